Background: an optimization exercise with open tools, aiming at small area, a short achievable clock period and few clock cycles. Do not read the settings as production practice.
At most, simulation tests tie the RTL to the original design; equivalence was not proved.
Runs are listed by start time; runs that overlapped did not see each other's results, and the first one shown may already differ from the original design.
Not every run is shown, and edits may drop behaviour that the tests do not exercise.
For runs 1, 2, 5 to 12, 16 to 19, 28 and 32, only the layout was checked, not whether the RTL still works.

[design/flow/run.sh]
#!/bin/bash
# synth_recipe.tcl (not shown) runs the flow's synth.tcl, then flattens the netlist and writes it again
# the make line also repeats each setting of config.mk as NAME=value (left out here)
make -C /OpenROAD-flow-scripts/flow DESIGN_CONFIG=/design/flow/config.mk WORK_HOME=/design/flow/orfs CLKGATE_MAP_FILE= SYNTH_SCRIPT=/design/flow/synth_recipe.tcl finish
[design/flow/config.mk]
export PLATFORM = sky130hd
export DESIGN_NAME = current_level_classifier
export DESIGN_NICKNAME = current_level_classifier
export VERILOG_FILES = /design/flow/design.v
export SDC_FILE = /design/flow/constraint.sdc
export NUM_CORES = 4
export LEC_CHECK = 0
export CAP_MARGIN = 20
export CORE_MARGIN = 2
export CORE_UTILIZATION = 40
export SLEW_MARGIN = 20
[design/flow/design.v]
`timescale 1ns / 1ps
package clc_pkg;
    localparam int SAMPLE_W   = 16;
    localparam int CUR_W      = 16;
    localparam int STATUS_W   = 3;
    localparam int CFG_IDX_W  = 2;
    localparam int TDATA_IN_W = 16;
    localparam int TDATA_OUT_W = 8;
    localparam int MAX_SAMPLES_DEF = 1024;
    localparam int TOP_COUNT_DEF   = 3;
    localparam int QUEUE_DEPTH     = 2;
    localparam logic [CUR_W-1:0] RATED_RESET = 16'd1000;
    localparam logic [CUR_W-1:0] MINW_RESET  = 16'd200;
    localparam int OFF_LIMIT_MA = 100;
    localparam int OVER_NUM     = 5;
    localparam int OVER_DEN     = 4;
    localparam logic MODE_PEAK = 1'b0;
    localparam logic MODE_MEAN = 1'b1;
    typedef enum logic [STATUS_W-1:0] {
        ST_NORMAL  = 3'd0,
        ST_OVER    = 3'd1,
        ST_UNDER   = 3'd2,
        ST_OFF     = 3'd3,
        ST_INVALID = 3'd4
    } status_t;
    typedef enum logic [CFG_IDX_W-1:0] {
        CFG_RATED = 2'd0,
        CFG_MINW  = 2'd1,
        CFG_MODE  = 2'd2
    } cfg_index_t;
    function automatic integer cnt_width(input integer max_samples);
        cnt_width = $clog2(max_samples + 1);
    endfunction
    function automatic integer sum_width(input integer max_samples);
        sum_width = cnt_width(max_samples) + SAMPLE_W - 1;
    endfunction
    function automatic integer entry_width(input integer max_samples, input integer top_count);
        entry_width = sum_width(max_samples) + cnt_width(max_samples) + top_count * SAMPLE_W;
    endfunction
    function automatic logic [SAMPLE_W-1:0] mag16(input logic [SAMPLE_W-1:0] v);
        mag16 = v[SAMPLE_W-1] ? (~v + 1'b1) : v;
    endfunction
endpackage
`timescale 1ns / 1ps
module clc_front #(
    parameter int MAX_SAMPLES = clc_pkg::MAX_SAMPLES_DEF,
    parameter int TOP_COUNT   = clc_pkg::TOP_COUNT_DEF
) (
    input  logic                                    aclk,
    input  logic                                    aresetn,
    input  logic                                    s_tvalid,
    output logic                                    s_tready,
    input  logic [clc_pkg::TDATA_IN_W-1:0]          s_tdata,    
    input  logic                                    s_tuser,    
    input  logic                                    s_tlast,
    output logic                                    q_valid,
    input  logic                                    q_ready,
    output logic [clc_pkg::entry_width(MAX_SAMPLES, TOP_COUNT)-1:0] q_data
);
    localparam int CNT_W = clc_pkg::cnt_width(MAX_SAMPLES);
    localparam int SUM_W = clc_pkg::sum_width(MAX_SAMPLES);
    logic signed [clc_pkg::SAMPLE_W-1:0] top_reg  [TOP_COUNT];
    logic signed [clc_pkg::SAMPLE_W-1:0] top_next [TOP_COUNT];
    logic signed [clc_pkg::SAMPLE_W-1:0] prev     [TOP_COUNT];
    logic [TOP_COUNT-1:0]       ge;
    logic [TOP_COUNT-1:0]       ge_ext;
    logic [TOP_COUNT*clc_pkg::SAMPLE_W-1:0] top_flat;
    logic [CNT_W-1:0]           cnt_reg, cnt_next, cnt_upd;
    logic [SUM_W-1:0]           sum_reg, sum_next, sum_upd;
    logic signed [clc_pkg::SAMPLE_W-1:0] sample;
    logic                       take;
    logic                       add;
    assign sample   = signed'(s_tdata[clc_pkg::SAMPLE_W-1:0]);
    assign s_tready = q_ready;
    assign take     = s_tvalid && s_tready;
    assign add      = s_tuser && (cnt_reg < CNT_W'(MAX_SAMPLES));
    always_comb begin
        ge_ext[0] = 1'b1;
        prev[0]   = sample;
        for (int i = 1; i < TOP_COUNT; i++) begin
            prev[i] = top_reg[i-1];
        end
        for (int i = 0; i < TOP_COUNT; i++) begin
            ge[i] = (int'(cnt_reg) > i) && (top_reg[i] >= sample);
        end
        for (int i = 1; i < TOP_COUNT; i++) begin
            ge_ext[i] = ge[i-1];
        end
        for (int i = 0; i < TOP_COUNT; i++) begin
            if (!add || ge[i]) begin
                top_next[i] = top_reg[i];
            end else if (ge_ext[i]) begin
                top_next[i] = sample;
            end else begin
                top_next[i] = prev[i];
            end
            top_flat[i*clc_pkg::SAMPLE_W +: clc_pkg::SAMPLE_W] = top_next[i];
        end
    end
    always_comb begin
        cnt_upd  = add ? cnt_reg + 1'b1 : cnt_reg;
        sum_upd  = add ? sum_reg + SUM_W'(clc_pkg::mag16(sample)) : sum_reg;
        cnt_next = cnt_reg;
        sum_next = sum_reg;
        if (take) begin
            cnt_next = s_tlast ? '0 : cnt_upd;
            sum_next = s_tlast ? '0 : sum_upd;
        end
    end
    assign q_valid = take && s_tlast;
    assign q_data  = {sum_upd, cnt_upd, top_flat};
    always_ff @(posedge aclk) begin
        if (!aresetn) begin
            cnt_reg <= '0;
            sum_reg <= '0;
        end else begin
            cnt_reg <= cnt_next;
            sum_reg <= sum_next;
        end
    end
    always_ff @(posedge aclk) begin
        if (take) begin
            for (int i = 0; i < TOP_COUNT; i++) begin
                top_reg[i] <= top_next[i];
            end
        end
    end
endmodule
`timescale 1ns / 1ps
module clc_queue #(
    parameter int WIDTH = 8,
    parameter int DEPTH = clc_pkg::QUEUE_DEPTH
) (
    input  logic             aclk,
    input  logic             aresetn,
    input  logic             in_valid,
    output logic             in_ready,
    input  logic [WIDTH-1:0] in_data,
    output logic             out_valid,
    input  logic             out_ready,
    output logic [WIDTH-1:0] out_data
);
    localparam int PTR_W = $clog2(DEPTH);
    localparam int CNT_W = $clog2(DEPTH + 1);
    logic [WIDTH-1:0] slot_reg [DEPTH];
    logic [PTR_W-1:0] wr_ptr_reg, wr_ptr_next;
    logic [PTR_W-1:0] rd_ptr_reg, rd_ptr_next;
    logic [CNT_W-1:0] count_reg, count_next;
    logic             push, pop;
    assign in_ready  = (count_reg != CNT_W'(DEPTH));
    assign out_valid = (count_reg != '0);
    assign out_data  = slot_reg[rd_ptr_reg];
    assign push      = in_valid && in_ready;
    assign pop       = out_valid && out_ready;
    always_comb begin
        wr_ptr_next = wr_ptr_reg;
        rd_ptr_next = rd_ptr_reg;
        count_next  = count_reg;
        if (push) begin
            wr_ptr_next = (wr_ptr_reg == PTR_W'(DEPTH - 1)) ? '0 : wr_ptr_reg + 1'b1;
        end
        if (pop) begin
            rd_ptr_next = (rd_ptr_reg == PTR_W'(DEPTH - 1)) ? '0 : rd_ptr_reg + 1'b1;
        end
        if (push && !pop) begin
            count_next = count_reg + 1'b1;
        end else if (pop && !push) begin
            count_next = count_reg - 1'b1;
        end
    end
    always_ff @(posedge aclk) begin
        if (!aresetn) begin
            wr_ptr_reg <= '0;
            rd_ptr_reg <= '0;
            count_reg  <= '0;
        end else begin
            wr_ptr_reg <= wr_ptr_next;
            rd_ptr_reg <= rd_ptr_next;
            count_reg  <= count_next;
        end
    end
    always_ff @(posedge aclk) begin
        if (push) begin
            slot_reg[wr_ptr_reg] <= in_data;
        end
    end
endmodule
`timescale 1ns / 1ps
module clc_back #(
    parameter int MAX_SAMPLES = clc_pkg::MAX_SAMPLES_DEF,
    parameter int TOP_COUNT   = clc_pkg::TOP_COUNT_DEF
) (
    input  logic                                    aclk,
    input  logic                                    aresetn,
    input  logic                                    q_valid,
    output logic                                    q_ready,
    input  logic [clc_pkg::entry_width(MAX_SAMPLES, TOP_COUNT)-1:0] q_data,
    input  logic [clc_pkg::CUR_W-1:0]               rated_ma,
    input  logic [clc_pkg::CUR_W-1:0]               minw_ma,
    input  logic                                    decision_mode,
    output logic                                    out_valid,
    input  logic                                    out_ready,
    output clc_pkg::status_t                        status
);
    localparam int CNT_W = clc_pkg::cnt_width(MAX_SAMPLES);
    localparam int SUM_W = clc_pkg::sum_width(MAX_SAMPLES);
    localparam int K_W   = $clog2(TOP_COUNT + 1);
    localparam int TS_W  = K_W + clc_pkg::SAMPLE_W - 1;
    localparam int KR_W  = K_W + clc_pkg::CUR_W;
    localparam int KO_W  = K_W + $clog2(clc_pkg::OFF_LIMIT_MA + 1);
    localparam int NR_W  = CNT_W + clc_pkg::CUR_W;
    localparam int PW    = TS_W + 3;
    localparam int TOP_LSB = 0;
    localparam int CNT_LSB = TOP_COUNT * clc_pkg::SAMPLE_W;
    localparam int SUM_LSB = CNT_LSB + CNT_W;
    logic [CNT_W-1:0] in_cnt;
    logic [SUM_W-1:0] in_sum;
    logic [K_W-1:0]   k;
    logic [TS_W-1:0]  tsum;
    logic             a_load, b_adv;
    logic             a_valid_reg, a_valid_next;
    logic             a_n_zero_reg, a_rated_zero_reg;
    logic [TS_W-1:0]  a_tsum_reg;
    logic [KR_W-1:0]  a_kr_reg, a_kminw_reg;
    logic [KO_W-1:0]  a_koff_reg;
    logic [SUM_W-1:0] a_sum_reg;
    logic [NR_W-1:0]  a_nr_reg, a_nminw_reg;
    logic             out_valid_reg, out_valid_next;
    clc_pkg::status_t          status_reg, status_next;
    logic [PW-1:0]    over_lhs, over_rhs;
    assign b_adv   = !out_valid_reg || out_ready;
    assign a_load  = !a_valid_reg || b_adv;
    assign q_ready = a_load;
    assign in_cnt = q_data[CNT_LSB +: CNT_W];
    assign in_sum = q_data[SUM_LSB +: SUM_W];
    always_comb begin
        k    = K_W'((int'(in_cnt) < TOP_COUNT) ? int'(in_cnt) : TOP_COUNT);
        tsum = '0;
        for (int i = 0; i < TOP_COUNT; i++) begin
            if (i < int'(k)) begin
                tsum = tsum + TS_W'(clc_pkg::mag16(signed'(q_data[TOP_LSB + i*clc_pkg::SAMPLE_W +: clc_pkg::SAMPLE_W])));
            end
        end
    end
    assign a_valid_next = a_load ? q_valid : a_valid_reg;
    always_ff @(posedge aclk) begin
        if (!aresetn) begin
            a_valid_reg <= 1'b0;
        end else begin
            a_valid_reg <= a_valid_next;
        end
    end
    always_ff @(posedge aclk) begin
        if (q_valid && a_load) begin
            a_n_zero_reg     <= (in_cnt == '0);
            a_rated_zero_reg <= (rated_ma == '0);
            a_tsum_reg       <= tsum;
            a_kr_reg         <= KR_W'(k) * KR_W'(rated_ma);
            a_kminw_reg      <= KR_W'(k) * KR_W'(minw_ma);
            a_koff_reg       <= KO_W'(k) * KO_W'(clc_pkg::OFF_LIMIT_MA);
            a_sum_reg        <= in_sum;
            a_nr_reg         <= NR_W'(in_cnt) * NR_W'(rated_ma);
            a_nminw_reg      <= NR_W'(in_cnt) * NR_W'(minw_ma);
        end
    end
    always_comb begin
        over_lhs = PW'(a_tsum_reg) * PW'(clc_pkg::OVER_NUM);
        over_rhs = PW'(a_kr_reg) * PW'(clc_pkg::OVER_DEN);
        if (decision_mode == clc_pkg::MODE_PEAK) begin
            if (a_rated_zero_reg || a_n_zero_reg) begin
                status_next = clc_pkg::ST_INVALID;
            end else if (over_lhs >= over_rhs) begin
                status_next = clc_pkg::ST_OVER;
            end else if (a_tsum_reg <= TS_W'(a_koff_reg)) begin
                status_next = clc_pkg::ST_OFF;
            end else if (KR_W'(a_tsum_reg) < a_kminw_reg) begin
                status_next = clc_pkg::ST_UNDER;
            end else begin
                status_next = clc_pkg::ST_NORMAL;
            end
        end else begin
            if (a_n_zero_reg) begin
                status_next = clc_pkg::ST_INVALID;
            end else if (NR_W'(a_sum_reg) >= a_nr_reg) begin
                status_next = clc_pkg::ST_OVER;
            end else if (NR_W'(a_sum_reg) >= a_nminw_reg) begin
                status_next = clc_pkg::ST_NORMAL;
            end else begin
                status_next = clc_pkg::ST_UNDER;
            end
        end
    end
    assign out_valid_next = b_adv ? a_valid_reg : out_valid_reg;
    always_ff @(posedge aclk) begin
        if (!aresetn) begin
            out_valid_reg <= 1'b0;
        end else begin
            out_valid_reg <= out_valid_next;
        end
    end
    always_ff @(posedge aclk) begin
        if (a_valid_reg && b_adv) begin
            status_reg <= status_next;
        end
    end
    assign out_valid = out_valid_reg;
    assign status    = status_reg;
endmodule
`timescale 1ns / 1ps
module current_level_classifier #(
    parameter int MAX_SAMPLES = clc_pkg::MAX_SAMPLES_DEF,
    parameter int TOP_COUNT   = clc_pkg::TOP_COUNT_DEF
) (
    input  logic                              aclk,
    input  logic                              aresetn,
    input  logic                              s_tvalid,
    output logic                              s_tready,
    input  logic [clc_pkg::TDATA_IN_W-1:0]    s_tdata,    
    input  logic                              s_tuser,    
    input  logic                              s_tlast,
    output logic                              m_tvalid,
    input  logic                              m_tready,
    output logic [clc_pkg::TDATA_OUT_W-1:0]   m_tdata,    
    input  logic                              cfg_valid,
    output logic                              cfg_ready,
    input  logic [clc_pkg::CFG_IDX_W-1:0]     cfg_index,
    input  logic [clc_pkg::CUR_W-1:0]         cfg_data
);
    localparam int ENTRY_W = clc_pkg::entry_width(MAX_SAMPLES, TOP_COUNT);
    logic [clc_pkg::CUR_W-1:0]   rated_reg, rated_next;
    logic [clc_pkg::CUR_W-1:0]   minw_reg, minw_next;
    logic               mode_reg, mode_next;
    logic               fq_valid, fq_ready;
    logic [ENTRY_W-1:0] fq_data;
    logic               qb_valid, qb_ready;
    logic [ENTRY_W-1:0] qb_data;
    clc_pkg::status_t            status;
    assign cfg_ready = 1'b1;
    always_comb begin
        rated_next = rated_reg;
        minw_next  = minw_reg;
        mode_next  = mode_reg;
        if (cfg_valid && cfg_ready) begin
            case (cfg_index)
                clc_pkg::CFG_RATED: rated_next = cfg_data;
                clc_pkg::CFG_MINW:  minw_next  = cfg_data;
                clc_pkg::CFG_MODE:  mode_next  = cfg_data[0];
                default:   ;
            endcase
        end
    end
    always_ff @(posedge aclk) begin
        if (!aresetn) begin
            rated_reg <= clc_pkg::RATED_RESET;
            minw_reg  <= clc_pkg::MINW_RESET;
            mode_reg  <= clc_pkg::MODE_PEAK;
        end else begin
            rated_reg <= rated_next;
            minw_reg  <= minw_next;
            mode_reg  <= mode_next;
        end
    end
    clc_front #(
        .MAX_SAMPLES(MAX_SAMPLES),
        .TOP_COUNT  (TOP_COUNT)
    ) u_front (
        .aclk    (aclk),
        .aresetn (aresetn),
        .s_tvalid(s_tvalid),
        .s_tready(s_tready),
        .s_tdata (s_tdata),
        .s_tuser (s_tuser),
        .s_tlast (s_tlast),
        .q_valid (fq_valid),
        .q_ready (fq_ready),
        .q_data  (fq_data)
    );
    clc_queue #(
        .WIDTH(ENTRY_W),
        .DEPTH(clc_pkg::QUEUE_DEPTH)
    ) u_queue (
        .aclk     (aclk),
        .aresetn  (aresetn),
        .in_valid (fq_valid),
        .in_ready (fq_ready),
        .in_data  (fq_data),
        .out_valid(qb_valid),
        .out_ready(qb_ready),
        .out_data (qb_data)
    );
    clc_back #(
        .MAX_SAMPLES(MAX_SAMPLES),
        .TOP_COUNT  (TOP_COUNT)
    ) u_back (
        .aclk         (aclk),
        .aresetn      (aresetn),
        .q_valid      (qb_valid),
        .q_ready      (qb_ready),
        .q_data       (qb_data),
        .rated_ma     (rated_reg),
        .minw_ma      (minw_reg),
        .decision_mode(mode_reg),
        .out_valid    (m_tvalid),
        .out_ready    (m_tready),
        .status       (status)
    );
    assign m_tdata = {{(clc_pkg::TDATA_OUT_W - clc_pkg::STATUS_W){1'b0}}, status};
endmodule
[design/flow/constraint.sdc]
create_clock -name core_clock -period 6.5 [get_ports {aclk}]
set_input_delay 1.3000 -clock core_clock [delete_from_list [all_inputs] [get_ports {aclk}]]
set_output_delay 1.3000 -clock core_clock [all_outputs]
set_load 0.01 [all_outputs]
==> metrics.md, run 1 <==
| Metric | Value |
|---|---|
| Status | complete, no violations |
| Critical path fanouts, max | 16 |
| Skew final | 0.0446 ns |
| Final Util | 0.445 |
| Row cnt | between 100 and 150 |
| Synth Cell Area | between 0.03 and 0.04 mm² |
| Setup TNS | 0 ns |
| Initial antenna violation count | 0 |
| Netlist cell types | 81 |
| Die X | ~310 µm |
| Reg clk slew, reported paths | about 0.070 ns |
| Final period util | 0.952 |
| Commonest non-fill, non-tap cell in the layout | inv_1 |
| H-tree levels | 2 |
| Global route overflow | 0 |
| Antenna Violating Nets Remaining | 0 |
| Asr flop ratio synth | 0 |
| Slew @ Worst Pin | 1.19 ns |
| Register area share after synthesis | 0.329 |
| EDFF count, synth | 361 |
| Number of port buffers | 45 |
| Core area | between 0.09 and 0.1 mm² |
| Critical path type | reg -> reg |
| First-pass GRT wire length | 151 mm |
| Starting density of the core | 0.404 |
| CP required | roughly 7 ns |
| HPWL Detailed | 72.1 mm |
| Most used DFF post-synth | edfxtp_1 |
| Drt wl/cell | ~18 µm |
| Most frequent cells in the layout | inv_1 (428), nand2_1 (398), ha_1 (391) |
| Critical path launch point type | flop |
| Hold Crit Class | reg -> reg |
| Post-CTS Setup Bufs | 0 |
| Number of DRC markers in iteration 0 | approximately 1.6k |
| WL final | around 93 mm |
| Crit path time final | 6.19 ns |
| CTS tree | done |
| Synthesis-stage register bit count | roughly 440 |
| Inserted Diodes | 0 |
| Avg Cell Area, Syn | 9.98 µm² |
| Avg Vias per Cell | around 5.2 |
| P&R area growth vs syn | 10.2% |
| Setup-failing EPs final | 0 |
| Clk buf depth | 3 |
| Number of max-cap violations | 0 |
| Largest net degree at the start of global routing | 70 |
| Final hold vios | 0 |
| Max reg flops | between 150 and 200 |
| Cells after Synth | 3775 |
| TritonCTS Buffers | 50 |
| # DRC | 0 |
| Synth warn | 7 |
| Die Y | just over 300 µm |
| Share of layout cells above drive strength 1 | 0.0794 |
| Global Route Usage Sum | 0.195 |
| F_max | around 160 MHz |
| Max-slew headroom | 0.205 |
| Via Count | ~27k |
| Pins Over Slew Limit | 0 |
| Worst Setup End Kind | flop |
| IO Count | 52 |
| Root buf cell | clkbuf_16 |
| CTS Sinks | about 440 |
| Vias in the first global route | between 20k and 30k |
| CP arrival | ~6.7 ns |
| Nets | 4503 |
| Routability congestion estimate | slightly below 0.9 |
| TritonRoute pass-1 iters | 5 |
| RSZ-0062 raised after global routing | no |
| Die area | around 0.097 mm² |
| Worst skew pair latency | around 0.63 ns |
==> area by class of cell <==
class	instances	area, µm²
clock buffer	66	1350
fill	8944	51800
timing repair buffer	136	1180
sequential	438	12400
multi-input combinational	2757	23200
inverter	432	1630
clock inverter	26	279
tap	1254	1570
==> final timing paths <==
check	slack [ns]	end	cells after the start	start
hold / removal	0.48	u_front.sum_reg[11]$_SDFFE_PN0P_	2	u_front.sum_reg[11]$_SDFFE_PN0P_
hold reg to reg	0.48	u_front.sum_reg[11]$_SDFFE_PN0P_	2	u_front.sum_reg[11]$_SDFFE_PN0P_
setup / recovery	0.31	u_back.a_nminw_reg[26]$_DFFE_PP_	18	flop
setup reg to reg	0.31	u_back.a_nminw_reg[26]$_DFFE_PP_	18	flop
==> critical path, cell delays in order (launching register included) <==
cell,delay (ns)
dfxtp_4,0.42
mux2_2,0.52
and2_1,0.25
fa_1,0.53
inv_1,0.05
fa_1,0.46
fa_1,0.56
fa_1,0.59
inv_1,0.07
fa_1,0.47
ha_1,0.36
nand2_1,0.08
nor3_1,0.05
a221oi_2,0.36
a31oi_1,0.24
a41oi_1,0.38
o31ai_2,0.15
or4_1,0.41
nand3_1,0.09
==> stage by stage <==
| step | hold slack, ns | area (µm²) | setup slack, ns | std cells |
|---|---|---|---|---|
| after global routing | 0.492 | 41500 | 0.000752 | 5109 |
| after global placement | 0.473 | 39800 | 0.218 | 5016 |
| final | 0.478 | 41500 | 0.310 | 5109 |
| after CTS | 0.479 | 41500 | 0.164 | 5109 |
| after detailed placement | 0.470 | 39900 | 0.238 | 5017 |
| after floorplan | 0.449 | 37700 | 0.0420 | 3779 |
==> per-layer routing <==
metal / up-vias / routed length [µm] / track usage
li1: 13100 / - / -
met5: - / 0 / 0
met4: 0 / 1980 / 0.0452
met3: 116 / 3490 / 0.0201
met1: 13000 / 46000 / 0.288
met2: 499 / 41900 / 0.308
==> cell families (layout without fill, tap and decap cells) <==
kind of cell             after synthesis  count (layout)  share of synthesized area
AO/OA/AOI/OAI                        590             590                      0.101
XOR/XNOR                             188             188                     0.0437
adder cells (fa/ha/maj)              647             647                      0.266
buffers and inverters                584             660                     0.0597
flip-flops                           438             438                      0.329
multiplexers                         163             163                     0.0469
other                                  2               6                   0.000199
AND/OR/NAND/NOR                     1163            1163                      0.154
==> Yosys cell counts, types with 8 or more instances <==
master      n  area [µm²]
a22oi_1    23         173
xor2_1     58         508
a21oi_1   159         796
o32ai_1    12         105
or3_1      16         100
o211ai_1   16         120
xnor2_1   130        1140
nor4_1     14        87.6
nand4b_1   17         149
buf_2      17        85.1
nor2_1    177         664
o21ai_0   123         616
a211oi_1   19         143
inv_1     431        1620
fa_1      256        5120
o31ai_1    26         195
o21bai_1   10        75.1
nand4_1    30         188
nor3_1     55         275
nand2b_1   35         219
a21o_1     62         465
a211o_1     8        70.1
and3_1     15        93.8
nand3_1    76         380
nand2_1   398        1490
and4_1      8        70.1
mux2_2    100        1130
edfxtp_1  361       10800
o21a_1     33         248
dfxtp_1    77        1540
or4_1      11        82.6
and2_1    237        1480
nand3b_1    9        67.6
ha_1      391        4890
a31oi_1    25         156
nor2b_1    40         250
mux2i_1    57         571
clkbuf_1  121         454
==> what timing repair did <==
action                                  CTS  global route
resized for setup                         0            14
endpoints found under the setup margin    0             9
hold buffers                              0             0
Power of run 1 is not shown: the default activity estimate is doubtful for this run.
==> run 2: changes to the inputs <==
==> design/flow/design.v (replaced) <==
`timescale 1ns / 1ps
package clc_pkg;
    localparam int SAMPLE_W   = 16;
    localparam int CUR_W      = 16;
    localparam int STATUS_W   = 3;
    localparam int CFG_IDX_W  = 2;
    localparam int TDATA_IN_W = 16;
    localparam int TDATA_OUT_W = 8;
    localparam int MAX_SAMPLES_DEF = 1024;
    localparam int TOP_COUNT_DEF   = 3;
    localparam int QUEUE_DEPTH     = 2;
    localparam logic [CUR_W-1:0] RATED_RESET = 16'd1000;
    localparam logic [CUR_W-1:0] MINW_RESET  = 16'd200;
    localparam int OFF_LIMIT_MA = 100;
    localparam int OVER_NUM     = 5;
    localparam int OVER_DEN     = 4;
    localparam logic MODE_PEAK = 1'b0;
    localparam logic MODE_MEAN = 1'b1;
    typedef enum logic [STATUS_W-1:0] {
        ST_NORMAL  = 3'd0,
        ST_OVER    = 3'd1,
        ST_UNDER   = 3'd2,
        ST_OFF     = 3'd3,
        ST_INVALID = 3'd4
    } status_t;
    typedef enum logic [CFG_IDX_W-1:0] {
        CFG_RATED = 2'd0,
        CFG_MINW  = 2'd1,
        CFG_MODE  = 2'd2
    } cfg_index_t;
    function automatic integer cnt_width(input integer max_samples);
        cnt_width = $clog2(max_samples + 1);
    endfunction
    function automatic integer sum_width(input integer max_samples);
        sum_width = cnt_width(max_samples) + SAMPLE_W - 1;
    endfunction
    function automatic integer entry_width(input integer max_samples, input integer top_count);
        entry_width = sum_width(max_samples) + cnt_width(max_samples) + top_count * SAMPLE_W;
    endfunction
    function automatic logic [SAMPLE_W-1:0] mag16(input logic [SAMPLE_W-1:0] v);
        mag16 = v[SAMPLE_W-1] ? (~v + 1'b1) : v;
    endfunction
endpackage
`timescale 1ns / 1ps
module current_level_classifier #(
    parameter int MAX_SAMPLES = clc_pkg::MAX_SAMPLES_DEF,
    parameter int TOP_COUNT   = clc_pkg::TOP_COUNT_DEF
) (
    input  logic                              aclk,
    input  logic                              aresetn,
    input  logic                              s_tvalid,
    output logic                              s_tready,
    input  logic [clc_pkg::TDATA_IN_W-1:0]    s_tdata,    
    input  logic                              s_tuser,    
    input  logic                              s_tlast,
    output logic                              m_tvalid,
    input  logic                              m_tready,
    output logic [clc_pkg::TDATA_OUT_W-1:0]   m_tdata,    
    input  logic                              cfg_valid,
    output logic                              cfg_ready,
    input  logic [clc_pkg::CFG_IDX_W-1:0]     cfg_index,
    input  logic [clc_pkg::CUR_W-1:0]         cfg_data
);
    localparam bit IREG = 1'b1;
    logic [15:0] rated_reg, minw_reg;
    logic        mode_reg;
    assign cfg_ready = 1'b1;
    always_ff @(posedge aclk) begin
        if (!aresetn) begin
            rated_reg <= 16'd1000;
            minw_reg  <= 16'd200;
            mode_reg  <= 1'b0;
        end else if (cfg_valid) begin
            if (cfg_index == 2'd0) rated_reg <= cfg_data;
            if (cfg_index == 2'd1) minw_reg  <= cfg_data;
            if (cfg_index == 2'd2) mode_reg  <= cfg_data[0];
        end
    end
    wire peak = !mode_reg;
    logic        pend_reg;       
    logic        bv_reg;         
    logic        out_v_reg;
    logic [2:0]  out_st_reg;
    logic [10:0] cnt_reg;
    logic [53:0] acc_reg;
    wire out_acc = !out_v_reg || m_tready;
    wire b_free  = !bv_reg || out_acc;
    wire c_free  = peak ? b_free : (!pend_reg || out_acc);
    wire c_free_safe = peak ? (!bv_reg || !out_v_reg) : (!pend_reg || !out_v_reg);
    wire pend_go = pend_reg && c_free;
    logic        b_v;            
    logic [15:0] b_d;
    logic        b_u, b_l;
    generate
        if (IREG) begin : g_ireg
            logic        iv_reg, iu_reg, il_reg;
            logic [15:0] id_reg;
            assign s_tready = !iv_reg || c_free_safe;
            always_ff @(posedge aclk) begin
                if (!aresetn) begin
                    iv_reg <= 1'b0;
                end else if (s_tready) begin
                    iv_reg <= s_tvalid;
                end else if (c_free) begin
                    iv_reg <= 1'b0;
                end
            end
            always_ff @(posedge aclk) begin
                if (s_tready) begin
                    id_reg <= s_tdata;
                    iu_reg <= s_tuser;
                    il_reg <= s_tlast;
                end
            end
            assign b_v = iv_reg && c_free;
            assign b_d = id_reg;
            assign b_u = iu_reg;
            assign b_l = il_reg;
        end else begin : g_noireg
            assign s_tready = c_free_safe;
            assign b_v = s_tvalid && s_tready;
            assign b_d = s_tdata;
            assign b_u = s_tuser;
            assign b_l = s_tlast;
        end
    endgenerate
    wire [10:0] cb  = pend_reg ? 11'd0 : cnt_reg;    
    wire        add = b_v && b_u && !cb[10];
    wire signed [15:0] v  = b_d;
    wire        [14:0] vu = b_d[14:0] ^ {15{b_d[15]}};   
    wire               vs = b_d[15];
    wire signed [15:0] t0 = acc_reg[15:0];
    wire signed [15:0] t1 = acc_reg[31:16];
    wire signed [15:0] t2 = acc_reg[47:32];
    wire ge0 = (cb != 11'd0) && (t0 >= v);
    wire ge1 = (cb >  11'd1) && (t1 >= v);
    wire ge2 = (cb >  11'd2) && (t2 >= v);
    wire hold2 = ge2 || (cb < 11'd2);
    wire [15:0] t0_ins = ge0 ? t0 : v;
    wire [15:0] t1_ins = ge1 ? t1 : (ge0 ? v : t0);
    wire [15:0] t2_ins = hold2 ? t2 : (ge1 ? v : t1);
    wire [26:0] dr = acc_reg[26:0];
    wire [26:0] dm = acc_reg[53:27];
    wire        first = (cb == 11'd0);
    wire [26:0] dr_base = first ? 27'd0 : dr;
    wire [26:0] dm_base = first ? 27'd0 : dm;
    wire [26:0] dr_ins = dr_base + {12'd0, vu} + {11'h7ff, ~rated_reg} + {26'd0, vs} + 27'd1;
    wire [26:0] dm_ins = dm_base + {12'd0, vu} + {11'h7ff, ~minw_reg}  + {26'd0, vs} + 27'd1;
    wire [1:0]  k_c = (cnt_reg > 11'd2) ? 2'd3 : cnt_reg[1:0];
    wire [15:0] m0 = t0[15] ? -t0 : t0;
    wire [15:0] m1 = t1[15] ? -t1 : t1;
    wire [15:0] m2 = t2[15] ? -t2 : t2;
    wire [17:0] tsum = {2'd0, m0} + ((k_c[1]) ? {2'd0, m1} : 18'd0)
                                  + ((k_c == 2'd3) ? {2'd0, m2} : 18'd0);
    logic [53:0] acc_next;
    always_comb begin
        acc_next = acc_reg;
        if (peak) begin
            if (add) begin
                acc_next[15:0]  = t0_ins;
                acc_next[31:16] = t1_ins;
                acc_next[47:32] = t2_ins;
            end
            if (pend_go) begin
                acc_next[49:32] = tsum;
                acc_next[51:50] = k_c;
            end
        end else if (add) begin
            acc_next[26:0]  = dr_ins;
            acc_next[53:27] = dm_ins;
        end
    end
    always_ff @(posedge aclk) begin
        acc_reg <= acc_next;
    end
    always_ff @(posedge aclk) begin
        if (!aresetn) begin
            cnt_reg  <= 11'd0;
            pend_reg <= 1'b0;
        end else if (!pend_reg || pend_go) begin
            cnt_reg  <= cb + {10'd0, add};
            pend_reg <= b_v && b_l;
        end
    end
    logic [2:0] st_mean;
    always_comb begin
        if (cnt_reg == 11'd0)   st_mean = 3'd4;
        else if (!dr[26])       st_mean = 3'd1;
        else if (!dm[26])       st_mean = 3'd0;
        else                    st_mean = 3'd2;
    end
    wire [17:0] tb_t = acc_reg[49:32];
    wire [1:0]  tb_k = acc_reg[51:50];
    wire [20:0] lhs5 = {1'b0, tb_t, 2'b00} + {3'b000, tb_t};              
    wire [19:0] r_k  = (tb_k[0] ? {4'd0, rated_reg} : 20'd0)
                     + (tb_k[1] ? {3'd0, rated_reg, 1'b0} : 20'd0);      
    wire [18:0] m_k  = (tb_k[0] ? {3'd0, minw_reg} : 19'd0)
                     + (tb_k[1] ? {2'd0, minw_reg, 1'b0} : 19'd0);       
    wire [8:0]  off_k = (tb_k[0] ? 9'd100 : 9'd0) + (tb_k[1] ? 9'd200 : 9'd0);
    logic [2:0] st_peak;
    always_comb begin
        if (rated_reg == 16'd0 || tb_k == 2'd0)        st_peak = 3'd4;
        else if (lhs5 >= {r_k, 2'b00})                 st_peak = 3'd1;
        else if (tb_t <= {9'd0, off_k})                st_peak = 3'd3;
        else if ({1'b0, tb_t} < m_k)                   st_peak = 3'd2;
        else                                           st_peak = 3'd0;
    end
    always_ff @(posedge aclk) begin
        if (!aresetn) begin
            bv_reg <= 1'b0;
        end else if (b_free) begin
            bv_reg <= peak && pend_go;
        end
    end
    always_ff @(posedge aclk) begin
        if (!aresetn) begin
            out_v_reg <= 1'b0;
        end else if (out_acc) begin
            out_v_reg <= peak ? bv_reg : pend_reg;
        end
    end
    always_ff @(posedge aclk) begin
        if (out_acc) begin
            out_st_reg <= peak ? st_peak : st_mean;
        end
    end
    assign m_tvalid = out_v_reg;
    assign m_tdata  = {5'd0, out_st_reg};
endmodule
==> run 2 against run 1 <==
Final cell count shrank 52%. Sequential cell count shrank 315. Clock skew shrank 0.029 ns. First-iteration DRC count shrank 31%. Register-to-register slack gained 0.62 ns. Core utilization shrank 0.15 points. Global-route usage grew 5.8 points. Non-clock buffer count shrank 78.
==> metrics.md, run 2 <==
| Metric | Value |
|---|---|
| Synth warn | 1 (-6) |
| Die Y | 201 µm (-35%) |
| Area leader, netlist | ha_1 |
| IO Count | 52 (unchanged) |
| R2r setup slk | 0.93 ns (+0.62 ns) |
| Pins Over Slew Limit | 0 (unchanged) |
| Slew @ Worst Pin | 1.02 ns (-0.167 ns) |
| DP Area | 0.0165 mm² (-59%) |
| Synthesis-stage register bit count | 123 (-72%) |
| Max reg flops | 54 (-68%) |
| Asr flop ratio synth | 0 (unchanged) |
| Cell mode on critical path | a21oi_1 |
| Most used DFF post-synth | edfxtp_1 |
| Via Count | 14.3k (-47%) |
| Die X | 201 µm (-35%) |
| Setup-failing EPs final | 0 (unchanged) |
| CP max stage delay | 0.69 ns (+0.10 ns) |
| Finished Cell Area | 0.0171 mm² (-59%) |
| Setup TNS | 0 ns (unchanged) |
| Crit path time final | 5.57 ns (-0.620 ns) |
| HPWL Detailed | 39.7 mm (-45%) |
| Max-slew headroom | 0.316 (+0.111) |
| Synth top area cells | ha_1 (17%), edfxtp_1 (14%), fa_1 (6.7%) |
| Largest net degree at the start of global routing | 75 (+7.1%) |
| Avg Vias per Cell | 5.80 (+11%) |
| Pre-CTS setup slack | 0.933 ns (+0.695 ns) |
| Critical path type | reg -> reg |
| Netlist cell types | 73 (-9.9%) |
| Starting density of the core | 0.404 (about the same) |
| CTS tree | done |
| # DRC | 0 (unchanged) |
| Final period util | 0.857 (-0.0953) |
| Worst hold margin | 0.499 ns (+0.0212 ns) |
| Final WS setup | 0.929 ns (+0.620 ns) |
| Share of layout cells above drive strength 1 | 0.0370 (-0.0424) |
| Vias in the first global route | 13.8k (-49%) |
| TritonRoute pass-1 iters | 5 (unchanged) |
| CP arrival | 5.84 ns (-0.82 ns) |
| Core area | 0.0386 mm² (-59%) |
| Post-CTS Setup Bufs | 0 (unchanged) |
| Skew final | 0.0152 ns (-0.0294 ns) |
| Register area share after synthesis | 0.206 (-0.122) |
| Fillers | 3938 (-56%) |
| Cell Chain, Critical Path | buf_4, and2_1, ha_1, fa_1, a21o_1, a21oi_1, o21bai_1, a2111oi_0, o31a_1, a21oi_1, a21oi_1, xnor2_1, ha_1, a21o_1, a211oi_1, nand3_1, a21oi_1, o31ai_1, o21ai_0 |
| Clk buf depth | 2 (-1) |
| Commonest non-fill, non-tap cell in the layout | nand2_1 |
| WP buf/inv | 1 (-1) |
| F_max | 180 MHz (+11%) |
| Worst reg2reg endpoint | out_st_reg[1]$_DFFE_PP_ |
| Global Route Usage Sum | 0.254 (+0.0584) |
| Root buf cell | clkbuf_16 |
| First-pass GRT wire length | 78.8 mm (-48%) |
| P&R area growth vs syn | 9.80% |
| TritonCTS Buffers | 17 (-66%) |
| Avg Cell Area, Syn | 8.11 µm² (-19%) |
| Largest delay share family, worst path | compound AO/OA/AOI/OAI gates |
| Number of DRC markers in iteration 0 | 1117 (-31%) |
| Synth Cell Area | 0.0156 mm² (-59%) |
| CP required | 6.77 ns (-0.20 ns) |
| CTS Sinks | 123 (-72%) |
| Yosys top cell area share | 0.169 (-0.118) |
| Reg clk slew, reported paths | 0.05 ns (-0.02 ns) |
| Path depth of the worst reg2reg path | 19 (+1) |
| Final hold vios | 0 (unchanged) |
| Die area | 0.0405 mm² (-58%) |
| Worst Setup End Kind | flop |
| Post-synth top cells | nand2_1 (241), ha_1 (211), inv_1 (179), a21oi_1 (134), xnor2_1 (101) |
| Routability congestion estimate | 0.969 (+10%) |
| Number of port buffers | 45 (unchanged) |
| Inserted Diodes | 0 (unchanged) |
| Hold Path Origin | minw_reg[15]$_SDFFE_PN0P_ |
| Nets | 2238 (-50%) |
| Drt wl/cell | 20.7 µm (+13%) |
| Number of max-cap violations | 0 (unchanged) |
| Critical path fanouts, max | 21 (+5) |
| Hold path cells | 2 (unchanged) |
| Global route overflow | 0 (unchanged) |
| Hold_buf cts | 0 (unchanged) |
| EDFF count, synth | 75 (-79%) |
| Initial antenna violation count | 0 (unchanged) |
| RSZ-0062 raised after global routing | no |
| Hold Crit Class | reg -> reg |
| Row cnt | 72 (-36%) |
| Most frequent cell after synthesis | nand2_1 |
| H-tree levels | 4 (+2) |
| Worst skew pair latency | 0.47 ns (-0.16 ns) |
| WL final | 51.1 mm (-45%) |
| Critical path launch point type | flop |
| CTS resizes | 0 (unchanged) |
| Slowest CP cell | a2111oi_0 |
| Status | complete, no violations |
| Most frequent cells in the layout | nand2_1 (241), ha_1 (211), inv_1 (179) |
| Cells after Synth | 1922 (-49%) |
| Worst Hold End | minw_reg[15]$_SDFFE_PN0P_ |
| Antenna Violating Nets Remaining | 0 (unchanged) |
| Reg2Reg Launch Point | acc_reg[50]$_DFFE_PP_ |
-- run 2: layout make-up --
cell class,count,area [µm²],share of cell area
clock buffer,20,437,0.0255
multi-input combinational,1555,11400,0.669
inverter,179,672,0.0393
timing repair buffer,58,548,0.0320
sequential,123,3210,0.188
tap,518,648,0.0379
clock inverter,11,146,0.00856
-- run 2: worst max path at each step --
| stage | depth (start not counted) | slack [ns] | to | start |
|---|---|---|---|---|
| 2_1_floorplan | 19 | 2.02 | out_st_reg[0]$_DFFE_PP_ | acc_reg[51]$_DFFE_PP_ |
| 3_3_place_gp | 19 | 0.99 | out_st_reg[1]$_DFFE_PP_ | acc_reg[50]$_DFFE_PP_ |
| 3_5_place_dp | 19 | 0.93 | out_st_reg[1]$_DFFE_PP_ | acc_reg[50]$_DFFE_PP_ |
| 4_1_cts | 19 | 0.90 | out_st_reg[1]$_DFFE_PP_ | acc_reg[50]$_DFFE_PP_ |
| 5_1_grt | 19 | 0.61 | out_st_reg[1]$_DFFE_PP_ | acc_reg[50]$_DFFE_PP_ |
| 6_report | 19 | 0.93 | out_st_reg[1]$_DFFE_PP_ | acc_reg[50]$_DFFE_PP_ |
-- run 2: stage by stage --
stage,cells,util
3_5_place_dp,2433,0.428
3_3_place_gp,2433,0.428
5_1_grt,2464,0.444
6_report,2464,0.444
4_1_cts,2464,0.443
2_1_floorplan,1926,-
-- run 2: cells by family after synthesis --
| family | count (synthesis) | share of synthesized area |
|---|---|---|
| DFF | 123 | 0.206 |
| muxes | 17 | 0.0117 |
| AOI/OAI and AO/OA | 486 | 0.202 |
| other | 2 | 0.000482 |
| adders and majority gates | 263 | 0.236 |
| xor gates and xnor gates | 151 | 0.0849 |
| buffers and inverters | 248 | 0.0623 |
| and+or+nand+nor | 632 | 0.196 |
-- run 2: per-layer routing --
layer / share of wire / global-route usage / wire [µm]
met5: 0 / 0 / 0
met1: 0.44 / 0.342 / 22700
met4: 0.044 / 0.115 / 2230
met3: 0.069 / 0.0389 / 3530
met2: 0.44 / 0.400 / 22600
-- run 2: worst reg2reg max path, cell delays in order, from the launching register on --
cell and delay, ns:
edfxtp_1 0.64, buf_4 0.34, and2_1 0.19, ha_1 0.22
fa_1 0.42, a21o_1 0.19, a21oi_1 0.22, o21bai_1 0.12
a2111oi_0 0.69, o31a_1 0.32, a21oi_1 0.12, a21oi_1 0.18
xnor2_1 0.14, ha_1 0.26, a21o_1 0.16, a211oi_1 0.43
nand3_1 0.13, a21oi_1 0.26, o31ai_1 0.13, o21ai_0 0.24
Power of run 2 is not shown: the default activity estimate is doubtful for this run.
==> run 3: changes to the inputs <==
--- a/design/flow/design.v
+++ b/design/flow/design.v
@@ -133,8 +133,11 @@
     wire signed [15:0] t1 = acc_reg[31:16];
     wire signed [15:0] t2 = acc_reg[47:32];
-    wire ge0 = (cb != 11'd0) && (t0 >= v);
-    wire ge1 = (cb >  11'd1) && (t1 >= v);
-    wire ge2 = (cb >  11'd2) && (t2 >= v);
-    wire hold2 = ge2 || (cb < 11'd2);
+    wire cb_ge1 = |cb;
+    wire cb_ge2 = |cb[10:1];
+    wire cb_ge3 = (|cb[10:2]) | (&cb[1:0]);
+    wire ge0 = cb_ge1 && (t0 >= v);
+    wire ge1 = cb_ge2 && (t1 >= v);
+    wire ge2 = cb_ge3 && (t2 >= v);
+    wire hold2 = ge2 || !cb_ge2;
     wire [15:0] t0_ins = ge0 ? t0 : v;
     wire [15:0] t1_ins = ge1 ? t1 : (ge0 ? v : t0);
@@ -142,15 +145,32 @@
     wire [26:0] dr = acc_reg[26:0];
     wire [26:0] dm = acc_reg[53:27];
-    wire        first = (cb == 11'd0);
-    wire [26:0] dr_base = first ? 27'd0 : dr;
-    wire [26:0] dm_base = first ? 27'd0 : dm;
-    wire [26:0] dr_ins = dr_base + {12'd0, vu} + {11'h7ff, ~rated_reg} + {26'd0, vs} + 27'd1;
-    wire [26:0] dm_ins = dm_base + {12'd0, vu} + {11'h7ff, ~minw_reg}  + {26'd0, vs} + 27'd1;
-    wire [1:0]  k_c = (cnt_reg > 11'd2) ? 2'd3 : cnt_reg[1:0];
-    wire [15:0] m0 = t0[15] ? -t0 : t0;
-    wire [15:0] m1 = t1[15] ? -t1 : t1;
-    wire [15:0] m2 = t2[15] ? -t2 : t2;
-    wire [17:0] tsum = {2'd0, m0} + ((k_c[1]) ? {2'd0, m1} : 18'd0)
-                                  + ((k_c == 2'd3) ? {2'd0, m2} : 18'd0);
+    wire        first = !cb_ge1;
+    logic [5:0] cyr_reg, cym_reg;
+    logic [26:0] dr_ins, dm_ins;
+    logic [5:0]  cyr_ins, cym_ins;
+    clc_csacc u_accr (.d(dr), .cy(cyr_reg), .first(first), .vu(vu), .vs(vs),
+                      .cur(rated_reg), .d_new(dr_ins), .cy_new(cyr_ins));
+    clc_csacc u_accm (.d(dm), .cy(cym_reg), .first(first), .vu(vu), .vs(vs),
+                      .cur(minw_reg), .d_new(dm_ins), .cy_new(cym_ins));
+    always_ff @(posedge aclk) begin
+        if (add && !peak) begin
+            cyr_reg <= cyr_ins;
+            cym_reg <= cym_ins;
+        end
+    end
+    wire dr_neg, dm_neg;
+    clc_cssign u_sgnr (.d(dr), .cy(cyr_reg), .neg(dr_neg));
+    clc_cssign u_sgnm (.d(dm), .cy(cym_reg), .neg(dm_neg));
+    wire n_ge2 = |cnt_reg[10:1];
+    wire n_ge3 = (|cnt_reg[10:2]) | (&cnt_reg[1:0]);
+    wire [1:0]  k_c = n_ge3 ? 2'd3 : cnt_reg[1:0];
+    wire        s0 = t0[15];
+    wire        s1 = t1[15] & n_ge2;
+    wire        s2 = t2[15] & n_ge3;
+    wire [14:0] x0 = t0[14:0] ^ {15{s0}};
+    wire [14:0] x1 = (t1[14:0] ^ {15{t1[15]}}) & {15{n_ge2}};
+    wire [14:0] x2 = (t2[14:0] ^ {15{t2[15]}}) & {15{n_ge3}};
+    wire [17:0] tsum = {3'd0, x0} + {3'd0, x1} + {3'd0, x2}
+                     + {17'd0, s0} + {17'd0, s1} + {17'd0, s2};
     logic [53:0] acc_next;
     always_comb begin
@@ -186,22 +206,24 @@
     always_comb begin
         if (cnt_reg == 11'd0)   st_mean = 3'd4;
-        else if (!dr[26])       st_mean = 3'd1;
-        else if (!dm[26])       st_mean = 3'd0;
+        else if (!dr_neg)       st_mean = 3'd1;
+        else if (!dm_neg)       st_mean = 3'd0;
         else                    st_mean = 3'd2;
     end
     wire [17:0] tb_t = acc_reg[49:32];
     wire [1:0]  tb_k = acc_reg[51:50];
-    wire [20:0] lhs5 = {1'b0, tb_t, 2'b00} + {3'b000, tb_t};              
-    wire [19:0] r_k  = (tb_k[0] ? {4'd0, rated_reg} : 20'd0)
-                     + (tb_k[1] ? {3'd0, rated_reg, 1'b0} : 20'd0);      
-    wire [18:0] m_k  = (tb_k[0] ? {3'd0, minw_reg} : 19'd0)
-                     + (tb_k[1] ? {2'd0, minw_reg, 1'b0} : 19'd0);       
-    wire [8:0]  off_k = (tb_k[0] ? 9'd100 : 9'd0) + (tb_k[1] ? 9'd200 : 9'd0);
+    wire [21:0] d_over  = {2'd0, tb_t, 2'b00} + {4'd0, tb_t}
+                        - (tb_k[0] ? {4'd0, rated_reg, 2'b00} : 22'd0)
+                        - (tb_k[1] ? {3'd0, rated_reg, 3'b000} : 22'd0);
+    wire [19:0] d_under = {2'd0, tb_t}
+                        - (tb_k[0] ? {4'd0, minw_reg} : 20'd0)
+                        - (tb_k[1] ? {3'd0, minw_reg, 1'b0} : 20'd0);
+    wire        is_off  = (tb_k == 2'd1) ? (tb_t <= 18'd100) :
+                          (tb_k == 2'd2) ? (tb_t <= 18'd200) : (tb_t <= 18'd300);
     logic [2:0] st_peak;
     always_comb begin
         if (rated_reg == 16'd0 || tb_k == 2'd0)        st_peak = 3'd4;
-        else if (lhs5 >= {r_k, 2'b00})                 st_peak = 3'd1;
-        else if (tb_t <= {9'd0, off_k})                st_peak = 3'd3;
-        else if ({1'b0, tb_t} < m_k)                   st_peak = 3'd2;
+        else if (!d_over[21])                          st_peak = 3'd1;
+        else if (is_off)                               st_peak = 3'd3;
+        else if (d_under[19])                          st_peak = 3'd2;
         else                                           st_peak = 3'd0;
     end
@@ -228,2 +250,54 @@
     assign m_tdata  = {5'd0, out_st_reg};
 endmodule
+module clc_csacc (
+    input  logic [26:0] d,
+    input  logic [5:0]  cy,
+    input  logic        first,
+    input  logic [14:0] vu,        
+    input  logic        vs,
+    input  logic [15:0] cur,
+    output logic [26:0] d_new,
+    output logic [5:0]  cy_new
+);
+    logic [26:0] a, b, s;
+    logic [27:0] c;
+    logic        k;
+    always_comb begin
+        a = first ? 27'd0 : d;
+        b = {11'h7ff, ~cur};
+        c[0] = vs;
+        for (int i = 0; i < 27; i++) begin
+            logic x;
+            x = (i < 15) ? vu[i] : 1'b0;
+            s[i]   = a[i] ^ b[i] ^ x;
+            c[i+1] = (a[i] & b[i]) | (a[i] & x) | (b[i] & x);
+        end
+        k = 1'b1;
+        for (int i = 0; i < 27; i++) begin
+            if (i > 0 && i % 4 == 0) begin
+                cy_new[i/4 - 1] = k;
+                k = first ? 1'b0 : cy[i/4 - 1];
+            end
+            d_new[i] = s[i] ^ c[i] ^ k;
+            k = (s[i] & c[i]) | (s[i] & k) | (c[i] & k);
+        end
+    end
+endmodule
+module clc_cssign (
+    input  logic [26:0] d,
+    input  logic [5:0]  cy,
+    output logic        neg
+);
+    logic       r;
+    logic [4:0] t;
+    logic [3:0] u;
+    always_comb begin
+        r = 1'b0;
+        for (int j = 1; j < 6; j++) begin
+            t = {1'b0, d[4*j +: 4]} + {4'd0, cy[j-1]} + {4'd0, r};
+            r = t[4];
+        end
+        u = {1'b0, d[26:24]} + {3'd0, cy[5]} + {3'd0, r};
+        neg = u[2];
+    end
+endmodule
==> run 3 against run 2 <==
Area after synthesis shrank 9.4%. Die area decreased by 9.2%. Non-clock buffer count grew 8. Worst setup slack improved by 0.56 ns. Sequential share of layout area increased by 4.1 points. Wire length decreased by 14%. Clock-buffer cell count grew 3. Critical endpoint is now acc_reg[42]$_DFFE_PP_. Register-to-register slack better by 0.56 ns. Clock skew fell by 0.0063 ns. Hold slack worse by 0.019 ns. Largest cell class unchanged.
==> metrics.md, run 3 <==
| Metric | Value |
|---|---|
| Status | complete, no violations |
| Adder-Cell Fraction of Synth Area | 0.313 (+0.0764) |
| Finished Cell Area | 0.0156 mm² (-8.7%) |
| HPWL Detailed | 34.2 mm (-14%) |
| Hold path cells | 2 (unchanged) |
| Synth warn | 3 (+2) |
| # DRC | 0 (unchanged) |
| Skew final | 0.00889 ns (-0.00634 ns) |
| Synth Cell Area | 0.0141 mm² (-9.4%) |
| CTS resizes | 0 (unchanged) |
| Combinational family with the most area after synthesis | adder cells |
| Max reg flops | 54 (unchanged) |
| GR Util met1 | 0.336 (-0.00680) |
| Most frequent cells in the layout | nand2_1 (252), ha_1 (148), inv_1 (140) |
| Met3 Use GR | 0.0365 (-0.00233) |
| Reg clk slew, reported paths | 0.06 ns (about the same) |
| Antenna Violating Nets Remaining | 0 (unchanged) |
| F_max | 200 MHz (+11%) |
| EDFF count, synth | 87 (+16%) |
| H-tree levels | 4 (unchanged) |
| Hold Crit Class | reg -> reg |
| Global Route Usage Sum | 0.244 (-0.00989) |
| CP startpoint | cnt_reg[4]$_SDFFE_PN0P_ |
| Initial antenna violation count | 0 (unchanged) |
| Critical path fanouts, max | 46 (+120%) |
| Via Count | 11.4k (-20%) |
| Register area | 0.00357 mm² (+11%) |
| Cells after Synth | 1524 (-21%) |
| Setup-failing EPs final | 0 (unchanged) |
| Drt wl/cell | 21.7 µm (+4.7%) |
| Commonest non-fill, non-tap cell in the layout | nand2_1 |
| Asr flop ratio synth | 0 (unchanged) |
| RSZ-0062 raised after global routing | no |
| Area of the multi-input gates | 0.00975 mm² (-15%) |
| First-pass GRT wire length | 66.5 mm (-16%) |
| P&R area growth vs syn | 10.7% |
| Clk buf depth | 2 (unchanged) |
| Max-slew headroom | 0.278 (-0.0380) |
| TritonCTS Buffers | 17 (unchanged) |
| Nets | 1865 (-17%) |
| Worst Hold End | bv_reg$_SDFFE_PN0N_ |
| Critical path type | reg -> reg |
| Avg Vias per Cell | 5.68 (-2.1%) |
| Final period util | 0.770 (-0.0868) |
| Yosys top cell area share | 0.185 (+0.0156) |
| Core area | 0.0346 mm² (-10%) |
| Netlist cell types | 69 (-5.5%) |
| Routability congestion estimate | 0.918 (-5.2%) |
| Number of DRC markers in iteration 0 | 981 (-12%) |
| Share of layout cells above drive strength 1 | 0.0397 (+0.00272) |
| Synthesis-stage register bit count | 135 (+9.8%) |
| Synth top area cells | edfxtp_1 (19%), fa_1 (18%), ha_1 (13%) |
| Worst skew pair latency | 0.44 ns (-0.03 ns) |
| Die X | 192 µm (-4.7%) |
| Busiest grt layer | met2 |
| Fillers | 3304 (-16%) |
| Post-synth top cells | nand2_1 (252), ha_1 (148), inv_1 (140), fa_1 (128), edfxtp_1 (87) |
| Crit path time final | 5.01 ns (-0.564 ns) |
| Root buf cell | clkbuf_16 |
| Final Util | 0.451 (+0.00752) |
| Worst reg2reg endpoint | acc_reg[42]$_DFFE_PP_ |
| IO Count | 52 (unchanged) |
| Register area share after synthesis | 0.253 (+0.0469) |
| Most frequent cell after synthesis | nand2_1 |
| Inserted Diodes | 0 (unchanged) |
| CP required | 6.65 ns (-0.12 ns) |
| Path depth of the worst reg2reg path | 12 (-7) |
| CTS Sinks | 135 (+9.8%) |
| Post-CTS Setup Bufs | 0 (unchanged) |
| R2r setup slk | 1.49 ns (+0.56 ns) |
| Final hold vios | 0 (unchanged) |
| DP Area | 0.0150 mm² (-9.0%) |
| Worst Setup End Kind | flop |
| Compound-Gate Fraction of Synth Area | 0.124 (-0.0787) |
| Reg2Reg Launch Point | cnt_reg[4]$_SDFFE_PN0P_ |
| Post-synthesis simple-gate area fraction | 0.165 (-0.0311) |
| CP arrival | 5.16 ns (-0.68 ns) |
| Hold Path Origin | bv_reg$_SDFFE_PN0N_ |
| Vias in the first global route | 11.2k (-19%) |
| Number of max-cap violations | 0 (unchanged) |
| Mux cell area share after synthesis | 0.0320 (+0.0203) |
| Number of port buffers | 45 (unchanged) |
| Slew @ Worst Pin | 1.08 ns (+0.0595 ns) |
| Largest net degree at the start of global routing | 49 (-35%) |
| WL final | 43.7 mm (-14%) |
| Hold_buf cts | 0 (unchanged) |
| Setup TNS | 0 ns (unchanged) |
| Most used DFF post-synth | edfxtp_1 |
| Global route overflow | 0 (unchanged) |
| Area leader, netlist | edfxtp_1 |
| M2 GR Usage | 0.377 (-0.0232) |
| TritonRoute pass-1 iters | 5 (unchanged) |
| Die area | 0.0368 mm² (-9.2%) |
| Avg Cell Area, Syn | 9.26 µm² (+14%) |
| Critical path launch point type | flop |
| Die Y | 192 µm (-4.7%) |
| Row cnt | 68 (-5.6%) |
| Pins Over Slew Limit | 0 (unchanged) |
| Starting density of the core | 0.408 (+0.00361) |
| CTS tree | done |
| Xor/xnor share of the synthesized area | 0.0552 (-0.0297) |
run 3: routing by layer:
layer  part of all wire  routed length, µm
met5                  0                  0
met4              0.045               1970
met3              0.081               3560
met2               0.44              19400
met1               0.43              18800
run 3: final cells by class:
type | instances | share of cell area
multi-input combinational | 1188 | 0.624
sequential | 135 | 0.229
timing repair buffer | 66 | 0.0389
tap | 455 | 0.0364
inverter | 140 | 0.0336
clock buffer | 23 | 0.0313
clock inverter | 9 | 0.00705
run 3: cell families (layout without fill, tap and decap cells):
| family | Yosys count | count (layout) |
|---|---|---|
| simple gates | 501 | 501 |
| xor+xnor | 89 | 89 |
| flops | 135 | 135 |
| buf+inv | 205 | 238 |
| mux | 45 | 45 |
| other cells | 2 | 6 |
| fa+ha+maj | 276 | 276 |
| compound gates | 271 | 271 |
run 3: worst max path at each step:
stage / endpoint / slack (ns) / depth (start not counted)
global route: acc_reg[38]$_DFFE_PP_ / 1.35 / 12
detailed placement: acc_reg[38]$_DFFE_PP_ / 1.60 / 12
finish: acc_reg[42]$_DFFE_PP_ / 1.49 / 12
floorplan: out_st_reg[1]$_DFFE_PP_ / 2.12 / 25
global placement: acc_reg[38]$_DFFE_PP_ / 1.66 / 12
CTS: acc_reg[42]$_DFFE_PP_ / 1.57 / 12
run 3: metrics by stage:
step	worst slack (ns)	std cells	hold WS [ns]
finish	1.49	2016	0.480
floorplan	2.12	1528	0.452
global route	1.35	2016	0.527
CTS	1.57	2016	0.489
detailed placement	1.60	1984	0.481
global placement	1.66	1984	0.467
run 3: critical path, stage by stage, from the launching register on:
cell and delay (ns):
dfxtp_1 0.34, nor4_1 0.34, nand3_1 0.36, o21a_1 0.34
or2_2 0.60, and2_1 0.32, fa_1 0.48, fa_1 0.45
fa_1 0.39, fa_1 0.42, fa_1 0.46, nand2_1 0.09
o221ai_1 0.11
Testbench counts for the RTL of run 3, summed over its fixed seeds: cycles 36,491.
Power of run 3 is not shown: the default activity estimate is doubtful for this run.
==> run 4: changes to the inputs <==
--- a/design/flow/config.mk
+++ b/design/flow/config.mk
@@ -9,3 +9,4 @@
 export CORE_MARGIN = 2
 export CORE_UTILIZATION = 40
+export SETUP_SLACK_MARGIN = 2.7
 export SLEW_MARGIN = 20
==> run 4 against run 3 <==
Still clean on timing, DRC and antenna. Global-route usage rose by 2.5 points. Clock-buffer cell count fell by 4. Sequential share of layout area is 1.8 points lower. Design area rose by 8.8%. Sequential cell count stayed put. First-iteration DRC count is 22% higher.
==> metrics.md, run 4 <==
| Metric | Value |
|---|---|
| Status | complete, no violations |
| Number of DRC markers in iteration 0 | 1194 (+22%) |
| Netlist cell types | 69 (unchanged) |
| Register area share after synthesis | 0.253 (unchanged) |
| Avg Cell Area, Syn | 9.26 µm² (unchanged) |
| Core area | 0.0346 mm² (unchanged) |
| Max-slew headroom | 0.330 (+0.0522) |
| Drt wl/cell | 23.1 µm (+6.6%) |
| Synth top area cells | edfxtp_1 (19%), fa_1 (18%), ha_1 (13%) |
| TritonRoute pass-1 iters | 6 (+1) |
| WL final | 48.4 mm (+11%) |
| Worst reg2reg endpoint | acc_reg[44]$_DFFE_PP_ |
| CTS tree | done |
| Commonest non-fill, non-tap cell in the layout | nand2_1 |
| First-pass GRT wire length | 72.6 mm (+9.1%) |
| CP arrival | 4.35 ns (-0.81 ns) |
| Area leader, netlist | edfxtp_1 |
| Root buf cell | clkbuf_16 |
| TritonCTS Buffers | 17 (unchanged) |
| Clk buf depth | 2 (unchanged) |
| Share of layout cells above drive strength 1 | 0.173 (+0.134) |
| H-tree levels | 4 (unchanged) |
| Yosys top cell area share | 0.185 (unchanged) |
| Setup TNS | 0 ns (unchanged) |
| Routability congestion estimate | 0.952 (+3.7%) |
| Slew @ Worst Pin | 0.997 ns (-0.0859 ns) |
| Finished Cell Area | 0.0170 mm² (+8.8%) |
| CP required | 6.66 ns (about the same) |
| Largest net degree at the start of global routing | 72 (+47%) |
| Die Y | 192 µm (unchanged) |
| RSZ-0062 raised after global routing | yes |
| Worst Hold End | bv_reg$_SDFFE_PN0N_ |
| Worst Setup End Kind | flop |
| Final hold vios | 0 (unchanged) |
| Critical path type | reg -> reg |
| Reg2Reg Launch Point | cnt_reg[5]$_SDFFE_PN0P_ |
| Asr flop ratio synth | 0 (unchanged) |
| Critical path fanouts, max | 5 (-89%) |
| Hold path cells | 2 (unchanged) |
| CTS Sinks | 135 (unchanged) |
| Starting density of the core | 0.408 (unchanged) |
| Inserted Diodes | 0 (unchanged) |
| Synthesis-stage register bit count | 135 (unchanged) |
| Pins Over Slew Limit | 0 (unchanged) |
| Nets | 1941 (+4.1%) |
| Global Route Usage Sum | 0.269 (+0.0250) |
| Critical path launch point type | flop |
| Max reg flops | 54 (unchanged) |
| EDFF count, synth | 87 (unchanged) |
| Setup-failing EPs final | 0 (unchanged) |
| Die X | 192 µm (unchanged) |
| Global route overflow | 0 (unchanged) |
| Worst skew pair latency | 0.45 ns (about the same) |
| Hold Crit Class | reg -> reg |
| Path depth of the worst reg2reg path | 17 (+5) |
| Initial antenna violation count | 1 (+1) |
| Most frequent cell after synthesis | nand2_1 |
| # DRC | 0 (unchanged) |
| Most used DFF post-synth | edfxtp_1 |
| Die area | 0.0368 mm² (unchanged) |
| Most frequent cells in the layout | nand2_1 (234), ha_1 (132), inv_1 (131) |
| P&R area growth vs syn | 20.4% |
| Cells after Synth | 1524 (unchanged) |
| HPWL Detailed | 35.5 mm (+3.8%) |
| Synth warn | 3 (unchanged) |
| Final Util | 0.491 (+0.0395) |
| DP Area | 0.0152 mm² (+0.95%) |
| Crit path time final | 4.19 ns (-0.814 ns) |
| Reg clk slew, reported paths | 0.07 ns (about the same) |
| Post-synth top cells | nand2_1 (252), ha_1 (148), inv_1 (140), fa_1 (128), edfxtp_1 (87) |
| Avg Vias per Cell | 5.70 (+0.46%) |
| IO Count | 52 (unchanged) |
| F_max | 238 MHz (+19%) |
| Hold_buf cts | 0 (unchanged) |
| Vias in the first global route | 12.0k (+7.0%) |
| Row cnt | 68 (unchanged) |
| Antenna Violating Nets Remaining | 0 (unchanged) |
| Synth Cell Area | 0.0141 mm² (unchanged) |
| Via Count | 11.9k (+4.2%) |
| Hold Path Origin | bv_reg$_SDFFE_PN0N_ |
| R2r setup slk | 2.31 ns (+0.81 ns) |
| Number of port buffers | 45 (unchanged) |
| Final period util | 0.645 (-0.125) |
| Number of max-cap violations | 0 (unchanged) |
| Skew final | 0.0107 ns (+0.00185 ns) |
[run 4: worst max-delay path by stage]
| stage | start | to | slack, ns | depth (start not counted) |
|---|---|---|---|---|
| finish | cnt_reg[5]$_SDFFE_PN0P_ | acc_reg[44]$_DFFE_PP_ | 2.31 | 17 |
| global route | cnt_reg[5]$_SDFFE_PN0P_ | acc_reg[46]$_DFFE_PP_ | 2.12 | 17 |
| CTS | cnt_reg[5]$_SDFFE_PN0P_ | acc_reg[44]$_DFFE_PP_ | 2.35 | 17 |
| detailed placement | cnt_reg[5]$_SDFFE_PN0P_ | acc_reg[46]$_DFFE_PP_ | 1.83 | 18 |
| global placement | cnt_reg[5]$_SDFFE_PN0P_ | acc_reg[7]$_DFFE_PP_ | 1.97 | 12 |
| floorplan | cnt_reg[5]$_SDFFE_PN0P_ | acc_reg[34]$_DFFE_PP_ | 2.48 | 14 |
[run 4: cells by family (layout without fill, tap and decap cells)]
family / Yosys count / after routing / share of synthesized area
AND/OR/NAND/NOR: 501 / 506 / 0.165
buffers and inverters: 205 / 308 / 0.0581
adder cells (fa/ha/maj): 276 / 276 / 0.313
XOR/XNOR: 89 / 89 / 0.0552
other: 2 / 6 / 0.000532
flip-flops: 135 / 135 / 0.253
AO/OA/AOI/OAI: 271 / 272 / 0.124
multiplexers: 45 / 45 / 0.0320
[run 4: cell type report]
cell class / count / area (µm²)
clock buffers: 19 / 475
flip-flops and latches: 135 / 3580
fillers: 3186 / 17600
repair buffers: 136 / 1260
clock inverters: 13 / 130
well taps: 455 / 569
multi-input cells: 1194 / 10400
inverters: 140 / 526
[run 4: critical path: stages (launching register included)]
cell and delay [ns]:
dfxtp_4 0.36, nor4_4 0.26, nand3_2 0.15, buf_6 0.16, a21o_4 0.23, nand2_2 0.08, fa_1 0.43, inv_2 0.08
ha_4 0.20, ha_4 0.21, a21o_1 0.17, or3_4 0.39, o2111ai_4 0.24, a21oi_2 0.11, o21a_1 0.20, or3_1 0.36
a21oi_2 0.21, a221oi_2 0.06
[run 4: per-layer routing]
metal / GRT usage / part of all wire
met1: 0.370 / 0.41
met2: 0.412 / 0.45
met3: 0.0543 / 0.10
met4: 0.112 / 0.039
met5: 0 / 0.00014
[run 4: what timing repair did]
| action | CTS | global route |
|---|---|---|
| setup buffers | 48 | 17 |
| cloned | 7 | 1 |
| setup endpoints to repair | 81 | 56 |
| pin swaps | 47 | 30 |
| hold endpoints to repair | 0 | 0 |
| gates resized for setup | 94 | 58 |
[run 4: per-stage QoR]
| stage | std cells | hold WS, ns | setup slack (ns) |
|---|---|---|---|
| after floorplan | 1528 | 0.452 | 2.48 |
| after global placement | 1987 | 0.471 | 1.97 |
| after detailed placement | 1987 | 0.475 | 1.83 |
| after CTS | 2074 | 0.493 | 2.35 |
| after global routing | 2092 | 0.530 | 2.12 |
| final | 2092 | 0.497 | 2.31 |
Power of run 4 is not shown: the default activity estimate is doubtful for this run.
==> run 5: changes to the inputs <==
--- a/design/flow/design.v
+++ b/design/flow/design.v
@@ -212,10 +212,28 @@
     wire [17:0] tb_t = acc_reg[49:32];
     wire [1:0]  tb_k = acc_reg[51:50];
-    wire [21:0] d_over  = {2'd0, tb_t, 2'b00} + {4'd0, tb_t}
-                        - (tb_k[0] ? {4'd0, rated_reg, 2'b00} : 22'd0)
-                        - (tb_k[1] ? {3'd0, rated_reg, 3'b000} : 22'd0);
-    wire [19:0] d_under = {2'd0, tb_t}
-                        - (tb_k[0] ? {4'd0, minw_reg} : 20'd0)
-                        - (tb_k[1] ? {3'd0, minw_reg, 1'b0} : 20'd0);
+    logic [21:0] xa, xb, xc, xd, xs1, xc1, xs2, xc2;
+    logic [19:0] ya, yb, yc, ys1, yc1;
+    logic        kx, ky, x_neg, y_neg;
+    always_comb begin
+        xa  = {2'd0, tb_t, 2'b00};
+        xb  = {4'd0, tb_t};
+        xc  = ~(tb_k[0] ? {4'd0, rated_reg, 2'b00} : 22'd0);
+        xd  = ~(tb_k[1] ? {3'd0, rated_reg, 3'b000} : 22'd0);
+        xs1 = xa ^ xb ^ xc;
+        xc1 = {(xa[20:0] & xb[20:0]) | (xa[20:0] & xc[20:0]) | (xb[20:0] & xc[20:0]), 1'b1};
+        xs2 = xs1 ^ xc1 ^ xd;
+        xc2 = {(xs1[20:0] & xc1[20:0]) | (xs1[20:0] & xd[20:0]) | (xc1[20:0] & xd[20:0]), 1'b0};
+        kx  = 1'b1;
+        for (int i = 0; i < 21; i++) kx = (xs2[i] & xc2[i]) | (kx & (xs2[i] | xc2[i]));
+        x_neg = xs2[21] ^ xc2[21] ^ kx;
+        ya  = {2'd0, tb_t};
+        yb  = ~(tb_k[0] ? {4'd0, minw_reg} : 20'd0);
+        yc  = ~(tb_k[1] ? {3'd0, minw_reg, 1'b0} : 20'd0);
+        ys1 = ya ^ yb ^ yc;
+        yc1 = {(ya[18:0] & yb[18:0]) | (ya[18:0] & yc[18:0]) | (yb[18:0] & yc[18:0]), 1'b1};
+        ky  = 1'b1;
+        for (int i = 0; i < 19; i++) ky = (ys1[i] & yc1[i]) | (ky & (ys1[i] | yc1[i]));
+        y_neg = ys1[19] ^ yc1[19] ^ ky;
+    end
     wire        is_off  = (tb_k == 2'd1) ? (tb_t <= 18'd100) :
                           (tb_k == 2'd2) ? (tb_t <= 18'd200) : (tb_t <= 18'd300);
@@ -223,7 +241,7 @@
     always_comb begin
         if (rated_reg == 16'd0 || tb_k == 2'd0)        st_peak = 3'd4;
-        else if (!d_over[21])                          st_peak = 3'd1;
+        else if (!x_neg)                          st_peak = 3'd1;
         else if (is_off)                               st_peak = 3'd3;
-        else if (d_under[19])                          st_peak = 3'd2;
+        else if (y_neg)                          st_peak = 3'd2;
         else                                           st_peak = 3'd0;
     end
==> run 5 against run 4 <==
Still clean. Global-route usage fell by 0.83 points. Sequential share of layout area rose by 0.47 points. Worst setup slack improved by 0.14 ns. Final cell count fell by 3.4%. Fmax rose by 3.3%. Clock-buffer cell count rose by 1. Critical endpoint is now acc_reg[38]$_DFFE_PP_. Highest routed layer is now met4.
==> metrics.md, run 5 <==
| Metric | Value |
|---|---|
| Critical path fanouts, max | 5 (unchanged) |
| Path depth of the worst reg2reg path | 14 (-3) |
| Status | complete, no violations |
| Critical path launch point type | flop |
| F_max | 246 MHz (+3.3%) |
| Antenna Violating Nets Remaining | 0 (unchanged) |
| Global route overflow | 0 (unchanged) |
| Most used DFF post-synth | edfxtp_1 |
| Number of port buffers | 45 (unchanged) |
| WL final | 45.6 mm (-5.9%) |
| Via Count | 11.4k (-4.8%) |
| Avg Cell Area, Syn | 9.31 µm² (+0.48%) |
| Root buf cell | clkbuf_16 |
| P&R area growth vs syn | 22.1% |
| First-pass GRT wire length | 69.2 mm (-4.6%) |
| EDFF count, synth | 87 (unchanged) |
| Synthesis-stage register bit count | 135 (unchanged) |
| Skew final | 0.0265 ns (+0.0157 ns) |
| Commonest non-fill, non-tap cell in the layout | nand2_1 |
| Finished Cell Area | 0.0167 mm² (-1.9%) |
| Number of DRC markers in iteration 0 | 1174 (-1.7%) |
| Inserted Diodes | 0 (unchanged) |
| DP Area | 0.0146 mm² (-4.0%) |
| TritonRoute pass-1 iters | 5 (-1) |
| RSZ-0062 raised after global routing | yes |
| CP required | 6.79 ns (+0.13 ns) |
| Netlist cell types | 77 (+12%) |
| IO Count | 52 (unchanged) |
| Final hold vios | 0 (unchanged) |
| Final Instance Count excl. Fillers | 2020 (-3.4%) |
| Reg clk slew, reported paths | 0.07 ns (about the same) |
| Worst skew pair latency | 0.45 ns (about the same) |
| Clk buf depth | 2 (unchanged) |
| Vias in the first global route | 11.4k (-5.1%) |
| Global Route Usage Sum | 0.260 (-0.00830) |
| Critical path type | reg -> reg |
| Cells after Synth | 1466 (-3.8%) |
| Hold_buf cts | 0 (unchanged) |
| Initial antenna violation count | 0 (-1) |
| Avg Vias per Cell | 5.62 (-1.4%) |
| Fillers | 3139 (-1.5%) |
| Final Util | 0.497 (+0.00630) |
| Dpl cells | 1910 (-3.9%) |
| # DRC | 0 (unchanged) |
| CTS tree | done |
| Register area | 0.00359 mm² (+0.24%) |
| H-tree levels | 4 (unchanged) |
| Yosys top cell area share | 0.210 (+0.0247) |
| Post-synth top cells | nand2_1 (271), fa_1 (143), inv_1 (140), ha_1 (103), edfxtp_1 (87) |
| CTS Sinks | 135 (unchanged) |
| Synth Cell Area | 0.0136 mm² (-3.3%) |
| Reg2Reg Launch Point | cnt_reg[5]$_SDFFE_PN0P_ |
| Nets | 1846 (-4.9%) |
| Synth warn | 3 (unchanged) |
| Core area | 0.0335 mm² (-3.2%) |
| Share of layout cells above drive strength 1 | 0.191 (+0.0180) |
| Most frequent cells in the layout | nand2_1 (256), inv_1 (126), fa_1 (108) |
| R2r setup slk | 2.44 ns (+0.14 ns) |
| Area of the multi-input gates | 0.0101 mm² (-3.6%) |
| Register area share after synthesis | 0.262 (+0.00875) |
| TritonCTS Buffers | 17 (unchanged) |
| Hold path cells | 2 (unchanged) |
| Routability congestion estimate | 0.942 (-1.1%) |
| Worst reg2reg endpoint | acc_reg[38]$_DFFE_PP_ |
| Max-slew headroom | 0.205 (-0.125) |
| Worst Setup End Kind | flop |
| Slew @ Worst Pin | 1.18 ns (+0.185 ns) |
| Final period util | 0.624 (-0.0209) |
| Asr flop ratio synth | 0 (unchanged) |
| Most frequent cell after synthesis | nand2_1 |
| Die area | 0.0356 mm² (-3.3%) |
| Hold Path Origin | minw_reg[15]$_SDFFE_PN0P_ |
| CP arrival | 4.35 ns (about the same) |
| Max reg flops | 54 (unchanged) |
| HPWL Detailed | 32.2 mm (-9.4%) |
| Pins Over Slew Limit | 0 (unchanged) |
| Worst Hold End | minw_reg[15]$_SDFFE_PN0P_ |
| Die X | 189 µm (-1.6%) |
| Die Y | 189 µm (-1.6%) |
| Row cnt | 67 (-1.5%) |
| Hold Crit Class | reg -> reg |
| Largest net degree at the start of global routing | 49 (-32%) |
| Drt wl/cell | 22.5 µm (-2.5%) |
| Area leader, netlist | fa_1 |
| Number of max-cap violations | 0 (unchanged) |
| Synth top area cells | fa_1 (21%), edfxtp_1 (19%), ha_1 (9.4%) |
| Starting density of the core | 0.407 (-0.000741) |
| Setup TNS | 0 ns (unchanged) |
| Crit path time final | 4.06 ns (-0.136 ns) |
| Setup-failing EPs final | 0 (unchanged) |
run 5: cell families (layout without fill, tap and decap cells):
kind of cell | after synthesis | in the layout | share of synthesized area
buffers and inverters | 213 | 311 | 0.0630
adders and majority gates | 249 | 249 | 0.307
xor gates and xnor gates | 78 | 78 | 0.0501
muxes | 18 | 18 | 0.0138
AOI/OAI and AO/OA | 240 | 241 | 0.124
DFF | 135 | 135 | 0.262
and+or+nand+nor | 531 | 534 | 0.180
other | 2 | 6 | 0.000550
run 5: layout make-up:
cell class / count / area share
clock buffer: 20 / 0.0288
clock inverter: 12 / 0.00676
inverter: 140 / 0.0315
multi-input combinational: 1126 / 0.604
sequential: 135 / 0.216
tap: 448 / 0.0336
timing repair buffer: 139 / 0.0799
run 5: worst max-delay path, stage by stage (launching register included):
cell and delay (ns):
dfxtp_4 0.36, nor4_4 0.26, nand3_2 0.13, or2_4 0.32, nor2_4 0.13, nor2_4 0.08
buf_12 0.16, and2_4 0.15, fa_1 0.50, fa_2 0.36, fa_2 0.35, fa_2 0.35
fa_2 0.52, nor2_1 0.05, a221oi_2 0.18
run 5: how the worst max path moves through the flow:
| stage | cells past startpoint | startpoint | to | slack (ns) |
|---|---|---|---|---|
| finish | 14 | cnt_reg[5]$_SDFFE_PN0P_ | acc_reg[38]$_DFFE_PP_ | 2.44 |
| global route | 18 | cnt_reg[5]$_SDFFE_PN0P_ | acc_reg[47]$_DFFE_PP_ | 2.27 |
| CTS | 14 | cnt_reg[5]$_SDFFE_PN0P_ | acc_reg[42]$_DFFE_PP_ | 2.38 |
| detailed placement | 14 | cnt_reg[6]$_SDFFE_PN0P_ | acc_reg[42]$_DFFE_PP_ | 1.40 |
| global placement | 14 | cnt_reg[6]$_SDFFE_PN0P_ | acc_reg[42]$_DFFE_PP_ | 1.51 |
| floorplan | 14 | cnt_reg[5]$_SDFFE_PN0P_ | acc_reg[34]$_DFFE_PP_ | 2.39 |
run 5: timing repair:
action	in CTS	in global routing
endpoints found under the setup margin	89	44
pin swaps	55	55
resized for setup	129	65
setup buffers	53	18
cloned	7	0
run 5: routing by layer:
metal  vias to the layer above  GRT usage  wire length, µm
li1                       5147          -                -
met3                        88     0.0464             3820
met4                         0      0.109             1910
met1                      5652      0.357            19400
met2                       466      0.406            20500
met5                         -          0                0
run 5: stage by stage:
step                setup slack (ns)  hold slack (ns)
floorplan                       2.39            0.465
global placement                1.51            0.493
detailed placement              1.40            0.504
CTS                             2.38            0.509
global route                    2.27            0.545
finish                          2.44            0.509
Power of run 5 is not shown: the default activity estimate is doubtful for this run.
==> run 6: changes to the inputs <==
--- a/design/flow/design.v
+++ b/design/flow/design.v
@@ -126,5 +126,5 @@
     endgenerate
     wire [10:0] cb  = pend_reg ? 11'd0 : cnt_reg;    
-    wire        add = b_v && b_u && !cb[10];
+    wire        add = b_v && b_u && !(cnt_reg[10] && !pend_reg);
     wire signed [15:0] v  = b_d;
     wire        [14:0] vu = b_d[14:0] ^ {15{b_d[15]}};   
@@ -133,7 +133,8 @@
     wire signed [15:0] t1 = acc_reg[31:16];
     wire signed [15:0] t2 = acc_reg[47:32];
-    wire cb_ge1 = |cb;
-    wire cb_ge2 = |cb[10:1];
-    wire cb_ge3 = (|cb[10:2]) | (&cb[1:0]);
+    logic f1_reg, f2_reg, f3_reg;
+    wire cb_ge1 = !pend_reg && f1_reg;
+    wire cb_ge2 = !pend_reg && f2_reg;
+    wire cb_ge3 = !pend_reg && f3_reg;
     wire ge0 = cb_ge1 && (t0 >= v);
     wire ge1 = cb_ge2 && (t1 >= v);
@@ -162,7 +163,7 @@
     clc_cssign u_sgnr (.d(dr), .cy(cyr_reg), .neg(dr_neg));
     clc_cssign u_sgnm (.d(dm), .cy(cym_reg), .neg(dm_neg));
-    wire n_ge2 = |cnt_reg[10:1];
-    wire n_ge3 = (|cnt_reg[10:2]) | (&cnt_reg[1:0]);
-    wire [1:0]  k_c = n_ge3 ? 2'd3 : cnt_reg[1:0];
+    wire n_ge2 = f2_reg;
+    wire n_ge3 = f3_reg;
+    wire [1:0]  k_c = f3_reg ? 2'd3 : {f2_reg, f1_reg && !f2_reg};
     wire        s0 = t0[15];
     wire        s1 = t1[15] & n_ge2;
@@ -197,7 +198,13 @@
         if (!aresetn) begin
             cnt_reg  <= 11'd0;
+            f1_reg   <= 1'b0;
+            f2_reg   <= 1'b0;
+            f3_reg   <= 1'b0;
             pend_reg <= 1'b0;
         end else if (!pend_reg || pend_go) begin
             cnt_reg  <= cb + {10'd0, add};
+            f1_reg   <= cb_ge1 || add;
+            f2_reg   <= cb_ge2 || (cb_ge1 && add);
+            f3_reg   <= cb_ge3 || (cb_ge2 && add);
             pend_reg <= b_v && b_l;
         end
@@ -205,5 +212,5 @@
     logic [2:0] st_mean;
     always_comb begin
-        if (cnt_reg == 11'd0)   st_mean = 3'd4;
+        if (!f1_reg)            st_mean = 3'd4;
         else if (!dr_neg)       st_mean = 3'd1;
         else if (!dm_neg)       st_mean = 3'd0;
@@ -307,15 +314,14 @@
     output logic        neg
 );
-    logic       r;
-    logic [4:0] t;
-    logic [3:0] u;
+    logic r, inc1, inc2;
     always_comb begin
         r = 1'b0;
         for (int j = 1; j < 6; j++) begin
-            t = {1'b0, d[4*j +: 4]} + {4'd0, cy[j-1]} + {4'd0, r};
-            r = t[4];
+            r = ((&d[4*j +: 4]) & (cy[j-1] | r))
+              | ((d[4*j +: 4] == 4'd14) & cy[j-1] & r);
         end
-        u = {1'b0, d[26:24]} + {3'd0, cy[5]} + {3'd0, r};
-        neg = u[2];
+        inc1 = cy[5] ^ r;     
+        inc2 = cy[5] & r;     
+        neg = d[26] ^ ((&d[25:24] & (inc1 | inc2)) | (d[25] & !d[24] & inc2));
     end
 endmodule
--- a/design/flow/config.mk
+++ b/design/flow/config.mk
@@ -9,4 +9,4 @@
 export CORE_MARGIN = 2
 export CORE_UTILIZATION = 40
-export SETUP_SLACK_MARGIN = 2.7
+export SETUP_SLACK_MARGIN = 3.3
 export SLEW_MARGIN = 20
==> run 6 against run 5 <==
Still clean. Hold slack got worse by 0.060 ns. Worst setup slack improved by 0.18 ns. Final cell count rose by 5.4%. First-iteration DRC count rose by 20%. Clock skew fell by 0.015 ns. Fmax rose by 4.6%. Critical path type is now reg -> out. Highest routed layer unchanged.
==> metrics.md, run 6 <==
| Metric | Value |
|---|---|
| Area leader, netlist | fa_1 |
| Most frequent cells in the layout | nand2_1 (250), inv_1 (135), fa_1 (108), buf_4 (108), edfxtp_1 (87) |
| Synth Cell Area | 0.0139 mm² (+2.2%) |
| Avg Vias per Cell | 5.65 (+0.50%) |
| TritonCTS Buffers | 17 (unchanged) |
| Synthesis-stage register bit count | 138 (+2.2%) |
| Slowest CP cell | dfxtp_4 |
| CTS tree | done |
| Global route overflow | 0 (unchanged) |
| Number of max-cap violations | 0 (unchanged) |
| Netlist cell types | 75 (-2.6%) |
| Cell Chain, Critical Path | mux2_2, nand3_1, buf_4, clkdlybuf4s50_1 |
| Fillers | 3173 (+1.1%) |
| Share of layout cells above drive strength 1 | 0.185 (-0.00629) |
| R2r setup slk | 2.63 ns (+0.19 ns) |
| H-tree levels | 4 (unchanged) |
| Number of DRC markers in iteration 0 | 1410 (+20%) |
| Clk buf depth | 2 (unchanged) |
| F_max | 258 MHz (+4.6%) |
| Pins Over Slew Limit | 0 (unchanged) |
| Final WS setup | 2.62 ns (+0.177 ns) |
| Most used DFF post-synth | edfxtp_1 |
| Critical path type | reg -> out |
| Via Count | 12.0k (+5.9%) |
| Pre-CTS setup slack | 2.03 ns (+0.623 ns) |
| Core area | 0.0345 mm² (+2.8%) |
| Largest delay share family, worst path | buffers and inverters |
| Avg Cell Area, Syn | 9.14 µm² (-1.8%) |
| Initial antenna violation count | 0 (unchanged) |
| Setup-failing EPs final | 0 (unchanged) |
| Final Instance Count excl. Fillers | 2129 (+5.4%) |
| Asr flop ratio synth | 0 (unchanged) |
| CP arrival | 2.58 ns (-1.77 ns) |
| TritonRoute pass-1 iters | 6 (+1) |
| Die X | 191 µm (+1.1%) |
| Synth top area cells | fa_1 (21%), edfxtp_1 (19%), ha_1 (8.3%) |
| # DRC | 0 (unchanged) |
| CP max stage delay | 0.77 ns (+0.25 ns) |
| Final Util | 0.502 (+0.00458) |
| Most frequent cell after synthesis | nand2_1 |
| Dpl cells | 1969 (+3.1%) |
| Hold_buf cts | 0 (unchanged) |
| Nets | 1938 (+5.0%) |
| Antenna Violating Nets Remaining | 0 (unchanged) |
| Hold Crit Class | reg -> reg |
| Critical path launch point type | flop |
| Number of port buffers | 45 (unchanged) |
| Crit path time final | 3.88 ns (-0.177 ns) |
| WP buf/inv | 2 (+1) |
| Worst skew pair latency | 0.44 ns (about the same) |
| Post-synth top cells | nand2_1 (255), inv_1 (144), fa_1 (143), ha_1 (93), edfxtp_1 (87) |
| Final period util | 0.597 (-0.0272) |
| Slew @ Worst Pin | 0.792 ns (-0.390 ns) |
| Drt wl/cell | 22.4 µm (-0.80%) |
| HPWL Detailed | 32.8 mm (+1.8%) |
| Die area | 0.0364 mm² (+2.2%) |
| WL final | 47.6 mm (+4.6%) |
| RSZ-0062 raised after global routing | yes |
| Critical path fanouts, max | 59 (+54) |
| Status | complete, no violations |
| Max reg flops | 54 (unchanged) |
| Setup TNS | 0 ns (unchanged) |
| Skew final | 0.0115 ns (-0.0150 ns) |
| Commonest non-fill, non-tap cell in the layout | nand2_1 |
| P&R area growth vs syn | 23.9% |
| Vias in the first global route | 11.8k (+3.6%) |
| EDFF count, synth | 87 (unchanged) |
| Reg clk slew, reported paths | 0.06 ns (about the same) |
| Max-slew headroom | 0.471 (+0.267) |
| Row cnt | 68 (+1.5%) |
| IO Count | 52 (unchanged) |
| CTS Sinks | 138 (+2.2%) |
| Cells after Synth | 1525 (+4.0%) |
| Yosys top cell area share | 0.205 (-0.00452) |
| Global Route Usage Sum | 0.266 (+0.00524) |
| Starting density of the core | 0.405 (-0.00222) |
| Die Y | 191 µm (+1.1%) |
| Worst Setup End Kind | output port |
| Inserted Diodes | 0 (unchanged) |
| Root buf cell | clkbuf_16 |
| CP required | 5.20 ns (-1.59 ns) |
| Largest net degree at the start of global routing | 60 (+22%) |
| Synth warn | 3 (unchanged) |
| First-pass GRT wire length | 71.3 mm (+3.0%) |
| Register area share after synthesis | 0.261 (-0.00133) |
| Routability congestion estimate | 0.978 (+3.8%) |
| Final hold vios | 0 (unchanged) |
==> run 6: cell type report <==
type,count,area (µm²),area share
clock inverter,12,148,0.00854
inverter,145,544,0.0315
timing repair buffer,194,1920,0.111
clock buffer,20,480,0.0278
multi-input combinational,1165,9970,0.577
tap,455,569,0.0329
sequential,138,3640,0.211
==> run 6: path summary, 6_finish.rpt <==
check | start | to | cells past startpoint
hold reg to reg | cnt_reg[9]$_SDFFE_PN0P_ | cnt_reg[9]$_SDFFE_PN0P_ | 1
setup reg to reg | acc_reg[18]$_DFFE_PP_ | acc_reg[47]$_DFFE_PP_ | 14
hold / removal | cnt_reg[9]$_SDFFE_PN0P_ | cnt_reg[9]$_SDFFE_PN0P_ | 1
setup / recovery | mode_reg$_SDFFE_PN0P_ | s_tready | 4
==> run 6: cells by family after synthesis <==
logic type                 synth area share
xor gates and xnor gates             0.0502
buffers and inverters                0.0641
DFF                                   0.261
AOI/OAI and AO/OA                     0.138
muxes                                0.0153
and+or+nand+nor                       0.176
other                              0.000539
adders and majority gates             0.295
==> run 6: repair_timing <==
item / CTS / global route
gates cloned: 4 / 6
hold endpoints to repair: 0 / 0
setup endpoints to repair: 107 / 80
gates resized for setup: 71 / 57
pin swaps: 22 / 63
setup buffers: 77 / 41
==> run 6: worst reg2reg max path: cells and delay by family (launching register included) <==
family | cells | cell delay [ns]
AND/OR/NAND/NOR | 2 | 0.14
multiplexers | 1 | 0.22
XOR/XNOR | 1 | 0.21
buffers and inverters | 1 | 0.04
flip-flops | 1 | 0.56
AO/OA/AOI/OAI | 6 | 1.46
adder cells (fa/ha/maj) | 3 | 1.06
==> run 6: layer usage <==
metal  global-route usage  part of all wire
met5                    0                 0
met4                0.119             0.049
met3               0.0580             0.092
met2                0.401              0.44
met1                0.365              0.42
==> run 6: stage by stage <==
step,instance area [µm²],hold WS [ns]
after floorplan,14300,0.423
after global placement,15000,0.441
after detailed placement,15000,0.446
after CTS,16600,0.455
after global routing,17300,0.481
final,17300,0.449
Power of run 6 is not shown: the default activity estimate is doubtful for this run.
==> run 7: changes to the inputs <==
--- a/design/flow/design.v
+++ b/design/flow/design.v
@@ -85,7 +85,5 @@
     logic [53:0] acc_reg;
     wire out_acc = !out_v_reg || m_tready;
-    wire b_free  = !bv_reg || out_acc;
-    wire c_free  = peak ? b_free : (!pend_reg || out_acc);
-    wire c_free_safe = peak ? (!bv_reg || !out_v_reg) : (!pend_reg || !out_v_reg);
+    wire c_free  = peak ? (!bv_reg || !out_v_reg) : (!pend_reg || !out_v_reg);
     wire pend_go = pend_reg && c_free;
     logic        b_v;            
@@ -96,5 +94,5 @@
             logic        iv_reg, iu_reg, il_reg;
             logic [15:0] id_reg;
-            assign s_tready = !iv_reg || c_free_safe;
+            assign s_tready = !iv_reg || c_free;
             always_ff @(posedge aclk) begin
                 if (!aresetn) begin
@@ -102,6 +100,4 @@
                 end else if (s_tready) begin
                     iv_reg <= s_tvalid;
-                end else if (c_free) begin
-                    iv_reg <= 1'b0;
                 end
             end
@@ -118,5 +114,5 @@
             assign b_l = il_reg;
         end else begin : g_noireg
-            assign s_tready = c_free_safe;
+            assign s_tready = c_free;
             assign b_v = s_tvalid && s_tready;
             assign b_d = s_tdata;
@@ -130,18 +126,22 @@
     wire        [14:0] vu = b_d[14:0] ^ {15{b_d[15]}};   
     wire               vs = b_d[15];
-    wire signed [15:0] t0 = acc_reg[15:0];
-    wire signed [15:0] t1 = acc_reg[31:16];
-    wire signed [15:0] t2 = acc_reg[47:32];
+    wire [15:0] v_sm = {vs, vu};
+    wire [15:0] t0 = acc_reg[15:0];
+    wire [15:0] t1 = acc_reg[31:16];
+    wire [15:0] t2 = acc_reg[47:32];
+    wire signed [15:0] t0_raw = {t0[15], t0[14:0] ^ {15{t0[15]}}};
+    wire signed [15:0] t1_raw = {t1[15], t1[14:0] ^ {15{t1[15]}}};
+    wire signed [15:0] t2_raw = {t2[15], t2[14:0] ^ {15{t2[15]}}};
     logic f1_reg, f2_reg, f3_reg;
     wire cb_ge1 = !pend_reg && f1_reg;
     wire cb_ge2 = !pend_reg && f2_reg;
     wire cb_ge3 = !pend_reg && f3_reg;
-    wire ge0 = cb_ge1 && (t0 >= v);
-    wire ge1 = cb_ge2 && (t1 >= v);
-    wire ge2 = cb_ge3 && (t2 >= v);
+    wire ge0 = cb_ge1 && (t0_raw >= v);
+    wire ge1 = cb_ge2 && (t1_raw >= v);
+    wire ge2 = cb_ge3 && (t2_raw >= v);
     wire hold2 = ge2 || !cb_ge2;
-    wire [15:0] t0_ins = ge0 ? t0 : v;
-    wire [15:0] t1_ins = ge1 ? t1 : (ge0 ? v : t0);
-    wire [15:0] t2_ins = hold2 ? t2 : (ge1 ? v : t1);
+    wire [15:0] t0_ins = ge0 ? t0 : v_sm;
+    wire [15:0] t1_ins = ge1 ? t1 : (ge0 ? v_sm : t0);
+    wire [15:0] t2_ins = hold2 ? t2 : (ge1 ? v_sm : t1);
     wire [26:0] dr = acc_reg[26:0];
     wire [26:0] dm = acc_reg[53:27];
@@ -169,9 +169,12 @@
     wire        s1 = t1[15] & n_ge2;
     wire        s2 = t2[15] & n_ge3;
-    wire [14:0] x0 = t0[14:0] ^ {15{s0}};
-    wire [14:0] x1 = (t1[14:0] ^ {15{t1[15]}}) & {15{n_ge2}};
-    wire [14:0] x2 = (t2[14:0] ^ {15{t2[15]}}) & {15{n_ge3}};
-    wire [17:0] tsum = {3'd0, x0} + {3'd0, x1} + {3'd0, x2}
-                     + {17'd0, s0} + {17'd0, s1} + {17'd0, s2};
+    wire [17:0] x0 = {3'd0, t0[14:0]};
+    wire [17:0] x1 = {3'd0, t1[14:0] & {15{n_ge2}}};
+    wire [17:0] x2 = {3'd0, t2[14:0] & {15{n_ge3}}};
+    wire [17:0] ts1 = x0 ^ x1 ^ x2;
+    wire [17:0] tc1 = {(x0[16:0] & x1[16:0]) | (x0[16:0] & x2[16:0]) | (x1[16:0] & x2[16:0]), s0};
+    wire [17:0] ts2 = ts1 ^ tc1 ^ {17'd0, s1};
+    wire [17:0] tc2 = {(ts1[16:0] & tc1[16:0]) | (ts1[16:0] & {16'd0, s1}) | (tc1[16:0] & {16'd0, s1}), s2};
+    wire [17:0] tsum = ts2 + tc2;
     logic [53:0] acc_next;
     always_comb begin
@@ -256,6 +259,8 @@
         if (!aresetn) begin
             bv_reg <= 1'b0;
-        end else if (b_free) begin
-            bv_reg <= peak && pend_go;
+        end else if (peak && pend_go) begin
+            bv_reg <= 1'b1;
+        end else if (out_acc) begin
+            bv_reg <= 1'b0;
         end
     end
@@ -264,5 +269,5 @@
             out_v_reg <= 1'b0;
         end else if (out_acc) begin
-            out_v_reg <= peak ? bv_reg : pend_reg;
+            out_v_reg <= peak ? bv_reg : pend_go;
         end
     end
--- a/design/flow/config.mk
+++ b/design/flow/config.mk
@@ -9,4 +9,4 @@
 export CORE_MARGIN = 2
 export CORE_UTILIZATION = 40
-export SETUP_SLACK_MARGIN = 3.3
+export SETUP_SLACK_MARGIN = 2.5
 export SLEW_MARGIN = 20
==> run 7 against run 6 <==
Wire length is 5.7% lower. Clock-buffer cell count is 2 lower. Synthesized cell count is 4.3% lower. Critical path depth is 14 higher. Critical endpoint is now acc_reg[46]$_DFFE_PP_. Largest cell class unchanged.
==> metrics.md, run 7 <==
| Metric | Value |
|---|---|
| Vias in the first global route | 11.6k (-1.7%) |
| Avg Vias per Cell | 5.76 (+2.0%) |
| Cells after Synth | 1460 (-4.3%) |
| Critical path type | reg -> reg |
| DP Area | 0.0148 mm² (-1.2%) |
| Area leader, netlist | fa_1 |
| Reg2Reg Launch Point | f3_reg$_SDFFE_PN0P_ |
| Number of max-cap violations | 0 (unchanged) |
| Die X | 190 µm (-0.32%) |
| Synthesis-stage register bit count | 138 (unchanged) |
| Global Route Usage Sum | 0.254 (-0.0114) |
| Finished Cell Area | 0.0158 mm² (-8.3%) |
| HPWL Detailed | 32.6 mm (-0.49%) |
| Mux cell area share after synthesis | 0.0246 (+0.00922) |
| Pins Over Slew Limit | 0 (unchanged) |
| Global route overflow | 0 (unchanged) |
| Cell mode on critical path | inv_1 |
| Final period util | 0.616 (+0.0189) |
| Compound-Gate Fraction of Synth Area | 0.143 (+0.00523) |
| Setup TNS | 0 ns (unchanged) |
| Adder-Cell Fraction of Synth Area | 0.296 (+0.000386) |
| Row cnt | 68 (unchanged) |
| Worst reg2reg endpoint | acc_reg[46]$_DFFE_PP_ |
| Asr flop ratio synth | 0 (unchanged) |
| Hold_buf cts | 0 (unchanged) |
| Die Y | 190 µm (-0.32%) |
| Most used DFF post-synth | edfxtp_1 |
| # DRC | 0 (unchanged) |
| Hold Crit Class | reg -> reg |
| Inserted Diodes | 0 (unchanged) |
| Crit path time final | 4.00 ns (+0.123 ns) |
| Path depth of the worst reg2reg path | 18 (+4) |
| CTS tree | done |
| Starting density of the core | 0.404 (-0.000619) |
| Die area | 0.0361 mm² (-0.63%) |
| TritonRoute pass-1 iters | 6 (unchanged) |
| Synth top area cells | fa_1 (21%), edfxtp_1 (19%), ha_1 (8.4%) |
| Status | complete, no violations |
| WP buf/inv | 4 (+2) |
| RSZ-0062 raised after global routing | yes |
| Number of DRC markers in iteration 0 | 955 (-32%) |
| Setup-failing EPs final | 0 (unchanged) |
| Drt wl/cell | 22.6 µm (+1.0%) |
| Via Count | 11.4k (-4.8%) |
| CP max stage delay | 0.50 ns (-0.27 ns) |
| Cell Chain, Critical Path | buf_6, and2_1, fa_1, inv_1, fa_1, inv_1, ha_2, inv_1, fa_2, nor2b_2, o21a_1, o2111ai_2, a21oi_2, o21ai_2, a211o_1, nand3b_1, a311o_1, o211ai_1 |
| Netlist cell types | 69 (-8.0%) |
| CTS Sinks | 138 (unchanged) |
| Reg clk slew, reported paths | 0.07 ns (about the same) |
| CP arrival | 4.29 ns (+1.71 ns) |
| Core area | 0.0343 mm² (-0.49%) |
| P&R area growth vs syn | 14.4% |
| R2r setup slk | 2.50 ns (-0.13 ns) |
| Largest delay share family, worst path | adder cells |
| Hold Path Origin | cnt_reg[2]$_SDFFE_PN0P_ |
| Register area share after synthesis | 0.262 (+0.00169) |
| Antenna Violating Nets Remaining | 0 (unchanged) |
| Worst Setup End Kind | flop |
| Post-synth top cells | nand2_1 (213), fa_1 (144), inv_1 (116), ha_1 (93), edfxtp_1 (87) |
| TritonCTS Buffers | 17 (unchanged) |
| IO Count | 52 (unchanged) |
| Largest net degree at the start of global routing | 61 (+1.7%) |
| Post-synthesis simple-gate area fraction | 0.171 (-0.00445) |
| Slowest CP cell | fa_1 |
| Combinational family with the most area after synthesis | adder cells |
| Worst skew pair latency | 0.45 ns (about the same) |
| Routability congestion estimate | 0.977 (about the same) |
| Max reg flops | 54 (unchanged) |
| Synth Cell Area | 0.0139 mm² (-0.65%) |
| Worst Hold End | cnt_reg[2]$_SDFFE_PN0P_ |
| WL final | 44.9 mm (-5.7%) |
| Yosys top cell area share | 0.208 (+0.00278) |
| CP required | 6.78 ns (+1.58 ns) |
| Max-slew headroom | 0.323 (-0.148) |
| Skew final | 0.0127 ns (+0.00126 ns) |
| Root buf cell | clkbuf_16 |
| Avg Cell Area, Syn | 9.49 µm² (+3.8%) |
| H-tree levels | 4 (unchanged) |
| Nets | 1797 (-7.3%) |
| Critical path launch point type | flop |
| Final hold vios | 0 (unchanged) |
| Hold path cells | 2 (+1) |
| Initial antenna violation count | 0 (unchanged) |
| Slew @ Worst Pin | 1.02 ns (+0.224 ns) |
| Critical path fanouts, max | 11 (-81%) |
| Most frequent cells in the layout | nand2_1 (212), fa_1 (143), inv_1 (115) |
| Xor/xnor share of the synthesized area | 0.0480 (-0.00220) |
| Share of layout cells above drive strength 1 | 0.101 (-0.0840) |
| Number of port buffers | 45 (unchanged) |
| First-pass GRT wire length | 68.6 mm (-3.8%) |
| Most frequent cell after synthesis | nand2_1 |
| Clk buf depth | 2 (unchanged) |
| Synth warn | 3 (unchanged) |
| F_max | 250 MHz (-3.1%) |
| EDFF count, synth | 87 (unchanged) |
| Commonest non-fill, non-tap cell in the layout | nand2_1 |
-- run 7: timing repair --
action,in CTS,in global routing
gates resized for setup,20,15
pin swaps,11,9
cloned,1,1
setup buffers,29,9
setup endpoints to repair,62,29
-- run 7: worst reg2reg max path, stage by stage, from the launching register on --
cell	delay (ns)
dfxtp_2	0.33
buf_6	0.14
and2_1	0.16
fa_1	0.50
inv_1	0.05
fa_1	0.42
inv_1	0.08
ha_2	0.17
inv_1	0.05
fa_2	0.34
nor2b_2	0.14
o21a_1	0.18
o2111ai_2	0.16
a21oi_2	0.16
o21ai_2	0.08
a211o_1	0.31
nand3b_1	0.19
a311o_1	0.28
o211ai_1	0.09
-- run 7: final cells by class --
| cell class | count | area [µm²] |
|---|---|---|
| Fill cell | 3202 | 18400 |
| Multi-Input combinational cell | 1134 | 9630 |
| Clock inverter | 14 | 119 |
| Tap cell | 455 | 569 |
| Sequential cell | 138 | 3640 |
| Clock buffer | 18 | 439 |
| Inverter | 116 | 438 |
| Timing Repair Buffer | 112 | 1010 |
-- run 7: routing by layer --
| layer | vias up | global-route usage | part of all wire |
|---|---|---|---|
| met3 | 143 | 0.0472 | 0.071 |
| li1 | 5155 | - | - |
| met2 | 505 | 0.397 | 0.45 |
| met1 | 5644 | 0.330 | 0.42 |
| met4 | 0 | 0.148 | 0.060 |
| met5 | - | 0 | 0 |
-- run 7: cells by family (layout without fill, tap and decap cells) --
| family | count (synthesis) | count (layout) |
|---|---|---|
| buffers and inverters | 192 | 260 |
| adders and majority gates | 242 | 242 |
| AOI/OAI and AO/OA | 287 | 287 |
| and+or+nand+nor | 491 | 491 |
| muxes | 32 | 32 |
| xor gates and xnor gates | 76 | 76 |
| other | 2 | 6 |
| DFF | 138 | 138 |
-- run 7: how the worst max path moves through the flow --
stage	depth (start not counted)	end	slack, ns	from
finish	18	acc_reg[46]$_DFFE_PP_	2.50	f3_reg$_SDFFE_PN0P_
detailed placement	17	acc_reg[46]$_DFFE_PP_	1.98	f2_reg$_SDFFE_PN0P_
CTS	18	acc_reg[46]$_DFFE_PP_	2.38	f3_reg$_SDFFE_PN0P_
floorplan	10	acc_reg[42]$_DFFE_PP_	2.53	g_ireg.id_reg[15]$_DFFE_PP_
global route	18	acc_reg[46]$_DFFE_PP_	2.34	f3_reg$_SDFFE_PN0P_
global placement	17	acc_reg[46]$_DFFE_PP_	2.12	f2_reg$_SDFFE_PN0P_
-- run 7: metrics by stage --
step	worst slack, ns	instances	utilization	hold WS (ns)
after floorplan	2.53	1464	-	0.423
after global placement	2.12	1915	0.432	0.445
after detailed placement	1.98	1915	0.432	0.453
after CTS	2.38	1977	0.457	0.467
after global routing	2.34	1987	0.462	0.492
final	2.50	1987	0.462	0.459
Power of run 7 is not shown: the default activity estimate is doubtful for this run.
==> run 8: changes to the inputs <==
--- a/design/flow/config.mk
+++ b/design/flow/config.mk
@@ -9,4 +9,4 @@
 export CORE_MARGIN = 2
 export CORE_UTILIZATION = 40
-export SETUP_SLACK_MARGIN = 2.5
+export SETUP_SLACK_MARGIN = 3.5
 export SLEW_MARGIN = 20
==> run 8 against run 7 <==
Global-route usage increased by 1.4 points. Hold slack improved by 0.0092 ns. Register-to-register slack improved by 0.09 ns. Critical path type unchanged. Largest cell class unchanged. Non-clock buffer count increased by 84. Fmax increased by 2.3%. Design area increased by 11%.
==> metrics.md, run 8 <==
| Metric | Value |
|---|---|
| Status | complete, no violations |
| Post-synth top cells | nand2_1 (213), fa_1 (144), inv_1 (116), ha_1 (93), edfxtp_1 (87) |
| Netlist cell types | 69 (unchanged) |
| IO Count | 52 (unchanged) |
| Critical path launch point type | flop |
| Final WS setup | 2.59 ns (+0.0896 ns) |
| RSZ-0062 raised after global routing | yes |
| Avg Vias per Cell | 5.76 (about the same) |
| Synthesis-stage register bit count | 138 (unchanged) |
| Synth top area cells | fa_1 (21%), edfxtp_1 (19%), ha_1 (8.4%) |
| Crit path time final | 3.91 ns (-0.0896 ns) |
| Cells after Synth | 1460 (unchanged) |
| CP startpoint | acc_reg[16]$_DFFE_PP_ |
| Antenna Violating Nets Remaining | 0 (unchanged) |
| EDFF count, synth | 87 (unchanged) |
| Post-synthesis simple-gate area fraction | 0.171 (unchanged) |
| Critical path fanouts, max | 3 (-8) |
| H-tree levels | 4 (unchanged) |
| Most used DFF post-synth | edfxtp_1 |
| WL final | 47.7 mm (+6.3%) |
| Synth warn | 3 (unchanged) |
| R2r setup slk | 2.59 ns (+0.09 ns) |
| Synth Cell Area | 0.0139 mm² (unchanged) |
| CP arrival | 4.19 ns (-0.10 ns) |
| Worst Hold End | cnt_reg[2]$_SDFFE_PN0P_ |
| Pins Over Slew Limit | 0 (unchanged) |
| Xor/xnor share of the synthesized area | 0.0480 (unchanged) |
| Die area | 0.0361 mm² (unchanged) |
| Worst Setup End Kind | flop |
| Pre-CTS setup slack | 2.17 ns (+0.190 ns) |
| Worst hold margin | 0.468 ns (+0.00918 ns) |
| TritonRoute pass-1 iters | 5 (-1) |
| Routability congestion estimate | 0.923 (-5.5%) |
| Path depth of the worst reg2reg path | 17 (-1) |
| Die Y | 190 µm (unchanged) |
| Row cnt | 68 (unchanged) |
| Final period util | 0.602 (-0.0138) |
| Setup TNS | 0 ns (unchanged) |
| WP depth | 17 (-1) |
| Core area | 0.0343 mm² (unchanged) |
| Cell Chain, Critical Path | and2_4, fa_1, inv_1, fa_2, inv_2, ha_4, inv_2, fa_2, nor2b_2, o21a_1, o2111ai_2, a21oi_2, o21ai_2, a211o_1, nand3b_1, a311o_1, o211ai_1 |
| P&R area growth vs syn | 26.6% |
| Most frequent cells in the layout | nand2_1 (204), inv_1 (105), buf_4 (101) |
| Worst skew pair latency | 0.45 ns (about the same) |
| Die X | 190 µm (unchanged) |
| Final hold vios | 0 (unchanged) |
| Largest delay share family, worst path | adder cells |
| Yosys top cell area share | 0.208 (unchanged) |
| Nets | 1881 (+4.7%) |
| Skew final | 0.0148 ns (+0.00201 ns) |
| # DRC | 0 (unchanged) |
| Max reg flops | 54 (unchanged) |
| Mux cell area share after synthesis | 0.0246 (unchanged) |
| Hold_buf cts | 0 (unchanged) |
| Most frequent cell after synthesis | nand2_1 |
| Setup-failing EPs final | 0 (unchanged) |
| Global route overflow | 0 (unchanged) |
| Max-slew headroom | 0.275 (-0.0482) |
| Worst reg2reg endpoint | acc_reg[46]$_DFFE_PP_ |
| CP max stage delay | 0.50 ns (about the same) |
| Drt wl/cell | 23.0 µm (+2.0%) |
| Slowest CP cell | fa_1 |
| Asr flop ratio synth | 0 (unchanged) |
| CP required | 6.78 ns (about the same) |
| Commonest non-fill, non-tap cell in the layout | nand2_1 |
| F_max | 256 MHz (+2.3%) |
| Root buf cell | clkbuf_16 |
| Dpl cells | 1910 (-0.26%) |
| Combinational family with the most area after synthesis | adder cells |
| Reg clk slew, reported paths | 0.07 ns (about the same) |
| Inserted Diodes | 0 (unchanged) |
| Hold Path Origin | cnt_reg[2]$_SDFFE_PN0P_ |
| HPWL Detailed | 33.0 mm (+1.1%) |
| Slew @ Worst Pin | 1.08 ns (+0.0686 ns) |
| Number of DRC markers in iteration 0 | 1186 (+24%) |
| Number of port buffers | 45 (unchanged) |
| Share of layout cells above drive strength 1 | 0.225 (+0.124) |
| WP buf/inv | 3 (-1) |
| CTS Sinks | 138 (unchanged) |
| Register area share after synthesis | 0.262 (unchanged) |
| Reg2Reg Launch Point | acc_reg[16]$_DFFE_PP_ |
| Largest net degree at the start of global routing | 52 (-15%) |
| Final Instance Count excl. Fillers | 2071 (+4.2%) |
| Hold path cells | 2 (unchanged) |
| Vias in the first global route | 12.0k (+3.6%) |
| Clk buf depth | 2 (unchanged) |
| Critical path type | reg -> reg |
| Compound-Gate Fraction of Synth Area | 0.143 (unchanged) |
| CTS tree | done |
| First-pass GRT wire length | 72.4 mm (+5.5%) |
| Global Route Usage Sum | 0.269 (+0.0144) |
| Via Count | 11.9k (+4.2%) |
| Initial antenna violation count | 0 (unchanged) |
| Adder-Cell Fraction of Synth Area | 0.296 (unchanged) |
| Avg Cell Area, Syn | 9.49 µm² (unchanged) |
| Area leader, netlist | fa_1 |
| Starting density of the core | 0.404 (unchanged) |
| TritonCTS Buffers | 17 (unchanged) |
| Number of max-cap violations | 0 (unchanged) |
| Hold Crit Class | reg -> reg |
run 8: cell types whose count changed in the layout (fill, tap and decap cells not counted), moves of 10 or more:
cell     previous run  this run
fa_2                1        45
buf_4              60       101
inv_1             115       105
o21ai_1             1        14
o21ai_0            40        22
fa_1              143        99
and2_4              0        11
buf_12              3        19
buf_6               2        15
and2_1             85        75
run 8: worst max-delay path by stage:
| stage | end | slack (ns) |
|---|---|---|
| after floorplan | acc_reg[46]$_DFFE_PP_ | 2.75 |
| after global placement | acc_reg[46]$_DFFE_PP_ | 2.28 |
| after detailed placement | acc_reg[46]$_DFFE_PP_ | 2.17 |
| after CTS | acc_reg[46]$_DFFE_PP_ | 2.69 |
| after global routing | acc_reg[44]$_DFFE_PP_ | 2.46 |
| final | acc_reg[46]$_DFFE_PP_ | 2.59 |
run 8: through the flow:
stage,util,area (µm²)
floorplan,-,14400
global placement,0.438,15000
detailed placement,0.438,15000
finish,0.511,17500
global route,0.511,17500
CTS,0.493,16900
run 8: cell type report:
class	count	area, µm²
fill	3087	16700
sequential	138	3650
inverter	116	449
clock buffer	19	443
timing repair buffer	196	2050
clock inverter	13	119
multi-input combinational	1134	10300
tap	455	569
run 8: logic make-up (layout without fill, tap and decap cells):
| group | Yosys count | count (layout) |
|---|---|---|
| AO/OA/AOI/OAI | 287 | 287 |
| multiplexers | 32 | 32 |
| AND/OR/NAND/NOR | 491 | 491 |
| flip-flops | 138 | 138 |
| adder cells (fa/ha/maj) | 242 | 242 |
| other | 2 | 6 |
| buffers and inverters | 192 | 344 |
| XOR/XNOR | 76 | 76 |
run 8: layer usage:
metal | share of wire | GRT usage | vias to the layer above | routed length [µm]
met5 | 0 | 0 | - | 0
met4 | 0.052 | 0.134 | 0 | 2470
met3 | 0.073 | 0.0402 | 145 | 3470
met2 | 0.47 | 0.436 | 520 | 22500
met1 | 0.40 | 0.351 | 5928 | 19300
li1 | - | - | 5331 | -
run 8: worst min-delay path: stages, from the launching register on:
cell and delay, ns:
dfxtp_1 0.32, a21oi_1 0.04, nor2_1 0.07
run 8: repair_timing:
item	4_1_cts	5_1_grt
setup endpoints to repair	109	103
cloned	6	2
resized for setup	107	88
pin swaps	41	40
setup buffers	85	36
endpoints found under the hold margin	0	0
Power of run 8 is not shown: the default activity estimate is doubtful for this run.
==> run 9: changes to the inputs <==
--- a/design/flow/config.mk
+++ b/design/flow/config.mk
@@ -9,4 +9,4 @@
 export CORE_MARGIN = 2
 export CORE_UTILIZATION = 40
-export SETUP_SLACK_MARGIN = 3.5
+export SETUP_SLACK_MARGIN = 2.3
 export SLEW_MARGIN = 20
==> run 9 against run 8 <==
Die area stayed put. Still clean. Fmax is 3.0% lower. Clock skew is 0.0038 ns lower.
==> metrics.md, run 9 <==
| Metric | Value |
|---|---|
| Cells after Synth | 1460 (unchanged) |
| Final WS setup | 2.47 ns (-0.121 ns) |
| Pre-CTS setup slack | 2.01 ns (-0.154 ns) |
| Skew final | 0.0109 ns (-0.00385 ns) |
| Die area | 0.0361 mm² (unchanged) |
| HPWL Detailed | 31.4 mm (-4.7%) |
| Slew @ Worst Pin | 1.13 ns (+0.0456 ns) |
| Busiest grt layer | met2 |
| Number of max-cap violations | 0 (unchanged) |
| Global route overflow | 0 (unchanged) |
| CTS Sinks | 138 (unchanged) |
| Setup TNS | 0 ns (unchanged) |
| Drt wl/cell | 21.4 µm (-7.3%) |
| Global Route Usage Sum | 0.241 (-0.0272) |
| GR Util met1 | 0.314 (-0.0362) |
| Synth Cell Area | 0.0139 mm² (unchanged) |
| EDFF count, synth | 87 (unchanged) |
| Die X | 190 µm (unchanged) |
| Initial antenna violation count | 1 (+1) |
| WL final | 41.9 mm (-12%) |
| Slowest CP cell | fa_1 |
| Worst Setup End Kind | flop |
| Die Y | 190 µm (unchanged) |
| Synth top area cells | fa_1 (21%), edfxtp_1 (19%), ha_1 (8.4%) |
| Area of the multi-input gates | 0.00955 mm² (-6.8%) |
| Register area | 0.00364 mm² (-0.14%) |
| CP required | 6.68 ns (-0.10 ns) |
| Synthesis-stage register bit count | 138 (unchanged) |
| Critical path fanouts, max | 37 (+34) |
| Hold path cells | 1 (-1) |
| Routability congestion estimate | 0.925 (+0.16%) |
| IO Count | 52 (unchanged) |
| Max-slew headroom | 0.244 (-0.0305) |
| Fillers | 3245 (+5.1%) |
| Setup-failing EPs final | 0 (unchanged) |
| Avg Cell Area, Syn | 9.49 µm² (unchanged) |
| M2 GR Usage | 0.390 (-0.0459) |
| Critical path launch point type | flop |
| TritonRoute pass-1 iters | 7 (+2) |
| First-pass GRT wire length | 65.4 mm (-9.7%) |
| Number of port buffers | 45 (unchanged) |
| Final period util | 0.621 (+0.0187) |
| WP buf/inv | 2 (-1) |
| Core area | 0.0343 mm² (unchanged) |
| Inserted Diodes | 0 (unchanged) |
| Register area share after synthesis | 0.262 (unchanged) |
| CP max stage delay | 0.54 ns (+0.04 ns) |
| Most used DFF post-synth | edfxtp_1 |
| Number of DRC markers in iteration 0 | 997 (-16%) |
| Post-synth top cells | nand2_1 (213), fa_1 (144), inv_1 (116), ha_1 (93), edfxtp_1 (87) |
| # DRC | 0 (unchanged) |
| Cell mode on critical path | fa_1 |
| Clk buf depth | 2 (unchanged) |
| Share of layout cells above drive strength 1 | 0.0789 (-0.146) |
| Antenna Violating Nets Remaining | 0 (unchanged) |
| TritonCTS Buffers | 17 (unchanged) |
| Starting density of the core | 0.404 (unchanged) |
| Row cnt | 68 (unchanged) |
| Reg clk slew, reported paths | 0.07 ns (about the same) |
| Hold_buf cts | 0 (unchanged) |
| Commonest non-fill, non-tap cell in the layout | nand2_1 |
| H-tree levels | 4 (unchanged) |
| R2r setup slk | 2.47 ns (-0.12 ns) |
| P&R area growth vs syn | 12.3% |
| Met3 Use GR | 0.0445 (+0.00424) |
| Most frequent cell after synthesis | nand2_1 |
| CTS tree | done |
| Area leader, netlist | fa_1 |
| Critical path type | reg -> reg |
| Root buf cell | clkbuf_16 |
| Asr flop ratio synth | 0 (unchanged) |
| Hold Path Origin | cnt_reg[9]$_SDFFE_PN0P_ |
| Nets | 1774 (-5.7%) |
| Netlist cell types | 69 (unchanged) |
| Hold Crit Class | reg -> reg |
| Status | complete, no violations |
| Final hold vios | 0 (unchanged) |
| Via Count | 11.1k (-7.2%) |
| Avg Vias per Cell | 5.63 (-2.2%) |
| Vias in the first global route | 11.2k (-6.9%) |
| Path depth of the worst reg2reg path | 14 (-3) |
| Worst Hold End | cnt_reg[9]$_SDFFE_PN0P_ |
| Pins Over Slew Limit | 0 (unchanged) |
| Synth warn | 3 (unchanged) |
| CP arrival | 4.22 ns (+0.03 ns) |
| F_max | 248 MHz (-3.0%) |
| RSZ-0062 raised after global routing | yes |
| Cell Chain, Critical Path | buf_6, nand2_1, fa_1, inv_1, fa_1, a22o_1, a2111oi_0, o31ai_1, o221ai_1, a31oi_1, nor2_1, o21ai_0, nand2b_1, o2bb2ai_1 |
| Crit path time final | 4.03 ns (+0.121 ns) |
| Largest net degree at the start of global routing | 53 (+1.9%) |
| Reg2Reg Launch Point | acc_reg[50]$_DFFE_PP_ |
| Yosys top cell area share | 0.208 (unchanged) |
| Most frequent cells in the layout | nand2_1 (213), fa_1 (143), inv_1 (116) |
| Worst reg2reg endpoint | out_st_reg[0]$_DFFE_PP_ |
| Max reg flops | 54 (unchanged) |
| Largest delay share family, worst path | compound AO/OA/AOI/OAI gates |
| Worst skew pair latency | 0.45 ns (about the same) |
==> run 9: final cells by class <==
class | count | share of cell area
clock inverter | 10 | 0.00483
tap | 455 | 0.0366
multi-input combinational | 1134 | 0.614
sequential | 138 | 0.234
inverter | 116 | 0.0280
timing repair buffer | 89 | 0.0504
clock buffer | 22 | 0.0319
==> run 9: repair_timing <==
action                                  4_1_cts  5_1_grt
gates resized for setup                       4       14
pin swaps                                     0        9
endpoints found under the hold margin         0        0
setup buffers                                 2       19
endpoints found under the setup margin        5       23
==> run 9: routing by layer <==
layer	wire length, µm	vias up
li1	-	5106
met1	17700	5481
met2	19600	386
met3	2780	86
met4	1810	2
met5	13	-
==> run 9: worst max path at each step <==
stage | startpoint | end | slack, ns | depth (start not counted)
5_1_grt | acc_reg[33]$_DFFE_PP_ | acc_reg[47]$_DFFE_PP_ | 2.24 | 13
3_5_place_dp | f2_reg$_SDFFE_PN0P_ | acc_reg[46]$_DFFE_PP_ | 2.01 | 17
4_1_cts | f3_reg$_SDFFE_PN0P_ | acc_reg[46]$_DFFE_PP_ | 2.35 | 17
3_3_place_gp | f3_reg$_SDFFE_PN0P_ | acc_reg[46]$_DFFE_PP_ | 2.05 | 17
2_1_floorplan | f1_reg$_SDFFE_PN0P_ | acc_reg[38]$_DFFE_PP_ | 2.39 | 12
6_report | acc_reg[50]$_DFFE_PP_ | out_st_reg[0]$_DFFE_PP_ | 2.47 | 14
==> run 9: cells by family (layout without fill, tap and decap cells) <==
logic type                 Yosys count  count (layout)  synth area share
other                                2               6          0.000542
DFF                                138             138             0.262
adders and majority gates          242             242             0.296
and+or+nand+nor                    491             491             0.171
muxes                               32              32            0.0246
buffers and inverters              192             237            0.0542
xor gates and xnor gates            76              76            0.0480
AOI/OAI and AO/OA                  287             287             0.143
==> run 9: through the flow <==
step | cells | utilization | cell area, µm² | hold slack (ns)
6_report | 1964 | 0.454 | 15600 | 0.462
3_5_place_dp | 1911 | 0.431 | 14800 | 0.448
5_1_grt | 1964 | 0.454 | 15600 | 0.504
2_1_floorplan | 1464 | - | 13900 | 0.423
4_1_cts | 1945 | 0.448 | 15400 | 0.463
3_3_place_gp | 1911 | 0.431 | 14800 | 0.444
Power of run 9 is not shown: the default activity estimate is doubtful for this run.
==> run 10: changes to the inputs <==
--- a/design/flow/config.mk
+++ b/design/flow/config.mk
@@ -9,4 +9,4 @@
 export CORE_MARGIN = 2
 export CORE_UTILIZATION = 40
-export SETUP_SLACK_MARGIN = 2.3
+export SETUP_SLACK_MARGIN = 2.0
 export SLEW_MARGIN = 20
==> run 10 against run 9 <==
Hold slack hardly changed. Clock skew up 0.0018 ns. Final cell count down 0.97%. Sequential cell count unchanged. Register-to-register slack worse by 0.20 ns.
==> metrics.md, run 10 <==
| Metric | Value |
|---|---|
| Global route overflow | 0 (unchanged) |
| Setup-failing EPs final | 0 (unchanged) |
| Clk buf depth | 2 (unchanged) |
| Antenna Violating Nets Remaining | 0 (unchanged) |
| TritonCTS Buffers | 17 (unchanged) |
| Number of max-cap violations | 0 (unchanged) |
| CTS Sinks | 138 (unchanged) |
| Via Count | 11.0k (-0.88%) |
| Reg clk slew, reported paths | 0.07 ns (about the same) |
| Highest Signal Layer | met5 |
| Die X | 190 µm (unchanged) |
| RSZ-0062 raised after global routing | no |
| Hold path cells | 1 (unchanged) |
| Largest net degree at the start of global routing | 53 (unchanged) |
| CP required | 6.79 ns (+0.11 ns) |
| Most frequent cell after synthesis | nand2_1 |
| F_max | 236 MHz (-4.7%) |
| Fillers | 3250 (+0.15%) |
| Share of layout cells above drive strength 1 | 0.0597 (-0.0191) |
| Worst Setup End Kind | flop |
| Max reg flops | 54 (unchanged) |
| Final period util | 0.651 (+0.0304) |
| Met2 Wirelength | 19.6 mm (-0.32%) |
| Max-slew headroom | 0.248 (+0.00399) |
| Xor/xnor share of the synthesized area | 0.0480 (unchanged) |
| Inserted Diodes | 0 (unchanged) |
| Die Y | 190 µm (unchanged) |
| Mux cell area share after synthesis | 0.0246 (unchanged) |
| Synthesis-stage register bit count | 138 (unchanged) |
| Critical path launch point type | flop |
| R2r setup slk | 2.27 ns (-0.20 ns) |
| Met1 wire length | 17.8 mm (+0.38%) |
| Compound-Gate Fraction of Synth Area | 0.143 (unchanged) |
| Avg Vias per Cell | 5.64 (about the same) |
| TritonRoute pass-1 iters | 5 (-2) |
| H-tree levels | 4 (unchanged) |
| Combinational family with the most area after synthesis | adder cells |
| EDFF count, synth | 87 (unchanged) |
| CTS tree | done |
| Pins Over Slew Limit | 0 (unchanged) |
| Drt wl/cell | 21.4 µm (+0.22%) |
| CP arrival | 4.52 ns (+0.30 ns) |
| Root buf cell | clkbuf_16 |
| Die area | 0.0361 mm² (unchanged) |
| Vias in the first global route | 11.2k (-0.090%) |
| Avg Cell Area, Syn | 9.49 µm² (unchanged) |
| Synth warn | 3 (unchanged) |
| Reg2Reg Launch Point | acc_reg[16]$_DFFE_PP_ |
| Most used DFF post-synth | edfxtp_1 |
| Number of DRC markers in iteration 0 | 1025 (+2.8%) |
| Synth top area cells | fa_1 (21%), edfxtp_1 (19%), ha_1 (8.4%) |
| Netlist cell types | 69 (unchanged) |
| Area leader, netlist | fa_1 |
| Global Route Usage Sum | 0.241 (about the same) |
| Worst Hold End | cnt_reg[9]$_SDFFE_PN0P_ |
| Critical path fanouts, max | 5 (-86%) |
| IO Count | 52 (unchanged) |
| Register area share after synthesis | 0.262 (unchanged) |
| Final hold vios | 0 (unchanged) |
| Worst skew pair latency | 0.46 ns (about the same) |
| Hold Path Origin | cnt_reg[9]$_SDFFE_PN0P_ |
| Post-synthesis simple-gate area fraction | 0.171 (unchanged) |
| Critical path type | reg -> reg |
| HPWL Detailed | 31.4 mm (unchanged) |
| Met3 routed WL | 2.49 mm (-11%) |
| Routability congestion estimate | 0.925 (unchanged) |
| Post-synth top cells | nand2_1 (213), fa_1 (144), inv_1 (116), ha_1 (93), edfxtp_1 (87) |
| Number of port buffers | 45 (unchanged) |
| WL final | 41.6 mm (-0.75%) |
| Row cnt | 68 (unchanged) |
| Slew @ Worst Pin | 1.12 ns (-0.00596 ns) |
| Commonest non-fill, non-tap cell in the layout | nand2_1 |
| Path depth of the worst reg2reg path | 17 (+3) |
| Hold Crit Class | reg -> reg |
| Starting density of the core | 0.404 (unchanged) |
| Worst reg2reg endpoint | acc_reg[46]$_DFFE_PP_ |
| Cells after Synth | 1460 (unchanged) |
| # DRC | 0 (unchanged) |
| Most frequent cells in the layout | nand2_1 (213), fa_1 (144), inv_1 (116) |
| Setup TNS | 0 ns (unchanged) |
| Initial antenna violation count | 1 (unchanged) |
| First-pass GRT wire length | 65.3 mm (about the same) |
| Adder-Cell Fraction of Synth Area | 0.296 (unchanged) |
| Core area | 0.0343 mm² (unchanged) |
| Nets | 1755 (-1.1%) |
| Synth Cell Area | 0.0139 mm² (unchanged) |
| Crit path time final | 4.23 ns (+0.198 ns) |
| Status | complete, no violations |
| Asr flop ratio synth | 0 (unchanged) |
| P&R area growth vs syn | 10.9% |
| Skew final | 0.0127 ns (+0.00176 ns) |
| Yosys top cell area share | 0.208 (unchanged) |
==> run 10: cell counts after synthesis <==
No cell type changed its count.
==> run 10: cells by family after synthesis <==
| logic type | after synthesis |
|---|---|
| buf+inv | 192 |
| mux | 32 |
| simple gates | 491 |
| xor+xnor | 76 |
| other cells | 2 |
| fa+ha+maj | 242 |
| flops | 138 |
| compound gates | 287 |
==> run 10: cell type report <==
type                    instances  area [µm²]  share of cell area
clock buffers                  22         497              0.0323
clock inverters                10        75.1             0.00489
inverters                     116         435              0.0283
multi-input cells            1134        9510               0.619
flip-flops and latches        138        3640               0.237
well taps                     455         569              0.0370
repair buffers                 70         638              0.0415
==> run 10: worst max path at each step <==
stage / start / cells past startpoint / end / slack (ns)
finish: acc_reg[16]$_DFFE_PP_ / 17 / acc_reg[46]$_DFFE_PP_ / 2.27
global placement: f3_reg$_SDFFE_PN0P_ / 17 / acc_reg[46]$_DFFE_PP_ / 2.05
global route: acc_reg[16]$_DFFE_PP_ / 17 / acc_reg[46]$_DFFE_PP_ / 2.00
floorplan: f1_reg$_SDFFE_PN0P_ / 12 / acc_reg[38]$_DFFE_PP_ / 2.39
CTS: f2_reg$_SDFFE_PN0P_ / 17 / acc_reg[46]$_DFFE_PP_ / 2.00
detailed placement: f2_reg$_SDFFE_PN0P_ / 17 / acc_reg[46]$_DFFE_PP_ / 2.01
==> run 10: timing repair <==
item,CTS,global route
gates resized for setup,0,5
endpoints found under the setup margin,0,5
endpoints found under the hold margin,0,0
setup buffers,0,2
hold buffers,0,0
==> run 10: critical path, cell delays in order, from the launching register on <==
cell,delay [ns]
edfxtp_1,0.46
and2_1,0.21
fa_1,0.48
inv_1,0.05
fa_1,0.43
inv_1,0.08
ha_1,0.15
inv_1,0.06
fa_1,0.42
nor2b_1,0.17
o21a_1,0.16
o2111ai_1,0.16
a21oi_1,0.17
o21ai_0,0.13
a211o_1,0.32
nand3b_1,0.18
a311o_1,0.35
o211ai_1,0.09
==> run 10: layer usage <==
metal  vias up  global-route usage
met5         -                   0
met4         2               0.113
met3        94              0.0445
met2       371               0.390
met1      5433               0.314
li1       5064                   -
==> run 10: per-stage QoR <==
step           hold slack (ns)  std cells  worst slack [ns]   util  instance area (µm²)
6_report                 0.463       1945              2.27  0.448                15400
3_3_place_gp             0.444       1911              2.05  0.431                14800
5_1_grt                  0.504       1945              2.00  0.448                15400
4_1_cts                  0.463       1943              2.00  0.448                15300
3_5_place_dp             0.448       1911              2.01  0.431                14800
2_1_floorplan            0.423       1464              2.39      -                13900
Power of run 10 is not shown: the default activity estimate is doubtful for this run.
==> run 11: changes to the inputs <==
--- a/design/flow/design.v
+++ b/design/flow/design.v
@@ -82,5 +82,6 @@
     logic        out_v_reg;
     logic [2:0]  out_st_reg;
-    logic [10:0] cnt_reg;
+    logic [9:0]  lf_reg;         
+    logic        full_reg;       
     logic [53:0] acc_reg;
     wire out_acc = !out_v_reg || m_tready;
@@ -121,6 +122,5 @@
         end
     endgenerate
-    wire [10:0] cb  = pend_reg ? 11'd0 : cnt_reg;    
-    wire        add = b_v && b_u && !(cnt_reg[10] && !pend_reg);
+    wire        add = b_v && b_u && !(full_reg && !pend_reg);
     wire signed [15:0] v  = b_d;
     wire        [14:0] vu = b_d[14:0] ^ {15{b_d[15]}};   
@@ -198,7 +198,14 @@
         acc_reg <= acc_next;
     end
+    localparam logic [9:0] LF_SEED = 10'd1;
+    wire [9:0] lf_step = {lf_reg[8:0], lf_reg[9] ^ lf_reg[6]};
+    always_ff @(posedge aclk) begin
+        if (add) begin
+            lf_reg <= cb_ge1 ? lf_step : LF_SEED;
+        end
+    end
     always_ff @(posedge aclk) begin
         if (!aresetn) begin
-            cnt_reg  <= 11'd0;
+            full_reg <= 1'b0;
             f1_reg   <= 1'b0;
             f2_reg   <= 1'b0;
@@ -206,5 +213,5 @@
             pend_reg <= 1'b0;
         end else if (!pend_reg || pend_go) begin
-            cnt_reg  <= cb + {10'd0, add};
+            full_reg <= add ? (cb_ge1 && lf_step == LF_SEED) : (!pend_reg && full_reg);
             f1_reg   <= cb_ge1 || add;
             f2_reg   <= cb_ge2 || (cb_ge1 && add);
==> design/flow/flow/run.sh (new file) <==
#!/bin/bash
set -o pipefail
export BUFFER_PORTS_ARGS="-buffer_cell sky130_fd_sc_hd__buf_1"
bash standard.sh > standard.log 2>&1
==> design/flow/standard.sh (new file) <==
#!/bin/bash
# synth_recipe.tcl (not shown) runs the flow's synth.tcl, then flattens the netlist and writes it again
# the make line also repeats each setting of config.mk as NAME=value (left out here)
make -C /OpenROAD-flow-scripts/flow DESIGN_CONFIG=/design/flow/config.mk WORK_HOME=/design/flow/orfs CLKGATE_MAP_FILE= SYNTH_SCRIPT=/design/flow/synth_recipe.tcl "${@:-finish}"
--- a/design/flow/config.mk
+++ b/design/flow/config.mk
@@ -9,4 +9,4 @@
 export CORE_MARGIN = 2
 export CORE_UTILIZATION = 40
-export SETUP_SLACK_MARGIN = 2.0
+export SETUP_SLACK_MARGIN = 2.4
 export SLEW_MARGIN = 20
removed: design/flow/run.sh
==> run 11 against run 10 <==
Core utilization rose by 0.41 points. Still clean. Highest routed layer is now met4. Via count shrank 4.2%. Clock-buffer cell count grew 3.
==> metrics.md, run 11 <==
| Metric | Value |
|---|---|
| Register area share after synthesis | 0.275 (+0.0129) |
| Starting density of the core | 0.406 (+0.00158) |
| Nets | 1680 (-4.3%) |
| Cell Chain, Critical Path | and2_4, fa_1, inv_1, fa_2, inv_2, ha_4, buf_12, a21oi_4, o22ai_2, or4_4, a31oi_4, o2111ai_4, a221oi_2, xnor2_1, o221a_1 |
| Worst Setup End Kind | flop |
| Number of max-cap violations | 0 (unchanged) |
| Core area | 0.0334 mm² (-2.4%) |
| H-tree levels | 4 (unchanged) |
| Drt wl/cell | 21.6 µm (+0.73%) |
| Die area | 0.0354 mm² (-2.0%) |
| Die Y | 188 µm (-1.0%) |
| Hold Crit Class | reg -> reg |
| Critical path type | reg -> reg |
| Cells after Synth | 1359 (-6.9%) |
| Global Route Usage Sum | 0.233 (-0.00887) |
| Synthesis-stage register bit count | 138 (unchanged) |
| Root buf cell | clkbuf_16 |
| CP max stage delay | 0.57 ns (+0.09 ns) |
| Status | complete, no violations |
| HPWL Detailed | 29.8 mm (-5.2%) |
| IO Count | 52 (unchanged) |
| Initial antenna violation count | 0 (-1) |
| Critical path launch point type | flop |
| Die X | 188 µm (-1.0%) |
| Post-synth top cells | nand2_1 (188), fa_1 (144), inv_1 (122), edfxtp_1 (97), ha_1 (91) |
| Final Instance Count excl. Fillers | 1865 (-4.1%) |
| # DRC | 0 (unchanged) |
| Netlist cell types | 90 (+30%) |
| TritonRoute pass-1 iters | 5 (unchanged) |
| Synth top area cells | edfxtp_1 (21%), fa_1 (21%), ha_1 (8.4%) |
| Commonest non-fill, non-tap cell in the layout | nand2_1 |
| Clk buf depth | 2 (unchanged) |
| Max reg flops | 54 (unchanged) |
| Yosys top cell area share | 0.215 (+0.00661) |
| RSZ-0062 raised after global routing | yes |
| Reg clk slew, reported paths | 0.07 ns (about the same) |
| Largest delay share family, worst path | compound AO/OA/AOI/OAI gates |
| Share of layout cells above drive strength 1 | 0.102 (+0.0426) |
| Setup-failing EPs final | 0 (unchanged) |
| Max-slew headroom | 0.195 (-0.0535) |
| P&R area growth vs syn | 11.5% |
| Synth Cell Area | 0.0136 mm² (-2.1%) |
| Pins Over Slew Limit | 0 (unchanged) |
| Inserted Diodes | 0 (unchanged) |
| WP buf/inv | 3 (unchanged) |
| Asr flop ratio synth | 0 (unchanged) |
| Skew final | 0.0150 ns (+0.00235 ns) |
| Row cnt | 67 (-1.5%) |
| Hold_buf cts | 0 (unchanged) |
| Final hold vios | 0 (unchanged) |
| Final period util | 0.651 (about the same) |
| CP arrival | 4.43 ns (-0.09 ns) |
| Number of DRC markers in iteration 0 | 840 (-18%) |
| CP required | 6.70 ns (-0.09 ns) |
| Slew @ Worst Pin | 1.21 ns (+0.0841 ns) |
| Area leader, netlist | edfxtp_1 |
| Most used DFF post-synth | edfxtp_1 |
| Antenna Violating Nets Remaining | 0 (unchanged) |
| Critical path fanouts, max | 3 (-2) |
| Slowest CP cell | or4_4 |
| Finished Cell Area | 0.0151 mm² (-1.6%) |
| Routability congestion estimate | 0.924 (about the same) |
| F_max | 236 MHz (about the same) |
| Avg Vias per Cell | 5.63 (about the same) |
| CTS Sinks | 138 (unchanged) |
| Worst skew pair latency | 0.44 ns (-0.02 ns) |
| Setup TNS | 0 ns (unchanged) |
| DP Area | 0.0141 mm² (-4.5%) |
| Most frequent cells in the layout | nand2_1 (188), fa_1 (142), inv_1 (119) |
| Global route overflow | 0 (unchanged) |
| Number of port buffers | 45 (unchanged) |
| TritonCTS Buffers | 17 (unchanged) |
| First-pass GRT wire length | 62.2 mm (-4.7%) |
| Synth warn | 3 (unchanged) |
| Dpl cells | 1801 (-5.8%) |
| EDFF count, synth | 97 (+11%) |
| Vias in the first global route | 10.6k (-5.3%) |
| CTS tree | done |
| Largest net degree at the start of global routing | 80 (+51%) |
| Crit path time final | 4.23 ns (-0.00259 ns) |
| Most frequent cell after synthesis | nand2_1 |
| Worst hold margin | 0.506 ns (+0.0438 ns) |
| Avg Cell Area, Syn | 9.98 µm² (+5.2%) |
| WL final | 40.2 mm (-3.4%) |
| Via Count | 10.5k (-4.2%) |
run 11: changes by cell type in the layout (fill, tap and decap cells not counted), sizes merged, moves of 10 or more:
cell           before  now
a2111oi             5   20
clkdlybuf4s50      45    0
o21ai              45   35
nand3              33   15
a211oi             13    2
buf                25   92
dfxtp              51   41
a221oi              6   19
a311o              11    0
a21oi              61   46
edfxtp             87   97
nand2             213  188
run 11: worst paths after layout:
| path | startpoint | slack [ns] | cells after the start | end |
|---|---|---|---|---|
| worst max-delay path | acc_reg[32]$_DFFE_PP_ | 2.27 | 15 | acc_reg[47]$_DFFE_PP_ |
| worst min-delay path | g_ireg.iv_reg$_SDFFE_PN0P_ | 0.51 | 2 | pend_reg$_SDFFE_PN0P_ |
| worst max register to register | acc_reg[32]$_DFFE_PP_ | 2.27 | 15 | acc_reg[47]$_DFFE_PP_ |
| worst min register to register | g_ireg.iv_reg$_SDFFE_PN0P_ | 0.51 | 2 | pend_reg$_SDFFE_PN0P_ |
run 11: timing repair:
| action | CTS | global route |
|---|---|---|
| setup buffers | 13 | 18 |
| gates cloned | 1 | 0 |
| pin swaps | 2 | 14 |
| setup endpoints to repair | 51 | 11 |
| gates resized for setup | 10 | 27 |
run 11: logic make-up after synthesis:
family                     synth area share
DFF                                   0.275
buffers and inverters                0.0593
xor gates and xnor gates             0.0458
AOI/OAI and AO/OA                     0.138
and+or+nand+nor                       0.158
other                              0.000553
muxes                                0.0235
adders and majority gates             0.299
run 11: routing by layer:
metal | track usage | routed length (µm) | vias to the layer above
li1 | - | - | 4796
met1 | 0.311 | 17100 | 5219
met2 | 0.379 | 19000 | 397
met3 | 0.0298 | 2440 | 95
met4 | 0.102 | 1640 | 0
met5 | 0 | 0 | -
run 11: final cells by class:
cell class	instances	area, µm²
Fill cell	3192	18300
Multi-Input combinational cell	1033	9190
Inverter	122	462
Tap cell	448	561
Clock buffer	25	552
Timing Repair Buffer	92	567
Sequential cell	138	3750
Clock inverter	7	47.5
run 11: worst register-to-register path, delay by kind of cell, from the launching register on:
| family | cells | cell delay, ns |
|---|---|---|
| flip-flops | 1 | 0.46 |
| adder cells (fa/ha/maj) | 3 | 1.19 |
| AND/OR/NAND/NOR | 2 | 0.78 |
| XOR/XNOR | 1 | 0.11 |
| AO/OA/AOI/OAI | 6 | 1.23 |
| buffers and inverters | 3 | 0.21 |
run 11: metrics by stage:
stage / setup slack [ns] / utilization
3_5_place_dp: 1.81 / 0.422
2_1_floorplan: 2.18 / -
5_1_grt: 2.10 / 0.452
4_1_cts: 2.37 / 0.445
3_3_place_gp: 1.92 / 0.422
6_report: 2.27 / 0.452
Power of run 11 is not shown: the default activity estimate is doubtful for this run.
==> run 12: changes to the inputs <==
--- a/design/flow/design.v
+++ b/design/flow/design.v
@@ -89,5 +89,5 @@
     wire pend_go = pend_reg && c_free;
     logic        b_v;            
-    logic [15:0] b_d;
+    logic [15:0] b_d;            
     logic        b_u, b_l;
     generate
@@ -105,5 +105,5 @@
             always_ff @(posedge aclk) begin
                 if (s_tready) begin
-                    id_reg <= s_tdata;
+                    id_reg <= {s_tdata[15], s_tdata[14:0] ^ {15{s_tdata[15]}}};
                     iu_reg <= s_tuser;
                     il_reg <= s_tlast;
@@ -117,5 +117,5 @@
             assign s_tready = c_free;
             assign b_v = s_tvalid && s_tready;
-            assign b_d = s_tdata;
+            assign b_d = {s_tdata[15], s_tdata[14:0] ^ {15{s_tdata[15]}}};
             assign b_u = s_tuser;
             assign b_l = s_tlast;
@@ -123,6 +123,5 @@
     endgenerate
     wire        add = b_v && b_u && !(full_reg && !pend_reg);
-    wire signed [15:0] v  = b_d;
-    wire        [14:0] vu = b_d[14:0] ^ {15{b_d[15]}};   
+    wire        [14:0] vu = b_d[14:0];
     wire               vs = b_d[15];
     wire [15:0] v_sm = {vs, vu};
@@ -130,14 +129,15 @@
     wire [15:0] t1 = acc_reg[31:16];
     wire [15:0] t2 = acc_reg[47:32];
-    wire signed [15:0] t0_raw = {t0[15], t0[14:0] ^ {15{t0[15]}}};
-    wire signed [15:0] t1_raw = {t1[15], t1[14:0] ^ {15{t1[15]}}};
-    wire signed [15:0] t2_raw = {t2[15], t2[14:0] ^ {15{t2[15]}}};
+    wire t0_ge, t1_ge, t2_ge;
+    clc_smge u_ge0 (.a(t0), .b(v_sm), .ge(t0_ge));
+    clc_smge u_ge1 (.a(t1), .b(v_sm), .ge(t1_ge));
+    clc_smge u_ge2 (.a(t2), .b(v_sm), .ge(t2_ge));
     logic f1_reg, f2_reg, f3_reg;
     wire cb_ge1 = !pend_reg && f1_reg;
     wire cb_ge2 = !pend_reg && f2_reg;
     wire cb_ge3 = !pend_reg && f3_reg;
-    wire ge0 = cb_ge1 && (t0_raw >= v);
-    wire ge1 = cb_ge2 && (t1_raw >= v);
-    wire ge2 = cb_ge3 && (t2_raw >= v);
+    wire ge0 = cb_ge1 && t0_ge;
+    wire ge1 = cb_ge2 && t1_ge;
+    wire ge2 = cb_ge3 && t2_ge;
     wire hold2 = ge2 || !cb_ge2;
     wire [15:0] t0_ins = ge0 ? t0 : v_sm;
@@ -338,2 +338,34 @@
     end
 endmodule
+module clc_smge (
+    input  logic [15:0] a,
+    input  logic [15:0] b,
+    output logic        ge
+);
+    logic [15:0] g0, e0;
+    logic [7:0]  g1, e1;
+    logic [3:0]  g2, e2;
+    logic [1:0]  g3, e3;
+    logic        gt, eq;
+    always_comb begin
+        g0 = {1'b0, a[14:0] & ~b[14:0]};
+        e0 = {1'b1, ~(a[14:0] ^ b[14:0])};
+        for (int i = 0; i < 8; i++) begin
+            g1[i] = g0[2*i+1] | (e0[2*i+1] & g0[2*i]);
+            e1[i] = e0[2*i+1] & e0[2*i];
+        end
+        for (int i = 0; i < 4; i++) begin
+            g2[i] = g1[2*i+1] | (e1[2*i+1] & g1[2*i]);
+            e2[i] = e1[2*i+1] & e1[2*i];
+        end
+        for (int i = 0; i < 2; i++) begin
+            g3[i] = g2[2*i+1] | (e2[2*i+1] & g2[2*i]);
+            e3[i] = e2[2*i+1] & e2[2*i];
+        end
+        gt = g3[1] | (e3[1] & g3[0]);
+        eq = e3[1] & e3[0];
+        if (a[15] != b[15]) ge = !a[15];
+        else if (a[15])     ge = !gt;
+        else                ge = gt | eq;
+    end
+endmodule
==> design/flow/run.sh (new file) <==
#!/bin/bash
# synth_recipe.tcl (not shown) runs the flow's synth.tcl, then flattens the netlist and writes it again
# the make line also repeats each setting of config.mk as NAME=value (left out here)
make -C /OpenROAD-flow-scripts/flow DESIGN_CONFIG=/design/flow/config.mk WORK_HOME=/design/flow/orfs CLKGATE_MAP_FILE= SYNTH_SCRIPT=/design/flow/synth_recipe.tcl finish
--- a/design/flow/config.mk
+++ b/design/flow/config.mk
@@ -9,4 +9,5 @@
 export CORE_MARGIN = 2
 export CORE_UTILIZATION = 40
+export CTS_BUF_LIST = sky130_fd_sc_hd__clkbuf_8
 export SETUP_SLACK_MARGIN = 2.4
 export SLEW_MARGIN = 20
removed: design/flow/flow/run.sh
removed: design/flow/standard.sh
==> run 12 against run 11 <==
Core utilization is 0.23 points lower. Synthesized cell count is 0.96% higher. First-iteration DRC count is 14% higher. Design area is 3.0% lower. Register-to-register slack better by 0.23 ns. Critical path type unchanged. Critical path depth stayed put. Sequential share of layout area is 0.76 points higher. Via count is 0.26% lower. Area after synthesis is 2.3% lower. Final cell count is 0.54% lower. Clock-buffer cell count is 8 lower. Critical endpoint is now acc_reg[48]$_DFFE_PP_. Worst setup slack better by 0.23 ns.
==> metrics.md, run 12 <==
| Metric | Value |
|---|---|
| Largest net degree at the start of global routing | 66 (-18%) |
| Hold Crit Class | reg -> reg |
| Synth warn | 4 (+1) |
| Most frequent cells in the layout | nand2_1 (220), fa_1 (144), inv_1 (129) |
| Root buf cell | clkbuf_8 |
| Avg Vias per Cell | 5.65 (+0.28%) |
| HPWL Detailed | 29.6 mm (-0.67%) |
| Synth Cell Area | 0.0133 mm² (-2.3%) |
| Initial antenna violation count | 0 (unchanged) |
| Largest delay share family, worst path | compound AO/OA/AOI/OAI gates |
| Hold_buf cts | 0 (unchanged) |
| CP required | 6.73 ns (+0.03 ns) |
| H-tree levels | 4 (unchanged) |
| Antenna Violating Nets Remaining | 0 (unchanged) |
| CP startpoint | acc_reg[0]$_DFFE_PP_ |
| P&R area growth vs syn | 10.7% |
| Netlist cell types | 79 (-12%) |
| Number of port buffers | 45 (unchanged) |
| Slowest CP cell | fa_1 |
| Share of layout cells above drive strength 1 | 0.0594 (-0.0429) |
| Worst Setup End Kind | flop |
| Fillers | 3148 (-1.4%) |
| RSZ-0062 raised after global routing | yes |
| Status | complete, no violations |
| Global Route Usage Sum | 0.240 (+0.00796) |
| Die area | 0.0346 mm² (-2.2%) |
| Crit path time final | 4.00 ns (-0.232 ns) |
| Via Count | 10.5k (-0.26%) |
| Cell Chain, Critical Path | fa_1, inv_1, fa_1, inv_1, ha_1, inv_1, fa_1, nor2b_1, o31a_1, o21a_1, o41ai_4, o21ai_1, a21o_1, a211oi_1, a211oi_1 |
| Number of max-cap violations | 0 (unchanged) |
| Post-synth top cells | nand2_1 (220), fa_1 (144), inv_1 (126), edfxtp_1 (97), ha_1 (84) |
| Final hold vios | 0 (unchanged) |
| F_max | 250 MHz (+5.8%) |
| Setup-failing EPs final | 0 (unchanged) |
| Starting density of the core | 0.407 (+0.000843) |
| Critical path type | reg -> reg |
| IO Count | 52 (unchanged) |
| Reg2Reg Launch Point | acc_reg[0]$_DFFE_PP_ |
| Area leader, netlist | edfxtp_1 |
| Max-slew headroom | 0.430 (+0.235) |
| Reg clk slew, reported paths | 0.09 ns (+0.02 ns) |
| Pins Over Slew Limit | 0 (unchanged) |
| Synth top area cells | edfxtp_1 (22%), fa_1 (22%), ha_1 (7.9%) |
| Critical path fanouts, max | 5 (+2) |
| Inserted Diodes | 0 (unchanged) |
| EDFF count, synth | 97 (unchanged) |
| Setup TNS | 0 ns (unchanged) |
| Worst Hold End | pend_reg$_SDFFE_PN0P_ |
| Die Y | 186 µm (-1.1%) |
| CTS Sinks | 138 (unchanged) |
| Worst reg2reg endpoint | acc_reg[48]$_DFFE_PP_ |
| Register area | 0.00375 mm² (unchanged) |
| Commonest non-fill, non-tap cell in the layout | nand2_1 |
| Most used DFF post-synth | edfxtp_1 |
| First-pass GRT wire length | 61.1 mm (-1.9%) |
| Number of DRC markers in iteration 0 | 954 (+14%) |
| Asr flop ratio synth | 0 (unchanged) |
| Avg Cell Area, Syn | 9.66 µm² (-3.2%) |
| WP buf/inv | 3 (unchanged) |
| Global route overflow | 0 (unchanged) |
| R2r setup slk | 2.50 ns (+0.23 ns) |
| WL final | 39.5 mm (-1.8%) |
| Register area share after synthesis | 0.282 (+0.00641) |
| Skew final | 0.0190 ns (+0.00397 ns) |
| Area of the multi-input gates | 0.00880 mm² (-4.2%) |
| Clk buf depth | 2 (unchanged) |
| Cells after Synth | 1372 (+0.96%) |
| Die X | 186 µm (-1.1%) |
| Slew @ Worst Pin | 0.851 ns (-0.357 ns) |
| TritonRoute pass-1 iters | 5 (unchanged) |
| Path depth of the worst reg2reg path | 15 (unchanged) |
| Final period util | 0.615 (-0.0357) |
| Nets | 1669 (-0.65%) |
| Hold path cells | 2 (unchanged) |
| Critical path launch point type | flop |
| Drt wl/cell | 21.3 µm (-1.3%) |
| Row cnt | 66 (-1.5%) |
| Routability congestion estimate | 0.938 (+1.5%) |
| Max reg flops | 54 (unchanged) |
| CP arrival | 4.23 ns (-0.20 ns) |
| CP max stage delay | 0.57 ns (about the same) |
| Hold Path Origin | g_ireg.iv_reg$_SDFFE_PN0P_ |
| Yosys top cell area share | 0.220 (+0.00500) |
| # DRC | 0 (unchanged) |
| Worst skew pair latency | 0.49 ns (+0.05 ns) |
| Synthesis-stage register bit count | 138 (unchanged) |
| CTS tree | done |
| Most frequent cell after synthesis | nand2_1 |
| Vias in the first global route | 10.4k (-2.0%) |
| Core area | 0.0326 mm² (-2.5%) |
| TritonCTS Buffers | 17 (unchanged) |
run 12: cell count changes in the layout (fill, tap and decap cells not counted), sizes merged, moves of 22 or more:
cell / before / now
buf: 92 / 27
clkdlybuf4s50: 0 / 45
nand2: 188 / 220
nor2: 44 / 66
o21ai: 35 / 58
xor2: 57 / 22
run 12: what timing repair did:
item	in CTS	in global routing
setup buffers	6	7
setup endpoints to repair	33	26
endpoints found under the hold margin	0	0
resized for setup	5	9
gates cloned	1	0
run 12: logic make-up after synthesis:
kind of cell | Yosys count | synth area share
and+or+nand+nor | 483 | 0.173
AOI/OAI and AO/OA | 273 | 0.150
adders and majority gates | 231 | 0.299
buffers and inverters | 194 | 0.0607
DFF | 138 | 0.282
xor gates and xnor gates | 32 | 0.0211
muxes | 19 | 0.0144
other | 2 | 0.000566
run 12: through the flow:
stage	area (µm²)	hold WS [ns]	setup WS (ns)	util	std cells
detailed placement	14100	0.512	1.98	0.432	1809
global placement	14100	0.496	2.10	0.432	1809
global route	14700	0.552	2.28	0.450	1855
floorplan	13300	0.465	2.42	-	1376
finish	14700	0.515	2.50	0.450	1855
CTS	14600	0.523	2.37	0.447	1848
run 12: per-layer routing:
layer,GRT usage,share of wire,vias up
li1,-,-,4787
met1,0.314,0.42,5206
met5,0,0,-
met4,0.114,0.047,0
met3,0.0534,0.068,95
met2,0.379,0.46,392
run 12: worst reg2reg max path: cells and delay by family (launching register included):
family	cells	cell delay [ns]
flops	1	0.53
buf+inv	3	0.18
fa+ha+maj	4	1.44
simple gates	1	0.07
compound gates	7	1.54
run 12: layout make-up:
| type | count | area share |
|---|---|---|
| Multi-Input combinational cell | 1045 | 0.600 |
| Sequential cell | 138 | 0.255 |
| Timing Repair Buffer | 72 | 0.0465 |
| Tap cell | 442 | 0.0377 |
| Inverter | 126 | 0.0322 |
| Clock buffer | 17 | 0.0159 |
| Clock inverter | 15 | 0.0126 |
run 12: how the worst max path moves through the flow:
stage                                  endpoint  depth (start not counted)  slack [ns]
after global routing      acc_reg[48]$_DFFE_PP_                         16        2.28
after floorplan           acc_reg[42]$_DFFE_PP_                         15        2.42
after CTS                 acc_reg[48]$_DFFE_PP_                         16        2.37
final                     acc_reg[48]$_DFFE_PP_                         15        2.50
after detailed placement  acc_reg[30]$_DFFE_PP_                         11        1.98
after global placement    acc_reg[30]$_DFFE_PP_                         11        2.10
Power of run 12 is not shown: the default activity estimate is doubtful for this run.
==> run 13: changes to the inputs <==
--- a/design/flow/design.v
+++ b/design/flow/design.v
@@ -177,21 +177,23 @@
     wire [17:0] tc2 = {(ts1[16:0] & tc1[16:0]) | (ts1[16:0] & {16'd0, s1}) | (tc1[16:0] & {16'd0, s1}), s2};
     wire [17:0] tsum = ts2 + tc2;
+    wire sel_mn = !peak && add;
+    wire sel_pk = peak && add;
+    wire sel_t  = peak && pend_go;
     logic [53:0] acc_next;
     always_comb begin
         acc_next = acc_reg;
-        if (peak) begin
-            if (add) begin
-                acc_next[15:0]  = t0_ins;
-                acc_next[31:16] = t1_ins;
-                acc_next[47:32] = t2_ins;
-            end
-            if (pend_go) begin
-                acc_next[49:32] = tsum;
-                acc_next[51:50] = k_c;
-            end
-        end else if (add) begin
+        if (sel_mn) begin
             acc_next[26:0]  = dr_ins;
             acc_next[53:27] = dm_ins;
         end
+        if (sel_pk) begin
+            acc_next[15:0]  = t0_ins;
+            acc_next[31:16] = t1_ins;
+            acc_next[47:32] = t2_ins;
+        end
+        if (sel_t) begin
+            acc_next[49:32] = tsum;
+            acc_next[51:50] = k_c;
+        end
     end
     always_ff @(posedge aclk) begin
--- a/design/flow/config.mk
+++ b/design/flow/config.mk
@@ -9,5 +9,4 @@
 export CORE_MARGIN = 2
 export CORE_UTILIZATION = 40
-export CTS_BUF_LIST = sky130_fd_sc_hd__clkbuf_8
 export SETUP_SLACK_MARGIN = 2.4
 export SLEW_MARGIN = 20
==> run 13 against run 12 <==
Still clean on timing, DRC and antenna. Clock-buffer cell count stayed put. Design area is 0.75% lower. Synthesized cell count is 4.6% lower. Core utilization is 1.2 points higher. Final cell count is 4.3% lower. Critical path type unchanged. Critical endpoint unchanged. Highest routed layer unchanged.
==> metrics.md, run 13 <==
| Metric | Value |
|---|---|
| RSZ-0062 raised after global routing | yes |
| Worst skew pair latency | 0.47 ns (-0.02 ns) |
| Avg Vias per Cell | 5.63 (-0.36%) |
| Compound-Gate Fraction of Synth Area | 0.139 (-0.0110) |
| Commonest non-fill, non-tap cell in the layout | nand2_1 |
| Critical path type | reg -> reg |
| Slowest CP cell | fa_1 |
| Adder-Cell Fraction of Synth Area | 0.313 (+0.0139) |
| Global Route Usage Sum | 0.243 (+0.00249) |
| Most used DFF post-synth | edfxtp_1 |
| Synth warn | 4 (unchanged) |
| Die Y | 183 µm (-1.6%) |
| Cells after Synth | 1309 (-4.6%) |
| Finished Cell Area | 0.0146 mm² (-0.75%) |
| Root buf cell | clkbuf_16 |
| Xor/xnor share of the synthesized area | 0.0232 (+0.00207) |
| Pins Over Slew Limit | 0 (unchanged) |
| Area leader, netlist | edfxtp_1 |
| Post-synth top cells | nand2_1 (228), fa_1 (144), inv_1 (117), edfxtp_1 (97), ha_1 (84) |
| Final period util | 0.621 (+0.00589) |
| DP Area | 0.0137 mm² (-2.8%) |
| Hold Crit Class | reg -> reg |
| Max reg flops | 54 (unchanged) |
| Register area share after synthesis | 0.291 (+0.00939) |
| Synth top area cells | edfxtp_1 (23%), fa_1 (22%), ha_1 (8.2%) |
| Share of layout cells above drive strength 1 | 0.0910 (+0.0315) |
| EDFF count, synth | 97 (unchanged) |
| CTS Sinks | 138 (unchanged) |
| Antenna Violating Nets Remaining | 0 (unchanged) |
| WL final | 39.0 mm (-1.2%) |
| CP max stage delay | 0.49 ns (-0.08 ns) |
| Post-synthesis simple-gate area fraction | 0.170 (-0.00301) |
| Synth Cell Area | 0.0128 mm² (-3.2%) |
| HPWL Detailed | 29.3 mm (-1.1%) |
| Skew final | 0.0247 ns (+0.00576 ns) |
| Reg clk slew, reported paths | 0.07 ns (-0.02 ns) |
| Largest delay share family, worst path | compound AO/OA/AOI/OAI gates |
| Max-slew headroom | 0.240 (-0.190) |
| Number of DRC markers in iteration 0 | 846 (-11%) |
| Worst Setup End Kind | flop |
| Worst hold margin | 0.511 ns (-0.00417 ns) |
| Starting density of the core | 0.407 (about the same) |
| Yosys top cell area share | 0.227 (+0.00732) |
| Asr flop ratio synth | 0 (unchanged) |
| CTS tree | done |
| TritonCTS Buffers | 17 (unchanged) |
| Mux cell area share after synthesis | 0.00887 (-0.00556) |
| Slew @ Worst Pin | 1.14 ns (+0.289 ns) |
| Status | complete, no violations |
| Fillers | 3002 (-4.6%) |
| Nets | 1630 (-2.3%) |
| Setup-failing EPs final | 0 (unchanged) |
| TritonRoute pass-1 iters | 5 (unchanged) |
| Netlist cell types | 79 (unchanged) |
| Critical path fanouts, max | 3 (-2) |
| Combinational family with the most area after synthesis | adder cells |
| Clk buf depth | 2 (unchanged) |
| WP buf/inv | 3 (unchanged) |
| Core area | 0.0316 mm² (-3.3%) |
| IO Count | 52 (unchanged) |
| Setup TNS | 0 ns (unchanged) |
| Hold_buf cts | 0 (unchanged) |
| Via Count | 9998 (-4.6%) |
| Cell Chain, Critical Path | and2_4, fa_1, inv_1, fa_1, inv_1, ha_2, inv_2, fa_2, nor2b_1, o21a_1, o21ai_2, a21o_1, a211oi_4, o41ai_2, o21ai_1, a2111oi_1, nor2_1 |
| Synthesis-stage register bit count | 138 (unchanged) |
| Final hold vios | 0 (unchanged) |
| Drt wl/cell | 22.0 µm (+3.2%) |
| P&R area growth vs syn | 13.5% |
| Initial antenna violation count | 0 (unchanged) |
| Most frequent cell after synthesis | nand2_1 |
| CP arrival | 4.23 ns (about the same) |
| Global route overflow | 0 (unchanged) |
| CP required | 6.70 ns (-0.03 ns) |
| Crit path time final | 4.04 ns (+0.0383 ns) |
| Largest net degree at the start of global routing | 88 (+33%) |
| Final Util | 0.462 (+0.0117) |
| Row cnt | 65 (-1.5%) |
| Die X | 183 µm (-1.6%) |
| H-tree levels | 4 (unchanged) |
| Number of port buffers | 45 (unchanged) |
| Die area | 0.0335 mm² (-3.2%) |
| Critical path launch point type | flop |
| Routability congestion estimate | 0.934 (-0.39%) |
| Vias in the first global route | 10.0k (-3.2%) |
| First-pass GRT wire length | 60.5 mm (-1.0%) |
| Inserted Diodes | 0 (unchanged) |
| # DRC | 0 (unchanged) |
| Number of max-cap violations | 0 (unchanged) |
| F_max | 248 MHz (-0.95%) |
| Avg Cell Area, Syn | 9.80 µm² (+1.4%) |
| Most frequent cells in the layout | nand2_1 (227), fa_1 (143), inv_1 (116) |
[run 13: cell type report]
type,count,area [µm²],area share
clock buffer,17,425,0.0292
clock inverter,15,164,0.0113
inverter,117,439,0.0301
multi-input combinational,1000,8500,0.583
sequential,138,3740,0.257
tap,402,503,0.0345
timing repair buffer,87,795,0.0545
[run 13: final timing paths]
| path | startpoint | to | slack (ns) | depth (start not counted) |
|---|---|---|---|---|
| max | acc_reg[32]$_DFFE_PP_ | acc_reg[48]$_DFFE_PP_ | 2.46 | 17 |
| min | bv_reg$_SDFFE_PN0P_ | bv_reg$_SDFFE_PN0P_ | 0.51 | 2 |
| max reg2reg | acc_reg[32]$_DFFE_PP_ | acc_reg[48]$_DFFE_PP_ | 2.46 | 17 |
| min reg2reg | bv_reg$_SDFFE_PN0P_ | bv_reg$_SDFFE_PN0P_ | 0.51 | 2 |
[run 13: worst min-delay path, delay by kind of cell, from the launching register on]
kind / cells / cell delay (ns)
AOI/OAI and AO/OA: 1 / 0.07
DFF: 1 / 0.31
and+or+nand+nor: 1 / 0.08
[run 13: logic make-up (layout without fill, tap and decap cells)]
group           Yosys count  count (layout)
other cells               2               6
fa+ha+maj               236             236
simple gates            458             459
xor+xnor                 34              34
compound gates          254             254
mux                      11              11
flops                   138             138
buf+inv                 176             236
[run 13: stage by stage]
stage / cells / worst slack [ns]
after floorplan: 1313 / 2.39
after global placement: 1715 / 1.92
after detailed placement: 1716 / 1.83
after CTS: 1753 / 2.36
after global routing: 1776 / 2.36
final: 1776 / 2.46
[run 13: repair_timing]
item	CTS	global route
cloned	1	0
setup endpoints to repair	14	9
setup buffers	4	23
pin swaps	1	10
gates resized for setup	6	19
[run 13: layer usage]
layer,global-route usage,routed length (µm),part of all wire
met1,0.339,17300,0.44
met2,0.389,18100,0.46
met3,0.0377,2650,0.068
met4,0.0787,951,0.024
met5,0,0,0
Testbench counts for the RTL of run 13, summed over its fixed seeds: cycles 36,491.
Power of run 13 is not shown: the default activity estimate is doubtful for this run.
==> run 14: changes to the inputs <==
==> design/flow/flow/run.sh (new file) <==
#!/bin/bash
set -o pipefail
export BUFFER_PORTS_ARGS="-buffer_cell sky130_fd_sc_hd__buf_1"
bash standard.sh > standard.log 2>&1
==> design/flow/standard.sh (new file) <==
#!/bin/bash
# synth_recipe.tcl (not shown) runs the flow's synth.tcl, then flattens the netlist and writes it again
# the make line also repeats each setting of config.mk as NAME=value (left out here)
make -C /OpenROAD-flow-scripts/flow DESIGN_CONFIG=/design/flow/config.mk WORK_HOME=/design/flow/orfs CLKGATE_MAP_FILE= SYNTH_SCRIPT=/design/flow/synth_recipe.tcl "${@:-finish}"
--- a/design/flow/config.mk
+++ b/design/flow/config.mk
@@ -9,4 +9,5 @@
 export CORE_MARGIN = 2
 export CORE_UTILIZATION = 40
+export CTS_BUF_LIST = sky130_fd_sc_hd__clkbuf_8
 export SETUP_SLACK_MARGIN = 2.4
 export SLEW_MARGIN = 20
removed: design/flow/run.sh
==> run 14 against run 13 <==
Final cell count down 0.62%. Design area down 3.7%. Fmax increased by 2.1%. Synthesized cell count unchanged. Critical path type unchanged.
==> metrics.md, run 14 <==
| Metric | Value |
|---|---|
| Status | complete, no violations |
| Core area | 0.0316 mm² (unchanged) |
| Avg Vias per Cell | 5.65 (+0.31%) |
| Final hold vios | 0 (unchanged) |
| Max-slew headroom | 0.256 (+0.0165) |
| Share of layout cells above drive strength 1 | 0.0829 (-0.00807) |
| Initial antenna violation count | 0 (unchanged) |
| RSZ-0062 raised after global routing | yes |
| WL final | 39.0 mm (about the same) |
| Synth warn | 4 (unchanged) |
| Avg Cell Area, Syn | 9.80 µm² (unchanged) |
| Worst skew pair latency | 0.50 ns (+0.03 ns) |
| Yosys top cell area share | 0.227 (unchanged) |
| Slew @ Worst Pin | 1.12 ns (-0.0247 ns) |
| Fillers | 3081 (+2.6%) |
| IO Count | 52 (unchanged) |
| Global Route Usage Sum | 0.242 (-0.00120) |
| Setup TNS | 0 ns (unchanged) |
| Root buf cell | clkbuf_8 |
| Number of DRC markers in iteration 0 | 848 (+0.24%) |
| TritonCTS Buffers | 17 (unchanged) |
| Worst Setup End Kind | flop |
| Path depth of the worst reg2reg path | 16 (-1) |
| EDFF count, synth | 97 (unchanged) |
| Cells after Synth | 1309 (unchanged) |
| Setup-failing EPs final | 0 (unchanged) |
| F_max | 253 MHz (+2.1%) |
| Max reg flops | 54 (unchanged) |
| CP arrival | 4.21 ns (-0.02 ns) |
| CTS Sinks | 138 (unchanged) |
| Critical path fanouts, max | 4 (+1) |
| Most frequent cells in the layout | nand2_1 (227), fa_1 (143), inv_1 (117) |
| Row cnt | 65 (unchanged) |
| Pins Over Slew Limit | 0 (unchanged) |
| Number of port buffers | 45 (unchanged) |
| Area of the multi-input gates | 0.00851 mm² (+0.18%) |
| Finished Cell Area | 0.0140 mm² (-3.7%) |
| Crit path time final | 3.95 ns (-0.0843 ns) |
| Clk buf depth | 2 (unchanged) |
| Worst Hold End | minw_reg[11]$_SDFFE_PN0P_ |
| Area leader, netlist | edfxtp_1 |
| Synth top area cells | edfxtp_1 (23%), fa_1 (22%), ha_1 (8.2%) |
| Routability congestion estimate | 0.935 (about the same) |
| Commonest non-fill, non-tap cell in the layout | nand2_1 |
| DP Area | 0.0134 mm² (-2.1%) |
| Netlist cell types | 79 (unchanged) |
| # DRC | 0 (unchanged) |
| Antenna Violating Nets Remaining | 0 (unchanged) |
| Largest net degree at the start of global routing | 88 (unchanged) |
| Die area | 0.0335 mm² (unchanged) |
| TritonRoute pass-1 iters | 5 (unchanged) |
| Drt wl/cell | 22.1 µm (+0.59%) |
| Pre-CTS setup slack | 1.88 ns (+0.0562 ns) |
| Skew final | 0.0184 ns (-0.00635 ns) |
| First-pass GRT wire length | 60.1 mm (-0.56%) |
| Reg clk slew, reported paths | 0.10 ns (+0.03 ns) |
| Die Y | 183 µm (unchanged) |
| Final period util | 0.608 (-0.0130) |
| CP required | 6.75 ns (+0.05 ns) |
| Synth Cell Area | 0.0128 mm² (unchanged) |
| Final WS setup | 2.55 ns (+0.0843 ns) |
| Reg2Reg Launch Point | acc_reg[0]$_DFFE_PP_ |
| Die X | 183 µm (unchanged) |
| Hold Path Origin | minw_reg[11]$_SDFFE_PN0P_ |
| Synthesis-stage register bit count | 138 (unchanged) |
| Global route overflow | 0 (unchanged) |
| Most frequent cell after synthesis | nand2_1 |
| Hold path cells | 2 (unchanged) |
| Worst reg2reg endpoint | acc_reg[48]$_DFFE_PP_ |
| R2r setup slk | 2.55 ns (+0.08 ns) |
| Hold_buf cts | 0 (unchanged) |
| Asr flop ratio synth | 0 (unchanged) |
| Nets | 1619 (-0.67%) |
| Via Count | 9967 (-0.31%) |
| P&R area growth vs syn | 9.27% |
| H-tree levels | 4 (unchanged) |
| Register area share after synthesis | 0.291 (unchanged) |
| Critical path launch point type | flop |
| Register area | 0.00374 mm² (unchanged) |
| Most used DFF post-synth | edfxtp_1 |
| Hold Crit Class | reg -> reg |
| Number of max-cap violations | 0 (unchanged) |
| Post-synth top cells | nand2_1 (228), fa_1 (144), inv_1 (117), edfxtp_1 (97), ha_1 (84) |
| Vias in the first global route | 9915 (-1.1%) |
| Critical path type | reg -> reg |
| Inserted Diodes | 0 (unchanged) |
| HPWL Detailed | 29.0 mm (-0.90%) |
| CTS tree | done |
| Starting density of the core | 0.407 (unchanged) |
-- run 14: cell counts after synthesis --
No cell type changed its count.
-- run 14: logic make-up (layout without fill, tap and decap cells) --
kind of cell	count (synthesis)	count (layout)	share of synthesized area
compound gates	254	254	0.139
xor+xnor	34	34	0.0232
fa+ha+maj	236	236	0.313
buf+inv	176	225	0.0549
flops	138	138	0.291
mux	11	11	0.00887
other cells	2	6	0.000585
simple gates	458	459	0.170
-- run 14: timing repair --
action	4_1_cts	5_1_grt
gates cloned	1	0
resized for setup	7	12
pin swaps	1	7
setup buffers	5	11
setup endpoints to repair	16	10
-- run 14: critical path, stage by stage, from the launching register on --
cell and delay (ns):
edfxtp_1 0.52, fa_1 0.57, inv_1 0.05, fa_1 0.47
inv_1 0.04, ha_1 0.18, inv_1 0.07, fa_2 0.20
nor2b_1 0.05, o21a_1 0.19, o21ai_2 0.18, a21o_1 0.20
a211oi_4 0.09, o41ai_4 0.35, o21ai_2 0.12, a2111oi_2 0.36
nor2_1 0.08
-- run 14: stage by stage --
step	utilization	hold WS [ns]	cells
floorplan	-	0.465	1313
global placement	0.425	0.493	1716
detailed placement	0.425	0.501	1716
CTS	0.440	0.516	1754
global route	0.444	0.542	1765
finish	0.444	0.511	1765
-- run 14: how the worst max path moves through the flow --
stage          slack, ns                    end                 start  cells after the start
3_5_place_dp        1.88  acc_reg[46]$_DFFE_PP_   f3_reg$_SDFFE_PN0P_                     17
6_report            2.55  acc_reg[48]$_DFFE_PP_  acc_reg[0]$_DFFE_PP_                     16
2_1_floorplan       2.39  acc_reg[46]$_DFFE_PP_   f2_reg$_SDFFE_PN0P_                     19
3_3_place_gp        1.99  acc_reg[46]$_DFFE_PP_   f3_reg$_SDFFE_PN0P_                     17
5_1_grt             2.35  acc_reg[48]$_DFFE_PP_   f2_reg$_SDFFE_PN0P_                     17
4_1_cts             2.39  acc_reg[46]$_DFFE_PP_   f2_reg$_SDFFE_PN0P_                     17
-- run 14: per-layer routing --
layer / routed length (µm) / vias to the layer above / share of wire / track usage
met5: 0 / - / 0 / 0
met4: 1520 / 0 / 0.039 / 0.0973
met3: 2400 / 75 / 0.062 / 0.0383
met2: 17600 / 368 / 0.45 / 0.378
met1: 17400 / 4942 / 0.45 / 0.337
li1: - / 4582 / - / -
-- run 14: cell type report --
class	instances	area share
Inverter	117	0.0313
Timing Repair Buffer	76	0.0303
Sequential cell	138	0.267
Multi-Input combinational cell	1000	0.607
Clock buffer	17	0.0167
Clock inverter	15	0.0118
Tap cell	402	0.0359
Power of run 14 is not shown: the default activity estimate is doubtful for this run.
==> run 15: changes to the inputs <==
--- a/design/flow/config.mk
+++ b/design/flow/config.mk
@@ -8,6 +8,7 @@
 export CAP_MARGIN = 20
 export CORE_MARGIN = 2
-export CORE_UTILIZATION = 40
+export CORE_UTILIZATION = 65
 export CTS_BUF_LIST = sky130_fd_sc_hd__clkbuf_8
+export PLACE_DENSITY = 0.75
 export SETUP_SLACK_MARGIN = 2.4
 export SLEW_MARGIN = 20
==> run 15 against run 14 <==
Still clean on timing, DRC and antenna. First-iteration DRC count is 26% higher. Core utilization is 27 points higher. Synthesized cell count stayed put. Global-route usage is 14 points higher. Die area is 38% lower. Design area is 1.3% lower. Via count is 3.8% higher. Final cell count is 7.8% lower.
==> metrics.md, run 15 <==
| Metric | Value |
|---|---|
| Status | complete, no violations |
| F_max | 252 MHz (-0.58%) |
| Commonest non-fill, non-tap cell in the layout | nand2_1 |
| Number of port buffers | 45 (unchanged) |
| Final hold vios | 0 (unchanged) |
| Avg Vias per Cell | 6.36 (+13%) |
| Netlist cell types | 79 (unchanged) |
| Skew final | 0.0245 ns (+0.00608 ns) |
| H-tree levels | 4 (unchanged) |
| Initial antenna violation count | 1 (+1) |
| Pins Over Slew Limit | 0 (unchanged) |
| Root buf cell | clkbuf_8 |
| Die X | 145 µm (-21%) |
| Number of max-cap violations | 0 (unchanged) |
| CP max stage delay | 0.49 ns (-0.08 ns) |
| Most used DFF post-synth | edfxtp_1 |
| Share of layout cells above drive strength 1 | 0.0836 (+0.000734) |
| Mux cell area share after synthesis | 0.00887 (unchanged) |
| Reg clk slew, reported paths | 0.10 ns (about the same) |
| Avg Cell Area, Syn | 9.80 µm² (unchanged) |
| Largest delay share family, worst path | adder cells |
| Max reg flops | 54 (unchanged) |
| Cells after Synth | 1309 (unchanged) |
| CP arrival | 4.20 ns (about the same) |
| Starting density of the core | 0.662 (+0.255) |
| Die area | 0.0209 mm² (-38%) |
| Compound-Gate Fraction of Synth Area | 0.139 (unchanged) |
| Cell mode on critical path | inv_1 |
| First-pass GRT wire length | 58.8 mm (-2.2%) |
| Global Route Usage Sum | 0.387 (+0.145) |
| Most frequent cell after synthesis | nand2_1 |
| Slowest CP cell | fa_1 |
| Xor/xnor share of the synthesized area | 0.0232 (unchanged) |
| Global route overflow | 0 (unchanged) |
| Hold Crit Class | reg -> reg |
| Largest net degree at the start of global routing | 88 (unchanged) |
| IO Count | 52 (unchanged) |
| Synthesis-stage register bit count | 138 (unchanged) |
| WP buf/inv | 4 (+1) |
| WL final | 37.9 mm (-2.7%) |
| Setup TNS | 0 ns (unchanged) |
| Inserted Diodes | 0 (unchanged) |
| Most frequent cells in the layout | nand2_1 (227), fa_1 (143), inv_1 (117) |
| CTS tree | done |
| Clk buf depth | 2 (unchanged) |
| Fillers | 1536 (-50%) |
| Core area | 0.0194 mm² (-39%) |
| Row cnt | 51 (-22%) |
| Crit path time final | 3.97 ns (+0.0230 ns) |
| Area of the multi-input gates | 0.00852 mm² (+0.12%) |
| Worst Setup End Kind | flop |
| RSZ-0062 raised after global routing | yes |
| Routability congestion estimate | 0.998 (+6.8%) |
| Final period util | 0.611 (+0.00354) |
| Critical path fanouts, max | 3 (-1) |
| Area leader, netlist | edfxtp_1 |
| Critical path launch point type | flop |
| Number of DRC markers in iteration 0 | 1069 (+26%) |
| Synth warn | 4 (unchanged) |
| Asr flop ratio synth | 0 (unchanged) |
| Die Y | 145 µm (-21%) |
| Max-slew headroom | 0.267 (+0.0105) |
| Worst skew pair latency | 0.50 ns (about the same) |
| Register area | 0.00374 mm² (-0.20%) |
| Antenna Violating Nets Remaining | 0 (unchanged) |
| Critical path type | reg -> reg |
| Synth Cell Area | 0.0128 mm² (unchanged) |
| # DRC | 0 (unchanged) |
| Via Count | 10.3k (+3.8%) |
| Nets | 1619 (unchanged) |
| HPWL Detailed | 28.3 mm (-2.3%) |
| Register area share after synthesis | 0.291 (unchanged) |
| CP required | 6.73 ns (-0.02 ns) |
| Setup-failing EPs final | 0 (unchanged) |
| Post-synthesis simple-gate area fraction | 0.170 (unchanged) |
| Yosys top cell area share | 0.227 (unchanged) |
| Post-synth top cells | nand2_1 (228), fa_1 (144), inv_1 (117), edfxtp_1 (97), ha_1 (84) |
| Drt wl/cell | 23.3 µm (+5.5%) |
| TritonRoute pass-1 iters | 5 (unchanged) |
| Combinational family with the most area after synthesis | adder cells |
| Vias in the first global route | 10.0k (+1.3%) |
| EDFF count, synth | 97 (unchanged) |
| Synth top area cells | edfxtp_1 (23%), fa_1 (22%), ha_1 (8.2%) |
| CTS Sinks | 138 (unchanged) |
| TritonCTS Buffers | 17 (unchanged) |
| P&R area growth vs syn | 7.81% |
| Slew @ Worst Pin | 1.10 ns (-0.0206 ns) |
| Adder-Cell Fraction of Synth Area | 0.313 (unchanged) |
| Cell Chain, Critical Path | and2_4, fa_1, inv_1, fa_1, inv_1, ha_1, inv_1, fa_2, nor2b_1, o21a_1, o21ai_2, a21o_1, a211oi_4, o41ai_4, o21ai_2, buf_4, xnor2_1, o22ai_1 |
==> run 15: cell count changes in the layout (fill, tap and decap cells not counted), moves of 2 or more <==
cell       delta
inv_8         +5
buf_4         +4
buf_6         -3
bufinv_16     -2
dfxtp_1       +2
dfxtp_4       -2
==> run 15: final timing paths <==
kind	start	end	slack, ns	depth (start not counted)
worst max register to register	acc_reg[32]$_DFFE_PP_	acc_reg[46]$_DFFE_PP_	2.53	18
worst min-delay path	minw_reg[11]$_SDFFE_PN0P_	minw_reg[11]$_SDFFE_PN0P_	0.51	2
worst max-delay path	acc_reg[32]$_DFFE_PP_	acc_reg[46]$_DFFE_PP_	2.53	18
worst min register to register	minw_reg[11]$_SDFFE_PN0P_	minw_reg[11]$_SDFFE_PN0P_	0.51	2
==> run 15: metal layers <==
layer	vias to the layer above	global-route usage	part of all wire
li1	4575	-	-
met1	5036	0.557	0.40
met2	617	0.555	0.44
met3	117	0.0970	0.12
met4	2	0.173	0.048
met5	-	0	0.00029
==> run 15: area by class of cell <==
cell class,count,area share
inverter,117,0.0317
tap,265,0.0240
timing repair buffer,76,0.0299
clock inverter,14,0.0104
multi-input combinational,1000,0.616
sequential,138,0.270
clock buffer,18,0.0179
==> run 15: worst register-to-register path: stages (launching register included) <==
cell and delay [ns]:
edfxtp_1 0.40, and2_4 0.18, fa_1 0.49, inv_1 0.05, fa_1 0.42, inv_1 0.06
ha_1 0.16, inv_1 0.06, fa_2 0.34, nor2b_1 0.12, o21a_1 0.16, o21ai_2 0.09
a21o_1 0.20, a211oi_4 0.33, o41ai_4 0.13, o21ai_2 0.18, buf_4 0.14, xnor2_1 0.10
o22ai_1 0.09
==> run 15: stage by stage <==
stage / cell area, µm² / hold WS [ns] / utilization / cells / setup slack [ns]
after floorplan: 12900 / 0.465 / - / 1313 / 2.39
after CTS: 13700 / 0.507 / 0.706 / 1616 / 2.36
after global placement: 13200 / 0.484 / 0.683 / 1578 / 2.18
final: 13800 / 0.508 / 0.713 / 1628 / 2.53
after global routing: 13800 / 0.541 / 0.713 / 1628 / 2.31
after detailed placement: 13200 / 0.495 / 0.683 / 1578 / 2.11
==> run 15: kinds of logic (layout without fill, tap and decap cells) <==
logic type	after synthesis	in the layout
AOI/OAI and AO/OA	254	254
adders and majority gates	236	236
buffers and inverters	176	225
and+or+nand+nor	458	459
muxes	11	11
DFF	138	138
other	2	6
xor gates and xnor gates	34	34
==> run 15: repair_timing <==
action | 4_1_cts | 5_1_grt
setup endpoints to repair | 27 | 11
setup buffers | 5 | 12
gates resized for setup | 3 | 14
gates cloned | 1 | 0
pin swaps | 0 | 8
hold buffers | 0 | 0
Power of run 15 is not shown: the default activity estimate is doubtful for this run.
==> run 16: changes to the inputs <==
--- a/design/flow/design.v
+++ b/design/flow/design.v
@@ -147,10 +147,12 @@
     wire [26:0] dm = acc_reg[53:27];
     wire        first = !cb_ge1;
-    logic [5:0] cyr_reg, cym_reg;
+    localparam int CW = 3;                     
+    localparam int NY = (27 + CW - 1) / CW - 1;
+    logic [NY-1:0] cyr_reg, cym_reg;
     logic [26:0] dr_ins, dm_ins;
-    logic [5:0]  cyr_ins, cym_ins;
-    clc_csacc u_accr (.d(dr), .cy(cyr_reg), .first(first), .vu(vu), .vs(vs),
+    logic [NY-1:0] cyr_ins, cym_ins;
+    clc_csacc #(.CW(CW)) u_accr (.d(dr), .cy(cyr_reg), .first(first), .vu(vu), .vs(vs),
                       .cur(rated_reg), .d_new(dr_ins), .cy_new(cyr_ins));
-    clc_csacc u_accm (.d(dm), .cy(cym_reg), .first(first), .vu(vu), .vs(vs),
+    clc_csacc #(.CW(CW)) u_accm (.d(dm), .cy(cym_reg), .first(first), .vu(vu), .vs(vs),
                       .cur(minw_reg), .d_new(dm_ins), .cy_new(cym_ins));
     always_ff @(posedge aclk) begin
@@ -161,6 +163,6 @@
     end
     wire dr_neg, dm_neg;
-    clc_cssign u_sgnr (.d(dr), .cy(cyr_reg), .neg(dr_neg));
-    clc_cssign u_sgnm (.d(dm), .cy(cym_reg), .neg(dm_neg));
+    clc_cssign #(.CW(CW)) u_sgnr (.d(dr), .cy(cyr_reg), .neg(dr_neg));
+    clc_cssign #(.CW(CW)) u_sgnm (.d(dm), .cy(cym_reg), .neg(dm_neg));
     wire n_ge2 = f2_reg;
     wire n_ge3 = f3_reg;
@@ -289,13 +291,16 @@
     assign m_tdata  = {5'd0, out_st_reg};
 endmodule
-module clc_csacc (
-    input  logic [26:0] d,
-    input  logic [5:0]  cy,
-    input  logic        first,
-    input  logic [14:0] vu,        
-    input  logic        vs,
-    input  logic [15:0] cur,
-    output logic [26:0] d_new,
-    output logic [5:0]  cy_new
+module clc_csacc #(
+    parameter int CW = 3,
+    parameter int NY = (27 + CW - 1) / CW - 1     
+) (
+    input  logic [26:0]   d,
+    input  logic [NY-1:0] cy,
+    input  logic          first,
+    input  logic [14:0]   vu,        
+    input  logic          vs,
+    input  logic [15:0]   cur,
+    output logic [26:0]   d_new,
+    output logic [NY-1:0] cy_new
 );
     logic [26:0] a, b, s;
@@ -314,7 +319,7 @@
         k = 1'b1;
         for (int i = 0; i < 27; i++) begin
-            if (i > 0 && i % 4 == 0) begin
-                cy_new[i/4 - 1] = k;
-                k = first ? 1'b0 : cy[i/4 - 1];
+            if (i > 0 && i % CW == 0) begin
+                cy_new[i/CW - 1] = k;
+                k = first ? 1'b0 : cy[i/CW - 1];
             end
             d_new[i] = s[i] ^ c[i] ^ k;
@@ -323,19 +328,25 @@
     end
 endmodule
-module clc_cssign (
-    input  logic [26:0] d,
-    input  logic [5:0]  cy,
-    output logic        neg
+module clc_cssign #(
+    parameter int CW = 3,
+    parameter int NY = (27 + CW - 1) / CW - 1,
+    parameter int TW = 27 - CW * NY               
+) (
+    input  logic [26:0]   d,
+    input  logic [NY-1:0] cy,
+    output logic          neg
 );
-    logic r, inc1, inc2;
+    logic          r;
+    logic [CW-1:0] x;
+    logic [TW:0]   top;
     always_comb begin
         r = 1'b0;
-        for (int j = 1; j < 6; j++) begin
-            r = ((&d[4*j +: 4]) & (cy[j-1] | r))
-              | ((d[4*j +: 4] == 4'd14) & cy[j-1] & r);
-        end
-        inc1 = cy[5] ^ r;     
-        inc2 = cy[5] & r;     
-        neg = d[26] ^ ((&d[25:24] & (inc1 | inc2)) | (d[25] & !d[24] & inc2));
+        for (int j = 1; j < NY; j++) begin
+            x = d[CW*j +: CW];
+            r = ((&x) & (cy[j-1] | r))
+              | ((x == {{(CW-1){1'b1}}, 1'b0}) & cy[j-1] & r);
+        end
+        top = {1'b0, d[26 -: TW]} + {{TW{1'b0}}, cy[NY-1]} + {{TW{1'b0}}, r};
+        neg = top[TW-1];
     end
 endmodule
--- a/design/flow/config.mk
+++ b/design/flow/config.mk
@@ -8,7 +8,6 @@
 export CAP_MARGIN = 20
 export CORE_MARGIN = 2
-export CORE_UTILIZATION = 65
+export CORE_UTILIZATION = 40
 export CTS_BUF_LIST = sky130_fd_sc_hd__clkbuf_8
-export PLACE_DENSITY = 0.75
 export SETUP_SLACK_MARGIN = 2.4
 export SLEW_MARGIN = 20
==> run 16 against run 15 <==
Fmax decreased by 0.39%. Worst setup slack got worse by 0.016 ns. Critical endpoint is now acc_reg[48]$_DFFE_PP_. Global-route usage down 16 points. Register-to-register slack lost 0.02 ns. Highest routed layer is now met4.
==> metrics.md, run 16 <==
| Metric | Value |
|---|---|
| Status | complete, no violations |
| Inserted Diodes | 0 (unchanged) |
| CTS tree | done |
| F_max | 251 MHz (-0.39%) |
| Starting density of the core | 0.403 (-0.259) |
| Global route overflow | 0 (unchanged) |
| Most used DFF post-synth | edfxtp_1 |
| Area leader, netlist | edfxtp_1 |
| Synthesis-stage register bit count | 142 (+2.9%) |
| Pins Over Slew Limit | 0 (unchanged) |
| Hold Crit Class | reg -> reg |
| HPWL Detailed | 28.5 mm (+0.64%) |
| CP arrival | 4.22 ns (+0.02 ns) |
| # DRC | 0 (unchanged) |
| Critical path launch point type | flop |
| Row cnt | 66 (+29%) |
| Number of max-cap violations | 0 (unchanged) |
| Largest net degree at the start of global routing | 51 (-42%) |
| P&R area growth vs syn | 9.37% |
| Core area | 0.0323 mm² (+66%) |
| CP required | 6.73 ns (about the same) |
| Register area share after synthesis | 0.296 (+0.00554) |
| Synth Cell Area | 0.0130 mm² (+1.3%) |
| Met1 wire length | 15.7 mm (+3.2%) |
| Vias in the first global route | 9744 (-3.0%) |
| Asr flop ratio synth | 0 (unchanged) |
| Nets | 1618 (-0.062%) |
| Synth top area cells | edfxtp_1 (23%), fa_1 (22%), ha_1 (8.4%) |
| EDFF count, synth | 101 (+4.1%) |
| Final period util | 0.614 (+0.00240) |
| Number of DRC markers in iteration 0 | 835 (-22%) |
| Post-synth top cells | nand2_1 (223), fa_1 (144), inv_1 (120), edfxtp_1 (101), ha_1 (87) |
| First-pass GRT wire length | 57.2 mm (-2.6%) |
| Met3 routed WL | 2.04 mm (-54%) |
| Root buf cell | clkbuf_8 |
| Synth warn | 4 (unchanged) |
| Most frequent cells in the layout | nand2_1 (222), fa_1 (143), inv_1 (121) |
| Slew @ Worst Pin | 1.05 ns (-0.0422 ns) |
| Skew final | 0.0241 ns (-0.000341 ns) |
| Clk buf depth | 2 (unchanged) |
| Yosys top cell area share | 0.233 (+0.00636) |
| Met2 Wirelength | 17.6 mm (+6.6%) |
| Number of port buffers | 45 (unchanged) |
| Most frequent cell after synthesis | nand2_1 |
| Setup TNS | 0 ns (unchanged) |
| Fillers | 3187 (+110%) |
| Avg Vias per Cell | 5.46 (-14%) |
| Netlist cell types | 75 (-5.1%) |
| Die X | 184 µm (+28%) |
| Critical path fanouts, max | 5 (+2) |
| RSZ-0062 raised after global routing | yes |
| Cells after Synth | 1302 (-0.53%) |
| Crit path time final | 3.99 ns (+0.0156 ns) |
| Worst skew pair latency | 0.49 ns (about the same) |
| H-tree levels | 4 (unchanged) |
| Final hold vios | 0 (unchanged) |
| Highest Signal Layer | met4 |
| Max reg flops | 54 (unchanged) |
| TritonRoute pass-1 iters | 11 (+6) |
| Critical path type | reg -> reg |
| Commonest non-fill, non-tap cell in the layout | nand2_1 |
| Via Count | 9825 (-5.0%) |
| Reg clk slew, reported paths | 0.09 ns (about the same) |
| WL final | 37.2 mm (-2.0%) |
| Max-slew headroom | 0.298 (+0.0313) |
| IO Count | 52 (unchanged) |
| Routability congestion estimate | 0.926 (-7.2%) |
| CTS Sinks | 142 (+2.9%) |
| Worst Setup End Kind | flop |
| Global Route Usage Sum | 0.227 (-0.159) |
| Avg Cell Area, Syn | 9.98 µm² (+1.8%) |
| Setup-failing EPs final | 0 (unchanged) |
| Drt wl/cell | 20.6 µm (-11%) |
| Die area | 0.0340 mm² (+63%) |
| Share of layout cells above drive strength 1 | 0.0670 (-0.0167) |
| Initial antenna violation count | 0 (-1) |
| TritonCTS Buffers | 17 (unchanged) |
| Die Y | 184 µm (+28%) |
| Antenna Violating Nets Remaining | 0 (unchanged) |
[run 16: cell count changes in the layout (fill, tap and decap cells not counted), sizes merged, moves of 7 or more]
| cell | delta |
|---|---|
| a221oi | -10 |
| and2 | +13 |
| nor2 | -23 |
| o22ai | -8 |
| o21ai | -8 |
| mux2i | +29 |
| a22oi | +8 |
| nor3 | -7 |
| a211oi | -11 |
[run 16: metal layers]
metal  vias up  global-route usage
met5         -                   0
met3        82              0.0356
met1      4869               0.297
met2       331               0.366
met4         0               0.117
li1       4543                   -
[run 16: final timing paths]
path                                             from                     to  slack, ns  cells after the start
worst max-delay path            acc_reg[16]$_DFFE_PP_  acc_reg[48]$_DFFE_PP_       2.51                     17
worst min-delay path              bv_reg$_SDFFE_PN0P_    bv_reg$_SDFFE_PN0P_       0.50                      2
worst max register to register  acc_reg[16]$_DFFE_PP_  acc_reg[48]$_DFFE_PP_       2.51                     17
worst min register to register    bv_reg$_SDFFE_PN0P_    bv_reg$_SDFFE_PN0P_       0.50                      2
[run 16: final cells by class]
type	instances	area, µm²	area share
multi-input cells	990	8570	0.603
flip-flops and latches	142	3860	0.272
well taps	442	553	0.0389
inverters	121	454	0.0320
repair buffers	74	405	0.0285
clock buffers	18	248	0.0174
clock inverters	14	121	0.00854
[run 16: repair_timing]
item                       in CTS  in global routing
setup endpoints to repair       4                  9
gates resized for setup         7                 17
setup buffers                   1                 15
pin swaps                       2                 10
hold buffers                    0                  0
[run 16: kinds of logic (layout without fill, tap and decap cells)]
group / after synthesis / count (layout) / share of synthesized area
xor+xnor: 36 / 36 / 0.0243
flops: 142 / 142 / 0.296
mux: 40 / 40 / 0.0314
compound gates: 235 / 235 / 0.125
simple gates: 437 / 437 / 0.160
fa+ha+maj: 236 / 236 / 0.309
buf+inv: 174 / 227 / 0.0530
other cells: 2 / 6 / 0.000578
[run 16: metrics by stage]
stage / area (µm²) / util / setup WS (ns) / hold WS (ns) / instances
floorplan: 13000 / - / 2.42 / 0.465 / 1306
global placement: 13600 / 0.421 / 2.11 / 0.483 / 1752
detailed placement: 13600 / 0.422 / 2.10 / 0.493 / 1753
CTS: 14000 / 0.434 / 2.40 / 0.506 / 1786
global route: 14200 / 0.440 / 2.33 / 0.527 / 1801
finish: 14200 / 0.440 / 2.51 / 0.499 / 1801
[run 16: critical path, cell delays in order, from the launching register on]
cell	delay (ns)
edfxtp_1	0.45
and2_4	0.17
fa_1	0.47
inv_1	0.05
fa_1	0.47
inv_1	0.04
ha_2	0.17
inv_2	0.05
fa_2	0.20
nor2b_1	0.05
o21ai_1	0.12
nand2b_1	0.12
a2111oi_4	0.47
o31ai_4	0.13
a31oi_4	0.24
o21ai_2	0.09
a2111oi_2	0.35
nor3_1	0.10
Power of run 16 is not shown: the default activity estimate is doubtful for this run.
==> run 17: changes to the inputs <==
--- a/design/flow/design.v
+++ b/design/flow/design.v
@@ -236,4 +236,6 @@
     logic [19:0] ya, yb, yc, ys1, yc1;
     logic        kx, ky, x_neg, y_neg;
+    clc_cout #(.N(21)) u_cx (.a(xs2[20:0]), .b(xc2[20:0]), .cin(1'b1), .cout(kx));
+    clc_cout #(.N(19)) u_cy (.a(ys1[18:0]), .b(yc1[18:0]), .cin(1'b1), .cout(ky));
     always_comb begin
         xa  = {2'd0, tb_t, 2'b00};
@@ -245,6 +247,4 @@
         xs2 = xs1 ^ xc1 ^ xd;
         xc2 = {(xs1[20:0] & xc1[20:0]) | (xs1[20:0] & xd[20:0]) | (xc1[20:0] & xd[20:0]), 1'b0};
-        kx  = 1'b1;
-        for (int i = 0; i < 21; i++) kx = (xs2[i] & xc2[i]) | (kx & (xs2[i] | xc2[i]));
         x_neg = xs2[21] ^ xc2[21] ^ kx;
         ya  = {2'd0, tb_t};
@@ -253,6 +253,4 @@
         ys1 = ya ^ yb ^ yc;
         yc1 = {(ya[18:0] & yb[18:0]) | (ya[18:0] & yc[18:0]) | (yb[18:0] & yc[18:0]), 1'b1};
-        ky  = 1'b1;
-        for (int i = 0; i < 19; i++) ky = (ys1[i] & yc1[i]) | (ky & (ys1[i] | yc1[i]));
         y_neg = ys1[19] ^ yc1[19] ^ ky;
     end
@@ -383,2 +381,27 @@
     end
 endmodule
+module clc_cout #(
+    parameter int N = 16
+) (
+    input  logic [N-1:0] a,
+    input  logic [N-1:0] b,
+    input  logic         cin,
+    output logic         cout
+);
+    localparam int M = 1 << $clog2(N);
+    logic [M-1:0] g, p;
+    always_comb begin
+        for (int i = 0; i < M; i++) begin
+            g[i] = (i < N) ? (a[i] & b[i]) : 1'b0;
+            p[i] = (i < N) ? (a[i] | b[i]) : 1'b1;
+        end
+        g[0] = g[0] | (p[0] & cin);
+        for (int w = 1; w < M; w = w * 2) begin
+            for (int i = 0; i + w < M; i = i + 2 * w) begin
+                g[i] = g[i+w] | (p[i+w] & g[i]);
+                p[i] = p[i+w] & p[i];
+            end
+        end
+        cout = g[0];
+    end
+endmodule
==> run 17 against run 16 <==
Global-route usage rose by 0.21 points. Sequential cell count stayed put. Die area grew 2.4%. Non-clock buffer count shrank 5. Critical path depth fell by 2. Design area is 2.0% higher. Critical endpoint unchanged.
==> metrics.md, run 17 <==
| Metric | Value |
|---|---|
| Final Instance Count excl. Fillers | 1859 (+3.2%) |
| Skew final | 0.0293 ns (+0.00521 ns) |
| Die Y | 186 µm (+1.2%) |
| Worst Setup End Kind | flop |
| Status | complete, no violations |
| Max reg flops | 54 (unchanged) |
| Avg Vias per Cell | 5.59 (+2.4%) |
| Hold Crit Class | reg -> reg |
| Core area | 0.0326 mm² (+1.0%) |
| F_max | 251 MHz (about the same) |
| Max-slew headroom | 0.293 (-0.00470) |
| Worst skew pair latency | 0.50 ns (about the same) |
| Die X | 186 µm (+1.2%) |
| CP arrival | 4.25 ns (+0.03 ns) |
| CP required | 6.76 ns (+0.03 ns) |
| Critical path fanouts, max | 5 (unchanged) |
| Hold_buf cts | 0 (unchanged) |
| Final period util | 0.613 (about the same) |
| Netlist cell types | 76 (+1.3%) |
| Via Count | 10.4k (+5.7%) |
| CTS tree | done |
| Cells after Synth | 1369 (+5.1%) |
| Area of the multi-input gates | 0.00877 mm² (+2.3%) |
| Vias in the first global route | 10.2k (+5.2%) |
| Dpl cells | 1816 (+3.6%) |
| Critical path launch point type | flop |
| Inserted Diodes | 0 (unchanged) |
| Die area | 0.0348 mm² (+2.4%) |
| Global Route Usage Sum | 0.229 (+0.00206) |
| Post-synthesis simple-gate area fraction | 0.173 (+0.0133) |
| Most frequent cell after synthesis | nand2_1 |
| Worst hold margin | 0.505 ns (+0.00587 ns) |
| # DRC | 0 (unchanged) |
| Reg clk slew, reported paths | 0.10 ns (about the same) |
| Drt wl/cell | 21.1 µm (+2.1%) |
| CTS Sinks | 142 (unchanged) |
| Yosys top cell area share | 0.228 (-0.00555) |
| EDFF count, synth | 101 (unchanged) |
| Adder-Cell Fraction of Synth Area | 0.305 (-0.00407) |
| Setup TNS | 0 ns (unchanged) |
| Pins Over Slew Limit | 0 (unchanged) |
| Largest net degree at the start of global routing | 57 (+12%) |
| H-tree levels | 4 (unchanged) |
| Final hold vios | 0 (unchanged) |
| Number of port buffers | 45 (unchanged) |
| IO Count | 52 (unchanged) |
| Cell Chain, Critical Path | and2_1, fa_1, inv_1, fa_1, inv_1, ha_1, inv_1, fa_1, nor2b_1, o2111ai_1, nand3_2, a31oi_4, o21ai_2, a2111oi_2, nor3_1 |
| WP buf/inv | 3 (unchanged) |
| Crit path time final | 3.99 ns (-0.00389 ns) |
| Global route overflow | 0 (unchanged) |
| Nets | 1676 (+3.6%) |
| Synth top area cells | edfxtp_1 (23%), fa_1 (22%), ha_1 (8.2%) |
| Initial antenna violation count | 0 (unchanged) |
| Most used DFF post-synth | edfxtp_1 |
| Compound-Gate Fraction of Synth Area | 0.139 (+0.0135) |
| Synthesis-stage register bit count | 142 (unchanged) |
| Final Util | 0.444 (+0.00406) |
| Number of max-cap violations | 0 (unchanged) |
| WL final | 39.2 mm (+5.4%) |
| Row cnt | 66 (unchanged) |
| P&R area growth vs syn | 8.85% |
| Commonest non-fill, non-tap cell in the layout | nand2_1 |
| Largest delay share family, worst path | adder cells |
| Area leader, netlist | edfxtp_1 |
| Critical path type | reg -> reg |
| HPWL Detailed | 30.3 mm (+6.3%) |
| Share of layout cells above drive strength 1 | 0.0572 (-0.00980) |
| Slowest CP cell | fa_1 |
| Synth warn | 6 (+2) |
| Avg Cell Area, Syn | 9.73 µm² (-2.6%) |
| Register area | 0.00385 mm² (-0.16%) |
| Mux cell area share after synthesis | 0.0114 (-0.0200) |
| TritonCTS Buffers | 17 (unchanged) |
| Setup-failing EPs final | 0 (unchanged) |
| First-pass GRT wire length | 60.6 mm (+5.9%) |
| Number of DRC markers in iteration 0 | 924 (+11%) |
| Fillers | 3164 (-0.72%) |
| Asr flop ratio synth | 0 (unchanged) |
| Most frequent cells in the layout | nand2_1 (215), fa_1 (144), inv_1 (136) |
| RSZ-0062 raised after global routing | yes |
| Routability congestion estimate | 0.903 (-2.5%) |
| Clk buf depth | 2 (unchanged) |
| CP max stage delay | 0.55 ns (+0.08 ns) |
| Slew @ Worst Pin | 1.06 ns (+0.00316 ns) |
| Antenna Violating Nets Remaining | 0 (unchanged) |
| Register area share after synthesis | 0.289 (-0.00705) |
| Combinational family with the most area after synthesis | adder cells |
| Xor/xnor share of the synthesized area | 0.0230 (-0.00123) |
| Starting density of the core | 0.408 (+0.00563) |
| Post-synth top cells | nand2_1 (216), fa_1 (144), inv_1 (134), edfxtp_1 (101), ha_1 (87) |
| Synth Cell Area | 0.0133 mm² (+2.4%) |
| TritonRoute pass-1 iters | 5 (-6) |
| Root buf cell | clkbuf_8 |
-- run 17: cell count changes in the layout (fill, tap and decap cells not counted), sizes merged, moves of 8 or more --
cell,previous run,this run
mux2i,37,14
inv,126,139
a21o,21,12
a21oi,34,49
nor2b,14,25
o211ai,13,21
a2111oi,3,12
a22oi,13,24
-- run 17: final cells by class --
cell class | count | share of cell area
timing repair buffer | 69 | 0.0260
clock buffer | 17 | 0.0161
multi-input combinational | 1039 | 0.605
tap | 442 | 0.0382
inverter | 135 | 0.0350
sequential | 142 | 0.266
clock inverter | 15 | 0.0136
-- run 17: through the flow --
| step | setup slack [ns] | instance area, µm² |
|---|---|---|
| final | 2.51 | 14500 |
| after global routing | 2.31 | 14500 |
| after CTS | 2.40 | 14400 |
| after detailed placement | 2.22 | 13900 |
| after global placement | 2.34 | 13900 |
| after floorplan | 2.74 | 13300 |
-- run 17: per-layer routing --
layer	wire length, µm	track usage	vias to the layer above
li1	-	-	4778
met3	1970	0.0361	55
met4	1150	0.0714	0
met1	17300	0.309	5272
met2	18800	0.380	278
met5	0	0	-
-- run 17: worst reg2reg max path, delay by kind of cell, from the launching register on --
family,cells,cell delay [ns]
adder cells (fa/ha/maj),4,1.49
AO/OA/AOI/OAI,4,1.01
AND/OR/NAND/NOR,4,0.58
flip-flops,1,0.49
buffers and inverters,3,0.19
-- run 17: final timing paths --
path | from | endpoint | slack, ns | depth (start not counted)
setup / recovery | acc_reg[16]$_DFFE_PP_ | acc_reg[48]$_DFFE_PP_ | 2.51 | 15
setup reg to reg | acc_reg[16]$_DFFE_PP_ | acc_reg[48]$_DFFE_PP_ | 2.51 | 15
hold / removal | minw_reg[8]$_SDFFE_PN0P_ | minw_reg[8]$_SDFFE_PN0P_ | 0.51 | 2
hold reg to reg | minw_reg[8]$_SDFFE_PN0P_ | minw_reg[8]$_SDFFE_PN0P_ | 0.51 | 2
-- run 17: timing repair --
action,in CTS,in global routing
gates resized for setup,2,7
cloned,1,0
setup endpoints to repair,9,10
setup buffers,0,8
-- run 17: logic make-up (layout without fill, tap and decap cells) --
family                     Yosys count  in the layout
DFF                                142            142
adders and majority gates          240            240
other                                2              6
and+or+nand+nor                    470            471
buffers and inverters              193            236
muxes                               15             15
AOI/OAI and AO/OA                  272            272
xor gates and xnor gates            35             35
Power of run 17 is not shown: the default activity estimate is doubtful for this run.
==> run 18: changes to the inputs <==
--- a/design/flow/design.v
+++ b/design/flow/design.v
@@ -62,17 +62,18 @@
     input  logic [clc_pkg::CUR_W-1:0]         cfg_data
 );
-    localparam bit IREG = 1'b1;
-    logic [15:0] rated_reg, minw_reg;
+    logic [15:0] rated_n_reg, minw_n_reg;
     logic        mode_reg;
+    wire  [15:0] rated_reg = ~rated_n_reg;
+    wire  [15:0] minw_reg  = ~minw_n_reg;
     assign cfg_ready = 1'b1;
     always_ff @(posedge aclk) begin
         if (!aresetn) begin
-            rated_reg <= 16'd1000;
-            minw_reg  <= 16'd200;
-            mode_reg  <= 1'b0;
+            rated_n_reg <= ~16'd1000;
+            minw_n_reg  <= ~16'd200;
+            mode_reg    <= 1'b0;
         end else if (cfg_valid) begin
-            if (cfg_index == 2'd0) rated_reg <= cfg_data;
-            if (cfg_index == 2'd1) minw_reg  <= cfg_data;
-            if (cfg_index == 2'd2) mode_reg  <= cfg_data[0];
+            if (cfg_index == 2'd0) rated_n_reg <= ~cfg_data;
+            if (cfg_index == 2'd1) minw_n_reg  <= ~cfg_data;
+            if (cfg_index == 2'd2) mode_reg    <= cfg_data[0];
         end
     end
@@ -88,38 +89,24 @@
     wire c_free  = peak ? (!bv_reg || !out_v_reg) : (!pend_reg || !out_v_reg);
     wire pend_go = pend_reg && c_free;
-    logic        b_v;            
-    logic [15:0] b_d;            
-    logic        b_u, b_l;
-    generate
-        if (IREG) begin : g_ireg
-            logic        iv_reg, iu_reg, il_reg;
-            logic [15:0] id_reg;
-            assign s_tready = !iv_reg || c_free;
-            always_ff @(posedge aclk) begin
-                if (!aresetn) begin
-                    iv_reg <= 1'b0;
-                end else if (s_tready) begin
-                    iv_reg <= s_tvalid;
-                end
-            end
-            always_ff @(posedge aclk) begin
-                if (s_tready) begin
-                    id_reg <= {s_tdata[15], s_tdata[14:0] ^ {15{s_tdata[15]}}};
-                    iu_reg <= s_tuser;
-                    il_reg <= s_tlast;
-                end
-            end
-            assign b_v = iv_reg && c_free;
-            assign b_d = id_reg;
-            assign b_u = iu_reg;
-            assign b_l = il_reg;
-        end else begin : g_noireg
-            assign s_tready = c_free;
-            assign b_v = s_tvalid && s_tready;
-            assign b_d = {s_tdata[15], s_tdata[14:0] ^ {15{s_tdata[15]}}};
-            assign b_u = s_tuser;
-            assign b_l = s_tlast;
+    logic        iv_reg, iu_reg, il_reg;
+    logic [15:0] id_reg;             
+    logic        pend_next, bv_next, out_v_next;
+    assign s_tready = peak ? (!bv_next || !out_v_next) : (!pend_next || !out_v_next);
+    always_ff @(posedge aclk) begin
+        if (!aresetn) begin
+            iv_reg <= 1'b0;
+        end else begin
+            iv_reg <= s_tvalid && s_tready;
         end
-    endgenerate
+    end
+    always_ff @(posedge aclk) begin
+        id_reg <= {s_tdata[15], s_tdata[14:0] ^ {15{s_tdata[15]}}};
+        iu_reg <= s_tuser;
+        il_reg <= s_tlast;
+    end
+    wire        b_v = iv_reg;        
+    wire [15:0] b_d = id_reg;
+    wire        b_u = iu_reg;
+    wire        b_l = il_reg;
     wire        add = b_v && b_u && !(full_reg && !pend_reg);
     wire        [14:0] vu = b_d[14:0];
@@ -215,5 +202,4 @@
             f2_reg   <= 1'b0;
             f3_reg   <= 1'b0;
-            pend_reg <= 1'b0;
         end else if (!pend_reg || pend_go) begin
             full_reg <= add ? (cb_ge1 && lf_step == LF_SEED) : (!pend_reg && full_reg);
@@ -221,5 +207,12 @@
             f2_reg   <= cb_ge2 || (cb_ge1 && add);
             f3_reg   <= cb_ge3 || (cb_ge2 && add);
-            pend_reg <= b_v && b_l;
+        end
+    end
+    assign pend_next = (!pend_reg || pend_go) ? (b_v && b_l) : pend_reg;
+    always_ff @(posedge aclk) begin
+        if (!aresetn) begin
+            pend_reg <= 1'b0;
+        end else begin
+            pend_reg <= pend_next;
         end
     end
@@ -265,18 +258,13 @@
         else                                           st_peak = 3'd0;
     end
+    assign bv_next    = (peak && pend_go) ? 1'b1 : (out_acc ? 1'b0 : bv_reg);
+    assign out_v_next = out_acc ? (peak ? bv_reg : pend_go) : out_v_reg;
     always_ff @(posedge aclk) begin
         if (!aresetn) begin
-            bv_reg <= 1'b0;
-        end else if (peak && pend_go) begin
-            bv_reg <= 1'b1;
-        end else if (out_acc) begin
-            bv_reg <= 1'b0;
-        end
-    end
-    always_ff @(posedge aclk) begin
-        if (!aresetn) begin
+            bv_reg    <= 1'b0;
             out_v_reg <= 1'b0;
-        end else if (out_acc) begin
-            out_v_reg <= peak ? bv_reg : pend_go;
+        end else begin
+            bv_reg    <= bv_next;
+            out_v_reg <= out_v_next;
         end
     end
==> run 18 against run 17 <==
Via count shrank 0.14%. Die area shrank 2.0%. Final cell count shrank 2.3%. Worst setup slack gained 0.045 ns. Critical path depth grew 1. Design area shrank 2.7%. Fmax grew 1.1%. Global-route usage grew 2.6 points. Non-clock buffer count shrank 9. Clock skew shrank 0.0090 ns. Highest routed layer unchanged. Hold slack lost 0.021 ns.
==> metrics.md, run 18 <==
| Metric | Value |
|---|---|
| Final period util | 0.606 (-0.00692) |
| Hold path cells | 2 (unchanged) |
| TritonCTS Buffers | 17 (unchanged) |
| Largest net degree at the start of global routing | 90 (+58%) |
| Number of max-cap violations | 0 (unchanged) |
| Slowest CP cell | fa_1 |
| Max-slew headroom | 0.295 (+0.00199) |
| Met3 Use GR | 0.0611 (+0.0249) |
| IO Count | 52 (unchanged) |
| TritonRoute pass-1 iters | 5 (unchanged) |
| Die X | 185 µm (-1.0%) |
| Number of port buffers | 45 (unchanged) |
| WL final | 41.8 mm (+6.8%) |
| Worst Hold End | bv_reg$_SDFF_PN0_ |
| Avg Vias per Cell | 5.71 (+2.2%) |
| Share of layout cells above drive strength 1 | 0.0568 (-0.000394) |
| Crit path time final | 3.94 ns (-0.0450 ns) |
| Antenna Violating Nets Remaining | 0 (unchanged) |
| Compound-Gate Fraction of Synth Area | 0.134 (-0.00477) |
| GR Util met1 | 0.348 (+0.0388) |
| RSZ-0062 raised after global routing | no |
| Die area | 0.0341 mm² (-2.0%) |
| Hold Crit Class | reg -> reg |
| Combinational family with the most area after synthesis | adder cells |
| Hold_buf cts | 0 (unchanged) |
| DP Area | 0.0136 mm² (-2.1%) |
| Drt wl/cell | 23.0 µm (+9.3%) |
| Starting density of the core | 0.404 (-0.00427) |
| Row cnt | 66 (unchanged) |
| Fillers | 3133 (-0.98%) |
| P&R area growth vs syn | 8.09% |
| Dpl cells | 1778 (-2.1%) |
| EDFF count, synth | 83 (-18%) |
| Root buf cell | clkbuf_8 |
| Critical path launch point type | flop |
| Global route overflow | 0 (unchanged) |
| Critical path type | reg -> reg |
| Netlist cell types | 71 (-6.6%) |
| Commonest non-fill, non-tap cell in the layout | fa_1 |
| Most used DFF post-synth | edfxtp_1 |
| Slew @ Worst Pin | 1.05 ns (-0.00385 ns) |
| CP arrival | 4.19 ns (-0.06 ns) |
| Die Y | 185 µm (-1.0%) |
| Critical path fanouts, max | 4 (-1) |
| Routability congestion estimate | 0.949 (+5.2%) |
| Hold Path Origin | bv_reg$_SDFF_PN0_ |
| Setup-failing EPs final | 0 (unchanged) |
| Avg Cell Area, Syn | 9.75 µm² (+0.22%) |
| CTS Sinks | 142 (unchanged) |
| Post-synth top cells | fa_1 (144), inv_1 (125), nand2_1 (121), ha_1 (87), edfxtp_1 (83) |
| H-tree levels | 4 (unchanged) |
| Xor/xnor share of the synthesized area | 0.0201 (-0.00288) |
| Via Count | 10.4k (-0.14%) |
| Skew final | 0.0204 ns (-0.00895 ns) |
| Area leader, netlist | fa_1 |
| Mux cell area share after synthesis | 0.0177 (+0.00628) |
| Asr flop ratio synth | 0 (unchanged) |
| Synth Cell Area | 0.0130 mm² (-2.0%) |
| Cells after Synth | 1338 (-2.3%) |
| WP buf/inv | 3 (unchanged) |
| Global Route Usage Sum | 0.255 (+0.0256) |
| Reg clk slew, reported paths | 0.11 ns (about the same) |
| Worst reg2reg endpoint | acc_reg[46]$_DFFE_PP_ |
| CP max stage delay | 0.53 ns (-0.02 ns) |
| First-pass GRT wire length | 63.2 mm (+4.2%) |
| Number of DRC markers in iteration 0 | 999 (+8.1%) |
| Largest delay share family, worst path | adder cells |
| Max reg flops | 54 (unchanged) |
| Status | complete, no violations |
| Setup TNS | 0 ns (unchanged) |
| Final hold vios | 0 (unchanged) |
| Busiest grt layer | met2 |
| M2 GR Usage | 0.378 (-0.00257) |
| Register area share after synthesis | 0.282 (-0.00776) |
| Post-synthesis simple-gate area fraction | 0.175 (+0.00256) |
| Pins Over Slew Limit | 0 (unchanged) |
| Worst Setup End Kind | flop |
| Yosys top cell area share | 0.221 (-0.00675) |
| Adder-Cell Fraction of Synth Area | 0.314 (+0.00859) |
| Synthesis-stage register bit count | 142 (unchanged) |
| Most frequent cells in the layout | fa_1 (144), inv_1 (125), nand2_1 (121) |
| HPWL Detailed | 32.0 mm (+5.6%) |
| # DRC | 0 (unchanged) |
| Reg2Reg Launch Point | acc_reg[16]$_DFFE_PP_ |
| Final Instance Count excl. Fillers | 1816 (-2.3%) |
| Synth top area cells | fa_1 (22%), edfxtp_1 (19%), dfxtp_1 (9.1%) |
| Path depth of the worst reg2reg path | 16 (+1) |
| Vias in the first global route | 10.4k (+1.9%) |
| Initial antenna violation count | 1 (+1) |
| Clk buf depth | 2 (unchanged) |
| Inserted Diodes | 0 (unchanged) |
| Synth warn | 6 (unchanged) |
| F_max | 254 MHz (+1.1%) |
| Finished Cell Area | 0.0141 mm² (-2.7%) |
| CTS tree | done |
| R2r setup slk | 2.56 ns (+0.04 ns) |
| Cell Chain, Critical Path | and2_4, fa_1, inv_1, fa_1, inv_1, ha_1, inv_1, fa_1, nor2b_2, o21a_1, o21ai_1, o211ai_1, o41ai_2, o21ai_1, mux2i_1, a211o_1 |
| Most frequent cell after synthesis | fa_1 |
| Core area | 0.0323 mm² (-1.0%) |
| Worst skew pair latency | 0.48 ns (-0.02 ns) |
| CP required | 6.75 ns (about the same) |
| Nets | 1633 (-2.6%) |
[run 18: final cells by class]
cell class                 instances  area (µm²)  area share
multi-input combinational       1014        8710       0.618
sequential                       142        3680       0.261
tap                              442         553      0.0392
inverter                         126         473      0.0336
timing repair buffer              60         293      0.0208
clock buffer                      18         248      0.0176
clock inverter                    14         141      0.0100
[run 18: through the flow]
step / hold slack, ns / utilization / setup slack, ns
after detailed placement: 0.467 / 0.421 / 2.06
after global placement: 0.462 / 0.421 / 2.10
after CTS: 0.482 / 0.435 / 2.31
final: 0.484 / 0.437 / 2.56
after global routing: 0.516 / 0.437 / 2.37
after floorplan: 0.433 / - / 2.56
[run 18: worst register-to-register path, cell delays in order, from the launching register on]
cell and delay, ns:
edfxtp_1 0.46, and2_4 0.20, fa_1 0.53, inv_1 0.06
fa_1 0.47, inv_1 0.07, ha_1 0.16, inv_1 0.06
fa_1 0.39, nor2b_2 0.14, o21a_1 0.17, o21ai_1 0.07
o211ai_1 0.26, o41ai_2 0.12, o21ai_1 0.22, mux2i_1 0.12
a211o_1 0.24
[run 18: logic make-up (layout without fill, tap and decap cells)]
group,after synthesis,after routing
AND/OR/NAND/NOR,449,451
AO/OA/AOI/OAI,261,261
adder cells (fa/ha/maj),243,243
buffers and inverters,188,218
flip-flops,142,142
XOR/XNOR,30,30
multiplexers,23,23
other,2,6
[run 18: per-layer routing]
metal  vias up  wire length [µm]
li1       4653                 -
met1      5069             17600
met4         0              2140
met3        99              4200
met5         -                 0
met2       547             17900
[run 18: repair_timing]
action	4_1_cts	5_1_grt
gates cloned	1	1
setup buffers	2	1
pin swaps	1	4
endpoints found under the setup margin	9	27
gates resized for setup	3	10
[run 18: worst max-delay path by stage]
stage	start	to	slack, ns	depth (start not counted)
2_1_floorplan	f2_reg$_SDFFE_PN0N_	acc_reg[46]$_DFFE_PP_	2.56	17
3_3_place_gp	f3_reg$_SDFFE_PN0N_	acc_reg[46]$_DFFE_PP_	2.10	16
3_5_place_dp	f3_reg$_SDFFE_PN0N_	acc_reg[46]$_DFFE_PP_	2.06	16
4_1_cts	f2_reg$_SDFFE_PN0N_	acc_reg[46]$_DFFE_PP_	2.31	16
5_1_grt	acc_reg[16]$_DFFE_PP_	acc_reg[46]$_DFFE_PP_	2.37	16
6_report	acc_reg[16]$_DFFE_PP_	acc_reg[46]$_DFFE_PP_	2.56	16
Power of run 18 is not shown: the default activity estimate is doubtful for this run.
==> run 19: changes to the inputs <==
--- a/design/flow/design.v
+++ b/design/flow/design.v
@@ -229,6 +229,4 @@
     logic [19:0] ya, yb, yc, ys1, yc1;
     logic        kx, ky, x_neg, y_neg;
-    clc_cout #(.N(21)) u_cx (.a(xs2[20:0]), .b(xc2[20:0]), .cin(1'b1), .cout(kx));
-    clc_cout #(.N(19)) u_cy (.a(ys1[18:0]), .b(yc1[18:0]), .cin(1'b1), .cout(ky));
     always_comb begin
         xa  = {2'd0, tb_t, 2'b00};
@@ -240,4 +238,6 @@
         xs2 = xs1 ^ xc1 ^ xd;
         xc2 = {(xs1[20:0] & xc1[20:0]) | (xs1[20:0] & xd[20:0]) | (xc1[20:0] & xd[20:0]), 1'b0};
+        kx  = 1'b1;
+        for (int i = 0; i < 21; i++) kx = (xs2[i] & xc2[i]) | (kx & (xs2[i] | xc2[i]));
         x_neg = xs2[21] ^ xc2[21] ^ kx;
         ya  = {2'd0, tb_t};
@@ -246,4 +246,6 @@
         ys1 = ya ^ yb ^ yc;
         yc1 = {(ya[18:0] & yb[18:0]) | (ya[18:0] & yc[18:0]) | (yb[18:0] & yc[18:0]), 1'b1};
+        ky  = 1'b1;
+        for (int i = 0; i < 19; i++) ky = (ys1[i] & yc1[i]) | (ky & (ys1[i] | yc1[i]));
         y_neg = ys1[19] ^ yc1[19] ^ ky;
     end
@@ -369,27 +371,2 @@
     end
 endmodule
-module clc_cout #(
-    parameter int N = 16
-) (
-    input  logic [N-1:0] a,
-    input  logic [N-1:0] b,
-    input  logic         cin,
-    output logic         cout
-);
-    localparam int M = 1 << $clog2(N);
-    logic [M-1:0] g, p;
-    always_comb begin
-        for (int i = 0; i < M; i++) begin
-            g[i] = (i < N) ? (a[i] & b[i]) : 1'b0;
-            p[i] = (i < N) ? (a[i] | b[i]) : 1'b1;
-        end
-        g[0] = g[0] | (p[0] & cin);
-        for (int w = 1; w < M; w = w * 2) begin
-            for (int i = 0; i + w < M; i = i + 2 * w) begin
-                g[i] = g[i+w] | (p[i+w] & g[i]);
-                p[i] = p[i+w] & p[i];
-            end
-        end
-        cout = g[0];
-    end
-endmodule
==> run 19 against run 18 <==
Area after synthesis fell by 0.83%. Critical path type unchanged. Still clean. Highest routed layer unchanged. Wire length fell by 4.5%. Hold slack got worse by 0.0057 ns.
==> metrics.md, run 19 <==
| Metric | Value |
|---|---|
| H-tree levels | 4 (unchanged) |
| Max reg flops | 54 (unchanged) |
| Starting density of the core | 0.408 (+0.00383) |
| Synth warn | 4 (-2) |
| Vias in the first global route | 9951 (-4.7%) |
| Slowest CP cell | fa_2 |
| Final period util | 0.609 (+0.00222) |
| Path depth of the worst reg2reg path | 18 (+2) |
| Status | complete, no violations |
| F_max | 253 MHz (-0.36%) |
| Post-synth top cells | fa_1 (144), nand2_1 (137), inv_1 (104), and2_1 (88), ha_1 (87) |
| Global Route Usage Sum | 0.245 (-0.00962) |
| Clk buf depth | 2 (unchanged) |
| Worst skew pair latency | 0.49 ns (about the same) |
| Critical path fanouts, max | 2 (-2) |
| Avg Vias per Cell | 5.74 (+0.49%) |
| Most used DFF post-synth | edfxtp_1 |
| Yosys top cell area share | 0.223 (+0.00186) |
| EDFF count, synth | 83 (unchanged) |
| Register area share after synthesis | 0.284 (+0.00237) |
| Hold Crit Class | reg -> reg |
| Drt wl/cell | 22.7 µm (-1.5%) |
| Pins Over Slew Limit | 0 (unchanged) |
| TritonRoute pass-1 iters | 6 (+1) |
| Asr flop ratio synth | 0 (unchanged) |
| Most frequent cells in the layout | fa_1 (142), nand2_1 (136), inv_1 (105) |
| Hold path cells | 2 (unchanged) |
| # DRC | 0 (unchanged) |
| CTS tree | done |
| Number of DRC markers in iteration 0 | 1009 (+1.0%) |
| Die area | 0.0338 mm² (-0.82%) |
| WL final | 40.0 mm (-4.5%) |
| Setup TNS | 0 ns (unchanged) |
| Antenna Violating Nets Remaining | 0 (unchanged) |
| Share of layout cells above drive strength 1 | 0.0809 (+0.0242) |
| Cell Chain, Critical Path | and2_4, fa_1, inv_1, fa_2, inv_1, ha_2, inv_2, fa_2, nor2b_2, o21a_1, o21ai_2, a21oi_2, o2111ai_2, and3_4, o311ai_4, buf_4, a2111oi_4, nor3_1 |
| CP max stage delay | 0.51 ns (-0.02 ns) |
| Avg Cell Area, Syn | 9.95 µm² (+2.1%) |
| Netlist cell types | 76 (+7.0%) |
| TritonCTS Buffers | 17 (unchanged) |
| Via Count | 10.1k (-2.6%) |
| Routability congestion estimate | 0.918 (-3.3%) |
| Worst Setup End Kind | flop |
| Synthesis-stage register bit count | 142 (unchanged) |
| Max-slew headroom | 0.282 (-0.0133) |
| Synth top area cells | fa_1 (22%), edfxtp_1 (19%), dfxtp_1 (9.1%) |
| Nets | 1618 (-0.92%) |
| Final hold vios | 0 (unchanged) |
| Initial antenna violation count | 0 (-1) |
| CTS Sinks | 142 (unchanged) |
| Die Y | 184 µm (-0.41%) |
| HPWL Detailed | 29.6 mm (-7.4%) |
| Global route overflow | 0 (unchanged) |
| IO Count | 52 (unchanged) |
| Number of max-cap violations | 0 (unchanged) |
| Number of port buffers | 45 (unchanged) |
| Largest delay share family, worst path | adder cells |
| Reg2Reg Launch Point | acc_reg[16]$_DFFE_PP_ |
| Skew final | 0.0204 ns (+0.0000220 ns) |
| Synth Cell Area | 0.0129 mm² (-0.83%) |
| Row cnt | 65 (-1.5%) |
| P&R area growth vs syn | 9.49% |
| Hold Path Origin | il_reg$_DFF_P_ |
| Reg clk slew, reported paths | 0.10 ns (about the same) |
| CP startpoint | acc_reg[16]$_DFFE_PP_ |
| WP depth | 18 (+2) |
| CP required | 6.75 ns (about the same) |
| Setup-failing EPs final | 0 (unchanged) |
| Area leader, netlist | fa_1 |
| First-pass GRT wire length | 61.1 mm (-3.2%) |
| Slew @ Worst Pin | 1.08 ns (+0.0248 ns) |
| Core area | 0.0317 mm² (-1.8%) |
| Inserted Diodes | 0 (unchanged) |
| WP buf/inv | 4 (+1) |
| Worst reg2reg endpoint | acc_reg[48]$_DFFE_PP_ |
| Cells after Synth | 1300 (-2.8%) |
| Root buf cell | clkbuf_8 |
| R2r setup slk | 2.54 ns (about the same) |
| Critical path launch point type | flop |
| Critical path type | reg -> reg |
| CP arrival | 4.20 ns (about the same) |
| Crit path time final | 3.96 ns (+0.0144 ns) |
| Most frequent cell after synthesis | fa_1 |
| Die X | 184 µm (-0.41%) |
| Largest net degree at the start of global routing | 90 (unchanged) |
| Worst Hold End | pend_reg$_SDFF_PN0_ |
| RSZ-0062 raised after global routing | no |
| Commonest non-fill, non-tap cell in the layout | fa_1 |
-- run 19: what timing repair did --
| item | 4_1_cts | 5_1_grt |
|---|---|---|
| endpoints found under the hold margin | 0 | 0 |
| pin swaps | 6 | 12 |
| setup buffers | 5 | 15 |
| endpoints found under the setup margin | 8 | 23 |
| resized for setup | 5 | 20 |
| hold buffers | 0 | 0 |
| gates cloned | 1 | 0 |
-- run 19: area by class of cell --
cell class	count	area, µm²
Inverter	104	390
Sequential cell	142	3680
Clock buffer	17	234
Tap cell	402	503
Timing Repair Buffer	82	477
Fill cell	3030	17600
Clock inverter	15	136
Multi-Input combinational cell	999	8740
-- run 19: per-layer routing --
| layer | global-route usage | wire [µm] | vias up | share of wire |
|---|---|---|---|---|
| met1 | 0.344 | 17700 | 5012 | 0.44 |
| met2 | 0.388 | 18300 | 429 | 0.46 |
| met5 | 0 | 0 | - | 0 |
| li1 | - | - | 4598 | - |
| met3 | 0.0388 | 2890 | 64 | 0.072 |
| met4 | 0.0816 | 1110 | 0 | 0.028 |
-- run 19: worst max path at each step --
| stage | end | slack [ns] |
|---|---|---|
| after detailed placement | acc_reg[46]$_DFFE_PP_ | 1.97 |
| after global placement | acc_reg[46]$_DFFE_PP_ | 1.98 |
| after CTS | acc_reg[46]$_DFFE_PP_ | 2.38 |
| final | acc_reg[48]$_DFFE_PP_ | 2.54 |
| after floorplan | acc_reg[46]$_DFFE_PP_ | 2.44 |
| after global routing | acc_reg[47]$_DFFE_PP_ | 2.41 |
-- run 19: worst register-to-register path, stage by stage, from the launching register on --
cell	delay [ns]
edfxtp_1	0.43
and2_4	0.18
fa_1	0.47
inv_1	0.05
fa_2	0.51
inv_1	0.04
ha_2	0.17
inv_2	0.05
fa_2	0.20
nor2b_2	0.05
o21a_1	0.19
o21ai_2	0.17
a21oi_2	0.09
o2111ai_2	0.22
and3_4	0.24
o311ai_4	0.11
buf_4	0.16
a2111oi_4	0.32
nor3_1	0.08
-- run 19: stage by stage --
step                      utilization  hold WS (ns)  cells  worst slack (ns)  cell area [µm²]
final                           0.446         0.479   1761              2.54            14200
after global routing            0.446         0.512   1761              2.41            14200
after CTS                       0.439         0.481   1744              2.38            13900
after detailed placement        0.425         0.467   1706              1.97            13500
after global placement          0.425         0.456   1706              1.98            13500
after floorplan                     -         0.439   1304              2.44            13000
-- run 19: cell families (layout without fill, tap and decap cells) --
group | Yosys count | in the layout | share of synthesized area
AND/OR/NAND/NOR | 435 | 436 | 0.171
AO/OA/AOI/OAI | 260 | 260 | 0.139
adder cells (fa/ha/maj) | 242 | 242 | 0.316
buffers and inverters | 164 | 218 | 0.0506
flip-flops | 142 | 142 | 0.284
XOR/XNOR | 34 | 34 | 0.0230
multiplexers | 21 | 21 | 0.0163
other | 2 | 6 | 0.000581
Power of run 19 is not shown: the default activity estimate is doubtful for this run.
==> run 20: changes to the inputs <==
--- a/design/flow/design.v
+++ b/design/flow/design.v
@@ -134,5 +134,5 @@
     wire [26:0] dm = acc_reg[53:27];
     wire        first = !cb_ge1;
-    localparam int CW = 3;                     
+    localparam int CW = 4;                     
     localparam int NY = (27 + CW - 1) / CW - 1;
     logic [NY-1:0] cyr_reg, cym_reg;
--- a/design/flow/config.mk
+++ b/design/flow/config.mk
@@ -10,4 +10,4 @@
 export CORE_UTILIZATION = 40
 export CTS_BUF_LIST = sky130_fd_sc_hd__clkbuf_8
-export SETUP_SLACK_MARGIN = 2.4
+export SETUP_SLACK_MARGIN = 2.1
 export SLEW_MARGIN = 20
==> run 20 against run 19 <==
Still clean. First-iteration DRC count shrank 15%. Final cell count decreased by 2.7%. Critical path depth fell by 2. Hold slack worse by 0.0096 ns. Sequential cell count down 4. Sequential share of layout area increased by 0.18 points. Design area is 4.1% lower. Global-route usage decreased by 1.1 points. Area after synthesis down 2.3%. Fmax decreased by 4.9%. Register-to-register slack lost 0.21 ns.
==> metrics.md, run 20 <==
| Metric | Value |
|---|---|
| Status | complete, no violations |
| Worst skew pair latency | 0.49 ns (about the same) |
| Via Count | 9690 (-4.1%) |
| Synth top area cells | fa_1 (23%), edfxtp_1 (19%), dfxtp_1 (9.3%) |
| Row cnt | 65 (unchanged) |
| Setup TNS | 0 ns (unchanged) |
| Skew final | 0.0247 ns (+0.00433 ns) |
| Nets | 1570 (-3.0%) |
| Max-slew headroom | 0.256 (-0.0255) |
| Area leader, netlist | fa_1 |
| Most used DFF post-synth | edfxtp_1 |
| CP required | 6.72 ns (-0.03 ns) |
| IO Count | 52 (unchanged) |
| Die Y | 182 µm (-1.1%) |
| Pins Over Slew Limit | 0 (unchanged) |
| WL final | 37.4 mm (-6.3%) |
| Register area share after synthesis | 0.281 (-0.00287) |
| Number of port buffers | 45 (unchanged) |
| Post-synthesis simple-gate area fraction | 0.179 (+0.00785) |
| Netlist cell types | 73 (-3.9%) |
| Most frequent cell after synthesis | fa_1 |
| Setup-failing EPs final | 0 (unchanged) |
| Clk buf depth | 2 (unchanged) |
| TritonRoute pass-1 iters | 5 (-1) |
| Synth Cell Area | 0.0126 mm² (-2.3%) |
| Global Route Usage Sum | 0.235 (-0.0105) |
| Number of DRC markers in iteration 0 | 856 (-15%) |
| # DRC | 0 (unchanged) |
| Cell Chain, Critical Path | and2_1, fa_1, inv_1, fa_1, inv_1, ha_1, inv_1, fa_1, nor2b_1, o21ai_0, a21boi_1, o2111ai_1, a31oi_1, a31oi_1, xnor2_1, o22ai_1 |
| Asr flop ratio synth | 0 (unchanged) |
| Crit path time final | 4.16 ns (+0.205 ns) |
| Number of max-cap violations | 0 (unchanged) |
| Cells after Synth | 1273 (-2.1%) |
| P&R area growth vs syn | 7.48% |
| Post-synth top cells | fa_1 (144), nand2_1 (131), inv_1 (87), ha_1 (86), edfxtp_1 (79) |
| Inserted Diodes | 0 (unchanged) |
| Fillers | 2990 (-1.3%) |
| EDFF count, synth | 79 (-4.8%) |
| HPWL Detailed | 29.1 mm (-1.7%) |
| Slowest CP cell | edfxtp_1 |
| CP arrival | 4.38 ns (+0.18 ns) |
| Hold Crit Class | reg -> reg |
| Critical path fanouts, max | 7 (+5) |
| Share of layout cells above drive strength 1 | 0.0518 (-0.0291) |
| Most frequent cells in the layout | fa_1 (144), nand2_1 (131), inv_1 (87) |
| TritonCTS Buffers | 17 (unchanged) |
| Max reg flops | 54 (unchanged) |
| CP max stage delay | 0.52 ns (about the same) |
| Drt wl/cell | 21.8 µm (-3.8%) |
| RSZ-0062 raised after global routing | no |
| Core area | 0.0313 mm² (-1.3%) |
| R2r setup slk | 2.34 ns (-0.21 ns) |
| Critical path type | reg -> reg |
| Synth warn | 4 (unchanged) |
| CTS tree | done |
| Final hold vios | 0 (unchanged) |
| Combinational family with the most area after synthesis | adder cells |
| WP buf/inv | 3 (-1) |
| Die X | 182 µm (-1.1%) |
| H-tree levels | 4 (unchanged) |
| Largest delay share family, worst path | adder cells |
| Root buf cell | clkbuf_8 |
| Antenna Violating Nets Remaining | 0 (unchanged) |
| Routability congestion estimate | 0.890 (-3.1%) |
| Avg Cell Area, Syn | 9.93 µm² (-0.21%) |
| Largest net degree at the start of global routing | 56 (-38%) |
| Global route overflow | 0 (unchanged) |
| Avg Vias per Cell | 5.65 (-1.5%) |
| Initial antenna violation count | 0 (unchanged) |
| Mux cell area share after synthesis | 0.0132 (-0.00309) |
| CP startpoint | acc_reg[32]$_DFFE_PP_ |
| Worst Setup End Kind | flop |
| Commonest non-fill, non-tap cell in the layout | fa_1 |
| First-pass GRT wire length | 57.8 mm (-5.5%) |
| Slew @ Worst Pin | 1.12 ns (+0.0383 ns) |
| Reg2Reg Launch Point | acc_reg[32]$_DFFE_PP_ |
| F_max | 240 MHz (-4.9%) |
| Starting density of the core | 0.404 (-0.00414) |
| CTS Sinks | 138 (-2.8%) |
| Final Util | 0.434 (-0.0127) |
| Die area | 0.0330 mm² (-2.2%) |
| Final period util | 0.640 (+0.0316) |
| Hold Path Origin | il_reg$_DFF_P_ |
| Compound-Gate Fraction of Synth Area | 0.137 (-0.00181) |
| Synthesis-stage register bit count | 138 (-2.8%) |
| Critical path launch point type | flop |
| Xor/xnor share of the synthesized area | 0.0236 (+0.000538) |
| Adder-Cell Fraction of Synth Area | 0.319 (+0.00283) |
| Hold_buf cts | 0 (unchanged) |
| Reg clk slew, reported paths | 0.10 ns (about the same) |
| Vias in the first global route | 9568 (-3.8%) |
| Yosys top cell area share | 0.228 (+0.00521) |
run 20: cell count changes in the layout (fill, tap and decap cells not counted), sizes merged, moves of 8 or more:
cell,delta
buf,-22
inv,-22
and2,-12
nor4,+12
mux2i,-10
nor3,-9
nand2b,+8
nor2,+8
run 20: final timing paths:
kind / cells past startpoint / end
setup reg to reg: 16 / acc_reg[46]$_DFFE_PP_
hold reg to reg: 2 / pend_reg$_SDFF_PN0_
setup / recovery: 16 / acc_reg[46]$_DFFE_PP_
hold / removal: 2 / pend_reg$_SDFF_PN0_
run 20: logic make-up (layout without fill, tap and decap cells):
kind of cell | count (synthesis) | in the layout
adder cells (fa/ha/maj) | 237 | 237
multiplexers | 16 | 16
flip-flops | 138 | 138
AND/OR/NAND/NOR | 441 | 442
XOR/XNOR | 34 | 34
other | 2 | 6
buffers and inverters | 146 | 180
AO/OA/AOI/OAI | 259 | 259
run 20: worst min-delay path, delay by kind of cell, from the launching register on:
kind               cells  cell delay [ns]
DFF                    1             0.32
AOI/OAI and AO/OA      1             0.05
and+or+nand+nor        1             0.06
run 20: through the flow:
stage / instances / instance area [µm²] / setup slack, ns / hold WS [ns]
finish: 1714 / 13600 / 2.34 / 0.469
global route: 1714 / 13600 / 2.13 / 0.497
CTS: 1711 / 13600 / 2.11 / 0.472
detailed placement: 1679 / 13200 / 2.14 / 0.459
global placement: 1679 / 13200 / 2.20 / 0.456
floorplan: 1277 / 12700 / 2.54 / 0.439
run 20: timing repair:
item | in CTS | in global routing
endpoints found under the setup margin | 0 | 8
resized for setup | 0 | 2
setup buffers | 0 | 1
run 20: area by class of cell:
cell class | instances | area [µm²] | area share
flip-flops and latches | 138 | 3550 | 0.262
repair buffers | 60 | 285 | 0.0210
clock buffers | 17 | 234 | 0.0172
clock inverters | 15 | 146 | 0.0108
multi-input cells | 994 | 8530 | 0.628
inverters | 88 | 330 | 0.0243
well taps | 402 | 503 | 0.0370
run 20: metal layers:
| metal | up-vias | global-route usage | part of all wire |
|---|---|---|---|
| li1 | 4502 | - | - |
| met4 | 0 | 0.102 | 0.039 |
| met5 | - | 0 | 0 |
| met3 | 66 | 0.0379 | 0.055 |
| met2 | 322 | 0.379 | 0.47 |
| met1 | 4800 | 0.313 | 0.43 |
Testbench counts for the RTL of run 20, summed over its fixed seeds: cycles 36,491.
Power of run 20 is not shown: the default activity estimate is doubtful for this run.
==> run 21: changes to the inputs <==
--- a/design/flow/config.mk
+++ b/design/flow/config.mk
@@ -10,4 +10,4 @@
 export CORE_UTILIZATION = 40
 export CTS_BUF_LIST = sky130_fd_sc_hd__clkbuf_8
-export SETUP_SLACK_MARGIN = 2.1
+export SETUP_SLACK_MARGIN = 2.7
 export SLEW_MARGIN = 20
==> run 21 against run 20 <==
Hold slack got worse by 0.017 ns. First-iteration DRC count increased by 28%. Critical endpoint is now acc_reg[34]$_DFFE_PP_. Area after synthesis stayed put.
==> metrics.md, run 21 <==
| Metric | Value |
|---|---|
| CP required | 6.71 ns (about the same) |
| CP arrival | 4.05 ns (-0.33 ns) |
| Avg Cell Area, Syn | 9.93 µm² (unchanged) |
| Most frequent cell after synthesis | fa_1 |
| Global route overflow | 0 (unchanged) |
| First-pass GRT wire length | 59.4 mm (+2.7%) |
| Final hold vios | 0 (unchanged) |
| Fillers | 2940 (-1.7%) |
| Most used DFF post-synth | edfxtp_1 |
| WL final | 39.2 mm (+4.6%) |
| Cell mode on critical path | buf_4 |
| Commonest non-fill, non-tap cell in the layout | fa_1 |
| CTS Sinks | 138 (unchanged) |
| Number of DRC markers in iteration 0 | 1096 (+28%) |
| Most frequent cells in the layout | fa_1 (140), nand2_1 (131), inv_1 (85), ha_1 (85), edfxtp_1 (79) |
| Setup TNS | 0 ns (unchanged) |
| TritonCTS Buffers | 17 (unchanged) |
| Critical path fanouts, max | 2 (-5) |
| Die area | 0.0330 mm² (unchanged) |
| Largest net degree at the start of global routing | 57 (+1.8%) |
| Drt wl/cell | 22.1 µm (+1.0%) |
| TritonRoute pass-1 iters | 6 (+1) |
| Setup-failing EPs final | 0 (unchanged) |
| Combinational family with the most area after synthesis | adder cells |
| Mux cell area share after synthesis | 0.0132 (unchanged) |
| P&R area growth vs syn | 12.9% |
| Number of max-cap violations | 0 (unchanged) |
| Status | complete, no violations |
| CP max stage delay | 0.47 ns (-0.05 ns) |
| Largest delay share family, worst path | adder cells |
| Adder-Cell Fraction of Synth Area | 0.319 (unchanged) |
| Reg clk slew, reported paths | 0.09 ns (about the same) |
| Cells after Synth | 1273 (unchanged) |
| Root buf cell | clkbuf_8 |
| Hold_buf cts | 0 (unchanged) |
| Synth warn | 4 (unchanged) |
| Antenna Violating Nets Remaining | 0 (unchanged) |
| Yosys top cell area share | 0.228 (unchanged) |
| Row cnt | 65 (unchanged) |
| Worst skew pair latency | 0.48 ns (about the same) |
| HPWL Detailed | 29.0 mm (-0.53%) |
| Routability congestion estimate | 0.900 (+1.2%) |
| Clk buf depth | 2 (unchanged) |
| Max reg flops | 54 (unchanged) |
| WP buf/inv | 13 (+10) |
| Pins Over Slew Limit | 0 (unchanged) |
| Avg Vias per Cell | 5.76 (+1.8%) |
| H-tree levels | 4 (unchanged) |
| Synth Cell Area | 0.0126 mm² (unchanged) |
| Core area | 0.0313 mm² (unchanged) |
| Worst hold margin | 0.452 ns (-0.0175 ns) |
| Slowest CP cell | fa_1 |
| Die Y | 182 µm (unchanged) |
| CTS tree | done |
| Hold Crit Class | reg -> reg |
| Cell Chain, Critical Path | and2_4, fa_1, inv_1, fa_1, inv_2, ha_4, inv_2, fa_2, nor2b_4, buf_4, buf_4, buf_4, buf_4, buf_4, buf_4, buf_4, buf_4, buf_4, buf_4, nor3_2, a31oi_1, o21ai_1 |
| Inserted Diodes | 0 (unchanged) |
| Critical path launch point type | flop |
| Vias in the first global route | 9702 (+1.4%) |
| Asr flop ratio synth | 0 (unchanged) |
| Synthesis-stage register bit count | 138 (unchanged) |
| Global Route Usage Sum | 0.240 (+0.00512) |
| IO Count | 52 (unchanged) |
| Register area share after synthesis | 0.281 (unchanged) |
| Worst Setup End Kind | flop |
| F_max | 260 MHz (+8.3%) |
| Nets | 1631 (+3.9%) |
| Initial antenna violation count | 0 (unchanged) |
| Synth top area cells | fa_1 (23%), edfxtp_1 (19%), dfxtp_1 (9.3%) |
| EDFF count, synth | 79 (unchanged) |
| Critical path type | reg -> reg |
| Area leader, netlist | fa_1 |
| Slew @ Worst Pin | 0.739 ns (-0.376 ns) |
| Post-synth top cells | fa_1 (144), nand2_1 (131), inv_1 (87), ha_1 (86), edfxtp_1 (79) |
| Netlist cell types | 73 (unchanged) |
| # DRC | 0 (unchanged) |
| RSZ-0062 raised after global routing | yes |
| Via Count | 10.2k (+5.4%) |
| Skew final | 0.0189 ns (-0.00581 ns) |
| Max-slew headroom | 0.505 (+0.249) |
| Compound-Gate Fraction of Synth Area | 0.137 (unchanged) |
| Die X | 182 µm (unchanged) |
| Post-synthesis simple-gate area fraction | 0.179 (unchanged) |
| Starting density of the core | 0.404 (unchanged) |
| Share of layout cells above drive strength 1 | 0.117 (+0.0647) |
| Number of port buffers | 45 (unchanged) |
| Final period util | 0.591 (-0.0491) |
| Xor/xnor share of the synthesized area | 0.0236 (unchanged) |
| Crit path time final | 3.84 ns (-0.319 ns) |
-- run 21: cell types whose count changed in the layout (fill, tap and decap cells not counted), sizes merged --
cell / before / now
clkinvlp: 2 / 0
clkbuf: 17 / 20
buf: 60 / 119
clkinv: 7 / 5
inv: 92 / 96
bufinv: 2 / 1
-- run 21: what timing repair did --
action	4_1_cts	5_1_grt
resized for setup	20	26
setup buffers	24	37
endpoints found under the setup margin	26	74
cloned	1	2
pin swaps	7	7
-- run 21: cell families (layout without fill, tap and decap cells) --
| group | Yosys count | in the layout |
|---|---|---|
| AOI/OAI and AO/OA | 259 | 259 |
| xor gates and xnor gates | 34 | 34 |
| adders and majority gates | 237 | 237 |
| buffers and inverters | 146 | 241 |
| DFF | 138 | 138 |
| muxes | 16 | 16 |
| other | 2 | 6 |
| and+or+nand+nor | 441 | 442 |
-- run 21: cell type report --
class                           instances  area, µm²  area share
Clock buffer                           18        248      0.0174
Tap cell                              402        503      0.0353
Clock inverter                         14        131     0.00921
Timing Repair Buffer                  121        836      0.0586
Multi-Input combinational cell        994       8650       0.606
Sequential cell                       138       3570       0.250
Inverter                               88        330      0.0232
-- run 21: path summary, 6_finish.rpt --
path                               from  depth (start not counted)                    end  slack (ns)
setup reg to reg  acc_reg[16]$_DFFE_PP_                         22  acc_reg[34]$_DFFE_PP_        2.66
setup / recovery  acc_reg[16]$_DFFE_PP_                         22  acc_reg[34]$_DFFE_PP_        2.66
hold reg to reg          il_reg$_DFF_P_                          2    pend_reg$_SDFF_PN0_        0.45
hold / removal           il_reg$_DFF_P_                          2    pend_reg$_SDFF_PN0_        0.45
-- run 21: metrics by stage --
stage | std cells | instance area (µm²) | utilization | worst slack (ns)
CTS | 1736 | 13800 | 0.442 | 2.70
global placement | 1679 | 13200 | 0.421 | 2.19
global route | 1775 | 14300 | 0.456 | 2.53
detailed placement | 1679 | 13200 | 0.421 | 2.14
floorplan | 1277 | 12700 | - | 2.68
finish | 1775 | 14300 | 0.456 | 2.66
-- run 21: layer usage --
layer	share of wire	up-vias	routed length, µm	global-route usage
met1	0.43	5102	17000	0.343
met3	0.077	58	3000	0.0323
li1	-	4622	-	-
met4	0.036	0	1400	0.0894
met5	0	-	0	0
met2	0.45	435	17800	0.373
-- run 21: worst min-delay path, stage by stage, from the launching register on --
cell and delay (ns):
dfxtp_1 0.31, nand2_1 0.06, a21oi_1 0.05
Power of run 21 is not shown: the default activity estimate is doubtful for this run.
==> run 22: changes to the inputs <==
--- a/design/flow/config.mk
+++ b/design/flow/config.mk
@@ -10,4 +10,4 @@
 export CORE_UTILIZATION = 40
 export CTS_BUF_LIST = sky130_fd_sc_hd__clkbuf_8
-export SETUP_SLACK_MARGIN = 2.7
+export SETUP_SLACK_MARGIN = 2.4
 export SLEW_MARGIN = 20
==> run 22 against run 21 <==
First-iteration DRC count decreased by 27%. Wire length decreased by 4.0%. Via count decreased by 4.8%. Clock-buffer cell count decreased by 1. Core utilization decreased by 1.9 points. Fmax decreased by 3.1%.
==> metrics.md, run 22 <==
| Metric | Value |
|---|---|
| Status | complete, no violations |
| Initial antenna violation count | 0 (unchanged) |
| Die X | 182 µm (unchanged) |
| Inserted Diodes | 0 (unchanged) |
| EDFF count, synth | 79 (unchanged) |
| Skew final | 0.0232 ns (+0.00427 ns) |
| Number of max-cap violations | 0 (unchanged) |
| Slowest CP cell | fa_1 |
| WL final | 37.6 mm (-4.0%) |
| WP buf/inv | 3 (-10) |
| Yosys top cell area share | 0.228 (unchanged) |
| Setup TNS | 0 ns (unchanged) |
| Worst Setup End Kind | flop |
| CP max stage delay | 0.50 ns (+0.03 ns) |
| Final hold vios | 0 (unchanged) |
| # DRC | 0 (unchanged) |
| Netlist cell types | 73 (unchanged) |
| Row cnt | 65 (unchanged) |
| Pins Over Slew Limit | 0 (unchanged) |
| Synthesis-stage register bit count | 138 (unchanged) |
| CTS tree | done |
| Fillers | 2978 (+1.3%) |
| Clk buf depth | 2 (unchanged) |
| Critical path type | reg -> reg |
| Routability congestion estimate | 0.890 (-1.2%) |
| Commonest non-fill, non-tap cell in the layout | fa_1 |
| Global route overflow | 0 (unchanged) |
| Number of DRC markers in iteration 0 | 800 (-27%) |
| Post-synth top cells | fa_1 (144), nand2_1 (131), inv_1 (87), ha_1 (86), edfxtp_1 (79) |
| HPWL Detailed | 29.1 mm (+0.53%) |
| Critical path launch point type | flop |
| Most frequent cells in the layout | fa_1 (144), nand2_1 (131), inv_1 (87) |
| TritonRoute pass-1 iters | 8 (+2) |
| First-pass GRT wire length | 57.9 mm (-2.5%) |
| Hold Crit Class | reg -> reg |
| Global Route Usage Sum | 0.235 (-0.00451) |
| Starting density of the core | 0.404 (unchanged) |
| Area leader, netlist | fa_1 |
| Cells after Synth | 1273 (unchanged) |
| Register area share after synthesis | 0.281 (unchanged) |
| Largest net degree at the start of global routing | 56 (-1.8%) |
| Die Y | 182 µm (unchanged) |
| Cell Chain, Critical Path | and2_1, fa_1, inv_1, fa_1, inv_1, ha_1, inv_1, fa_1, nor2b_1, o21ai_1, a21boi_2, o2111ai_2, a31oi_4, a31oi_2, xnor2_1, o22ai_1 |
| Asr flop ratio synth | 0 (unchanged) |
| Synth Cell Area | 0.0126 mm² (unchanged) |
| Worst skew pair latency | 0.49 ns (about the same) |
| Core area | 0.0313 mm² (unchanged) |
| Share of layout cells above drive strength 1 | 0.0623 (-0.0543) |
| TritonCTS Buffers | 17 (unchanged) |
| Synth warn | 4 (unchanged) |
| P&R area growth vs syn | 8.26% |
| Nets | 1575 (-3.4%) |
| Die area | 0.0330 mm² (unchanged) |
| Hold_buf cts | 0 (unchanged) |
| CTS Sinks | 138 (unchanged) |
| Drt wl/cell | 21.9 µm (-0.89%) |
| Antenna Violating Nets Remaining | 0 (unchanged) |
| F_max | 252 MHz (-3.1%) |
| Slew @ Worst Pin | 1.09 ns (+0.351 ns) |
| Root buf cell | clkbuf_8 |
| Number of port buffers | 45 (unchanged) |
| Max reg flops | 54 (unchanged) |
| Vias in the first global route | 9593 (-1.1%) |
| Avg Cell Area, Syn | 9.93 µm² (unchanged) |
| CP required | 6.72 ns (about the same) |
| Critical path fanouts, max | 5 (+3) |
| Most frequent cell after synthesis | fa_1 |
| Avg Vias per Cell | 5.66 (-1.7%) |
| Crit path time final | 3.96 ns (+0.121 ns) |
| RSZ-0062 raised after global routing | no |
| Largest delay share family, worst path | adder cells |
| IO Count | 52 (unchanged) |
| Setup-failing EPs final | 0 (unchanged) |
| Via Count | 9728 (-4.8%) |
| Most used DFF post-synth | edfxtp_1 |
| Reg clk slew, reported paths | 0.09 ns (about the same) |
| Synth top area cells | fa_1 (23%), edfxtp_1 (19%), dfxtp_1 (9.3%) |
| CP arrival | 4.18 ns (+0.13 ns) |
| Register area | 0.00356 mm² (-0.18%) |
| Area of the multi-input gates | 0.00858 mm² (-0.80%) |
| H-tree levels | 4 (unchanged) |
| Max-slew headroom | 0.273 (-0.232) |
| Final period util | 0.610 (+0.0186) |
[run 22: cell count changes in the layout (fill, tap and decap cells not counted), moves of 3 or more]
cell	change
fa_1	+4
dfxtp_1	+5
buf_4	-51
dfxtp_2	-5
o21ai_0	+3
buf_12	-4
fa_2	-4
[run 22: what timing repair did]
item / CTS / global route
endpoints found under the setup margin: 7 / 12
setup buffers: 1 / 4
cloned: 1 / 1
pin swaps: 0 / 3
resized for setup: 2 / 16
[run 22: per-layer routing]
metal / global-route usage / up-vias / part of all wire / wire length, µm
li1: - / 4514 / - / -
met1: 0.313 / 4817 / 0.43 / 16200
met2: 0.382 / 326 / 0.47 / 17700
met3: 0.0379 / 71 / 0.058 / 2180
met4: 0.102 / 0 / 0.041 / 1550
met5: 0 / - / 0 / 0
[run 22: final timing paths]
check,from,to,slack [ns],depth (start not counted)
worst min register to register,il_reg$_DFF_P_,pend_reg$_SDFF_PN0_,0.46,2
worst max-delay path,acc_reg[32]$_DFFE_PP_,acc_reg[46]$_DFFE_PP_,2.54,16
worst min-delay path,il_reg$_DFF_P_,pend_reg$_SDFF_PN0_,0.46,2
worst max register to register,acc_reg[32]$_DFFE_PP_,acc_reg[46]$_DFFE_PP_,2.54,16
[run 22: cell families (layout without fill, tap and decap cells)]
logic type | after synthesis | count (layout) | synth area share
adders and majority gates | 237 | 237 | 0.319
buffers and inverters | 146 | 184 | 0.0471
AOI/OAI and AO/OA | 259 | 259 | 0.137
DFF | 138 | 138 | 0.281
and+or+nand+nor | 441 | 443 | 0.179
muxes | 16 | 16 | 0.0132
other | 2 | 6 | 0.000594
xor gates and xnor gates | 34 | 34 | 0.0236
[run 22: worst reg2reg max path, stage by stage, from the launching register on]
cell and delay (ns):
edfxtp_1 0.47, and2_1 0.21, fa_1 0.50, inv_1 0.05, fa_1 0.42, inv_1 0.07
ha_1 0.16, inv_1 0.06, fa_1 0.43, nor2b_1 0.16, o21ai_1 0.11, a21boi_2 0.21
o2111ai_2 0.21, a31oi_4 0.25, a31oi_2 0.14, xnor2_1 0.15, o22ai_1 0.09
[run 22: final cells by class]
type                    instances  share of cell area
clock buffers                  17              0.0171
clock inverters                15              0.0107
inverters                      88              0.0241
multi-input cells             995               0.627
flip-flops and latches        138               0.260
well taps                     402              0.0368
repair buffers                 64              0.0239
[run 22: stage by stage]
stage          worst slack (ns)  hold WS, ns  cells  utilization  area (µm²)
2_1_floorplan              2.54        0.439   1277            -       12700
3_3_place_gp               2.20        0.456   1679        0.421       13200
3_5_place_dp               2.14        0.459   1679        0.421       13200
4_1_cts                    2.38        0.472   1713        0.433       13600
5_1_grt                    2.39        0.490   1719        0.437       13700
6_report                   2.54        0.461   1719        0.437       13700
Power of run 22 is not shown: the default activity estimate is doubtful for this run.
==> run 23: changes to the inputs <==
--- a/design/flow/config.mk
+++ b/design/flow/config.mk
@@ -12,2 +12,3 @@
 export SETUP_SLACK_MARGIN = 2.4
 export SLEW_MARGIN = 20
+export TNS_END_PERCENT = 5
==> run 23 against run 22 <==
Sequential cell count stayed put. Via count increased by 0.57%. Hold slack gained 0.0085 ns. Core utilization is essentially flat.
==> metrics.md, run 23 <==
| Metric | Value |
|---|---|
| Vias in the first global route | 9593 (unchanged) |
| Setup-failing EPs final | 0 (unchanged) |
| Antenna Violating Nets Remaining | 0 (unchanged) |
| Post-synth top cells | fa_1 (144), nand2_1 (131), inv_1 (87), ha_1 (86), edfxtp_1 (79) |
| Asr flop ratio synth | 0 (unchanged) |
| Slowest CP cell | dfxtp_1 |
| TritonCTS Buffers | 17 (unchanged) |
| Die X | 182 µm (unchanged) |
| P&R area growth vs syn | 8.16% (about the same) |
| Met3 Use GR | 0.0379 (unchanged) |
| Starting density of the core | 0.404 (unchanged) |
| HPWL Detailed | 29.1 mm (unchanged) |
| EDFF count, synth | 79 (unchanged) |
| Root buf cell | clkbuf_8 |
| Netlist cell types | 73 (unchanged) |
| Crit path time final | 3.99 ns (+0.0265 ns) |
| Synth Cell Area | 0.0126 mm² (unchanged) |
| Yosys top cell area share | 0.228 (unchanged) |
| WP buf/inv | 2 (-1) |
| Most used DFF post-synth | edfxtp_1 |
| Number of port buffers | 45 (unchanged) |
| Hold Crit Class | reg -> reg |
| Hold_buf cts | 0 (unchanged) |
| CP required | 6.67 ns (-0.05 ns) |
| Critical path fanouts, max | 12 (+7) |
| Reg clk slew, reported paths | 0.09 ns (about the same) |
| H-tree levels | 4 (unchanged) |
| Status | complete, no violations |
| CP arrival | 4.16 ns (-0.02 ns) |
| Busiest grt layer | met2 |
| Avg Vias per Cell | 5.69 (+0.57%) |
| Global route overflow | 0 (unchanged) |
| Skew final | 0.0266 ns (+0.00337 ns) |
| Drt wl/cell | 21.9 µm (+0.21%) |
| Max reg flops | 54 (unchanged) |
| Worst Setup End Kind | flop |
| Nets | 1575 (unchanged) |
| Setup TNS | 0 ns (unchanged) |
| Cells after Synth | 1273 (unchanged) |
| Slew @ Worst Pin | 1.08 ns (-0.0138 ns) |
| Critical path launch point type | flop |
| Inserted Diodes | 0 (unchanged) |
| Commonest non-fill, non-tap cell in the layout | fa_1 |
| Synth top area cells | fa_1 (23%), edfxtp_1 (19%), dfxtp_1 (9.3%) |
| Via Count | 9783 (+0.57%) |
| Synthesis-stage register bit count | 138 (unchanged) |
| Synth warn | 4 (unchanged) |
| Largest delay share family, worst path | compound AO/OA/AOI/OAI gates |
| M2 GR Usage | 0.382 (unchanged) |
| Max-slew headroom | 0.282 (+0.00920) |
| Die Y | 182 µm (unchanged) |
| CTS tree | done |
| Worst skew pair latency | 0.49 ns (about the same) |
| TritonRoute pass-1 iters | 6 (-2) |
| Core area | 0.0313 mm² (unchanged) |
| GR Util met1 | 0.313 (unchanged) |
| Largest net degree at the start of global routing | 56 (unchanged) |
| Clk buf depth | 2 (unchanged) |
| Final hold vios | 0 (unchanged) |
| RSZ-0062 raised after global routing | yes |
| Global Route Usage Sum | 0.235 (unchanged) |
| Area leader, netlist | fa_1 |
| Most frequent cells in the layout | fa_1 (144), nand2_1 (131), inv_1 (87) |
| Cell Chain, Critical Path | inv_1, ha_1, and4_1, a2111oi_0, o21ai_1, a31oi_1, a21boi_1, or4_1, a21oi_1, nor2_1, buf_4 |
| Share of layout cells above drive strength 1 | 0.0600 (-0.00228) |
| Final period util | 0.614 (+0.00407) |
| Die area | 0.0330 mm² (unchanged) |
| Most frequent cell after synthesis | fa_1 |
| Register area share after synthesis | 0.281 (unchanged) |
| Number of max-cap violations | 0 (unchanged) |
| Initial antenna violation count | 0 (unchanged) |
| Row cnt | 65 (unchanged) |
| F_max | 251 MHz (-0.66%) |
| Number of DRC markers in iteration 0 | 863 (+7.9%) |
| WL final | 37.7 mm (+0.21%) |
| First-pass GRT wire length | 57.9 mm (unchanged) |
| Routability congestion estimate | 0.890 (unchanged) |
| Critical path type | reg -> reg |
| # DRC | 0 (unchanged) |
| Pins Over Slew Limit | 0 (unchanged) |
| Avg Cell Area, Syn | 9.93 µm² (unchanged) |
| CP max stage delay | 0.57 ns (+0.07 ns) |
| IO Count | 52 (unchanged) |
| CTS Sinks | 138 (unchanged) |
run 23: cell type report:
class / instances / area, µm²
inverters: 88 / 330
repair buffers: 64 / 323
flip-flops and latches: 138 / 3560
well taps: 402 / 503
multi-input cells: 995 / 8570
fillers: 2981 / 17600
clock buffers: 17 / 234
clock inverters: 15 / 146
run 23: worst paths after layout:
kind	slack (ns)	cells after the start	end	startpoint
hold / removal	0.47	2	pend_reg$_SDFF_PN0_	il_reg$_DFF_P_
setup / recovery	2.51	11	acc_reg[8]$_DFFE_PP_	id_reg[4]$_DFF_P_
hold reg to reg	0.47	2	pend_reg$_SDFF_PN0_	il_reg$_DFF_P_
setup reg to reg	2.51	11	acc_reg[8]$_DFFE_PP_	id_reg[4]$_DFF_P_
run 23: cells by family after synthesis:
logic type / count (synthesis) / share of synthesized area
buffers and inverters: 146 / 0.0471
other: 2 / 0.000594
AO/OA/AOI/OAI: 259 / 0.137
flip-flops: 138 / 0.281
multiplexers: 16 / 0.0132
adder cells (fa/ha/maj): 237 / 0.319
AND/OR/NAND/NOR: 441 / 0.179
XOR/XNOR: 34 / 0.0236
run 23: routing by layer:
metal / routed length (µm) / vias up / share of wire
met5: 0 / - / 0
met4: 1520 / 0 / 0.040
met3: 2280 / 68 / 0.061
met2: 17700 / 342 / 0.47
met1: 16200 / 4868 / 0.43
li1: - / 4505 / -
run 23: repair_timing:
| item | CTS | global route |
|---|---|---|
| gates resized for setup | 2 | 10 |
| setup buffers | 1 | 4 |
| pin swaps | 0 | 2 |
| setup endpoints to repair | 7 | 12 |
| gates cloned | 1 | 1 |
| endpoints found under the hold margin | 0 | 0 |
run 23: tightest hold or removal path, stage by stage, from the launching register on:
cell and delay (ns):
dfxtp_1 0.32, nand2_1 0.06, a21oi_1 0.05
run 23: per-stage QoR:
step	setup slack, ns	hold slack, ns	cells	util	instance area [µm²]
2_1_floorplan	2.54	0.439	1277	-	12700
3_3_place_gp	2.20	0.456	1679	0.421	13200
3_5_place_dp	2.14	0.459	1679	0.421	13200
4_1_cts	2.38	0.472	1713	0.433	13600
5_1_grt	2.36	0.497	1719	0.437	13700
6_report	2.51	0.469	1719	0.437	13700
Power of run 23 is not shown: the default activity estimate is doubtful for this run.
==> run 24: changes to the inputs <==
--- a/design/flow/design.v
+++ b/design/flow/design.v
@@ -90,5 +90,5 @@
     wire pend_go = pend_reg && c_free;
     logic        iv_reg, iu_reg, il_reg;
-    logic [15:0] id_reg;             
+    logic [16:0] id_reg;             
     logic        pend_next, bv_next, out_v_next;
     assign s_tready = peak ? (!bv_next || !out_v_next) : (!pend_next || !out_v_next);
@@ -101,19 +101,19 @@
     end
     always_ff @(posedge aclk) begin
-        id_reg <= {s_tdata[15], s_tdata[14:0] ^ {15{s_tdata[15]}}};
+        id_reg <= {s_tdata[15], s_tdata[15] ? 16'd0 - s_tdata : s_tdata};
         iu_reg <= s_tuser;
         il_reg <= s_tlast;
     end
     wire        b_v = iv_reg;        
-    wire [15:0] b_d = id_reg;
+    wire [16:0] b_d = id_reg;
     wire        b_u = iu_reg;
     wire        b_l = il_reg;
     wire        add = b_v && b_u && !(full_reg && !pend_reg);
-    wire        [14:0] vu = b_d[14:0];
-    wire               vs = b_d[15];
-    wire [15:0] v_sm = {vs, vu};
-    wire [15:0] t0 = acc_reg[15:0];
-    wire [15:0] t1 = acc_reg[31:16];
-    wire [15:0] t2 = acc_reg[47:32];
+    wire        [15:0] vm = b_d[15:0];
+    wire               vs = b_d[16];
+    wire [16:0] v_sm = b_d;
+    wire [16:0] t0 = acc_reg[16:0];
+    wire [16:0] t1 = acc_reg[33:17];
+    wire [16:0] t2 = acc_reg[50:34];
     wire t0_ge, t1_ge, t2_ge;
     clc_smge u_ge0 (.a(t0), .b(v_sm), .ge(t0_ge));
@@ -128,7 +128,7 @@
     wire ge2 = cb_ge3 && t2_ge;
     wire hold2 = ge2 || !cb_ge2;
-    wire [15:0] t0_ins = ge0 ? t0 : v_sm;
-    wire [15:0] t1_ins = ge1 ? t1 : (ge0 ? v_sm : t0);
-    wire [15:0] t2_ins = hold2 ? t2 : (ge1 ? v_sm : t1);
+    wire [16:0] t0_ins = ge0 ? t0 : v_sm;
+    wire [16:0] t1_ins = ge1 ? t1 : (ge0 ? v_sm : t0);
+    wire [16:0] t2_ins = hold2 ? t2 : (ge1 ? v_sm : t1);
     wire [26:0] dr = acc_reg[26:0];
     wire [26:0] dm = acc_reg[53:27];
@@ -139,7 +139,7 @@
     logic [26:0] dr_ins, dm_ins;
     logic [NY-1:0] cyr_ins, cym_ins;
-    clc_csacc #(.CW(CW)) u_accr (.d(dr), .cy(cyr_reg), .first(first), .vu(vu), .vs(vs),
+    clc_csacc #(.CW(CW)) u_accr (.d(dr), .cy(cyr_reg), .first(first), .vm(vm),
                       .cur(rated_reg), .d_new(dr_ins), .cy_new(cyr_ins));
-    clc_csacc #(.CW(CW)) u_accm (.d(dm), .cy(cym_reg), .first(first), .vu(vu), .vs(vs),
+    clc_csacc #(.CW(CW)) u_accm (.d(dm), .cy(cym_reg), .first(first), .vm(vm),
                       .cur(minw_reg), .d_new(dm_ins), .cy_new(cym_ins));
     always_ff @(posedge aclk) begin
@@ -155,15 +155,10 @@
     wire n_ge3 = f3_reg;
     wire [1:0]  k_c = f3_reg ? 2'd3 : {f2_reg, f1_reg && !f2_reg};
-    wire        s0 = t0[15];
-    wire        s1 = t1[15] & n_ge2;
-    wire        s2 = t2[15] & n_ge3;
-    wire [17:0] x0 = {3'd0, t0[14:0]};
-    wire [17:0] x1 = {3'd0, t1[14:0] & {15{n_ge2}}};
-    wire [17:0] x2 = {3'd0, t2[14:0] & {15{n_ge3}}};
+    wire [17:0] x0 = {2'd0, t0[15:0]};
+    wire [17:0] x1 = {2'd0, t1[15:0] & {16{n_ge2}}};
+    wire [17:0] x2 = {2'd0, t2[15:0] & {16{n_ge3}}};
     wire [17:0] ts1 = x0 ^ x1 ^ x2;
-    wire [17:0] tc1 = {(x0[16:0] & x1[16:0]) | (x0[16:0] & x2[16:0]) | (x1[16:0] & x2[16:0]), s0};
-    wire [17:0] ts2 = ts1 ^ tc1 ^ {17'd0, s1};
-    wire [17:0] tc2 = {(ts1[16:0] & tc1[16:0]) | (ts1[16:0] & {16'd0, s1}) | (tc1[16:0] & {16'd0, s1}), s2};
-    wire [17:0] tsum = ts2 + tc2;
+    wire [17:0] tc1 = {(x0[16:0] & x1[16:0]) | (x0[16:0] & x2[16:0]) | (x1[16:0] & x2[16:0]), 1'b0};
+    wire [17:0] tsum = ts1 + tc1;
     wire sel_mn = !peak && add;
     wire sel_pk = peak && add;
@@ -177,11 +172,11 @@
         end
         if (sel_pk) begin
-            acc_next[15:0]  = t0_ins;
-            acc_next[31:16] = t1_ins;
-            acc_next[47:32] = t2_ins;
+            acc_next[16:0]  = t0_ins;
+            acc_next[33:17] = t1_ins;
+            acc_next[50:34] = t2_ins;
         end
         if (sel_t) begin
-            acc_next[49:32] = tsum;
-            acc_next[51:50] = k_c;
+            acc_next[51:34] = tsum;
+            acc_next[53:52] = k_c;
         end
     end
@@ -224,6 +219,6 @@
         else                    st_mean = 3'd2;
     end
-    wire [17:0] tb_t = acc_reg[49:32];
-    wire [1:0]  tb_k = acc_reg[51:50];
+    wire [17:0] tb_t = acc_reg[51:34];
+    wire [1:0]  tb_k = acc_reg[53:52];
     logic [21:0] xa, xb, xc, xd, xs1, xc1, xs2, xc2;
     logic [19:0] ya, yb, yc, ys1, yc1;
@@ -286,6 +281,5 @@
     input  logic [NY-1:0] cy,
     input  logic          first,
-    input  logic [14:0]   vu,        
-    input  logic          vs,
+    input  logic [15:0]   vm,        
     input  logic [15:0]   cur,
     output logic [26:0]   d_new,
@@ -298,8 +292,8 @@
         a = first ? 27'd0 : d;
         b = {11'h7ff, ~cur};
-        c[0] = vs;
+        c[0] = 1'b0;
         for (int i = 0; i < 27; i++) begin
             logic x;
-            x = (i < 15) ? vu[i] : 1'b0;
+            x = (i < 16) ? vm[i] : 1'b0;
             s[i]   = a[i] ^ b[i] ^ x;
             c[i+1] = (a[i] & b[i]) | (a[i] & x) | (b[i] & x);
@@ -340,6 +334,6 @@
 endmodule
 module clc_smge (
-    input  logic [15:0] a,
-    input  logic [15:0] b,
+    input  logic [16:0] a,
+    input  logic [16:0] b,
     output logic        ge
 );
@@ -350,6 +344,6 @@
     logic        gt, eq;
     always_comb begin
-        g0 = {1'b0, a[14:0] & ~b[14:0]};
-        e0 = {1'b1, ~(a[14:0] ^ b[14:0])};
+        g0 = a[15:0] & ~b[15:0];
+        e0 = ~(a[15:0] ^ b[15:0]);
         for (int i = 0; i < 8; i++) begin
             g1[i] = g0[2*i+1] | (e0[2*i+1] & g0[2*i]);
@@ -366,6 +360,6 @@
         gt = g3[1] | (e3[1] & g3[0]);
         eq = e3[1] & e3[0];
-        if (a[15] != b[15]) ge = !a[15];
-        else if (a[15])     ge = !gt;
+        if (a[16] != b[16]) ge = !a[16];
+        else if (a[16])     ge = !gt;
         else                ge = gt | eq;
     end
--- a/design/flow/config.mk
+++ b/design/flow/config.mk
@@ -12,3 +12,2 @@
 export SETUP_SLACK_MARGIN = 2.4
 export SLEW_MARGIN = 20
-export TNS_END_PERCENT = 5
==> run 24 against run 23 <==
Design area fell by 0.49%. Hold slack improved by 0.0090 ns. Synthesized cell count barely moved. Non-clock buffer count fell by 5. Clock skew rose by 0.0013 ns. Area after synthesis barely moved. Core utilization fell by 0.22 points. Register-to-register slack improved by 0.03 ns. Critical path type unchanged. Critical endpoint is now acc_reg[34]$_DFFE_PP_. Largest cell class unchanged.
==> metrics.md, run 24 <==
| Metric | Value |
|---|---|
| Cell Chain, Critical Path | nor2b_4, buf_6, and2_1, fa_1, fa_1, fa_1, fa_1, fa_1, and3_1, a21oi_1, o21ai_0 |
| Share of layout cells above drive strength 1 | 0.0579 (-0.00210) |
| Final period util | 0.609 (-0.00498) |
| Most frequent cells in the layout | fa_1 (146), nand2_1 (120), inv_1 (86) |
| Post-synth top cells | fa_1 (146), nand2_1 (121), inv_1 (87), edfxtp_1 (79), nor2_1 (73) |
| EDFF count, synth | 79 (unchanged) |
| Avg Vias per Cell | 5.80 (+1.8%) |
| F_max | 253 MHz (+0.82%) |
| Yosys top cell area share | 0.231 (+0.00315) |
| CP arrival | 4.20 ns (+0.04 ns) |
| Synth warn | 4 (unchanged) |
| Die X | 182 µm (about the same) |
| Core area | 0.0313 mm² (unchanged) |
| TritonCTS Buffers | 17 (unchanged) |
| Commonest non-fill, non-tap cell in the layout | fa_1 |
| Root buf cell | clkbuf_8 |
| # DRC | 0 (unchanged) |
| Clk buf depth | 2 (unchanged) |
| Initial antenna violation count | 1 (+1) |
| Skew final | 0.0279 ns (+0.00133 ns) |
| Slew @ Worst Pin | 0.947 ns (-0.130 ns) |
| Asr flop ratio synth | 0 (unchanged) |
| Inserted Diodes | 0 (unchanged) |
| Routability congestion estimate | 0.917 (+3.1%) |
| H-tree levels | 4 (unchanged) |
| Max reg flops | 54 (unchanged) |
| Avg Cell Area, Syn | 9.92 µm² (about the same) |
| P&R area growth vs syn | 7.61% |
| Slowest CP cell | fa_1 |
| Dpl cells | 1682 (+0.18%) |
| Number of DRC markers in iteration 0 | 895 (+3.7%) |
| Hold_buf cts | 0 (unchanged) |
| Final Util | 0.434 (-0.00216) |
| Drt wl/cell | 22.9 µm (+4.5%) |
| Fillers | 3024 (+1.4%) |
| Netlist cell types | 73 (unchanged) |
| Global route overflow | 0 (unchanged) |
| RSZ-0062 raised after global routing | no |
| Row cnt | 65 (unchanged) |
| Reg clk slew, reported paths | 0.10 ns (about the same) |
| Worst Setup End Kind | flop |
| Worst skew pair latency | 0.50 ns (about the same) |
| Pins Over Slew Limit | 0 (unchanged) |
| Status | complete, no violations |
| Critical path launch point type | flop |
| Setup-failing EPs final | 0 (unchanged) |
| CP max stage delay | 0.48 ns (-0.09 ns) |
| Synth top area cells | fa_1 (23%), edfxtp_1 (19%), dfxtp_1 (9.5%) |
| Die Y | 182 µm (about the same) |
| Most used DFF post-synth | edfxtp_1 |
| CTS Sinks | 139 (+0.72%) |
| Area leader, netlist | fa_1 |
| Synthesis-stage register bit count | 139 (+0.72%) |
| CTS tree | done |
| CP required | 6.74 ns (+0.07 ns) |
| Register area share after synthesis | 0.283 (+0.00156) |
| Number of max-cap violations | 0 (unchanged) |
| HPWL Detailed | 30.3 mm (+4.0%) |
| Max-slew headroom | 0.368 (+0.0864) |
| Cell mode on critical path | fa_1 |
| Cells after Synth | 1274 (+0.079%) |
| TritonRoute pass-1 iters | 5 (-1) |
| First-pass GRT wire length | 60.5 mm (+4.6%) |
| Nets | 1558 (-1.1%) |
| Die area | 0.0330 mm² (about the same) |
| Final Instance Count excl. Fillers | 1715 (-0.23%) |
| Most frequent cell after synthesis | fa_1 |
| Starting density of the core | 0.404 (about the same) |
| Via Count | 9940 (+1.6%) |
| Final hold vios | 0 (unchanged) |
| Setup TNS | 0 ns (unchanged) |
| Critical path type | reg -> reg |
| Largest net degree at the start of global routing | 55 (-1.8%) |
| Antenna Violating Nets Remaining | 0 (unchanged) |
| Critical path fanouts, max | 40 (+28) |
| Hold Crit Class | reg -> reg |
| Number of port buffers | 45 (unchanged) |
| IO Count | 52 (unchanged) |
| WL final | 39.3 mm (+4.2%) |
| Synth Cell Area | 0.0126 mm² (about the same) |
| Vias in the first global route | 10.1k (+4.9%) |
| Worst hold margin | 0.478 ns (+0.00902 ns) |
| Crit path time final | 3.96 ns (-0.0324 ns) |
| Global Route Usage Sum | 0.246 (+0.0103) |
## run 24: cell types whose count changed after synthesis, sizes merged, moves of 10 or more
cell   before  now
xor2       21    4
ha         86   71
nor3       12   27
nor4       17    4
nand2     132  121
mux2i      11   21
xnor2      13   23
## run 24: through the flow
stage          instance area (µm²)  setup slack [ns]
2_1_floorplan                12700              2.61
3_3_place_gp                 13200              2.54
3_5_place_dp                 13200              2.52
4_1_cts                      13600              2.47
5_1_grt                      13600              2.40
6_report                     13600              2.54
## run 24: final cells by class
type	count	area, µm²	share of cell area
clock buffers	17	234	0.0172
inverters	88	330	0.0243
well taps	402	503	0.0370
flip-flops and latches	139	3570	0.263
multi-input cells	995	8510	0.626
repair buffers	59	285	0.0210
clock inverters	15	160	0.0118
## run 24: kinds of logic after synthesis
kind of cell	synth area share
compound gates	0.151
xor+xnor	0.0187
other cells	0.000594
mux	0.0175
fa+ha+maj	0.306
flops	0.283
simple gates	0.177
buf+inv	0.0469
## run 24: critical path, delay by kind of cell, from the launching register on
family | cells | cell delay [ns]
AO/OA/AOI/OAI | 2 | 0.18
adder cells (fa/ha/maj) | 5 | 2.19
buffers and inverters | 1 | 0.27
flip-flops | 1 | 0.46
AND/OR/NAND/NOR | 3 | 0.58
## run 24: worst paths after layout
path                             from                    end  slack [ns]  cells past startpoint
setup / recovery  f1_reg$_SDFFE_PN0N_  acc_reg[34]$_DFFE_PP_        2.54                     11
hold / removal      bv_reg$_SDFF_PN0_      bv_reg$_SDFF_PN0_        0.48                      2
setup reg to reg  f1_reg$_SDFFE_PN0N_  acc_reg[34]$_DFFE_PP_        2.54                     11
hold reg to reg     bv_reg$_SDFF_PN0_      bv_reg$_SDFF_PN0_        0.48                      2
## run 24: per-layer routing
layer | GRT usage | wire [µm] | up-vias
li1 | - | - | 4532
met1 | 0.336 | 17300 | 4907
met2 | 0.383 | 17600 | 421
met3 | 0.0469 | 2870 | 78
met4 | 0.103 | 1490 | 2
met5 | 0 | 18 | -
## run 24: timing repair
action,in CTS,in global routing
setup buffers,0,0
setup endpoints to repair,0,3
resized for setup,0,3
Testbench counts for the RTL of run 24, summed over its fixed seeds: cycles 36,491.
Power of run 24 is not shown: the default activity estimate is doubtful for this run.
==> run 25: changes to the inputs <==
--- a/design/flow/design.v
+++ b/design/flow/design.v
@@ -120,6 +120,6 @@
     clc_smge u_ge1 (.a(t1), .b(v_sm), .ge(t1_ge));
     clc_smge u_ge2 (.a(t2), .b(v_sm), .ge(t2_ge));
-    logic f1_reg, f2_reg, f3_reg;
-    wire cb_ge1 = !pend_reg && f1_reg;
+    logic f1_reg, f2_reg, f3_reg, first_reg;
+    wire cb_ge1 = !first_reg;
     wire cb_ge2 = !pend_reg && f2_reg;
     wire cb_ge3 = !pend_reg && f3_reg;
@@ -133,5 +133,5 @@
     wire [26:0] dr = acc_reg[26:0];
     wire [26:0] dm = acc_reg[53:27];
-    wire        first = !cb_ge1;
+    wire        first = first_reg;
     localparam int CW = 4;                     
     localparam int NY = (27 + CW - 1) / CW - 1;
@@ -207,7 +207,11 @@
     always_ff @(posedge aclk) begin
         if (!aresetn) begin
-            pend_reg <= 1'b0;
+            pend_reg  <= 1'b0;
+            first_reg <= 1'b1;
         end else begin
-            pend_reg <= pend_next;
+            pend_reg  <= pend_next;
+            if (!pend_reg || pend_go) begin
+                first_reg <= (b_v && b_l) || !(cb_ge1 || add);
+            end
         end
     end
==> run 25 against run 24 <==
First-iteration DRC count is 4.2% higher. Final cell count is 1.6% higher. Critical endpoint unchanged. Largest cell class unchanged. Sequential cell count is 1 higher.
==> metrics.md, run 25 <==
| Metric | Value |
|---|---|
| Reg clk slew, reported paths | 0.10 ns (about the same) |
| Vias in the first global route | 10.1k (-0.050%) |
| Number of port buffers | 45 (unchanged) |
| Fillers | 3034 (+0.33%) |
| TritonCTS Buffers | 17 (unchanged) |
| Global Route Usage Sum | 0.248 (+0.00184) |
| Skew final | 0.0258 ns (-0.00206 ns) |
| Global route overflow | 0 (unchanged) |
| Antenna Violating Nets Remaining | 0 (unchanged) |
| Crit path time final | 3.85 ns (-0.107 ns) |
| DP Area | 0.0133 mm² (+0.77%) |
| Most frequent cell after synthesis | fa_1 |
| Pins Over Slew Limit | 0 (unchanged) |
| Synthesis-stage register bit count | 140 (+0.72%) |
| EDFF count, synth | 79 (unchanged) |
| Final hold vios | 0 (unchanged) |
| Hold Path Origin | minw_n_reg[11]$_SDFFE_PN1P_ |
| Starting density of the core | 0.405 (+0.00149) |
| Initial antenna violation count | 0 (-1) |
| CP required | 6.69 ns (-0.05 ns) |
| Area of the multi-input gates | 0.00859 mm² (+0.94%) |
| Max-slew headroom | 0.283 (-0.0856) |
| Setup-failing EPs final | 0 (unchanged) |
| Yosys top cell area share | 0.229 (-0.00204) |
| Number of max-cap violations | 0 (unchanged) |
| Inserted Diodes | 0 (unchanged) |
| Core area | 0.0315 mm² (+0.52%) |
| Avg Cell Area, Syn | 9.78 µm² (-1.4%) |
| Finished Cell Area | 0.0137 mm² (+0.57%) |
| Share of layout cells above drive strength 1 | 0.0567 (-0.00117) |
| WL final | 39.3 mm (+0.14%) |
| H-tree levels | 4 (unchanged) |
| Die area | 0.0333 mm² (+0.87%) |
| Routability congestion estimate | 0.976 (+6.4%) |
| Drt wl/cell | 22.6 µm (-1.4%) |
| Dpl cells | 1708 (+1.5%) |
| Most frequent cells in the layout | fa_1 (146), nand2_1 (143), inv_1 (89) |
| Status | complete, no violations |
| CTS Sinks | 140 (+0.72%) |
| Register area | 0.00359 mm² (+0.56%) |
| Asr flop ratio synth | 0 (unchanged) |
| Cells after Synth | 1304 (+2.4%) |
| Synth top area cells | fa_1 (23%), edfxtp_1 (19%), dfxtp_1 (9.6%) |
| Slew @ Worst Pin | 1.07 ns (+0.124 ns) |
| Post-synth top cells | fa_1 (146), nand2_1 (144), inv_1 (88), edfxtp_1 (79), nor2_1 (74) |
| Register area share after synthesis | 0.282 (-0.000927) |
| Row cnt | 65 (unchanged) |
| Area leader, netlist | fa_1 |
| RSZ-0062 raised after global routing | no |
| F_max | 260 MHz (+2.8%) |
| Largest net degree at the start of global routing | 82 (+49%) |
| CP arrival | 4.04 ns (-0.16 ns) |
| Final Instance Count excl. Fillers | 1742 (+1.6%) |
| CTS tree | done |
| Critical path launch point type | flop |
| Critical path type | reg -> reg |
| Commonest non-fill, non-tap cell in the layout | fa_1 |
| Via Count | 10.1k (+1.4%) |
| Setup TNS | 0 ns (unchanged) |
| Max reg flops | 54 (unchanged) |
| IO Count | 52 (unchanged) |
| Reg2Reg Launch Point | first_reg$_SDFFE_PN1N_ |
| CP startpoint | first_reg$_SDFFE_PN1N_ |
| TritonRoute pass-1 iters | 5 (unchanged) |
| Root buf cell | clkbuf_8 |
| Critical path fanouts, max | 52 (+30%) |
| Most used DFF post-synth | edfxtp_1 |
| Synth Cell Area | 0.0128 mm² (+0.89%) |
| Worst skew pair latency | 0.49 ns (about the same) |
| Final period util | 0.592 (-0.0165) |
| Avg Vias per Cell | 5.78 (-0.19%) |
| Synth warn | 4 (unchanged) |
| First-pass GRT wire length | 61.2 mm (+1.1%) |
| Worst Setup End Kind | flop |
| Clk buf depth | 2 (unchanged) |
| P&R area growth vs syn | 7.27% |
| Die X | 183 µm (+0.43%) |
| Hold_buf cts | 0 (unchanged) |
| HPWL Detailed | 30.6 mm (+1.1%) |
| # DRC | 0 (unchanged) |
| Number of DRC markers in iteration 0 | 933 (+4.2%) |
| Netlist cell types | 73 (unchanged) |
| Hold Crit Class | reg -> reg |
| Die Y | 183 µm (+0.43%) |
| Nets | 1585 (+1.7%) |
## run 25: changes by cell type in the layout (fill, tap and decap cells not counted), sizes merged, moves of 6 or more
| cell | previous run | this run |
|---|---|---|
| a21o | 19 | 13 |
| o211ai | 31 | 37 |
| a21oi | 60 | 69 |
| and2 | 72 | 36 |
| nor2b | 19 | 55 |
| mux2i | 21 | 8 |
| nand2b | 48 | 57 |
| nand2 | 121 | 144 |
## run 25: layout make-up
type                       instances  area share
inverter                          88      0.0244
clock buffer                      17      0.0171
clock inverter                    15     0.00832
timing repair buffer              60      0.0223
sequential                       140       0.263
multi-input combinational       1020       0.628
tap                              402      0.0368
## run 25: worst paths after layout
check | to | slack [ns] | depth (start not counted)
setup / recovery | acc_reg[34]$_DFFE_PP_ | 2.65 | 10
hold / removal | minw_n_reg[11]$_SDFFE_PN1P_ | 0.50 | 2
hold reg to reg | minw_n_reg[11]$_SDFFE_PN1P_ | 0.50 | 2
setup reg to reg | acc_reg[34]$_DFFE_PP_ | 2.65 | 10
## run 25: stage by stage
stage          worst slack (ns)  hold WS, ns   util
6_report                   2.65        0.498  0.435
3_3_place_gp               2.62        0.469  0.422
4_1_cts                    2.57        0.503  0.433
2_1_floorplan              2.75        0.454      -
3_5_place_dp               2.58        0.478  0.422
5_1_grt                    2.40        0.530  0.435
## run 25: critical path, stage by stage, from the launching register on
cell and delay [ns]:
dfxtp_2 0.37, buf_6 0.40, nor2b_1 0.12, fa_1 0.46, fa_1 0.40, fa_1 0.45
fa_1 0.41, fa_1 0.43, or3_1 0.36, o21ai_0 0.07, a21oi_1 0.05
## run 25: logic make-up (layout without fill, tap and decap cells)
logic type	Yosys count	count (layout)	synth area share
DFF	140	140	0.282
AOI/OAI and AO/OA	289	289	0.156
buffers and inverters	148	180	0.0473
muxes	9	9	0.00716
adders and majority gates	225	225	0.305
other	2	6	0.000589
and+or+nand+nor	462	462	0.182
xor gates and xnor gates	29	29	0.0199
## run 25: layer usage
layer,share of wire,global-route usage
met4,0.031,0.0852
met3,0.093,0.0581
met5,0,0
met2,0.44,0.380
met1,0.43,0.344
## run 25: what timing repair did
item | in CTS | in global routing
setup buffers | 0 | 1
gates resized for setup | 0 | 2
setup endpoints to repair | 0 | 3
Testbench counts for the RTL of run 25, summed over its fixed seeds: cycles 36,491.
Power of run 25 is not shown: the default activity estimate is doubtful for this run.
==> run 26: changes to the inputs <==
--- a/design/flow/config.mk
+++ b/design/flow/config.mk
@@ -10,4 +10,4 @@
 export CORE_UTILIZATION = 40
 export CTS_BUF_LIST = sky130_fd_sc_hd__clkbuf_8
-export SETUP_SLACK_MARGIN = 2.4
+export SETUP_SLACK_MARGIN = 2.7
 export SLEW_MARGIN = 20
==> run 26 against run 25 <==
Final cell count increased by 1.2%. Clock skew is essentially flat. First-iteration DRC count is 1.2% higher. Synthesized cell count did not move. Design area rose by 1.3%. Highest routed layer unchanged. Worst setup slack better by 0.12 ns. Hold slack got worse by 0.0036 ns. Critical path depth unchanged. Global-route usage about the same. Non-clock buffer count grew 21.
==> metrics.md, run 26 <==
| Metric | Value |
|---|---|
| Finished Cell Area | 0.0139 mm² (+1.3%) |
| Commonest non-fill, non-tap cell in the layout | fa_1 |
| Nets | 1606 (+1.3%) |
| Max reg flops | 54 (unchanged) |
| Post-synth top cells | fa_1 (146), nand2_1 (144), inv_1 (88), edfxtp_1 (79), nor2_1 (74) |
| Worst Hold End | minw_n_reg[11]$_SDFFE_PN1P_ |
| Most used DFF post-synth | edfxtp_1 |
| Avg Cell Area, Syn | 9.78 µm² (unchanged) |
| Path depth of the worst reg2reg path | 10 (unchanged) |
| Synth warn | 4 (unchanged) |
| Pins Over Slew Limit | 0 (unchanged) |
| EDFF count, synth | 79 (unchanged) |
| Setup-failing EPs final | 0 (unchanged) |
| Reg2Reg Launch Point | first_reg$_SDFFE_PN1N_ |
| Initial antenna violation count | 0 (unchanged) |
| Share of layout cells above drive strength 1 | 0.0735 (+0.0168) |
| WL final | 39.6 mm (+0.63%) |
| Root buf cell | clkbuf_8 |
| Worst Setup End Kind | flop |
| RSZ-0062 raised after global routing | yes |
| P&R area growth vs syn | 8.69% |
| IO Count | 52 (unchanged) |
| Critical path launch point type | flop |
| Inserted Diodes | 0 (unchanged) |
| Worst reg2reg endpoint | acc_reg[34]$_DFFE_PP_ |
| Drt wl/cell | 22.4 µm (-0.57%) |
| Final WS setup | 2.77 ns (+0.120 ns) |
| Most frequent cell after synthesis | fa_1 |
| Register area share after synthesis | 0.282 (unchanged) |
| # DRC | 0 (unchanged) |
| Final period util | 0.574 (-0.0185) |
| Global route overflow | 0 (unchanged) |
| CTS Sinks | 140 (unchanged) |
| Die Y | 183 µm (unchanged) |
| Asr flop ratio synth | 0 (unchanged) |
| F_max | 268 MHz (+3.2%) |
| Critical path type | reg -> reg |
| Row cnt | 65 (unchanged) |
| Skew final | 0.0261 ns (+0.000250 ns) |
| Vias in the first global route | 10.1k (+0.070%) |
| Yosys top cell area share | 0.229 (unchanged) |
| Hold Path Origin | minw_n_reg[11]$_SDFFE_PN1P_ |
| Via Count | 10.2k (+0.85%) |
| H-tree levels | 4 (unchanged) |
| CP required | 6.69 ns (about the same) |
| CTS tree | done |
| Hold Crit Class | reg -> reg |
| Synth Cell Area | 0.0128 mm² (unchanged) |
| Number of DRC markers in iteration 0 | 944 (+1.2%) |
| Netlist cell types | 73 (unchanged) |
| Starting density of the core | 0.405 (unchanged) |
| R2r setup slk | 2.77 ns (+0.12 ns) |
| Synthesis-stage register bit count | 140 (unchanged) |
| TritonRoute pass-1 iters | 6 (+1) |
| Area leader, netlist | fa_1 |
| Die area | 0.0333 mm² (unchanged) |
| First-pass GRT wire length | 61.3 mm (+0.16%) |
| Reg clk slew, reported paths | 0.10 ns (about the same) |
| Slew @ Worst Pin | 1.11 ns (+0.0375 ns) |
| Final hold vios | 0 (unchanged) |
| Global Route Usage Sum | 0.248 (about the same) |
| Largest net degree at the start of global routing | 82 (unchanged) |
| Antenna Violating Nets Remaining | 0 (unchanged) |
| HPWL Detailed | 30.6 mm (unchanged) |
| Clk buf depth | 2 (unchanged) |
| Core area | 0.0315 mm² (unchanged) |
| Routability congestion estimate | 0.976 (unchanged) |
| Critical path fanouts, max | 52 (unchanged) |
| Number of max-cap violations | 0 (unchanged) |
| Synth top area cells | fa_1 (23%), edfxtp_1 (19%), dfxtp_1 (9.6%) |
| Number of port buffers | 45 (unchanged) |
| Hold_buf cts | 0 (unchanged) |
| Status | complete, no violations |
| Hold path cells | 2 (unchanged) |
| Die X | 183 µm (unchanged) |
| Max-slew headroom | 0.258 (-0.0251) |
| Avg Vias per Cell | 5.76 (-0.35%) |
| Pre-CTS setup slack | 2.58 ns (unchanged) |
| Cells after Synth | 1304 (unchanged) |
| TritonCTS Buffers | 17 (unchanged) |
| Crit path time final | 3.73 ns (-0.120 ns) |
| Worst skew pair latency | 0.49 ns (about the same) |
| Most frequent cells in the layout | fa_1 (146), nand2_1 (143), inv_1 (89) |
| DP Area | 0.0133 mm² (unchanged) |
| CP arrival | 3.92 ns (-0.12 ns) |
| Setup TNS | 0 ns (unchanged) |
-- run 26: cell counts after synthesis --
No cell type changed its count.
-- run 26: timing repair --
item | CTS | global route
cloned | 0 | 0
setup endpoints to repair | 4 | 20
setup buffers | 2 | 20
pin swaps | 0 | 1
resized for setup | 3 | 10
-- run 26: how the worst max path moves through the flow --
stage	endpoint	start	slack, ns
floorplan	acc_reg[34]$_DFFE_PP_	first_reg$_SDFFE_PN1N_	2.75
global placement	acc_reg[34]$_DFFE_PP_	first_reg$_SDFFE_PN1N_	2.62
detailed placement	acc_reg[34]$_DFFE_PP_	first_reg$_SDFFE_PN1N_	2.58
CTS	acc_reg[34]$_DFFE_PP_	first_reg$_SDFFE_PN1N_	2.68
global route	acc_reg[34]$_DFFE_PP_	first_reg$_SDFFE_PN1N_	2.62
finish	acc_reg[34]$_DFFE_PP_	first_reg$_SDFFE_PN1N_	2.77
-- run 26: per-layer routing --
metal	GRT usage	part of all wire	vias to the layer above	wire [µm]
met5	0	0	-	0
met4	0.0852	0.030	0	1180
met3	0.0581	0.084	62	3330
met2	0.380	0.44	416	17600
met1	0.345	0.44	5030	17500
li1	-	-	4655	-
-- run 26: critical path: stages (launching register included) --
cell and delay, ns:
dfxtp_2 0.39, buf_12 0.27, nor2b_1 0.10, fa_1 0.46
fa_1 0.40, fa_1 0.45, fa_1 0.41, fa_1 0.43
or3_1 0.36, o21ai_0 0.07, a21oi_1 0.06
-- run 26: cell type report --
class,instances,area (µm²)
Multi-Input combinational cell,1020,8600
Inverter,88,334
Clock inverter,15,114
Timing Repair Buffer,81,475
Sequential cell,140,3600
Fill cell,3028,17600
Clock buffer,17,234
Tap cell,402,503
-- run 26: logic make-up after synthesis --
logic type	synth area share
AOI/OAI and AO/OA	0.156
muxes	0.00716
buffers and inverters	0.0473
other	0.000589
adders and majority gates	0.305
xor gates and xnor gates	0.0199
DFF	0.282
and+or+nand+nor	0.182
-- run 26: stage by stage --
step,util,std cells,hold slack [ns]
2_1_floorplan,-,1308,0.454
3_3_place_gp,0.422,1708,0.469
3_5_place_dp,0.422,1708,0.478
4_1_cts,0.434,1742,0.503
5_1_grt,0.440,1763,0.530
6_report,0.440,1763,0.494
Power of run 26 is not shown: the default activity estimate is doubtful for this run.
==> run 27: changes to the inputs <==
--- a/design/flow/config.mk
+++ b/design/flow/config.mk
@@ -10,4 +10,4 @@
 export CORE_UTILIZATION = 40
 export CTS_BUF_LIST = sky130_fd_sc_hd__clkbuf_8
-export SETUP_SLACK_MARGIN = 2.7
+export SETUP_SLACK_MARGIN = 2.85
 export SLEW_MARGIN = 20
==> run 27 against run 26 <==
Register-to-register slack improved by 0.14 ns. Sequential share of layout area fell by 0.37 points. Hold slack improved by 0.0031 ns. Wire length rose by 3.8%. Largest cell class unchanged. Core utilization rose by 0.71 points. Still clean. Global-route usage rose by 0.94 points. First-iteration DRC count rose by 28%. Worst setup slack improved by 0.14 ns. Non-clock buffer count rose by 15. Design area rose by 1.6%. Area after synthesis did not move.
==> metrics.md, run 27 <==
| Metric | Value |
|---|---|
| Status | complete, no violations |
| Yosys top cell area share | 0.229 (unchanged) |
| Compound-Gate Fraction of Synth Area | 0.156 (unchanged) |
| WP buf/inv | 0 (-1) |
| Die Y | 183 µm (unchanged) |
| Starting density of the core | 0.405 (unchanged) |
| Crit path time final | 3.59 ns (-0.139 ns) |
| Register area share after synthesis | 0.282 (unchanged) |
| Number of max-cap violations | 0 (unchanged) |
| CP max stage delay | 0.55 ns (+0.09 ns) |
| Setup TNS | 0 ns (unchanged) |
| Inserted Diodes | 0 (unchanged) |
| Area leader, netlist | fa_1 |
| Reg clk slew, reported paths | 0.10 ns (about the same) |
| Root buf cell | clkbuf_8 |
| TritonRoute pass-1 iters | 8 (+2) |
| Final Instance Count excl. Fillers | 1778 (+0.85%) |
| Initial antenna violation count | 0 (unchanged) |
| WP depth | 13 (+3) |
| Number of DRC markers in iteration 0 | 1208 (+28%) |
| Synth Cell Area | 0.0128 mm² (unchanged) |
| Die area | 0.0333 mm² (unchanged) |
| Slew @ Worst Pin | 0.969 ns (-0.140 ns) |
| Most frequent cell after synthesis | fa_1 |
| Largest net degree at the start of global routing | 48 (-41%) |
| Final hold vios | 0 (unchanged) |
| CTS Sinks | 140 (unchanged) |
| Hold_buf cts | 0 (unchanged) |
| Skew final | 0.0193 ns (-0.00680 ns) |
| Xor/xnor share of the synthesized area | 0.0199 (unchanged) |
| Worst hold margin | 0.498 ns (+0.00306 ns) |
| Critical path endpoint | out_st_reg[1]$_DFFE_PN_ |
| Core area | 0.0315 mm² (unchanged) |
| H-tree levels | 4 (unchanged) |
| CP required | 6.75 ns (+0.06 ns) |
| Pins Over Slew Limit | 0 (unchanged) |
| Drt wl/cell | 23.1 µm (+2.9%) |
| Adder-Cell Fraction of Synth Area | 0.305 (unchanged) |
| Netlist cell types | 73 (unchanged) |
| Dpl cells | 1710 (+0.12%) |
| R2r setup slk | 2.91 ns (+0.14 ns) |
| Final period util | 0.552 (-0.0214) |
| F_max | 279 MHz (+3.9%) |
| Asr flop ratio synth | 0 (unchanged) |
| Synth warn | 4 (unchanged) |
| Cell Chain, Critical Path | nand4_1, o21ai_1, nand4_1, maj3_1, nor2_1, maj3_1, a21oi_1, o21ai_0, ha_1, a21o_1, nand2_1, xnor2_1, a32o_1 |
| Global route overflow | 0 (unchanged) |
| First-pass GRT wire length | 63.2 mm (+3.1%) |
| TritonCTS Buffers | 17 (unchanged) |
| Vias in the first global route | 10.3k (+2.6%) |
| Max-slew headroom | 0.352 (+0.0938) |
| Clk buf depth | 2 (unchanged) |
| # DRC | 0 (unchanged) |
| Commonest non-fill, non-tap cell in the layout | fa_1 |
| Worst skew pair latency | 0.50 ns (about the same) |
| Hold Crit Class | reg -> reg |
| Synth top area cells | fa_1 (23%), edfxtp_1 (19%), dfxtp_1 (9.6%) |
| Final WS setup | 2.91 ns (+0.139 ns) |
| Post-synth top cells | fa_1 (146), nand2_1 (144), inv_1 (88), edfxtp_1 (79), nor2_1 (74) |
| WL final | 41.1 mm (+3.8%) |
| Pre-CTS setup slack | 2.48 ns (-0.105 ns) |
| CP startpoint | acc_reg[5]$_DFFE_PP_ |
| Critical path launch point type | flop |
| Mux cell area share after synthesis | 0.00716 (unchanged) |
| Critical path type | reg -> reg |
| CTS tree | done |
| Combinational family with the most area after synthesis | adder cells |
| P&R area growth vs syn | 10.5% |
| Antenna Violating Nets Remaining | 0 (unchanged) |
| Setup-failing EPs final | 0 (unchanged) |
| Slowest CP cell | edfxtp_1 |
| Hold path cells | 2 (unchanged) |
| Via Count | 10.4k (+2.0%) |
| IO Count | 52 (unchanged) |
| Most frequent cells in the layout | fa_1 (145), nand2_1 (143), inv_1 (88) |
| Avg Vias per Cell | 5.83 (+1.2%) |
| Reg2Reg Launch Point | acc_reg[5]$_DFFE_PP_ |
| Post-synthesis simple-gate area fraction | 0.182 (unchanged) |
| Max reg flops | 54 (unchanged) |
| Die X | 183 µm (unchanged) |
| Global Route Usage Sum | 0.257 (+0.00939) |
| Worst reg2reg endpoint | out_st_reg[1]$_DFFE_PN_ |
| Nets | 1621 (+0.93%) |
| Worst Setup End Kind | flop |
| Most used DFF post-synth | edfxtp_1 |
| CP arrival | 3.84 ns (-0.08 ns) |
| RSZ-0062 raised after global routing | yes |
| Routability congestion estimate | 1.01 (+3.5%) |
| Largest delay share family, worst path | compound AO/OA/AOI/OAI gates |
| EDFF count, synth | 79 (unchanged) |
| Avg Cell Area, Syn | 9.78 µm² (unchanged) |
| Cells after Synth | 1304 (unchanged) |
| HPWL Detailed | 31.0 mm (+1.2%) |
| Synthesis-stage register bit count | 140 (unchanged) |
| Path depth of the worst reg2reg path | 13 (+3) |
| Row cnt | 65 (unchanged) |
| Critical path fanouts, max | 5 (-90%) |
| Number of port buffers | 45 (unchanged) |
| Share of layout cells above drive strength 1 | 0.0865 (+0.0130) |
==> run 27: cell counts after synthesis <==
No cell type changed its count.
==> run 27: worst min path at each step <==
stage,start,endpoint,slack [ns]
3_3_place_gp,minw_n_reg[7]$_SDFFE_PN0P_,minw_n_reg[7]$_SDFFE_PN0P_,0.47
3_5_place_dp,full_reg$_SDFFE_PN0N_,full_reg$_SDFFE_PN0N_,0.48
4_1_cts,minw_n_reg[11]$_SDFFE_PN1P_,minw_n_reg[11]$_SDFFE_PN1P_,0.50
6_report,minw_n_reg[11]$_SDFFE_PN1P_,minw_n_reg[11]$_SDFFE_PN1P_,0.50
2_1_floorplan,full_reg$_SDFFE_PN0N_,full_reg$_SDFFE_PN0N_,0.45
5_1_grt,full_reg$_SDFFE_PN0N_,full_reg$_SDFFE_PN0N_,0.52
==> run 27: worst reg2reg max path, cell delays in order (launching register included) <==
cell,delay (ns)
edfxtp_1,0.55
nand4_1,0.14
o21ai_1,0.27
nand4_1,0.15
maj3_1,0.40
nor2_1,0.14
maj3_1,0.27
a21oi_1,0.08
o21ai_0,0.28
ha_1,0.29
a21o_1,0.20
nand2_1,0.10
xnor2_1,0.18
a32o_1,0.28
==> run 27: cell type report <==
type / count / area (µm²)
Fill cell: 3016 / 17400
Multi-Input combinational cell: 1020 / 8610
Sequential cell: 140 / 3600
Timing Repair Buffer: 96 / 653
Tap cell: 402 / 503
Inverter: 88 / 330
Clock buffer: 19 / 262
Clock inverter: 13 / 118
==> run 27: per-layer routing <==
metal  vias up  global-route usage  wire, µm
met5         -                   0         0
met4         0              0.0906      1260
met3        65              0.0513      3980
met2       468               0.400     18300
met1      5148               0.358     17500
li1       4689                   -         -
==> run 27: per-stage QoR <==
step | utilization | area (µm²)
3_3_place_gp | 0.422 | 13300
2_1_floorplan | - | 12800
6_report | 0.447 | 14100
3_5_place_dp | 0.422 | 13300
5_1_grt | 0.447 | 14100
4_1_cts | 0.438 | 13800
==> run 27: timing repair <==
action                     CTS  global route
setup endpoints to repair   18            17
hold endpoints to repair     0             0
pin swaps                    1             1
resized for setup            7            14
setup buffers               13            22
==> run 27: cells by family (layout without fill, tap and decap cells) <==
family / count (synthesis) / count (layout)
buffers and inverters: 148 / 216
muxes: 9 / 9
DFF: 140 / 140
other: 2 / 6
xor gates and xnor gates: 29 / 29
and+or+nand+nor: 462 / 462
AOI/OAI and AO/OA: 289 / 289
adders and majority gates: 225 / 225
Power of run 27 is not shown: the default activity estimate is doubtful for this run.
==> run 28: changes to the inputs <==
--- a/design/flow/design.v
+++ b/design/flow/design.v
@@ -228,4 +228,6 @@
     logic [19:0] ya, yb, yc, ys1, yc1;
     logic        kx, ky, x_neg, y_neg;
+    clc_cout #(.N(21)) u_cx (.a(xs2[20:0]), .b(xc2[20:0]), .cin(1'b1), .cout(kx));
+    clc_cout #(.N(19)) u_cy (.a(ys1[18:0]), .b(yc1[18:0]), .cin(1'b1), .cout(ky));
     always_comb begin
         xa  = {2'd0, tb_t, 2'b00};
@@ -237,6 +239,4 @@
         xs2 = xs1 ^ xc1 ^ xd;
         xc2 = {(xs1[20:0] & xc1[20:0]) | (xs1[20:0] & xd[20:0]) | (xc1[20:0] & xd[20:0]), 1'b0};
-        kx  = 1'b1;
-        for (int i = 0; i < 21; i++) kx = (xs2[i] & xc2[i]) | (kx & (xs2[i] | xc2[i]));
         x_neg = xs2[21] ^ xc2[21] ^ kx;
         ya  = {2'd0, tb_t};
@@ -245,6 +245,4 @@
         ys1 = ya ^ yb ^ yc;
         yc1 = {(ya[18:0] & yb[18:0]) | (ya[18:0] & yc[18:0]) | (yb[18:0] & yc[18:0]), 1'b1};
-        ky  = 1'b1;
-        for (int i = 0; i < 19; i++) ky = (ys1[i] & yc1[i]) | (ky & (ys1[i] | yc1[i]));
         y_neg = ys1[19] ^ yc1[19] ^ ky;
     end
@@ -369,2 +367,27 @@
     end
 endmodule
+module clc_cout #(
+    parameter int N = 16
+) (
+    input  logic [N-1:0] a,
+    input  logic [N-1:0] b,
+    input  logic         cin,
+    output logic         cout
+);
+    localparam int M = 1 << $clog2(N);
+    logic [M-1:0] g, p;
+    always_comb begin
+        for (int i = 0; i < M; i++) begin
+            g[i] = (i < N) ? (a[i] & b[i]) : 1'b0;
+            p[i] = (i < N) ? (a[i] | b[i]) : 1'b1;
+        end
+        g[0] = g[0] | (p[0] & cin);
+        for (int w = 1; w < M; w = w * 2) begin
+            for (int i = 0; i + w < M; i = i + 2 * w) begin
+                g[i] = g[i+w] | (p[i+w] & g[i]);
+                p[i] = p[i+w] & p[i];
+            end
+        end
+        cout = g[0];
+    end
+endmodule
--- a/design/flow/config.mk
+++ b/design/flow/config.mk
@@ -10,4 +10,4 @@
 export CORE_UTILIZATION = 40
 export CTS_BUF_LIST = sky130_fd_sc_hd__clkbuf_8
-export SETUP_SLACK_MARGIN = 2.85
+export SETUP_SLACK_MARGIN = 2.7
 export SLEW_MARGIN = 20
==> run 28 against run 27 <==
Worst setup slack lost 0.35 ns. Still clean. Design area fell by 1.5%. Wire length is 7.9% lower. Global-route usage decreased by 1.8 points. Sequential share of layout area rose by 0.40 points. Die area decreased by 1.2%. Sequential cell count unchanged. Critical path depth grew 1. Core utilization is 0.23 points higher. Final cell count shrank 1.3%. Clock skew is 0.00073 ns lower. Critical endpoint is now out_st_reg[0]$_DFFE_PN_.
==> metrics.md, run 28 <==
| Metric | Value |
|---|---|
| Critical path launch point type | flop |
| Largest net degree at the start of global routing | 62 (+29%) |
| Critical path fanouts, max | 6 (+1) |
| Most frequent cells in the layout | fa_1 (146), nand2_1 (117), inv_1 (109) |
| Clk buf depth | 2 (unchanged) |
| Number of port buffers | 45 (unchanged) |
| Setup TNS | 0 ns (unchanged) |
| Yosys top cell area share | 0.232 (+0.00292) |
| Starting density of the core | 0.408 (+0.00327) |
| Nets | 1603 (-1.1%) |
| Critical path type | reg -> reg |
| Slew @ Worst Pin | 1.14 ns (+0.174 ns) |
| Avg Cell Area, Syn | 9.77 µm² (-0.11%) |
| Pins Over Slew Limit | 0 (unchanged) |
| Most used DFF post-synth | edfxtp_1 |
| Routability congestion estimate | 0.921 (-8.7%) |
| Die X | 181 µm (-0.62%) |
| CP required | 6.72 ns (-0.03 ns) |
| P&R area growth vs syn | 10.1% |
| F_max | 254 MHz (-8.9%) |
| HPWL Detailed | 28.9 mm (-6.8%) |
| Synthesis-stage register bit count | 140 (unchanged) |
| Avg Vias per Cell | 5.66 (-3.0%) |
| Initial antenna violation count | 0 (unchanged) |
| Synth warn | 6 (+2) |
| TritonCTS Buffers | 17 (unchanged) |
| Global route overflow | 0 (unchanged) |
| Synth top area cells | fa_1 (23%), edfxtp_1 (19%), dfxtp_1 (9.7%) |
| Setup-failing EPs final | 0 (unchanged) |
| CTS Sinks | 140 (unchanged) |
| Synth Cell Area | 0.0126 mm² (-1.3%) |
| Die area | 0.0329 mm² (-1.2%) |
| Status | complete, no violations |
| Finished Cell Area | 0.0139 mm² (-1.5%) |
| Most frequent cell after synthesis | fa_1 |
| Crit path time final | 3.94 ns (+0.349 ns) |
| Cells after Synth | 1289 (-1.2%) |
| Global Route Usage Sum | 0.239 (-0.0178) |
| Worst skew pair latency | 0.49 ns (about the same) |
| Vias in the first global route | 10.1k (-2.2%) |
| Reg clk slew, reported paths | 0.09 ns (about the same) |
| Max-slew headroom | 0.237 (-0.115) |
| Post-synth top cells | fa_1 (146), nand2_1 (119), inv_1 (109), nor2_1 (83), edfxtp_1 (79) |
| Die Y | 181 µm (-0.62%) |
| Asr flop ratio synth | 0 (unchanged) |
| Root buf cell | clkbuf_8 |
| First-pass GRT wire length | 59.5 mm (-5.9%) |
| Inserted Diodes | 0 (unchanged) |
| CP arrival | 4.16 ns (+0.32 ns) |
| IO Count | 52 (unchanged) |
| Netlist cell types | 66 (-9.6%) |
| Via Count | 9920 (-4.3%) |
| Reg2Reg Launch Point | acc_reg[52]$_DFFE_PP_ |
| Area leader, netlist | fa_1 |
| Row cnt | 64 (-1.5%) |
| Number of max-cap violations | 0 (unchanged) |
| Commonest non-fill, non-tap cell in the layout | fa_1 |
| WL final | 37.8 mm (-7.9%) |
| Hold_buf cts | 0 (unchanged) |
| Drt wl/cell | 21.6 µm (-6.7%) |
| Worst Setup End Kind | flop |
| Register area share after synthesis | 0.285 (+0.00358) |
| Hold Path Origin | bv_reg$_SDFF_PN0_ |
| CP startpoint | acc_reg[52]$_DFFE_PP_ |
| Final Util | 0.450 (+0.00229) |
| DP Area | 0.0131 mm² (-1.2%) |
| Max reg flops | 54 (unchanged) |
| # DRC | 0 (unchanged) |
| EDFF count, synth | 79 (unchanged) |
| CTS tree | done |
| RSZ-0062 raised after global routing | yes |
| Share of layout cells above drive strength 1 | 0.0810 (-0.00548) |
| Hold Crit Class | reg -> reg |
| Final hold vios | 0 (unchanged) |
| Number of DRC markers in iteration 0 | 934 (-23%) |
| Core area | 0.0308 mm² (-2.0%) |
| Antenna Violating Nets Remaining | 0 (unchanged) |
| Skew final | 0.0186 ns (-0.000729 ns) |
| Final period util | 0.606 (+0.0537) |
| H-tree levels | 4 (unchanged) |
| TritonRoute pass-1 iters | 6 (-2) |
## run 28: layer usage
metal  GRT usage  wire length (µm)  up-vias
li1            -                 -     4558
met1       0.313             16200     4936
met2       0.387             17500      338
met3      0.0315              2130       88
met4       0.130              1990        0
met5           0                 0        -
## run 28: per-stage QoR
step	cells	hold slack [ns]	setup slack, ns
detailed placement	1691	0.459	2.17
global placement	1691	0.460	2.24
finish	1754	0.480	2.56
CTS	1740	0.478	2.62
global route	1754	0.524	2.41
floorplan	1293	0.441	2.71
## run 28: final timing paths
| path | end | slack, ns | depth (start not counted) |
|---|---|---|---|
| worst min-delay path | bv_reg$_SDFF_PN0_ | 0.48 | 2 |
| worst max-delay path | out_st_reg[0]$_DFFE_PN_ | 2.56 | 14 |
| worst max register to register | out_st_reg[0]$_DFFE_PN_ | 2.56 | 14 |
| worst min register to register | bv_reg$_SDFF_PN0_ | 0.48 | 2 |
## run 28: repair_timing
action,in CTS,in global routing
setup endpoints to repair,9,35
pin swaps,10,2
gates resized for setup,18,16
setup buffers,17,13
## run 28: kinds of logic (layout without fill, tap and decap cells)
| family | after synthesis | in the layout | synth area share |
|---|---|---|---|
| AOI/OAI and AO/OA | 270 | 270 | 0.139 |
| xor gates and xnor gates | 32 | 32 | 0.0223 |
| adders and majority gates | 231 | 231 | 0.314 |
| buffers and inverters | 166 | 231 | 0.0517 |
| DFF | 140 | 140 | 0.285 |
| muxes | 22 | 22 | 0.0175 |
| other | 2 | 6 | 0.000596 |
| and+or+nand+nor | 426 | 426 | 0.170 |
## run 28: critical path: stages, from the launching register on
cell and delay (ns):
edfxtp_1 0.47, buf_6 0.17, nand2b_4 0.06, fa_1 0.52, inv_1 0.05, fa_1 0.52, inv_2 0.06, o21ai_4 0.16
nor3_2 0.06, or4_1 0.54, o211ai_1 0.29, a31oi_2 0.16, maj3_2 0.34, a211oi_2 0.18, o22ai_1 0.08
## run 28: cell type report
class                           instances  area (µm²)
Inverter                              111         427
Timing Repair Buffer                   88         523
Clock inverter                         15         129
Fill cell                            2944       17000
Tap cell                              396         495
Multi-Input combinational cell        987        8450
Clock buffer                           17         234
Sequential cell                       140        3600
Power of run 28 is not shown: the default activity estimate is doubtful for this run.
==> run 29: changes to the inputs <==
--- a/design/flow/design.v
+++ b/design/flow/design.v
@@ -228,6 +228,4 @@
     logic [19:0] ya, yb, yc, ys1, yc1;
     logic        kx, ky, x_neg, y_neg;
-    clc_cout #(.N(21)) u_cx (.a(xs2[20:0]), .b(xc2[20:0]), .cin(1'b1), .cout(kx));
-    clc_cout #(.N(19)) u_cy (.a(ys1[18:0]), .b(yc1[18:0]), .cin(1'b1), .cout(ky));
     always_comb begin
         xa  = {2'd0, tb_t, 2'b00};
@@ -239,4 +237,6 @@
         xs2 = xs1 ^ xc1 ^ xd;
         xc2 = {(xs1[20:0] & xc1[20:0]) | (xs1[20:0] & xd[20:0]) | (xc1[20:0] & xd[20:0]), 1'b0};
+        kx  = 1'b1;
+        for (int i = 0; i < 21; i++) kx = (xs2[i] & xc2[i]) | (kx & (xs2[i] | xc2[i]));
         x_neg = xs2[21] ^ xc2[21] ^ kx;
         ya  = {2'd0, tb_t};
@@ -245,4 +245,6 @@
         ys1 = ya ^ yb ^ yc;
         yc1 = {(ya[18:0] & yb[18:0]) | (ya[18:0] & yc[18:0]) | (yb[18:0] & yc[18:0]), 1'b1};
+        ky  = 1'b1;
+        for (int i = 0; i < 19; i++) ky = (ys1[i] & yc1[i]) | (ky & (ys1[i] | yc1[i]));
         y_neg = ys1[19] ^ yc1[19] ^ ky;
     end
@@ -367,27 +369,2 @@
     end
 endmodule
-module clc_cout #(
-    parameter int N = 16
-) (
-    input  logic [N-1:0] a,
-    input  logic [N-1:0] b,
-    input  logic         cin,
-    output logic         cout
-);
-    localparam int M = 1 << $clog2(N);
-    logic [M-1:0] g, p;
-    always_comb begin
-        for (int i = 0; i < M; i++) begin
-            g[i] = (i < N) ? (a[i] & b[i]) : 1'b0;
-            p[i] = (i < N) ? (a[i] | b[i]) : 1'b1;
-        end
-        g[0] = g[0] | (p[0] & cin);
-        for (int w = 1; w < M; w = w * 2) begin
-            for (int i = 0; i + w < M; i = i + 2 * w) begin
-                g[i] = g[i+w] | (p[i+w] & g[i]);
-                p[i] = p[i+w] & p[i];
-            end
-        end
-        cout = g[0];
-    end
-endmodule
--- a/design/flow/config.mk
+++ b/design/flow/config.mk
@@ -10,4 +10,4 @@
 export CORE_UTILIZATION = 40
 export CTS_BUF_LIST = sky130_fd_sc_hd__clkbuf_8
-export SETUP_SLACK_MARGIN = 2.7
+export SETUP_SLACK_MARGIN = 3.3
 export SLEW_MARGIN = 20
==> run 29 against run 28 <==
Core utilization up 3.8 points. Worst setup slack better by 0.57 ns. Die area grew 1.2%. First-iteration DRC count up 13%. Non-clock buffer count up 86. Via count rose by 9.6%. Largest cell class unchanged. Design area grew 11%. Register-to-register slack improved by 0.57 ns.
==> metrics.md, run 29 <==
| Metric | Value |
|---|---|
| Status | complete, no violations |
| CTS tree | done |
| Final hold vios | 0 (unchanged) |
| Die area | 0.0333 mm² (+1.2%) |
| WP buf/inv | 1 (-2) |
| Slew @ Worst Pin | 0.861 ns (-0.283 ns) |
| Largest net degree at the start of global routing | 55 (-11%) |
| Reg clk slew, reported paths | 0.10 ns (about the same) |
| Final period util | 0.518 (-0.0884) |
| Nets | 1699 (+6.0%) |
| Met1 wire length | 18.2 mm (+12%) |
| Largest delay share family, worst path | compound AO/OA/AOI/OAI gates |
| Post-synth top cells | fa_1 (146), nand2_1 (144), inv_1 (88), edfxtp_1 (79), nor2_1 (74) |
| Core area | 0.0315 mm² (+2.1%) |
| CP required | 6.86 ns (+0.14 ns) |
| Register area share after synthesis | 0.282 (-0.00358) |
| Global Route Usage Sum | 0.262 (+0.0222) |
| Highest Signal Layer | met4 |
| Max reg flops | 54 (unchanged) |
| Critical path type | reg -> reg |
| Synth top area cells | fa_1 (23%), edfxtp_1 (19%), dfxtp_1 (9.6%) |
| Row cnt | 65 (+1.6%) |
| HPWL Detailed | 31.4 mm (+8.8%) |
| CP arrival | 3.73 ns (-0.43 ns) |
| Die Y | 183 µm (+0.62%) |
| Slowest CP cell | fa_1 |
| Die X | 183 µm (+0.62%) |
| Drt wl/cell | 23.5 µm (+9.0%) |
| Area leader, netlist | fa_1 |
| Cells after Synth | 1304 (+1.2%) |
| P&R area growth vs syn | 20.5% |
| Most frequent cell after synthesis | fa_1 |
| Register area | 0.00362 mm² (+0.49%) |
| F_max | 297 MHz (+17%) |
| Global route overflow | 0 (unchanged) |
| Number of port buffers | 45 (unchanged) |
| Synth Cell Area | 0.0128 mm² (+1.3%) |
| Root buf cell | clkbuf_8 |
| Share of layout cells above drive strength 1 | 0.208 (+0.127) |
| Worst Setup End Kind | flop |
| Setup TNS | 0 ns (unchanged) |
| Inserted Diodes | 0 (unchanged) |
| Via Count | 10.9k (+9.6%) |
| Met3 routed WL | 3.94 mm (+85%) |
| CP max stage delay | 0.61 ns (+0.07 ns) |
| Hold_buf cts | 0 (unchanged) |
| Setup-failing EPs final | 0 (unchanged) |
| Hold Crit Class | reg -> reg |
| Critical path launch point type | flop |
| Clk buf depth | 2 (unchanged) |
| WL final | 43.6 mm (+15%) |
| Commonest non-fill, non-tap cell in the layout | nand2_1 |
| Yosys top cell area share | 0.229 (-0.00292) |
| Skew final | 0.0186 ns (+0.00000540 ns) |
| Starting density of the core | 0.405 (-0.00327) |
| Routability congestion estimate | 0.919 (-0.22%) |
| Crit path time final | 3.36 ns (-0.575 ns) |
| Met2 Wirelength | 19.3 mm (+10%) |
| # DRC | 0 (unchanged) |
| Most frequent cells in the layout | nand2_1 (140), fa_1 (114), buf_4 (97) |
| Most used DFF post-synth | edfxtp_1 |
| Worst skew pair latency | 0.49 ns (about the same) |
| RSZ-0062 raised after global routing | yes |
| Cell Chain, Critical Path | buf_6, nor2b_1, fa_1, nand4bb_4, a2111oi_4, nor4_2, a311oi_2, a21oi_2, maj3_2, nand2_1, a32o_1 |
| TritonRoute pass-1 iters | 7 (+1) |
| Avg Vias per Cell | 5.86 (+3.6%) |
| Synthesis-stage register bit count | 140 (unchanged) |
| Antenna Violating Nets Remaining | 0 (unchanged) |
| H-tree levels | 4 (unchanged) |
| Asr flop ratio synth | 0 (unchanged) |
| Synth warn | 4 (-2) |
| First-pass GRT wire length | 64.2 mm (+7.8%) |
| Max-slew headroom | 0.425 (+0.189) |
| Number of DRC markers in iteration 0 | 1057 (+13%) |
| EDFF count, synth | 79 (unchanged) |
| Netlist cell types | 73 (+11%) |
| Initial antenna violation count | 0 (unchanged) |
| Number of max-cap violations | 0 (unchanged) |
| Pins Over Slew Limit | 0 (unchanged) |
| Avg Cell Area, Syn | 9.78 µm² (+0.11%) |
| IO Count | 52 (unchanged) |
| Area of the multi-input gates | 0.00910 mm² (+7.7%) |
| Vias in the first global route | 10.6k (+5.2%) |
| Fillers | 2864 (-2.7%) |
| CTS Sinks | 140 (unchanged) |
| TritonCTS Buffers | 17 (unchanged) |
| Critical path fanouts, max | 4 (-2) |
## run 29: cell types whose count changed after synthesis, moves of 7 or more
cell / change
a21oi_1: +7
a221oi_2: +8
a22oi_1: +7
nor2_1: -9
a21o_1: -17
inv_1: -21
nand2b_1: +11
nand2_1: +25
mux2i_1: -14
## run 29: per-stage QoR
step	hold slack [ns]	util	setup WS, ns	std cells	instance area, µm²
2_1_floorplan	0.454	-	3.17	1308	12900
5_1_grt	0.524	0.488	3.06	1856	15400
4_1_cts	0.496	0.471	3.22	1820	14800
6_report	0.492	0.488	3.14	1856	15400
3_3_place_gp	0.472	0.425	2.58	1710	13400
3_5_place_dp	0.477	0.426	2.51	1710	13400
## run 29: worst reg2reg max path: stages (launching register included)
cell and delay (ns):
edfxtp_1 0.49, buf_6 0.18, nor2b_1 0.14, fa_1 0.61, nand4bb_4 0.17, a2111oi_4 0.46, nor4_2 0.09, a311oi_2 0.43
a21oi_2 0.13, maj3_2 0.31, nand2_1 0.07, a32o_1 0.17
## run 29: metal layers
layer,up-vias,track usage
met5,-,0
met4,0,0.125
met3,112,0.0653
met2,539,0.400
met1,5382,0.348
li1,4841,-
## run 29: cell type report
cell class / count / area share
clock buffers: 17 / 0.0152
clock inverters: 15 / 0.0107
flip-flops and latches: 140 / 0.236
well taps: 402 / 0.0327
repair buffers: 174 / 0.0914
inverters: 88 / 0.0220
multi-input cells: 1020 / 0.592
## run 29: cell families after synthesis
kind of cell	synth area share
AND/OR/NAND/NOR	0.182
buffers and inverters	0.0473
XOR/XNOR	0.0199
adder cells (fa/ha/maj)	0.305
flip-flops	0.282
multiplexers	0.00716
other	0.000589
AO/OA/AOI/OAI	0.156
## run 29: path summary, 6_finish.rpt
check | start | end | slack (ns) | cells after the start
max | acc_reg[52]$_DFFE_PP_ | out_st_reg[1]$_DFFE_PN_ | 3.14 | 11
min | minw_n_reg[3]$_SDFFE_PN0P_ | minw_n_reg[3]$_SDFFE_PN0P_ | 0.49 | 2
max reg2reg | acc_reg[52]$_DFFE_PP_ | out_st_reg[1]$_DFFE_PN_ | 3.14 | 11
min reg2reg | minw_n_reg[3]$_SDFFE_PN0P_ | minw_n_reg[3]$_SDFFE_PN0P_ | 0.49 | 2
## run 29: what timing repair did
action,in CTS,in global routing
setup endpoints to repair,89,87
resized for setup,83,67
setup buffers,77,32
pin swaps,46,52
gates cloned,1,3
Testbench counts for the RTL of run 29, summed over its fixed seeds: cycles 36,491.
Power of run 29 is not shown: the default activity estimate is doubtful for this run.
==> run 30: changes to the inputs <==
--- a/design/flow/config.mk
+++ b/design/flow/config.mk
@@ -10,4 +10,4 @@
 export CORE_UTILIZATION = 40
 export CTS_BUF_LIST = sky130_fd_sc_hd__clkbuf_8
-export SETUP_SLACK_MARGIN = 3.3
+export SETUP_SLACK_MARGIN = 3.15
 export SLEW_MARGIN = 20
==> run 30 against run 29 <==
Worst setup slack lost 0.069 ns. Hold slack worse by 0.0011 ns. Register-to-register slack got worse by 0.07 ns. Final cell count down 1.4%. Area after synthesis did not move. Sequential share of layout area grew 0.69 points. Fmax decreased by 2.0%. Highest routed layer unchanged. Clock skew rose by 0.0044 ns. Non-clock buffer count shrank 27.
==> metrics.md, run 30 <==
| Metric | Value |
|---|---|
| Status | complete, no violations |
| Pins Over Slew Limit | 0 (unchanged) |
| EDFF count, synth | 79 (unchanged) |
| Hold Crit Class | reg -> reg |
| Hold_buf cts | 0 (unchanged) |
| Area of the multi-input gates | 0.00898 mm² (-1.3%) |
| Cell Chain, Critical Path | buf_12, nor2b_2, fa_1, fa_2, fa_2, fa_2, fa_1, or3_1, o21ai_0, a21oi_1 |
| Avg Cell Area, Syn | 9.78 µm² (unchanged) |
| Number of port buffers | 45 (unchanged) |
| Setup TNS | 0 ns (unchanged) |
| Skew final | 0.0229 ns (+0.00439 ns) |
| Largest net degree at the start of global routing | 75 (+36%) |
| Global route overflow | 0 (unchanged) |
| Via Count | 10.7k (-1.2%) |
| Asr flop ratio synth | 0 (unchanged) |
| Synth warn | 4 (unchanged) |
| Cells after Synth | 1304 (unchanged) |
| # DRC | 0 (unchanged) |
| Row cnt | 65 (unchanged) |
| Crit path time final | 3.43 ns (+0.0693 ns) |
| WP depth | 10 (-1) |
| Largest delay share family, worst path | adder cells |
| Root buf cell | clkbuf_8 |
| Area leader, netlist | fa_1 |
| WP buf/inv | 1 (unchanged) |
| Commonest non-fill, non-tap cell in the layout | nand2_1 |
| Die area | 0.0333 mm² (unchanged) |
| Pre-CTS setup slack | 2.49 ns (-0.0255 ns) |
| Critical path launch point type | flop |
| CP required | 6.71 ns (-0.15 ns) |
| Reg clk slew, reported paths | 0.10 ns (about the same) |
| Synth Cell Area | 0.0128 mm² (unchanged) |
| Setup-failing EPs final | 0 (unchanged) |
| Nets | 1672 (-1.6%) |
| Number of DRC markers in iteration 0 | 985 (-6.8%) |
| RSZ-0062 raised after global routing | yes |
| Drt wl/cell | 23.6 µm (+0.56%) |
| Worst Setup End Kind | flop |
| F_max | 291 MHz (-2.0%) |
| Avg Vias per Cell | 5.87 (+0.23%) |
| Register area | 0.00363 mm² (+0.17%) |
| Post-synth top cells | fa_1 (146), nand2_1 (144), inv_1 (88), edfxtp_1 (79), nor2_1 (74) |
| Critical path type | reg -> reg |
| CTS tree | done |
| Die X | 183 µm (unchanged) |
| Max-slew headroom | 0.413 (-0.0128) |
| Slew @ Worst Pin | 0.880 ns (+0.0192 ns) |
| Antenna Violating Nets Remaining | 0 (unchanged) |
| HPWL Detailed | 30.5 mm (-3.0%) |
| Slowest CP cell | fa_1 |
| CP max stage delay | 0.46 ns (-0.15 ns) |
| Fillers | 2928 (+2.2%) |
| Max reg flops | 54 (unchanged) |
| CTS Sinks | 140 (unchanged) |
| Number of max-cap violations | 0 (unchanged) |
| Final hold vios | 0 (unchanged) |
| Most used DFF post-synth | edfxtp_1 |
| Final WS setup | 3.07 ns (-0.0693 ns) |
| Most frequent cell after synthesis | fa_1 |
| Global Route Usage Sum | 0.264 (+0.00286) |
| Clk buf depth | 2 (unchanged) |
| First-pass GRT wire length | 65.4 mm (+2.0%) |
| Core area | 0.0315 mm² (unchanged) |
| Vias in the first global route | 11.0k (+3.7%) |
| H-tree levels | 4 (unchanged) |
| Yosys top cell area share | 0.229 (unchanged) |
| Critical path fanouts, max | 10 (+6) |
| Netlist cell types | 73 (unchanged) |
| Routability congestion estimate | 0.959 (+4.3%) |
| Cell mode on critical path | fa_2 |
| Register area share after synthesis | 0.282 (unchanged) |
| CP arrival | 3.64 ns (-0.09 ns) |
| P&R area growth vs syn | 17.3% |
| TritonCTS Buffers | 17 (unchanged) |
| Synth top area cells | fa_1 (23%), edfxtp_1 (19%), dfxtp_1 (9.6%) |
| WL final | 43.2 mm (-0.85%) |
| Path depth of the worst reg2reg path | 10 (-1) |
| Die Y | 183 µm (unchanged) |
| Worst skew pair latency | 0.49 ns (about the same) |
| TritonRoute pass-1 iters | 5 (-2) |
| Hold path cells | 2 (unchanged) |
| Starting density of the core | 0.405 (unchanged) |
| Synthesis-stage register bit count | 140 (unchanged) |
| Final period util | 0.528 (+0.0107) |
| Initial antenna violation count | 1 (+1) |
| IO Count | 52 (unchanged) |
| Share of layout cells above drive strength 1 | 0.183 (-0.0255) |
| Most frequent cells in the layout | nand2_1 (140), fa_1 (118), buf_4 (84) |
[run 30: stage by stage]
stage               utilization  cell area (µm²)  std cells  hold WS, ns
CTS                       0.462            14500       1814        0.492
detailed placement        0.423            13300       1710        0.472
global placement          0.423            13300       1710        0.468
global route              0.475            15000       1829        0.541
finish                    0.475            15000       1830        0.491
floorplan                     -            12800       1308        0.454
[run 30: worst reg2reg max path: stages (launching register included)]
cell and delay, ns:
dfxtp_4 0.38, buf_12 0.15, nor2b_2 0.14, fa_1 0.45
fa_2 0.35, fa_2 0.36, fa_2 0.35, fa_1 0.47
or3_1 0.39, o21ai_0 0.08, a21oi_1 0.06
[run 30: worst paths after layout]
kind	start	end	slack, ns
worst max-delay path	first_reg$_SDFFE_PN1N_	acc_reg[34]$_DFFE_PP_	3.07
worst min-delay path	minw_n_reg[11]$_SDFFE_PN1P_	minw_n_reg[11]$_SDFFE_PN1P_	0.49
worst max register to register	first_reg$_SDFFE_PN1N_	acc_reg[34]$_DFFE_PP_	3.07
worst min register to register	minw_n_reg[11]$_SDFFE_PN1P_	minw_n_reg[11]$_SDFFE_PN1P_	0.49
[run 30: metal layers]
| layer | part of all wire | up-vias | track usage |
|---|---|---|---|
| met3 | 0.091 | 119 | 0.0547 |
| met2 | 0.46 | 494 | 0.416 |
| met5 | 0 | - | 0 |
| li1 | - | 4794 | - |
| met4 | 0.043 | 0 | 0.108 |
| met1 | 0.41 | 5339 | 0.356 |
[run 30: cell type report]
class | count | area share
antenna | 1 | 0.000167
multi-input combinational | 1020 | 0.601
clock inverter | 14 | 0.00811
inverter | 88 | 0.0228
sequential | 140 | 0.242
clock buffer | 18 | 0.0166
tap | 402 | 0.0336
timing repair buffer | 147 | 0.0757
[run 30: repair_timing]
item | 4_1_cts | 5_1_grt
pin swaps | 35 | 33
endpoints found under the setup margin | 92 | 84
gates resized for setup | 62 | 75
setup buffers | 69 | 14
cloned | 3 | 0
[run 30: cell families after synthesis]
logic type | after synthesis | synth area share
compound gates | 289 | 0.156
xor+xnor | 29 | 0.0199
fa+ha+maj | 225 | 0.305
buf+inv | 148 | 0.0473
flops | 140 | 0.282
mux | 9 | 0.00716
other cells | 2 | 0.000589
simple gates | 462 | 0.182
Power of run 30 is not shown: the default activity estimate is doubtful for this run.
==> run 31: changes to the inputs <==
--- a/design/flow/config.mk
+++ b/design/flow/config.mk
@@ -10,4 +10,4 @@
 export CORE_UTILIZATION = 40
 export CTS_BUF_LIST = sky130_fd_sc_hd__clkbuf_8
-export SETUP_SLACK_MARGIN = 3.15
+export SETUP_SLACK_MARGIN = 3.0
 export SLEW_MARGIN = 20
==> run 31 against run 30 <==
Hold slack improved by 0.0092 ns. Final cell count decreased by 0.66%. Sequential share of layout area increased by 0.66 points. Register-to-register slack got worse by 0.02 ns. Worst setup slack got worse by 0.025 ns. Core utilization decreased by 1.4 points. Area after synthesis unchanged. Via count decreased by 1.7%. Fmax decreased by 0.71%. Clock-buffer cell count unchanged. Highest routed layer unchanged.
==> metrics.md, run 31 <==
| Metric | Value |
|---|---|
| Status | complete, no violations |
| Area leader, netlist | fa_1 |
| Max-slew headroom | 0.331 (-0.0812) |
| F_max | 289 MHz (-0.71%) |
| Most used DFF post-synth | edfxtp_1 |
| Starting density of the core | 0.405 (unchanged) |
| Highest Signal Layer | met4 |
| Via Count | 10.6k (-1.7%) |
| Vias in the first global route | 10.3k (-6.9%) |
| Synthesis-stage register bit count | 140 (unchanged) |
| Register area share after synthesis | 0.282 (unchanged) |
| Avg Cell Area, Syn | 9.78 µm² (unchanged) |
| Cells after Synth | 1304 (unchanged) |
| Critical path fanouts, max | 4 (-6) |
| TritonRoute pass-1 iters | 5 (unchanged) |
| Final hold vios | 0 (unchanged) |
| Met2 Wirelength | 18.5 mm (-6.1%) |
| Routability congestion estimate | 0.941 (-1.8%) |
| CTS tree | done |
| First-pass GRT wire length | 62.7 mm (-4.1%) |
| Die X | 183 µm (unchanged) |
| EDFF count, synth | 79 (unchanged) |
| Slew @ Worst Pin | 0.999 ns (+0.119 ns) |
| Antenna Violating Nets Remaining | 0 (unchanged) |
| Synth Cell Area | 0.0128 mm² (unchanged) |
| Worst Setup End Kind | flop |
| Skew final | 0.0236 ns (+0.000612 ns) |
| Initial antenna violation count | 1 (unchanged) |
| Most frequent cell after synthesis | fa_1 |
| WL final | 41.4 mm (-4.3%) |
| Hold_buf cts | 0 (unchanged) |
| Post-synth top cells | fa_1 (146), nand2_1 (144), inv_1 (88), edfxtp_1 (79), nor2_1 (74) |
| H-tree levels | 4 (unchanged) |
| Final period util | 0.532 (+0.00379) |
| CP required | 6.72 ns (about the same) |
| Number of port buffers | 45 (unchanged) |
| Root buf cell | clkbuf_8 |
| IO Count | 52 (unchanged) |
| Fillers | 2991 (+2.2%) |
| Setup TNS | 0 ns (unchanged) |
| Drt wl/cell | 22.8 µm (-3.6%) |
| Pins Over Slew Limit | 0 (unchanged) |
| TritonCTS Buffers | 17 (unchanged) |
| Asr flop ratio synth | 0 (unchanged) |
| Number of max-cap violations | 0 (unchanged) |
| Synth top area cells | fa_1 (23%), edfxtp_1 (19%), dfxtp_1 (9.6%) |
| Synth warn | 4 (unchanged) |
| Critical path type | reg -> reg |
| Global Route Usage Sum | 0.253 (-0.0110) |
| Global route overflow | 0 (unchanged) |
| Most frequent cells in the layout | nand2_1 (142), fa_1 (139), inv_1 (86) |
| Met3 routed WL | 3.91 mm (-0.31%) |
| Final Util | 0.461 (-0.0142) |
| Number of DRC markers in iteration 0 | 897 (-8.9%) |
| Met1 wire length | 17.5 mm (-1.7%) |
| P&R area growth vs syn | 13.8% |
| Die Y | 183 µm (unchanged) |
| Dpl cells | 1711 (+0.058%) |
| Reg clk slew, reported paths | 0.11 ns (about the same) |
| Setup-failing EPs final | 0 (unchanged) |
| Yosys top cell area share | 0.229 (unchanged) |
| Row cnt | 65 (unchanged) |
| CTS Sinks | 140 (unchanged) |
| CP arrival | 3.67 ns (+0.03 ns) |
| Netlist cell types | 73 (unchanged) |
| Clk buf depth | 2 (unchanged) |
| Avg Vias per Cell | 5.81 (-1.1%) |
| Core area | 0.0315 mm² (unchanged) |
| # DRC | 0 (unchanged) |
| Nets | 1659 (-0.78%) |
| RSZ-0062 raised after global routing | yes |
| Commonest non-fill, non-tap cell in the layout | nand2_1 |
| HPWL Detailed | 30.2 mm (-0.97%) |
| Crit path time final | 3.46 ns (+0.0247 ns) |
| Critical path launch point type | flop |
| Largest net degree at the start of global routing | 48 (-36%) |
| Die area | 0.0333 mm² (unchanged) |
| Final Instance Count excl. Fillers | 1818 (-0.66%) |
| Max reg flops | 54 (unchanged) |
| Hold Crit Class | reg -> reg |
| Share of layout cells above drive strength 1 | 0.133 (-0.0499) |
| Worst skew pair latency | 0.49 ns (about the same) |
==> run 31: worst paths after layout <==
path	start	depth (start not counted)	slack, ns	endpoint
worst max-delay path	acc_reg[35]$_DFFE_PP_	9	3.04	acc_reg[38]$_DFFE_PP_
worst min-delay path	minw_n_reg[11]$_SDFFE_PN1P_	2	0.50	minw_n_reg[11]$_SDFFE_PN1P_
worst max register to register	acc_reg[35]$_DFFE_PP_	9	3.04	acc_reg[38]$_DFFE_PP_
worst min register to register	minw_n_reg[11]$_SDFFE_PN1P_	2	0.50	minw_n_reg[11]$_SDFFE_PN1P_
==> run 31: cells by family (layout without fill, tap and decap cells) <==
logic type,count (synthesis),after routing,synth area share
compound gates,289,289,0.156
xor+xnor,29,29,0.0199
fa+ha+maj,225,225,0.305
buf+inv,148,254,0.0473
flops,140,140,0.282
mux,9,9,0.00716
other cells,2,8,0.000589
simple gates,462,462,0.182
==> run 31: layout make-up <==
cell class | count | area (µm²) | share of cell area
repair buffers | 134 | 938 | 0.0647
clock inverters | 14 | 166 | 0.0115
multi-input cells | 1020 | 8700 | 0.600
diodes | 2 | 5.00 | 0.000345
inverters | 88 | 334 | 0.0230
clock buffers | 18 | 248 | 0.0171
well taps | 402 | 503 | 0.0347
flip-flops and latches | 140 | 3610 | 0.249
==> run 31: per-stage QoR <==
step	setup slack (ns)	area, µm²	hold slack [ns]
after floorplan	3.00	12800	0.454
after global placement	2.44	13300	0.470
after detailed placement	2.41	13300	0.482
after CTS	2.93	14100	0.506
after global routing	2.92	14500	0.527
final	3.04	14500	0.500
==> run 31: layer usage <==
metal / up-vias / GRT usage
met5: - / 0
met4: 0 / 0.101
met3: 88 / 0.0555
met2: 494 / 0.391
met1: 5217 / 0.348
li1: 4762 / -
==> run 31: critical path: stages, from the launching register on <==
cell	delay [ns]
edfxtp_1	0.54
inv_2	0.16
nor2_2	0.05
fa_1	0.47
fa_1	0.45
fa_1	0.39
fa_1	0.39
fa_1	0.46
nor3_1	0.21
a221oi_1	0.07
==> run 31: what timing repair did <==
action,4_1_cts,5_1_grt
pin swaps,1,13
resized for setup,15,51
endpoints found under the setup margin,51,58
cloned,0,1
setup buffers,42,29
Power of run 31 is not shown: the default activity estimate is doubtful for this run.
==> run 32: changes to the inputs <==
--- a/design/flow/design.v
+++ b/design/flow/design.v
@@ -134,5 +134,5 @@
     wire [26:0] dm = acc_reg[53:27];
     wire        first = first_reg;
-    localparam int CW = 4;                     
+    localparam int CW = 3;                     
     localparam int NY = (27 + CW - 1) / CW - 1;
     logic [NY-1:0] cyr_reg, cym_reg;
==> run 32 against run 31 <==
Still clean on timing, DRC and antenna. Global-route usage down 0.44 points. Fmax down 4.5%. First-iteration DRC count up 7.2%. Synthesized cell count down 0.84%. Critical path depth up 5. Hold slack worse by 0.034 ns. Worst setup slack worse by 0.16 ns. Design area down 2.1%. Register-to-register slack worse by 0.16 ns. Area after synthesis down 0.40%. Core utilization down 0.87 points. Critical endpoint is now out_st_reg[1]$_DFFE_PN_. Largest cell class unchanged.
==> metrics.md, run 32 <==
| Metric | Value |
|---|---|
| Max reg flops | 54 (unchanged) |
| Initial antenna violation count | 0 (-1) |
| Via Count | 10.1k (-4.2%) |
| P&R area growth vs syn | 11.8% |
| Path depth of the worst reg2reg path | 14 (+5) |
| Final WS setup | 2.88 ns (-0.162 ns) |
| # DRC | 0 (unchanged) |
| Synth warn | 4 (unchanged) |
| Drt wl/cell | 22.4 µm (-1.5%) |
| Synthesis-stage register bit count | 144 (+2.9%) |
| Pins Over Slew Limit | 0 (unchanged) |
| Global route overflow | 0 (unchanged) |
| H-tree levels | 4 (unchanged) |
| Nets | 1618 (-2.5%) |
| First-pass GRT wire length | 61.4 mm (-2.2%) |
| Row cnt | 65 (unchanged) |
| Vias in the first global route | 10.1k (-1.9%) |
| Commonest non-fill, non-tap cell in the layout | nand2_1 |
| Reg2Reg Launch Point | acc_reg[52]$_DFFE_PP_ |
| F_max | 276 MHz (-4.5%) |
| Die Y | 182 µm (-0.19%) |
| Avg Cell Area, Syn | 9.82 µm² (+0.44%) |
| Post-synth top cells | nand2_1 (151), fa_1 (146), inv_1 (88), edfxtp_1 (83), nor2_1 (75) |
| Largest net degree at the start of global routing | 71 (+48%) |
| Hold Path Origin | bv_reg$_SDFF_PN0_ |
| CP arrival | 3.86 ns (+0.19 ns) |
| CTS Sinks | 144 (+2.9%) |
| WL final | 39.8 mm (-3.8%) |
| Cell Chain, Critical Path | buf_12, nand2b_1, fa_1, inv_1, fa_1, a22oi_2, a2bb2oi_1, o211ai_1, a21oi_2, o31ai_2, maj3_2, maj3_2, nor2_2, o41ai_2 |
| Slew @ Worst Pin | 0.918 ns (-0.0820 ns) |
| Worst skew pair latency | 0.50 ns (about the same) |
| TritonCTS Buffers | 17 (unchanged) |
| Asr flop ratio synth | 0 (unchanged) |
| Synth top area cells | fa_1 (23%), edfxtp_1 (20%), dfxtp_1 (9.6%) |
| Critical path endpoint | out_st_reg[1]$_DFFE_PN_ |
| Worst Setup End Kind | flop |
| Reg clk slew, reported paths | 0.08 ns (-0.03 ns) |
| Most frequent cells in the layout | nand2_1 (149), fa_1 (145), inv_1 (91) |
| Avg Vias per Cell | 5.70 (-1.8%) |
| Root buf cell | clkbuf_8 |
| Largest delay share family, worst path | adder cells |
| Netlist cell types | 74 (+1.4%) |
| CTS tree | done |
| Crit path time final | 3.62 ns (+0.162 ns) |
| Status | complete, no violations |
| Number of max-cap violations | 0 (unchanged) |
| Clk buf depth | 2 (unchanged) |
| Critical path launch point type | flop |
| Area leader, netlist | fa_1 |
| Pre-CTS setup slack | 2.24 ns (-0.171 ns) |
| Worst reg2reg endpoint | out_st_reg[1]$_DFFE_PN_ |
| HPWL Detailed | 29.8 mm (-1.3%) |
| TritonRoute pass-1 iters | 5 (unchanged) |
| EDFF count, synth | 83 (+5.1%) |
| RSZ-0062 raised after global routing | yes |
| Slowest CP cell | fa_1 |
| Global Route Usage Sum | 0.249 (-0.00436) |
| Number of port buffers | 45 (unchanged) |
| Most frequent cell after synthesis | nand2_1 |
| Final period util | 0.557 (+0.0250) |
| IO Count | 52 (unchanged) |
| Dpl cells | 1705 (-0.35%) |
| Final Instance Count excl. Fillers | 1774 (-2.4%) |
| Most used DFF post-synth | edfxtp_1 |
| Die X | 182 µm (-0.19%) |
| Number of DRC markers in iteration 0 | 962 (+7.2%) |
| Skew final | 0.0176 ns (-0.00601 ns) |
| Final hold vios | 0 (unchanged) |
| Cells after Synth | 1293 (-0.84%) |
| Routability congestion estimate | 0.934 (-0.75%) |
| Hold Crit Class | reg -> reg |
| Core area | 0.0314 mm² (-0.26%) |
| CP max stage delay | 0.51 ns (-0.03 ns) |
| CP startpoint | acc_reg[52]$_DFFE_PP_ |
| Share of layout cells above drive strength 1 | 0.106 (-0.0265) |
| Die area | 0.0332 mm² (-0.39%) |
| Critical path type | reg -> reg |
| R2r setup slk | 2.88 ns (-0.16 ns) |
| WP depth | 14 (+5) |
| Critical path fanouts, max | 13 (+9) |
| Antenna Violating Nets Remaining | 0 (unchanged) |
| WP buf/inv | 2 (+1) |
| Starting density of the core | 0.405 (-0.000585) |
| Register area share after synthesis | 0.292 (+0.0106) |
| Yosys top cell area share | 0.230 (+0.000926) |
| Setup-failing EPs final | 0 (unchanged) |
| Max-slew headroom | 0.386 (+0.0548) |
| Inserted Diodes | 0 (-2) |
| Synth Cell Area | 0.0127 mm² (-0.40%) |
| CP required | 6.74 ns (+0.02 ns) |
| Setup TNS | 0 ns (unchanged) |
==> run 32: changes by cell type in the layout (fill, tap and decap cells not counted), sizes merged, moves of 10 or more <==
cell	change
buf	-34
mux2i	+15
a221oi	-16
nand2b	-17
nor3	-13
nor2b	+10
==> run 32: layout make-up <==
class	count	area, µm²
Fill cell	3043	17200
Clock buffer	18	248
Inverter	90	347
Timing Repair Buffer	99	622
Sequential cell	144	3740
Clock inverter	13	174
Tap cell	402	503
Multi-Input combinational cell	1008	8570
==> run 32: worst min path at each step <==
stage | endpoint | depth (start not counted)
floorplan | bv_reg$_SDFF_PN0_ | 2
global placement | bv_reg$_SDFF_PN0_ | 2
detailed placement | bv_reg$_SDFF_PN0_ | 2
CTS | bv_reg$_SDFF_PN0_ | 2
global route | bv_reg$_SDFF_PN0_ | 2
finish | bv_reg$_SDFF_PN0_ | 2
==> run 32: logic make-up after synthesis <==
| family | after synthesis | synth area share |
|---|---|---|
| AO/OA/AOI/OAI | 281 | 0.141 |
| flip-flops | 144 | 0.292 |
| adder cells (fa/ha/maj) | 222 | 0.304 |
| XOR/XNOR | 30 | 0.0207 |
| AND/OR/NAND/NOR | 442 | 0.172 |
| other | 2 | 0.000591 |
| buffers and inverters | 145 | 0.0469 |
| multiplexers | 27 | 0.0220 |
==> run 32: through the flow <==
stage          area [µm²]  hold slack (ns)  utilization
2_1_floorplan       12800            0.441            -
3_3_place_gp        13300            0.453        0.423
3_5_place_dp        13300            0.459        0.423
4_1_cts             14000            0.469        0.447
5_1_grt             14200            0.498        0.452
6_report            14200            0.467        0.452
==> run 32: timing repair <==
item,4_1_cts,5_1_grt
gates resized for setup,29,34
hold buffers,0,0
pin swaps,9,12
endpoints found under the setup margin,59,52
setup buffers,33,4
==> run 32: routing by layer <==
| layer | vias up | global-route usage | wire length, µm |
|---|---|---|---|
| met4 | 0 | 0.126 | 2040 |
| met2 | 439 | 0.374 | 17400 |
| met5 | - | 0 | 0 |
| li1 | 4618 | - | - |
| met3 | 77 | 0.0593 | 3180 |
| met1 | 4981 | 0.337 | 17200 |
==> run 32: worst register-to-register path: cells and delay by family, from the launching register on <==
family                   cells  cell delay [ns]
buffers and inverters        2             0.21
AO/OA/AOI/OAI                6             0.93
flip-flops                   1             0.40
AND/OR/NAND/NOR              2             0.21
adder cells (fa/ha/maj)      4             1.60
Power of run 32 is not shown: the default activity estimate is doubtful for this run.

## port drivers added, routing unchanged
The flow's constraints put no driver on any port. The routed layouts listed below were extracted and timed again, unchanged, in two steps. Step 1: set_driving_cell puts a clkbuf_16 on aclk and a buf_2 on each other input, an assumption about the parent block. Step 2 moves the port delays by t, midway between the first and last clock arrival at a register: inputs arrive t later, outputs are due t later. That takes back most of the time a late clock gives input paths. Slacks: ideal / step 1 / step 2; pairs: ideal / step 1.
| run | shift t [ns] | setup WS [ns] | slew at the worst register clock pin (ns) |
|---|---|---|---|
| run 1 | 0.679 | 0.310 / 0.310 / 0.310 | 0.07 / 0.07 |
| run 2 | 0.514 | 0.929 / 0.929 / 0.929 | 0.07 / 0.07 |
| run 3 | 0.485 | 1.493 / 1.493 / 1.493 | 0.07 / 0.07 |
| run 4 | 0.494 | 2.307 / 2.307 / 2.307 | 0.07 / 0.07 |
| run 5 | 0.493 | 2.443 / 2.443 / 2.327 | 0.07 / 0.07 |
| run 6 | 0.489 | 2.620 / 2.565 / 2.628 | 0.07 / 0.07 |
| run 7 | 0.493 | 2.497 / 2.497 / 2.497 | 0.08 / 0.08 |
| run 8 | 0.491 | 2.586 / 2.586 / 2.586 | 0.07 / 0.07 |
| run 9 | 0.499 | 2.465 / 2.465 / 2.465 | 0.07 / 0.07 |
| run 10 | 0.502 | 2.267 / 2.267 / 2.267 | 0.07 / 0.07 |
| run 11 | 0.485 | 2.270 / 2.270 / 2.270 | 0.07 / 0.07 |
| run 12 | 0.534 | 2.502 / 2.502 / 2.502 | 0.09 / 0.09 |
| run 13 | 0.512 | 2.464 / 2.464 / 2.464 | 0.07 / 0.07 |
| run 14 | 0.534 | 2.548 / 2.548 / 2.548 | 0.11 / 0.11 |
| run 15 | 0.534 | 2.525 / 2.525 / 2.525 | 0.11 / 0.11 |
| run 16 | 0.522 | 2.510 / 2.510 / 2.510 | 0.10 / 0.10 |
| run 17 | 0.532 | 2.514 / 2.514 / 2.514 | 0.11 / 0.11 |
| run 18 | 0.518 | 2.559 / 2.559 / 2.559 | 0.11 / 0.11 |
| run 19 | 0.532 | 2.544 / 2.544 / 2.544 | 0.10 / 0.10 |
| run 20 | 0.519 | 2.339 / 2.339 / 2.339 | 0.10 / 0.10 |
| run 21 | 0.514 | 2.658 / 2.658 / 2.658 | 0.10 / 0.10 |
| run 22 | 0.520 | 2.537 / 2.537 / 2.537 | 0.09 / 0.09 |
| run 23 | 0.519 | 2.511 / 2.511 / 2.511 | 0.10 / 0.10 |
| run 24 | 0.536 | 2.543 / 2.543 / 2.543 | 0.10 / 0.10 |
| run 25 | 0.528 | 2.650 / 2.650 / 2.650 | 0.10 / 0.10 |
| run 26 | 0.523 | 2.771 / 2.771 / 2.771 | 0.10 / 0.10 |
| run 27 | 0.532 | 2.910 / 2.910 / 2.910 | 0.10 / 0.10 |
| run 28 | 0.520 | 2.561 / 2.561 / 2.561 | 0.10 / 0.10 |
| run 29 | 0.526 | 3.136 / 3.136 / 3.136 | 0.10 / 0.10 |
| run 30 | 0.524 | 3.066 / 3.066 / 3.066 | 0.11 / 0.11 |
| run 31 | 0.521 | 3.042 / 3.042 / 3.042 | 0.11 / 0.11 |
| run 32 | 0.541 | 2.879 / 2.879 / 2.879 | 0.10 / 0.10 |
After both steps every run listed still meets setup and hold. For run 5, which loses most, drivers alone change the setup slack by 0.000 ns; drivers and shift together by -0.116 ns.
